Context: an optimization exercise on an open-source flow, tuned for small area and few clock cycles per item. The choices shown serve that exercise and are no tape-out recipe.
At most, simulation tests tie the RTL to the original design; equivalence was not proved.
The runs stand in the order in which they began. Some may have run side by side, so a run need not build on the results above it, and the first need not be the original design.
Not every run is shown, and edits may drop behaviour that the tests do not exercise.
The RTL of run 1 was laid out without a check of its function.

## design.v

```verilog
`default_nettype none
package ecc_pkg;
  localparam int unsigned YEAR_W  = 12;
  localparam int unsigned MONTH_W = 4;
  localparam int unsigned DAY_W   = 5;
  localparam int unsigned HOUR_W  = 5;
  localparam int unsigned MIN_W   = 6;
  localparam int unsigned SEC_W   = 6;
  localparam int unsigned DAYS_W  = 20;
  localparam int unsigned CIDX_W  = 3;
  localparam int unsigned CDAT_W  = 12;
  typedef logic [YEAR_W-1:0]  year_t;
  typedef logic [MONTH_W-1:0] month_t;
  typedef logic [DAY_W-1:0]   day_t;
  typedef logic [HOUR_W-1:0]  hour_t;
  typedef logic [MIN_W-1:0]   min_t;
  typedef logic [SEC_W-1:0]   sec_t;
  typedef logic [DAYS_W-1:0]  days_t;
  localparam year_t  RST_YEAR   = 12'd2022;
  localparam month_t RST_MONTH  = 4'd5;
  localparam day_t   RST_DAY    = 5'd17;
  localparam hour_t  RST_HOUR   = 5'd10;
  localparam min_t   RST_MINUTE = 6'd56;
  localparam logic [10:0] RST_PE = 11'd1404;
  localparam logic [4:0]  RST_VE = 5'd15;
  localparam logic [143:0] CUM_DAYS_TBL =
    144'ha753a9d4e98445e6d45aa5cf05a1d87c0000;
  function automatic logic [8:0] cum_days(input logic [3:0] x);
    cum_days = CUM_DAYS_TBL[x * 9 +: 9];
  endfunction
  localparam logic [319:0] CENT_V_TBL =
    320'h3deef37bd6718bdab5a4e528c1ef7358c5a92941cc62906310400;
  function automatic logic [4:0] cent_v(input logic [5:0] x);
    cent_v = CENT_V_TBL[x * 5 +: 5];
  endfunction
  localparam logic [511:0] SEC_SPLIT_TBL =
    512'hb9babb404142434445464748494a4b4c4d4e4f505152535455565758595a5b5c5d5e5f606162636465666768696a6b6c6d6e6f707172737475767778797a7b00;
  function automatic logic [7:0] sec_split(input logic [5:0] x);
    sec_split = SEC_SPLIT_TBL[x * 8 +: 8];
  endfunction
endpackage
`default_nettype wire
`default_nettype none
module ecc_fa (
  input  logic a,
  input  logic b,
  input  logic c,
  output logic s,
  output logic co
);
  assign s  = a ^ b ^ c;
  assign co = (a & b) | (a & c) | (b & c);
endmodule
module ecc_ha (
  input  logic a,
  input  logic b,
  output logic s,
  output logic co
);
  assign s  = a ^ b;
  assign co = a & b;
endmodule
`default_nettype wire
`default_nettype none
module event_countdown_calc_core (
  input  logic                   clk,
  input  logic                   rst_n,
  input  logic                   start,
  output logic                   busy,
  input  ecc_pkg::year_t         in_now_year,
  input  ecc_pkg::month_t        in_now_month,
  input  ecc_pkg::day_t          in_now_day,
  input  ecc_pkg::hour_t         in_now_hour,
  input  ecc_pkg::min_t          in_now_minute,
  input  ecc_pkg::sec_t          in_now_second,
  output logic                   out_valid,
  output ecc_pkg::days_t         out_days_left,
  output ecc_pkg::hour_t         out_hours_left,
  output ecc_pkg::min_t          out_minutes_left,
  output ecc_pkg::sec_t          out_seconds_left,
  output logic                   out_event_passed,
  input  logic                   cfg_valid,
  output logic                   cfg_ready,
  input  logic [ecc_pkg::CIDX_W-1:0] cfg_index,
  input  logic [ecc_pkg::CDAT_W-1:0] cfg_data
);
  ecc_pkg::year_t  ev_year_n;
  ecc_pkg::month_t ev_month_n;
  ecc_pkg::day_t   ev_day_n;
  ecc_pkg::hour_t  ev_hour_n;
  ecc_pkg::min_t   ev_minute_n;
  logic [12:0]     dy;
  logic [11:0]     k;
  logic [4:0]      nv;
  ecc_pkg::month_t ev_month;
  logic            wr_r;
  logic [10:0]     pe_r;
  logic [4:0]      ve_r;
  ecc_pkg::hour_t  t_hours;
  ecc_pkg::min_t   t_minutes;
  ecc_pkg::sec_t   t_seconds;
  logic [1:0]      t_carry2;
  logic            v_r;
  logic [12:0]     dy_r;
  logic [11:0]     k_r;
  logic [4:0]      nv_r;
  logic [1:0]      carry2_r;
  ecc_pkg::hour_t  hours_r;
  ecc_pkg::min_t   minutes_r;
  ecc_pkg::sec_t   seconds_r;
  logic ne;
  logic [8:0] cn;
  logic [5:0] nq;
  logic [7:0] s_split;
  logic [7:0] tm;
  logic [6:0] th;
  logic [1:0] bs, bm1;
  logic s1_;
  logic c2_;
  logic s3_;
  logic c4_;
  logic s5_;
  logic c6_;
  logic s7_;
  logic c8_;
  logic s9_;
  logic c10_;
  logic s11_;
  logic c12_;
  logic s13_;
  logic c14_;
  logic s15_;
  logic c16_;
  logic s17_;
  logic c18_;
  logic s19_;
  logic c20_;
  logic s21_;
  logic c22_;
  logic s23_;
  logic c24_;
  logic s25_;
  logic c26_;
  logic s27_;
  logic c28_;
  logic s29_;
  logic c30_;
  logic s31_;
  logic c32_;
  logic s33_;
  logic c34_;
  logic s35_;
  logic c36_;
  logic s37_;
  logic c38_;
  logic s39_;
  logic c40_;
  logic s41_;
  logic c42_;
  logic s43_;
  logic c44_;
  logic s45_;
  logic c46_;
  logic s47_;
  logic c48_;
  logic [11:0] ys;
  logic [3:0] ms;
  logic [4:0] ds;
  logic [10:0] pe_g;
  logic s49_;
  logic c50_;
  logic s51_;
  logic c52_;
  logic s53_;
  logic c54_;
  logic s55_;
  logic c56_;
  logic s57_;
  logic c58_;
  logic s59_;
  logic c60_;
  logic s61_;
  logic c62_;
  logic n63_;
  logic s64_;
  logic c65_;
  logic n66_;
  logic s67_;
  logic c68_;
  logic n69_;
  logic s70_;
  logic c71_;
  logic n72_;
  logic s73_;
  logic c74_;
  logic s75_;
  logic c76_;
  logic s77_;
  logic c78_;
  logic s79_;
  logic c80_;
  logic k81_;
  logic k82_;
  logic k83_;
  logic k84_;
  logic k85_;
  logic k86_;
  logic k87_;
  logic k88_;
  logic k89_;
  logic k90_;
  logic s91_;
  logic c92_;
  logic s93_;
  logic c94_;
  logic s95_;
  logic c96_;
  logic s97_;
  logic c98_;
  logic s99_;
  logic c100_;
  logic s101_;
  logic c102_;
  logic s103_;
  logic c104_;
  logic s105_;
  logic c106_;
  logic s107_;
  logic c108_;
  logic s109_;
  logic c110_;
  logic s111_;
  logic c112_;
  logic s113_;
  logic c114_;
  logic s115_;
  logic c116_;
  logic s117_;
  logic c118_;
  logic s119_;
  logic c120_;
  logic s121_;
  logic c122_;
  logic s123_;
  logic c124_;
  logic s125_;
  logic c126_;
  logic s127_;
  logic c128_;
  logic s129_;
  logic c130_;
  logic s131_;
  logic c132_;
  logic s133_;
  logic c134_;
  logic s135_;
  logic c136_;
  logic s137_;
  logic c138_;
  logic s139_;
  logic c140_;
  logic s141_;
  logic c142_;
  logic s143_;
  logic c144_;
  logic s145_;
  logic c146_;
  logic s147_;
  logic c148_;
  logic s149_;
  logic c150_;
  logic s151_;
  logic c152_;
  logic s153_;
  logic c154_;
  logic s155_;
  logic c156_;
  logic s157_;
  logic c158_;
  logic s159_;
  logic c160_;
  logic s161_;
  logic c162_;
  logic s163_;
  logic c164_;
  logic s165_;
  logic c166_;
  logic s167_;
  logic c168_;
  logic s169_;
  logic c170_;
  logic s171_;
  logic c172_;
  logic s173_;
  logic c174_;
  logic s175_;
  logic c176_;
  logic s177_;
  logic c178_;
  logic s179_;
  logic c180_;
  logic s181_;
  logic c182_;
  logic s183_;
  logic c184_;
  logic s185_;
  logic c186_;
  logic s187_;
  logic c188_;
  logic s189_;
  logic c190_;
  logic s191_;
  logic c192_;
  logic s193_;
  logic c194_;
  logic [21:0] x;
  logic tz, pas, sat;
  logic s195_;
  logic c196_;
  logic s197_;
  logic c198_;
  logic s199_;
  logic c200_;
  logic s201_;
  logic c202_;
  logic s203_;
  logic c204_;
  logic s205_;
  logic c206_;
  logic s207_;
  logic c208_;
  logic s209_;
  logic c210_;
  logic s211_;
  logic c212_;
  logic s213_;
  logic c214_;
  logic s215_;
  logic c216_;
  logic s217_;
  logic c218_;
  logic s219_;
  logic c220_;
  logic s221_;
  logic c222_;
  logic s223_;
  logic c224_;
  logic s225_;
  logic c226_;
  logic s227_;
  logic c228_;
  logic s229_;
  logic c230_;
  logic s231_;
  logic c232_;
  logic s233_;
  logic c234_;
  logic s235_;
  logic c236_;
  logic s237_;
  logic c238_;
  logic s239_;
  logic c240_;
  logic s241_;
  logic c242_;
  logic s243_;
  logic c244_;
  logic s245_;
  logic c246_;
  logic s247_;
  logic c248_;
  logic s249_;
  logic c250_;
  logic s251_;
  logic c252_;
  logic s253_;
  logic c254_;
  logic s255_;
  logic c256_;
  logic s257_;
  logic c258_;
  logic s259_;
  logic c260_;
  logic s261_;
  logic c262_;
  logic s263_;
  logic c264_;
  logic s265_;
  logic c266_;
  logic s267_;
  logic c268_;
  logic s269_;
  logic c270_;
  logic s271_;
  logic c272_;
  logic s273_;
  logic c274_;
  logic s275_;
  logic c276_;
  logic s277_;
  logic c278_;
  logic s279_;
  logic c280_;
  logic s281_;
  logic c282_;
  logic s283_;
  logic c284_;
  logic s285_;
  logic c286_;
  logic s287_;
  logic c288_;
  logic s289_;
  logic c290_;
  logic s291_;
  logic c292_;
  logic s293_;
  logic c294_;
  logic s295_;
  logic c296_;
  logic s297_;
  logic c298_;
  logic s299_;
  logic c300_;
  logic s301_;
  logic c302_;
  logic s303_;
  logic c304_;
  logic s305_;
  logic c306_;
  logic s307_;
  logic c308_;
  logic s309_;
  logic c310_;
  logic s311_;
  logic c312_;
  logic s313_;
  logic c314_;
  logic s315_;
  logic c316_;
  logic s317_;
  logic c318_;
  logic s319_;
  logic c320_;
  logic s321_;
  logic c322_;
  logic s323_;
  logic c324_;
  logic n325_;
  logic s326_;
  logic c327_;
  logic s328_;
  logic c329_;
  logic s330_;
  logic c331_;
  logic n332_;
  logic s333_;
  logic c334_;
  logic s335_;
  logic c336_;
  logic n337_;
  logic s338_;
  logic c339_;
  logic s340_;
  logic c341_;
  logic s342_;
  logic c343_;
  logic n344_;
  logic s345_;
  logic c346_;
  logic s347_;
  logic c348_;
  logic n349_;
  logic s350_;
  logic c351_;
  logic s352_;
  logic c353_;
  logic s354_;
  logic c355_;
  logic s356_;
  logic c357_;
  logic s358_;
  logic c359_;
  logic s360_;
  logic c361_;
  logic s362_;
  logic c363_;
  logic n364_;
  logic s365_;
  logic c366_;
  logic s367_;
  logic c368_;
  logic s369_;
  logic c370_;
  logic s371_;
  logic c372_;
  logic s373_;
  logic c374_;
  logic s375_;
  logic c376_;
  logic s377_;
  logic c378_;
  logic s379_;
  logic c380_;
  logic s381_;
  logic c382_;
  logic s383_;
  logic c384_;
  logic s385_;
  logic c386_;
  logic s387_;
  logic c388_;
  logic s389_;
  logic c390_;
  logic s391_;
  logic c392_;
  logic o393_;
  logic k394_;
  logic o395_;
  logic k396_;
  logic o397_;
  logic k398_;
  logic o399_;
  logic bc400_;
  logic s401_;
  logic c402_;
  logic s403_;
  logic c404_;
  logic s405_;
  logic c406_;
  logic s407_;
  logic c408_;
  logic o409_;
  logic k410_;
  logic o411_;
  logic k412_;
  logic o413_;
  logic k414_;
  logic o415_;
  logic bc416_;
  logic s417_;
  logic c418_;
  logic p419_;
  logic g420_;
  logic o421_;
  logic k422_;
  logic o423_;
  logic bc424_;
  assign busy      = wr_r;
  assign cfg_ready = 1'b1;
  always_ff @(posedge clk) begin
    if (!rst_n) begin
      ev_year_n   <= ~ecc_pkg::RST_YEAR;
      ev_month_n  <= ~ecc_pkg::RST_MONTH;
      ev_day_n    <= ~ecc_pkg::RST_DAY;
      ev_hour_n   <= ~ecc_pkg::RST_HOUR;
      ev_minute_n <= ~ecc_pkg::RST_MINUTE;
    end else if (cfg_valid) begin
      case (cfg_index)
        3'd0: ev_year_n   <= ~cfg_data;
        3'd1: ev_month_n  <= ~cfg_data[ecc_pkg::MONTH_W-1:0];
        3'd2: ev_day_n    <= ~cfg_data[ecc_pkg::DAY_W-1:0];
        3'd3: ev_hour_n   <= ~cfg_data[ecc_pkg::HOUR_W-1:0];
        3'd4: ev_minute_n <= ~cfg_data[ecc_pkg::MIN_W-1:0];
        default: ;
      endcase
    end
  end
  assign s_split = ecc_pkg::sec_split(in_now_second);
  assign bs = s_split[7:6];
  assign t_seconds = s_split[5:0];
  ecc_ha u_s1_ (.a(in_now_minute[0]), .b(ev_minute_n[0]), .s(s1_), .co(c2_));
  ecc_fa u_s3_ (.a(in_now_minute[1]), .b(ev_minute_n[1]), .c(bs[1]), .s(s3_), .co(c4_));
  ecc_ha u_s5_ (.a(in_now_minute[2]), .b(ev_minute_n[2]), .s(s5_), .co(c6_));
  ecc_ha u_s7_ (.a(in_now_minute[3]), .b(ev_minute_n[3]), .s(s7_), .co(c8_));
  ecc_ha u_s9_ (.a(in_now_minute[4]), .b(ev_minute_n[4]), .s(s9_), .co(c10_));
  ecc_ha u_s11_ (.a(in_now_minute[5]), .b(ev_minute_n[5]), .s(s11_), .co(c12_));
  ecc_ha u_s13_ (.a(s1_), .b(bs[0]), .s(s13_), .co(c14_));
  ecc_fa u_s15_ (.a(c2_), .b(s3_), .c(c14_), .s(s15_), .co(c16_));
  ecc_fa u_s17_ (.a(c4_), .b(s5_), .c(c16_), .s(s17_), .co(c18_));
  ecc_fa u_s19_ (.a(c6_), .b(s7_), .c(c18_), .s(s19_), .co(c20_));
  ecc_fa u_s21_ (.a(c8_), .b(s9_), .c(c20_), .s(s21_), .co(c22_));
  ecc_fa u_s23_ (.a(c10_), .b(s11_), .c(c22_), .s(s23_), .co(c24_));
  ecc_ha u_s25_ (.a(c12_), .b(c24_), .s(s25_), .co(c26_));
  assign tm[0] = s13_;
  assign tm[1] = s15_;
  assign tm[2] = s17_;
  assign tm[3] = s19_;
  assign tm[4] = s21_;
  assign tm[5] = s23_;
  assign tm[6] = s25_;
  assign tm[7] = c26_;
  assign bm1 = (tm[7:2] == 6'd0) ? 2'd0 : (tm[7:6] == 2'd0) ? 2'd1 :
               (tm[7] || (tm[6] && (tm[5:2] == 4'hF))) ? 2'd3 : 2'd2;
  assign t_minutes = {4'(~tm[5:2] + {bm1[1], bm1[1], bm1[1], !bm1[0]}), ~tm[1:0]};
  ecc_ha u_s27_ (.a(in_now_hour[0]), .b(ev_hour_n[0]), .s(s27_), .co(c28_));
  ecc_fa u_s29_ (.a(in_now_hour[1]), .b(ev_hour_n[1]), .c(bm1[1]), .s(s29_), .co(c30_));
  ecc_ha u_s31_ (.a(in_now_hour[2]), .b(ev_hour_n[2]), .s(s31_), .co(c32_));
  ecc_ha u_s33_ (.a(in_now_hour[3]), .b(ev_hour_n[3]), .s(s33_), .co(c34_));
  ecc_ha u_s35_ (.a(in_now_hour[4]), .b(ev_hour_n[4]), .s(s35_), .co(c36_));
  ecc_ha u_s37_ (.a(s27_), .b(bm1[0]), .s(s37_), .co(c38_));
  ecc_fa u_s39_ (.a(c28_), .b(s29_), .c(c38_), .s(s39_), .co(c40_));
  ecc_fa u_s41_ (.a(c30_), .b(s31_), .c(c40_), .s(s41_), .co(c42_));
  ecc_fa u_s43_ (.a(c32_), .b(s33_), .c(c42_), .s(s43_), .co(c44_));
  ecc_fa u_s45_ (.a(c34_), .b(s35_), .c(c44_), .s(s45_), .co(c46_));
  ecc_ha u_s47_ (.a(c36_), .b(c46_), .s(s47_), .co(c48_));
  assign th[0] = s37_;
  assign th[1] = s39_;
  assign th[2] = s41_;
  assign th[3] = s43_;
  assign th[4] = s45_;
  assign th[5] = s47_;
  assign th[6] = c48_;
  assign t_carry2 = (th <= 7'd8) ? 2'd0 : (th <= 7'd32) ? 2'd1 : (th <= 7'd56) ? 2'd2 : 2'd3;
  assign t_hours = 5'(~th[4:0] + {t_carry2[1], !t_carry2[0], 3'b001});
  assign ys = wr_r ? ~ev_year_n : in_now_year;
  assign ms = wr_r ? ~ev_month_n : in_now_month;
  assign ds = wr_r ? ~ev_day_n : in_now_day;
  assign pe_g = wr_r ? 11'd0 : pe_r;
  assign ne = (ys[1:0] != 2'd0) || (ms > 4'd2);
  assign cn = ecc_pkg::cum_days(ms);
  ecc_ha u_s49_ (.a(ys[3]), .b(ys[5]), .s(s49_), .co(c50_));
  ecc_fa u_s51_ (.a(ys[4]), .b(ys[6]), .c(ys[9]), .s(s51_), .co(c52_));
  ecc_fa u_s53_ (.a(ys[5]), .b(ys[7]), .c(ys[10]), .s(s53_), .co(c54_));
  ecc_fa u_s55_ (.a(ys[6]), .b(ys[8]), .c(ys[11]), .s(s55_), .co(c56_));
  ecc_ha u_s57_ (.a(ys[7]), .b(ys[9]), .s(s57_), .co(c58_));
  ecc_ha u_s59_ (.a(ys[3]), .b(ys[6]), .s(s59_), .co(c60_));
  ecc_fa u_s61_ (.a(ys[2]), .b(ys[4]), .c(ys[7]), .s(s61_), .co(c62_));
  assign n63_ = ~ne;
  ecc_fa u_s64_ (.a(s49_), .b(ys[8]), .c(n63_), .s(s64_), .co(c65_));
  assign n66_ = ~ne;
  ecc_fa u_s67_ (.a(c50_), .b(s51_), .c(n66_), .s(s67_), .co(c68_));
  assign n69_ = ~ne;
  ecc_fa u_s70_ (.a(c52_), .b(s53_), .c(n69_), .s(s70_), .co(c71_));
  assign n72_ = ~ne;
  ecc_fa u_s73_ (.a(c54_), .b(s55_), .c(n72_), .s(s73_), .co(c74_));
  ecc_fa u_s75_ (.a(c56_), .b(s57_), .c(ne), .s(s75_), .co(c76_));
  ecc_fa u_s77_ (.a(c58_), .b(ys[8]), .c(ys[10]), .s(s77_), .co(c78_));
  ecc_ha u_s79_ (.a(ys[9]), .b(ys[11]), .s(s79_), .co(c80_));
  assign k81_ = (ys[2] & ~ne) | (ys[2] & 1'b0) | (~ne & 1'b0);
  assign k82_ = (ys[3] & ~ne) | (ys[3] & k81_) | (~ne & k81_);
  assign k83_ = (ys[4] & ~ne) | (ys[4] & k82_) | (~ne & k82_);
  assign k84_ = (ys[2] & ys[5]) | (ys[2] & k83_) | (ys[5] & k83_);
  assign k85_ = (s59_ & ~ne) | (s59_ & k84_) | (~ne & k84_);
  assign k86_ = (c60_ & s61_) | (c60_ & k85_) | (s61_ & k85_);
  assign k87_ = (c62_ & s64_) | (c62_ & k86_) | (s64_ & k86_);
  assign k88_ = (c65_ & s67_) | (c65_ & k87_) | (s67_ & k87_);
  assign k89_ = (c68_ & s70_) | (c68_ & k88_) | (s70_ & k88_);
  assign k90_ = (c71_ & s73_) | (c71_ & k89_) | (s73_ & k89_);
  ecc_fa u_s91_ (.a(c74_), .b(s75_), .c(k90_), .s(s91_), .co(c92_));
  ecc_fa u_s93_ (.a(c76_), .b(s77_), .c(c92_), .s(s93_), .co(c94_));
  ecc_fa u_s95_ (.a(c78_), .b(s79_), .c(c94_), .s(s95_), .co(c96_));
  ecc_fa u_s97_ (.a(c80_), .b(ys[10]), .c(c96_), .s(s97_), .co(c98_));
  ecc_ha u_s99_ (.a(ys[11]), .b(c98_), .s(s99_), .co(c100_));
  assign nq[0] = s91_;
  assign nq[1] = s93_;
  assign nq[2] = s95_;
  assign nq[3] = s97_;
  assign nq[4] = s99_;
  assign nq[5] = c100_;
  assign nv = ~ecc_pkg::cent_v(nq);
  ecc_ha u_s101_ (.a(in_now_year[0]), .b(ev_year_n[0]), .s(s101_), .co(c102_));
  ecc_fa u_s103_ (.a(in_now_year[1]), .b(ev_year_n[1]), .c(c102_), .s(s103_), .co(c104_));
  ecc_fa u_s105_ (.a(in_now_year[2]), .b(ev_year_n[2]), .c(c104_), .s(s105_), .co(c106_));
  ecc_fa u_s107_ (.a(in_now_year[3]), .b(ev_year_n[3]), .c(c106_), .s(s107_), .co(c108_));
  ecc_fa u_s109_ (.a(in_now_year[4]), .b(ev_year_n[4]), .c(c108_), .s(s109_), .co(c110_));
  ecc_fa u_s111_ (.a(in_now_year[5]), .b(ev_year_n[5]), .c(c110_), .s(s111_), .co(c112_));
  ecc_fa u_s113_ (.a(in_now_year[6]), .b(ev_year_n[6]), .c(c112_), .s(s113_), .co(c114_));
  ecc_fa u_s115_ (.a(in_now_year[7]), .b(ev_year_n[7]), .c(c114_), .s(s115_), .co(c116_));
  ecc_fa u_s117_ (.a(in_now_year[8]), .b(ev_year_n[8]), .c(c116_), .s(s117_), .co(c118_));
  ecc_fa u_s119_ (.a(in_now_year[9]), .b(ev_year_n[9]), .c(c118_), .s(s119_), .co(c120_));
  ecc_fa u_s121_ (.a(in_now_year[10]), .b(ev_year_n[10]), .c(c120_), .s(s121_), .co(c122_));
  ecc_fa u_s123_ (.a(in_now_year[11]), .b(ev_year_n[11]), .c(c122_), .s(s123_), .co(c124_));
  assign dy[0] = s101_;
  assign dy[1] = s103_;
  assign dy[2] = s105_;
  assign dy[3] = s107_;
  assign dy[4] = s109_;
  assign dy[5] = s111_;
  assign dy[6] = s113_;
  assign dy[7] = s115_;
  assign dy[8] = s117_;
  assign dy[9] = s119_;
  assign dy[10] = s121_;
  assign dy[11] = s123_;
  assign dy[12] = c124_;
  ecc_ha u_s125_ (.a(ys[2]), .b(cn[0]), .s(s125_), .co(c126_));
  ecc_ha u_s127_ (.a(ys[3]), .b(cn[1]), .s(s127_), .co(c128_));
  ecc_ha u_s129_ (.a(ys[4]), .b(cn[2]), .s(s129_), .co(c130_));
  ecc_ha u_s131_ (.a(ys[5]), .b(cn[3]), .s(s131_), .co(c132_));
  ecc_ha u_s133_ (.a(ys[6]), .b(cn[4]), .s(s133_), .co(c134_));
  ecc_ha u_s135_ (.a(s125_), .b(ds[0]), .s(s135_), .co(c136_));
  ecc_fa u_s137_ (.a(c126_), .b(s127_), .c(ds[1]), .s(s137_), .co(c138_));
  ecc_fa u_s139_ (.a(c128_), .b(s129_), .c(ds[2]), .s(s139_), .co(c140_));
  ecc_fa u_s141_ (.a(c130_), .b(s131_), .c(ds[3]), .s(s141_), .co(c142_));
  ecc_fa u_s143_ (.a(c132_), .b(s133_), .c(ds[4]), .s(s143_), .co(c144_));
  ecc_fa u_s145_ (.a(c134_), .b(ys[7]), .c(cn[5]), .s(s145_), .co(c146_));
  ecc_ha u_s147_ (.a(ys[8]), .b(cn[6]), .s(s147_), .co(c148_));
  ecc_ha u_s149_ (.a(ys[9]), .b(cn[7]), .s(s149_), .co(c150_));
  ecc_ha u_s151_ (.a(ys[10]), .b(cn[8]), .s(s151_), .co(c152_));
  ecc_ha u_s153_ (.a(s135_), .b(pe_g[0]), .s(s153_), .co(c154_));
  ecc_fa u_s155_ (.a(c136_), .b(s137_), .c(pe_g[1]), .s(s155_), .co(c156_));
  ecc_fa u_s157_ (.a(c138_), .b(s139_), .c(pe_g[2]), .s(s157_), .co(c158_));
  ecc_fa u_s159_ (.a(c140_), .b(s141_), .c(pe_g[3]), .s(s159_), .co(c160_));
  ecc_fa u_s161_ (.a(c142_), .b(s143_), .c(pe_g[4]), .s(s161_), .co(c162_));
  ecc_fa u_s163_ (.a(c144_), .b(s145_), .c(pe_g[5]), .s(s163_), .co(c164_));
  ecc_fa u_s165_ (.a(c146_), .b(s147_), .c(pe_g[6]), .s(s165_), .co(c166_));
  ecc_fa u_s167_ (.a(c148_), .b(s149_), .c(pe_g[7]), .s(s167_), .co(c168_));
  ecc_fa u_s169_ (.a(c150_), .b(s151_), .c(pe_g[8]), .s(s169_), .co(c170_));
  ecc_fa u_s171_ (.a(c152_), .b(ys[11]), .c(pe_g[9]), .s(s171_), .co(c172_));
  ecc_ha u_s173_ (.a(s153_), .b(ne), .s(s173_), .co(c174_));
  ecc_fa u_s175_ (.a(c154_), .b(s155_), .c(c174_), .s(s175_), .co(c176_));
  ecc_fa u_s177_ (.a(c156_), .b(s157_), .c(c176_), .s(s177_), .co(c178_));
  ecc_fa u_s179_ (.a(c158_), .b(s159_), .c(c178_), .s(s179_), .co(c180_));
  ecc_fa u_s181_ (.a(c160_), .b(s161_), .c(c180_), .s(s181_), .co(c182_));
  ecc_fa u_s183_ (.a(c162_), .b(s163_), .c(c182_), .s(s183_), .co(c184_));
  ecc_fa u_s185_ (.a(c164_), .b(s165_), .c(c184_), .s(s185_), .co(c186_));
  ecc_fa u_s187_ (.a(c166_), .b(s167_), .c(c186_), .s(s187_), .co(c188_));
  ecc_fa u_s189_ (.a(c168_), .b(s169_), .c(c188_), .s(s189_), .co(c190_));
  ecc_fa u_s191_ (.a(c170_), .b(s171_), .c(c190_), .s(s191_), .co(c192_));
  ecc_fa u_s193_ (.a(c172_), .b(pe_g[10]), .c(c192_), .s(s193_), .co(c194_));
  assign k[0] = s173_;
  assign k[1] = s175_;
  assign k[2] = s177_;
  assign k[3] = s179_;
  assign k[4] = s181_;
  assign k[5] = s183_;
  assign k[6] = s185_;
  assign k[7] = s187_;
  assign k[8] = s189_;
  assign k[9] = s191_;
  assign k[10] = s193_;
  assign k[11] = c194_;
  ecc_ha u_s195_ (.a(dy_r[0]), .b(dy_r[1]), .s(s195_), .co(c196_));
  ecc_ha u_s197_ (.a(dy_r[1]), .b(dy_r[2]), .s(s197_), .co(c198_));
  ecc_ha u_s199_ (.a(dy_r[0]), .b(dy_r[1]), .s(s199_), .co(c200_));
  ecc_ha u_s201_ (.a(dy_r[1]), .b(dy_r[2]), .s(s201_), .co(c202_));
  ecc_fa u_s203_ (.a(dy_r[0]), .b(dy_r[2]), .c(dy_r[3]), .s(s203_), .co(c204_));
  ecc_ha u_s205_ (.a(dy_r[5]), .b(dy_r[6]), .s(s205_), .co(c206_));
  ecc_fa u_s207_ (.a(dy_r[1]), .b(dy_r[3]), .c(dy_r[4]), .s(s207_), .co(c208_));
  ecc_ha u_s209_ (.a(dy_r[6]), .b(dy_r[7]), .s(s209_), .co(c210_));
  ecc_fa u_s211_ (.a(dy_r[2]), .b(dy_r[4]), .c(dy_r[5]), .s(s211_), .co(c212_));
  ecc_ha u_s213_ (.a(dy_r[7]), .b(dy_r[8]), .s(s213_), .co(c214_));
  ecc_fa u_s215_ (.a(dy_r[3]), .b(dy_r[5]), .c(dy_r[6]), .s(s215_), .co(c216_));
  ecc_fa u_s217_ (.a(dy_r[8]), .b(dy_r[9]), .c(dy_r[11]), .s(s217_), .co(c218_));
  ecc_fa u_s219_ (.a(dy_r[4]), .b(dy_r[6]), .c(dy_r[7]), .s(s219_), .co(c220_));
  ecc_ha u_s221_ (.a(dy_r[5]), .b(dy_r[7]), .s(s221_), .co(c222_));
  ecc_fa u_s223_ (.a(dy_r[0]), .b(k_r[0]), .c(nv_r[0]), .s(s223_), .co(c224_));
  ecc_fa u_s225_ (.a(dy_r[1]), .b(k_r[1]), .c(nv_r[1]), .s(s225_), .co(c226_));
  ecc_fa u_s227_ (.a(dy_r[0]), .b(dy_r[2]), .c(k_r[2]), .s(s227_), .co(c228_));
  ecc_ha u_s229_ (.a(nv_r[2]), .b(ve_r[2]), .s(s229_), .co(c230_));
  ecc_fa u_s231_ (.a(s195_), .b(dy_r[3]), .c(k_r[3]), .s(s231_), .co(c232_));
  assign s233_ = nv_r[3] ^ ve_r[3];
  assign c234_ = nv_r[3] | ve_r[3];
  ecc_fa u_s235_ (.a(c196_), .b(s197_), .c(dy_r[4]), .s(s235_), .co(c236_));
  ecc_fa u_s237_ (.a(k_r[4]), .b(nv_r[4]), .c(ve_r[4]), .s(s237_), .co(c238_));
  ecc_fa u_s239_ (.a(c198_), .b(dy_r[0]), .c(dy_r[2]), .s(s239_), .co(c240_));
  ecc_fa u_s241_ (.a(dy_r[3]), .b(dy_r[5]), .c(k_r[5]), .s(s241_), .co(c242_));
  ecc_fa u_s243_ (.a(s199_), .b(dy_r[3]), .c(dy_r[4]), .s(s243_), .co(c244_));
  assign s245_ = dy_r[6] ^ k_r[6];
  assign c246_ = dy_r[6] | k_r[6];
  ecc_fa u_s247_ (.a(c200_), .b(s201_), .c(dy_r[4]), .s(s247_), .co(c248_));
  ecc_fa u_s249_ (.a(dy_r[5]), .b(dy_r[7]), .c(k_r[7]), .s(s249_), .co(c250_));
  ecc_fa u_s251_ (.a(c202_), .b(s203_), .c(s205_), .s(s251_), .co(c252_));
  assign s253_ = dy_r[8] ^ k_r[8];
  assign c254_ = dy_r[8] | k_r[8];
  ecc_fa u_s255_ (.a(c204_), .b(c206_), .c(s207_), .s(s255_), .co(c256_));
  ecc_fa u_s257_ (.a(s209_), .b(dy_r[9]), .c(k_r[9]), .s(s257_), .co(c258_));
  ecc_fa u_s259_ (.a(c208_), .b(c210_), .c(s211_), .s(s259_), .co(c260_));
  ecc_fa u_s261_ (.a(s213_), .b(dy_r[10]), .c(k_r[10]), .s(s261_), .co(c262_));
  ecc_fa u_s263_ (.a(c212_), .b(c214_), .c(s215_), .s(s263_), .co(c264_));
  assign s265_ = s217_ ^ k_r[11];
  assign c266_ = s217_ | k_r[11];
  ecc_fa u_s267_ (.a(c216_), .b(c218_), .c(s219_), .s(s267_), .co(c268_));
  ecc_fa u_s269_ (.a(dy_r[9]), .b(dy_r[10]), .c(dy_r[12]), .s(s269_), .co(c270_));
  ecc_fa u_s271_ (.a(c220_), .b(s221_), .c(dy_r[8]), .s(s271_), .co(c272_));
  assign s273_ = dy_r[10] ^ dy_r[11];
  assign c274_ = dy_r[10] | dy_r[11];
  ecc_fa u_s275_ (.a(c222_), .b(dy_r[6]), .c(dy_r[8]), .s(s275_), .co(c276_));
  ecc_fa u_s277_ (.a(dy_r[9]), .b(dy_r[11]), .c(dy_r[12]), .s(s277_), .co(c278_));
  ecc_fa u_s279_ (.a(dy_r[7]), .b(dy_r[9]), .c(dy_r[10]), .s(s279_), .co(c280_));
  ecc_ha u_s281_ (.a(dy_r[8]), .b(dy_r[10]), .s(s281_), .co(c282_));
  ecc_ha u_s283_ (.a(s223_), .b(ve_r[0]), .s(s283_), .co(c284_));
  ecc_fa u_s285_ (.a(c224_), .b(s225_), .c(ve_r[1]), .s(s285_), .co(c286_));
  ecc_fa u_s287_ (.a(c226_), .b(s227_), .c(s229_), .s(s287_), .co(c288_));
  ecc_fa u_s289_ (.a(c228_), .b(c230_), .c(s231_), .s(s289_), .co(c290_));
  ecc_fa u_s291_ (.a(c232_), .b(c234_), .c(s235_), .s(s291_), .co(c292_));
  ecc_fa u_s293_ (.a(c236_), .b(c238_), .c(s239_), .s(s293_), .co(c294_));
  ecc_fa u_s295_ (.a(c240_), .b(c242_), .c(s243_), .s(s295_), .co(c296_));
  ecc_fa u_s297_ (.a(c244_), .b(c246_), .c(s247_), .s(s297_), .co(c298_));
  ecc_fa u_s299_ (.a(c248_), .b(c250_), .c(s251_), .s(s299_), .co(c300_));
  ecc_fa u_s301_ (.a(c252_), .b(c254_), .c(s255_), .s(s301_), .co(c302_));
  ecc_fa u_s303_ (.a(c256_), .b(c258_), .c(s259_), .s(s303_), .co(c304_));
  ecc_fa u_s305_ (.a(c260_), .b(c262_), .c(s263_), .s(s305_), .co(c306_));
  ecc_fa u_s307_ (.a(c264_), .b(c266_), .c(s267_), .s(s307_), .co(c308_));
  ecc_fa u_s309_ (.a(c268_), .b(c270_), .c(s271_), .s(s309_), .co(c310_));
  ecc_fa u_s311_ (.a(c272_), .b(c274_), .c(s275_), .s(s311_), .co(c312_));
  ecc_fa u_s313_ (.a(c276_), .b(c278_), .c(s279_), .s(s313_), .co(c314_));
  ecc_fa u_s315_ (.a(c280_), .b(s281_), .c(dy_r[11]), .s(s315_), .co(c316_));
  ecc_fa u_s317_ (.a(c282_), .b(dy_r[9]), .c(dy_r[11]), .s(s317_), .co(c318_));
  ecc_ha u_s319_ (.a(s283_), .b(carry2_r[0]), .s(s319_), .co(c320_));
  ecc_fa u_s321_ (.a(c284_), .b(s285_), .c(carry2_r[1]), .s(s321_), .co(c322_));
  assign s323_ = c286_ ^ s287_;
  assign c324_ = c286_ | s287_;
  assign n325_ = ~s233_;
  ecc_fa u_s326_ (.a(c288_), .b(s289_), .c(n325_), .s(s326_), .co(c327_));
  ecc_fa u_s328_ (.a(c290_), .b(s291_), .c(s237_), .s(s328_), .co(c329_));
  ecc_fa u_s330_ (.a(c292_), .b(s293_), .c(s241_), .s(s330_), .co(c331_));
  assign n332_ = ~s245_;
  ecc_fa u_s333_ (.a(c294_), .b(s295_), .c(n332_), .s(s333_), .co(c334_));
  ecc_fa u_s335_ (.a(c296_), .b(s297_), .c(s249_), .s(s335_), .co(c336_));
  assign n337_ = ~s253_;
  ecc_fa u_s338_ (.a(c298_), .b(s299_), .c(n337_), .s(s338_), .co(c339_));
  ecc_fa u_s340_ (.a(c300_), .b(s301_), .c(s257_), .s(s340_), .co(c341_));
  ecc_fa u_s342_ (.a(c302_), .b(s303_), .c(s261_), .s(s342_), .co(c343_));
  assign n344_ = ~s265_;
  ecc_fa u_s345_ (.a(c304_), .b(s305_), .c(n344_), .s(s345_), .co(c346_));
  ecc_fa u_s347_ (.a(c306_), .b(s307_), .c(s269_), .s(s347_), .co(c348_));
  assign n349_ = ~s273_;
  ecc_fa u_s350_ (.a(c308_), .b(s309_), .c(n349_), .s(s350_), .co(c351_));
  ecc_fa u_s352_ (.a(c310_), .b(s311_), .c(s277_), .s(s352_), .co(c353_));
  ecc_fa u_s354_ (.a(c312_), .b(s313_), .c(dy_r[12]), .s(s354_), .co(c355_));
  assign s356_ = c314_ ^ s315_;
  assign c357_ = c314_ | s315_;
  ecc_fa u_s358_ (.a(c316_), .b(s317_), .c(dy_r[12]), .s(s358_), .co(c359_));
  ecc_fa u_s360_ (.a(c318_), .b(dy_r[10]), .c(dy_r[12]), .s(s360_), .co(c361_));
  ecc_fa u_s362_ (.a(c320_), .b(s321_), .c(s319_), .s(s362_), .co(c363_));
  assign n364_ = ~s323_;
  ecc_fa u_s365_ (.a(c322_), .b(n364_), .c(c363_), .s(s365_), .co(c366_));
  ecc_fa u_s367_ (.a(c324_), .b(s326_), .c(c366_), .s(s367_), .co(c368_));
  ecc_fa u_s369_ (.a(c327_), .b(s328_), .c(c368_), .s(s369_), .co(c370_));
  ecc_fa u_s371_ (.a(c329_), .b(s330_), .c(c370_), .s(s371_), .co(c372_));
  ecc_fa u_s373_ (.a(c331_), .b(s333_), .c(c372_), .s(s373_), .co(c374_));
  ecc_fa u_s375_ (.a(c334_), .b(s335_), .c(c374_), .s(s375_), .co(c376_));
  ecc_fa u_s377_ (.a(c336_), .b(s338_), .c(c376_), .s(s377_), .co(c378_));
  ecc_fa u_s379_ (.a(c339_), .b(s340_), .c(c378_), .s(s379_), .co(c380_));
  ecc_fa u_s381_ (.a(c341_), .b(s342_), .c(c380_), .s(s381_), .co(c382_));
  ecc_fa u_s383_ (.a(c343_), .b(s345_), .c(c382_), .s(s383_), .co(c384_));
  ecc_ha u_s385_ (.a(c346_), .b(s347_), .s(s385_), .co(c386_));
  ecc_ha u_s387_ (.a(c348_), .b(s350_), .s(s387_), .co(c388_));
  ecc_ha u_s389_ (.a(c351_), .b(s352_), .s(s389_), .co(c390_));
  ecc_ha u_s391_ (.a(c353_), .b(s354_), .s(s391_), .co(c392_));
  assign o393_ = s385_ ^ c384_;
  assign k394_ = c386_ | (s385_ & c384_);
  assign o395_ = s387_ ^ k394_;
  assign k396_ = c388_ | (s387_ & k394_);
  assign o397_ = s389_ ^ k396_;
  assign k398_ = c390_ | (s389_ & k396_);
  assign o399_ = s391_ ^ k398_;
  assign bc400_ = (c392_ | (s391_ & (c390_ | (s389_ & (c388_ | (s387_ & (c386_ | (s385_ & 1'b0)))))))) | (((((1'b1 & s385_) & s387_) & s389_) & s391_) & c384_);
  assign s401_ = c355_ ^ s356_;
  assign c402_ = c355_ & ~s356_;
  ecc_ha u_s403_ (.a(c357_), .b(s358_), .s(s403_), .co(c404_));
  ecc_ha u_s405_ (.a(c359_), .b(s360_), .s(s405_), .co(c406_));
  assign s407_ = c361_ ^ dy_r[11];
  assign c408_ = c361_ & ~dy_r[11];
  assign o409_ = ~s401_ ^ bc400_;
  assign k410_ = c402_ | (~s401_ & bc400_);
  assign o411_ = s403_ ^ k410_;
  assign k412_ = c404_ | (s403_ & k410_);
  assign o413_ = s405_ ^ k412_;
  assign k414_ = c406_ | (s405_ & k412_);
  assign o415_ = ~s407_ ^ k414_;
  assign bc416_ = (c408_ | (~s407_ & (c406_ | (s405_ & (c404_ | (s403_ & (c402_ | (~s401_ & 1'b0)))))))) | (((((1'b1 & ~s401_) & s403_) & s405_) & ~s407_) & bc400_);
  ecc_ha u_s417_ (.a(dy_r[11]), .b(dy_r[12]), .s(s417_), .co(c418_));
  assign p419_ = 1'b1 ^ 1'b0;
  assign g420_ = 1'b1 & 1'b0;
  assign o421_ = s417_ ^ bc416_;
  assign k422_ = c418_ | (s417_ & bc416_);
  assign o423_ = p419_ ^ k422_;
  assign bc424_ = (g420_ | (p419_ & (c418_ | (s417_ & 1'b0)))) | (((1'b1 & s417_) & p419_) & bc416_);
  assign x[0] = ~s319_;
  assign x[1] = s362_;
  assign x[2] = s365_;
  assign x[3] = s367_;
  assign x[4] = s369_;
  assign x[5] = s371_;
  assign x[6] = s373_;
  assign x[7] = s375_;
  assign x[8] = s377_;
  assign x[9] = s379_;
  assign x[10] = s381_;
  assign x[11] = s383_;
  assign x[12] = o393_;
  assign x[13] = o395_;
  assign x[14] = o397_;
  assign x[15] = o399_;
  assign x[16] = o409_;
  assign x[17] = o411_;
  assign x[18] = o413_;
  assign x[19] = o415_;
  assign x[20] = o421_;
  assign x[21] = o423_;
  assign tz  = (hours_r == 5'd0) && (minutes_r == 6'd0) && (seconds_r == 6'd0);
  assign pas = !x[21] || (tz && (x == 22'h3FFFFF));
  assign sat = x[21] && !x[20];
  assign out_days_left    = pas ? 20'd0 : sat ? 20'hFFFFF : ~x[19:0];
  assign out_hours_left   = pas ? 5'd0  : sat ? 5'd23     : hours_r;
  assign out_minutes_left = pas ? 6'd0  : sat ? 6'd59     : minutes_r;
  assign out_seconds_left = pas ? 6'd0  : sat ? 6'd59     : seconds_r;
  assign out_event_passed = pas;
  always_ff @(posedge clk) begin
    if (!rst_n) begin
      v_r  <= 1'b0;
      wr_r <= 1'b0;
    end else begin
      v_r  <= start && !wr_r;
      wr_r <= cfg_valid;
    end
  end
  always_ff @(posedge clk) begin
    if (!rst_n) begin
      pe_r <= ecc_pkg::RST_PE;
      ve_r <= ecc_pkg::RST_VE;
    end else if (wr_r) begin
      pe_r <= ~k[10:0];
      ve_r <= ~nv;
    end
  end
  always_ff @(posedge clk) begin
    dy_r      <= dy;
    k_r       <= k;
    nv_r      <= nv;
    carry2_r  <= t_carry2;
    hours_r   <= t_hours;
    minutes_r <= t_minutes;
    seconds_r <= t_seconds;
  end
  assign out_valid = v_r;
endmodule
`default_nettype wire
```

## run.sh

```bash
#!/bin/bash
# synth_recipe.tcl (not shown) runs the flow's synth.tcl, then flattens the netlist and writes it again
# the make line also repeats each setting of config.mk as NAME=value (left out here)
make -C /OpenROAD-flow-scripts/flow DESIGN_CONFIG=/design/flow/config.mk WORK_HOME=/design/flow/orfs CLKGATE_MAP_FILE= SYNTH_SCRIPT=/design/flow/synth_recipe.tcl finish
```

## config.mk

```make
export PLATFORM = sky130hd
export DESIGN_NAME = event_countdown_calc_core
export DESIGN_NICKNAME = event_countdown_calc_core
export VERILOG_FILES = /design/flow/design.v
export SDC_FILE = /design/flow/constraint.sdc
export NUM_CORES = 4
export LEC_CHECK = 0
export ABC_AREA = 1
export CAP_MARGIN = 20
export CORE_MARGIN = 2
export CORE_UTILIZATION = 40
export SLEW_MARGIN = 20
export SYNTH_HIERARCHICAL = 1
export SYNTH_MINIMUM_KEEP_SIZE = 0
```

## constraint.sdc

```tcl
create_clock -name core_clock -period 12.0 [get_ports {clk}]
set_input_delay 2.4000 -clock core_clock [delete_from_list [all_inputs] [get_ports {clk}]]
set_output_delay 2.4000 -clock core_clock [all_outputs]
set_load 0.01 [all_outputs]
```

==> impl_metrics.py, run 1 <==
metrics = {
    "run_status": {
        "outcome": "no timing/DRC/antenna violations",
    },
    "drt": {
        "drt-met1-wl_mm": 9.23,
        "route.detailed.drc": 0,
        "drt_first_pass_iters": 4,
        "top_layer": "met4",
        "drt-total-wl_mm": 18.7,
        "route.met3.wl_um": 545,
        "viasPerCell": 4.76,
        "wl_per_cell_um": 15.3,
        "routed-via-count": 5822,
        "ant_nets": 0,
        "dr_wl_met2_mm": 8.70,
        "dr.first_iter.drc_count": 237,
    },
    "finish": {
        "drive_gt1_share_pct": 5.04,
        "fillers": 1915,
        "nets": 1222,
        "stdcell_area_sq_mm": 0.00983,
        "n_antenna_cell": 0,
        "syn2layout_area_growth_pct": 21.1,
    },
    "sta": {
        "max_slew_margin_pct": 33.8,
        "setup_violations": 0,
        "drv_slew": 0,
        "layout_min_cycle_time_ns": 11.65,
        "tightestPinTransition_ns": 0.990,
        "finalClockSkew_ns": 0.0102,
        "hold_viol": 0,
        "fmax_mhz": 85.8,
        "period_share_pct": 97.1,
    },
    "critical_path": {
        "cp-end-kind": "output pin",
        "cp_slowest_cell": "fa_1",
        "worstPathArrival_ns": 9.25,
        "cp-start-kind": "register",
        "path_class": "reg2out",
        "cp_common_cell": "fa_1",
        "cp.required_ns": 9.60,
        "cpPeakStageDelay_ns": 0.52,
        "crit_fanout": 6,
    },
    "synth": {
        "synth-edff-count": 0,
        "synth_mux_area_share_pct": 0,
        "synth_comb_area_leader": "adder cells",
        "ys_ff_latch": 99,
        "synth-compound-area-share_pct": 10.2,
        "synth_cell_types": 35,
        "synthXorXnorAreaFrac_pct": 0.971,
        "avgSynthCellArea_sq_um": 9.57,
        "synth_area_sq_mm": 0.00812,
        "synthSimpleGateAreaFrac_pct": 10.7,
        "synth_adder_area_share_pct": 46.1,
        "syn-instance-count": 848,
        "yosysSeqAreaShare_pct": 24.4,
        "async_reset_ff_share_pct": 0,
        "ys.flop_type": "dfxtp_1",
        "yosys_warnings": 7,
    },
    "floorplan": {
        "die_w_um": 146,
        "pin_count": 98,
        "dieArea_sq_mm": 0.0215,
        "start_util_pct": 40.4,
        "core-area_sq_mm": 0.0201,
        "die_h_um": 146,
        "rows": 52,
    },
    "global_routing": {
        "grt_pass1_vias": 5924,
        "grt_max_degree": 59,
        "antenna_found_initial": 0,
        "overflow": 0,
        "grt_usage_pct": 18.1,
        "grt_first_pass_wirelength_mm": 30.4,
    },
    "clock_network": {
        "clkLatencyLatePin_ns": 0.35,
        "cts_hold_buf": 0,
        "cts.sinks": 99,
        "path_clk_slew_ns": 0.07,
        "cts_made_buffers": 9,
        "root_buffer": "clkbuf_16",
        "cts_buffer_depth": 2,
        "h-tree-depth": 3,
        "cts_tree": "built",
    },
    "placement": {
        "dp_hpwl_mm": 15.6,
        "placed_area_sq_mm": 0.00938,
        "gp_congestion": 0.893,
        "numPortBuffers": 96,
    },
    "run": {
        "maxCapViolations": 0,
    },
    "hold_path": {
        "min_path_type": "reg2reg",
    },
}
-- logic make-up after synthesis --
logic type,after synthesis
fa+ha+maj,218
other cells,1
xor+xnor,9
simple gates,215
buf+inv,157
flops,99
compound gates,149
-- per-layer routing --
metal	track usage, %	up-vias
li1	-	2900
met1	25.7	2798
met2	29.5	109
met3	2.25	15
met4	5.00	0
met5	0	-
-- registers in the layout, indices dropped and copies added (netlist names) --
| name | count |
|---|---|
| dy_r | 13 |
| ev_year_n | 12 |
| k_r | 12 |
| pe_r | 11 |
| ev_minute_n | 6 |
| minutes_r | 6 |
| seconds_r | 6 |
| ev_day_n | 5 |
| ev_hour_n | 5 |
| hours_r | 5 |
| nv_r | 5 |
| ve_r | 5 |
| ev_month_n | 4 |
| carry2_r | 2 |
| v_r | 1 |
| wr_r | 1 |
-- layout make-up --
class                      instances  area (sq um)  share of cell area (%)
inverter                         136           510                    5.19
timing repair buffer             109          1160                    11.8
clock buffer                      12           256                    2.61
multi-input combinational        592          5560                    56.5
clock inverter                     4          31.3                   0.318
sequential                        99          1980                    20.2
tap                              270           338                    3.44
-- critical path, delay by kind of cell, from the launching register on --
family / cells / cell delay (ns)
AOI/OAI and AO/OA: 4 / 0.73
and+or+nand+nor: 7 / 0.79
DFF: 1 / 0.32
adders and majority gates: 17 / 6.25
buffers and inverters: 4 / 0.79
-- layout by cell type, fill, tap and decap left out, drive strengths merged, types with 2 or more instances in the layout --
cell,instances
o211ai,9
nand2,98
fa,135
clkdlybuf4s50,64
or2,3
nor2,88
buf,13
o21bai,3
xor2,6
dlymetal6s2s,32
o21a,4
nor4,4
o21ai,66
nor3,4
nand3,10
a32oi,2
clkinv,3
clkbuf,12
ha,83
o31ai,3
dfxtp,99
a21oi,51
nand4,8
o22ai,3
a31oi,4
inv,137
xnor2,3
-- cells in the mapped netlist (8+ instances only) --
master      n  area [sq um]
a21oi_1    51           255
clkbuf_1   14          52.6
dfxtp_1    99          1980
fa_1      135          2700
ha_1       83          1040
inv_1     133           499
nand2_1    98           368
nand3_1    10          50.1
nand4_1     8          50.1
nor2_1     86           323
o211ai_1    9          67.6
o21ai_0    66           330
-- repair_timing --
| action | 4_1_cts | 5_1_grt |
|---|---|---|
| pin swaps | 1 | 7 |
| setup buffers | 2 | 1 |
| gates cloned | 2 | 0 |
| gates resized for setup | 8 | 43 |
| setup endpoints to repair | 38 | 38 |
-- modules after synthesis, one instance, submodules excluded --
module,cells inside,cell area [sq um],copies in the design
ecc_fa,1,20.0,133
ecc_ha,1,12.5,49
event_countdown_calc_core,666,4840,1
-- metrics by stage --
| step | instances | hold WS (ns) | worst slack, ns | TNS [ns] | util, % |
|---|---|---|---|---|---|
| final | 1222 | 0.471 | 0.350 | 0 | 48.9 |
| after global routing | 1222 | 0.491 | -0.0125 | -0.0510 | 48.9 |
| after CTS | 1221 | 0.472 | 0.0282 | 0 | 48.3 |
| after detailed placement | 1201 | 0.456 | 0.200 | 0 | 46.6 |
| after global placement | 1201 | 0.449 | 0.328 | 0 | 46.6 |
| after floorplan | 848 | 0.437 | 1.18 | 0 | - |
-- path summary, 6_finish.rpt --
check             cells after the start           from  slack, ns             endpoint
setup reg to reg                     23           wr_r       4.35             pe_r[10]
setup / recovery                     32        nv_r[1]       0.35  out_seconds_left[1]
hold reg to reg                       2  ev_month_n[3]       0.47        ev_month_n[3]
hold / removal                        2  ev_month_n[3]       0.47        ev_month_n[3]
Power of run 1 is not shown: default switching activity piles up to over one toggle a cycle in this logic, so the estimate is an artifact.
==> inputs of run 2 (changes only) <==
--- a/design.v
+++ b/design.v
@@ -90,5 +90,5 @@
   ecc_pkg::hour_t  ev_hour_n;
   ecc_pkg::min_t   ev_minute_n;
-  logic [12:0]     dy;
+  logic [15:0]     dy;
   logic [11:0]     k;
   logic [4:0]      nv;
@@ -102,5 +102,5 @@
   logic [1:0]      t_carry2;
   logic            v_r;
-  logic [12:0]     dy_r;
+  logic [15:0]     dy_r;
   logic [11:0]     k_r;
   logic [4:0]      nv_r;
@@ -244,4 +244,5 @@
   logic s123_;
   logic c124_;
+  logic [12:0] dy1;
   logic s125_;
   logic c126_;
@@ -314,6 +315,4 @@
   logic s193_;
   logic c194_;
-  logic [21:0] x;
-  logic tz, pas, sat;
   logic s195_;
   logic c196_;
@@ -342,4 +341,6 @@
   logic s219_;
   logic c220_;
+  logic [21:0] x;
+  logic tz, pas, sat;
   logic s221_;
   logic c222_;
@@ -444,46 +445,46 @@
   logic s321_;
   logic c322_;
-  logic s323_;
-  logic c324_;
-  logic n325_;
-  logic s326_;
-  logic c327_;
-  logic s328_;
-  logic c329_;
-  logic s330_;
-  logic c331_;
-  logic n332_;
+  logic n323_;
+  logic s324_;
+  logic c325_;
+  logic n326_;
+  logic s327_;
+  logic c328_;
+  logic s329_;
+  logic c330_;
+  logic s331_;
+  logic c332_;
   logic s333_;
   logic c334_;
   logic s335_;
   logic c336_;
-  logic n337_;
-  logic s338_;
-  logic c339_;
-  logic s340_;
-  logic c341_;
-  logic s342_;
-  logic c343_;
-  logic n344_;
-  logic s345_;
-  logic c346_;
-  logic s347_;
-  logic c348_;
-  logic n349_;
-  logic s350_;
-  logic c351_;
-  logic s352_;
-  logic c353_;
-  logic s354_;
-  logic c355_;
-  logic s356_;
-  logic c357_;
-  logic s358_;
-  logic c359_;
-  logic s360_;
-  logic c361_;
-  logic s362_;
-  logic c363_;
-  logic n364_;
+  logic s337_;
+  logic c338_;
+  logic s339_;
+  logic c340_;
+  logic o341_;
+  logic k342_;
+  logic o343_;
+  logic k344_;
+  logic o345_;
+  logic k346_;
+  logic o347_;
+  logic bc348_;
+  logic s349_;
+  logic c350_;
+  logic s351_;
+  logic c352_;
+  logic s353_;
+  logic c354_;
+  logic s355_;
+  logic c356_;
+  logic o357_;
+  logic k358_;
+  logic o359_;
+  logic k360_;
+  logic o361_;
+  logic k362_;
+  logic o363_;
+  logic bc364_;
   logic s365_;
   logic c366_;
@@ -494,12 +495,12 @@
   logic s371_;
   logic c372_;
-  logic s373_;
-  logic c374_;
-  logic s375_;
-  logic c376_;
-  logic s377_;
-  logic c378_;
-  logic s379_;
-  logic c380_;
+  logic o373_;
+  logic k374_;
+  logic o375_;
+  logic k376_;
+  logic o377_;
+  logic k378_;
+  logic o379_;
+  logic bc380_;
   logic s381_;
   logic c382_;
@@ -508,42 +509,14 @@
   logic s385_;
   logic c386_;
-  logic s387_;
-  logic c388_;
-  logic s389_;
-  logic c390_;
-  logic s391_;
-  logic c392_;
+  logic p387_;
+  logic g388_;
+  logic o389_;
+  logic k390_;
+  logic o391_;
+  logic k392_;
   logic o393_;
   logic k394_;
   logic o395_;
-  logic k396_;
-  logic o397_;
-  logic k398_;
-  logic o399_;
-  logic bc400_;
-  logic s401_;
-  logic c402_;
-  logic s403_;
-  logic c404_;
-  logic s405_;
-  logic c406_;
-  logic s407_;
-  logic c408_;
-  logic o409_;
-  logic k410_;
-  logic o411_;
-  logic k412_;
-  logic o413_;
-  logic k414_;
-  logic o415_;
-  logic bc416_;
-  logic s417_;
-  logic c418_;
-  logic p419_;
-  logic g420_;
-  logic o421_;
-  logic k422_;
-  logic o423_;
-  logic bc424_;
+  logic bc396_;
   assign busy      = wr_r;
   assign cfg_ready = 1'b1;
@@ -671,224 +644,234 @@
   ecc_fa u_s121_ (.a(in_now_year[10]), .b(ev_year_n[10]), .c(c120_), .s(s121_), .co(c122_));
   ecc_fa u_s123_ (.a(in_now_year[11]), .b(ev_year_n[11]), .c(c122_), .s(s123_), .co(c124_));
-  assign dy[0] = s101_;
-  assign dy[1] = s103_;
-  assign dy[2] = s105_;
-  assign dy[3] = s107_;
-  assign dy[4] = s109_;
-  assign dy[5] = s111_;
-  assign dy[6] = s113_;
-  assign dy[7] = s115_;
-  assign dy[8] = s117_;
-  assign dy[9] = s119_;
-  assign dy[10] = s121_;
-  assign dy[11] = s123_;
-  assign dy[12] = c124_;
-  ecc_ha u_s125_ (.a(ys[2]), .b(cn[0]), .s(s125_), .co(c126_));
-  ecc_ha u_s127_ (.a(ys[3]), .b(cn[1]), .s(s127_), .co(c128_));
-  ecc_ha u_s129_ (.a(ys[4]), .b(cn[2]), .s(s129_), .co(c130_));
-  ecc_ha u_s131_ (.a(ys[5]), .b(cn[3]), .s(s131_), .co(c132_));
-  ecc_ha u_s133_ (.a(ys[6]), .b(cn[4]), .s(s133_), .co(c134_));
-  ecc_ha u_s135_ (.a(s125_), .b(ds[0]), .s(s135_), .co(c136_));
-  ecc_fa u_s137_ (.a(c126_), .b(s127_), .c(ds[1]), .s(s137_), .co(c138_));
-  ecc_fa u_s139_ (.a(c128_), .b(s129_), .c(ds[2]), .s(s139_), .co(c140_));
-  ecc_fa u_s141_ (.a(c130_), .b(s131_), .c(ds[3]), .s(s141_), .co(c142_));
-  ecc_fa u_s143_ (.a(c132_), .b(s133_), .c(ds[4]), .s(s143_), .co(c144_));
-  ecc_fa u_s145_ (.a(c134_), .b(ys[7]), .c(cn[5]), .s(s145_), .co(c146_));
-  ecc_ha u_s147_ (.a(ys[8]), .b(cn[6]), .s(s147_), .co(c148_));
-  ecc_ha u_s149_ (.a(ys[9]), .b(cn[7]), .s(s149_), .co(c150_));
-  ecc_ha u_s151_ (.a(ys[10]), .b(cn[8]), .s(s151_), .co(c152_));
-  ecc_ha u_s153_ (.a(s135_), .b(pe_g[0]), .s(s153_), .co(c154_));
-  ecc_fa u_s155_ (.a(c136_), .b(s137_), .c(pe_g[1]), .s(s155_), .co(c156_));
-  ecc_fa u_s157_ (.a(c138_), .b(s139_), .c(pe_g[2]), .s(s157_), .co(c158_));
-  ecc_fa u_s159_ (.a(c140_), .b(s141_), .c(pe_g[3]), .s(s159_), .co(c160_));
-  ecc_fa u_s161_ (.a(c142_), .b(s143_), .c(pe_g[4]), .s(s161_), .co(c162_));
-  ecc_fa u_s163_ (.a(c144_), .b(s145_), .c(pe_g[5]), .s(s163_), .co(c164_));
-  ecc_fa u_s165_ (.a(c146_), .b(s147_), .c(pe_g[6]), .s(s165_), .co(c166_));
-  ecc_fa u_s167_ (.a(c148_), .b(s149_), .c(pe_g[7]), .s(s167_), .co(c168_));
-  ecc_fa u_s169_ (.a(c150_), .b(s151_), .c(pe_g[8]), .s(s169_), .co(c170_));
-  ecc_fa u_s171_ (.a(c152_), .b(ys[11]), .c(pe_g[9]), .s(s171_), .co(c172_));
-  ecc_ha u_s173_ (.a(s153_), .b(ne), .s(s173_), .co(c174_));
-  ecc_fa u_s175_ (.a(c154_), .b(s155_), .c(c174_), .s(s175_), .co(c176_));
-  ecc_fa u_s177_ (.a(c156_), .b(s157_), .c(c176_), .s(s177_), .co(c178_));
-  ecc_fa u_s179_ (.a(c158_), .b(s159_), .c(c178_), .s(s179_), .co(c180_));
-  ecc_fa u_s181_ (.a(c160_), .b(s161_), .c(c180_), .s(s181_), .co(c182_));
-  ecc_fa u_s183_ (.a(c162_), .b(s163_), .c(c182_), .s(s183_), .co(c184_));
-  ecc_fa u_s185_ (.a(c164_), .b(s165_), .c(c184_), .s(s185_), .co(c186_));
-  ecc_fa u_s187_ (.a(c166_), .b(s167_), .c(c186_), .s(s187_), .co(c188_));
-  ecc_fa u_s189_ (.a(c168_), .b(s169_), .c(c188_), .s(s189_), .co(c190_));
-  ecc_fa u_s191_ (.a(c170_), .b(s171_), .c(c190_), .s(s191_), .co(c192_));
-  ecc_fa u_s193_ (.a(c172_), .b(pe_g[10]), .c(c192_), .s(s193_), .co(c194_));
-  assign k[0] = s173_;
-  assign k[1] = s175_;
-  assign k[2] = s177_;
-  assign k[3] = s179_;
-  assign k[4] = s181_;
-  assign k[5] = s183_;
-  assign k[6] = s185_;
-  assign k[7] = s187_;
-  assign k[8] = s189_;
-  assign k[9] = s191_;
-  assign k[10] = s193_;
-  assign k[11] = c194_;
-  ecc_ha u_s195_ (.a(dy_r[0]), .b(dy_r[1]), .s(s195_), .co(c196_));
-  ecc_ha u_s197_ (.a(dy_r[1]), .b(dy_r[2]), .s(s197_), .co(c198_));
-  ecc_ha u_s199_ (.a(dy_r[0]), .b(dy_r[1]), .s(s199_), .co(c200_));
-  ecc_ha u_s201_ (.a(dy_r[1]), .b(dy_r[2]), .s(s201_), .co(c202_));
-  ecc_fa u_s203_ (.a(dy_r[0]), .b(dy_r[2]), .c(dy_r[3]), .s(s203_), .co(c204_));
-  ecc_ha u_s205_ (.a(dy_r[5]), .b(dy_r[6]), .s(s205_), .co(c206_));
-  ecc_fa u_s207_ (.a(dy_r[1]), .b(dy_r[3]), .c(dy_r[4]), .s(s207_), .co(c208_));
-  ecc_ha u_s209_ (.a(dy_r[6]), .b(dy_r[7]), .s(s209_), .co(c210_));
-  ecc_fa u_s211_ (.a(dy_r[2]), .b(dy_r[4]), .c(dy_r[5]), .s(s211_), .co(c212_));
-  ecc_ha u_s213_ (.a(dy_r[7]), .b(dy_r[8]), .s(s213_), .co(c214_));
-  ecc_fa u_s215_ (.a(dy_r[3]), .b(dy_r[5]), .c(dy_r[6]), .s(s215_), .co(c216_));
-  ecc_fa u_s217_ (.a(dy_r[8]), .b(dy_r[9]), .c(dy_r[11]), .s(s217_), .co(c218_));
-  ecc_fa u_s219_ (.a(dy_r[4]), .b(dy_r[6]), .c(dy_r[7]), .s(s219_), .co(c220_));
-  ecc_ha u_s221_ (.a(dy_r[5]), .b(dy_r[7]), .s(s221_), .co(c222_));
-  ecc_fa u_s223_ (.a(dy_r[0]), .b(k_r[0]), .c(nv_r[0]), .s(s223_), .co(c224_));
-  ecc_fa u_s225_ (.a(dy_r[1]), .b(k_r[1]), .c(nv_r[1]), .s(s225_), .co(c226_));
-  ecc_fa u_s227_ (.a(dy_r[0]), .b(dy_r[2]), .c(k_r[2]), .s(s227_), .co(c228_));
-  ecc_ha u_s229_ (.a(nv_r[2]), .b(ve_r[2]), .s(s229_), .co(c230_));
-  ecc_fa u_s231_ (.a(s195_), .b(dy_r[3]), .c(k_r[3]), .s(s231_), .co(c232_));
-  assign s233_ = nv_r[3] ^ ve_r[3];
-  assign c234_ = nv_r[3] | ve_r[3];
-  ecc_fa u_s235_ (.a(c196_), .b(s197_), .c(dy_r[4]), .s(s235_), .co(c236_));
-  ecc_fa u_s237_ (.a(k_r[4]), .b(nv_r[4]), .c(ve_r[4]), .s(s237_), .co(c238_));
-  ecc_fa u_s239_ (.a(c198_), .b(dy_r[0]), .c(dy_r[2]), .s(s239_), .co(c240_));
-  ecc_fa u_s241_ (.a(dy_r[3]), .b(dy_r[5]), .c(k_r[5]), .s(s241_), .co(c242_));
-  ecc_fa u_s243_ (.a(s199_), .b(dy_r[3]), .c(dy_r[4]), .s(s243_), .co(c244_));
-  assign s245_ = dy_r[6] ^ k_r[6];
-  assign c246_ = dy_r[6] | k_r[6];
-  ecc_fa u_s247_ (.a(c200_), .b(s201_), .c(dy_r[4]), .s(s247_), .co(c248_));
-  ecc_fa u_s249_ (.a(dy_r[5]), .b(dy_r[7]), .c(k_r[7]), .s(s249_), .co(c250_));
-  ecc_fa u_s251_ (.a(c202_), .b(s203_), .c(s205_), .s(s251_), .co(c252_));
-  assign s253_ = dy_r[8] ^ k_r[8];
-  assign c254_ = dy_r[8] | k_r[8];
-  ecc_fa u_s255_ (.a(c204_), .b(c206_), .c(s207_), .s(s255_), .co(c256_));
-  ecc_fa u_s257_ (.a(s209_), .b(dy_r[9]), .c(k_r[9]), .s(s257_), .co(c258_));
-  ecc_fa u_s259_ (.a(c208_), .b(c210_), .c(s211_), .s(s259_), .co(c260_));
-  ecc_fa u_s261_ (.a(s213_), .b(dy_r[10]), .c(k_r[10]), .s(s261_), .co(c262_));
-  ecc_fa u_s263_ (.a(c212_), .b(c214_), .c(s215_), .s(s263_), .co(c264_));
-  assign s265_ = s217_ ^ k_r[11];
-  assign c266_ = s217_ | k_r[11];
-  ecc_fa u_s267_ (.a(c216_), .b(c218_), .c(s219_), .s(s267_), .co(c268_));
-  ecc_fa u_s269_ (.a(dy_r[9]), .b(dy_r[10]), .c(dy_r[12]), .s(s269_), .co(c270_));
-  ecc_fa u_s271_ (.a(c220_), .b(s221_), .c(dy_r[8]), .s(s271_), .co(c272_));
-  assign s273_ = dy_r[10] ^ dy_r[11];
-  assign c274_ = dy_r[10] | dy_r[11];
-  ecc_fa u_s275_ (.a(c222_), .b(dy_r[6]), .c(dy_r[8]), .s(s275_), .co(c276_));
-  ecc_fa u_s277_ (.a(dy_r[9]), .b(dy_r[11]), .c(dy_r[12]), .s(s277_), .co(c278_));
-  ecc_fa u_s279_ (.a(dy_r[7]), .b(dy_r[9]), .c(dy_r[10]), .s(s279_), .co(c280_));
-  ecc_ha u_s281_ (.a(dy_r[8]), .b(dy_r[10]), .s(s281_), .co(c282_));
-  ecc_ha u_s283_ (.a(s223_), .b(ve_r[0]), .s(s283_), .co(c284_));
-  ecc_fa u_s285_ (.a(c224_), .b(s225_), .c(ve_r[1]), .s(s285_), .co(c286_));
-  ecc_fa u_s287_ (.a(c226_), .b(s227_), .c(s229_), .s(s287_), .co(c288_));
-  ecc_fa u_s289_ (.a(c228_), .b(c230_), .c(s231_), .s(s289_), .co(c290_));
-  ecc_fa u_s291_ (.a(c232_), .b(c234_), .c(s235_), .s(s291_), .co(c292_));
-  ecc_fa u_s293_ (.a(c236_), .b(c238_), .c(s239_), .s(s293_), .co(c294_));
-  ecc_fa u_s295_ (.a(c240_), .b(c242_), .c(s243_), .s(s295_), .co(c296_));
-  ecc_fa u_s297_ (.a(c244_), .b(c246_), .c(s247_), .s(s297_), .co(c298_));
-  ecc_fa u_s299_ (.a(c248_), .b(c250_), .c(s251_), .s(s299_), .co(c300_));
-  ecc_fa u_s301_ (.a(c252_), .b(c254_), .c(s255_), .s(s301_), .co(c302_));
-  ecc_fa u_s303_ (.a(c256_), .b(c258_), .c(s259_), .s(s303_), .co(c304_));
-  ecc_fa u_s305_ (.a(c260_), .b(c262_), .c(s263_), .s(s305_), .co(c306_));
-  ecc_fa u_s307_ (.a(c264_), .b(c266_), .c(s267_), .s(s307_), .co(c308_));
-  ecc_fa u_s309_ (.a(c268_), .b(c270_), .c(s271_), .s(s309_), .co(c310_));
-  ecc_fa u_s311_ (.a(c272_), .b(c274_), .c(s275_), .s(s311_), .co(c312_));
-  ecc_fa u_s313_ (.a(c276_), .b(c278_), .c(s279_), .s(s313_), .co(c314_));
-  ecc_fa u_s315_ (.a(c280_), .b(s281_), .c(dy_r[11]), .s(s315_), .co(c316_));
-  ecc_fa u_s317_ (.a(c282_), .b(dy_r[9]), .c(dy_r[11]), .s(s317_), .co(c318_));
-  ecc_ha u_s319_ (.a(s283_), .b(carry2_r[0]), .s(s319_), .co(c320_));
-  ecc_fa u_s321_ (.a(c284_), .b(s285_), .c(carry2_r[1]), .s(s321_), .co(c322_));
-  assign s323_ = c286_ ^ s287_;
-  assign c324_ = c286_ | s287_;
-  assign n325_ = ~s233_;
-  ecc_fa u_s326_ (.a(c288_), .b(s289_), .c(n325_), .s(s326_), .co(c327_));
-  ecc_fa u_s328_ (.a(c290_), .b(s291_), .c(s237_), .s(s328_), .co(c329_));
-  ecc_fa u_s330_ (.a(c292_), .b(s293_), .c(s241_), .s(s330_), .co(c331_));
-  assign n332_ = ~s245_;
-  ecc_fa u_s333_ (.a(c294_), .b(s295_), .c(n332_), .s(s333_), .co(c334_));
-  ecc_fa u_s335_ (.a(c296_), .b(s297_), .c(s249_), .s(s335_), .co(c336_));
-  assign n337_ = ~s253_;
-  ecc_fa u_s338_ (.a(c298_), .b(s299_), .c(n337_), .s(s338_), .co(c339_));
-  ecc_fa u_s340_ (.a(c300_), .b(s301_), .c(s257_), .s(s340_), .co(c341_));
-  ecc_fa u_s342_ (.a(c302_), .b(s303_), .c(s261_), .s(s342_), .co(c343_));
-  assign n344_ = ~s265_;
-  ecc_fa u_s345_ (.a(c304_), .b(s305_), .c(n344_), .s(s345_), .co(c346_));
-  ecc_fa u_s347_ (.a(c306_), .b(s307_), .c(s269_), .s(s347_), .co(c348_));
-  assign n349_ = ~s273_;
-  ecc_fa u_s350_ (.a(c308_), .b(s309_), .c(n349_), .s(s350_), .co(c351_));
-  ecc_fa u_s352_ (.a(c310_), .b(s311_), .c(s277_), .s(s352_), .co(c353_));
-  ecc_fa u_s354_ (.a(c312_), .b(s313_), .c(dy_r[12]), .s(s354_), .co(c355_));
-  assign s356_ = c314_ ^ s315_;
-  assign c357_ = c314_ | s315_;
-  ecc_fa u_s358_ (.a(c316_), .b(s317_), .c(dy_r[12]), .s(s358_), .co(c359_));
-  ecc_fa u_s360_ (.a(c318_), .b(dy_r[10]), .c(dy_r[12]), .s(s360_), .co(c361_));
-  ecc_fa u_s362_ (.a(c320_), .b(s321_), .c(s319_), .s(s362_), .co(c363_));
-  assign n364_ = ~s323_;
-  ecc_fa u_s365_ (.a(c322_), .b(n364_), .c(c363_), .s(s365_), .co(c366_));
-  ecc_fa u_s367_ (.a(c324_), .b(s326_), .c(c366_), .s(s367_), .co(c368_));
-  ecc_fa u_s369_ (.a(c327_), .b(s328_), .c(c368_), .s(s369_), .co(c370_));
-  ecc_fa u_s371_ (.a(c329_), .b(s330_), .c(c370_), .s(s371_), .co(c372_));
-  ecc_fa u_s373_ (.a(c331_), .b(s333_), .c(c372_), .s(s373_), .co(c374_));
-  ecc_fa u_s375_ (.a(c334_), .b(s335_), .c(c374_), .s(s375_), .co(c376_));
-  ecc_fa u_s377_ (.a(c336_), .b(s338_), .c(c376_), .s(s377_), .co(c378_));
-  ecc_fa u_s379_ (.a(c339_), .b(s340_), .c(c378_), .s(s379_), .co(c380_));
-  ecc_fa u_s381_ (.a(c341_), .b(s342_), .c(c380_), .s(s381_), .co(c382_));
-  ecc_fa u_s383_ (.a(c343_), .b(s345_), .c(c382_), .s(s383_), .co(c384_));
-  ecc_ha u_s385_ (.a(c346_), .b(s347_), .s(s385_), .co(c386_));
-  ecc_ha u_s387_ (.a(c348_), .b(s350_), .s(s387_), .co(c388_));
-  ecc_ha u_s389_ (.a(c351_), .b(s352_), .s(s389_), .co(c390_));
-  ecc_ha u_s391_ (.a(c353_), .b(s354_), .s(s391_), .co(c392_));
-  assign o393_ = s385_ ^ c384_;
-  assign k394_ = c386_ | (s385_ & c384_);
-  assign o395_ = s387_ ^ k394_;
-  assign k396_ = c388_ | (s387_ & k394_);
-  assign o397_ = s389_ ^ k396_;
-  assign k398_ = c390_ | (s389_ & k396_);
-  assign o399_ = s391_ ^ k398_;
-  assign bc400_ = (c392_ | (s391_ & (c390_ | (s389_ & (c388_ | (s387_ & (c386_ | (s385_ & 1'b0)))))))) | (((((1'b1 & s385_) & s387_) & s389_) & s391_) & c384_);
-  assign s401_ = c355_ ^ s356_;
-  assign c402_ = c355_ & ~s356_;
-  ecc_ha u_s403_ (.a(c357_), .b(s358_), .s(s403_), .co(c404_));
-  ecc_ha u_s405_ (.a(c359_), .b(s360_), .s(s405_), .co(c406_));
-  assign s407_ = c361_ ^ dy_r[11];
-  assign c408_ = c361_ & ~dy_r[11];
-  assign o409_ = ~s401_ ^ bc400_;
-  assign k410_ = c402_ | (~s401_ & bc400_);
-  assign o411_ = s403_ ^ k410_;
-  assign k412_ = c404_ | (s403_ & k410_);
-  assign o413_ = s405_ ^ k412_;
-  assign k414_ = c406_ | (s405_ & k412_);
-  assign o415_ = ~s407_ ^ k414_;
-  assign bc416_ = (c408_ | (~s407_ & (c406_ | (s405_ & (c404_ | (s403_ & (c402_ | (~s401_ & 1'b0)))))))) | (((((1'b1 & ~s401_) & s403_) & s405_) & ~s407_) & bc400_);
-  ecc_ha u_s417_ (.a(dy_r[11]), .b(dy_r[12]), .s(s417_), .co(c418_));
-  assign p419_ = 1'b1 ^ 1'b0;
-  assign g420_ = 1'b1 & 1'b0;
-  assign o421_ = s417_ ^ bc416_;
-  assign k422_ = c418_ | (s417_ & bc416_);
-  assign o423_ = p419_ ^ k422_;
-  assign bc424_ = (g420_ | (p419_ & (c418_ | (s417_ & 1'b0)))) | (((1'b1 & s417_) & p419_) & bc416_);
-  assign x[0] = ~s319_;
-  assign x[1] = s362_;
-  assign x[2] = s365_;
-  assign x[3] = s367_;
-  assign x[4] = s369_;
-  assign x[5] = s371_;
-  assign x[6] = s373_;
-  assign x[7] = s375_;
-  assign x[8] = s377_;
-  assign x[9] = s379_;
-  assign x[10] = s381_;
-  assign x[11] = s383_;
-  assign x[12] = o393_;
-  assign x[13] = o395_;
-  assign x[14] = o397_;
-  assign x[15] = o399_;
-  assign x[16] = o409_;
-  assign x[17] = o411_;
-  assign x[18] = o413_;
-  assign x[19] = o415_;
-  assign x[20] = o421_;
-  assign x[21] = o423_;
+  assign dy1[0] = s101_;
+  assign dy1[1] = s103_;
+  assign dy1[2] = s105_;
+  assign dy1[3] = s107_;
+  assign dy1[4] = s109_;
+  assign dy1[5] = s111_;
+  assign dy1[6] = s113_;
+  assign dy1[7] = s115_;
+  assign dy1[8] = s117_;
+  assign dy1[9] = s119_;
+  assign dy1[10] = s121_;
+  assign dy1[11] = s123_;
+  assign dy1[12] = c124_;
+  ecc_ha u_s125_ (.a(dy1[2]), .b(dy1[0]), .s(s125_), .co(c126_));
+  ecc_fa u_s127_ (.a(dy1[3]), .b(dy1[1]), .c(c126_), .s(s127_), .co(c128_));
+  ecc_fa u_s129_ (.a(dy1[4]), .b(dy1[2]), .c(c128_), .s(s129_), .co(c130_));
+  ecc_fa u_s131_ (.a(dy1[5]), .b(dy1[3]), .c(c130_), .s(s131_), .co(c132_));
+  ecc_fa u_s133_ (.a(dy1[6]), .b(dy1[4]), .c(c132_), .s(s133_), .co(c134_));
+  ecc_fa u_s135_ (.a(dy1[7]), .b(dy1[5]), .c(c134_), .s(s135_), .co(c136_));
+  ecc_fa u_s137_ (.a(dy1[8]), .b(dy1[6]), .c(c136_), .s(s137_), .co(c138_));
+  ecc_fa u_s139_ (.a(dy1[9]), .b(dy1[7]), .c(c138_), .s(s139_), .co(c140_));
+  ecc_fa u_s141_ (.a(dy1[10]), .b(dy1[8]), .c(c140_), .s(s141_), .co(c142_));
+  ecc_fa u_s143_ (.a(dy1[11]), .b(dy1[9]), .c(c142_), .s(s143_), .co(c144_));
+  ecc_fa u_s145_ (.a(dy1[12]), .b(dy1[10]), .c(c144_), .s(s145_), .co(c146_));
+  ecc_ha u_s147_ (.a(dy1[11]), .b(c146_), .s(s147_), .co(c148_));
+  ecc_ha u_s149_ (.a(dy1[12]), .b(c148_), .s(s149_), .co(c150_));
+  assign dy[0] = dy1[0];
+  assign dy[1] = dy1[1];
+  assign dy[2] = s125_;
+  assign dy[3] = s127_;
+  assign dy[4] = s129_;
+  assign dy[5] = s131_;
+  assign dy[6] = s133_;
+  assign dy[7] = s135_;
+  assign dy[8] = s137_;
+  assign dy[9] = s139_;
+  assign dy[10] = s141_;
+  assign dy[11] = s143_;
+  assign dy[12] = s145_;
+  assign dy[13] = s147_;
+  assign dy[14] = s149_;
+  assign dy[15] = c150_;
+  ecc_ha u_s151_ (.a(ys[2]), .b(cn[0]), .s(s151_), .co(c152_));
+  ecc_ha u_s153_ (.a(ys[3]), .b(cn[1]), .s(s153_), .co(c154_));
+  ecc_ha u_s155_ (.a(ys[4]), .b(cn[2]), .s(s155_), .co(c156_));
+  ecc_ha u_s157_ (.a(ys[5]), .b(cn[3]), .s(s157_), .co(c158_));
+  ecc_ha u_s159_ (.a(ys[6]), .b(cn[4]), .s(s159_), .co(c160_));
+  ecc_ha u_s161_ (.a(s151_), .b(ds[0]), .s(s161_), .co(c162_));
+  ecc_fa u_s163_ (.a(c152_), .b(s153_), .c(ds[1]), .s(s163_), .co(c164_));
+  ecc_fa u_s165_ (.a(c154_), .b(s155_), .c(ds[2]), .s(s165_), .co(c166_));
+  ecc_fa u_s167_ (.a(c156_), .b(s157_), .c(ds[3]), .s(s167_), .co(c168_));
+  ecc_fa u_s169_ (.a(c158_), .b(s159_), .c(ds[4]), .s(s169_), .co(c170_));
+  ecc_fa u_s171_ (.a(c160_), .b(ys[7]), .c(cn[5]), .s(s171_), .co(c172_));
+  ecc_ha u_s173_ (.a(ys[8]), .b(cn[6]), .s(s173_), .co(c174_));
+  ecc_ha u_s175_ (.a(ys[9]), .b(cn[7]), .s(s175_), .co(c176_));
+  ecc_ha u_s177_ (.a(ys[10]), .b(cn[8]), .s(s177_), .co(c178_));
+  ecc_ha u_s179_ (.a(s161_), .b(pe_g[0]), .s(s179_), .co(c180_));
+  ecc_fa u_s181_ (.a(c162_), .b(s163_), .c(pe_g[1]), .s(s181_), .co(c182_));
+  ecc_fa u_s183_ (.a(c164_), .b(s165_), .c(pe_g[2]), .s(s183_), .co(c184_));
+  ecc_fa u_s185_ (.a(c166_), .b(s167_), .c(pe_g[3]), .s(s185_), .co(c186_));
+  ecc_fa u_s187_ (.a(c168_), .b(s169_), .c(pe_g[4]), .s(s187_), .co(c188_));
+  ecc_fa u_s189_ (.a(c170_), .b(s171_), .c(pe_g[5]), .s(s189_), .co(c190_));
+  ecc_fa u_s191_ (.a(c172_), .b(s173_), .c(pe_g[6]), .s(s191_), .co(c192_));
+  ecc_fa u_s193_ (.a(c174_), .b(s175_), .c(pe_g[7]), .s(s193_), .co(c194_));
+  ecc_fa u_s195_ (.a(c176_), .b(s177_), .c(pe_g[8]), .s(s195_), .co(c196_));
+  ecc_fa u_s197_ (.a(c178_), .b(ys[11]), .c(pe_g[9]), .s(s197_), .co(c198_));
+  ecc_ha u_s199_ (.a(s179_), .b(ne), .s(s199_), .co(c200_));
+  ecc_fa u_s201_ (.a(c180_), .b(s181_), .c(c200_), .s(s201_), .co(c202_));
+  ecc_fa u_s203_ (.a(c182_), .b(s183_), .c(c202_), .s(s203_), .co(c204_));
+  ecc_fa u_s205_ (.a(c184_), .b(s185_), .c(c204_), .s(s205_), .co(c206_));
+  ecc_fa u_s207_ (.a(c186_), .b(s187_), .c(c206_), .s(s207_), .co(c208_));
+  ecc_fa u_s209_ (.a(c188_), .b(s189_), .c(c208_), .s(s209_), .co(c210_));
+  ecc_fa u_s211_ (.a(c190_), .b(s191_), .c(c210_), .s(s211_), .co(c212_));
+  ecc_fa u_s213_ (.a(c192_), .b(s193_), .c(c212_), .s(s213_), .co(c214_));
+  ecc_fa u_s215_ (.a(c194_), .b(s195_), .c(c214_), .s(s215_), .co(c216_));
+  ecc_fa u_s217_ (.a(c196_), .b(s197_), .c(c216_), .s(s217_), .co(c218_));
+  ecc_fa u_s219_ (.a(c198_), .b(pe_g[10]), .c(c218_), .s(s219_), .co(c220_));
+  assign k[0] = s199_;
+  assign k[1] = s201_;
+  assign k[2] = s203_;
+  assign k[3] = s205_;
+  assign k[4] = s207_;
+  assign k[5] = s209_;
+  assign k[6] = s211_;
+  assign k[7] = s213_;
+  assign k[8] = s215_;
+  assign k[9] = s217_;
+  assign k[10] = s219_;
+  assign k[11] = c220_;
+  ecc_fa u_s221_ (.a(dy_r[0]), .b(k_r[0]), .c(nv_r[0]), .s(s221_), .co(c222_));
+  ecc_fa u_s223_ (.a(dy_r[1]), .b(k_r[1]), .c(nv_r[1]), .s(s223_), .co(c224_));
+  ecc_fa u_s225_ (.a(dy_r[2]), .b(k_r[2]), .c(nv_r[2]), .s(s225_), .co(c226_));
+  ecc_fa u_s227_ (.a(dy_r[0]), .b(dy_r[3]), .c(k_r[3]), .s(s227_), .co(c228_));
+  ecc_ha u_s229_ (.a(nv_r[3]), .b(ve_r[3]), .s(s229_), .co(c230_));
+  ecc_fa u_s231_ (.a(dy_r[1]), .b(dy_r[4]), .c(k_r[4]), .s(s231_), .co(c232_));
+  ecc_ha u_s233_ (.a(nv_r[4]), .b(ve_r[4]), .s(s233_), .co(c234_));
+  ecc_ha u_s235_ (.a(dy_r[2]), .b(dy_r[5]), .s(s235_), .co(c236_));
+  ecc_fa u_s237_ (.a(dy_r[0]), .b(dy_r[3]), .c(dy_r[6]), .s(s237_), .co(c238_));
+  ecc_ha u_s239_ (.a(dy_r[1]), .b(dy_r[4]), .s(s239_), .co(c240_));
+  ecc_fa u_s241_ (.a(dy_r[2]), .b(dy_r[5]), .c(dy_r[8]), .s(s241_), .co(c242_));
+  ecc_ha u_s243_ (.a(dy_r[3]), .b(dy_r[6]), .s(s243_), .co(c244_));
+  ecc_ha u_s245_ (.a(dy_r[4]), .b(dy_r[7]), .s(s245_), .co(c246_));
+  ecc_fa u_s247_ (.a(dy_r[5]), .b(dy_r[8]), .c(dy_r[11]), .s(s247_), .co(c248_));
+  ecc_ha u_s249_ (.a(s221_), .b(ve_r[0]), .s(s249_), .co(c250_));
+  ecc_fa u_s251_ (.a(c222_), .b(s223_), .c(ve_r[1]), .s(s251_), .co(c252_));
+  ecc_fa u_s253_ (.a(c224_), .b(s225_), .c(ve_r[2]), .s(s253_), .co(c254_));
+  ecc_fa u_s255_ (.a(c226_), .b(s227_), .c(s229_), .s(s255_), .co(c256_));
+  ecc_fa u_s257_ (.a(c228_), .b(c230_), .c(s231_), .s(s257_), .co(c258_));
+  ecc_fa u_s259_ (.a(c232_), .b(c234_), .c(s235_), .s(s259_), .co(c260_));
+  ecc_fa u_s261_ (.a(c236_), .b(s237_), .c(k_r[6]), .s(s261_), .co(c262_));
+  ecc_fa u_s263_ (.a(c238_), .b(s239_), .c(dy_r[7]), .s(s263_), .co(c264_));
+  ecc_fa u_s265_ (.a(c240_), .b(s241_), .c(k_r[8]), .s(s265_), .co(c266_));
+  ecc_fa u_s267_ (.a(c242_), .b(s243_), .c(dy_r[9]), .s(s267_), .co(c268_));
+  ecc_fa u_s269_ (.a(c244_), .b(s245_), .c(dy_r[10]), .s(s269_), .co(c270_));
+  ecc_fa u_s271_ (.a(c246_), .b(s247_), .c(k_r[11]), .s(s271_), .co(c272_));
+  ecc_fa u_s273_ (.a(c248_), .b(dy_r[6]), .c(dy_r[9]), .s(s273_), .co(c274_));
+  ecc_fa u_s275_ (.a(dy_r[7]), .b(dy_r[10]), .c(dy_r[13]), .s(s275_), .co(c276_));
+  ecc_ha u_s277_ (.a(dy_r[8]), .b(dy_r[11]), .s(s277_), .co(c278_));
+  ecc_ha u_s279_ (.a(dy_r[9]), .b(dy_r[12]), .s(s279_), .co(c280_));
+  ecc_ha u_s281_ (.a(dy_r[10]), .b(dy_r[13]), .s(s281_), .co(c282_));
+  ecc_ha u_s283_ (.a(s249_), .b(carry2_r[0]), .s(s283_), .co(c284_));
+  ecc_fa u_s285_ (.a(c250_), .b(s251_), .c(carry2_r[1]), .s(s285_), .co(c286_));
+  assign s287_ = c252_ ^ s253_;
+  assign c288_ = c252_ | s253_;
+  assign s289_ = c254_ ^ s255_;
+  assign c290_ = c254_ | s255_;
+  ecc_fa u_s291_ (.a(c256_), .b(s257_), .c(s233_), .s(s291_), .co(c292_));
+  ecc_fa u_s293_ (.a(c258_), .b(s259_), .c(k_r[5]), .s(s293_), .co(c294_));
+  assign s295_ = c260_ ^ s261_;
+  assign c296_ = c260_ | s261_;
+  ecc_fa u_s297_ (.a(c262_), .b(s263_), .c(k_r[7]), .s(s297_), .co(c298_));
+  assign s299_ = c264_ ^ s265_;
+  assign c300_ = c264_ | s265_;
+  ecc_fa u_s301_ (.a(c266_), .b(s267_), .c(k_r[9]), .s(s301_), .co(c302_));
+  ecc_fa u_s303_ (.a(c268_), .b(s269_), .c(k_r[10]), .s(s303_), .co(c304_));
+  assign s305_ = c270_ ^ s271_;
+  assign c306_ = c270_ | s271_;
+  ecc_fa u_s307_ (.a(c272_), .b(s273_), .c(dy_r[12]), .s(s307_), .co(c308_));
+  assign s309_ = c274_ ^ s275_;
+  assign c310_ = c274_ | s275_;
+  ecc_fa u_s311_ (.a(c276_), .b(s277_), .c(dy_r[14]), .s(s311_), .co(c312_));
+  ecc_fa u_s313_ (.a(c278_), .b(s279_), .c(dy_r[15]), .s(s313_), .co(c314_));
+  assign s315_ = c280_ ^ s281_;
+  assign c316_ = c280_ | s281_;
+  ecc_fa u_s317_ (.a(c282_), .b(dy_r[11]), .c(dy_r[14]), .s(s317_), .co(c318_));
+  ecc_ha u_s319_ (.a(dy_r[12]), .b(dy_r[15]), .s(s319_), .co(c320_));
+  ecc_fa u_s321_ (.a(c284_), .b(s285_), .c(s283_), .s(s321_), .co(c322_));
+  assign n323_ = ~s287_;
+  ecc_fa u_s324_ (.a(c286_), .b(n323_), .c(c322_), .s(s324_), .co(c325_));
+  assign n326_ = ~s289_;
+  ecc_fa u_s327_ (.a(c288_), .b(n326_), .c(c325_), .s(s327_), .co(c328_));
+  ecc_fa u_s329_ (.a(c290_), .b(s291_), .c(c328_), .s(s329_), .co(c330_));
+  ecc_fa u_s331_ (.a(c292_), .b(s293_), .c(c330_), .s(s331_), .co(c332_));
+  assign s333_ = c294_ ^ s295_;
+  assign c334_ = c294_ & ~s295_;
+  ecc_ha u_s335_ (.a(c296_), .b(s297_), .s(s335_), .co(c336_));
+  assign s337_ = c298_ ^ s299_;
+  assign c338_ = c298_ & ~s299_;
+  ecc_ha u_s339_ (.a(c300_), .b(s301_), .s(s339_), .co(c340_));
+  assign o341_ = ~s333_ ^ c332_;
+  assign k342_ = c334_ | (~s333_ & c332_);
+  assign o343_ = s335_ ^ k342_;
+  assign k344_ = c336_ | (s335_ & k342_);
+  assign o345_ = ~s337_ ^ k344_;
+  assign k346_ = c338_ | (~s337_ & k344_);
+  assign o347_ = s339_ ^ k346_;
+  assign bc348_ = (c340_ | (s339_ & (c338_ | (~s337_ & (c336_ | (s335_ & (c334_ | (~s333_ & 1'b0)))))))) | (((((1'b1 & ~s333_) & s335_) & ~s337_) & s339_) & c332_);
+  ecc_ha u_s349_ (.a(c302_), .b(s303_), .s(s349_), .co(c350_));
+  assign s351_ = c304_ ^ s305_;
+  assign c352_ = c304_ & ~s305_;
+  ecc_ha u_s353_ (.a(c306_), .b(s307_), .s(s353_), .co(c354_));
+  assign s355_ = c308_ ^ s309_;
+  assign c356_ = c308_ & ~s309_;
+  assign o357_ = s349_ ^ bc348_;
+  assign k358_ = c350_ | (s349_ & bc348_);
+  assign o359_ = ~s351_ ^ k358_;
+  assign k360_ = c352_ | (~s351_ & k358_);
+  assign o361_ = s353_ ^ k360_;
+  assign k362_ = c354_ | (s353_ & k360_);
+  assign o363_ = ~s355_ ^ k362_;
+  assign bc364_ = (c356_ | (~s355_ & (c354_ | (s353_ & (c352_ | (~s351_ & (c350_ | (s349_ & 1'b0)))))))) | (((((1'b1 & s349_) & ~s351_) & s353_) & ~s355_) & bc348_);
+  ecc_ha u_s365_ (.a(c310_), .b(s311_), .s(s365_), .co(c366_));
+  ecc_ha u_s367_ (.a(c312_), .b(s313_), .s(s367_), .co(c368_));
+  assign s369_ = c314_ ^ s315_;
+  assign c370_ = c314_ & ~s315_;
+  ecc_ha u_s371_ (.a(c316_), .b(s317_), .s(s371_), .co(c372_));
+  assign o373_ = s365_ ^ bc364_;
+  assign k374_ = c366_ | (s365_ & bc364_);
+  assign o375_ = s367_ ^ k374_;
+  assign k376_ = c368_ | (s367_ & k374_);
+  assign o377_ = ~s369_ ^ k376_;
+  assign k378_ = c370_ | (~s369_ & k376_);
+  assign o379_ = s371_ ^ k378_;
+  assign bc380_ = (c372_ | (s371_ & (c370_ | (~s369_ & (c368_ | (s367_ & (c366_ | (s365_ & 1'b0)))))))) | (((((1'b1 & s365_) & s367_) & ~s369_) & s371_) & bc364_);
+  ecc_ha u_s381_ (.a(c318_), .b(s319_), .s(s381_), .co(c382_));
+  assign s383_ = c320_ ^ dy_r[13];
+  assign c384_ = c320_ & ~dy_r[13];
+  ecc_ha u_s385_ (.a(dy_r[13]), .b(dy_r[14]), .s(s385_), .co(c386_));
+  assign p387_ = dy_r[15] ^ 1'b1;
+  assign g388_ = dy_r[15] & 1'b1;
+  assign o389_ = s381_ ^ bc380_;
+  assign k390_ = c382_ | (s381_ & bc380_);
+  assign o391_ = ~s383_ ^ k390_;
+  assign k392_ = c384_ | (~s383_ & k390_);
+  assign o393_ = s385_ ^ k392_;
+  assign k394_ = c386_ | (s385_ & k392_);
+  assign o395_ = p387_ ^ k394_;
+  assign bc396_ = (g388_ | (p387_ & (c386_ | (s385_ & (c384_ | (~s383_ & (c382_ | (s381_ & 1'b0)))))))) | (((((1'b1 & s381_) & ~s383_) & s385_) & p387_) & bc380_);
+  assign x[0] = ~s283_;
+  assign x[1] = s321_;
+  assign x[2] = s324_;
+  assign x[3] = s327_;
+  assign x[4] = s329_;
+  assign x[5] = s331_;
+  assign x[6] = o341_;
+  assign x[7] = o343_;
+  assign x[8] = o345_;
+  assign x[9] = o347_;
+  assign x[10] = o357_;
+  assign x[11] = o359_;
+  assign x[12] = o361_;
+  assign x[13] = o363_;
+  assign x[14] = o373_;
+  assign x[15] = o375_;
+  assign x[16] = o377_;
+  assign x[17] = o379_;
+  assign x[18] = o389_;
+  assign x[19] = o391_;
+  assign x[20] = o393_;
+  assign x[21] = o395_;
   assign tz  = (hours_r == 5'd0) && (minutes_r == 6'd0) && (seconds_r == 6'd0);
   assign pas = !x[21] || (tz && (x == 22'h3FFFFF));
==> run 2 against run 1 <==
Setup slack improved by 1.4 ns. Via count down 3.7%. Final cell count shrank 4.2%. Flip-flop and latch count rose by 3. Sequential share of layout area increased by 1.8 points. Synthesized cell count is 3.5% lower. Global-route usage fell by 0.13 points. Count of clock-buffer cells in the layout is 1 lower. Critical endpoint is now out_event_passed.
==> impl_metrics.py, run 2 <==
metrics = {
    "sta": {
        "max_slew_margin_pct": 34.9,
        "tightestPinTransition_ns": 0.966,
        "rsz0062_at_grt": "no",
        "drv_slew": 0,
        "setup_violations": 0,
        "hold_viol": 0,
        "layout_min_cycle_time_ns": 10.29,
        "final.setup.tns_ns": 0,
        "finalClockSkew_ns": 0.0112,
        "fmax_mhz": 97.1,
        "period_share_pct": 85.8,
    },
    "drt": {
        "dr.first_iter.drc_count": 201,
        "routed-via-count": 5606,
        "drt-total-wl_mm": 17.3,
        "viasPerCell": 4.79,
        "wl_per_cell_um": 14.8,
        "drt_first_pass_iters": 4,
        "ant_nets": 0,
        "route.detailed.drc": 0,
    },
    "synth": {
        "synth_common_cells": "inv_1, fa_1, dfxtp_1, ha_1",
        "synthDominantCellAreaShare_pct": 28.9,
        "synth-edff-count": 0,
        "synth_cell_types": 39,
        "ys.flop_type": "dfxtp_1",
        "yosys_warnings": 7,
        "yosysMostFrequentCell": "inv_1",
        "async_reset_ff_share_pct": 0,
        "synth_area_leader_cell": "fa_1",
        "ys_ff_latch": 102,
        "yosys-top-cells-area": "fa_1, dfxtp_1, ha_1, inv_1, a21oi_1",
        "synth_area_sq_mm": 0.00775,
        "avgSynthCellArea_sq_um": 9.48,
        "yosysSeqAreaShare_pct": 26.3,
        "syn-instance-count": 818,
    },
    "finish": {
        "final_cell_mix": "inv_1, fa_1, dfxtp_1",
        "syn2layout_area_growth_pct": 19.7,
        "nets": 1161,
        "reg.largest.list": "dy_r x16, ev_year_n x12, k_r x12",
        "n_antenna_cell": 0,
        "top_register": "dy_r",
        "drive_gt1_share_pct": 3.18,
        "largest_reg_flops": 16,
        "layout_commonest_cell": "inv_1",
    },
    "critical_path": {
        "cp-start-kind": "register",
        "rr_worst_depth": 19,
        "crit_fanout": 38,
        "worstPathArrival_ns": 7.89,
        "cp_slowest_cell": "clkdlybuf4s50_1",
        "path_buf_inv": 2,
        "path_class": "reg2out",
        "cp.depth": 26,
        "cp_common_cell": "fa_1",
        "cp-end-kind": "output pin",
        "cp.required_ns": 9.60,
        "critPathTopFamily": "adder cells",
        "cpPeakStageDelay_ns": 0.66,
    },
    "clock_network": {
        "h-tree-depth": 3,
        "path_clk_slew_ns": 0.07,
        "clkLatencyLatePin_ns": 0.35,
        "ctsResizeCount": 0,
        "cts_buffer_depth": 2,
        "cts_setup_buffers": 0,
        "cts_tree": "built",
        "cts_made_buffers": 9,
        "cts.sinks": 102,
        "cts_hold_buf": 0,
        "root_buffer": "clkbuf_16",
    },
    "global_routing": {
        "grt_usage_pct": 18.0,
        "overflow": 0,
        "grt_max_degree": 61,
        "grt_pass1_vias": 5515,
        "antenna_found_initial": 0,
        "grt_first_pass_wirelength_mm": 28.4,
    },
    "hold_path": {
        "min_path_type": "reg2reg",
        "min_path_cells": 2,
    },
    "placement": {
        "dp_hpwl_mm": 14.6,
        "gp_congestion": 0.841,
        "numPortBuffers": 96,
    },
    "floorplan": {
        "start_util_pct": 41.0,
        "pin_count": 98,
        "dieArea_sq_mm": 0.0205,
        "die_h_um": 143,
        "rows": 50,
        "core-area_sq_mm": 0.0189,
        "die_w_um": 143,
    },
    "run_status": {
        "outcome": "no timing/DRC/antenna violations",
    },
    "run": {
        "maxCapViolations": 0,
    },
}
==> run 2: changes by cell type in the layout (fill, tap and decap cells not counted), sizes merged, moves of 4 or more <==
cell	before	now
a21oi	51	84
buf	13	3
clkdlybuf4s50	64	96
dlymetal6s2s	32	0
fa	135	112
nand2	98	85
nand3	10	14
nor2	88	46
==> run 2: cell type report <==
cell class | instances | area, sq um
sequential | 102 | 2040
fill | 1840 | 9610
multi-input combinational | 555 | 5090
timing repair buffer | 99 | 983
clock inverter | 5 | 82.6
clock buffer | 11 | 233
inverter | 139 | 522
tap | 260 | 325
==> run 2: logic make-up after synthesis <==
family / count (synthesis) / synth area share, %
compound gates: 182 / 12.8
xor+xnor: 10 / 1.13
fa+ha+maj: 198 / 42.8
buf+inv: 161 / 8.02
flops: 102 / 26.3
other cells: 1 / 0.0484
simple gates: 164 / 8.87
==> run 2: path summary, 6_finish.rpt <==
path	startpoint	end	slack (ns)
setup reg to reg	wr_r	pe_r[10]	3.93
hold / removal	ev_day_n[3]	ev_day_n[3]	0.47
setup / recovery	dy_r[1]	out_event_passed	1.71
hold reg to reg	ev_day_n[3]	ev_day_n[3]	0.47
==> run 2: modules after synthesis, one instance, submodules excluded <==
module                     copies in the design  cells inside  cell area, sq um  flip-flops and latches
ecc_fa                                      106             1              20.0                       0
ecc_ha                                       54             1              12.5                       0
event_countdown_calc_core                     1           658              4960                     102
==> run 2: per-stage QoR <==
stage	utilization (%)	instance area (sq um)	cells	worst slack [ns]	hold slack [ns]
6_report	49.1	9280	1171	1.71	0.468
5_1_grt	49.1	9280	1171	1.16	0.491
4_1_cts	49.1	9270	1170	1.23	0.472
3_5_place_dp	47.4	8960	1154	1.33	0.456
3_3_place_gp	47.4	8960	1154	1.50	0.448
2_1_floorplan	-	7750	818	2.41	0.437
==> run 2: tightest hold or removal path, stage by stage, from the launching register on <==
cell and delay, ns:
dfxtp_1 0.32, a21oi_1 0.06, o21ai_0 0.06
==> run 2: routing by layer <==
metal  up-vias  routed length, um  track usage [%]
met3        20                783             2.98
li1       2819                  -                -
met5         -                  0                0
met4         0                303             5.16
met2       120               7710             28.1
met1      2647               8550             25.9
Testbench counts for the RTL of run 2, summed over its fixed seeds: cycles 16,200, items 16,000.
Power of run 2 is left out for the same reason.
==> inputs of run 3 (changes only) <==
==> flow/run.sh (new file) <==
#!/bin/bash
# The standard layout, except that the port buffers are plain
# sky130_fd_sc_hd__buf_1 cells (buffer_ports -buffer_cell) instead of the
# delay cells buffer_ports picks by default. Every port still gets a buffer.
set -euo pipefail
bash standard.sh "BUFFER_PORTS_ARGS=-buffer_cell sky130_fd_sc_hd__buf_1" finish > standard_flow.log 2>&1
==> standard.sh (new file) <==
#!/bin/bash
# synth_recipe.tcl (not shown) runs the flow's synth.tcl, then flattens the netlist and writes it again
# the make line also repeats each setting of config.mk as NAME=value (left out here)
make -C /OpenROAD-flow-scripts/flow DESIGN_CONFIG=/design/flow/config.mk WORK_HOME=/design/flow/orfs CLKGATE_MAP_FILE= SYNTH_SCRIPT=/design/flow/synth_recipe.tcl "${@:-finish}"
removed: run.sh
==> run 3 against run 2 <==
Register-to-register slack improved by 0.34 ns. Still clean. Count of clock-buffer cells in the layout unchanged. Synthesized cell count is the same. Flip-flop and latch count unchanged. Global-route usage is 0.61 points lower. Via count shrank 0.77%. Area after synthesis unchanged. Utilization shrank 3.4 points. Final area shrank 6.9%.
==> impl_metrics.py, run 3 <==
metrics = {
    "synth": {
        "synth_area_sq_mm": 0.00775,
        "synthDominantCellAreaShare_pct": 28.9,
        "yosysSeqAreaShare_pct": 26.3,
        "ys.flop_type": "dfxtp_1",
        "avgSynthCellArea_sq_um": 9.48,
        "synth_area_leader_cell": "fa_1",
        "synth_cell_types": 39,
        "yosys_warnings": 7,
        "ys_ff_latch": 102,
        "yosys-top-cells-area": "fa_1, dfxtp_1, ha_1, inv_1, a21oi_1",
        "synth_common_cells": "inv_1, fa_1, dfxtp_1, ha_1",
        "synth-edff-count": 0,
        "async_reset_ff_share_pct": 0,
        "syn-instance-count": 818,
        "yosysMostFrequentCell": "inv_1",
    },
    "floorplan": {
        "dieArea_sq_mm": 0.0205,
        "die_w_um": 143,
        "die_h_um": 143,
        "core-area_sq_mm": 0.0189,
        "start_util_pct": 41.0,
        "rows": 50,
        "pin_count": 98,
    },
    "drt": {
        "drt_first_pass_iters": 7,
        "viasPerCell": 4.75,
        "wl_per_cell_um": 14.3,
        "routed-via-count": 5563,
        "route.detailed.drc": 0,
        "drt-total-wl_mm": 16.7,
        "ant_nets": 0,
        "dr.first_iter.drc_count": 169,
    },
    "hold_path": {
        "min_path_type": "reg2reg",
    },
    "finish": {
        "final_cell_mix": "inv_1, fa_1, dfxtp_1",
        "syn2layout_area_growth_pct": 11.4,
        "reg.largest.list": "dy_r x16, ev_year_n x12, k_r x12",
        "layout_commonest_cell": "inv_1",
        "final_core_util_pct": 45.7,
        "largest_reg_flops": 16,
        "stdcell_area_sq_mm": 0.00864,
        "seqCellArea_sq_mm": 0.00204,
        "nets": 1161,
        "n_antenna_cell": 0,
        "drive_gt1_share_pct": 3.19,
        "multi_input_area_sq_mm": 0.00509,
        "top_register": "dy_r",
        "fillers": 1882,
    },
    "critical_path": {
        "cp-end-kind": "output pin",
        "worstPathArrival_ns": 7.61,
        "cp-start-kind": "register",
        "crit_fanout": 38,
        "cp.required_ns": 9.60,
        "path_class": "reg2out",
    },
    "clock_network": {
        "path_clk_slew_ns": 0.07,
        "cts_made_buffers": 9,
        "h-tree-depth": 3,
        "cts.sinks": 102,
        "cts_buffer_depth": 2,
        "ctsResizeCount": 0,
        "clkLatencyLatePin_ns": 0.35,
        "root_buffer": "clkbuf_16",
        "cts_tree": "built",
        "cts_hold_buf": 0,
        "cts_setup_buffers": 0,
    },
    "placement": {
        "dp_hpwl_mm": 14.3,
        "pre_cts_ws_ns": 1.81,
        "gp_congestion": 0.824,
        "placed_area_sq_mm": 0.00836,
        "numPortBuffers": 96,
    },
    "sta": {
        "drv_slew": 0,
        "hold_viol": 0,
        "fin_ws_ns": 1.99,
        "max_slew_margin_pct": 35.5,
        "layout_min_cycle_time_ns": 10.01,
        "rsz0062_at_grt": "no",
        "period_share_pct": 83.4,
        "tightestPinTransition_ns": 0.964,
        "finalClockSkew_ns": 0.00967,
        "fmax_mhz": 99.9,
        "setup_violations": 0,
        "final.setup.tns_ns": 0,
    },
    "run_status": {
        "outcome": "no timing/DRC/antenna violations",
    },
    "run": {
        "maxCapViolations": 0,
    },
    "global_routing": {
        "grt_max_degree": 39,
        "antenna_found_initial": 0,
        "grt_usage_pct": 17.4,
        "overflow": 0,
        "grt_first_pass_wirelength_mm": 27.6,
        "grt_pass1_vias": 5494,
    },
}
[run 3: cell counts after synthesis]
No cell type changed its count.
[run 3: modules after synthesis, one instance, submodules excluded]
module	cell area, sq um	cells
ecc_fa	20.0	1
event_countdown_calc_core	4960	658
ecc_ha	12.5	1
[run 3: path summary, 6_finish.rpt]
kind / start / to / slack, ns / depth (start not counted)
setup / recovery: dy_r[1] / out_seconds_left[4] / 1.99 / 27
setup reg to reg: wr_r / pe_r[10] / 4.27 / 22
hold / removal: ev_day_n[3] / ev_day_n[3] / 0.47 / 2
hold reg to reg: ev_day_n[3] / ev_day_n[3] / 0.47 / 2
[run 3: metrics by stage]
stage	cells	hold WS [ns]
2_1_floorplan	818	0.437
3_5_place_dp	1155	0.456
4_1_cts	1170	0.472
5_1_grt	1170	0.507
3_3_place_gp	1155	0.449
6_report	1170	0.466
[run 3: logic make-up after synthesis]
logic type / share of synthesized area [%]
DFF: 26.3
xor gates and xnor gates: 1.13
adders and majority gates: 42.8
AOI/OAI and AO/OA: 12.8
buffers and inverters: 8.02
other: 0.0484
and+or+nand+nor: 8.87
[run 3: area by class of cell]
| class | instances | share of cell area (%) |
|---|---|---|
| Clock buffer | 11 | 2.81 |
| Clock inverter | 4 | 0.362 |
| Inverter | 139 | 6.04 |
| Multi-Input combinational cell | 555 | 59.0 |
| Sequential cell | 102 | 23.6 |
| Tap cell | 260 | 3.77 |
| Timing Repair Buffer | 99 | 4.43 |
[run 3: layer usage]
metal / vias to the layer above / share of wire [%] / global-route usage (%)
met3: 10 / 2.8 / 2.41
met5: - / 0 / 0
met1: 2624 / 52 / 25.3
met2: 98 / 44 / 27.4
li1: 2831 / - / -
met4: 0 / 1.2 / 4.49
[run 3: worst max-delay path, cell delays in order (launching register included)]
cell and delay, ns:
dfxtp_1 0.36, fa_1 0.57, fa_1 0.44, fa_1 0.49, fa_1 0.41, fa_1 0.39, fa_1 0.41, fa_1 0.40
fa_1 0.44, nand3_1 0.11, nand3_1 0.12, nand2_1 0.08, nand2_1 0.06, nand4_1 0.08, nand3_1 0.09, ha_1 0.18
or2_2 0.29, fa_1 0.37, ha_1 0.28, buf_4 0.32, nand4_1 0.15, nor2_1 0.12, nand3_1 0.09, nor2_1 0.10
nand2_1 0.07, nand2_2 0.49, a21oi_1 0.12, buf_1 0.16
Power of run 3 is left out for the same reason.
==> inputs of run 4 (changes only) <==
==> design.v (replaced) <==
`default_nettype none
package ecc_pkg;
  localparam int unsigned YEAR_W  = 12;
  localparam int unsigned MONTH_W = 4;
  localparam int unsigned DAY_W   = 5;
  localparam int unsigned HOUR_W  = 5;
  localparam int unsigned MIN_W   = 6;
  localparam int unsigned SEC_W   = 6;
  localparam int unsigned DAYS_W  = 20;
  localparam int unsigned CIDX_W  = 3;
  localparam int unsigned CDAT_W  = 12;
  typedef logic [YEAR_W-1:0]  year_t;
  typedef logic [MONTH_W-1:0] month_t;
  typedef logic [DAY_W-1:0]   day_t;
  typedef logic [HOUR_W-1:0]  hour_t;
  typedef logic [MIN_W-1:0]   min_t;
  typedef logic [SEC_W-1:0]   sec_t;
  typedef logic [DAYS_W-1:0]  days_t;
  localparam year_t  RST_YEAR   = 12'd2022;
  localparam month_t RST_MONTH  = 4'd5;
  localparam day_t   RST_DAY    = 5'd17;
  localparam hour_t  RST_HOUR   = 5'd10;
  localparam min_t   RST_MINUTE = 6'd56;
  localparam logic [10:0] RST_PE = 11'd1404;
  localparam logic [4:0]  RST_VE = 5'd15;
  localparam logic [143:0] CUM_DAYS_TBL =
    144'ha753a9d4e98445e6d45aa5cf05a1d87c0000;
  function automatic logic [8:0] cum_days(input logic [3:0] x);
    cum_days = CUM_DAYS_TBL[x * 9 +: 9];
  endfunction
  localparam logic [319:0] CENT_V_TBL =
    320'h3deef37bd6718bdab5a4e528c1ef7358c5a92941cc62906310400;
  function automatic logic [4:0] cent_v(input logic [5:0] x);
    cent_v = CENT_V_TBL[x * 5 +: 5];
  endfunction
  localparam logic [511:0] SEC_SPLIT_TBL =
    512'hb9babb404142434445464748494a4b4c4d4e4f505152535455565758595a5b5c5d5e5f606162636465666768696a6b6c6d6e6f707172737475767778797a7b00;
  function automatic logic [7:0] sec_split(input logic [5:0] x);
    sec_split = SEC_SPLIT_TBL[x * 8 +: 8];
  endfunction
endpackage
`default_nettype wire
`default_nettype none
module ecc_fa (
  input  logic a,
  input  logic b,
  input  logic c,
  output logic s,
  output logic co
);
  assign s  = a ^ b ^ c;
  assign co = (a & b) | (a & c) | (b & c);
endmodule
module ecc_ha (
  input  logic a,
  input  logic b,
  output logic s,
  output logic co
);
  assign s  = a ^ b;
  assign co = a & b;
endmodule
`default_nettype wire
`default_nettype none
module event_countdown_calc_core (
  input  logic                   clk,
  input  logic                   rst_n,
  input  logic                   start,
  output logic                   busy,
  input  ecc_pkg::year_t         in_now_year,
  input  ecc_pkg::month_t        in_now_month,
  input  ecc_pkg::day_t          in_now_day,
  input  ecc_pkg::hour_t         in_now_hour,
  input  ecc_pkg::min_t          in_now_minute,
  input  ecc_pkg::sec_t          in_now_second,
  output logic                   out_valid,
  output ecc_pkg::days_t         out_days_left,
  output ecc_pkg::hour_t         out_hours_left,
  output ecc_pkg::min_t          out_minutes_left,
  output ecc_pkg::sec_t          out_seconds_left,
  output logic                   out_event_passed,
  input  logic                   cfg_valid,
  output logic                   cfg_ready,
  input  logic [ecc_pkg::CIDX_W-1:0] cfg_index,
  input  logic [ecc_pkg::CDAT_W-1:0] cfg_data
);
  ecc_pkg::year_t  ev_year_n;
  ecc_pkg::month_t ev_month_n;
  ecc_pkg::day_t   ev_day_n;
  ecc_pkg::hour_t  ev_hour_n;
  ecc_pkg::min_t   ev_minute_n;
  logic [15:0]     dy;
  logic [11:0]     k;
  logic [4:0]      nv;
  ecc_pkg::month_t ev_month;
  logic            wr_r;
  logic [10:0]     pe_r;
  logic [4:0]      ve_r;
  ecc_pkg::hour_t  t_hours;
  ecc_pkg::min_t   t_minutes;
  ecc_pkg::sec_t   t_seconds;
  logic [1:0]      t_carry2;
  logic            v_r;
  logic [15:0]     dy_r;
  logic [11:0]     k_r;
  logic [4:0]      nv_r;
  logic [1:0]      carry2_r;
  ecc_pkg::hour_t  hours_r;
  ecc_pkg::min_t   minutes_r;
  ecc_pkg::sec_t   seconds_r;
  logic ne;
  logic [8:0] cn;
  logic [5:0] nq;
  logic [7:0] s_split;
  logic [7:0] tm;
  logic [6:0] th;
  logic [1:0] bs, bm1;
  logic s1_;
  logic c2_;
  logic s3_;
  logic c4_;
  logic s5_;
  logic c6_;
  logic s7_;
  logic c8_;
  logic s9_;
  logic c10_;
  logic s11_;
  logic c12_;
  logic s13_;
  logic c14_;
  logic s15_;
  logic c16_;
  logic s17_;
  logic c18_;
  logic s19_;
  logic c20_;
  logic s21_;
  logic c22_;
  logic s23_;
  logic c24_;
  logic s25_;
  logic c26_;
  logic s27_;
  logic c28_;
  logic s29_;
  logic c30_;
  logic s31_;
  logic c32_;
  logic s33_;
  logic c34_;
  logic s35_;
  logic c36_;
  logic s37_;
  logic c38_;
  logic s39_;
  logic c40_;
  logic s41_;
  logic c42_;
  logic s43_;
  logic c44_;
  logic [11:0] ys;
  logic [3:0] ms;
  logic [4:0] ds;
  logic [10:0] pe_g;
  logic n45_;
  logic s46_;
  logic c47_;
  logic s48_;
  logic c49_;
  logic s50_;
  logic c51_;
  logic s52_;
  logic c53_;
  logic s54_;
  logic c55_;
  logic s56_;
  logic c57_;
  logic s58_;
  logic c59_;
  logic n60_;
  logic s61_;
  logic c62_;
  logic n63_;
  logic s64_;
  logic c65_;
  logic n66_;
  logic s67_;
  logic c68_;
  logic n69_;
  logic s70_;
  logic c71_;
  logic s72_;
  logic c73_;
  logic s74_;
  logic c75_;
  logic s76_;
  logic c77_;
  logic k78_;
  logic k79_;
  logic k80_;
  logic k81_;
  logic k82_;
  logic k83_;
  logic k84_;
  logic k85_;
  logic k86_;
  logic k87_;
  logic s88_;
  logic c89_;
  logic s90_;
  logic c91_;
  logic s92_;
  logic c93_;
  logic s94_;
  logic c95_;
  logic s96_;
  logic c97_;
  logic s98_;
  logic c99_;
  logic s100_;
  logic c101_;
  logic s102_;
  logic c103_;
  logic s104_;
  logic c105_;
  logic s106_;
  logic c107_;
  logic s108_;
  logic c109_;
  logic s110_;
  logic c111_;
  logic s112_;
  logic c113_;
  logic s114_;
  logic c115_;
  logic s116_;
  logic c117_;
  logic s118_;
  logic c119_;
  logic s120_;
  logic c121_;
  logic [12:0] dy1;
  logic s122_;
  logic c123_;
  logic s124_;
  logic c125_;
  logic s126_;
  logic c127_;
  logic s128_;
  logic c129_;
  logic s130_;
  logic c131_;
  logic s132_;
  logic c133_;
  logic s134_;
  logic c135_;
  logic s136_;
  logic c137_;
  logic s138_;
  logic c139_;
  logic s140_;
  logic c141_;
  logic s142_;
  logic c143_;
  logic s144_;
  logic c145_;
  logic s146_;
  logic c147_;
  logic s148_;
  logic c149_;
  logic s150_;
  logic c151_;
  logic s152_;
  logic c153_;
  logic s154_;
  logic c155_;
  logic s156_;
  logic c157_;
  logic s158_;
  logic c159_;
  logic s160_;
  logic c161_;
  logic s162_;
  logic c163_;
  logic s164_;
  logic c165_;
  logic s166_;
  logic c167_;
  logic s168_;
  logic c169_;
  logic s170_;
  logic c171_;
  logic s172_;
  logic c173_;
  logic s174_;
  logic c175_;
  logic s176_;
  logic c177_;
  logic s178_;
  logic c179_;
  logic s180_;
  logic c181_;
  logic s182_;
  logic c183_;
  logic s184_;
  logic c185_;
  logic s186_;
  logic c187_;
  logic s188_;
  logic c189_;
  logic s190_;
  logic c191_;
  logic s192_;
  logic c193_;
  logic s194_;
  logic c195_;
  logic s196_;
  logic c197_;
  logic s198_;
  logic c199_;
  logic s200_;
  logic c201_;
  logic s202_;
  logic c203_;
  logic s204_;
  logic c205_;
  logic [21:0] x;
  logic tz, pas, sat;
  logic s206_;
  logic c207_;
  logic s208_;
  logic c209_;
  logic s210_;
  logic c211_;
  logic s212_;
  logic c213_;
  logic s214_;
  logic c215_;
  logic s216_;
  logic c217_;
  logic s218_;
  logic c219_;
  logic s220_;
  logic c221_;
  logic s222_;
  logic c223_;
  logic s224_;
  logic c225_;
  logic s226_;
  logic c227_;
  logic s228_;
  logic c229_;
  logic s230_;
  logic c231_;
  logic s232_;
  logic c233_;
  logic s234_;
  logic c235_;
  logic s236_;
  logic c237_;
  logic s238_;
  logic c239_;
  logic s240_;
  logic c241_;
  logic s242_;
  logic c243_;
  logic s244_;
  logic c245_;
  logic s246_;
  logic c247_;
  logic s248_;
  logic c249_;
  logic s250_;
  logic c251_;
  logic s252_;
  logic c253_;
  logic s254_;
  logic c255_;
  logic s256_;
  logic c257_;
  logic s258_;
  logic c259_;
  logic s260_;
  logic c261_;
  logic s262_;
  logic c263_;
  logic s264_;
  logic c265_;
  logic s266_;
  logic c267_;
  logic s268_;
  logic c269_;
  logic s270_;
  logic c271_;
  logic s272_;
  logic c273_;
  logic s274_;
  logic c275_;
  logic s276_;
  logic c277_;
  logic s278_;
  logic c279_;
  logic s280_;
  logic c281_;
  logic s282_;
  logic c283_;
  logic s284_;
  logic c285_;
  logic s286_;
  logic c287_;
  logic s288_;
  logic c289_;
  logic s290_;
  logic c291_;
  logic s292_;
  logic c293_;
  logic s294_;
  logic c295_;
  logic s296_;
  logic c297_;
  logic s298_;
  logic c299_;
  logic s300_;
  logic c301_;
  logic s302_;
  logic c303_;
  logic s304_;
  logic c305_;
  logic s306_;
  logic c307_;
  logic s308_;
  logic c309_;
  logic s310_;
  logic c311_;
  logic s312_;
  logic c313_;
  logic s314_;
  logic c315_;
  logic s316_;
  logic c317_;
  logic s318_;
  logic c319_;
  logic s320_;
  logic c321_;
  logic s322_;
  logic c323_;
  logic s324_;
  logic c325_;
  logic p326_;
  logic g327_;
  logic s328_;
  logic c329_;
  logic s330_;
  logic c331_;
  logic s332_;
  logic c333_;
  logic o334_;
  logic k335_;
  logic o336_;
  logic k337_;
  logic o338_;
  logic k339_;
  logic o340_;
  logic bc341_;
  logic p342_;
  logic g343_;
  logic p344_;
  logic g345_;
  logic p346_;
  logic g347_;
  logic s348_;
  logic c349_;
  logic o350_;
  logic k351_;
  logic o352_;
  logic k353_;
  logic o354_;
  logic k355_;
  logic o356_;
  logic bc357_;
  logic p358_;
  logic g359_;
  logic p360_;
  logic g361_;
  logic s362_;
  logic c363_;
  logic p364_;
  logic g365_;
  logic o366_;
  logic k367_;
  logic o368_;
  logic k369_;
  logic o370_;
  logic k371_;
  logic o372_;
  logic bc373_;
  assign busy      = wr_r;
  assign cfg_ready = 1'b1;
  always_ff @(posedge clk) begin
    if (!rst_n) begin
      ev_year_n   <= ~ecc_pkg::RST_YEAR;
      ev_month_n  <= ~ecc_pkg::RST_MONTH;
      ev_day_n    <= ~ecc_pkg::RST_DAY;
      ev_hour_n   <= ~ecc_pkg::RST_HOUR;
      ev_minute_n <= ~ecc_pkg::RST_MINUTE;
    end else if (cfg_valid) begin
      case (cfg_index)
        3'd0: ev_year_n   <= ~cfg_data;
        3'd1: ev_month_n  <= ~cfg_data[ecc_pkg::MONTH_W-1:0];
        3'd2: ev_day_n    <= ~cfg_data[ecc_pkg::DAY_W-1:0];
        3'd3: ev_hour_n   <= ~cfg_data[ecc_pkg::HOUR_W-1:0];
        3'd4: ev_minute_n <= ~cfg_data[ecc_pkg::MIN_W-1:0];
        default: ;
      endcase
    end
  end
  assign s_split = ecc_pkg::sec_split(in_now_second);
  assign bs = s_split[7:6];
  assign t_seconds = s_split[5:0];
  ecc_fa u_s1_ (.a(in_now_minute[0]), .b(ev_minute_n[0]), .c(bs[0]), .s(s1_), .co(c2_));
  ecc_fa u_s3_ (.a(in_now_minute[1]), .b(ev_minute_n[1]), .c(bs[1]), .s(s3_), .co(c4_));
  ecc_fa u_s5_ (.a(c4_), .b(in_now_minute[2]), .c(ev_minute_n[2]), .s(s5_), .co(c6_));
  ecc_fa u_s7_ (.a(c6_), .b(in_now_minute[3]), .c(ev_minute_n[3]), .s(s7_), .co(c8_));
  ecc_fa u_s9_ (.a(c8_), .b(in_now_minute[4]), .c(ev_minute_n[4]), .s(s9_), .co(c10_));
  ecc_fa u_s11_ (.a(c10_), .b(in_now_minute[5]), .c(ev_minute_n[5]), .s(s11_), .co(c12_));
  ecc_ha u_s13_ (.a(c2_), .b(s3_), .s(s13_), .co(c14_));
  ecc_ha u_s15_ (.a(s5_), .b(c14_), .s(s15_), .co(c16_));
  ecc_ha u_s17_ (.a(s7_), .b(c16_), .s(s17_), .co(c18_));
  ecc_ha u_s19_ (.a(s9_), .b(c18_), .s(s19_), .co(c20_));
  ecc_ha u_s21_ (.a(s11_), .b(c20_), .s(s21_), .co(c22_));
  ecc_ha u_s23_ (.a(c12_), .b(c22_), .s(s23_), .co(c24_));
  assign tm[0] = s1_;
  assign tm[1] = s13_;
  assign tm[2] = s15_;
  assign tm[3] = s17_;
  assign tm[4] = s19_;
  assign tm[5] = s21_;
  assign tm[6] = s23_;
  assign tm[7] = c24_;
  assign bm1 = (tm[7:2] == 6'd0) ? 2'd0 : (tm[7:6] == 2'd0) ? 2'd1 :
               (tm[7] || (tm[6] && (tm[5:2] == 4'hF))) ? 2'd3 : 2'd2;
  assign t_minutes = {4'(~tm[5:2] + {bm1[1], bm1[1], bm1[1], !bm1[0]}), ~tm[1:0]};
  ecc_fa u_s25_ (.a(in_now_hour[0]), .b(ev_hour_n[0]), .c(bm1[0]), .s(s25_), .co(c26_));
  ecc_fa u_s27_ (.a(in_now_hour[1]), .b(ev_hour_n[1]), .c(bm1[1]), .s(s27_), .co(c28_));
  ecc_fa u_s29_ (.a(c28_), .b(in_now_hour[2]), .c(ev_hour_n[2]), .s(s29_), .co(c30_));
  ecc_fa u_s31_ (.a(c30_), .b(in_now_hour[3]), .c(ev_hour_n[3]), .s(s31_), .co(c32_));
  ecc_fa u_s33_ (.a(c32_), .b(in_now_hour[4]), .c(ev_hour_n[4]), .s(s33_), .co(c34_));
  ecc_ha u_s35_ (.a(c26_), .b(s27_), .s(s35_), .co(c36_));
  ecc_ha u_s37_ (.a(s29_), .b(c36_), .s(s37_), .co(c38_));
  ecc_ha u_s39_ (.a(s31_), .b(c38_), .s(s39_), .co(c40_));
  ecc_ha u_s41_ (.a(s33_), .b(c40_), .s(s41_), .co(c42_));
  ecc_ha u_s43_ (.a(c34_), .b(c42_), .s(s43_), .co(c44_));
  assign th[0] = s25_;
  assign th[1] = s35_;
  assign th[2] = s37_;
  assign th[3] = s39_;
  assign th[4] = s41_;
  assign th[5] = s43_;
  assign th[6] = c44_;
  assign t_carry2 = (th <= 7'd8) ? 2'd0 : (th <= 7'd32) ? 2'd1 : (th <= 7'd56) ? 2'd2 : 2'd3;
  assign t_hours = 5'(~th[4:0] + {t_carry2[1], !t_carry2[0], 3'b001});
  assign ys = wr_r ? ~ev_year_n : in_now_year;
  assign ms = wr_r ? ~ev_month_n : in_now_month;
  assign ds = wr_r ? ~ev_day_n : in_now_day;
  assign pe_g = wr_r ? 11'd0 : pe_r;
  assign ne = (ys[1:0] != 2'd0) || (ms > 4'd2);
  assign cn = ecc_pkg::cum_days(ms);
  assign n45_ = ~ne;
  ecc_fa u_s46_ (.a(ys[3]), .b(ys[6]), .c(n45_), .s(s46_), .co(c47_));
  ecc_fa u_s48_ (.a(ys[2]), .b(ys[4]), .c(ys[7]), .s(s48_), .co(c49_));
  ecc_fa u_s50_ (.a(ys[3]), .b(ys[5]), .c(ys[8]), .s(s50_), .co(c51_));
  ecc_fa u_s52_ (.a(ys[4]), .b(ys[6]), .c(ys[9]), .s(s52_), .co(c53_));
  ecc_fa u_s54_ (.a(ys[5]), .b(ys[7]), .c(ys[10]), .s(s54_), .co(c55_));
  ecc_fa u_s56_ (.a(ys[6]), .b(ys[8]), .c(ys[11]), .s(s56_), .co(c57_));
  ecc_fa u_s58_ (.a(ys[7]), .b(ys[9]), .c(ne), .s(s58_), .co(c59_));
  assign n60_ = ~ne;
  ecc_fa u_s61_ (.a(c49_), .b(s50_), .c(n60_), .s(s61_), .co(c62_));
  assign n63_ = ~ne;
  ecc_fa u_s64_ (.a(c51_), .b(s52_), .c(n63_), .s(s64_), .co(c65_));
  assign n66_ = ~ne;
  ecc_fa u_s67_ (.a(c53_), .b(s54_), .c(n66_), .s(s67_), .co(c68_));
  assign n69_ = ~ne;
  ecc_fa u_s70_ (.a(c55_), .b(s56_), .c(n69_), .s(s70_), .co(c71_));
  ecc_fa u_s72_ (.a(c59_), .b(ys[8]), .c(ys[10]), .s(s72_), .co(c73_));
  ecc_fa u_s74_ (.a(c71_), .b(c57_), .c(s58_), .s(s74_), .co(c75_));
  ecc_fa u_s76_ (.a(c73_), .b(ys[9]), .c(ys[11]), .s(s76_), .co(c77_));
  assign k78_ = (ys[2] & ~ne) | (ys[2] & 1'b0) | (~ne & 1'b0);
  assign k79_ = (ys[3] & ~ne) | (ys[3] & k78_) | (~ne & k78_);
  assign k80_ = (ys[4] & ~ne) | (ys[4] & k79_) | (~ne & k79_);
  assign k81_ = (ys[2] & ys[5]) | (ys[2] & k80_) | (ys[5] & k80_);
  assign k82_ = (s46_ & 1'b0) | (s46_ & k81_) | (1'b0 & k81_);
  assign k83_ = (c47_ & s48_) | (c47_ & k82_) | (s48_ & k82_);
  assign k84_ = (s61_ & 1'b0) | (s61_ & k83_) | (1'b0 & k83_);
  assign k85_ = (c62_ & s64_) | (c62_ & k84_) | (s64_ & k84_);
  assign k86_ = (c65_ & s67_) | (c65_ & k85_) | (s67_ & k85_);
  assign k87_ = (c68_ & s70_) | (c68_ & k86_) | (s70_ & k86_);
  ecc_ha u_s88_ (.a(s74_), .b(k87_), .s(s88_), .co(c89_));
  ecc_fa u_s90_ (.a(c75_), .b(s72_), .c(c89_), .s(s90_), .co(c91_));
  ecc_ha u_s92_ (.a(s76_), .b(c91_), .s(s92_), .co(c93_));
  ecc_fa u_s94_ (.a(c77_), .b(ys[10]), .c(c93_), .s(s94_), .co(c95_));
  ecc_ha u_s96_ (.a(ys[11]), .b(c95_), .s(s96_), .co(c97_));
  assign nq[0] = s88_;
  assign nq[1] = s90_;
  assign nq[2] = s92_;
  assign nq[3] = s94_;
  assign nq[4] = s96_;
  assign nq[5] = c97_;
  assign nv = ~ecc_pkg::cent_v(nq);
  ecc_ha u_s98_ (.a(in_now_year[0]), .b(ev_year_n[0]), .s(s98_), .co(c99_));
  ecc_fa u_s100_ (.a(in_now_year[1]), .b(ev_year_n[1]), .c(c99_), .s(s100_), .co(c101_));
  ecc_fa u_s102_ (.a(in_now_year[2]), .b(ev_year_n[2]), .c(c101_), .s(s102_), .co(c103_));
  ecc_fa u_s104_ (.a(in_now_year[3]), .b(ev_year_n[3]), .c(c103_), .s(s104_), .co(c105_));
  ecc_fa u_s106_ (.a(in_now_year[4]), .b(ev_year_n[4]), .c(c105_), .s(s106_), .co(c107_));
  ecc_fa u_s108_ (.a(in_now_year[5]), .b(ev_year_n[5]), .c(c107_), .s(s108_), .co(c109_));
  ecc_fa u_s110_ (.a(in_now_year[6]), .b(ev_year_n[6]), .c(c109_), .s(s110_), .co(c111_));
  ecc_fa u_s112_ (.a(in_now_year[7]), .b(ev_year_n[7]), .c(c111_), .s(s112_), .co(c113_));
  ecc_fa u_s114_ (.a(in_now_year[8]), .b(ev_year_n[8]), .c(c113_), .s(s114_), .co(c115_));
  ecc_fa u_s116_ (.a(in_now_year[9]), .b(ev_year_n[9]), .c(c115_), .s(s116_), .co(c117_));
  ecc_fa u_s118_ (.a(in_now_year[10]), .b(ev_year_n[10]), .c(c117_), .s(s118_), .co(c119_));
  ecc_fa u_s120_ (.a(in_now_year[11]), .b(ev_year_n[11]), .c(c119_), .s(s120_), .co(c121_));
  assign dy1[0] = s98_;
  assign dy1[1] = s100_;
  assign dy1[2] = s102_;
  assign dy1[3] = s104_;
  assign dy1[4] = s106_;
  assign dy1[5] = s108_;
  assign dy1[6] = s110_;
  assign dy1[7] = s112_;
  assign dy1[8] = s114_;
  assign dy1[9] = s116_;
  assign dy1[10] = s118_;
  assign dy1[11] = s120_;
  assign dy1[12] = c121_;
  ecc_ha u_s122_ (.a(dy1[2]), .b(dy1[0]), .s(s122_), .co(c123_));
  ecc_fa u_s124_ (.a(dy1[3]), .b(dy1[1]), .c(c123_), .s(s124_), .co(c125_));
  ecc_fa u_s126_ (.a(dy1[4]), .b(dy1[2]), .c(c125_), .s(s126_), .co(c127_));
  ecc_fa u_s128_ (.a(dy1[5]), .b(dy1[3]), .c(c127_), .s(s128_), .co(c129_));
  ecc_fa u_s130_ (.a(dy1[6]), .b(dy1[4]), .c(c129_), .s(s130_), .co(c131_));
  ecc_fa u_s132_ (.a(dy1[7]), .b(dy1[5]), .c(c131_), .s(s132_), .co(c133_));
  ecc_fa u_s134_ (.a(dy1[8]), .b(dy1[6]), .c(c133_), .s(s134_), .co(c135_));
  ecc_fa u_s136_ (.a(dy1[9]), .b(dy1[7]), .c(c135_), .s(s136_), .co(c137_));
  ecc_fa u_s138_ (.a(dy1[10]), .b(dy1[8]), .c(c137_), .s(s138_), .co(c139_));
  ecc_fa u_s140_ (.a(dy1[11]), .b(dy1[9]), .c(c139_), .s(s140_), .co(c141_));
  ecc_fa u_s142_ (.a(dy1[12]), .b(dy1[10]), .c(c141_), .s(s142_), .co(c143_));
  ecc_ha u_s144_ (.a(dy1[11]), .b(c143_), .s(s144_), .co(c145_));
  ecc_ha u_s146_ (.a(dy1[12]), .b(c145_), .s(s146_), .co(c147_));
  assign dy[0] = dy1[0];
  assign dy[1] = dy1[1];
  assign dy[2] = s122_;
  assign dy[3] = s124_;
  assign dy[4] = s126_;
  assign dy[5] = s128_;
  assign dy[6] = s130_;
  assign dy[7] = s132_;
  assign dy[8] = s134_;
  assign dy[9] = s136_;
  assign dy[10] = s138_;
  assign dy[11] = s140_;
  assign dy[12] = s142_;
  assign dy[13] = s144_;
  assign dy[14] = s146_;
  assign dy[15] = c147_;
  ecc_fa u_s148_ (.a(ys[2]), .b(cn[0]), .c(ds[0]), .s(s148_), .co(c149_));
  ecc_fa u_s150_ (.a(ys[3]), .b(cn[1]), .c(ds[1]), .s(s150_), .co(c151_));
  ecc_fa u_s152_ (.a(ys[4]), .b(cn[2]), .c(ds[2]), .s(s152_), .co(c153_));
  ecc_fa u_s154_ (.a(ys[5]), .b(cn[3]), .c(ds[3]), .s(s154_), .co(c155_));
  ecc_fa u_s156_ (.a(ys[6]), .b(cn[4]), .c(ds[4]), .s(s156_), .co(c157_));
  ecc_fa u_s158_ (.a(ys[7]), .b(cn[5]), .c(pe_g[5]), .s(s158_), .co(c159_));
  ecc_fa u_s160_ (.a(ys[8]), .b(cn[6]), .c(pe_g[6]), .s(s160_), .co(c161_));
  ecc_fa u_s162_ (.a(ys[9]), .b(cn[7]), .c(pe_g[7]), .s(s162_), .co(c163_));
  ecc_fa u_s164_ (.a(ys[10]), .b(cn[8]), .c(pe_g[8]), .s(s164_), .co(c165_));
  ecc_fa u_s166_ (.a(s148_), .b(pe_g[0]), .c(ne), .s(s166_), .co(c167_));
  ecc_fa u_s168_ (.a(c149_), .b(s150_), .c(pe_g[1]), .s(s168_), .co(c169_));
  ecc_fa u_s170_ (.a(c151_), .b(s152_), .c(pe_g[2]), .s(s170_), .co(c171_));
  ecc_fa u_s172_ (.a(c153_), .b(s154_), .c(pe_g[3]), .s(s172_), .co(c173_));
  ecc_fa u_s174_ (.a(c155_), .b(s156_), .c(pe_g[4]), .s(s174_), .co(c175_));
  ecc_fa u_s176_ (.a(c165_), .b(ys[11]), .c(pe_g[9]), .s(s176_), .co(c177_));
  ecc_fa u_s178_ (.a(c175_), .b(c157_), .c(s158_), .s(s178_), .co(c179_));
  ecc_fa u_s180_ (.a(c179_), .b(c159_), .c(s160_), .s(s180_), .co(c181_));
  ecc_fa u_s182_ (.a(c181_), .b(c161_), .c(s162_), .s(s182_), .co(c183_));
  ecc_fa u_s184_ (.a(c183_), .b(c163_), .c(s164_), .s(s184_), .co(c185_));
  ecc_ha u_s186_ (.a(c167_), .b(s168_), .s(s186_), .co(c187_));
  ecc_fa u_s188_ (.a(c169_), .b(s170_), .c(c187_), .s(s188_), .co(c189_));
  ecc_fa u_s190_ (.a(c171_), .b(s172_), .c(c189_), .s(s190_), .co(c191_));
  ecc_fa u_s192_ (.a(c173_), .b(s174_), .c(c191_), .s(s192_), .co(c193_));
  ecc_ha u_s194_ (.a(s178_), .b(c193_), .s(s194_), .co(c195_));
  ecc_ha u_s196_ (.a(s180_), .b(c195_), .s(s196_), .co(c197_));
  ecc_ha u_s198_ (.a(s182_), .b(c197_), .s(s198_), .co(c199_));
  ecc_ha u_s200_ (.a(s184_), .b(c199_), .s(s200_), .co(c201_));
  ecc_fa u_s202_ (.a(c185_), .b(s176_), .c(c201_), .s(s202_), .co(c203_));
  ecc_fa u_s204_ (.a(c177_), .b(pe_g[10]), .c(c203_), .s(s204_), .co(c205_));
  assign k[0] = s166_;
  assign k[1] = s186_;
  assign k[2] = s188_;
  assign k[3] = s190_;
  assign k[4] = s192_;
  assign k[5] = s194_;
  assign k[6] = s196_;
  assign k[7] = s198_;
  assign k[8] = s200_;
  assign k[9] = s202_;
  assign k[10] = s204_;
  assign k[11] = c205_;
  ecc_fa u_s206_ (.a(dy_r[0]), .b(k_r[0]), .c(nv_r[0]), .s(s206_), .co(c207_));
  ecc_fa u_s208_ (.a(ve_r[0]), .b(carry2_r[0]), .c(1'b1), .s(s208_), .co(c209_));
  ecc_fa u_s210_ (.a(dy_r[1]), .b(k_r[1]), .c(nv_r[1]), .s(s210_), .co(c211_));
  ecc_fa u_s212_ (.a(dy_r[2]), .b(k_r[2]), .c(nv_r[2]), .s(s212_), .co(c213_));
  ecc_fa u_s214_ (.a(dy_r[0]), .b(dy_r[3]), .c(k_r[3]), .s(s214_), .co(c215_));
  ecc_fa u_s216_ (.a(nv_r[3]), .b(ve_r[3]), .c(1'b1), .s(s216_), .co(c217_));
  ecc_fa u_s218_ (.a(dy_r[1]), .b(dy_r[4]), .c(k_r[4]), .s(s218_), .co(c219_));
  ecc_fa u_s220_ (.a(dy_r[2]), .b(dy_r[5]), .c(k_r[5]), .s(s220_), .co(c221_));
  ecc_fa u_s222_ (.a(dy_r[0]), .b(dy_r[3]), .c(dy_r[6]), .s(s222_), .co(c223_));
  ecc_fa u_s224_ (.a(dy_r[1]), .b(dy_r[4]), .c(dy_r[7]), .s(s224_), .co(c225_));
  ecc_fa u_s226_ (.a(dy_r[2]), .b(dy_r[5]), .c(dy_r[8]), .s(s226_), .co(c227_));
  ecc_fa u_s228_ (.a(dy_r[3]), .b(dy_r[6]), .c(dy_r[9]), .s(s228_), .co(c229_));
  ecc_fa u_s230_ (.a(dy_r[4]), .b(dy_r[7]), .c(dy_r[10]), .s(s230_), .co(c231_));
  ecc_fa u_s232_ (.a(dy_r[5]), .b(dy_r[8]), .c(dy_r[11]), .s(s232_), .co(c233_));
  ecc_fa u_s234_ (.a(dy_r[6]), .b(dy_r[9]), .c(dy_r[12]), .s(s234_), .co(c235_));
  ecc_fa u_s236_ (.a(dy_r[7]), .b(dy_r[10]), .c(dy_r[13]), .s(s236_), .co(c237_));
  ecc_fa u_s238_ (.a(dy_r[8]), .b(dy_r[11]), .c(dy_r[14]), .s(s238_), .co(c239_));
  ecc_fa u_s240_ (.a(dy_r[9]), .b(dy_r[12]), .c(dy_r[15]), .s(s240_), .co(c241_));
  ecc_fa u_s242_ (.a(dy_r[10]), .b(dy_r[13]), .c(1'b1), .s(s242_), .co(c243_));
  ecc_fa u_s244_ (.a(c207_), .b(c209_), .c(s210_), .s(s244_), .co(c245_));
  ecc_fa u_s246_ (.a(c211_), .b(s212_), .c(ve_r[2]), .s(s246_), .co(c247_));
  ecc_fa u_s248_ (.a(c213_), .b(s214_), .c(s216_), .s(s248_), .co(c249_));
  ecc_fa u_s250_ (.a(c215_), .b(c217_), .c(s218_), .s(s250_), .co(c251_));
  ecc_fa u_s252_ (.a(c221_), .b(s222_), .c(k_r[6]), .s(s252_), .co(c253_));
  ecc_fa u_s254_ (.a(c223_), .b(s224_), .c(k_r[7]), .s(s254_), .co(c255_));
  ecc_fa u_s256_ (.a(c225_), .b(s226_), .c(k_r[8]), .s(s256_), .co(c257_));
  ecc_fa u_s258_ (.a(c227_), .b(s228_), .c(k_r[9]), .s(s258_), .co(c259_));
  ecc_fa u_s260_ (.a(c229_), .b(s230_), .c(k_r[10]), .s(s260_), .co(c261_));
  ecc_fa u_s262_ (.a(c231_), .b(s232_), .c(k_r[11]), .s(s262_), .co(c263_));
  ecc_fa u_s264_ (.a(c235_), .b(s236_), .c(1'b1), .s(s264_), .co(c265_));
  ecc_fa u_s266_ (.a(c243_), .b(dy_r[11]), .c(dy_r[14]), .s(s266_), .co(c267_));
  ecc_fa u_s268_ (.a(s244_), .b(ve_r[1]), .c(carry2_r[1]), .s(s268_), .co(c269_));
  ecc_fa u_s270_ (.a(c245_), .b(s246_), .c(1'b1), .s(s270_), .co(c271_));
  ecc_fa u_s272_ (.a(c249_), .b(s250_), .c(nv_r[4]), .s(s272_), .co(c273_));
  ecc_fa u_s274_ (.a(c251_), .b(c219_), .c(s220_), .s(s274_), .co(c275_));
  ecc_fa u_s276_ (.a(c255_), .b(s256_), .c(1'b1), .s(s276_), .co(c277_));
  ecc_fa u_s278_ (.a(c261_), .b(s262_), .c(1'b1), .s(s278_), .co(c279_));
  ecc_fa u_s280_ (.a(c263_), .b(c233_), .c(s234_), .s(s280_), .co(c281_));
  ecc_fa u_s282_ (.a(c265_), .b(c237_), .c(s238_), .s(s282_), .co(c283_));
  ecc_fa u_s284_ (.a(c267_), .b(dy_r[12]), .c(dy_r[15]), .s(s284_), .co(c285_));
  ecc_fa u_s286_ (.a(c271_), .b(c247_), .c(s248_), .s(s286_), .co(c287_));
  ecc_fa u_s288_ (.a(c275_), .b(s252_), .c(1'b1), .s(s288_), .co(c289_));
  ecc_fa u_s290_ (.a(c277_), .b(c257_), .c(s258_), .s(s290_), .co(c291_));
  ecc_fa u_s292_ (.a(c283_), .b(c239_), .c(s240_), .s(s292_), .co(c293_));
  ecc_fa u_s294_ (.a(c285_), .b(dy_r[13]), .c(1'b1), .s(s294_), .co(c295_));
  ecc_fa u_s296_ (.a(c287_), .b(s272_), .c(ve_r[4]), .s(s296_), .co(c297_));
  ecc_fa u_s298_ (.a(c289_), .b(c253_), .c(s254_), .s(s298_), .co(c299_));
  ecc_fa u_s300_ (.a(c291_), .b(c259_), .c(s260_), .s(s300_), .co(c301_));
  ecc_fa u_s302_ (.a(c293_), .b(c241_), .c(s242_), .s(s302_), .co(c303_));
  ecc_fa u_s304_ (.a(c297_), .b(c273_), .c(s274_), .s(s304_), .co(c305_));
  ecc_ha u_s306_ (.a(s206_), .b(s208_), .s(s306_), .co(c307_));
  ecc_ha u_s308_ (.a(s268_), .b(c307_), .s(s308_), .co(c309_));
  ecc_fa u_s310_ (.a(c269_), .b(s270_), .c(c309_), .s(s310_), .co(c311_));
  ecc_ha u_s312_ (.a(s286_), .b(c311_), .s(s312_), .co(c313_));
  ecc_ha u_s314_ (.a(s296_), .b(c313_), .s(s314_), .co(c315_));
  ecc_ha u_s316_ (.a(s304_), .b(c315_), .s(s316_), .co(c317_));
  ecc_fa u_s318_ (.a(c305_), .b(s288_), .c(c317_), .s(s318_), .co(c319_));
  ecc_ha u_s320_ (.a(s298_), .b(c319_), .s(s320_), .co(c321_));
  ecc_fa u_s322_ (.a(c299_), .b(s276_), .c(c321_), .s(s322_), .co(c323_));
  ecc_ha u_s324_ (.a(s290_), .b(c323_), .s(s324_), .co(c325_));
  assign p326_ = s300_ ^ 1'b0;
  assign g327_ = s300_ & 1'b0;
  ecc_ha u_s328_ (.a(c301_), .b(s278_), .s(s328_), .co(c329_));
  ecc_ha u_s330_ (.a(c279_), .b(s280_), .s(s330_), .co(c331_));
  ecc_ha u_s332_ (.a(c281_), .b(s264_), .s(s332_), .co(c333_));
  assign o334_ = p326_ ^ c325_;
  assign k335_ = g327_ | (p326_ & c325_);
  assign o336_ = s328_ ^ k335_;
  assign k337_ = c329_ | (s328_ & k335_);
  assign o338_ = s330_ ^ k337_;
  assign k339_ = c331_ | (s330_ & k337_);
  assign o340_ = s332_ ^ k339_;
  assign bc341_ = (c333_ | (s332_ & (c331_ | (s330_ & (c329_ | (s328_ & (g327_ | (p326_ & 1'b0)))))))) | (((((1'b1 & p326_) & s328_) & s330_) & s332_) & c325_);
  assign p342_ = s282_ ^ 1'b0;
  assign g343_ = s282_ & 1'b0;
  assign p344_ = s292_ ^ 1'b0;
  assign g345_ = s292_ & 1'b0;
  assign p346_ = s302_ ^ 1'b0;
  assign g347_ = s302_ & 1'b0;
  ecc_ha u_s348_ (.a(c303_), .b(s266_), .s(s348_), .co(c349_));
  assign o350_ = p342_ ^ bc341_;
  assign k351_ = g343_ | (p342_ & bc341_);
  assign o352_ = p344_ ^ k351_;
  assign k353_ = g345_ | (p344_ & k351_);
  assign o354_ = p346_ ^ k353_;
  assign k355_ = g347_ | (p346_ & k353_);
  assign o356_ = s348_ ^ k355_;
  assign bc357_ = (c349_ | (s348_ & (g347_ | (p346_ & (g345_ | (p344_ & (g343_ | (p342_ & 1'b0)))))))) | (((((1'b1 & p342_) & p344_) & p346_) & s348_) & bc341_);
  assign p358_ = s284_ ^ 1'b0;
  assign g359_ = s284_ & 1'b0;
  assign p360_ = s294_ ^ 1'b0;
  assign g361_ = s294_ & 1'b0;
  ecc_ha u_s362_ (.a(c295_), .b(dy_r[14]), .s(s362_), .co(c363_));
  assign p364_ = dy_r[15] ^ 1'b1;
  assign g365_ = dy_r[15] & 1'b1;
  assign o366_ = p358_ ^ bc357_;
  assign k367_ = g359_ | (p358_ & bc357_);
  assign o368_ = p360_ ^ k367_;
  assign k369_ = g361_ | (p360_ & k367_);
  assign o370_ = s362_ ^ k369_;
  assign k371_ = c363_ | (s362_ & k369_);
  assign o372_ = p364_ ^ k371_;
  assign bc373_ = (g365_ | (p364_ & (c363_ | (s362_ & (g361_ | (p360_ & (g359_ | (p358_ & 1'b0)))))))) | (((((1'b1 & p358_) & p360_) & s362_) & p364_) & bc357_);
  assign x[0] = s306_;
  assign x[1] = s308_;
  assign x[2] = s310_;
  assign x[3] = s312_;
  assign x[4] = s314_;
  assign x[5] = s316_;
  assign x[6] = s318_;
  assign x[7] = s320_;
  assign x[8] = s322_;
  assign x[9] = s324_;
  assign x[10] = o334_;
  assign x[11] = o336_;
  assign x[12] = o338_;
  assign x[13] = o340_;
  assign x[14] = o350_;
  assign x[15] = o352_;
  assign x[16] = o354_;
  assign x[17] = o356_;
  assign x[18] = o366_;
  assign x[19] = o368_;
  assign x[20] = o370_;
  assign x[21] = o372_;
  assign tz  = (hours_r == 5'd0) && (minutes_r == 6'd0) && (seconds_r == 6'd0);
  assign pas = !x[21] || (tz && (x == 22'h3FFFFF));
  assign sat = x[21] && !x[20];
  assign out_days_left    = pas ? 20'd0 : sat ? 20'hFFFFF : ~x[19:0];
  assign out_hours_left   = pas ? 5'd0  : sat ? 5'd23     : hours_r;
  assign out_minutes_left = pas ? 6'd0  : sat ? 6'd59     : minutes_r;
  assign out_seconds_left = pas ? 6'd0  : sat ? 6'd59     : seconds_r;
  assign out_event_passed = pas;
  always_ff @(posedge clk) begin
    if (!rst_n) begin
      v_r  <= 1'b0;
      wr_r <= 1'b0;
    end else begin
      v_r  <= start && !wr_r;
      wr_r <= cfg_valid;
    end
  end
  always_ff @(posedge clk) begin
    if (!rst_n) begin
      pe_r <= ecc_pkg::RST_PE;
      ve_r <= ecc_pkg::RST_VE;
    end else if (wr_r) begin
      pe_r <= ~k[10:0];
      ve_r <= ~nv;
    end
  end
  always_ff @(posedge clk) begin
    dy_r      <= dy;
    k_r       <= k;
    nv_r      <= nv;
    carry2_r  <= t_carry2;
    hours_r   <= t_hours;
    minutes_r <= t_minutes;
    seconds_r <= t_seconds;
  end
  assign out_valid = v_r;
endmodule
`default_nettype wire
--- a/config.mk
+++ b/config.mk
@@ -10,4 +10,5 @@
 export CORE_MARGIN = 2
 export CORE_UTILIZATION = 40
+export CTS_BUF_LIST = sky130_fd_sc_hd__clkbuf_8
 export SLEW_MARGIN = 20
 export SYNTH_HIERARCHICAL = 1
==> run 4 against run 3 <==
Highest routed layer unchanged. Global-route usage rose by 0.096 points. Hold slack gained 0.0059 ns. Critical path type unchanged. Clock skew barely moved. Register-to-register slack gained 0.68 ns. Area after synthesis down 2.4%. Wire length fell by 0.66%. Final cell count shrank 4.7%. Critical endpoint is now out_minutes_left[5].
==> impl_metrics.py, run 4 <==
metrics = {
    "finish": {
        "reg.largest.list": "dy_r x16, ev_year_n x12, k_r x12",
        "final_cell_mix": "fa_1, dfxtp_1, nand2_1",
        "largest_reg_flops": 16,
        "nets": 1121,
        "top_register": "dy_r",
        "syn2layout_area_growth_pct": 10.7,
        "drive_gt1_share_pct": 3.29,
        "n_antenna_cell": 0,
        "layout_commonest_cell": "fa_1",
    },
    "synth": {
        "synth_cell_types": 41,
        "yosysMostFrequentCell": "fa_1",
        "ys.flop_type": "dfxtp_1",
        "yosys_warnings": 7,
        "ys_ff_latch": 102,
        "avgSynthCellArea_sq_um": 9.73,
        "yosys-top-cells-area": "fa_1, dfxtp_1, ha_1, nand2_1, inv_1",
        "synth-edff-count": 0,
        "synth_area_leader_cell": "fa_1",
        "synth_area_sq_mm": 0.00757,
        "synth_common_cells": "fa_1, dfxtp_1, nand2_1, inv_1, nor2_1",
        "yosysSeqAreaShare_pct": 27.0,
        "syn-instance-count": 778,
        "async_reset_ff_share_pct": 0,
        "synthDominantCellAreaShare_pct": 33.3,
    },
    "drt": {
        "wl_per_cell_um": 14.9,
        "route.detailed.drc": 0,
        "routed-via-count": 5274,
        "ant_nets": 0,
        "drt-total-wl_mm": 16.6,
        "dr.first_iter.drc_count": 253,
        "drt_first_pass_iters": 4,
        "viasPerCell": 4.73,
    },
    "global_routing": {
        "antenna_found_initial": 0,
        "grt_pass1_vias": 5399,
        "grtUsageMet3_pct": 3.27,
        "busiest_layer": "met2",
        "grt_max_degree": 60,
        "grtUsageMet1_pct": 25.4,
        "use_met2_pct": 27.5,
        "grt_first_pass_wirelength_mm": 27.3,
        "grt_usage_pct": 17.5,
        "overflow": 0,
    },
    "floorplan": {
        "pin_count": 98,
        "start_util_pct": 40.6,
        "core-area_sq_mm": 0.0186,
        "die_w_um": 142,
        "die_h_um": 142,
        "dieArea_sq_mm": 0.0200,
        "rows": 50,
    },
    "placement": {
        "dp_hpwl_mm": 14.0,
        "numPortBuffers": 96,
        "gp_congestion": 0.866,
    },
    "run_status": {
        "outcome": "no timing/DRC/antenna violations",
    },
    "run": {
        "maxCapViolations": 0,
    },
    "critical_path": {
        "crit_fanout": 38,
        "cp.required_ns": 9.60,
        "worstPathArrival_ns": 8.02,
        "path_class": "reg2out",
        "cp-start-kind": "register",
        "cp-end-kind": "output pin",
    },
    "sta": {
        "tightestPinTransition_ns": 1.04,
        "drv_slew": 0,
        "setup_violations": 0,
        "period_share_pct": 86.8,
        "max_slew_margin_pct": 30.0,
        "finalClockSkew_ns": 0.00985,
        "final.setup.tns_ns": 0,
        "fmax_mhz": 96.0,
        "hold_viol": 0,
        "layout_min_cycle_time_ns": 10.42,
        "rsz0062_at_grt": "no",
    },
    "hold_path": {
        "min_path_type": "reg2reg",
    },
    "clock_network": {
        "root_buffer": "clkbuf_8",
        "path_clk_slew_ns": 0.10,
        "cts_setup_buffers": 0,
        "cts_made_buffers": 9,
        "cts_buffer_depth": 2,
        "cts_hold_buf": 0,
        "h-tree-depth": 3,
        "clkLatencyLatePin_ns": 0.39,
        "cts.sinks": 102,
        "cts_tree": "built",
        "ctsResizeCount": 0,
    },
}
## run 4: changes by cell type after synthesis, sizes merged, moves of 3 or more
cell    change
nor2       +44
inv        -42
a21oi      -37
ha         -24
nand2      +16
fa         +14
nand3       -4
xnor2       -4
a21o        +3
a31oi       -3
clkbuf      -3
xor2        +3
## run 4: layer usage
metal,vias to the layer above,wire [um],part of all wire [%]
met3,12,539,3.3
li1,2686,-,-
met2,102,7340,44
met1,2474,8500,51
met4,0,197,1.2
met5,-,0,0
## run 4: critical path: stages (launching register included)
cell     delay [ns]
dfxtp_1        0.38
fa_1           0.58
fa_1           0.45
fa_1           0.45
fa_1           0.46
fa_1           0.46
fa_1           0.49
ha_1           0.22
fa_1           0.36
ha_1           0.20
fa_1           0.36
ha_1           0.21
inv_1          0.05
o21ai_0        0.11
a31o_2         0.22
ha_1           0.17
ha_1           0.18
ha_1           0.70
inv_2          0.28
nor2_2         0.18
nand3_1        0.08
nor3_1         0.17
nand3_1        0.11
nand2_2        0.49
nor2_1         0.10
buf_1          0.15
## run 4: area by class of cell
class	instances	area (sq um)
Multi-Input combinational cell	567	5090
Timing Repair Buffer	99	383
Inverter	97	364
Fill cell	1834	10300
Clock buffer	10	138
Tap cell	234	293
Sequential cell	102	2040
Clock inverter	6	67.6
## run 4: path summary, 6_finish.rpt
kind | end | cells past startpoint | from | slack, ns
max reg2reg | hours_r[4] | 23 | ev_minute_n[1] | 4.95
max | out_minutes_left[5] | 25 | dy_r[2] | 1.58
min | ev_day_n[3] | 2 | ev_day_n[3] | 0.47
min reg2reg | ev_day_n[3] | 2 | ev_day_n[3] | 0.47
## run 4: modules after synthesis, one instance, submodules excluded
module / cells inside / flops+latches / copies in the design
event_countdown_calc_core: 618 / 102 / 1
ecc_ha: 1 / 0 / 35
ecc_fa: 1 / 0 / 125
## run 4: stage by stage
stage               setup WS (ns)  std cells  util [%]  cell area, sq um  hold WS (ns)
floorplan                    2.50        787         -              7600         0.437
global placement             1.83       1099      43.8              8170         0.450
detailed placement           1.61       1099      43.8              8170         0.455
CTS                          1.16       1115      44.9              8370         0.477
global route                 1.05       1115      44.9              8380         0.502
finish                       1.58       1115      44.9              8380         0.472
## run 4: cell families after synthesis
group,share of synthesized area [%]
xor gates and xnor gates,1.04
buffers and inverters,6.25
and+or+nand+nor,11.6
DFF,27.0
AOI/OAI and AO/OA,10.5
adders and majority gates,43.6
other,0.0496
Testbench counts for the RTL of run 4, summed over its fixed seeds: cycles 16,200, items 16,000.
Power of run 4 is left out for the same reason.
==> inputs of run 5 (changes only) <==
==> flow/run.sh (replaced) <==
#!/bin/bash
# The standard layout with two changes:
#  1. after the standard synthesis, the combinational logic between the
#     standard synthesis's registers and adder cells is re-mapped by ABC with
#     an area script (reopt.ys); registers, adder cells, ports and their
#     names are kept as they are;
#  2. the port buffers are plain sky130_fd_sc_hd__buf_1 cells
#     (buffer_ports -buffer_cell) instead of the delay cells buffer_ports
#     picks by default. Every port still gets a buffer.
set -euo pipefail
HERE=$(pwd)
PORTS="BUFFER_PORTS_ARGS=-buffer_cell sky130_fd_sc_hd__buf_1"
RES=$HERE/orfs/results/$FLOW_PLATFORM/event_countdown_calc_core/base
YOSYS=$FLOW_HOME/../tools/install/yosys/bin/yosys
bash standard.sh "$PORTS" "$RES/1_2_yosys.v" > standard_synth.log 2>&1
cp "$RES/1_2_yosys.v" "$HERE/standard_1_2_yosys.v"
sed -e "s#@LIB@#$FLOW_HOME/platforms/sky130hd/lib/sky130_fd_sc_hd__tt_025C_1v80.lib#g" \
    -e "s#@IN@#$HERE/standard_1_2_yosys.v#g" -e "s#@OUT@#$HERE/reopt_1_2_yosys.v#g" \
    -e "s#@ABC@#$HERE/flow/reopt.abc#g" -e "s#@TOP@#$FLOW_TOP#g" flow/reopt.ys > reopt_run.ys
"$YOSYS" -l reopt_yosys.log -q reopt_run.ys > reopt_stdout.log 2>&1
cp "$HERE/reopt_1_2_yosys.v" "$RES/1_2_yosys.v"
touch "$RES/1_2_yosys.v" "$RES/1_2_yosys.sdc"
bash standard.sh "$PORTS" finish > standard_flow.log 2>&1
==> flow/reopt.abc (new file) <==
strash
dch
map -a
mfs2
strash
dch
map -a
mfs2
strash
dch
map -a
topo
==> flow/reopt.ys (new file) <==
# Re-map the combinational logic of the standard synthesis with ABC.
# Registers, adder cells and tie cells stay as they are (black boxes).
read_liberty -ignore_miss_func @LIB@
setattr -mod -set blackbox 1 sky130_fd_sc_hd__dfxtp_1 sky130_fd_sc_hd__fa_1 sky130_fd_sc_hd__ha_1 sky130_fd_sc_hd__conb_1
read_verilog @IN@
hierarchy -top @TOP@
flatten
opt_clean -purge
abc -liberty @LIB@ -script @ABC@ -dont_use sky130_fd_sc_hd__lpflow_bleeder_1 -dont_use sky130_fd_sc_hd__lpflow_clkbufkapwr_1 -dont_use sky130_fd_sc_hd__lpflow_clkbufkapwr_16 -dont_use sky130_fd_sc_hd__lpflow_clkbufkapwr_2 -dont_use sky130_fd_sc_hd__lpflow_clkbufkapwr_4 -dont_use sky130_fd_sc_hd__lpflow_clkbufkapwr_8 -dont_use sky130_fd_sc_hd__lpflow_clkinvkapwr_1 -dont_use sky130_fd_sc_hd__lpflow_clkinvkapwr_16 -dont_use sky130_fd_sc_hd__lpflow_clkinvkapwr_2 -dont_use sky130_fd_sc_hd__lpflow_clkinvkapwr_4 -dont_use sky130_fd_sc_hd__lpflow_clkinvkapwr_8 -dont_use sky130_fd_sc_hd__lpflow_decapkapwr_12 -dont_use sky130_fd_sc_hd__lpflow_decapkapwr_3 -dont_use sky130_fd_sc_hd__lpflow_decapkapwr_4 -dont_use sky130_fd_sc_hd__lpflow_decapkapwr_6 -dont_use sky130_fd_sc_hd__lpflow_decapkapwr_8 -dont_use sky130_fd_sc_hd__lpflow_inputiso0n_1 -dont_use sky130_fd_sc_hd__lpflow_inputiso0p_1 -dont_use sky130_fd_sc_hd__lpflow_inputiso1n_1 -dont_use sky130_fd_sc_hd__lpflow_inputiso1p_1 -dont_use sky130_fd_sc_hd__lpflow_inputisolatch_1 -dont_use sky130_fd_sc_hd__lpflow_isobufsrc_1 -dont_use sky130_fd_sc_hd__lpflow_isobufsrc_16 -dont_use sky130_fd_sc_hd__lpflow_isobufsrc_2 -dont_use sky130_fd_sc_hd__lpflow_isobufsrc_4 -dont_use sky130_fd_sc_hd__lpflow_isobufsrc_8 -dont_use sky130_fd_sc_hd__lpflow_isobufsrckapwr_16 -dont_use sky130_fd_sc_hd__lpflow_lsbuf_lh_hl_isowell_tap_1 -dont_use sky130_fd_sc_hd__lpflow_lsbuf_lh_hl_isowell_tap_2 -dont_use sky130_fd_sc_hd__lpflow_lsbuf_lh_hl_isowell_tap_4 -dont_use sky130_fd_sc_hd__lpflow_lsbuf_lh_isowell_4 -dont_use sky130_fd_sc_hd__lpflow_lsbuf_lh_isowell_tap_1 -dont_use sky130_fd_sc_hd__lpflow_lsbuf_lh_isowell_tap_2 -dont_use sky130_fd_sc_hd__lpflow_lsbuf_lh_isowell_tap_4 -dont_use sky130_fd_sc_hd__probe_p_8 -dont_use sky130_fd_sc_hd__probec_p_8 
# define the mapped cells (as black boxes) so later passes know their pin directions
read_liberty -lib -ignore_redef @LIB@
opt_clean -purge
hilomap -singleton -hicell sky130_fd_sc_hd__conb_1 HI -locell sky130_fd_sc_hd__conb_1 LO
splitnets
opt_clean -purge
check -assert
stat -liberty @LIB@
write_verilog -noattr -noexpr -nohex -nodec @OUT@
==> run 5 against run 4 <==
Still clean on timing, DRC and antenna. Largest cell class unchanged. Synthesized cell count fell by 12%. Critical path depth unchanged. Global-route usage grew 0.16 points. Register-to-register slack got worse by 0.40 ns. Final area shrank 2.7%. Maximum frequency shrank 2.6%. Die area decreased by 4.6%. Non-clock buffer count is the same.
==> impl_metrics.py, run 5 <==
metrics = {
    "sta": {
        "period_share_pct": 89.1,
        "final.setup.tns_ns": 0,
        "finalClockSkew_ns": 0.00723,
        "hold_viol": 0,
        "layout_min_cycle_time_ns": 10.70,
        "max_slew_margin_pct": 31.5,
        "rsz0062_at_grt": "no",
        "drv_slew": 0,
        "setup_violations": 0,
        "tightestPinTransition_ns": 1.02,
        "fmax_mhz": 93.5,
    },
    "clock_network": {
        "cts_tree": "built",
        "root_buffer": "clkbuf_8",
        "h-tree-depth": 3,
        "clkLatencyLatePin_ns": 0.37,
        "path_clk_slew_ns": 0.10,
        "cts_hold_buf": 0,
        "ctsResizeCount": 0,
        "cts_made_buffers": 9,
        "cts_setup_buffers": 0,
        "cts_buffer_depth": 2,
        "cts.sinks": 102,
    },
    "critical_path": {
        "path_class": "reg2out",
        "r2r_setup_slack_ns": 4.55,
        "reg2reg_from": "ev_minute_n[1]",
        "cp-end-kind": "output pin",
        "cp.required_ns": 9.60,
        "crit_start": "dy_r[2]",
        "crit_fanout": 32,
        "r2r-end": "hours_r[4]",
        "rr_worst_depth": 25,
        "cp-start-kind": "register",
        "worstPathArrival_ns": 8.30,
    },
    "placement": {
        "dp_hpwl_mm": 13.9,
        "gp_congestion": 0.907,
        "placed_area_sq_mm": 0.00792,
        "numPortBuffers": 96,
    },
    "hold_path": {
        "hold-path-endpoint": "ev_month_n[3]",
        "worstHoldStart": "ev_month_n[3]",
        "min_path_type": "reg2reg",
        "min_path_cells": 2,
    },
    "synth": {
        "syn-instance-count": 684,
        "avgSynthCellArea_sq_um": 10.5,
        "yosys_warnings": 7,
        "synth_area_sq_mm": 0.00721,
    },
    "drt": {
        "route.detailed.drc": 0,
        "ant_nets": 0,
        "drt-total-wl_mm": 16.3,
        "viasPerCell": 4.91,
        "wl_per_cell_um": 15.7,
        "dr.first_iter.drc_count": 370,
        "routed-via-count": 5091,
        "drt_first_pass_iters": 4,
    },
    "floorplan": {
        "start_util_pct": 40.4,
        "die_w_um": 138,
        "core-area_sq_mm": 0.0178,
        "rows": 49,
        "die_h_um": 138,
        "dieArea_sq_mm": 0.0191,
        "pin_count": 98,
    },
    "global_routing": {
        "antenna_found_initial": 0,
        "overflow": 0,
        "grt_max_degree": 49,
        "grt_usage_pct": 17.7,
        "grt_first_pass_wirelength_mm": 26.7,
        "grt_pass1_vias": 5175,
    },
    "finish": {
        "n_antenna_cell": 0,
        "final_cell_mix": "fa_1, dfxtp_1, buf_1",
        "stdcell_area_sq_mm": 0.00815,
        "top_register": "dy_r",
        "syn2layout_area_growth_pct": 13.0,
        "drive_gt1_share_pct": 2.60,
        "nets": 1048,
        "largest_reg_flops": 16,
        "reg.largest.list": "dy_r x16, ev_year_n x12, k_r x12",
        "layout_commonest_cell": "fa_1",
    },
    "run_status": {
        "outcome": "no timing/DRC/antenna violations",
    },
    "run": {
        "maxCapViolations": 0,
    },
}
-- run 5: worst max path at each step --
stage                             end  slack [ns]
finish              out_days_left[19]        1.30
global route         out_days_left[8]        0.83
CTS                  out_days_left[3]        1.27
detailed placement         hours_r[4]        1.59
global placement           hours_r[4]        1.64
floorplan           out_hours_left[3]        0.84
-- run 5: worst max-delay path, cell delays in order (launching register included) --
cell and delay, ns:
dfxtp_1 0.38, fa_1 0.58, fa_1 0.44, fa_1 0.45
fa_1 0.46, fa_1 0.47, fa_1 0.49, ha_1 0.22
fa_1 0.37, ha_1 0.20, fa_1 0.36, ha_1 0.21
a31oi_1 0.18, o21bai_1 0.08, a21oi_1 0.20, o21bai_1 0.09
ha_1 0.18, ha_1 0.18, ha_1 0.90, nand4_1 0.17
nor2_1 0.13, nand3_1 0.11, o21ai_2 0.50, buf_4 0.35
a21oi_1 0.07, buf_1 0.17
-- run 5: area by class of cell --
class | count | area, sq um
fillers | 1724 | 9690
multi-input cells | 517 | 4930
flip-flops and latches | 102 | 2040
repair buffers | 99 | 383
well taps | 229 | 287
inverters | 74 | 278
clock buffers | 11 | 151
clock inverters | 4 | 77.6
-- run 5: through the flow --
stage | setup slack, ns | instances | hold slack, ns | utilization (%)
after floorplan | 0.835 | 693 | 0.442 | -
after global placement | 1.64 | 1021 | 0.457 | 44.4
after detailed placement | 1.59 | 1021 | 0.466 | 44.4
after CTS | 1.27 | 1036 | 0.489 | 45.7
after global routing | 0.833 | 1036 | 0.514 | 45.7
final | 1.30 | 1036 | 0.485 | 45.7
-- run 5: routing by layer --
layer	GRT usage, %	share of wire, %
met2	27.4	45
met4	4.89	1.0
met1	25.7	50
met3	3.01	4.1
met5	0	0
Power of run 5 is left out for the same reason.
==> inputs of run 6 (changes only) <==
--- a/design.v
+++ b/design.v
@@ -326,8 +326,8 @@
   logic s204_;
   logic c205_;
-  logic [21:0] x;
-  logic tz, pas, sat;
   logic s206_;
   logic c207_;
+  logic [21:0] x;
+  logic tz, pas, sat;
   logic s208_;
   logic c209_;
@@ -432,28 +432,28 @@
   logic s308_;
   logic c309_;
-  logic s310_;
-  logic c311_;
+  logic p310_;
+  logic g311_;
   logic s312_;
   logic c313_;
   logic s314_;
   logic c315_;
-  logic s316_;
-  logic c317_;
-  logic s318_;
-  logic c319_;
-  logic s320_;
-  logic c321_;
-  logic s322_;
-  logic c323_;
-  logic s324_;
-  logic c325_;
+  logic p316_;
+  logic g317_;
+  logic o318_;
+  logic k319_;
+  logic o320_;
+  logic k321_;
+  logic o322_;
+  logic k323_;
+  logic o324_;
+  logic bc325_;
   logic p326_;
   logic g327_;
-  logic s328_;
-  logic c329_;
+  logic p328_;
+  logic g329_;
   logic s330_;
   logic c331_;
-  logic s332_;
-  logic c333_;
+  logic p332_;
+  logic g333_;
   logic o334_;
   logic k335_;
@@ -466,10 +466,10 @@
   logic p342_;
   logic g343_;
-  logic p344_;
-  logic g345_;
+  logic s344_;
+  logic c345_;
   logic p346_;
   logic g347_;
-  logic s348_;
-  logic c349_;
+  logic p348_;
+  logic g349_;
   logic o350_;
   logic k351_;
@@ -480,20 +480,4 @@
   logic o356_;
   logic bc357_;
-  logic p358_;
-  logic g359_;
-  logic p360_;
-  logic g361_;
-  logic s362_;
-  logic c363_;
-  logic p364_;
-  logic g365_;
-  logic o366_;
-  logic k367_;
-  logic o368_;
-  logic k369_;
-  logic o370_;
-  logic k371_;
-  logic o372_;
-  logic bc373_;
   assign busy      = wr_r;
   assign cfg_ready = 1'b1;
@@ -633,199 +617,192 @@
   assign dy1[11] = s120_;
   assign dy1[12] = c121_;
-  ecc_ha u_s122_ (.a(dy1[2]), .b(dy1[0]), .s(s122_), .co(c123_));
-  ecc_fa u_s124_ (.a(dy1[3]), .b(dy1[1]), .c(c123_), .s(s124_), .co(c125_));
-  ecc_fa u_s126_ (.a(dy1[4]), .b(dy1[2]), .c(c125_), .s(s126_), .co(c127_));
-  ecc_fa u_s128_ (.a(dy1[5]), .b(dy1[3]), .c(c127_), .s(s128_), .co(c129_));
-  ecc_fa u_s130_ (.a(dy1[6]), .b(dy1[4]), .c(c129_), .s(s130_), .co(c131_));
-  ecc_fa u_s132_ (.a(dy1[7]), .b(dy1[5]), .c(c131_), .s(s132_), .co(c133_));
-  ecc_fa u_s134_ (.a(dy1[8]), .b(dy1[6]), .c(c133_), .s(s134_), .co(c135_));
-  ecc_fa u_s136_ (.a(dy1[9]), .b(dy1[7]), .c(c135_), .s(s136_), .co(c137_));
-  ecc_fa u_s138_ (.a(dy1[10]), .b(dy1[8]), .c(c137_), .s(s138_), .co(c139_));
-  ecc_fa u_s140_ (.a(dy1[11]), .b(dy1[9]), .c(c139_), .s(s140_), .co(c141_));
-  ecc_fa u_s142_ (.a(dy1[12]), .b(dy1[10]), .c(c141_), .s(s142_), .co(c143_));
-  ecc_ha u_s144_ (.a(dy1[11]), .b(c143_), .s(s144_), .co(c145_));
-  ecc_ha u_s146_ (.a(dy1[12]), .b(c145_), .s(s146_), .co(c147_));
-  assign dy[0] = dy1[0];
-  assign dy[1] = dy1[1];
-  assign dy[2] = s122_;
-  assign dy[3] = s124_;
-  assign dy[4] = s126_;
-  assign dy[5] = s128_;
-  assign dy[6] = s130_;
-  assign dy[7] = s132_;
-  assign dy[8] = s134_;
-  assign dy[9] = s136_;
-  assign dy[10] = s138_;
-  assign dy[11] = s140_;
-  assign dy[12] = s142_;
-  assign dy[13] = s144_;
-  assign dy[14] = s146_;
-  assign dy[15] = c147_;
-  ecc_fa u_s148_ (.a(ys[2]), .b(cn[0]), .c(ds[0]), .s(s148_), .co(c149_));
-  ecc_fa u_s150_ (.a(ys[3]), .b(cn[1]), .c(ds[1]), .s(s150_), .co(c151_));
-  ecc_fa u_s152_ (.a(ys[4]), .b(cn[2]), .c(ds[2]), .s(s152_), .co(c153_));
-  ecc_fa u_s154_ (.a(ys[5]), .b(cn[3]), .c(ds[3]), .s(s154_), .co(c155_));
-  ecc_fa u_s156_ (.a(ys[6]), .b(cn[4]), .c(ds[4]), .s(s156_), .co(c157_));
-  ecc_fa u_s158_ (.a(ys[7]), .b(cn[5]), .c(pe_g[5]), .s(s158_), .co(c159_));
-  ecc_fa u_s160_ (.a(ys[8]), .b(cn[6]), .c(pe_g[6]), .s(s160_), .co(c161_));
-  ecc_fa u_s162_ (.a(ys[9]), .b(cn[7]), .c(pe_g[7]), .s(s162_), .co(c163_));
-  ecc_fa u_s164_ (.a(ys[10]), .b(cn[8]), .c(pe_g[8]), .s(s164_), .co(c165_));
-  ecc_fa u_s166_ (.a(s148_), .b(pe_g[0]), .c(ne), .s(s166_), .co(c167_));
-  ecc_fa u_s168_ (.a(c149_), .b(s150_), .c(pe_g[1]), .s(s168_), .co(c169_));
-  ecc_fa u_s170_ (.a(c151_), .b(s152_), .c(pe_g[2]), .s(s170_), .co(c171_));
-  ecc_fa u_s172_ (.a(c153_), .b(s154_), .c(pe_g[3]), .s(s172_), .co(c173_));
-  ecc_fa u_s174_ (.a(c155_), .b(s156_), .c(pe_g[4]), .s(s174_), .co(c175_));
-  ecc_fa u_s176_ (.a(c165_), .b(ys[11]), .c(pe_g[9]), .s(s176_), .co(c177_));
-  ecc_fa u_s178_ (.a(c175_), .b(c157_), .c(s158_), .s(s178_), .co(c179_));
-  ecc_fa u_s180_ (.a(c179_), .b(c159_), .c(s160_), .s(s180_), .co(c181_));
+  ecc_ha u_s122_ (.a(dy1[1]), .b(dy1[0]), .s(s122_), .co(c123_));
+  ecc_fa u_s124_ (.a(dy1[2]), .b(dy1[0]), .c(c123_), .s(s124_), .co(c125_));
+  ecc_fa u_s126_ (.a(dy1[3]), .b(dy1[1]), .c(c125_), .s(s126_), .co(c127_));
+  ecc_fa u_s128_ (.a(dy1[4]), .b(dy1[2]), .c(c127_), .s(s128_), .co(c129_));
+  ecc_fa u_s130_ (.a(dy1[5]), .b(dy1[3]), .c(c129_), .s(s130_), .co(c131_));
+  ecc_fa u_s132_ (.a(dy1[6]), .b(dy1[4]), .c(c131_), .s(s132_), .co(c133_));
+  ecc_fa u_s134_ (.a(dy1[7]), .b(dy1[5]), .c(c133_), .s(s134_), .co(c135_));
+  ecc_fa u_s136_ (.a(dy1[8]), .b(dy1[6]), .c(c135_), .s(s136_), .co(c137_));
+  ecc_fa u_s138_ (.a(dy1[9]), .b(dy1[7]), .c(c137_), .s(s138_), .co(c139_));
+  ecc_fa u_s140_ (.a(dy1[10]), .b(dy1[8]), .c(c139_), .s(s140_), .co(c141_));
+  ecc_fa u_s142_ (.a(dy1[11]), .b(dy1[9]), .c(c141_), .s(s142_), .co(c143_));
+  ecc_fa u_s144_ (.a(dy1[12]), .b(dy1[10]), .c(c143_), .s(s144_), .co(c145_));
+  ecc_fa u_s146_ (.a(dy1[11]), .b(c145_), .c(1'b1), .s(s146_), .co(c147_));
+  ecc_ha u_s148_ (.a(dy1[12]), .b(c147_), .s(s148_), .co(c149_));
+  assign dy[0] = ~dy1[0];
+  assign dy[1] = s122_;
+  assign dy[2] = s124_;
+  assign dy[3] = s126_;
+  assign dy[4] = s128_;
+  assign dy[5] = s130_;
+  assign dy[6] = s132_;
+  assign dy[7] = s134_;
+  assign dy[8] = s136_;
+  assign dy[9] = s138_;
+  assign dy[10] = s140_;
+  assign dy[11] = s142_;
+  assign dy[12] = s144_;
+  assign dy[13] = s146_;
+  assign dy[14] = s148_;
+  assign dy[15] = c149_;
+  ecc_fa u_s150_ (.a(ys[2]), .b(cn[0]), .c(ds[0]), .s(s150_), .co(c151_));
+  ecc_fa u_s152_ (.a(ys[3]), .b(cn[1]), .c(ds[1]), .s(s152_), .co(c153_));
+  ecc_fa u_s154_ (.a(ys[4]), .b(cn[2]), .c(ds[2]), .s(s154_), .co(c155_));
+  ecc_fa u_s156_ (.a(ys[5]), .b(cn[3]), .c(ds[3]), .s(s156_), .co(c157_));
+  ecc_fa u_s158_ (.a(ys[6]), .b(cn[4]), .c(ds[4]), .s(s158_), .co(c159_));
+  ecc_fa u_s160_ (.a(ys[7]), .b(cn[5]), .c(pe_g[5]), .s(s160_), .co(c161_));
+  ecc_fa u_s162_ (.a(ys[8]), .b(cn[6]), .c(pe_g[6]), .s(s162_), .co(c163_));
+  ecc_fa u_s164_ (.a(ys[9]), .b(cn[7]), .c(pe_g[7]), .s(s164_), .co(c165_));
+  ecc_fa u_s166_ (.a(ys[10]), .b(cn[8]), .c(pe_g[8]), .s(s166_), .co(c167_));
+  ecc_fa u_s168_ (.a(s150_), .b(pe_g[0]), .c(ne), .s(s168_), .co(c169_));
+  ecc_fa u_s170_ (.a(c151_), .b(s152_), .c(pe_g[1]), .s(s170_), .co(c171_));
+  ecc_fa u_s172_ (.a(c153_), .b(s154_), .c(pe_g[2]), .s(s172_), .co(c173_));
+  ecc_fa u_s174_ (.a(c155_), .b(s156_), .c(pe_g[3]), .s(s174_), .co(c175_));
+  ecc_fa u_s176_ (.a(c157_), .b(s158_), .c(pe_g[4]), .s(s176_), .co(c177_));
+  ecc_fa u_s178_ (.a(c167_), .b(ys[11]), .c(pe_g[9]), .s(s178_), .co(c179_));
+  ecc_fa u_s180_ (.a(c177_), .b(c159_), .c(s160_), .s(s180_), .co(c181_));
   ecc_fa u_s182_ (.a(c181_), .b(c161_), .c(s162_), .s(s182_), .co(c183_));
   ecc_fa u_s184_ (.a(c183_), .b(c163_), .c(s164_), .s(s184_), .co(c185_));
-  ecc_ha u_s186_ (.a(c167_), .b(s168_), .s(s186_), .co(c187_));
-  ecc_fa u_s188_ (.a(c169_), .b(s170_), .c(c187_), .s(s188_), .co(c189_));
+  ecc_fa u_s186_ (.a(c185_), .b(c165_), .c(s166_), .s(s186_), .co(c187_));
+  ecc_ha u_s188_ (.a(c169_), .b(s170_), .s(s188_), .co(c189_));
   ecc_fa u_s190_ (.a(c171_), .b(s172_), .c(c189_), .s(s190_), .co(c191_));
   ecc_fa u_s192_ (.a(c173_), .b(s174_), .c(c191_), .s(s192_), .co(c193_));
-  ecc_ha u_s194_ (.a(s178_), .b(c193_), .s(s194_), .co(c195_));
+  ecc_fa u_s194_ (.a(c175_), .b(s176_), .c(c193_), .s(s194_), .co(c195_));
   ecc_ha u_s196_ (.a(s180_), .b(c195_), .s(s196_), .co(c197_));
   ecc_ha u_s198_ (.a(s182_), .b(c197_), .s(s198_), .co(c199_));
   ecc_ha u_s200_ (.a(s184_), .b(c199_), .s(s200_), .co(c201_));
-  ecc_fa u_s202_ (.a(c185_), .b(s176_), .c(c201_), .s(s202_), .co(c203_));
-  ecc_fa u_s204_ (.a(c177_), .b(pe_g[10]), .c(c203_), .s(s204_), .co(c205_));
-  assign k[0] = s166_;
-  assign k[1] = s186_;
-  assign k[2] = s188_;
-  assign k[3] = s190_;
-  assign k[4] = s192_;
-  assign k[5] = s194_;
-  assign k[6] = s196_;
-  assign k[7] = s198_;
-  assign k[8] = s200_;
-  assign k[9] = s202_;
-  assign k[10] = s204_;
-  assign k[11] = c205_;
-  ecc_fa u_s206_ (.a(dy_r[0]), .b(k_r[0]), .c(nv_r[0]), .s(s206_), .co(c207_));
-  ecc_fa u_s208_ (.a(ve_r[0]), .b(carry2_r[0]), .c(1'b1), .s(s208_), .co(c209_));
+  ecc_ha u_s202_ (.a(s186_), .b(c201_), .s(s202_), .co(c203_));
+  ecc_fa u_s204_ (.a(c187_), .b(s178_), .c(c203_), .s(s204_), .co(c205_));
+  ecc_fa u_s206_ (.a(c179_), .b(pe_g[10]), .c(c205_), .s(s206_), .co(c207_));
+  assign k[0] = s168_;
+  assign k[1] = s188_;
+  assign k[2] = s190_;
+  assign k[3] = s192_;
+  assign k[4] = s194_;
+  assign k[5] = s196_;
+  assign k[6] = s198_;
+  assign k[7] = s200_;
+  assign k[8] = s202_;
+  assign k[9] = s204_;
+  assign k[10] = s206_;
+  assign k[11] = c207_;
+  ecc_fa u_s208_ (.a(dy_r[0]), .b(k_r[0]), .c(nv_r[0]), .s(s208_), .co(c209_));
   ecc_fa u_s210_ (.a(dy_r[1]), .b(k_r[1]), .c(nv_r[1]), .s(s210_), .co(c211_));
   ecc_fa u_s212_ (.a(dy_r[2]), .b(k_r[2]), .c(nv_r[2]), .s(s212_), .co(c213_));
   ecc_fa u_s214_ (.a(dy_r[0]), .b(dy_r[3]), .c(k_r[3]), .s(s214_), .co(c215_));
-  ecc_fa u_s216_ (.a(nv_r[3]), .b(ve_r[3]), .c(1'b1), .s(s216_), .co(c217_));
-  ecc_fa u_s218_ (.a(dy_r[1]), .b(dy_r[4]), .c(k_r[4]), .s(s218_), .co(c219_));
-  ecc_fa u_s220_ (.a(dy_r[2]), .b(dy_r[5]), .c(k_r[5]), .s(s220_), .co(c221_));
-  ecc_fa u_s222_ (.a(dy_r[0]), .b(dy_r[3]), .c(dy_r[6]), .s(s222_), .co(c223_));
-  ecc_fa u_s224_ (.a(dy_r[1]), .b(dy_r[4]), .c(dy_r[7]), .s(s224_), .co(c225_));
-  ecc_fa u_s226_ (.a(dy_r[2]), .b(dy_r[5]), .c(dy_r[8]), .s(s226_), .co(c227_));
-  ecc_fa u_s228_ (.a(dy_r[3]), .b(dy_r[6]), .c(dy_r[9]), .s(s228_), .co(c229_));
-  ecc_fa u_s230_ (.a(dy_r[4]), .b(dy_r[7]), .c(dy_r[10]), .s(s230_), .co(c231_));
-  ecc_fa u_s232_ (.a(dy_r[5]), .b(dy_r[8]), .c(dy_r[11]), .s(s232_), .co(c233_));
-  ecc_fa u_s234_ (.a(dy_r[6]), .b(dy_r[9]), .c(dy_r[12]), .s(s234_), .co(c235_));
-  ecc_fa u_s236_ (.a(dy_r[7]), .b(dy_r[10]), .c(dy_r[13]), .s(s236_), .co(c237_));
-  ecc_fa u_s238_ (.a(dy_r[8]), .b(dy_r[11]), .c(dy_r[14]), .s(s238_), .co(c239_));
-  ecc_fa u_s240_ (.a(dy_r[9]), .b(dy_r[12]), .c(dy_r[15]), .s(s240_), .co(c241_));
-  ecc_fa u_s242_ (.a(dy_r[10]), .b(dy_r[13]), .c(1'b1), .s(s242_), .co(c243_));
-  ecc_fa u_s244_ (.a(c207_), .b(c209_), .c(s210_), .s(s244_), .co(c245_));
-  ecc_fa u_s246_ (.a(c211_), .b(s212_), .c(ve_r[2]), .s(s246_), .co(c247_));
-  ecc_fa u_s248_ (.a(c213_), .b(s214_), .c(s216_), .s(s248_), .co(c249_));
-  ecc_fa u_s250_ (.a(c215_), .b(c217_), .c(s218_), .s(s250_), .co(c251_));
-  ecc_fa u_s252_ (.a(c221_), .b(s222_), .c(k_r[6]), .s(s252_), .co(c253_));
-  ecc_fa u_s254_ (.a(c223_), .b(s224_), .c(k_r[7]), .s(s254_), .co(c255_));
-  ecc_fa u_s256_ (.a(c225_), .b(s226_), .c(k_r[8]), .s(s256_), .co(c257_));
-  ecc_fa u_s258_ (.a(c227_), .b(s228_), .c(k_r[9]), .s(s258_), .co(c259_));
-  ecc_fa u_s260_ (.a(c229_), .b(s230_), .c(k_r[10]), .s(s260_), .co(c261_));
-  ecc_fa u_s262_ (.a(c231_), .b(s232_), .c(k_r[11]), .s(s262_), .co(c263_));
-  ecc_fa u_s264_ (.a(c235_), .b(s236_), .c(1'b1), .s(s264_), .co(c265_));
-  ecc_fa u_s266_ (.a(c243_), .b(dy_r[11]), .c(dy_r[14]), .s(s266_), .co(c267_));
-  ecc_fa u_s268_ (.a(s244_), .b(ve_r[1]), .c(carry2_r[1]), .s(s268_), .co(c269_));
-  ecc_fa u_s270_ (.a(c245_), .b(s246_), .c(1'b1), .s(s270_), .co(c271_));
-  ecc_fa u_s272_ (.a(c249_), .b(s250_), .c(nv_r[4]), .s(s272_), .co(c273_));
-  ecc_fa u_s274_ (.a(c251_), .b(c219_), .c(s220_), .s(s274_), .co(c275_));
-  ecc_fa u_s276_ (.a(c255_), .b(s256_), .c(1'b1), .s(s276_), .co(c277_));
-  ecc_fa u_s278_ (.a(c261_), .b(s262_), .c(1'b1), .s(s278_), .co(c279_));
-  ecc_fa u_s280_ (.a(c263_), .b(c233_), .c(s234_), .s(s280_), .co(c281_));
-  ecc_fa u_s282_ (.a(c265_), .b(c237_), .c(s238_), .s(s282_), .co(c283_));
-  ecc_fa u_s284_ (.a(c267_), .b(dy_r[12]), .c(dy_r[15]), .s(s284_), .co(c285_));
-  ecc_fa u_s286_ (.a(c271_), .b(c247_), .c(s248_), .s(s286_), .co(c287_));
-  ecc_fa u_s288_ (.a(c275_), .b(s252_), .c(1'b1), .s(s288_), .co(c289_));
-  ecc_fa u_s290_ (.a(c277_), .b(c257_), .c(s258_), .s(s290_), .co(c291_));
-  ecc_fa u_s292_ (.a(c283_), .b(c239_), .c(s240_), .s(s292_), .co(c293_));
-  ecc_fa u_s294_ (.a(c285_), .b(dy_r[13]), .c(1'b1), .s(s294_), .co(c295_));
-  ecc_fa u_s296_ (.a(c287_), .b(s272_), .c(ve_r[4]), .s(s296_), .co(c297_));
-  ecc_fa u_s298_ (.a(c289_), .b(c253_), .c(s254_), .s(s298_), .co(c299_));
-  ecc_fa u_s300_ (.a(c291_), .b(c259_), .c(s260_), .s(s300_), .co(c301_));
-  ecc_fa u_s302_ (.a(c293_), .b(c241_), .c(s242_), .s(s302_), .co(c303_));
-  ecc_fa u_s304_ (.a(c297_), .b(c273_), .c(s274_), .s(s304_), .co(c305_));
-  ecc_ha u_s306_ (.a(s206_), .b(s208_), .s(s306_), .co(c307_));
-  ecc_ha u_s308_ (.a(s268_), .b(c307_), .s(s308_), .co(c309_));
-  ecc_fa u_s310_ (.a(c269_), .b(s270_), .c(c309_), .s(s310_), .co(c311_));
-  ecc_ha u_s312_ (.a(s286_), .b(c311_), .s(s312_), .co(c313_));
-  ecc_ha u_s314_ (.a(s296_), .b(c313_), .s(s314_), .co(c315_));
-  ecc_ha u_s316_ (.a(s304_), .b(c315_), .s(s316_), .co(c317_));
-  ecc_fa u_s318_ (.a(c305_), .b(s288_), .c(c317_), .s(s318_), .co(c319_));
-  ecc_ha u_s320_ (.a(s298_), .b(c319_), .s(s320_), .co(c321_));
-  ecc_fa u_s322_ (.a(c299_), .b(s276_), .c(c321_), .s(s322_), .co(c323_));
-  ecc_ha u_s324_ (.a(s290_), .b(c323_), .s(s324_), .co(c325_));
-  assign p326_ = s300_ ^ 1'b0;
-  assign g327_ = s300_ & 1'b0;
-  ecc_ha u_s328_ (.a(c301_), .b(s278_), .s(s328_), .co(c329_));
-  ecc_ha u_s330_ (.a(c279_), .b(s280_), .s(s330_), .co(c331_));
-  ecc_ha u_s332_ (.a(c281_), .b(s264_), .s(s332_), .co(c333_));
-  assign o334_ = p326_ ^ c325_;
-  assign k335_ = g327_ | (p326_ & c325_);
-  assign o336_ = s328_ ^ k335_;
-  assign k337_ = c329_ | (s328_ & k335_);
+  ecc_fa u_s216_ (.a(dy_r[1]), .b(dy_r[4]), .c(k_r[4]), .s(s216_), .co(c217_));
+  ecc_fa u_s218_ (.a(dy_r[2]), .b(dy_r[5]), .c(k_r[5]), .s(s218_), .co(c219_));
+  ecc_fa u_s220_ (.a(dy_r[0]), .b(dy_r[3]), .c(dy_r[6]), .s(s220_), .co(c221_));
+  ecc_fa u_s222_ (.a(dy_r[1]), .b(dy_r[4]), .c(dy_r[7]), .s(s222_), .co(c223_));
+  ecc_fa u_s224_ (.a(dy_r[2]), .b(dy_r[5]), .c(dy_r[8]), .s(s224_), .co(c225_));
+  ecc_fa u_s226_ (.a(dy_r[3]), .b(dy_r[6]), .c(dy_r[9]), .s(s226_), .co(c227_));
+  ecc_fa u_s228_ (.a(dy_r[4]), .b(dy_r[7]), .c(dy_r[10]), .s(s228_), .co(c229_));
+  ecc_fa u_s230_ (.a(dy_r[5]), .b(dy_r[8]), .c(dy_r[11]), .s(s230_), .co(c231_));
+  ecc_fa u_s232_ (.a(dy_r[6]), .b(dy_r[9]), .c(dy_r[12]), .s(s232_), .co(c233_));
+  ecc_fa u_s234_ (.a(dy_r[7]), .b(dy_r[10]), .c(dy_r[13]), .s(s234_), .co(c235_));
+  ecc_fa u_s236_ (.a(dy_r[8]), .b(dy_r[11]), .c(dy_r[14]), .s(s236_), .co(c237_));
+  ecc_fa u_s238_ (.a(dy_r[9]), .b(dy_r[12]), .c(dy_r[15]), .s(s238_), .co(c239_));
+  ecc_fa u_s240_ (.a(s208_), .b(ve_r[0]), .c(carry2_r[0]), .s(s240_), .co(c241_));
+  ecc_fa u_s242_ (.a(c209_), .b(s210_), .c(ve_r[1]), .s(s242_), .co(c243_));
+  ecc_fa u_s244_ (.a(c211_), .b(s212_), .c(ve_r[2]), .s(s244_), .co(c245_));
+  ecc_fa u_s246_ (.a(c213_), .b(s214_), .c(nv_r[3]), .s(s246_), .co(c247_));
+  ecc_fa u_s248_ (.a(c215_), .b(s216_), .c(nv_r[4]), .s(s248_), .co(c249_));
+  ecc_fa u_s250_ (.a(c219_), .b(s220_), .c(k_r[6]), .s(s250_), .co(c251_));
+  ecc_fa u_s252_ (.a(c221_), .b(s222_), .c(k_r[7]), .s(s252_), .co(c253_));
+  ecc_fa u_s254_ (.a(c223_), .b(s224_), .c(k_r[8]), .s(s254_), .co(c255_));
+  ecc_fa u_s256_ (.a(c225_), .b(s226_), .c(k_r[9]), .s(s256_), .co(c257_));
+  ecc_fa u_s258_ (.a(c227_), .b(s228_), .c(k_r[10]), .s(s258_), .co(c259_));
+  ecc_fa u_s260_ (.a(c229_), .b(s230_), .c(k_r[11]), .s(s260_), .co(c261_));
+  ecc_fa u_s262_ (.a(c239_), .b(dy_r[10]), .c(dy_r[13]), .s(s262_), .co(c263_));
+  ecc_fa u_s264_ (.a(c241_), .b(s242_), .c(carry2_r[1]), .s(s264_), .co(c265_));
+  ecc_fa u_s266_ (.a(c243_), .b(s244_), .c(1'b1), .s(s266_), .co(c267_));
+  ecc_fa u_s268_ (.a(c245_), .b(s246_), .c(ve_r[3]), .s(s268_), .co(c269_));
+  ecc_fa u_s270_ (.a(c247_), .b(s248_), .c(ve_r[4]), .s(s270_), .co(c271_));
+  ecc_fa u_s272_ (.a(c249_), .b(c217_), .c(s218_), .s(s272_), .co(c273_));
+  ecc_fa u_s274_ (.a(c253_), .b(s254_), .c(1'b1), .s(s274_), .co(c275_));
+  ecc_fa u_s276_ (.a(c259_), .b(s260_), .c(1'b1), .s(s276_), .co(c277_));
+  ecc_fa u_s278_ (.a(c261_), .b(c231_), .c(s232_), .s(s278_), .co(c279_));
+  ecc_fa u_s280_ (.a(c263_), .b(dy_r[11]), .c(dy_r[14]), .s(s280_), .co(c281_));
+  ecc_fa u_s282_ (.a(c275_), .b(c255_), .c(s256_), .s(s282_), .co(c283_));
+  ecc_fa u_s284_ (.a(c279_), .b(c233_), .c(s234_), .s(s284_), .co(c285_));
+  ecc_fa u_s286_ (.a(c281_), .b(dy_r[12]), .c(dy_r[15]), .s(s286_), .co(c287_));
+  ecc_fa u_s288_ (.a(c283_), .b(c257_), .c(s258_), .s(s288_), .co(c289_));
+  ecc_fa u_s290_ (.a(c285_), .b(c235_), .c(s236_), .s(s290_), .co(c291_));
+  ecc_fa u_s292_ (.a(c291_), .b(c237_), .c(s238_), .s(s292_), .co(c293_));
+  ecc_ha u_s294_ (.a(c265_), .b(s266_), .s(s294_), .co(c295_));
+  ecc_fa u_s296_ (.a(c267_), .b(s268_), .c(c295_), .s(s296_), .co(c297_));
+  ecc_fa u_s298_ (.a(c269_), .b(s270_), .c(c297_), .s(s298_), .co(c299_));
+  ecc_fa u_s300_ (.a(c271_), .b(s272_), .c(c299_), .s(s300_), .co(c301_));
+  ecc_fa u_s302_ (.a(c273_), .b(s250_), .c(c301_), .s(s302_), .co(c303_));
+  ecc_fa u_s304_ (.a(c251_), .b(s252_), .c(c303_), .s(s304_), .co(c305_));
+  ecc_ha u_s306_ (.a(s274_), .b(c305_), .s(s306_), .co(c307_));
+  ecc_ha u_s308_ (.a(s282_), .b(c307_), .s(s308_), .co(c309_));
+  assign p310_ = s288_ ^ 1'b0;
+  assign g311_ = s288_ & 1'b0;
+  ecc_ha u_s312_ (.a(c289_), .b(s276_), .s(s312_), .co(c313_));
+  ecc_ha u_s314_ (.a(c277_), .b(s278_), .s(s314_), .co(c315_));
+  assign p316_ = s284_ ^ 1'b0;
+  assign g317_ = s284_ & 1'b0;
+  assign o318_ = p310_ ^ c309_;
+  assign k319_ = g311_ | (p310_ & c309_);
+  assign o320_ = s312_ ^ k319_;
+  assign k321_ = c313_ | (s312_ & k319_);
+  assign o322_ = s314_ ^ k321_;
+  assign k323_ = c315_ | (s314_ & k321_);
+  assign o324_ = p316_ ^ k323_;
+  assign bc325_ = (g317_ | (p316_ & (c315_ | (s314_ & (c313_ | (s312_ & (g311_ | (p310_ & 1'b0)))))))) | (((((1'b1 & p310_) & s312_) & s314_) & p316_) & c309_);
+  assign p326_ = s290_ ^ 1'b0;
+  assign g327_ = s290_ & 1'b0;
+  assign p328_ = s292_ ^ 1'b0;
+  assign g329_ = s292_ & 1'b0;
+  ecc_ha u_s330_ (.a(c293_), .b(s262_), .s(s330_), .co(c331_));
+  assign p332_ = s280_ ^ 1'b0;
+  assign g333_ = s280_ & 1'b0;
+  assign o334_ = p326_ ^ bc325_;
+  assign k335_ = g327_ | (p326_ & bc325_);
+  assign o336_ = p328_ ^ k335_;
+  assign k337_ = g329_ | (p328_ & k335_);
   assign o338_ = s330_ ^ k337_;
   assign k339_ = c331_ | (s330_ & k337_);
-  assign o340_ = s332_ ^ k339_;
-  assign bc341_ = (c333_ | (s332_ & (c331_ | (s330_ & (c329_ | (s328_ & (g327_ | (p326_ & 1'b0)))))))) | (((((1'b1 & p326_) & s328_) & s330_) & s332_) & c325_);
-  assign p342_ = s282_ ^ 1'b0;
-  assign g343_ = s282_ & 1'b0;
-  assign p344_ = s292_ ^ 1'b0;
-  assign g345_ = s292_ & 1'b0;
-  assign p346_ = s302_ ^ 1'b0;
-  assign g347_ = s302_ & 1'b0;
-  ecc_ha u_s348_ (.a(c303_), .b(s266_), .s(s348_), .co(c349_));
+  assign o340_ = p332_ ^ k339_;
+  assign bc341_ = (g333_ | (p332_ & (c331_ | (s330_ & (g329_ | (p328_ & (g327_ | (p326_ & 1'b0)))))))) | (((((1'b1 & p326_) & p328_) & s330_) & p332_) & bc325_);
+  assign p342_ = s286_ ^ 1'b0;
+  assign g343_ = s286_ & 1'b0;
+  ecc_ha u_s344_ (.a(c287_), .b(dy_r[13]), .s(s344_), .co(c345_));
+  assign p346_ = dy_r[14] ^ 1'b0;
+  assign g347_ = dy_r[14] & 1'b0;
+  assign p348_ = dy_r[15] ^ 1'b1;
+  assign g349_ = dy_r[15] & 1'b1;
   assign o350_ = p342_ ^ bc341_;
   assign k351_ = g343_ | (p342_ & bc341_);
-  assign o352_ = p344_ ^ k351_;
-  assign k353_ = g345_ | (p344_ & k351_);
+  assign o352_ = s344_ ^ k351_;
+  assign k353_ = c345_ | (s344_ & k351_);
   assign o354_ = p346_ ^ k353_;
   assign k355_ = g347_ | (p346_ & k353_);
-  assign o356_ = s348_ ^ k355_;
-  assign bc357_ = (c349_ | (s348_ & (g347_ | (p346_ & (g345_ | (p344_ & (g343_ | (p342_ & 1'b0)))))))) | (((((1'b1 & p342_) & p344_) & p346_) & s348_) & bc341_);
-  assign p358_ = s284_ ^ 1'b0;
-  assign g359_ = s284_ & 1'b0;
-  assign p360_ = s294_ ^ 1'b0;
-  assign g361_ = s294_ & 1'b0;
-  ecc_ha u_s362_ (.a(c295_), .b(dy_r[14]), .s(s362_), .co(c363_));
-  assign p364_ = dy_r[15] ^ 1'b1;
-  assign g365_ = dy_r[15] & 1'b1;
-  assign o366_ = p358_ ^ bc357_;
-  assign k367_ = g359_ | (p358_ & bc357_);
-  assign o368_ = p360_ ^ k367_;
-  assign k369_ = g361_ | (p360_ & k367_);
-  assign o370_ = s362_ ^ k369_;
-  assign k371_ = c363_ | (s362_ & k369_);
-  assign o372_ = p364_ ^ k371_;
-  assign bc373_ = (g365_ | (p364_ & (c363_ | (s362_ & (g361_ | (p360_ & (g359_ | (p358_ & 1'b0)))))))) | (((((1'b1 & p358_) & p360_) & s362_) & p364_) & bc357_);
-  assign x[0] = s306_;
-  assign x[1] = s308_;
-  assign x[2] = s310_;
-  assign x[3] = s312_;
-  assign x[4] = s314_;
-  assign x[5] = s316_;
-  assign x[6] = s318_;
-  assign x[7] = s320_;
-  assign x[8] = s322_;
-  assign x[9] = s324_;
-  assign x[10] = o334_;
-  assign x[11] = o336_;
-  assign x[12] = o338_;
-  assign x[13] = o340_;
-  assign x[14] = o350_;
-  assign x[15] = o352_;
-  assign x[16] = o354_;
-  assign x[17] = o356_;
-  assign x[18] = o366_;
-  assign x[19] = o368_;
-  assign x[20] = o370_;
-  assign x[21] = o372_;
+  assign o356_ = p348_ ^ k355_;
+  assign bc357_ = (g349_ | (p348_ & (g347_ | (p346_ & (c345_ | (s344_ & (g343_ | (p342_ & 1'b0)))))))) | (((((1'b1 & p342_) & s344_) & p346_) & p348_) & bc341_);
+  assign x[0] = s240_;
+  assign x[1] = s264_;
+  assign x[2] = s294_;
+  assign x[3] = s296_;
+  assign x[4] = s298_;
+  assign x[5] = s300_;
+  assign x[6] = s302_;
+  assign x[7] = s304_;
+  assign x[8] = s306_;
+  assign x[9] = s308_;
+  assign x[10] = o318_;
+  assign x[11] = o320_;
+  assign x[12] = o322_;
+  assign x[13] = o324_;
+  assign x[14] = o334_;
+  assign x[15] = o336_;
+  assign x[16] = o338_;
+  assign x[17] = o340_;
+  assign x[18] = o350_;
+  assign x[19] = o352_;
+  assign x[20] = o354_;
+  assign x[21] = o356_;
   assign tz  = (hours_r == 5'd0) && (minutes_r == 6'd0) && (seconds_r == 6'd0);
   assign pas = !x[21] || (tz && (x == 22'h3FFFFF));
==> run 6 against run 5 <==
Largest cell class unchanged. Final area fell by 2.3%. Critical path type unchanged. Sequential share of layout area increased by 0.58 points. Clock skew is 0.0097 ns higher. Die area decreased by 2.0%. Critical path depth did not move. Count of clock-buffer cells in the layout grew 1. Via count is 3.1% lower. Highest routed layer unchanged. Global-route usage grew 0.096 points. Wire length decreased by 5.1%. Maximum frequency increased by 2.9%. Utilization is 0.37 points higher. Non-clock buffer count is 1 higher.
==> impl_metrics.py, run 6 <==
metrics = {
    "run_status": {
        "outcome": "no timing/DRC/antenna violations",
    },
    "hold_path": {
        "worstHoldStart": "ev_day_n[1]",
        "hold-path-endpoint": "ev_day_n[1]",
        "min_path_cells": 2,
        "min_path_type": "reg2reg",
    },
    "critical_path": {
        "cp_common_cell": "fa_1",
        "cpPeakStageDelay_ns": 0.90,
        "cp-start-kind": "register",
        "cp.required_ns": 9.60,
        "path_buf_inv": 2,
        "crit_fanout": 21,
        "critPathTopFamily": "adder cells",
        "rr_worst_depth": 25,
        "worstPathArrival_ns": 7.99,
        "reg2reg_from": "ev_minute_n[1]",
        "path_class": "reg2out",
        "cp-end-kind": "output pin",
        "cp_slowest_cell": "o41ai_4",
        "r2r_setup_slack_ns": 4.63,
        "r2r-end": "hours_r[4]",
    },
    "finish": {
        "nets": 1021,
        "stdcell_area_sq_mm": 0.00796,
        "largest_reg_flops": 16,
        "layout_commonest_cell": "fa_1",
        "syn2layout_area_growth_pct": 12.7,
        "n_antenna_cell": 0,
        "drive_gt1_share_pct": 3.29,
        "fillers": 1708,
        "top_register": "dy_r",
        "final_cell_mix": "fa_1, dfxtp_1, buf_1",
        "reg.largest.list": "dy_r x16, ev_year_n x12, k_r x12",
    },
    "sta": {
        "hold_viol": 0,
        "max_slew_margin_pct": 36.9,
        "fmax_mhz": 96.2,
        "period_share_pct": 86.6,
        "layout_min_cycle_time_ns": 10.39,
        "drv_slew": 0,
        "tightestPinTransition_ns": 0.937,
        "final.setup.tns_ns": 0,
        "rsz0062_at_grt": "no",
        "timing.hold.ws_ns": 0.483,
        "finalClockSkew_ns": 0.0169,
        "setup_violations": 0,
    },
    "drt": {
        "ant_nets": 0,
        "drt_first_pass_iters": 4,
        "dr.first_iter.drc_count": 217,
        "drt-met1-wl_mm": 7.96,
        "drt-total-wl_mm": 15.4,
        "wl_per_cell_um": 15.2,
        "top_layer": "met4",
        "viasPerCell": 4.86,
        "route.met3.wl_um": 501,
        "routed-via-count": 4932,
        "dr_wl_met2_mm": 6.83,
        "route.detailed.drc": 0,
    },
    "clock_network": {
        "cts.sinks": 102,
        "ctsResizeCount": 0,
        "cts_hold_buf": 0,
        "clkLatencyLatePin_ns": 0.38,
        "cts_tree": "built",
        "h-tree-depth": 3,
        "cts_buffer_depth": 2,
        "cts_setup_buffers": 0,
        "path_clk_slew_ns": 0.11,
        "cts_made_buffers": 9,
        "root_buffer": "clkbuf_8",
    },
    "floorplan": {
        "die_w_um": 137,
        "start_util_pct": 40.8,
        "dieArea_sq_mm": 0.0187,
        "rows": 48,
        "pin_count": 98,
        "core-area_sq_mm": 0.0173,
        "die_h_um": 137,
    },
    "placement": {
        "dp_hpwl_mm": 13.0,
        "placed_area_sq_mm": 0.00777,
        "numPortBuffers": 96,
        "gp_congestion": 0.836,
    },
    "global_routing": {
        "grt_first_pass_wirelength_mm": 25.1,
        "grt_usage_pct": 17.7,
        "grt_pass1_vias": 4904,
        "antenna_found_initial": 0,
        "grt_max_degree": 49,
        "overflow": 0,
    },
    "synth": {
        "yosys_warnings": 7,
        "synth_area_sq_mm": 0.00706,
        "syn-instance-count": 670,
        "avgSynthCellArea_sq_um": 10.5,
    },
    "run": {
        "maxCapViolations": 0,
    },
}
-- run 6: how the worst max path moves through the flow --
stage,endpoint,slack [ns],from,cells past startpoint
CTS,out_days_left[9],1.55,dy_r[1],25
detailed placement,hours_r[4],1.59,in_now_second[0],34
global placement,hours_r[4],1.76,in_now_second[0],34
global route,out_days_left[13],1.16,dy_r[2],25
floorplan,out_seconds_left[2],1.07,dy_r[2],23
finish,out_days_left[16],1.61,dy_r[1],25
-- run 6: final cells by class --
cell class | count | area, sq um | share of cell area (%)
Clock buffer | 12 | 165 | 2.07
Clock inverter | 4 | 28.8 | 0.361
Inverter | 71 | 267 | 3.35
Multi-Input combinational cell | 501 | 4790 | 60.1
Sequential cell | 102 | 2040 | 25.6
Tap cell | 225 | 282 | 3.54
Timing Repair Buffer | 100 | 390 | 4.90
-- run 6: metal layers --
metal | global-route usage, % | vias up
li1 | - | 2493
met1 | 26.1 | 2340
met2 | 27.9 | 89
met3 | 2.59 | 10
met4 | 4.12 | 0
met5 | 0 | -
-- run 6: metrics by stage --
step / setup WS, ns / std cells / util (%)
3_3_place_gp: 1.76 / 999 / 44.9
3_5_place_dp: 1.59 / 999 / 44.9
5_1_grt: 1.16 / 1015 / 46.0
4_1_cts: 1.55 / 1015 / 46.0
6_report: 1.61 / 1015 / 46.0
2_1_floorplan: 1.07 / 674 / -
-- run 6: worst register-to-register path: stages (launching register included) --
cell,delay (ns)
dfxtp_1,0.35
fa_1,0.43
fa_1,0.46
fa_1,0.46
fa_1,0.46
fa_1,0.48
ha_1,0.21
ha_1,0.30
nor2_1,0.17
clkinv_1,0.20
fa_1,0.43
fa_1,0.46
fa_1,0.46
fa_1,0.50
ha_1,0.21
ha_1,0.30
clkinv_1,0.06
a31oi_1,0.03
nor2_1,0.21
o31ai_1,0.11
nand2_1,0.10
clkinv_1,0.07
ha_1,0.32
a31oi_1,0.21
xor2_1,0.19
xor2_1,0.16
Testbench counts for the RTL of run 6, summed over its fixed seeds: cycles 16,200, items 16,000.
Power of run 6 is left out for the same reason.
==> inputs of run 7 (changes only) <==
--- a/flow/run.sh
+++ b/flow/run.sh
@@ -2,6 +2,6 @@
 # The standard layout with two changes:
 #  1. after the standard synthesis, the combinational logic between the
-#     standard synthesis's registers and adder cells is re-mapped by ABC with
-#     an area script (reopt.ys); registers, adder cells, ports and their
+#     standard synthesis's registers and full adder cells is re-mapped by ABC with
+#     an area script (reopt.ys); registers, full adder cells, ports and their
 #     names are kept as they are;
 #  2. the port buffers are plain sky130_fd_sc_hd__buf_1 cells
--- a/flow/reopt.ys
+++ b/flow/reopt.ys
@@ -1,6 +1,7 @@
 # Re-map the combinational logic of the standard synthesis with ABC.
-# Registers, adder cells and tie cells stay as they are (black boxes).
+# Registers, full adder cells and tie cells stay as they are (black boxes);
+# half adder cells are re-mapped with the rest.
 read_liberty -ignore_miss_func @LIB@
-setattr -mod -set blackbox 1 sky130_fd_sc_hd__dfxtp_1 sky130_fd_sc_hd__fa_1 sky130_fd_sc_hd__ha_1 sky130_fd_sc_hd__conb_1
+setattr -mod -set blackbox 1 sky130_fd_sc_hd__dfxtp_1 sky130_fd_sc_hd__fa_1 sky130_fd_sc_hd__conb_1
 read_verilog @IN@
 hierarchy -top @TOP@
==> run 7 against run 6 <==
Register-to-register slack improved by 0.68 ns. Die area is 2.3% lower. Maximum frequency rose by 2.5%. Utilization shrank 0.43 points. Still clean. Setup slack better by 0.25 ns. Sequential share of layout area is 0.61 points higher. Area after synthesis fell by 2.4%. Global-route usage is 0.64 points higher. Final area is 2.3% lower.
==> impl_metrics.py, run 7 <==
metrics = {
    "critical_path": {
        "r2r_setup_slack_ns": 5.31,
        "cp-start-kind": "register",
        "worstPathArrival_ns": 7.74,
        "cp_common_cell": "nor2_1",
        "cpPeakStageDelay_ns": 0.58,
        "path_class": "reg2out",
        "crit_fanout": 36,
        "cp-end-kind": "output pin",
        "cp_slowest_cell": "fa_1",
        "rr_worst_depth": 17,
        "cp.required_ns": 9.60,
        "reg2reg_from": "ev_year_n[0]",
        "r2r-end": "dy_r[14]",
    },
    "floorplan": {
        "rows": 48,
        "die_h_um": 135,
        "core-area_sq_mm": 0.0171,
        "pin_count": 98,
        "dieArea_sq_mm": 0.0183,
        "start_util_pct": 40.4,
        "die_w_um": 135,
    },
    "placement": {
        "numPortBuffers": 96,
        "dp_hpwl_mm": 13.3,
        "gp_congestion": 0.866,
        "pre_cts_ws_ns": 2.27,
        "placed_area_sq_mm": 0.00758,
    },
    "finish": {
        "nets": 1032,
        "reg.largest.list": "dy_r x16, ev_year_n x12, k_r x12",
        "top_register": "dy_r",
        "syn2layout_area_growth_pct": 12.8,
        "layout_commonest_cell": "nor2_1",
        "fillers": 1718,
        "final_core_util_pct": 45.6,
        "largest_reg_flops": 16,
        "stdcell_area_sq_mm": 0.00778,
        "n_antenna_cell": 0,
        "drive_gt1_share_pct": 3.74,
        "final_cell_mix": "nor2_1, fa_1, dfxtp_1",
    },
    "clock_network": {
        "cts.sinks": 102,
        "cts_made_buffers": 9,
        "cts_buffer_depth": 2,
        "ctsResizeCount": 0,
        "path_clk_slew_ns": 0.10,
        "h-tree-depth": 3,
        "root_buffer": "clkbuf_8",
        "cts_tree": "built",
        "cts_setup_buffers": 0,
        "clkLatencyLatePin_ns": 0.39,
        "cts_hold_buf": 0,
    },
    "drt": {
        "route.detailed.drc": 0,
        "routed-via-count": 5117,
        "viasPerCell": 4.73,
        "drt-total-wl_mm": 15.7,
        "wl_per_cell_um": 14.5,
        "drt_first_pass_iters": 5,
        "ant_nets": 0,
        "dr.first_iter.drc_count": 241,
    },
    "hold_path": {
        "worstHoldStart": "pe_r[6]",
        "min_path_cells": 2,
        "hold-path-endpoint": "pe_r[6]",
        "min_path_type": "reg2reg",
    },
    "global_routing": {
        "grt_pass1_vias": 5001,
        "overflow": 0,
        "grt_usage_pct": 18.4,
        "grt_first_pass_wirelength_mm": 25.7,
        "grt_max_degree": 52,
        "antenna_found_initial": 0,
    },
    "sta": {
        "final.setup.tns_ns": 0,
        "hold_viol": 0,
        "fmax_mhz": 98.6,
        "rsz0062_at_grt": "no",
        "tightestPinTransition_ns": 0.734,
        "finalClockSkew_ns": 0.0110,
        "fin_ws_ns": 1.86,
        "max_slew_margin_pct": 51.0,
        "layout_min_cycle_time_ns": 10.14,
        "setup_violations": 0,
        "drv_slew": 0,
        "period_share_pct": 84.5,
    },
    "synth": {
        "syn-instance-count": 738,
        "synth_area_sq_mm": 0.00690,
        "avgSynthCellArea_sq_um": 9.34,
        "yosys_warnings": 7,
    },
    "run_status": {
        "outcome": "no timing/DRC/antenna violations",
    },
    "run": {
        "maxCapViolations": 0,
    },
}
==> run 7: area by class of cell <==
type                    instances  area, sq um  share of cell area [%]
clock inverters                 5         58.8                   0.756
multi-input cells             558         4570                    58.7
repair buffers                 99          383                    4.92
flip-flops and latches        102         2040                    26.3
clock buffers                  10          138                    1.77
well taps                     225          282                    3.62
inverters                      82          308                    3.96
==> run 7: metal layers <==
metal | wire (um) | vias up | global-route usage, %
met2 | 7020 | 113 | 28.5
met4 | 161 | 0 | 3.88
met1 | 7940 | 2376 | 27.0
met5 | 0 | - | 0
li1 | - | 2616 | -
met3 | 593 | 12 | 3.55
==> run 7: worst max path at each step <==
stage	startpoint	end	slack, ns
floorplan	dy_r[2]	out_minutes_left[2]	0.32
global placement	dy_r[2]	out_seconds_left[2]	2.41
detailed placement	dy_r[2]	out_seconds_left[2]	2.27
CTS	dy_r[2]	out_seconds_left[2]	1.82
global route	dy_r[2]	out_seconds_left[2]	1.24
finish	dy_r[2]	out_seconds_left[2]	1.86
==> run 7: metrics by stage <==
step / instances / hold slack, ns
after detailed placement: 1066 / 0.457
after CTS: 1081 / 0.473
final: 1081 / 0.470
after floorplan: 742 / 0.442
after global routing: 1081 / 0.494
after global placement: 1066 / 0.456
==> run 7: worst max-delay path: cells and delay by family, from the launching register on <==
family                     cells  cell delay [ns]
AOI/OAI and AO/OA              1             0.06
and+or+nand+nor               22             2.84
DFF                            1             0.38
buffers and inverters          6             0.64
adders and majority gates      8             3.44
Power of run 7 is left out for the same reason.
==> inputs of run 8 (changes only) <==
--- a/config.mk
+++ b/config.mk
@@ -11,4 +11,6 @@
 export CORE_UTILIZATION = 40
 export CTS_BUF_LIST = sky130_fd_sc_hd__clkbuf_8
+export CTS_CLUSTER_DIAMETER = 150
+export CTS_CLUSTER_SIZE = 40
 export SLEW_MARGIN = 20
 export SYNTH_HIERARCHICAL = 1
==> run 8 against run 7 <==
Final area did not move. Global-route usage did not move. Hold slack did not move. Via count did not move. Area after synthesis did not move. Setup slack did not move. Critical path depth did not move. Sequential share of layout area did not move. First-iteration DRC count did not move. Wire length did not move. Register-to-register slack barely moved. Utilization did not move. Critical endpoint unchanged.
==> impl_metrics.py, run 8 <==
metrics = {
    "placement": {
        "pre_cts_ws_ns": 2.27,
        "gp_congestion": 0.866,
        "dp_hpwl_mm": 13.3,
        "numPortBuffers": 96,
        "placed_area_sq_mm": 0.00758,
    },
    "sta": {
        "final.setup.tns_ns": 0,
        "tightestPinTransition_ns": 0.734,
        "fin_ws_ns": 1.86,
        "rsz0062_at_grt": "no",
        "max_slew_margin_pct": 51.0,
        "drv_slew": 0,
        "fmax_mhz": 98.6,
        "layout_min_cycle_time_ns": 10.14,
        "hold_viol": 0,
        "finalClockSkew_ns": 0.0110,
        "period_share_pct": 84.5,
        "setup_violations": 0,
    },
    "global_routing": {
        "grtUsageMet3_pct": 3.55,
        "grtUsageMet1_pct": 27.0,
        "grt_max_degree": 52,
        "use_met2_pct": 28.5,
        "grt_usage_pct": 18.4,
        "busiest_layer": "met2",
        "antenna_found_initial": 0,
        "overflow": 0,
        "grt_first_pass_wirelength_mm": 25.7,
        "grt_pass1_vias": 5001,
    },
    "clock_network": {
        "cts_made_buffers": 9,
        "ctsResizeCount": 0,
        "clkLatencyLatePin_ns": 0.39,
        "cts.sinks": 102,
        "cts_buffer_depth": 2,
        "root_buffer": "clkbuf_8",
        "h-tree-depth": 3,
        "cts_hold_buf": 0,
        "cts_setup_buffers": 0,
        "path_clk_slew_ns": 0.10,
        "cts_tree": "built",
    },
    "floorplan": {
        "die_h_um": 135,
        "core-area_sq_mm": 0.0171,
        "start_util_pct": 40.4,
        "rows": 48,
        "dieArea_sq_mm": 0.0183,
        "die_w_um": 135,
        "pin_count": 98,
    },
    "drt": {
        "wl_per_cell_um": 14.5,
        "route.detailed.drc": 0,
        "drt-total-wl_mm": 15.7,
        "routed-via-count": 5117,
        "dr.first_iter.drc_count": 241,
        "ant_nets": 0,
        "drt_first_pass_iters": 5,
        "viasPerCell": 4.73,
    },
    "critical_path": {
        "path_class": "reg2out",
        "r2r-end": "dy_r[14]",
        "cp-end-kind": "output pin",
        "cp_common_cell": "nor2_1",
        "reg2reg_from": "ev_year_n[0]",
        "r2r_setup_slack_ns": 5.31,
        "crit_fanout": 36,
        "setup.worst_path.end": "out_seconds_left[2]",
        "worstPathArrival_ns": 7.74,
        "crit_start": "dy_r[2]",
        "cp-start-kind": "register",
        "cp_slowest_cell": "fa_1",
        "rr_worst_depth": 17,
        "cpPeakStageDelay_ns": 0.58,
        "cp.required_ns": 9.60,
    },
    "hold_path": {
        "worstHoldStart": "pe_r[6]",
        "min_path_type": "reg2reg",
    },
    "finish": {
        "largest_reg_flops": 16,
        "final_core_util_pct": 45.6,
        "reg.largest.list": "dy_r x16, ev_year_n x12, k_r x12",
        "final_cell_mix": "nor2_1, fa_1, dfxtp_1",
        "nets": 1032,
        "multi_input_area_sq_mm": 0.00457,
        "top_register": "dy_r",
        "seqCellArea_sq_mm": 0.00204,
        "drive_gt1_share_pct": 3.74,
        "layout_commonest_cell": "nor2_1",
        "n_antenna_cell": 0,
        "stdcell_area_sq_mm": 0.00778,
        "syn2layout_area_growth_pct": 12.8,
        "fillers": 1718,
    },
    "synth": {
        "avgSynthCellArea_sq_um": 9.34,
        "yosys_warnings": 7,
        "synth_area_sq_mm": 0.00690,
        "syn-instance-count": 738,
    },
    "run": {
        "maxCapViolations": 0,
    },
    "run_status": {
        "outcome": "no timing/DRC/antenna violations",
    },
}
==> run 8: metrics by stage <==
step / cells / hold slack (ns)
global route: 1081 / 0.494
floorplan: 742 / 0.442
global placement: 1066 / 0.456
CTS: 1081 / 0.473
finish: 1081 / 0.470
detailed placement: 1066 / 0.457
==> run 8: critical path: cells and delay by family, from the launching register on <==
kind	cells	cell delay (ns)
adders and majority gates	8	3.44
AOI/OAI and AO/OA	1	0.06
and+or+nand+nor	22	2.84
buffers and inverters	6	0.64
DFF	1	0.38
==> run 8: layout make-up <==
type | count | share of cell area, %
well taps | 225 | 3.62
multi-input cells | 558 | 58.7
clock buffers | 10 | 1.77
flip-flops and latches | 102 | 26.3
repair buffers | 99 | 4.92
clock inverters | 5 | 0.756
inverters | 82 | 3.96
==> run 8: worst min-delay path by stage <==
stage | slack (ns) | depth (start not counted) | to
final | 0.47 | 2 | pe_r[6]
after global routing | 0.49 | 2 | pe_r[6]
after CTS | 0.47 | 2 | pe_r[6]
after detailed placement | 0.46 | 2 | pe_r[6]
after global placement | 0.46 | 2 | pe_r[6]
after floorplan | 0.44 | 2 | ev_month_n[1]
==> run 8: per-layer routing <==
| metal | routed length (um) | part of all wire [%] | up-vias |
|---|---|---|---|
| met5 | 0 | 0 | - |
| met4 | 161 | 1.0 | 0 |
| met3 | 593 | 3.8 | 12 |
| met2 | 7020 | 45 | 113 |
| met1 | 7940 | 51 | 2376 |
| li1 | - | - | 2616 |
Power of run 8 is left out for the same reason.
==> inputs of run 9 (changes only) <==
--- a/design.v
+++ b/design.v
@@ -22,6 +22,5 @@
   localparam hour_t  RST_HOUR   = 5'd10;
   localparam min_t   RST_MINUTE = 6'd56;
-  localparam logic [10:0] RST_PE = 11'd1404;
-  localparam logic [4:0]  RST_VE = 5'd15;
+  localparam logic [10:0] RST_PE = 11'd1388;
   localparam logic [143:0] CUM_DAYS_TBL =
     144'ha753a9d4e98445e6d45aa5cf05a1d87c0000;
@@ -94,7 +93,6 @@
   logic [4:0]      nv;
   ecc_pkg::month_t ev_month;
-  logic            wr_r;
+  logic            wr_r, wr2_r;
   logic [10:0]     pe_r;
-  logic [4:0]      ve_r;
   ecc_pkg::hour_t  t_hours;
   ecc_pkg::min_t   t_minutes;
@@ -164,4 +162,5 @@
   logic [4:0] ds;
   logic [10:0] pe_g;
+  logic [4:0] nv_g;
   logic n45_;
   logic s46_;
@@ -328,6 +327,4 @@
   logic s206_;
   logic c207_;
-  logic [21:0] x;
-  logic tz, pas, sat;
   logic s208_;
   logic c209_;
@@ -340,4 +337,6 @@
   logic s216_;
   logic c217_;
+  logic [21:0] x;
+  logic tz, pas, sat;
   logic s218_;
   logic c219_;
@@ -432,53 +431,49 @@
   logic s308_;
   logic c309_;
-  logic p310_;
-  logic g311_;
+  logic s310_;
+  logic c311_;
   logic s312_;
   logic c313_;
   logic s314_;
   logic c315_;
-  logic p316_;
-  logic g317_;
-  logic o318_;
-  logic k319_;
-  logic o320_;
-  logic k321_;
-  logic o322_;
-  logic k323_;
-  logic o324_;
-  logic bc325_;
-  logic p326_;
-  logic g327_;
+  logic s316_;
+  logic c317_;
+  logic s318_;
+  logic c319_;
+  logic s320_;
+  logic c321_;
+  logic p322_;
+  logic g323_;
+  logic p324_;
+  logic g325_;
+  logic s326_;
+  logic c327_;
   logic p328_;
   logic g329_;
-  logic s330_;
-  logic c331_;
-  logic p332_;
-  logic g333_;
+  logic o330_;
+  logic k331_;
+  logic o332_;
+  logic k333_;
   logic o334_;
   logic k335_;
   logic o336_;
-  logic k337_;
-  logic o338_;
-  logic k339_;
-  logic o340_;
-  logic bc341_;
+  logic bc337_;
+  logic p338_;
+  logic g339_;
+  logic s340_;
+  logic c341_;
   logic p342_;
   logic g343_;
-  logic s344_;
-  logic c345_;
-  logic p346_;
-  logic g347_;
-  logic p348_;
-  logic g349_;
+  logic p344_;
+  logic g345_;
+  logic o346_;
+  logic k347_;
+  logic o348_;
+  logic k349_;
   logic o350_;
   logic k351_;
   logic o352_;
-  logic k353_;
-  logic o354_;
-  logic k355_;
-  logic o356_;
-  logic bc357_;
-  assign busy      = wr_r;
+  logic bc353_;
+  assign busy      = wr_r || wr2_r;
   assign cfg_ready = 1'b1;
   always_ff @(posedge clk) begin
@@ -545,8 +540,9 @@
   assign t_carry2 = (th <= 7'd8) ? 2'd0 : (th <= 7'd32) ? 2'd1 : (th <= 7'd56) ? 2'd2 : 2'd3;
   assign t_hours = 5'(~th[4:0] + {t_carry2[1], !t_carry2[0], 3'b001});
-  assign ys = wr_r ? ~ev_year_n : in_now_year;
-  assign ms = wr_r ? ~ev_month_n : in_now_month;
-  assign ds = wr_r ? ~ev_day_n : in_now_day;
-  assign pe_g = wr_r ? 11'd0 : pe_r;
+  assign ys = busy ? ~ev_year_n : in_now_year;
+  assign ms = busy ? ~ev_month_n : in_now_month;
+  assign ds = busy ? ~ev_day_n : in_now_day;
+  assign pe_g = busy ? 11'd0 : pe_r;
+  assign nv_g = wr2_r ? nv_r : 5'd0;
   assign ne = (ys[1:0] != 2'd0) || (ms > 4'd2);
   assign cn = ecc_pkg::cum_days(ms);
@@ -648,161 +644,153 @@
   assign dy[15] = c149_;
   ecc_fa u_s150_ (.a(ys[2]), .b(cn[0]), .c(ds[0]), .s(s150_), .co(c151_));
-  ecc_fa u_s152_ (.a(ys[3]), .b(cn[1]), .c(ds[1]), .s(s152_), .co(c153_));
-  ecc_fa u_s154_ (.a(ys[4]), .b(cn[2]), .c(ds[2]), .s(s154_), .co(c155_));
-  ecc_fa u_s156_ (.a(ys[5]), .b(cn[3]), .c(ds[3]), .s(s156_), .co(c157_));
-  ecc_fa u_s158_ (.a(ys[6]), .b(cn[4]), .c(ds[4]), .s(s158_), .co(c159_));
-  ecc_fa u_s160_ (.a(ys[7]), .b(cn[5]), .c(pe_g[5]), .s(s160_), .co(c161_));
-  ecc_fa u_s162_ (.a(ys[8]), .b(cn[6]), .c(pe_g[6]), .s(s162_), .co(c163_));
-  ecc_fa u_s164_ (.a(ys[9]), .b(cn[7]), .c(pe_g[7]), .s(s164_), .co(c165_));
-  ecc_fa u_s166_ (.a(ys[10]), .b(cn[8]), .c(pe_g[8]), .s(s166_), .co(c167_));
-  ecc_fa u_s168_ (.a(s150_), .b(pe_g[0]), .c(ne), .s(s168_), .co(c169_));
-  ecc_fa u_s170_ (.a(c151_), .b(s152_), .c(pe_g[1]), .s(s170_), .co(c171_));
-  ecc_fa u_s172_ (.a(c153_), .b(s154_), .c(pe_g[2]), .s(s172_), .co(c173_));
-  ecc_fa u_s174_ (.a(c155_), .b(s156_), .c(pe_g[3]), .s(s174_), .co(c175_));
-  ecc_fa u_s176_ (.a(c157_), .b(s158_), .c(pe_g[4]), .s(s176_), .co(c177_));
-  ecc_fa u_s178_ (.a(c167_), .b(ys[11]), .c(pe_g[9]), .s(s178_), .co(c179_));
-  ecc_fa u_s180_ (.a(c177_), .b(c159_), .c(s160_), .s(s180_), .co(c181_));
-  ecc_fa u_s182_ (.a(c181_), .b(c161_), .c(s162_), .s(s182_), .co(c183_));
-  ecc_fa u_s184_ (.a(c183_), .b(c163_), .c(s164_), .s(s184_), .co(c185_));
-  ecc_fa u_s186_ (.a(c185_), .b(c165_), .c(s166_), .s(s186_), .co(c187_));
-  ecc_ha u_s188_ (.a(c169_), .b(s170_), .s(s188_), .co(c189_));
-  ecc_fa u_s190_ (.a(c171_), .b(s172_), .c(c189_), .s(s190_), .co(c191_));
-  ecc_fa u_s192_ (.a(c173_), .b(s174_), .c(c191_), .s(s192_), .co(c193_));
-  ecc_fa u_s194_ (.a(c175_), .b(s176_), .c(c193_), .s(s194_), .co(c195_));
-  ecc_ha u_s196_ (.a(s180_), .b(c195_), .s(s196_), .co(c197_));
-  ecc_ha u_s198_ (.a(s182_), .b(c197_), .s(s198_), .co(c199_));
-  ecc_ha u_s200_ (.a(s184_), .b(c199_), .s(s200_), .co(c201_));
-  ecc_ha u_s202_ (.a(s186_), .b(c201_), .s(s202_), .co(c203_));
-  ecc_fa u_s204_ (.a(c187_), .b(s178_), .c(c203_), .s(s204_), .co(c205_));
-  ecc_fa u_s206_ (.a(c179_), .b(pe_g[10]), .c(c205_), .s(s206_), .co(c207_));
-  assign k[0] = s168_;
-  assign k[1] = s188_;
-  assign k[2] = s190_;
-  assign k[3] = s192_;
-  assign k[4] = s194_;
-  assign k[5] = s196_;
-  assign k[6] = s198_;
-  assign k[7] = s200_;
-  assign k[8] = s202_;
-  assign k[9] = s204_;
-  assign k[10] = s206_;
-  assign k[11] = c207_;
-  ecc_fa u_s208_ (.a(dy_r[0]), .b(k_r[0]), .c(nv_r[0]), .s(s208_), .co(c209_));
-  ecc_fa u_s210_ (.a(dy_r[1]), .b(k_r[1]), .c(nv_r[1]), .s(s210_), .co(c211_));
-  ecc_fa u_s212_ (.a(dy_r[2]), .b(k_r[2]), .c(nv_r[2]), .s(s212_), .co(c213_));
-  ecc_fa u_s214_ (.a(dy_r[0]), .b(dy_r[3]), .c(k_r[3]), .s(s214_), .co(c215_));
-  ecc_fa u_s216_ (.a(dy_r[1]), .b(dy_r[4]), .c(k_r[4]), .s(s216_), .co(c217_));
-  ecc_fa u_s218_ (.a(dy_r[2]), .b(dy_r[5]), .c(k_r[5]), .s(s218_), .co(c219_));
-  ecc_fa u_s220_ (.a(dy_r[0]), .b(dy_r[3]), .c(dy_r[6]), .s(s220_), .co(c221_));
-  ecc_fa u_s222_ (.a(dy_r[1]), .b(dy_r[4]), .c(dy_r[7]), .s(s222_), .co(c223_));
-  ecc_fa u_s224_ (.a(dy_r[2]), .b(dy_r[5]), .c(dy_r[8]), .s(s224_), .co(c225_));
-  ecc_fa u_s226_ (.a(dy_r[3]), .b(dy_r[6]), .c(dy_r[9]), .s(s226_), .co(c227_));
-  ecc_fa u_s228_ (.a(dy_r[4]), .b(dy_r[7]), .c(dy_r[10]), .s(s228_), .co(c229_));
-  ecc_fa u_s230_ (.a(dy_r[5]), .b(dy_r[8]), .c(dy_r[11]), .s(s230_), .co(c231_));
-  ecc_fa u_s232_ (.a(dy_r[6]), .b(dy_r[9]), .c(dy_r[12]), .s(s232_), .co(c233_));
-  ecc_fa u_s234_ (.a(dy_r[7]), .b(dy_r[10]), .c(dy_r[13]), .s(s234_), .co(c235_));
-  ecc_fa u_s236_ (.a(dy_r[8]), .b(dy_r[11]), .c(dy_r[14]), .s(s236_), .co(c237_));
-  ecc_fa u_s238_ (.a(dy_r[9]), .b(dy_r[12]), .c(dy_r[15]), .s(s238_), .co(c239_));
-  ecc_fa u_s240_ (.a(s208_), .b(ve_r[0]), .c(carry2_r[0]), .s(s240_), .co(c241_));
-  ecc_fa u_s242_ (.a(c209_), .b(s210_), .c(ve_r[1]), .s(s242_), .co(c243_));
-  ecc_fa u_s244_ (.a(c211_), .b(s212_), .c(ve_r[2]), .s(s244_), .co(c245_));
-  ecc_fa u_s246_ (.a(c213_), .b(s214_), .c(nv_r[3]), .s(s246_), .co(c247_));
-  ecc_fa u_s248_ (.a(c215_), .b(s216_), .c(nv_r[4]), .s(s248_), .co(c249_));
-  ecc_fa u_s250_ (.a(c219_), .b(s220_), .c(k_r[6]), .s(s250_), .co(c251_));
-  ecc_fa u_s252_ (.a(c221_), .b(s222_), .c(k_r[7]), .s(s252_), .co(c253_));
-  ecc_fa u_s254_ (.a(c223_), .b(s224_), .c(k_r[8]), .s(s254_), .co(c255_));
-  ecc_fa u_s256_ (.a(c225_), .b(s226_), .c(k_r[9]), .s(s256_), .co(c257_));
-  ecc_fa u_s258_ (.a(c227_), .b(s228_), .c(k_r[10]), .s(s258_), .co(c259_));
-  ecc_fa u_s260_ (.a(c229_), .b(s230_), .c(k_r[11]), .s(s260_), .co(c261_));
-  ecc_fa u_s262_ (.a(c239_), .b(dy_r[10]), .c(dy_r[13]), .s(s262_), .co(c263_));
-  ecc_fa u_s264_ (.a(c241_), .b(s242_), .c(carry2_r[1]), .s(s264_), .co(c265_));
-  ecc_fa u_s266_ (.a(c243_), .b(s244_), .c(1'b1), .s(s266_), .co(c267_));
-  ecc_fa u_s268_ (.a(c245_), .b(s246_), .c(ve_r[3]), .s(s268_), .co(c269_));
-  ecc_fa u_s270_ (.a(c247_), .b(s248_), .c(ve_r[4]), .s(s270_), .co(c271_));
-  ecc_fa u_s272_ (.a(c249_), .b(c217_), .c(s218_), .s(s272_), .co(c273_));
-  ecc_fa u_s274_ (.a(c253_), .b(s254_), .c(1'b1), .s(s274_), .co(c275_));
-  ecc_fa u_s276_ (.a(c259_), .b(s260_), .c(1'b1), .s(s276_), .co(c277_));
-  ecc_fa u_s278_ (.a(c261_), .b(c231_), .c(s232_), .s(s278_), .co(c279_));
-  ecc_fa u_s280_ (.a(c263_), .b(dy_r[11]), .c(dy_r[14]), .s(s280_), .co(c281_));
-  ecc_fa u_s282_ (.a(c275_), .b(c255_), .c(s256_), .s(s282_), .co(c283_));
-  ecc_fa u_s284_ (.a(c279_), .b(c233_), .c(s234_), .s(s284_), .co(c285_));
-  ecc_fa u_s286_ (.a(c281_), .b(dy_r[12]), .c(dy_r[15]), .s(s286_), .co(c287_));
-  ecc_fa u_s288_ (.a(c283_), .b(c257_), .c(s258_), .s(s288_), .co(c289_));
-  ecc_fa u_s290_ (.a(c285_), .b(c235_), .c(s236_), .s(s290_), .co(c291_));
-  ecc_fa u_s292_ (.a(c291_), .b(c237_), .c(s238_), .s(s292_), .co(c293_));
-  ecc_ha u_s294_ (.a(c265_), .b(s266_), .s(s294_), .co(c295_));
-  ecc_fa u_s296_ (.a(c267_), .b(s268_), .c(c295_), .s(s296_), .co(c297_));
-  ecc_fa u_s298_ (.a(c269_), .b(s270_), .c(c297_), .s(s298_), .co(c299_));
-  ecc_fa u_s300_ (.a(c271_), .b(s272_), .c(c299_), .s(s300_), .co(c301_));
-  ecc_fa u_s302_ (.a(c273_), .b(s250_), .c(c301_), .s(s302_), .co(c303_));
-  ecc_fa u_s304_ (.a(c251_), .b(s252_), .c(c303_), .s(s304_), .co(c305_));
-  ecc_ha u_s306_ (.a(s274_), .b(c305_), .s(s306_), .co(c307_));
-  ecc_ha u_s308_ (.a(s282_), .b(c307_), .s(s308_), .co(c309_));
-  assign p310_ = s288_ ^ 1'b0;
-  assign g311_ = s288_ & 1'b0;
-  ecc_ha u_s312_ (.a(c289_), .b(s276_), .s(s312_), .co(c313_));
-  ecc_ha u_s314_ (.a(c277_), .b(s278_), .s(s314_), .co(c315_));
-  assign p316_ = s284_ ^ 1'b0;
-  assign g317_ = s284_ & 1'b0;
-  assign o318_ = p310_ ^ c309_;
-  assign k319_ = g311_ | (p310_ & c309_);
-  assign o320_ = s312_ ^ k319_;
-  assign k321_ = c313_ | (s312_ & k319_);
-  assign o322_ = s314_ ^ k321_;
-  assign k323_ = c315_ | (s314_ & k321_);
-  assign o324_ = p316_ ^ k323_;
-  assign bc325_ = (g317_ | (p316_ & (c315_ | (s314_ & (c313_ | (s312_ & (g311_ | (p310_ & 1'b0)))))))) | (((((1'b1 & p310_) & s312_) & s314_) & p316_) & c309_);
-  assign p326_ = s290_ ^ 1'b0;
-  assign g327_ = s290_ & 1'b0;
-  assign p328_ = s292_ ^ 1'b0;
-  assign g329_ = s292_ & 1'b0;
-  ecc_ha u_s330_ (.a(c293_), .b(s262_), .s(s330_), .co(c331_));
-  assign p332_ = s280_ ^ 1'b0;
-  assign g333_ = s280_ & 1'b0;
-  assign o334_ = p326_ ^ bc325_;
-  assign k335_ = g327_ | (p326_ & bc325_);
+  ecc_fa u_s152_ (.a(pe_g[0]), .b(nv_g[0]), .c(ne), .s(s152_), .co(c153_));
+  ecc_fa u_s154_ (.a(ys[3]), .b(cn[1]), .c(ds[1]), .s(s154_), .co(c155_));
+  ecc_fa u_s156_ (.a(ys[4]), .b(cn[2]), .c(ds[2]), .s(s156_), .co(c157_));
+  ecc_fa u_s158_ (.a(ys[5]), .b(cn[3]), .c(ds[3]), .s(s158_), .co(c159_));
+  ecc_fa u_s160_ (.a(ys[6]), .b(cn[4]), .c(ds[4]), .s(s160_), .co(c161_));
+  ecc_fa u_s162_ (.a(ys[7]), .b(cn[5]), .c(pe_g[5]), .s(s162_), .co(c163_));
+  ecc_fa u_s164_ (.a(ys[8]), .b(cn[6]), .c(pe_g[6]), .s(s164_), .co(c165_));
+  ecc_fa u_s166_ (.a(ys[9]), .b(cn[7]), .c(pe_g[7]), .s(s166_), .co(c167_));
+  ecc_fa u_s168_ (.a(ys[10]), .b(cn[8]), .c(pe_g[8]), .s(s168_), .co(c169_));
+  ecc_fa u_s170_ (.a(c151_), .b(c153_), .c(s154_), .s(s170_), .co(c171_));
+  ecc_fa u_s172_ (.a(c155_), .b(s156_), .c(pe_g[2]), .s(s172_), .co(c173_));
+  ecc_fa u_s174_ (.a(c157_), .b(s158_), .c(pe_g[3]), .s(s174_), .co(c175_));
+  ecc_fa u_s176_ (.a(c159_), .b(s160_), .c(pe_g[4]), .s(s176_), .co(c177_));
+  ecc_fa u_s178_ (.a(c169_), .b(ys[11]), .c(pe_g[9]), .s(s178_), .co(c179_));
+  ecc_fa u_s180_ (.a(s170_), .b(pe_g[1]), .c(nv_g[1]), .s(s180_), .co(c181_));
+  ecc_fa u_s182_ (.a(c171_), .b(s172_), .c(nv_g[2]), .s(s182_), .co(c183_));
+  ecc_fa u_s184_ (.a(c173_), .b(s174_), .c(nv_g[3]), .s(s184_), .co(c185_));
+  ecc_fa u_s186_ (.a(c175_), .b(s176_), .c(nv_g[4]), .s(s186_), .co(c187_));
+  ecc_fa u_s188_ (.a(c177_), .b(c161_), .c(s162_), .s(s188_), .co(c189_));
+  ecc_fa u_s190_ (.a(c189_), .b(c163_), .c(s164_), .s(s190_), .co(c191_));
+  ecc_fa u_s192_ (.a(c191_), .b(c165_), .c(s166_), .s(s192_), .co(c193_));
+  ecc_fa u_s194_ (.a(c193_), .b(c167_), .c(s168_), .s(s194_), .co(c195_));
+  ecc_ha u_s196_ (.a(s150_), .b(s152_), .s(s196_), .co(c197_));
+  ecc_ha u_s198_ (.a(s180_), .b(c197_), .s(s198_), .co(c199_));
+  ecc_fa u_s200_ (.a(c181_), .b(s182_), .c(c199_), .s(s200_), .co(c201_));
+  ecc_fa u_s202_ (.a(c183_), .b(s184_), .c(c201_), .s(s202_), .co(c203_));
+  ecc_fa u_s204_ (.a(c185_), .b(s186_), .c(c203_), .s(s204_), .co(c205_));
+  ecc_fa u_s206_ (.a(c187_), .b(s188_), .c(c205_), .s(s206_), .co(c207_));
+  ecc_ha u_s208_ (.a(s190_), .b(c207_), .s(s208_), .co(c209_));
+  ecc_ha u_s210_ (.a(s192_), .b(c209_), .s(s210_), .co(c211_));
+  ecc_ha u_s212_ (.a(s194_), .b(c211_), .s(s212_), .co(c213_));
+  ecc_fa u_s214_ (.a(c195_), .b(s178_), .c(c213_), .s(s214_), .co(c215_));
+  ecc_fa u_s216_ (.a(c179_), .b(pe_g[10]), .c(c215_), .s(s216_), .co(c217_));
+  assign k[0] = s196_;
+  assign k[1] = s198_;
+  assign k[2] = s200_;
+  assign k[3] = s202_;
+  assign k[4] = s204_;
+  assign k[5] = s206_;
+  assign k[6] = s208_;
+  assign k[7] = s210_;
+  assign k[8] = s212_;
+  assign k[9] = s214_;
+  assign k[10] = s216_;
+  assign k[11] = c217_;
+  ecc_fa u_s218_ (.a(dy_r[0]), .b(k_r[0]), .c(nv_r[0]), .s(s218_), .co(c219_));
+  ecc_fa u_s220_ (.a(dy_r[1]), .b(k_r[1]), .c(nv_r[1]), .s(s220_), .co(c221_));
+  ecc_fa u_s222_ (.a(dy_r[2]), .b(k_r[2]), .c(nv_r[2]), .s(s222_), .co(c223_));
+  ecc_fa u_s224_ (.a(dy_r[0]), .b(dy_r[3]), .c(k_r[3]), .s(s224_), .co(c225_));
+  ecc_fa u_s226_ (.a(dy_r[1]), .b(dy_r[4]), .c(k_r[4]), .s(s226_), .co(c227_));
+  ecc_fa u_s228_ (.a(dy_r[2]), .b(dy_r[5]), .c(k_r[5]), .s(s228_), .co(c229_));
+  ecc_fa u_s230_ (.a(dy_r[0]), .b(dy_r[3]), .c(dy_r[6]), .s(s230_), .co(c231_));
+  ecc_fa u_s232_ (.a(dy_r[1]), .b(dy_r[4]), .c(dy_r[7]), .s(s232_), .co(c233_));
+  ecc_fa u_s234_ (.a(dy_r[2]), .b(dy_r[5]), .c(dy_r[8]), .s(s234_), .co(c235_));
+  ecc_fa u_s236_ (.a(dy_r[3]), .b(dy_r[6]), .c(dy_r[9]), .s(s236_), .co(c237_));
+  ecc_fa u_s238_ (.a(dy_r[4]), .b(dy_r[7]), .c(dy_r[10]), .s(s238_), .co(c239_));
+  ecc_fa u_s240_ (.a(dy_r[5]), .b(dy_r[8]), .c(dy_r[11]), .s(s240_), .co(c241_));
+  ecc_fa u_s242_ (.a(dy_r[6]), .b(dy_r[9]), .c(dy_r[12]), .s(s242_), .co(c243_));
+  ecc_fa u_s244_ (.a(dy_r[7]), .b(dy_r[10]), .c(dy_r[13]), .s(s244_), .co(c245_));
+  ecc_fa u_s246_ (.a(dy_r[8]), .b(dy_r[11]), .c(dy_r[14]), .s(s246_), .co(c247_));
+  ecc_fa u_s248_ (.a(dy_r[9]), .b(dy_r[12]), .c(dy_r[15]), .s(s248_), .co(c249_));
+  ecc_fa u_s250_ (.a(s218_), .b(carry2_r[0]), .c(1'b1), .s(s250_), .co(c251_));
+  ecc_fa u_s252_ (.a(c219_), .b(s220_), .c(carry2_r[1]), .s(s252_), .co(c253_));
+  ecc_fa u_s254_ (.a(c223_), .b(s224_), .c(nv_r[3]), .s(s254_), .co(c255_));
+  ecc_fa u_s256_ (.a(c225_), .b(s226_), .c(nv_r[4]), .s(s256_), .co(c257_));
+  ecc_fa u_s258_ (.a(c227_), .b(s228_), .c(1'b1), .s(s258_), .co(c259_));
+  ecc_fa u_s260_ (.a(c229_), .b(s230_), .c(k_r[6]), .s(s260_), .co(c261_));
+  ecc_fa u_s262_ (.a(c231_), .b(s232_), .c(k_r[7]), .s(s262_), .co(c263_));
+  ecc_fa u_s264_ (.a(c233_), .b(s234_), .c(k_r[8]), .s(s264_), .co(c265_));
+  ecc_fa u_s266_ (.a(c235_), .b(s236_), .c(k_r[9]), .s(s266_), .co(c267_));
+  ecc_fa u_s268_ (.a(c237_), .b(s238_), .c(k_r[10]), .s(s268_), .co(c269_));
+  ecc_fa u_s270_ (.a(c239_), .b(s240_), .c(k_r[11]), .s(s270_), .co(c271_));
+  ecc_fa u_s272_ (.a(c249_), .b(dy_r[10]), .c(dy_r[13]), .s(s272_), .co(c273_));
+  ecc_fa u_s274_ (.a(c251_), .b(s252_), .c(1'b1), .s(s274_), .co(c275_));
+  ecc_fa u_s276_ (.a(c253_), .b(c221_), .c(s222_), .s(s276_), .co(c277_));
+  ecc_fa u_s278_ (.a(c263_), .b(s264_), .c(1'b1), .s(s278_), .co(c279_));
+  ecc_fa u_s280_ (.a(c269_), .b(s270_), .c(1'b1), .s(s280_), .co(c281_));
+  ecc_fa u_s282_ (.a(c271_), .b(c241_), .c(s242_), .s(s282_), .co(c283_));
+  ecc_fa u_s284_ (.a(c273_), .b(dy_r[11]), .c(dy_r[14]), .s(s284_), .co(c285_));
+  ecc_fa u_s286_ (.a(c279_), .b(c265_), .c(s266_), .s(s286_), .co(c287_));
+  ecc_fa u_s288_ (.a(c283_), .b(c243_), .c(s244_), .s(s288_), .co(c289_));
+  ecc_fa u_s290_ (.a(c285_), .b(dy_r[12]), .c(dy_r[15]), .s(s290_), .co(c291_));
+  ecc_fa u_s292_ (.a(c287_), .b(c267_), .c(s268_), .s(s292_), .co(c293_));
+  ecc_fa u_s294_ (.a(c289_), .b(c245_), .c(s246_), .s(s294_), .co(c295_));
+  ecc_fa u_s296_ (.a(c295_), .b(c247_), .c(s248_), .s(s296_), .co(c297_));
+  ecc_ha u_s298_ (.a(c275_), .b(s276_), .s(s298_), .co(c299_));
+  ecc_fa u_s300_ (.a(c277_), .b(s254_), .c(c299_), .s(s300_), .co(c301_));
+  ecc_fa u_s302_ (.a(c255_), .b(s256_), .c(c301_), .s(s302_), .co(c303_));
+  ecc_fa u_s304_ (.a(c257_), .b(s258_), .c(c303_), .s(s304_), .co(c305_));
+  ecc_fa u_s306_ (.a(c259_), .b(s260_), .c(c305_), .s(s306_), .co(c307_));
+  ecc_fa u_s308_ (.a(c261_), .b(s262_), .c(c307_), .s(s308_), .co(c309_));
+  ecc_ha u_s310_ (.a(s278_), .b(c309_), .s(s310_), .co(c311_));
+  ecc_ha u_s312_ (.a(s286_), .b(c311_), .s(s312_), .co(c313_));
+  ecc_ha u_s314_ (.a(s292_), .b(c313_), .s(s314_), .co(c315_));
+  ecc_fa u_s316_ (.a(c293_), .b(s280_), .c(c315_), .s(s316_), .co(c317_));
+  ecc_fa u_s318_ (.a(c281_), .b(s282_), .c(c317_), .s(s318_), .co(c319_));
+  ecc_ha u_s320_ (.a(s288_), .b(c319_), .s(s320_), .co(c321_));
+  assign p322_ = s294_ ^ 1'b0;
+  assign g323_ = s294_ & 1'b0;
+  assign p324_ = s296_ ^ 1'b0;
+  assign g325_ = s296_ & 1'b0;
+  ecc_ha u_s326_ (.a(c297_), .b(s272_), .s(s326_), .co(c327_));
+  assign p328_ = s284_ ^ 1'b0;
+  assign g329_ = s284_ & 1'b0;
+  assign o330_ = p322_ ^ c321_;
+  assign k331_ = g323_ | (p322_ & c321_);
+  assign o332_ = p324_ ^ k331_;
+  assign k333_ = g325_ | (p324_ & k331_);
+  assign o334_ = s326_ ^ k333_;
+  assign k335_ = c327_ | (s326_ & k333_);
   assign o336_ = p328_ ^ k335_;
-  assign k337_ = g329_ | (p328_ & k335_);
-  assign o338_ = s330_ ^ k337_;
-  assign k339_ = c331_ | (s330_ & k337_);
-  assign o340_ = p332_ ^ k339_;
-  assign bc341_ = (g333_ | (p332_ & (c331_ | (s330_ & (g329_ | (p328_ & (g327_ | (p326_ & 1'b0)))))))) | (((((1'b1 & p326_) & p328_) & s330_) & p332_) & bc325_);
-  assign p342_ = s286_ ^ 1'b0;
-  assign g343_ = s286_ & 1'b0;
-  ecc_ha u_s344_ (.a(c287_), .b(dy_r[13]), .s(s344_), .co(c345_));
-  assign p346_ = dy_r[14] ^ 1'b0;
-  assign g347_ = dy_r[14] & 1'b0;
-  assign p348_ = dy_r[15] ^ 1'b1;
-  assign g349_ = dy_r[15] & 1'b1;
-  assign o350_ = p342_ ^ bc341_;
-  assign k351_ = g343_ | (p342_ & bc341_);
-  assign o352_ = s344_ ^ k351_;
-  assign k353_ = c345_ | (s344_ & k351_);
-  assign o354_ = p346_ ^ k353_;
-  assign k355_ = g347_ | (p346_ & k353_);
-  assign o356_ = p348_ ^ k355_;
-  assign bc357_ = (g349_ | (p348_ & (g347_ | (p346_ & (c345_ | (s344_ & (g343_ | (p342_ & 1'b0)))))))) | (((((1'b1 & p342_) & s344_) & p346_) & p348_) & bc341_);
-  assign x[0] = s240_;
-  assign x[1] = s264_;
-  assign x[2] = s294_;
-  assign x[3] = s296_;
-  assign x[4] = s298_;
-  assign x[5] = s300_;
-  assign x[6] = s302_;
-  assign x[7] = s304_;
-  assign x[8] = s306_;
-  assign x[9] = s308_;
-  assign x[10] = o318_;
-  assign x[11] = o320_;
-  assign x[12] = o322_;
-  assign x[13] = o324_;
-  assign x[14] = o334_;
-  assign x[15] = o336_;
-  assign x[16] = o338_;
-  assign x[17] = o340_;
-  assign x[18] = o350_;
-  assign x[19] = o352_;
-  assign x[20] = o354_;
-  assign x[21] = o356_;
+  assign bc337_ = (g329_ | (p328_ & (c327_ | (s326_ & (g325_ | (p324_ & (g323_ | (p322_ & 1'b0)))))))) | (((((1'b1 & p322_) & p324_) & s326_) & p328_) & c321_);
+  assign p338_ = s290_ ^ 1'b0;
+  assign g339_ = s290_ & 1'b0;
+  ecc_ha u_s340_ (.a(c291_), .b(dy_r[13]), .s(s340_), .co(c341_));
+  assign p342_ = dy_r[14] ^ 1'b0;
+  assign g343_ = dy_r[14] & 1'b0;
+  assign p344_ = dy_r[15] ^ 1'b1;
+  assign g345_ = dy_r[15] & 1'b1;
+  assign o346_ = p338_ ^ bc337_;
+  assign k347_ = g339_ | (p338_ & bc337_);
+  assign o348_ = s340_ ^ k347_;
+  assign k349_ = c341_ | (s340_ & k347_);
+  assign o350_ = p342_ ^ k349_;
+  assign k351_ = g343_ | (p342_ & k349_);
+  assign o352_ = p344_ ^ k351_;
+  assign bc353_ = (g345_ | (p344_ & (g343_ | (p342_ & (c341_ | (s340_ & (g339_ | (p338_ & 1'b0)))))))) | (((((1'b1 & p338_) & s340_) & p342_) & p344_) & bc337_);
+  assign x[0] = s250_;
+  assign x[1] = s274_;
+  assign x[2] = s298_;
+  assign x[3] = s300_;
+  assign x[4] = s302_;
+  assign x[5] = s304_;
+  assign x[6] = s306_;
+  assign x[7] = s308_;
+  assign x[8] = s310_;
+  assign x[9] = s312_;
+  assign x[10] = s314_;
+  assign x[11] = s316_;
+  assign x[12] = s318_;
+  assign x[13] = s320_;
+  assign x[14] = o330_;
+  assign x[15] = o332_;
+  assign x[16] = o334_;
+  assign x[17] = o336_;
+  assign x[18] = o346_;
+  assign x[19] = o348_;
+  assign x[20] = o350_;
+  assign x[21] = o352_;
   assign tz  = (hours_r == 5'd0) && (minutes_r == 6'd0) && (seconds_r == 6'd0);
   assign pas = !x[21] || (tz && (x == 22'h3FFFFF));
@@ -815,9 +803,11 @@
   always_ff @(posedge clk) begin
     if (!rst_n) begin
-      v_r  <= 1'b0;
-      wr_r <= 1'b0;
+      v_r   <= 1'b0;
+      wr_r  <= 1'b0;
+      wr2_r <= 1'b0;
     end else begin
-      v_r  <= start && !wr_r;
-      wr_r <= cfg_valid;
+      v_r   <= start && !busy;
+      wr_r  <= cfg_valid;
+      wr2_r <= wr_r;
     end
   end
@@ -825,8 +815,6 @@
     if (!rst_n) begin
       pe_r <= ecc_pkg::RST_PE;
-      ve_r <= ecc_pkg::RST_VE;
-    end else if (wr_r) begin
+    end else if (wr2_r) begin
       pe_r <= ~k[10:0];
-      ve_r <= ~nv;
     end
   end
--- a/config.mk
+++ b/config.mk
@@ -11,6 +11,4 @@
 export CORE_UTILIZATION = 40
 export CTS_BUF_LIST = sky130_fd_sc_hd__clkbuf_8
-export CTS_CLUSTER_DIAMETER = 150
-export CTS_CLUSTER_SIZE = 40
 export SLEW_MARGIN = 20
 export SYNTH_HIERARCHICAL = 1
==> run 9 against run 8 <==
Sequential share of layout area fell by 0.81 points. Clock skew rose by 0.0015 ns. Via count rose by 1.1%. Die area fell by 0.94%. Synthesized cell count fell by 0.68%. Critical endpoint unchanged.
==> impl_metrics.py, run 9 <==
metrics = {
    "run_status": {
        "outcome": "no timing/DRC/antenna violations",
    },
    "global_routing": {
        "grt_first_pass_wirelength_mm": 26.1,
        "grt_pass1_vias": 5143,
        "grt_max_degree": 35,
        "antenna_found_initial": 0,
        "grt_usage_pct": 18.7,
        "overflow": 0,
    },
    "synth": {
        "avgSynthCellArea_sq_um": 9.32,
        "syn-instance-count": 733,
        "yosys_warnings": 7,
        "synth_area_sq_mm": 0.00683,
    },
    "critical_path": {
        "cp-start-kind": "register",
        "reg2reg_from": "wr_r",
        "cp_common_cell": "fa_1",
        "path_class": "reg2out",
        "cp.required_ns": 9.60,
        "crit_fanout": 34,
        "cpPeakStageDelay_ns": 0.68,
        "r2r_setup_slack_ns": 4.02,
        "cp_slowest_cell": "nand2_1",
        "cp-end-kind": "output pin",
        "worstPathArrival_ns": 8.50,
        "r2r-end": "pe_r[10]",
        "rr_worst_depth": 21,
    },
    "drt": {
        "routed-via-count": 5174,
        "drt_first_pass_iters": 5,
        "wl_per_cell_um": 14.5,
        "ant_nets": 0,
        "viasPerCell": 4.80,
        "dr.first_iter.drc_count": 263,
        "drt-total-wl_mm": 15.6,
        "route.detailed.drc": 0,
    },
    "sta": {
        "drv_slew": 0,
        "rsz0062_at_grt": "no",
        "fin_ws_ns": 1.10,
        "tightestPinTransition_ns": 0.895,
        "max_slew_margin_pct": 39.7,
        "layout_min_cycle_time_ns": 10.90,
        "final.setup.tns_ns": 0,
        "fmax_mhz": 91.7,
        "setup_violations": 0,
        "hold_viol": 0,
        "finalClockSkew_ns": 0.0126,
        "period_share_pct": 90.9,
    },
    "finish": {
        "n_antenna_cell": 0,
        "nets": 1037,
        "drive_gt1_share_pct": 3.96,
        "largest_reg_flops": 16,
        "top_register": "dy_r",
        "layout_commonest_cell": "fa_1",
        "reg.largest.list": "dy_r x16, ev_year_n x12, k_r x12",
        "syn2layout_area_growth_pct": 12.9,
        "final_cell_mix": "fa_1, nor2_1, nand2_1",
    },
    "floorplan": {
        "core-area_sq_mm": 0.0166,
        "die_h_um": 135,
        "die_w_um": 135,
        "rows": 47,
        "pin_count": 98,
        "dieArea_sq_mm": 0.0181,
        "start_util_pct": 41.0,
    },
    "run": {
        "maxCapViolations": 0,
    },
    "clock_network": {
        "root_buffer": "clkbuf_8",
        "path_clk_slew_ns": 0.10,
        "h-tree-depth": 3,
        "clkLatencyLatePin_ns": 0.38,
        "cts_tree": "built",
        "cts_buffer_depth": 2,
        "cts.sinks": 98,
        "ctsResizeCount": 0,
        "cts_setup_buffers": 0,
        "cts_made_buffers": 9,
        "cts_hold_buf": 0,
    },
    "placement": {
        "numPortBuffers": 96,
        "dp_hpwl_mm": 13.3,
        "pre_cts_ws_ns": 1.50,
        "gp_congestion": 0.866,
    },
    "hold_path": {
        "hold-path-endpoint": "ev_day_n[3]",
        "min_path_type": "reg2reg",
        "worstHoldStart": "ev_day_n[3]",
        "min_path_cells": 2,
    },
}
-- run 9: stage by stage --
stage / hold WS [ns] / std cells / utilization [%] / instance area [sq um]
final: 0.474 / 1078 / 46.3 / 7710
after global routing: 0.501 / 1078 / 46.3 / 7710
after CTS: 0.478 / 1078 / 46.3 / 7710
after detailed placement: 0.456 / 1062 / 45.3 / 7540
after global placement: 0.448 / 1062 / 45.3 / 7540
after floorplan: 0.437 / 739 / - / 6850
-- run 9: worst max-delay path: cells and delay by family, from the launching register on --
kind	cells	cell delay (ns)
adder cells (fa/ha/maj)	10	4.14
buffers and inverters	4	0.36
AO/OA/AOI/OAI	1	0.11
flip-flops	1	0.45
AND/OR/NAND/NOR	17	3.05
-- run 9: final cells by class --
cell class                      instances  area, sq um
Clock inverter                          7         45.0
Fill cell                            1646         8930
Tap cell                              220          275
Sequential cell                        98         1960
Multi-Input combinational cell        566         4610
Timing Repair Buffer                  103          413
Clock buffer                            9          124
Inverter                               75          282
-- run 9: layer usage --
layer / track usage (%) / routed length (um) / up-vias / part of all wire (%)
met5: 0 / 0 / - / 0
met4: 4.21 / 137 / 0 / 0.88
met3: 4.02 / 874 / 9 / 5.6
met2: 28.7 / 6880 / 153 / 44
met1: 27.3 / 7750 / 2400 / 50
li1: - / - / 2612 / -
-- run 9: worst max-delay path by stage --
stage	start	to	slack, ns	cells after the start
6_report	dy_r[1]	out_seconds_left[2]	1.10	32
5_1_grt	dy_r[1]	out_seconds_left[2]	0.48	32
4_1_cts	dy_r[1]	out_seconds_left[2]	1.06	32
3_5_place_dp	dy_r[1]	out_seconds_left[2]	1.50	32
3_3_place_gp	dy_r[1]	out_seconds_left[2]	1.71	32
2_1_floorplan	dy_r[1]	out_hours_left[3]	2.33	31
Testbench counts for the RTL of run 9, summed over its fixed seeds: cycles 16,232, items 16,000.
Power of run 9 is not shown: the default activity estimate is doubtful for this run.
==> inputs of run 10 (changes only) <==
--- a/design.v
+++ b/design.v
@@ -425,32 +425,32 @@
   logic s302_;
   logic c303_;
-  logic s304_;
-  logic c305_;
-  logic s306_;
-  logic c307_;
-  logic s308_;
-  logic c309_;
-  logic s310_;
-  logic c311_;
-  logic s312_;
-  logic c313_;
-  logic s314_;
-  logic c315_;
-  logic s316_;
-  logic c317_;
+  logic n304_;
+  logic s305_;
+  logic c306_;
+  logic s307_;
+  logic c308_;
+  logic s309_;
+  logic c310_;
+  logic s311_;
+  logic c312_;
+  logic s313_;
+  logic c314_;
+  logic s315_;
+  logic c316_;
+  logic n317_;
   logic s318_;
   logic c319_;
   logic s320_;
   logic c321_;
-  logic p322_;
-  logic g323_;
+  logic s322_;
+  logic c323_;
   logic p324_;
   logic g325_;
-  logic s326_;
-  logic c327_;
-  logic p328_;
-  logic g329_;
-  logic o330_;
-  logic k331_;
+  logic p326_;
+  logic g327_;
+  logic s328_;
+  logic c329_;
+  logic p330_;
+  logic g331_;
   logic o332_;
   logic k333_;
@@ -458,15 +458,15 @@
   logic k335_;
   logic o336_;
-  logic bc337_;
-  logic p338_;
-  logic g339_;
-  logic s340_;
-  logic c341_;
-  logic p342_;
-  logic g343_;
+  logic k337_;
+  logic o338_;
+  logic bc339_;
+  logic p340_;
+  logic g341_;
+  logic s342_;
+  logic c343_;
   logic p344_;
   logic g345_;
-  logic o346_;
-  logic k347_;
+  logic p346_;
+  logic g347_;
   logic o348_;
   logic k349_;
@@ -474,5 +474,7 @@
   logic k351_;
   logic o352_;
-  logic bc353_;
+  logic k353_;
+  logic o354_;
+  logic bc355_;
   assign busy      = wr_r || wr2_r;
   assign cfg_ready = 1'b1;
@@ -625,5 +627,6 @@
   ecc_fa u_s142_ (.a(dy1[11]), .b(dy1[9]), .c(c141_), .s(s142_), .co(c143_));
   ecc_fa u_s144_ (.a(dy1[12]), .b(dy1[10]), .c(c143_), .s(s144_), .co(c145_));
-  ecc_fa u_s146_ (.a(dy1[11]), .b(c145_), .c(1'b1), .s(s146_), .co(c147_));
+  assign s146_ = dy1[11] ^ c145_;
+  assign c147_ = dy1[11] | c145_;
   ecc_ha u_s148_ (.a(dy1[12]), .b(c147_), .s(s148_), .co(c149_));
   assign dy[0] = ~dy1[0];
@@ -640,5 +643,5 @@
   assign dy[11] = s142_;
   assign dy[12] = s144_;
-  assign dy[13] = s146_;
+  assign dy[13] = ~s146_;
   assign dy[14] = s148_;
   assign dy[15] = c149_;
@@ -705,9 +708,11 @@
   ecc_fa u_s246_ (.a(dy_r[8]), .b(dy_r[11]), .c(dy_r[14]), .s(s246_), .co(c247_));
   ecc_fa u_s248_ (.a(dy_r[9]), .b(dy_r[12]), .c(dy_r[15]), .s(s248_), .co(c249_));
-  ecc_fa u_s250_ (.a(s218_), .b(carry2_r[0]), .c(1'b1), .s(s250_), .co(c251_));
+  assign s250_ = s218_ ^ carry2_r[0];
+  assign c251_ = s218_ | carry2_r[0];
   ecc_fa u_s252_ (.a(c219_), .b(s220_), .c(carry2_r[1]), .s(s252_), .co(c253_));
   ecc_fa u_s254_ (.a(c223_), .b(s224_), .c(nv_r[3]), .s(s254_), .co(c255_));
   ecc_fa u_s256_ (.a(c225_), .b(s226_), .c(nv_r[4]), .s(s256_), .co(c257_));
-  ecc_fa u_s258_ (.a(c227_), .b(s228_), .c(1'b1), .s(s258_), .co(c259_));
+  assign s258_ = c227_ ^ s228_;
+  assign c259_ = c227_ | s228_;
   ecc_fa u_s260_ (.a(c229_), .b(s230_), .c(k_r[6]), .s(s260_), .co(c261_));
   ecc_fa u_s262_ (.a(c231_), .b(s232_), .c(k_r[7]), .s(s262_), .co(c263_));
@@ -717,8 +722,11 @@
   ecc_fa u_s270_ (.a(c239_), .b(s240_), .c(k_r[11]), .s(s270_), .co(c271_));
   ecc_fa u_s272_ (.a(c249_), .b(dy_r[10]), .c(dy_r[13]), .s(s272_), .co(c273_));
-  ecc_fa u_s274_ (.a(c251_), .b(s252_), .c(1'b1), .s(s274_), .co(c275_));
+  assign s274_ = c251_ ^ s252_;
+  assign c275_ = c251_ | s252_;
   ecc_fa u_s276_ (.a(c253_), .b(c221_), .c(s222_), .s(s276_), .co(c277_));
-  ecc_fa u_s278_ (.a(c263_), .b(s264_), .c(1'b1), .s(s278_), .co(c279_));
-  ecc_fa u_s280_ (.a(c269_), .b(s270_), .c(1'b1), .s(s280_), .co(c281_));
+  assign s278_ = c263_ ^ s264_;
+  assign c279_ = c263_ | s264_;
+  assign s280_ = c269_ ^ s270_;
+  assign c281_ = c269_ | s270_;
   ecc_fa u_s282_ (.a(c271_), .b(c241_), .c(s242_), .s(s282_), .co(c283_));
   ecc_fa u_s284_ (.a(c273_), .b(dy_r[11]), .c(dy_r[14]), .s(s284_), .co(c285_));
@@ -732,65 +740,68 @@
   ecc_fa u_s300_ (.a(c277_), .b(s254_), .c(c299_), .s(s300_), .co(c301_));
   ecc_fa u_s302_ (.a(c255_), .b(s256_), .c(c301_), .s(s302_), .co(c303_));
-  ecc_fa u_s304_ (.a(c257_), .b(s258_), .c(c303_), .s(s304_), .co(c305_));
-  ecc_fa u_s306_ (.a(c259_), .b(s260_), .c(c305_), .s(s306_), .co(c307_));
-  ecc_fa u_s308_ (.a(c261_), .b(s262_), .c(c307_), .s(s308_), .co(c309_));
-  ecc_ha u_s310_ (.a(s278_), .b(c309_), .s(s310_), .co(c311_));
-  ecc_ha u_s312_ (.a(s286_), .b(c311_), .s(s312_), .co(c313_));
-  ecc_ha u_s314_ (.a(s292_), .b(c313_), .s(s314_), .co(c315_));
-  ecc_fa u_s316_ (.a(c293_), .b(s280_), .c(c315_), .s(s316_), .co(c317_));
-  ecc_fa u_s318_ (.a(c281_), .b(s282_), .c(c317_), .s(s318_), .co(c319_));
-  ecc_ha u_s320_ (.a(s288_), .b(c319_), .s(s320_), .co(c321_));
-  assign p322_ = s294_ ^ 1'b0;
-  assign g323_ = s294_ & 1'b0;
-  assign p324_ = s296_ ^ 1'b0;
-  assign g325_ = s296_ & 1'b0;
-  ecc_ha u_s326_ (.a(c297_), .b(s272_), .s(s326_), .co(c327_));
-  assign p328_ = s284_ ^ 1'b0;
-  assign g329_ = s284_ & 1'b0;
-  assign o330_ = p322_ ^ c321_;
-  assign k331_ = g323_ | (p322_ & c321_);
-  assign o332_ = p324_ ^ k331_;
-  assign k333_ = g325_ | (p324_ & k331_);
-  assign o334_ = s326_ ^ k333_;
-  assign k335_ = c327_ | (s326_ & k333_);
-  assign o336_ = p328_ ^ k335_;
-  assign bc337_ = (g329_ | (p328_ & (c327_ | (s326_ & (g325_ | (p324_ & (g323_ | (p322_ & 1'b0)))))))) | (((((1'b1 & p322_) & p324_) & s326_) & p328_) & c321_);
-  assign p338_ = s290_ ^ 1'b0;
-  assign g339_ = s290_ & 1'b0;
-  ecc_ha u_s340_ (.a(c291_), .b(dy_r[13]), .s(s340_), .co(c341_));
-  assign p342_ = dy_r[14] ^ 1'b0;
-  assign g343_ = dy_r[14] & 1'b0;
-  assign p344_ = dy_r[15] ^ 1'b1;
-  assign g345_ = dy_r[15] & 1'b1;
-  assign o346_ = p338_ ^ bc337_;
-  assign k347_ = g339_ | (p338_ & bc337_);
-  assign o348_ = s340_ ^ k347_;
-  assign k349_ = c341_ | (s340_ & k347_);
-  assign o350_ = p342_ ^ k349_;
-  assign k351_ = g343_ | (p342_ & k349_);
+  assign n304_ = ~s258_;
+  ecc_fa u_s305_ (.a(c257_), .b(n304_), .c(c303_), .s(s305_), .co(c306_));
+  ecc_fa u_s307_ (.a(c259_), .b(s260_), .c(c306_), .s(s307_), .co(c308_));
+  ecc_fa u_s309_ (.a(c261_), .b(s262_), .c(c308_), .s(s309_), .co(c310_));
+  assign s311_ = s278_ ^ c310_;
+  assign c312_ = ~s278_ & c310_;
+  ecc_ha u_s313_ (.a(s286_), .b(c312_), .s(s313_), .co(c314_));
+  ecc_ha u_s315_ (.a(s292_), .b(c314_), .s(s315_), .co(c316_));
+  assign n317_ = ~s280_;
+  ecc_fa u_s318_ (.a(c293_), .b(n317_), .c(c316_), .s(s318_), .co(c319_));
+  ecc_fa u_s320_ (.a(c281_), .b(s282_), .c(c319_), .s(s320_), .co(c321_));
+  ecc_ha u_s322_ (.a(s288_), .b(c321_), .s(s322_), .co(c323_));
+  assign p324_ = s294_ ^ 1'b0;
+  assign g325_ = s294_ & 1'b0;
+  assign p326_ = s296_ ^ 1'b0;
+  assign g327_ = s296_ & 1'b0;
+  ecc_ha u_s328_ (.a(c297_), .b(s272_), .s(s328_), .co(c329_));
+  assign p330_ = s284_ ^ 1'b0;
+  assign g331_ = s284_ & 1'b0;
+  assign o332_ = p324_ ^ c323_;
+  assign k333_ = g325_ | (p324_ & c323_);
+  assign o334_ = p326_ ^ k333_;
+  assign k335_ = g327_ | (p326_ & k333_);
+  assign o336_ = s328_ ^ k335_;
+  assign k337_ = c329_ | (s328_ & k335_);
+  assign o338_ = p330_ ^ k337_;
+  assign bc339_ = (g331_ | (p330_ & (c329_ | (s328_ & (g327_ | (p326_ & (g325_ | (p324_ & 1'b0)))))))) | (((((1'b1 & p324_) & p326_) & s328_) & p330_) & c323_);
+  assign p340_ = s290_ ^ 1'b0;
+  assign g341_ = s290_ & 1'b0;
+  ecc_ha u_s342_ (.a(c291_), .b(dy_r[13]), .s(s342_), .co(c343_));
+  assign p344_ = dy_r[14] ^ 1'b0;
+  assign g345_ = dy_r[14] & 1'b0;
+  assign p346_ = dy_r[15] ^ 1'b1;
+  assign g347_ = dy_r[15] & 1'b1;
+  assign o348_ = p340_ ^ bc339_;
+  assign k349_ = g341_ | (p340_ & bc339_);
+  assign o350_ = s342_ ^ k349_;
+  assign k351_ = c343_ | (s342_ & k349_);
   assign o352_ = p344_ ^ k351_;
-  assign bc353_ = (g345_ | (p344_ & (g343_ | (p342_ & (c341_ | (s340_ & (g339_ | (p338_ & 1'b0)))))))) | (((((1'b1 & p338_) & s340_) & p342_) & p344_) & bc337_);
-  assign x[0] = s250_;
-  assign x[1] = s274_;
+  assign k353_ = g345_ | (p344_ & k351_);
+  assign o354_ = p346_ ^ k353_;
+  assign bc355_ = (g347_ | (p346_ & (g345_ | (p344_ & (c343_ | (s342_ & (g341_ | (p340_ & 1'b0)))))))) | (((((1'b1 & p340_) & s342_) & p344_) & p346_) & bc339_);
+  assign x[0] = ~s250_;
+  assign x[1] = ~s274_;
   assign x[2] = s298_;
   assign x[3] = s300_;
   assign x[4] = s302_;
-  assign x[5] = s304_;
-  assign x[6] = s306_;
-  assign x[7] = s308_;
-  assign x[8] = s310_;
-  assign x[9] = s312_;
-  assign x[10] = s314_;
-  assign x[11] = s316_;
-  assign x[12] = s318_;
-  assign x[13] = s320_;
-  assign x[14] = o330_;
-  assign x[15] = o332_;
-  assign x[16] = o334_;
-  assign x[17] = o336_;
-  assign x[18] = o346_;
-  assign x[19] = o348_;
-  assign x[20] = o350_;
-  assign x[21] = o352_;
+  assign x[5] = s305_;
+  assign x[6] = s307_;
+  assign x[7] = s309_;
+  assign x[8] = ~s311_;
+  assign x[9] = s313_;
+  assign x[10] = s315_;
+  assign x[11] = s318_;
+  assign x[12] = s320_;
+  assign x[13] = s322_;
+  assign x[14] = o332_;
+  assign x[15] = o334_;
+  assign x[16] = o336_;
+  assign x[17] = o338_;
+  assign x[18] = o348_;
+  assign x[19] = o350_;
+  assign x[20] = o352_;
+  assign x[21] = o354_;
   assign tz  = (hours_r == 5'd0) && (minutes_r == 6'd0) && (seconds_r == 6'd0);
   assign pas = !x[21] || (tz && (x == 22'h3FFFFF));
--- a/config.mk
+++ b/config.mk
@@ -10,5 +10,5 @@
 export CORE_MARGIN = 2
 export CORE_UTILIZATION = 40
-export CTS_BUF_LIST = sky130_fd_sc_hd__clkbuf_8
+export CTS_BUF_LIST = sky130_fd_sc_hd__clkbuf_4 sky130_fd_sc_hd__clkbuf_8
 export SLEW_MARGIN = 20
 export SYNTH_HIERARCHICAL = 1
==> run 10 against run 9 <==
Final area fell by 0.21%. Final cell count rose by 1.9%. Hold slack improved by 0.0099 ns. Non-clock buffer count fell by 1. Maximum frequency up 7.8%. Sequential share of layout area increased by 0.054 points. Utilization down 0.098 points. Flip-flop and latch count stayed put. Via count shrank 0.39%. Critical endpoint unchanged.
==> impl_metrics.py, run 10 <==
metrics = {
    "clock_network": {
        "cts_buffer_depth": 2,
        "cts.sinks": 98,
        "cts_setup_buffers": 0,
        "clkLatencyLatePin_ns": 0.38,
        "h-tree-depth": 3,
        "path_clk_slew_ns": 0.09,
        "cts_made_buffers": 9,
        "cts_tree": "built",
        "cts_hold_buf": 0,
        "root_buffer": "clkbuf_8",
        "ctsResizeCount": 0,
    },
    "drt": {
        "drt_first_pass_iters": 4,
        "ant_nets": 0,
        "viasPerCell": 4.69,
        "drt-total-wl_mm": 16.0,
        "routed-via-count": 5154,
        "route.detailed.drc": 0,
        "wl_per_cell_um": 14.5,
        "dr.first_iter.drc_count": 223,
    },
    "finish": {
        "multi_input_area_sq_mm": 0.00455,
        "n_antenna_cell": 0,
        "final_cell_mix": "nor2_1, fa_1, nand2_1",
        "top_register": "dy_r",
        "reg.largest.list": "dy_r x16, ev_year_n x12, k_r x12",
        "seqCellArea_sq_mm": 0.00196,
        "syn2layout_area_growth_pct": 12.8,
        "fillers": 1680,
        "stdcell_area_sq_mm": 0.00769,
        "nets": 1052,
        "layout_commonest_cell": "nor2_1",
        "drive_gt1_share_pct": 3.98,
        "largest_reg_flops": 16,
    },
    "floorplan": {
        "pin_count": 98,
        "die_h_um": 135,
        "core-area_sq_mm": 0.0166,
        "start_util_pct": 41.0,
        "dieArea_sq_mm": 0.0181,
        "rows": 47,
        "die_w_um": 135,
    },
    "sta": {
        "tightestPinTransition_ns": 1.00,
        "timing.hold.ws_ns": 0.484,
        "fmax_mhz": 98.9,
        "rsz0062_at_grt": "no",
        "period_share_pct": 84.3,
        "finalClockSkew_ns": 0.00840,
        "hold_viol": 0,
        "drv_slew": 0,
        "layout_min_cycle_time_ns": 10.11,
        "setup_violations": 0,
        "final.setup.tns_ns": 0,
        "max_slew_margin_pct": 32.4,
    },
    "synth": {
        "syn-instance-count": 761,
        "synth_area_sq_mm": 0.00682,
        "avgSynthCellArea_sq_um": 8.97,
        "yosys_warnings": 7,
    },
    "placement": {
        "dp_hpwl_mm": 13.6,
        "numPortBuffers": 96,
        "gp_congestion": 0.858,
        "placed_area_sq_mm": 0.00751,
    },
    "run_status": {
        "outcome": "no timing/DRC/antenna violations",
    },
    "critical_path": {
        "cp_slowest_cell": "fa_1",
        "cp-end-kind": "output pin",
        "crit_fanout": 17,
        "path_class": "reg2out",
        "cp_common_cell": "fa_1",
        "cp.required_ns": 9.60,
        "cp-start-kind": "register",
        "cpPeakStageDelay_ns": 0.53,
        "worstPathArrival_ns": 7.71,
    },
    "global_routing": {
        "grt_max_degree": 38,
        "grt_pass1_vias": 4999,
        "overflow": 0,
        "grt_first_pass_wirelength_mm": 25.8,
        "antenna_found_initial": 0,
        "grt_usage_pct": 18.6,
    },
    "run": {
        "maxCapViolations": 0,
    },
    "hold_path": {
        "min_path_type": "reg2reg",
    },
}
[run 10: cell type report]
cell class                      count  share of cell area, %
Clock buffer                       11                   1.97
Clock inverter                      5                  0.472
Inverter                           85                   4.15
Multi-Input combinational cell    578                   59.1
Sequential cell                    98                   25.5
Tap cell                          220                   3.58
Timing Repair Buffer              102                   5.27
[run 10: final timing paths]
check / start / to / slack (ns) / depth (start not counted)
worst max-delay path: dy_r[1] / out_seconds_left[2] / 1.89 / 33
worst min register to register: pe_r[3] / pe_r[3] / 0.48 / 2
worst max register to register: wr_r / pe_r[10] / 4.18 / 22
worst min-delay path: pe_r[3] / pe_r[3] / 0.48 / 2
[run 10: metal layers]
layer | GRT usage, % | wire [um] | vias to the layer above
met5 | 0 | 0 | -
met2 | 28.6 | 7030 | 106
met4 | 3.92 | 148 | 0
met1 | 27.4 | 8150 | 2357
met3 | 3.53 | 628 | 13
li1 | - | - | 2678
[run 10: stage by stage]
step,util [%],instances,setup WS (ns)
floorplan,-,761,2.04
global route,46.2,1099,1.35
CTS,46.2,1099,1.87
detailed placement,45.1,1083,2.31
global placement,45.1,1083,2.49
finish,46.2,1099,1.89
[run 10: critical path, delay by kind of cell (launching register included)]
kind | cells | cell delay (ns)
AO/OA/AOI/OAI | 3 | 0.42
adder cells (fa/ha/maj) | 10 | 4.23
buffers and inverters | 5 | 0.74
AND/OR/NAND/NOR | 15 | 1.55
flip-flops | 1 | 0.38
Testbench counts for the RTL of run 10, summed over its fixed seeds: cycles 16,232, items 16,000.
Power of run 10 is not shown: the default activity estimate is doubtful for this run.
==> inputs of run 11 (changes only) <==
--- a/config.mk
+++ b/config.mk
@@ -10,5 +10,5 @@
 export CORE_MARGIN = 2
 export CORE_UTILIZATION = 40
-export CTS_BUF_LIST = sky130_fd_sc_hd__clkbuf_4 sky130_fd_sc_hd__clkbuf_8
+export CTS_BUF_LIST = sky130_fd_sc_hd__clkbuf_8
 export SLEW_MARGIN = 20
 export SYNTH_HIERARCHICAL = 1
==> run 11 against run 10 <==
Area after synthesis did not move. Utilization stayed put. Wire length stayed put. Highest routed layer unchanged. Final cell count stayed put. Final area unchanged.
==> impl_metrics.py, run 11 <==
metrics = {
    "critical_path": {
        "cp.required_ns": 9.60,
        "rr_worst_depth": 22,
        "cpPeakStageDelay_ns": 0.53,
        "cp_slowest_cell": "fa_1",
        "path_class": "reg2out",
        "cp-start-kind": "register",
        "cp_common_cell": "fa_1",
        "crit_fanout": 17,
        "cp-end-kind": "output pin",
        "worstPathArrival_ns": 7.71,
    },
    "placement": {
        "numPortBuffers": 96,
        "dp_hpwl_mm": 13.6,
        "placed_area_sq_mm": 0.00751,
        "dpl.cell_count": 1083,
        "gp_congestion": 0.858,
    },
    "drt": {
        "routed-via-count": 5154,
        "route.detailed.drc": 0,
        "viasPerCell": 4.69,
        "dr.first_iter.drc_count": 223,
        "drt_first_pass_iters": 4,
        "drt-total-wl_mm": 16.0,
        "ant_nets": 0,
        "wl_per_cell_um": 14.5,
    },
    "sta": {
        "max_slew_margin_pct": 32.4,
        "final.setup.tns_ns": 0,
        "fmax_mhz": 98.9,
        "hold_viol": 0,
        "tightestPinTransition_ns": 1.00,
        "rsz0062_at_grt": "no",
        "finalClockSkew_ns": 0.00840,
        "setup_violations": 0,
        "layout_min_cycle_time_ns": 10.11,
        "period_share_pct": 84.3,
        "drv_slew": 0,
    },
    "floorplan": {
        "dieArea_sq_mm": 0.0181,
        "rows": 47,
        "start_util_pct": 41.0,
        "die_w_um": 135,
        "die_h_um": 135,
        "pin_count": 98,
        "core-area_sq_mm": 0.0166,
    },
    "run": {
        "maxCapViolations": 0,
    },
    "synth": {
        "syn-instance-count": 761,
        "avgSynthCellArea_sq_um": 8.97,
        "synth_area_sq_mm": 0.00682,
        "yosys_warnings": 7,
    },
    "clock_network": {
        "ctsResizeCount": 0,
        "clkLatencyLatePin_ns": 0.38,
        "cts_hold_buf": 0,
        "cts_tree": "built",
        "root_buffer": "clkbuf_8",
        "path_clk_slew_ns": 0.09,
        "h-tree-depth": 3,
        "cts_made_buffers": 9,
        "cts_setup_buffers": 0,
        "cts_buffer_depth": 2,
        "cts.sinks": 98,
    },
    "finish": {
        "finalNonFillerCells": 1099,
        "syn2layout_area_growth_pct": 12.8,
        "seqCellArea_sq_mm": 0.00196,
        "layout_commonest_cell": "nor2_1",
        "multi_input_area_sq_mm": 0.00455,
        "nets": 1052,
        "drive_gt1_share_pct": 3.98,
        "stdcell_area_sq_mm": 0.00769,
        "final_cell_mix": "nor2_1, fa_1, nand2_1",
        "reg.largest.list": "dy_r x16, ev_year_n x12, k_r x12",
        "largest_reg_flops": 16,
        "top_register": "dy_r",
        "n_antenna_cell": 0,
        "fillers": 1680,
    },
    "global_routing": {
        "grt_max_degree": 38,
        "grt_usage_pct": 18.6,
        "grt_first_pass_wirelength_mm": 25.8,
        "grt_pass1_vias": 4999,
        "overflow": 0,
        "antenna_found_initial": 0,
    },
    "hold_path": {
        "min_path_type": "reg2reg",
        "min_path_cells": 2,
    },
    "run_status": {
        "outcome": "no timing/DRC/antenna violations",
    },
}
## run 11: cell counts in the layout (fill, tap and decap cells not counted)
Identical to the previous run, type by type.
## run 11: worst paths after layout
check               start  slack [ns]                   to
setup / recovery  dy_r[1]        1.89  out_seconds_left[2]
hold / removal    pe_r[3]        0.48              pe_r[3]
hold reg to reg   pe_r[3]        0.48              pe_r[3]
setup reg to reg     wr_r        4.18             pe_r[10]
## run 11: cell type report
type / count / share of cell area, %
multi-input cells: 578 / 59.1
flip-flops and latches: 98 / 25.5
repair buffers: 102 / 5.27
inverters: 85 / 4.15
well taps: 220 / 3.58
clock buffers: 11 / 1.97
clock inverters: 5 / 0.472
## run 11: through the flow
stage / utilization (%) / setup slack [ns] / hold slack, ns
floorplan: - / 2.04 / 0.437
global placement: 45.1 / 2.49 / 0.452
detailed placement: 45.1 / 2.31 / 0.462
CTS: 46.2 / 1.87 / 0.486
global route: 46.2 / 1.35 / 0.520
finish: 46.2 / 1.89 / 0.484
## run 11: layer usage
layer / wire, um / track usage [%]
met2: 7030 / 28.6
met5: 0 / 0
met4: 148 / 3.92
met1: 8150 / 27.4
met3: 628 / 3.53
## run 11: worst max-delay path, delay by kind of cell, from the launching register on
kind	cells	cell delay, ns
AOI/OAI and AO/OA	3	0.42
adders and majority gates	10	4.23
buffers and inverters	5	0.74
DFF	1	0.38
and+or+nand+nor	15	1.55
Power of run 11 is not shown: the default activity estimate is doubtful for this run.
==> inputs of run 12 (changes only) <==
--- a/flow/run.sh
+++ b/flow/run.sh
@@ -2,7 +2,8 @@
 # The standard layout with two changes:
 #  1. after the standard synthesis, the combinational logic between the
-#     standard synthesis's registers and full adder cells is re-mapped by ABC with
-#     an area script (reopt.ys); registers, full adder cells, ports and their
-#     names are kept as they are;
+#     standard synthesis's registers and full adder cells is re-mapped by ABC
+#     with an area script (reopt.ys, reopt.abc); registers, full adder cells,
+#     ports and their names are kept as they are. If the re-mapped netlist
+#     looks wrong (too few logic cells) the standard netlist is used as is;
 #  2. the port buffers are plain sky130_fd_sc_hd__buf_1 cells
 #     (buffer_ports -buffer_cell) instead of the delay cells buffer_ports
@@ -18,6 +19,18 @@
     -e "s#@IN@#$HERE/standard_1_2_yosys.v#g" -e "s#@OUT@#$HERE/reopt_1_2_yosys.v#g" \
     -e "s#@ABC@#$HERE/flow/reopt.abc#g" -e "s#@TOP@#$FLOW_TOP#g" flow/reopt.ys > reopt_run.ys
-"$YOSYS" -l reopt_yosys.log -q reopt_run.ys > reopt_stdout.log 2>&1
-cp "$HERE/reopt_1_2_yosys.v" "$RES/1_2_yosys.v"
+# count the logic cells other than registers and full adders
+logic_cells() { grep -E '^ *sky130_fd_sc_hd__' "$1" | grep -vcE 'sky130_fd_sc_hd__(dfxtp|fa)_' || true; }
+if "$YOSYS" -l reopt_yosys.log -q reopt_run.ys > reopt_stdout.log 2>&1; then
+  std=$(logic_cells "$HERE/standard_1_2_yosys.v")
+  new=$(logic_cells "$HERE/reopt_1_2_yosys.v")
+  echo "logic cells: standard $std, re-mapped $new" > reopt_check.log
+  if (( new * 2 >= std )); then
+    cp "$HERE/reopt_1_2_yosys.v" "$RES/1_2_yosys.v"
+  else
+    echo "re-mapped netlist refused, standard netlist kept" >> reopt_check.log
+  fi
+else
+  echo "re-mapping failed, standard netlist kept" > reopt_check.log
+fi
 touch "$RES/1_2_yosys.v" "$RES/1_2_yosys.sdc"
 bash standard.sh "$PORTS" finish > standard_flow.log 2>&1
==> flow/reopt.abc (replaced) <==
strash
dch
amap
mfs2
strash
dch
amap
mfs2
strash
dch
amap
topo
==> run 12 against run 11 <==
Count of clock-buffer cells in the layout shrank 2. Synthesized cell count down 8.3%. Hold slack lost 0.018 ns. Final area decreased by 0.98%. Setup slack got worse by 0.84 ns. Sequential share of layout area rose by 0.25 points. Via count fell by 1.7%. Global-route usage about the same. Final cell count is 5.5% lower. Maximum frequency fell by 7.7%. Critical path type unchanged. Largest cell class unchanged.
==> impl_metrics.py, run 12 <==
metrics = {
    "floorplan": {
        "core-area_sq_mm": 0.0165,
        "die_h_um": 133,
        "start_util_pct": 40.5,
        "pin_count": 98,
        "rows": 47,
        "dieArea_sq_mm": 0.0177,
        "die_w_um": 133,
    },
    "global_routing": {
        "antenna_found_initial": 0,
        "grt_max_degree": 36,
        "grt_first_pass_wirelength_mm": 25.5,
        "grt_pass1_vias": 5092,
        "grt_usage_pct": 18.6,
        "overflow": 0,
    },
    "hold_path": {
        "worstHoldStart": "ev_month_n[0]",
        "min_path_cells": 2,
        "hold-path-endpoint": "ev_month_n[0]",
        "min_path_type": "reg2reg",
    },
    "drt": {
        "wl_per_cell_um": 14.7,
        "route.detailed.drc": 0,
        "dr.first_iter.drc_count": 256,
        "drt_first_pass_iters": 5,
        "viasPerCell": 4.87,
        "drt-total-wl_mm": 15.3,
        "ant_nets": 0,
        "routed-via-count": 5064,
    },
    "run": {
        "maxCapViolations": 0,
    },
    "finish": {
        "fillers": 1650,
        "reg.largest.list": "dy_r x16, ev_year_n x12, k_r x12",
        "layout_commonest_cell": "nor2_1",
        "multi_input_area_sq_mm": 0.00441,
        "stdcell_area_sq_mm": 0.00762,
        "top_register": "dy_r",
        "largest_reg_flops": 16,
        "n_antenna_cell": 0,
        "final_cell_mix": "nor2_1, fa_1, dfxtp_1",
        "seqCellArea_sq_mm": 0.00196,
        "nets": 992,
        "drive_gt1_share_pct": 3.30,
        "syn2layout_area_growth_pct": 14.2,
    },
    "critical_path": {
        "crit_fanout": 26,
        "cp-start-kind": "register",
        "cp.required_ns": 9.60,
        "worstPathArrival_ns": 8.56,
        "r2r-end": "pe_r[10]",
        "path_class": "reg2out",
        "r2r_setup_slack_ns": 4.68,
        "path_buf_inv": 8,
        "cp_common_cell": "fa_1",
        "cp-end-kind": "output pin",
        "cp_slowest_cell": "a21oi_1",
        "cpPeakStageDelay_ns": 0.65,
        "critPathTopFamily": "adder cells",
        "rr_worst_depth": 23,
        "reg2reg_from": "wr2_r",
    },
    "clock_network": {
        "clkLatencyLatePin_ns": 0.38,
        "cts_setup_buffers": 0,
        "cts_made_buffers": 9,
        "h-tree-depth": 3,
        "path_clk_slew_ns": 0.10,
        "cts_tree": "built",
        "ctsResizeCount": 0,
        "cts_buffer_depth": 2,
        "root_buffer": "clkbuf_8",
        "cts.sinks": 98,
        "cts_hold_buf": 0,
    },
    "synth": {
        "synth_area_sq_mm": 0.00667,
        "yosys_warnings": 7,
        "avgSynthCellArea_sq_um": 9.56,
        "syn-instance-count": 698,
    },
    "sta": {
        "period_share_pct": 91.3,
        "tightestPinTransition_ns": 0.979,
        "finalClockSkew_ns": 0.0147,
        "final.setup.tns_ns": 0,
        "fmax_mhz": 91.3,
        "hold_viol": 0,
        "layout_min_cycle_time_ns": 10.96,
        "setup_violations": 0,
        "fin_ws_ns": 1.04,
        "max_slew_margin_pct": 34.0,
        "rsz0062_at_grt": "no",
        "timing.hold.ws_ns": 0.466,
        "drv_slew": 0,
    },
    "run_status": {
        "outcome": "no timing/DRC/antenna violations",
    },
    "placement": {
        "placed_area_sq_mm": 0.00737,
        "pre_cts_ws_ns": 1.44,
        "dp_hpwl_mm": 12.9,
        "gp_congestion": 0.833,
        "numPortBuffers": 96,
    },
}
run 12: layout make-up:
type                            instances  area share (%)
Clock inverter                          7            1.23
Clock buffer                            9            1.63
Tap cell                              220            3.61
Inverter                               83            4.09
Sequential cell                        98            25.7
Multi-Input combinational cell        517            57.8
Timing Repair Buffer                  105            5.88
run 12: layer usage:
layer  global-route usage [%]  vias up  wire length [um]
met4                     6.38        0               327
met2                     30.7      122              7220
met5                        0        -                 0
met3                     3.01       17               692
met1                     25.1     2353              7060
li1                         -     2572                 -
run 12: how the worst max path moves through the flow:
stage | from | end | slack, ns | cells past startpoint
after global placement | dy_r[1] | out_seconds_left[2] | 1.62 | 34
after global routing | dy_r[1] | out_minutes_left[2] | 0.32 | 34
final | dy_r[1] | out_seconds_left[2] | 1.04 | 34
after floorplan | dy_r[1] | out_hours_left[3] | 1.17 | 31
after CTS | dy_r[1] | out_seconds_left[2] | 1.01 | 34
after detailed placement | dy_r[1] | out_seconds_left[2] | 1.44 | 34
run 12: tightest hold or removal path: cells and delay by family (launching register included):
kind | cells | cell delay (ns)
flip-flops | 1 | 0.31
AO/OA/AOI/OAI | 1 | 0.06
buffers and inverters | 1 | 0.05
run 12: metrics by stage:
| stage | util (%) | std cells |
|---|---|---|
| after floorplan | - | 698 |
| after global placement | 44.8 | 1022 |
| after detailed placement | 44.8 | 1022 |
| after CTS | 46.1 | 1038 |
| after global routing | 46.3 | 1039 |
| final | 46.3 | 1039 |
Power of run 12 is not shown: the default activity estimate is doubtful for this run.
==> inputs of run 13 (changes only) <==
--- a/config.mk
+++ b/config.mk
@@ -9,5 +9,5 @@
 export CAP_MARGIN = 20
 export CORE_MARGIN = 2
-export CORE_UTILIZATION = 40
+export CORE_UTILIZATION = 80
 export CTS_BUF_LIST = sky130_fd_sc_hd__clkbuf_8
 export SLEW_MARGIN = 20
==> run 13 against run 12 <==
Sequential share of layout area is 0.65 points higher. Hold slack better by 0.010 ns. Critical endpoint is now out_days_left[19]. Register-to-register slack worse by 0.61 ns. First-iteration DRC count grew to 2.6 times the previous value. Via count is 21% higher. Count of clock-buffer cells in the layout is 1 higher.
==> impl_metrics.py, run 13 <==
metrics = {
    "global_routing": {
        "grt_usage_pct": 48.5,
        "grt_first_pass_wirelength_mm": 31.7,
        "grt_max_degree": 36,
        "overflow": 0,
        "grt_pass1_vias": 6331,
        "antenna_found_initial": 0,
    },
    "run_status": {
        "outcome": "no timing/DRC/antenna violations",
    },
    "finish": {
        "drive_gt1_share_pct": 3.06,
        "top_register": "dy_r",
        "reg.largest.list": "dy_r x16, ev_year_n x12, k_r x12",
        "syn2layout_area_growth_pct": 11.3,
        "fillers": 345,
        "largest_reg_flops": 16,
        "multi_input_area_sq_mm": 0.00441,
        "n_antenna_cell": 0,
        "layout_commonest_cell": "nor2_1",
        "final_core_util_pct": 91.4,
        "seqCellArea_sq_mm": 0.00196,
        "final_cell_mix": "nor2_1, fa_1, dfxtp_1",
        "nets": 991,
    },
    "drt": {
        "ant_nets": 0,
        "drt-total-wl_mm": 20.6,
        "route.detailed.drc": 0,
        "viasPerCell": 6.67,
        "drt_first_pass_iters": 6,
        "dr.first_iter.drc_count": 662,
        "wl_per_cell_um": 22.4,
        "routed-via-count": 6148,
    },
    "sta": {
        "tightestPinTransition_ns": 1.01,
        "fmax_mhz": 90.1,
        "drv_slew": 0,
        "period_share_pct": 92.5,
        "final.setup.tns_ns": 0,
        "rsz0062_at_grt": "no",
        "layout_min_cycle_time_ns": 11.10,
        "hold_viol": 0,
        "max_slew_margin_pct": 32.2,
        "finalClockSkew_ns": 0.0185,
        "setup_violations": 0,
    },
    "critical_path": {
        "cpPeakStageDelay_ns": 0.76,
        "cp-end-kind": "output pin",
        "rr_worst_depth": 23,
        "worstPathArrival_ns": 8.70,
        "crit_fanout": 26,
        "setup.worst_path.end": "out_days_left[19]",
        "cp_common_cell": "fa_1",
        "crit_start": "dy_r[1]",
        "path_class": "reg2out",
        "r2r_setup_slack_ns": 4.07,
        "cp_slowest_cell": "a21oi_1",
        "cp-start-kind": "register",
        "reg2reg_from": "wr2_r",
        "r2r-end": "pe_r[10]",
        "cp.required_ns": 9.60,
    },
    "clock_network": {
        "path_clk_slew_ns": 0.11,
        "cts_setup_buffers": 0,
        "clkLatencyLatePin_ns": 0.39,
        "h-tree-depth": 3,
        "cts_made_buffers": 9,
        "ctsResizeCount": 0,
        "cts.sinks": 98,
        "cts_buffer_depth": 2,
        "root_buffer": "clkbuf_8",
        "cts_hold_buf": 0,
        "cts_tree": "built",
    },
    "floorplan": {
        "die_w_um": 95.3,
        "rows": 33,
        "pin_count": 98,
        "die_h_um": 95.3,
        "dieArea_sq_mm": 0.00909,
        "core-area_sq_mm": 0.00813,
        "start_util_pct": 82.0,
    },
    "synth": {
        "avgSynthCellArea_sq_um": 9.56,
        "synth_area_sq_mm": 0.00667,
        "syn-instance-count": 698,
        "yosys_warnings": 7,
    },
    "placement": {
        "numPortBuffers": 96,
        "dp_hpwl_mm": 14.4,
        "gp_congestion": 0.928,
    },
    "hold_path": {
        "min_path_type": "reg2reg",
    },
    "run": {
        "maxCapViolations": 0,
    },
}
## run 13: final cells by class
type / instances / area share [%]
clock buffers: 10 / 1.85
clock inverters: 5 / 0.842
inverters: 83 / 4.19
multi-input cells: 517 / 59.3
flip-flops and latches: 98 / 26.4
well taps: 105 / 1.77
repair buffers: 104 / 5.66
## run 13: routing by layer
layer | part of all wire [%] | vias up | GRT usage (%)
met5 | 0 | - | 0
met4 | 9.8 | 0 | 39.3
met3 | 12 | 200 | 17.5
met2 | 46 | 536 | 76.6
met1 | 32 | 2845 | 52.4
li1 | - | 2567 | -
## run 13: stage by stage
| stage | instance area, sq um | cells | worst slack [ns] | hold slack [ns] |
|---|---|---|---|---|
| after floorplan | 6670 | 698 | 1.17 | 0.433 |
| after global placement | 7220 | 906 | 2.08 | 0.446 |
| after detailed placement | 7220 | 906 | 1.57 | 0.459 |
| after CTS | 7420 | 921 | 1.11 | 0.475 |
| after global routing | 7430 | 922 | 0.423 | 0.503 |
| final | 7430 | 922 | 0.895 | 0.476 |
## run 13: critical path: cells and delay by family (launching register included)
| kind | cells | cell delay, ns |
|---|---|---|
| compound gates | 4 | 1.16 |
| buf+inv | 6 | 0.84 |
| flops | 1 | 0.51 |
| fa+ha+maj | 10 | 4.20 |
| simple gates | 12 | 1.62 |
## run 13: how the worst min path moves through the flow
stage / startpoint / to / slack (ns) / depth (start not counted)
after floorplan: ev_day_n[1] / ev_day_n[1] / 0.43 / 2
after global placement: ev_day_n[3] / ev_day_n[3] / 0.45 / 2
after detailed placement: ev_month_n[0] / ev_month_n[0] / 0.46 / 2
after CTS: ev_month_n[0] / ev_month_n[0] / 0.47 / 2
after global routing: ev_month_n[0] / ev_month_n[0] / 0.50 / 2
final: ev_month_n[0] / ev_month_n[0] / 0.48 / 2
Power of run 13 is not shown: the default activity estimate is doubtful for this run.
==> inputs of run 14 (changes only) <==
--- a/flow/run.sh
+++ b/flow/run.sh
@@ -34,3 +34,3 @@
 fi
 touch "$RES/1_2_yosys.v" "$RES/1_2_yosys.sdc"
-bash standard.sh "$PORTS" finish > standard_flow.log 2>&1
+bash standard.sh "$PORTS" "CTS_ARGS=-repair_clock_nets -buf_list sky130_fd_sc_hd__clkbuf_8 -root_buf sky130_fd_sc_hd__clkbuf_16" finish > standard_flow.log 2>&1
--- a/config.mk
+++ b/config.mk
@@ -9,5 +9,5 @@
 export CAP_MARGIN = 20
 export CORE_MARGIN = 2
-export CORE_UTILIZATION = 80
+export CORE_UTILIZATION = 65
 export CTS_BUF_LIST = sky130_fd_sc_hd__clkbuf_8
 export SLEW_MARGIN = 20
==> run 14 against run 13 <==
Sequential share of layout area shrank 0.39 points. Final cell count grew 2.7%. Global-route usage shrank 19 points. First-iteration DRC count shrank 49%. Synthesized cell count is the same. Maximum frequency grew 3.6%. Utilization shrank 15 points. Area after synthesis is the same. Largest cell class unchanged.
==> impl_metrics.py, run 14 <==
metrics = {
    "run_status": {
        "outcome": "no timing/DRC/antenna violations",
    },
    "clock_network": {
        "ctsResizeCount": 0,
        "cts_made_buffers": 9,
        "clkLatencyLatePin_ns": 0.35,
        "cts_buffer_depth": 2,
        "root_buffer": "clkbuf_16",
        "cts_setup_buffers": 0,
        "cts.sinks": 98,
        "cts_tree": "built",
        "h-tree-depth": 3,
        "path_clk_slew_ns": 0.06,
        "cts_hold_buf": 0,
    },
    "synth": {
        "avgSynthCellArea_sq_um": 9.56,
        "yosys_warnings": 7,
        "syn-instance-count": 698,
        "synth_area_sq_mm": 0.00667,
    },
    "run": {
        "maxCapViolations": 0,
    },
    "drt": {
        "drt-total-wl_mm": 15.7,
        "dr.first_iter.drc_count": 340,
        "ant_nets": 0,
        "viasPerCell": 5.79,
        "route.detailed.drc": 0,
        "wl_per_cell_um": 16.5,
        "routed-via-count": 5485,
        "drt_first_pass_iters": 5,
    },
    "finish": {
        "syn2layout_area_growth_pct": 13.0,
        "seqCellArea_sq_mm": 0.00196,
        "final_cell_mix": "nor2_1, fa_1, dfxtp_1",
        "nets": 988,
        "largest_reg_flops": 16,
        "fillers": 682,
        "multi_input_area_sq_mm": 0.00441,
        "n_antenna_cell": 0,
        "top_register": "dy_r",
        "layout_commonest_cell": "nor2_1",
        "drive_gt1_share_pct": 2.70,
        "reg.largest.list": "dy_r x16, ev_year_n x12, k_r x12",
        "final_core_util_pct": 76.5,
    },
    "critical_path": {
        "cp.depth": 33,
        "worstPathArrival_ns": 8.31,
        "path_buf_inv": 7,
        "cp_common_cell": "fa_1",
        "critPathTopFamily": "adder cells",
        "crit_fanout": 36,
        "cp.required_ns": 9.60,
        "cp_slowest_cell": "a21oi_1",
        "cp-end-kind": "output pin",
        "cp-start-kind": "register",
        "cpPeakStageDelay_ns": 0.78,
        "path_class": "reg2out",
        "rr_worst_depth": 23,
    },
    "hold_path": {
        "min_path_type": "reg2reg",
        "min_path_cells": 2,
    },
    "global_routing": {
        "antenna_found_initial": 0,
        "grt_usage_pct": 29.8,
        "overflow": 0,
        "grt_first_pass_wirelength_mm": 25.5,
        "grt_pass1_vias": 5338,
        "grt_max_degree": 37,
    },
    "sta": {
        "fmax_mhz": 93.3,
        "tightestPinTransition_ns": 1.12,
        "max_slew_margin_pct": 24.7,
        "rsz0062_at_grt": "no",
        "fin_ws_ns": 1.29,
        "final.setup.tns_ns": 0,
        "drv_slew": 0,
        "finalClockSkew_ns": 0.00713,
        "period_share_pct": 89.3,
        "hold_viol": 0,
        "setup_violations": 0,
        "layout_min_cycle_time_ns": 10.71,
    },
    "floorplan": {
        "die_w_um": 105,
        "die_h_um": 105,
        "pin_count": 98,
        "start_util_pct": 67.7,
        "dieArea_sq_mm": 0.0111,
        "core-area_sq_mm": 0.00986,
        "rows": 36,
    },
    "placement": {
        "pre_cts_ws_ns": 1.79,
        "gp_congestion": 0.866,
        "dp_hpwl_mm": 12.8,
        "numPortBuffers": 96,
    },
}
run 14: tightest hold or removal path: stages, from the launching register on:
cell	delay, ns
dfxtp_1	0.30
clkinv_1	0.05
a221oi_1	0.06
run 14: routing by layer:
layer	part of all wire (%)	global-route usage, %	up-vias	routed length [um]
met2	47	48.0	251	7430
met4	2.5	9.81	0	395
met1	42	40.4	2630	6520
met5	0	0	-	0
met3	8.5	6.86	39	1330
li1	-	-	2565	-
run 14: area by class of cell:
cell class,count,share of cell area (%)
clock buffers,10,3.17
clock inverters,5,0.531
inverters,83,4.13
multi-input cells,517,58.4
flip-flops and latches,98,26.0
well taps,133,2.21
repair buffers,101,5.54
run 14: final timing paths:
path,from,to,slack (ns)
worst min-delay path,pe_r[0],pe_r[0],0.46
worst max-delay path,dy_r[1],out_seconds_left[2],1.29
worst min register to register,pe_r[0],pe_r[0],0.46
worst max register to register,wr2_r,pe_r[10],4.51
run 14: per-stage QoR:
| step | std cells | area (sq um) | hold WS [ns] |
|---|---|---|---|
| detailed placement | 931 | 7240 | 0.453 |
| CTS | 946 | 7510 | 0.465 |
| floorplan | 698 | 6670 | 0.433 |
| global route | 947 | 7540 | 0.490 |
| finish | 947 | 7540 | 0.465 |
| global placement | 931 | 7240 | 0.445 |
Power of run 14 is not shown: the default activity estimate is doubtful for this run.
==> inputs of run 15 (changes only) <==
--- a/flow/run.sh
+++ b/flow/run.sh
@@ -34,3 +34,3 @@
 fi
 touch "$RES/1_2_yosys.v" "$RES/1_2_yosys.sdc"
-bash standard.sh "$PORTS" "CTS_ARGS=-repair_clock_nets -buf_list sky130_fd_sc_hd__clkbuf_8 -root_buf sky130_fd_sc_hd__clkbuf_16" finish > standard_flow.log 2>&1
+bash standard.sh "$PORTS" finish > standard_flow.log 2>&1
==> run 15 against run 14 <==
Global-route usage is 0.96 points lower. Register-to-register slack better by 0.06 ns. Critical path depth stayed put. Highest routed layer unchanged. Critical endpoint unchanged. Critical path type unchanged. Via count is 1.5% lower. Still clean on timing, DRC and antenna. Final cell count is 0.11% lower. Flip-flop and latch count stayed put. Die area stayed put.
==> impl_metrics.py, run 15 <==
metrics = {
    "floorplan": {
        "die_h_um": 105,
        "dieArea_sq_mm": 0.0111,
        "pin_count": 98,
        "start_util_pct": 67.7,
        "core-area_sq_mm": 0.00986,
        "rows": 36,
        "die_w_um": 105,
    },
    "finish": {
        "n_antenna_cell": 0,
        "layout_commonest_cell": "nor2_1",
        "nets": 987,
        "final_cell_mix": "nor2_1, fa_1, dfxtp_1",
        "largest_reg_flops": 16,
        "top_register": "dy_r",
        "fillers": 706,
        "syn2layout_area_growth_pct": 11.1,
        "stdcell_area_sq_mm": 0.00741,
        "drive_gt1_share_pct": 2.58,
        "reg.largest.list": "dy_r x16, ev_year_n x12, k_r x12",
    },
    "critical_path": {
        "crit_start": "dy_r[1]",
        "cp.depth": 33,
        "rr_worst_depth": 23,
        "setup.worst_path.end": "out_seconds_left[2]",
        "cp-end-kind": "output pin",
        "cpPeakStageDelay_ns": 0.78,
        "crit_fanout": 36,
        "reg2reg_from": "wr2_r",
        "path_class": "reg2out",
        "cp-start-kind": "register",
        "cp_common_cell": "fa_1",
        "critPathTopFamily": "adder cells",
        "r2r_setup_slack_ns": 4.57,
        "r2r-end": "pe_r[10]",
        "cp_slowest_cell": "a21oi_1",
        "path_buf_inv": 7,
        "worstPathArrival_ns": 8.29,
        "cp.required_ns": 9.60,
    },
    "sta": {
        "setup_violations": 0,
        "rsz0062_at_grt": "no",
        "max_slew_margin_pct": 27.3,
        "hold_viol": 0,
        "timing.hold.ws_ns": 0.466,
        "layout_min_cycle_time_ns": 10.69,
        "fin_ws_ns": 1.31,
        "fmax_mhz": 93.5,
        "tightestPinTransition_ns": 1.08,
        "period_share_pct": 89.1,
        "drv_slew": 0,
        "final.setup.tns_ns": 0,
        "finalClockSkew_ns": 0.0119,
    },
    "drt": {
        "route.detailed.drc": 0,
        "routed-via-count": 5405,
        "ant_nets": 0,
        "viasPerCell": 5.71,
        "drt-total-wl_mm": 15.2,
        "wl_per_cell_um": 16.1,
        "dr.first_iter.drc_count": 312,
        "drt_first_pass_iters": 5,
    },
    "placement": {
        "dp_hpwl_mm": 12.8,
        "numPortBuffers": 96,
        "placed_area_sq_mm": 0.00724,
        "pre_cts_ws_ns": 1.79,
        "gp_congestion": 0.866,
    },
    "clock_network": {
        "ctsResizeCount": 0,
        "clkLatencyLatePin_ns": 0.38,
        "h-tree-depth": 3,
        "cts_made_buffers": 9,
        "cts_buffer_depth": 2,
        "cts_setup_buffers": 0,
        "root_buffer": "clkbuf_8",
        "cts_tree": "built",
        "cts.sinks": 98,
        "path_clk_slew_ns": 0.09,
        "cts_hold_buf": 0,
    },
    "global_routing": {
        "antenna_found_initial": 0,
        "grt_pass1_vias": 5222,
        "grt_first_pass_wirelength_mm": 24.9,
        "grt_usage_pct": 28.9,
        "overflow": 0,
        "grt_max_degree": 37,
    },
    "run": {
        "maxCapViolations": 0,
    },
    "run_status": {
        "outcome": "no timing/DRC/antenna violations",
    },
    "hold_path": {
        "min_path_type": "reg2reg",
    },
    "synth": {
        "yosys_warnings": 7,
        "syn-instance-count": 698,
        "avgSynthCellArea_sq_um": 9.56,
        "synth_area_sq_mm": 0.00667,
    },
}
[run 15: worst min path at each step]
stage | cells after the start | startpoint | endpoint | slack, ns
2_1_floorplan | 2 | ev_day_n[1] | ev_day_n[1] | 0.43
3_3_place_gp | 2 | ev_day_n[1] | ev_day_n[1] | 0.44
3_5_place_dp | 2 | ev_day_n[3] | ev_day_n[3] | 0.45
4_1_cts | 2 | pe_r[4] | pe_r[4] | 0.47
5_1_grt | 2 | pe_r[4] | pe_r[4] | 0.49
6_report | 2 | pe_r[0] | pe_r[0] | 0.47
[run 15: final cells by class]
type	count	area (sq um)	area share [%]
clock buffer	10	138	1.86
clock inverter	5	40.0	0.540
inverter	83	312	4.20
multi-input combinational	517	4410	59.4
sequential	98	1960	26.5
tap	133	166	2.24
timing repair buffer	100	390	5.27
[run 15: metrics by stage]
stage                     instances  utilization [%]
after global placement          931             73.4
after CTS                       946             75.2
after floorplan                 698                -
after global routing            946             75.2
final                           946             75.2
after detailed placement        931             73.4
[run 15: metal layers]
metal  share of wire [%]  up-vias  global-route usage (%)
met5                   0        -                       0
met4                 1.6        0                    6.67
met3                 9.6       18                    6.49
met2                  47      254                    46.7
met1                  42     2574                    40.3
li1                    -     2559                       -
[run 15: worst reg2reg max path, cell delays in order (launching register included)]
cell,delay (ns)
dfxtp_1,0.50
nor2_2,0.19
clkinv_1,0.51
o22ai_1,0.64
clkinv_1,0.22
nor2_1,0.19
clkinv_1,0.11
nor2_1,0.14
a31oi_1,0.08
fa_1,0.60
fa_1,0.47
fa_1,0.49
clkinv_1,0.07
nor2_1,0.07
fa_1,0.38
fa_1,0.40
fa_1,0.39
fa_1,0.39
and2_0,0.21
nand2_1,0.12
nor2_1,0.07
fa_1,0.38
fa_1,0.51
o221ai_1,0.13
Power of run 15 is not shown: the default activity estimate is doubtful for this run.
==> inputs of run 16 (changes only) <==
--- a/design.v
+++ b/design.v
@@ -92,5 +92,4 @@
   logic [11:0]     k;
   logic [4:0]      nv;
-  ecc_pkg::month_t ev_month;
   logic            wr_r, wr2_r;
   logic [10:0]     pe_r;
==> run 16 against run 15 <==
Wire length stayed put. Critical path depth unchanged. Area after synthesis unchanged. Critical endpoint unchanged. Highest routed layer unchanged.
==> impl_metrics.py, run 16 <==
metrics = {
    "run_status": {
        "outcome": "no timing/DRC/antenna violations",
    },
    "synth": {
        "synth_area_sq_mm": 0.00667,
        "syn-instance-count": 698,
        "yosys_warnings": 7,
        "avgSynthCellArea_sq_um": 9.56,
    },
    "global_routing": {
        "grt_pass1_vias": 5222,
        "antenna_found_initial": 0,
        "overflow": 0,
        "grt_first_pass_wirelength_mm": 24.9,
        "grt_usage_pct": 28.9,
        "grt_max_degree": 37,
    },
    "finish": {
        "layout_commonest_cell": "nor2_1",
        "final_cell_mix": "nor2_1, fa_1, dfxtp_1",
        "largest_reg_flops": 16,
        "top_register": "dy_r",
        "drive_gt1_share_pct": 2.58,
        "n_antenna_cell": 0,
        "stdcell_area_sq_mm": 0.00741,
        "syn2layout_area_growth_pct": 11.1,
        "nets": 987,
        "reg.largest.list": "dy_r x16, ev_year_n x12, k_r x12",
    },
    "placement": {
        "placed_area_sq_mm": 0.00724,
        "numPortBuffers": 96,
        "dp_hpwl_mm": 12.8,
        "gp_congestion": 0.866,
    },
    "clock_network": {
        "path_clk_slew_ns": 0.09,
        "h-tree-depth": 3,
        "cts_buffer_depth": 2,
        "root_buffer": "clkbuf_8",
        "cts.sinks": 98,
        "cts_made_buffers": 9,
        "cts_tree": "built",
        "clkLatencyLatePin_ns": 0.38,
        "cts_setup_buffers": 0,
        "cts_hold_buf": 0,
        "ctsResizeCount": 0,
    },
    "floorplan": {
        "die_h_um": 105,
        "start_util_pct": 67.7,
        "dieArea_sq_mm": 0.0111,
        "rows": 36,
        "core-area_sq_mm": 0.00986,
        "pin_count": 98,
        "die_w_um": 105,
    },
    "drt": {
        "route.detailed.drc": 0,
        "ant_nets": 0,
        "wl_per_cell_um": 16.1,
        "drt-total-wl_mm": 15.2,
        "viasPerCell": 5.71,
        "dr.first_iter.drc_count": 312,
        "routed-via-count": 5405,
        "drt_first_pass_iters": 5,
    },
    "critical_path": {
        "cp-start-kind": "register",
        "cp_common_cell": "fa_1",
        "path_buf_inv": 7,
        "worstPathArrival_ns": 8.29,
        "reg2reg_from": "wr2_r",
        "crit_fanout": 36,
        "cp_slowest_cell": "a21oi_1",
        "cp.required_ns": 9.60,
        "path_class": "reg2out",
        "cpPeakStageDelay_ns": 0.78,
        "critPathTopFamily": "adder cells",
        "cp-end-kind": "output pin",
        "crit_start": "dy_r[1]",
    },
    "sta": {
        "rsz0062_at_grt": "no",
        "timing.hold.ws_ns": 0.466,
        "setup_violations": 0,
        "final.setup.tns_ns": 0,
        "layout_min_cycle_time_ns": 10.69,
        "drv_slew": 0,
        "max_slew_margin_pct": 27.3,
        "tightestPinTransition_ns": 1.08,
        "period_share_pct": 89.1,
        "hold_viol": 0,
        "fmax_mhz": 93.5,
        "finalClockSkew_ns": 0.0119,
    },
    "hold_path": {
        "worstHoldStart": "pe_r[0]",
        "min_path_type": "reg2reg",
    },
    "run": {
        "maxCapViolations": 0,
    },
}
run 16: area by class of cell:
class                      count  area, sq um
inverter                      83          312
clock buffer                  10          138
clock inverter                 5         40.0
fill                         706         2450
timing repair buffer         100          390
sequential                    98         1960
tap                          133          166
multi-input combinational    517         4410
run 16: stage by stage:
| step | utilization [%] | instances | setup slack [ns] |
|---|---|---|---|
| 2_1_floorplan | - | 698 | 1.17 |
| 3_3_place_gp | 73.4 | 931 | 2.18 |
| 3_5_place_dp | 73.4 | 931 | 1.79 |
| 4_1_cts | 75.2 | 946 | 1.37 |
| 5_1_grt | 75.2 | 946 | 0.689 |
| 6_report | 75.2 | 946 | 1.31 |
run 16: final timing paths:
| kind | slack [ns] | endpoint | cells after the start |
|---|---|---|---|
| worst max-delay path | 1.31 | out_seconds_left[2] | 33 |
| worst min register to register | 0.47 | pe_r[0] | 2 |
| worst min-delay path | 0.47 | pe_r[0] | 2 |
| worst max register to register | 4.57 | pe_r[10] | 23 |
run 16: worst register-to-register path, stage by stage, from the launching register on:
cell      delay [ns]
dfxtp_1         0.50
nor2_2          0.19
clkinv_1        0.51
o22ai_1         0.64
clkinv_1        0.22
nor2_1          0.19
clkinv_1        0.11
nor2_1          0.14
a31oi_1         0.08
fa_1            0.60
fa_1            0.47
fa_1            0.49
clkinv_1        0.07
nor2_1          0.07
fa_1            0.38
fa_1            0.40
fa_1            0.39
fa_1            0.39
and2_0          0.21
nand2_1         0.12
nor2_1          0.07
fa_1            0.38
fa_1            0.51
o221ai_1        0.13
run 16: routing by layer:
| layer | share of wire [%] | track usage [%] |
|---|---|---|
| met4 | 1.6 | 6.67 |
| met1 | 42 | 40.3 |
| met2 | 47 | 46.7 |
| met3 | 9.6 | 6.49 |
| met5 | 0 | 0 |
Testbench counts for the RTL of run 16, summed over its fixed seeds: cycles 16,232, items 16,000.
Power of run 16 is not shown: the default activity estimate is doubtful for this run.
==> inputs of run 17 (changes only) <==
--- a/config.mk
+++ b/config.mk
@@ -9,5 +9,5 @@
 export CAP_MARGIN = 20
 export CORE_MARGIN = 2
-export CORE_UTILIZATION = 65
+export CORE_UTILIZATION = 70
 export CTS_BUF_LIST = sky130_fd_sc_hd__clkbuf_8
 export SLEW_MARGIN = 20
==> run 17 against run 16 <==
Critical path type unchanged. Wire length grew 1.6%. Register-to-register slack lost 0.41 ns. Utilization grew 5.3 points. Setup slack lost 0.18 ns. Global-route usage grew 2.8 points. Hold slack gained 0.0039 ns.
==> impl_metrics.py, run 17 <==
metrics = {
    "finish": {
        "syn2layout_area_growth_pct": 11.4,
        "drive_gt1_share_pct": 2.71,
        "top_register": "dy_r",
        "nets": 986,
        "n_antenna_cell": 0,
        "largest_reg_flops": 16,
        "layout_commonest_cell": "nor2_1",
        "reg.largest.list": "dy_r x16, ev_year_n x12, k_r x12",
        "final_cell_mix": "nor2_1, fa_1, dfxtp_1",
    },
    "clock_network": {
        "root_buffer": "clkbuf_8",
        "ctsResizeCount": 0,
        "cts_made_buffers": 9,
        "cts.sinks": 98,
        "cts_setup_buffers": 0,
        "cts_hold_buf": 0,
        "h-tree-depth": 3,
        "cts_tree": "built",
        "path_clk_slew_ns": 0.10,
        "cts_buffer_depth": 2,
        "clkLatencyLatePin_ns": 0.37,
    },
    "global_routing": {
        "overflow": 0,
        "grt_pass1_vias": 5311,
        "grtUsageMet1_pct": 43.8,
        "grt_first_pass_wirelength_mm": 24.9,
        "use_met2_pct": 51.1,
        "grtUsageMet3_pct": 7.04,
        "antenna_found_initial": 0,
        "grt_usage_pct": 31.6,
        "busiest_layer": "met2",
        "grt_max_degree": 37,
    },
    "sta": {
        "setup_violations": 0,
        "drv_slew": 0,
        "period_share_pct": 90.6,
        "final.setup.tns_ns": 0,
        "max_slew_margin_pct": 28.6,
        "fmax_mhz": 92.0,
        "rsz0062_at_grt": "no",
        "hold_viol": 0,
        "layout_min_cycle_time_ns": 10.87,
        "tightestPinTransition_ns": 1.06,
        "finalClockSkew_ns": 0.0164,
    },
    "placement": {
        "numPortBuffers": 96,
        "dp_hpwl_mm": 12.7,
        "gp_congestion": 0.910,
    },
    "drt": {
        "drt_first_pass_iters": 5,
        "ant_nets": 0,
        "routed-via-count": 5416,
        "dr.first_iter.drc_count": 290,
        "viasPerCell": 5.75,
        "drt-total-wl_mm": 15.4,
        "wl_per_cell_um": 16.4,
        "route.detailed.drc": 0,
    },
    "synth": {
        "yosys_warnings": 7,
        "synth_area_sq_mm": 0.00667,
        "avgSynthCellArea_sq_um": 9.56,
        "syn-instance-count": 698,
    },
    "critical_path": {
        "rr_worst_depth": 24,
        "cp.required_ns": 9.60,
        "cp-start-kind": "register",
        "setup.worst_path.end": "out_days_left[7]",
        "crit_start": "dy_r[1]",
        "cp-end-kind": "output pin",
        "path_class": "reg2out",
        "reg2reg_from": "wr2_r",
        "crit_fanout": 26,
        "cp_common_cell": "fa_1",
        "worstPathArrival_ns": 8.47,
        "cpPeakStageDelay_ns": 0.74,
        "r2r-end": "pe_r[10]",
        "r2r_setup_slack_ns": 4.16,
        "cp_slowest_cell": "a21oi_1",
    },
    "floorplan": {
        "die_w_um": 102,
        "pin_count": 98,
        "die_h_um": 102,
        "rows": 35,
        "core-area_sq_mm": 0.00924,
        "start_util_pct": 72.2,
        "dieArea_sq_mm": 0.0103,
    },
    "run_status": {
        "outcome": "no timing/DRC/antenna violations",
    },
    "run": {
        "maxCapViolations": 0,
    },
    "hold_path": {
        "min_path_type": "reg2reg",
    },
}
-- run 17: layout make-up --
type | instances | area, sq um
sequential | 98 | 1960
fill | 613 | 1810
multi-input combinational | 517 | 4410
inverter | 83 | 312
timing repair buffer | 99 | 383
tap | 129 | 161
clock buffer | 9 | 124
clock inverter | 7 | 83.8
-- run 17: critical path, delay by kind of cell, from the launching register on --
family / cells / cell delay (ns)
flops: 1 / 0.45
buf+inv: 7 / 1.06
fa+ha+maj: 10 / 4.07
simple gates: 12 / 1.44
compound gates: 4 / 1.08
-- run 17: worst min-delay path by stage --
| stage | start | endpoint | slack, ns | cells after the start |
|---|---|---|---|---|
| 3_5_place_dp | ev_day_n[1] | ev_day_n[1] | 0.45 | 2 |
| 2_1_floorplan | ev_day_n[1] | ev_day_n[1] | 0.43 | 2 |
| 4_1_cts | ev_month_n[2] | ev_month_n[2] | 0.47 | 2 |
| 3_3_place_gp | ev_day_n[1] | ev_day_n[1] | 0.45 | 2 |
| 6_report | ev_month_n[2] | ev_month_n[2] | 0.47 | 2 |
| 5_1_grt | pe_r[0] | pe_r[0] | 0.50 | 2 |
-- run 17: per-layer routing --
layer  wire, um  up-vias
met2       7250      270
li1           -     2548
met3       1280       28
met4        296        0
met5          0        -
met1       6600     2570
-- run 17: metrics by stage --
stage               cell area [sq um]  hold WS [ns]  instances  setup slack (ns)  util [%]
global route                     7430         0.497        942             0.522      80.4
floorplan                        6670         0.433        698              1.17         -
CTS                              7430         0.471        942              1.18      80.4
finish                           7430         0.470        942              1.13      80.4
detailed placement               7220         0.451        926              1.59      78.2
global placement                 7220         0.446        926              1.90      78.2
Power of run 17 is not shown: the default activity estimate is doubtful for this run.
==> inputs of run 18 (changes only) <==
--- a/design.v
+++ b/design.v
@@ -92,5 +92,8 @@
   logic [11:0]     k;
   logic [4:0]      nv;
-  logic            wr_r, wr2_r;
+  logic            wr_r;
+  ecc_pkg::year_t  ev_year_x;
+  ecc_pkg::month_t ev_month_x;
+  ecc_pkg::day_t   ev_day_x;
   logic [10:0]     pe_r;
   ecc_pkg::hour_t  t_hours;
@@ -476,5 +479,5 @@
   logic o354_;
   logic bc355_;
-  assign busy      = wr_r || wr2_r;
+  assign busy      = cfg_valid || wr_r;
   assign cfg_ready = 1'b1;
   always_ff @(posedge clk) begin
@@ -496,4 +499,7 @@
     end
   end
+  assign ev_year_x  = (cfg_valid && cfg_index == 3'd0) ? ~cfg_data : ev_year_n;
+  assign ev_month_x = (cfg_valid && cfg_index == 3'd1) ? ~cfg_data[ecc_pkg::MONTH_W-1:0] : ev_month_n;
+  assign ev_day_x   = (cfg_valid && cfg_index == 3'd2) ? ~cfg_data[ecc_pkg::DAY_W-1:0] : ev_day_n;
   assign s_split = ecc_pkg::sec_split(in_now_second);
   assign bs = s_split[7:6];
@@ -541,9 +547,9 @@
   assign t_carry2 = (th <= 7'd8) ? 2'd0 : (th <= 7'd32) ? 2'd1 : (th <= 7'd56) ? 2'd2 : 2'd3;
   assign t_hours = 5'(~th[4:0] + {t_carry2[1], !t_carry2[0], 3'b001});
-  assign ys = busy ? ~ev_year_n : in_now_year;
-  assign ms = busy ? ~ev_month_n : in_now_month;
-  assign ds = busy ? ~ev_day_n : in_now_day;
+  assign ys = busy ? ~ev_year_x : in_now_year;
+  assign ms = busy ? ~ev_month_x : in_now_month;
+  assign ds = busy ? ~ev_day_x : in_now_day;
   assign pe_g = busy ? 11'd0 : pe_r;
-  assign nv_g = wr2_r ? nv_r : 5'd0;
+  assign nv_g = wr_r ? nv_r : 5'd0;
   assign ne = (ys[1:0] != 2'd0) || (ms > 4'd2);
   assign cn = ecc_pkg::cum_days(ms);
@@ -813,11 +819,9 @@
   always_ff @(posedge clk) begin
     if (!rst_n) begin
-      v_r   <= 1'b0;
-      wr_r  <= 1'b0;
-      wr2_r <= 1'b0;
+      v_r  <= 1'b0;
+      wr_r <= 1'b0;
     end else begin
-      v_r   <= start && !busy;
-      wr_r  <= cfg_valid;
-      wr2_r <= wr_r;
+      v_r  <= start && !busy;
+      wr_r <= cfg_valid;
     end
   end
@@ -825,5 +829,5 @@
     if (!rst_n) begin
       pe_r <= ecc_pkg::RST_PE;
-    end else if (wr2_r) begin
+    end else if (wr_r) begin
       pe_r <= ~k[10:0];
     end
--- a/config.mk
+++ b/config.mk
@@ -9,5 +9,5 @@
 export CAP_MARGIN = 20
 export CORE_MARGIN = 2
-export CORE_UTILIZATION = 70
+export CORE_UTILIZATION = 65
 export CTS_BUF_LIST = sky130_fd_sc_hd__clkbuf_8
 export SLEW_MARGIN = 20
==> run 18 against run 17 <==
Still clean. Clock skew increased by 0.0013 ns. Flip-flop and latch count decreased by 1. Synthesized cell count decreased by 0.57%. First-iteration DRC count decreased by 5.2%. Via count decreased by 2.0%. Area after synthesis about the same. Count of clock-buffer cells in the layout unchanged. Maximum frequency decreased by 0.14%. Register-to-register slack improved by 0.06 ns. Non-clock buffer count increased by 6. Hold slack got worse by 0.00095 ns. Sequential share of layout area decreased by 0.32 points.
==> impl_metrics.py, run 18 <==
metrics = {
    "finish": {
        "stdcell_area_sq_mm": 0.00745,
        "reg.largest.list": "dy_r x16, ev_year_n x12, k_r x12",
        "largest_reg_flops": 16,
        "n_antenna_cell": 0,
        "final_cell_mix": "fa_1, nor2_1, dfxtp_1",
        "nets": 988,
        "top_register": "dy_r",
        "drive_gt1_share_pct": 2.95,
        "layout_commonest_cell": "fa_1",
        "syn2layout_area_growth_pct": 11.6,
    },
    "drt": {
        "route.met3.wl_um": 759,
        "drt-total-wl_mm": 14.8,
        "drt_first_pass_iters": 5,
        "drt-met1-wl_mm": 6.38,
        "top_layer": "met4",
        "routed-via-count": 5306,
        "dr.first_iter.drc_count": 275,
        "dr_wl_met2_mm": 7.24,
        "viasPerCell": 5.61,
        "wl_per_cell_um": 15.6,
        "route.detailed.drc": 0,
        "ant_nets": 0,
    },
    "floorplan": {
        "pin_count": 98,
        "rows": 36,
        "die_w_um": 105,
        "core-area_sq_mm": 0.00986,
        "die_h_um": 105,
        "start_util_pct": 67.6,
        "dieArea_sq_mm": 0.0111,
    },
    "sta": {
        "max_slew_margin_pct": 33.2,
        "layout_min_cycle_time_ns": 10.88,
        "hold_viol": 0,
        "fmax_mhz": 91.9,
        "finalClockSkew_ns": 0.0176,
        "rsz0062_at_grt": "no",
        "drv_slew": 0,
        "period_share_pct": 90.7,
        "tightestPinTransition_ns": 0.992,
        "setup_violations": 0,
        "final.setup.tns_ns": 0,
    },
    "global_routing": {
        "grt_usage_pct": 28.7,
        "grt_pass1_vias": 5437,
        "grt_first_pass_wirelength_mm": 25.0,
        "antenna_found_initial": 0,
        "grt_max_degree": 37,
        "overflow": 0,
    },
    "critical_path": {
        "worstPathArrival_ns": 8.48,
        "cp-start-kind": "register",
        "cpPeakStageDelay_ns": 0.57,
        "crit_fanout": 35,
        "cp_common_cell": "fa_1",
        "path_buf_inv": 4,
        "critPathTopFamily": "adder cells",
        "cp_slowest_cell": "nand2b_1",
        "cp-end-kind": "output pin",
        "path_class": "reg2out",
        "cp.required_ns": 9.60,
    },
    "placement": {
        "placed_area_sq_mm": 0.00726,
        "gp_congestion": 0.931,
        "dp_hpwl_mm": 12.3,
        "numPortBuffers": 96,
    },
    "clock_network": {
        "path_clk_slew_ns": 0.08,
        "h-tree-depth": 3,
        "cts.sinks": 97,
        "cts_buffer_depth": 2,
        "cts_made_buffers": 9,
        "root_buffer": "clkbuf_8",
        "ctsResizeCount": 0,
        "cts_hold_buf": 0,
        "cts_setup_buffers": 0,
        "cts_tree": "built",
        "clkLatencyLatePin_ns": 0.38,
    },
    "synth": {
        "syn-instance-count": 694,
        "avgSynthCellArea_sq_um": 9.61,
        "yosys_warnings": 7,
        "synth_area_sq_mm": 0.00667,
    },
    "run_status": {
        "outcome": "no timing/DRC/antenna violations",
    },
    "run": {
        "maxCapViolations": 0,
    },
    "hold_path": {
        "min_path_type": "reg2reg",
    },
}
run 18: layout make-up:
type | count | area [sq um]
tap | 133 | 166
clock inverter | 5 | 33.8
timing repair buffer | 105 | 448
multi-input combinational | 525 | 4460
clock buffer | 9 | 124
sequential | 97 | 1940
fill | 713 | 2420
inverter | 72 | 270
run 18: metal layers:
metal	track usage [%]	up-vias
li1	-	2556
met1	37.2	2524
met2	49.4	189
met3	4.45	37
met4	9.81	0
met5	0	-
run 18: worst reg2reg max path: stages (launching register included):
cell	delay (ns)
dfxtp_1	0.51
nor2_2	0.15
buf_4	0.34
clkinv_1	0.62
o22ai_1	0.63
clkinv_1	0.28
nor2_1	0.19
nor3_1	0.07
o21ai_0	0.13
fa_1	0.51
fa_1	0.48
fa_1	0.49
clkinv_1	0.08
nor2_1	0.07
fa_1	0.38
fa_1	0.42
fa_1	0.42
fa_1	0.39
and2_0	0.18
nand2_1	0.13
nor2_1	0.08
fa_1	0.39
fa_1	0.54
o221ai_1	0.13
run 18: per-stage QoR:
step           util (%)  hold slack [ns]  setup WS, ns  std cells
2_1_floorplan         -            0.441         0.835        694
3_3_place_gp       73.6            0.450          2.00        931
3_5_place_dp       73.6            0.458          1.53        931
4_1_cts            75.2            0.473          1.14        945
5_1_grt            75.5            0.498         0.445        946
6_report           75.5            0.469          1.12        946
run 18: final timing paths:
kind            from                   to  slack [ns]  depth (start not counted)
max          dy_r[1]  out_minutes_left[3]        1.12                         31
min          pe_r[9]              pe_r[9]        0.47                          2
max reg2reg     wr_r             pe_r[10]        4.22                         23
min reg2reg  pe_r[9]              pe_r[9]        0.47                          2
Testbench counts for the RTL of run 18, summed over its fixed seeds: cycles 16,200, items 16,000.
Power of run 18 is not shown: the default activity estimate is doubtful for this run.

==> re-timing with driven ports <==
The flow's constraints put no driver on any port. The routed layouts listed below were extracted and timed again, unchanged, in two steps. Step 1 (the two cells are an assumption about what drives the block):
set clk [get_ports {clk}]
set_driving_cell -lib_cell sky130_fd_sc_hd__clkbuf_16 $clk
set_driving_cell -lib_cell sky130_fd_sc_hd__buf_2 [delete_from_list [all_inputs] $clk]
Step 2, shift: input delay + t, output delay - t, t = (earliest + latest rising clock arrival at the registers) / 2. This alone moves slack from input paths to output paths. Three values: no drivers, after step 1, after step 2; two values: the first two.
run	shift t [ns]	setup slack, ns	worst setup path at the end	worst register clock-pin slew, ns
run 1	0.388	0.350 / 0.309 / 0.697	register to output	0.07 / 0.07
run 2	0.386	1.707 / 1.665 / 1.355	input to register	0.07 / 0.07
run 3	0.392	1.992 / 1.950 / 1.805	input to register	0.07 / 0.07
run 4	0.416	1.582 / 1.549 / 1.895	input to register	0.10 / 0.10
run 5	0.404	1.304 / 1.269 / 1.601	input to register	0.10 / 0.10
run 6	0.409	1.608 / 1.574 / 1.602	input to register	0.11 / 0.11
run 7	0.413	1.862 / 1.828 / 2.242	register to output	0.10 / 0.10
run 8	0.413	1.862 / 1.828 / 2.242	register to output	0.10 / 0.10
run 9	0.412	1.098 / 1.063 / 1.475	register to output	0.10 / 0.10
run 10	0.413	1.887 / 1.851 / 2.265	register to output	0.10 / 0.10
run 11	0.413	1.887 / 1.851 / 2.265	register to output	0.10 / 0.10
run 12	0.410	1.043 / 1.005 / 1.416	register to output	0.10 / 0.10
run 13	0.420	0.895 / 0.856 / 1.277	register to output	0.11 / 0.11
run 14	0.385	1.286 / 1.244 / 1.629	register to output	0.07 / 0.07
run 15	0.403	1.307 / 1.273 / 1.677	register to output	0.10 / 0.10
run 16	0.403	1.307 / 1.273 / 1.677	register to output	0.10 / 0.10
run 17	0.400	1.131 / 1.095 / 1.496	register to output	0.11 / 0.11
run 18	0.405	1.116 / 1.079 / 1.484	register to output	0.10 / 0.10
After both steps every run listed still meets setup and hold. The setup slack of run 2, which loses most, moves by -0.042 ns with the drivers and by -0.352 ns with both steps.
